From an optimization exercise on the open Yosys and OpenROAD flow, aimed at small area, a short achievable clock period and few clock cycles; shortcuts taken in it are not production practice. RTL that was checked went through simulation tests only; none was proved equivalent to the original. Runs are listed by start time; runs that overlapped did not see each other's results, and the first one shown may already differ from the original design. Not every run is shown, and edits may drop behaviour that the tests do not exercise. No functional check of the RTL was part of runs 1 to 6, 10 to 13, 18 to 25, 32 and 33. In runs 11 and 13 to 34 the design's own scripts or RTL, not TritonCTS, make the clock network. No driver is modelled on the clock port, so clock power and skew are understated where the tree is cut down; a real chip needs a root buffer or a tree. Power and IR drop assume default switching activity.

==> constraint.sdc <==
create_clock -name core_clock -period 6.0 [get_ports {clk_i}]
set_input_delay 1.2000 -clock core_clock [delete_from_list [all_inputs] [get_ports {clk_i}]]
set_output_delay 1.2000 -clock core_clock [all_outputs]
set_load 0.01 [all_outputs]
==> design.v <==
`default_nettype none
package sps_pkg;
  localparam int MAX_PATTERN_DEF = 16;
  localparam int MAX_TEXT_DEF    = 65536;
  localparam int POS_W     = 16;
  localparam int LEN_W     = 5;
  localparam int CFG_W     = 64;
  localparam int CFG_IDX_W = 3;
  localparam int STATUS_W  = 2;
  localparam int BYTE_W    = 8;
  localparam logic CMD_TEXT = 1'b0;
  localparam logic CMD_END  = 1'b1;
  typedef enum logic [CFG_IDX_W-1:0] {
    CFG_PATTERN_LOW    = 3'd0,
    CFG_PATTERN_HIGH   = 3'd1,
    CFG_PATTERN_LENGTH = 3'd2,
    CFG_SEARCH_BACK    = 3'd3,
    CFG_BOUND_POSITION = 3'd4
  } cfg_idx_e;
  typedef enum logic [STATUS_W-1:0] {
    STATUS_OK        = 2'd0,
    STATUS_BOUND_ERR = 2'd1,
    STATUS_TOO_LONG  = 2'd2
  } status_e;
endpackage
`default_nettype wire
`default_nettype none
module substring_position_search #(
  parameter int MAX_PATTERN = sps_pkg::MAX_PATTERN_DEF,
  parameter int MAX_TEXT    = sps_pkg::MAX_TEXT_DEF
) (
  input  wire logic                          clk_i,
  input  wire logic                          rst_ni,
  input  wire logic                          cfg_we_i,
  input  wire logic [sps_pkg::CFG_IDX_W-1:0] cfg_idx_i,
  input  wire logic [sps_pkg::CFG_W-1:0]     cfg_data_i,
  input  wire logic                          text_valid_i,
  output logic                               text_ready_o,
  input  wire logic                          text_cmd_i,
  input  wire logic [sps_pkg::BYTE_W-1:0]    text_byte_i,
  output logic                               result_valid_o,
  input  wire logic                          result_ready_i,
  output logic                               result_found_o,
  output logic [sps_pkg::POS_W-1:0]          result_position_o,
  output logic [sps_pkg::STATUS_W-1:0]       result_status_o
);
  localparam int CNT_W  = $clog2(MAX_TEXT + 1);
  localparam int POS_W  = sps_pkg::POS_W;
  localparam int LEN_W  = sps_pkg::LEN_W;
  localparam int BYTE_W = sps_pkg::BYTE_W;
  localparam int CMP_W  = (CNT_W > POS_W) ? CNT_W : POS_W;
  logic [sps_pkg::CFG_W-1:0] pat_low_q, pat_high_q;
  logic [LEN_W-1:0]          pat_len_q;
  logic                      backward_q;
  logic [POS_W-1:0]          bound_q;
  logic [BYTE_W-1:0] win_q [MAX_PATTERN];
  logic [CNT_W-1:0]  count_q;
  logic              match_valid_q;
  logic [POS_W-1:0]  match_start_q;
  logic              overflow_q;
  logic                         out_valid_q;
  logic                         found_q;
  logic [POS_W-1:0]             position_q;
  logic [sps_pkg::STATUS_W-1:0] status_q;
  logic                         in_xfer;
  logic                         byte_xfer;
  logic                         end_xfer;
  logic [2*sps_pkg::CFG_W-1:0]  pattern;
  logic [LEN_W-1:0]             len_eff;
  logic [BYTE_W-1:0]            win_new [MAX_PATTERN];
  logic [MAX_PATTERN:1]         hit_len;
  logic                         hit;
  logic                         at_limit;
  logic [CNT_W-1:0]             count_new;
  logic [CNT_W-1:0]             match_begin;
  logic                         take_match;
  logic                         res_found;
  logic [POS_W-1:0]             res_pos;
  sps_pkg::status_e             res_status;
  assign text_ready_o = !out_valid_q || result_ready_i;
  assign in_xfer      = text_valid_i && text_ready_o;
  assign byte_xfer    = in_xfer && (text_cmd_i == sps_pkg::CMD_TEXT);
  assign end_xfer     = in_xfer && (text_cmd_i == sps_pkg::CMD_END);
  assign pattern = {pat_high_q, pat_low_q};
  assign len_eff = (pat_len_q > LEN_W'(MAX_PATTERN)) ? LEN_W'(MAX_PATTERN) : pat_len_q;
  assign at_limit    = (count_q == CNT_W'(MAX_TEXT));
  assign count_new   = count_q + CNT_W'(1);
  assign match_begin = count_new - CNT_W'(len_eff);
  always_comb begin
    win_new[0] = text_byte_i;
    for (int k = 1; k < MAX_PATTERN; k++) begin
      win_new[k] = win_q[k-1];
    end
  end
  always_comb begin
    for (int l = 1; l <= MAX_PATTERN; l++) begin
      hit_len[l] = 1'b1;
      for (int j = 0; j < l; j++) begin
        if (pattern[BYTE_W*j +: BYTE_W] != win_new[l-1-j]) begin
          hit_len[l] = 1'b0;
        end
      end
    end
  end
  always_comb begin
    hit = 1'b0;
    for (int l = 1; l <= MAX_PATTERN; l++) begin
      if (len_eff == LEN_W'(l)) begin
        hit = hit_len[l];
      end
    end
    if (count_new < CNT_W'(len_eff)) begin
      hit = 1'b0;
    end
  end
  always_comb begin
    take_match = 1'b0;
    if (hit) begin
      if (backward_q) begin
        take_match = CMP_W'(count_q) <= CMP_W'(bound_q);
      end else begin
        take_match = !match_valid_q && (CMP_W'(match_begin) >= CMP_W'(bound_q));
      end
    end
  end
  always_comb begin
    res_found  = 1'b0;
    res_pos    = '0;
    res_status = sps_pkg::STATUS_OK;
    if (overflow_q) begin
      res_status = sps_pkg::STATUS_TOO_LONG;
    end else if (backward_q) begin
      if (count_q == '0) begin
        res_found = (len_eff == '0);
      end else if (CMP_W'(bound_q) >= CMP_W'(count_q)) begin
        res_status = sps_pkg::STATUS_BOUND_ERR;
      end else if (len_eff == '0) begin
        res_found = 1'b1;
        res_pos   = bound_q;
      end else if (match_valid_q) begin
        res_found = 1'b1;
        res_pos   = match_start_q;
      end
    end else begin
      if (len_eff == '0) begin
        res_found = 1'b1;
        res_pos   = bound_q;
      end else if (match_valid_q) begin
        res_found = 1'b1;
        res_pos   = match_start_q;
      end
    end
  end
  always_ff @(posedge clk_i or negedge rst_ni) begin
    if (!rst_ni) begin
      pat_low_q  <= '0;
      pat_high_q <= '0;
      pat_len_q  <= '0;
      backward_q <= 1'b0;
      bound_q    <= '0;
    end else if (cfg_we_i) begin
      case (cfg_idx_i)
        sps_pkg::CFG_PATTERN_LOW:    pat_low_q  <= cfg_data_i;
        sps_pkg::CFG_PATTERN_HIGH:   pat_high_q <= cfg_data_i;
        sps_pkg::CFG_PATTERN_LENGTH: pat_len_q  <= cfg_data_i[LEN_W-1:0];
        sps_pkg::CFG_SEARCH_BACK:    backward_q <= cfg_data_i[0];
        sps_pkg::CFG_BOUND_POSITION: bound_q    <= cfg_data_i[POS_W-1:0];
        default: ;
      endcase
    end
  end
  always_ff @(posedge clk_i or negedge rst_ni) begin
    if (!rst_ni) begin
      for (int k = 0; k < MAX_PATTERN; k++) begin
        win_q[k] <= '0;
      end
      count_q       <= '0;
      match_valid_q <= 1'b0;
      match_start_q <= '0;
      overflow_q    <= 1'b0;
    end else if (end_xfer) begin
      for (int k = 0; k < MAX_PATTERN; k++) begin
        win_q[k] <= '0;
      end
      count_q       <= '0;
      match_valid_q <= 1'b0;
      match_start_q <= '0;
      overflow_q    <= 1'b0;
    end else if (byte_xfer && !overflow_q) begin
      if (at_limit) begin
        overflow_q <= 1'b1;
      end else begin
        for (int k = 0; k < MAX_PATTERN; k++) begin
          win_q[k] <= win_new[k];
        end
        count_q <= count_new;
        if (take_match) begin
          match_valid_q <= 1'b1;
          match_start_q <= POS_W'(match_begin);
        end
      end
    end
  end
  always_ff @(posedge clk_i or negedge rst_ni) begin
    if (!rst_ni) begin
      out_valid_q <= 1'b0;
    end else if (end_xfer) begin
      out_valid_q <= 1'b1;
    end else if (result_ready_i) begin
      out_valid_q <= 1'b0;
    end
  end
  always_ff @(posedge clk_i) begin
    if (end_xfer) begin
      found_q    <= res_found;
      position_q <= res_pos;
      status_q   <= res_status;
    end
  end
  assign result_valid_o    = out_valid_q;
  assign result_found_o    = found_q;
  assign result_position_o = position_q;
  assign result_status_o   = status_q;
endmodule
`default_nettype wire
==> config.mk <==
export PLATFORM = sky130hd
export DESIGN_NAME = substring_position_search
export DESIGN_NICKNAME = substring_position_search
export VERILOG_FILES = /design/flow/design.v
export SDC_FILE = /design/flow/constraint.sdc
export NUM_CORES = 4
export LEC_CHECK = 0
export CAP_MARGIN = 20
export CORE_MARGIN = 2
export CORE_UTILIZATION = 40
export SLEW_MARGIN = 20
==> run.sh <==
#!/bin/bash
# synth_recipe.tcl (not shown) runs the flow's synth.tcl, then flattens the netlist and writes it again
# the make line also repeats each setting of config.mk as NAME=value (left out here)
make -C /OpenROAD-flow-scripts/flow DESIGN_CONFIG=/design/flow/config.mk WORK_HOME=/design/flow/orfs CLKGATE_MAP_FILE= SYNTH_SCRIPT=/design/flow/synth_recipe.tcl finish
==> results of run 1 <==
## power by group through the flow
| stage | registers, uW | logic, uW | clock network [uW] |
|---|---|---|---|
| global route | 3350 | 4620 | 2690 |
| CTS | 3330 | 4280 | 2620 |
| detailed placement | 3370 | 4250 | 0 |
| floorplan | 2630 | 2900 | 0 |
| finish | 3430 | 4520 | 2600 |
| global placement | 3380 | 4240 | 0 |
## layout by cell type (no fill, tap or decap), types with 37 or more instances in the layout
cell and count:
a22o_1 121, buf_4 218, clkbuf_16 41, clkdlybuf4s50_1 100, dfrtp_1 286, ha_1 39, inv_1 59, mux2_2 118
nand2_1 143, nand4_1 177, nor2_1 37, nor4_1 172, o21ai_0 61, xnor2_1 528, xor2_1 551
## metal layers
metal / wire length (um) / vias to the layer above
li1: - / 9999
met1: 68900 / 13300
met2: 66600 / 2470
met3: 26600 / 754
met4: 15900 / 6
met5: 70 / -
## flip-flops by register name (all words and copies together), names as in the netlist
signal	flops
count_q	17
found_q	1
match_valid_q	1
overflow_q	1
pat_low_q	64
win_q	120
match_start_q	16
backward_q	1
out_valid_q	1
status_q	2
position_q	16
pat_high_q	64
bound_q	16
pat_len_q	5
## cells by family after synthesis
| group | synth area share (%) |
|---|---|
| AOI/OAI and AO/OA | 7.52 |
| xor gates and xnor gates | 34.7 |
| adders and majority gates | 1.90 |
| buffers and inverters | 6.90 |
| DFF | 30.1 |
| muxes | 5.53 |
| and+or+nand+nor | 13.3 |
## worst register-to-register path: stages (launching register included)
cell and delay (ps):
dfrtp_1 570, xnor2_1 880, nand4_1 570, nor4_2 910, nand2_1 120, o41ai_1 800
o211ai_1 350, a31o_1 330, nor3_4 240, buf_12 200, mux2i_1 210
## layout make-up
class | instances | area [um2] | area share [%]
antenna | 5 | 12.5 | 0.0403
multi-input combinational | 2182 | 17300 | 55.6
tap | 873 | 1090 | 3.52
clock inverter | 15 | 186 | 0.600
timing repair buffer | 327 | 2800 | 9.01
sequential | 325 | 8250 | 26.6
inverter | 67 | 251 | 0.810
clock buffer | 61 | 1190 | 3.83
## worst paths after layout
check | start | to | cells after the start | slack [ps]
worst min-delay path | win_q[11][3] | win_q[11][3] | 1 | 510
worst min register to register | win_q[11][3] | win_q[11][3] | 1 | 510
min in group asynchronous | rst_ni | win_q[8][3] | 1 | 580
max in group asynchronous | rst_ni | pat_low_q[23] | 2 | 4160
worst max register to register | win_q[8][7] | match_start_q[11] | 10 | 710
worst max-delay path | win_q[8][7] | match_start_q[11] | 10 | 710
## metrics by stage
step / hold slack (ps) / utilization (%) / area, um2 / power, uW / setup slack (ps)
after floorplan: 470 / - / 27300 / 5530 / 1850
after global placement: 486 / 44.0 / 29600 / 7610 / 498
after detailed placement: 497 / 44.0 / 29600 / 7620 / 675
after CTS: 512 / 46.0 / 31000 / 10200 / 1050
after global routing: 541 / 46.1 / 31000 / 10700 / 620
final: 513 / 46.1 / 31100 / 10600 / 711
==> results.txt, run 1 <==
max_cap viols 0; Worst Path Required 6490 ps; GP Congestion ~1.1; row count 95; CP Max Fanout 16; met2 usage roughly two thirds; Syn Area/Cell ~9.3 um2; clock share of power about a quarter; Sw Ratio roughly 46%; Yosys Warn Count 3; most used routing layer met2; post-synth top area share 28.0%; unrepaired setup endpoints after global routing false; cts bufs inserted 41; placed cells roughly 3.8k; GR Util met3 between 20% and 30%; drt first pass iters 7; Worst Path Buf+Inv 1; post-CTS setup buffers 0; total power divided by cell area around 340 nW/um2; average routed wire per standard cell around 46 um; Total Wirelength 178000 um; Fmax between 0.15 and 0.2 GHz; first-pass GRT wire length about 230000 um; crit path cell chain xnor2_1 > nand4_1 > nor4_2 > nand2_1 > o41ai_1 > o211ai_1 > a31o_1 > nor3_4 > buf_12 > mux2i_1; DRC violations left 0; relative slew slack between 7 and 8%; EDFF count, synth 19; vias in the first global route roughly 25k; part of the Yosys area used for sequential elements a little under a third; Net Switching about 5000 uW; root buf cell clkbuf_16; Detailed Route Iter0 Violations between 4k and 5k; DP HPWL approximately 130000 um; ys async rst share 94.2%; # resized after CTS 0; Gate Count Post-Synth 2942; Routed Antenna Nets 0; Post-Synthesis Cell Area 27300 um2; worst skew pair latency approximately 600 ps; Finished Layout Cells 3855; htree depth 2; GR Layer Usage met1 between 60% and 70%; total number of vias 26.6k; antenna violations before repair 7; Synth area leaders dfrtp_1 28%, xor2_1 18%, xnor2_1 17%; crit path DAT ~5800 ps; Int Power between 5000 and 6000 uW; clk sink count ~330; Final Hold Violating Endpoints 0; Post-CTS Hold Fix Bufs 0; Tcrit/Tclk final between 80% and 90%; Setup Total Neg Slack 0 ps; most frequent cells after synthesis 551 x xor2_1, 530 x xnor2_1, 306 x dfrtp_1, 177 x nand4_1, 175 x nor4_1; combinational share of power a little over two fifths; max-slew violations 0; Synth Register Bits 325; Worst Max-Slew Pin Slew ~1400 ps; largest net degree at the start of global routing between 100 and 150; IO Pins 102; leakage roughly 0.013 uW; Core Footprint roughly 67000 um2; clock tree buffer depth 3; critical path type reg2reg; VDD IR max between 200 and 250 uV; most common cell in the netlist xor2_1; critical path launch point type flop; fin nets a little over 3k; dominant synthesized flop cell dfrtp_1; Largest stage delay, worst path a little over 900 ps; crit end category flop; Synth cell types ~80; GRT Residual Overflow 0; Die Y approximately 270 um; CTS clk-pin slew, worst paths 60 ps; # fillers roughly 6.5k; outcome complete, no violations; clk_skew 40.7 ps; Tightest Hold Check Type reg2reg; final worst path period need about 5300 ps; CTS tree done; area growth from synthesis to layout 13.8%; CP max-delay cell nor4_2; initial core utilization 40.5%; Die X between 200 and 300 um; Yosys top cell by area dfrtp_1; syn_nets approximately 3.1k; largest delay contributor family on the critical path simple AND/OR/NAND/NOR gates; die area 70400 um2; gr usage total between 40% and 50%; Avg Vias per Cell around 6.9; share of layout cells above drive strength 1 15.6%; Flop pwr share between 30% and 40%; # port buffers ~100; setup violators final 0
==> inputs of run 2 (changes only) <==
==> design.v (replaced) <==
`default_nettype none
package sps_pkg;
  localparam int MAX_PATTERN_DEF = 16;
  localparam int MAX_TEXT_DEF    = 65536;
  localparam int POS_W     = 16;
  localparam int LEN_W     = 5;
  localparam int CFG_W     = 64;
  localparam int CFG_IDX_W = 3;
  localparam int STATUS_W  = 2;
  localparam int BYTE_W    = 8;
  localparam logic CMD_TEXT = 1'b0;
  localparam logic CMD_END  = 1'b1;
  typedef enum logic [CFG_IDX_W-1:0] {
    CFG_PATTERN_LOW    = 3'd0,
    CFG_PATTERN_HIGH   = 3'd1,
    CFG_PATTERN_LENGTH = 3'd2,
    CFG_SEARCH_BACK    = 3'd3,
    CFG_BOUND_POSITION = 3'd4
  } cfg_idx_e;
  typedef enum logic [STATUS_W-1:0] {
    STATUS_OK        = 2'd0,
    STATUS_BOUND_ERR = 2'd1,
    STATUS_TOO_LONG  = 2'd2
  } status_e;
endpackage
`default_nettype wire
`default_nettype none
module substring_position_search #(
  parameter int MAX_PATTERN = sps_pkg::MAX_PATTERN_DEF,
  parameter int MAX_TEXT    = sps_pkg::MAX_TEXT_DEF
) (
  input  wire logic                          clk_i,
  input  wire logic                          rst_ni,
  input  wire logic                          cfg_we_i,
  input  wire logic [sps_pkg::CFG_IDX_W-1:0] cfg_idx_i,
  input  wire logic [sps_pkg::CFG_W-1:0]     cfg_data_i,
  input  wire logic                          text_valid_i,
  output logic                               text_ready_o,
  input  wire logic                          text_cmd_i,
  input  wire logic [sps_pkg::BYTE_W-1:0]    text_byte_i,
  output logic                               result_valid_o,
  input  wire logic                          result_ready_i,
  output logic                               result_found_o,
  output logic [sps_pkg::POS_W-1:0]          result_position_o,
  output logic [sps_pkg::STATUS_W-1:0]       result_status_o
);
  localparam int CNT_W  = $clog2(MAX_TEXT + 1);
  localparam int POS_W  = sps_pkg::POS_W;
  localparam int LEN_W  = sps_pkg::LEN_W;
  localparam int BYTE_W = sps_pkg::BYTE_W;
  logic [sps_pkg::CFG_W-1:0] pat_low_q, pat_high_q;
  logic [LEN_W-1:0]          pat_len_q;
  logic                      backward_q;
  logic [POS_W-1:0]          bound_q;
  logic [MAX_PATTERN-1:0] pm_q;         
  logic [CNT_W-1:0]       count_q;      
  logic                   overflow_q;
  logic                   byte_q;       
  logic                   end_q;        
  logic                   cond_q;       
  logic                   e_empty_q, e_ovf_q, e_back_q, e_len0_q;
  logic                   match_valid_q;
  logic [POS_W-1:0]       match_start_q;
  logic                         out_valid_q;
  logic                         found_q;
  logic [POS_W-1:0]             position_q;
  logic [sps_pkg::STATUS_W-1:0] status_q;
  logic                         ready_q;
  logic                 in_xfer, byte_xfer, end_xfer, byte_adv;
  logic [2*sps_pkg::CFG_W-1:0] pattern;
  logic [LEN_W-1:0]     len_eff;
  logic                 len0;
  logic [MAX_PATTERN-1:0] eq;
  logic [CNT_W-1:0]     thresh;
  logic                 cond_new;
  logic                 hit, take, hold, load;
  logic                 res_found;
  logic [POS_W-1:0]     res_pos;
  logic [sps_pkg::STATUS_W-1:0] res_status;
  assign in_xfer   = text_valid_i && ready_q;
  assign byte_xfer = in_xfer && (text_cmd_i == sps_pkg::CMD_TEXT);
  assign end_xfer  = in_xfer && (text_cmd_i == sps_pkg::CMD_END);
  assign byte_adv  = byte_xfer && !overflow_q && !count_q[CNT_W-1];
  assign pattern = {pat_high_q, pat_low_q};
  assign len_eff = (pat_len_q > LEN_W'(MAX_PATTERN)) ? LEN_W'(MAX_PATTERN) : pat_len_q;
  assign len0    = (pat_len_q == '0);
  always_comb begin
    for (int j = 0; j < MAX_PATTERN; j++) begin
      eq[j] = (pattern[BYTE_W*j +: BYTE_W] == text_byte_i);
    end
  end
  assign thresh   = CNT_W'(bound_q) + (backward_q ? CNT_W'(1) : CNT_W'(len_eff) - CNT_W'(1));
  assign cond_new = (count_q < thresh);
  always_comb begin
    hit = 1'b0;
    for (int l = 1; l <= MAX_PATTERN; l++) begin
      if (len_eff == LEN_W'(l)) hit = pm_q[l-1];
    end
  end
  assign take = byte_q && hit && (backward_q ? cond_q : (!cond_q && !match_valid_q));
  assign hold = end_q && out_valid_q && !result_ready_i;
  assign load = end_q && !hold;
  always_comb begin
    res_found  = 1'b0;
    res_status = sps_pkg::STATUS_OK;
    if (e_ovf_q) begin
      res_status = sps_pkg::STATUS_TOO_LONG;
    end else if (e_back_q) begin
      if (e_empty_q) begin
        res_found = e_len0_q;
      end else if (cond_q) begin
        res_status = sps_pkg::STATUS_BOUND_ERR;
      end else begin
        res_found = e_len0_q || match_valid_q;
      end
    end else begin
      res_found = e_len0_q || match_valid_q;
    end
  end
  assign res_pos = (res_found && !(e_back_q && e_empty_q)) ? match_start_q : '0;
  always_ff @(posedge clk_i or negedge rst_ni) begin
    if (!rst_ni) begin
      pat_low_q  <= '0;
      pat_high_q <= '0;
      pat_len_q  <= '0;
      backward_q <= 1'b0;
      bound_q    <= '0;
    end else if (cfg_we_i) begin
      case (cfg_idx_i)
        sps_pkg::CFG_PATTERN_LOW:    pat_low_q  <= cfg_data_i;
        sps_pkg::CFG_PATTERN_HIGH:   pat_high_q <= cfg_data_i;
        sps_pkg::CFG_PATTERN_LENGTH: pat_len_q  <= cfg_data_i[LEN_W-1:0];
        sps_pkg::CFG_SEARCH_BACK:    backward_q <= cfg_data_i[0];
        sps_pkg::CFG_BOUND_POSITION: bound_q    <= cfg_data_i[POS_W-1:0];
        default: ;
      endcase
    end
  end
  always_ff @(posedge clk_i or negedge rst_ni) begin
    if (!rst_ni) begin
      pm_q       <= '0;
      count_q    <= '0;
      overflow_q <= 1'b0;
    end else if (end_xfer) begin
      pm_q       <= '0;
      count_q    <= '0;
      overflow_q <= 1'b0;
    end else if (byte_xfer && !overflow_q) begin
      if (count_q[CNT_W-1]) begin
        overflow_q <= 1'b1;
      end else begin
        pm_q    <= {pm_q[MAX_PATTERN-2:0], 1'b1} & eq;
        count_q <= count_q + CNT_W'(1);
      end
    end
  end
  always_ff @(posedge clk_i or negedge rst_ni) begin
    if (!rst_ni) begin
      byte_q <= 1'b0;
      end_q  <= 1'b0;
    end else begin
      byte_q <= byte_adv;
      end_q  <= end_xfer || hold;
    end
  end
  always_ff @(posedge clk_i) begin
    if (in_xfer) begin
      cond_q <= cond_new;
    end
    if (end_xfer) begin
      e_empty_q <= (count_q == '0);
      e_ovf_q   <= overflow_q;
      e_back_q  <= backward_q;
      e_len0_q  <= len0;
    end
  end
  always_ff @(posedge clk_i or negedge rst_ni) begin
    if (!rst_ni) begin
      match_valid_q <= 1'b0;
    end else if (load) begin
      match_valid_q <= 1'b0;
    end else if (take) begin
      match_valid_q <= 1'b1;
    end
  end
  always_ff @(posedge clk_i) begin
    if (end_xfer && len0) begin
      match_start_q <= bound_q;
    end else if (take) begin
      match_start_q <= POS_W'(count_q - CNT_W'(len_eff));
    end
  end
  always_ff @(posedge clk_i or negedge rst_ni) begin
    if (!rst_ni) begin
      out_valid_q <= 1'b0;
    end else begin
      out_valid_q <= load || (out_valid_q && !result_ready_i);
    end
  end
  always_ff @(posedge clk_i) begin
    if (load) begin
      found_q    <= res_found;
      position_q <= res_pos;
      status_q   <= res_status;
    end
  end
  always_ff @(posedge clk_i or negedge rst_ni) begin
    if (!rst_ni) begin
      ready_q <= 1'b1;
    end else begin
      ready_q <= !((end_xfer || hold) && (load || (out_valid_q && !result_ready_i)));
    end
  end
  assign text_ready_o      = ready_q;
  assign result_valid_o    = out_valid_q;
  assign result_found_o    = found_q;
  assign result_position_o = position_q;
  assign result_status_o   = status_q;
endmodule
`default_nettype wire
==> run 2 against run 1 <==
Net effect: first-iteration DRC count down 90%; critical path depth is 5 higher; hold slack lost 13 ps; highest routed layer is now met4.
==> results.txt, run 2 <==
crit path DAT 5010 ps (-770 ps); antenna violations before repair 0 (-7); area growth from synthesis to layout 17.8%; DRC violations left 0 (unchanged); gr usage total 18.3% (-32 points); clock share of power 32.8% (+8.1 points); combinational share of power 24.9% (-18 points); EDFF count, synth 40 (+21); dominant synthesized flop cell dfrtp_1; CTS clk-pin slew, worst paths 60 ps (about the same); Worst Path Required 6280 ps (-210 ps); Routed Antenna Nets 0 (unchanged); syn_nets 1184 (-61%); Gate Count Post-Synth 1057 (-64%); Compound-Gate Fraction of Synth Area 6.79% (-0.73 points); critical path launch point type flop; Finished Core Util 47.5% (+1.4 points); GR Layer Usage met1 25.3% (-40 points); htree depth 1 (-1); most frequent cells in the layout 188 x dfrtp_1, 149 x mux2_2, 127 x xnor2_1, 100 x clkdlybuf4s50_1, 57 x a21oi_1; ys async rst share 82.5% (-12 points); post-CTS setup buffers 0 (unchanged); Detailed Route Iter0 Violations 476 (-90%); IO Pins 102 (unchanged); vias in the first global route 8350 (-67%); VDD IR max 213 uV (-4.0%); Antenna Diode Count 0 (-5); leakage 0.00580 uW (-56%); Final Hold Violating Endpoints 0 (unchanged); max_cap viols 0 (unchanged); # resized after CTS 0 (unchanged); Total Wirelength 28200 um (-84%); GP Congestion 0.821 (-28%); Regs by FF count pat_high_q x64, pat_low_q x64, count_q x17; Die Y 179 um (-32%); Synth area leaders dfrtp_1 38%, mux2_2 14%, edfxtp_1 9.8%; most common cell in the netlist dfrtp_1; largest net degree at the start of global routing 85 (-27%); Core Footprint 30400 um2 (-55%); Setup Total Neg Slack 0 ps (unchanged); most frequent cells after synthesis 188 x dfrtp_1, 149 x mux2_2, 127 x xnor2_1, 57 x a21oi_1; most common cell after layout, fill and taps aside dfrtp_1; critical path type reg2reg; total power 4840 uW (-54%); max-slew violations 0 (unchanged); mux share of post-synthesis cell area 13.8% (+8.3 points); met2 usage 30.3% (-35 points); Synth cell types 66 (-19%); average routed wire per standard cell 18.0 um (-61%); Yosys Warn Count 1 (-2); Net Switching 1410 uW (-71%); cts bufs inserted 26 (-37%); Simple-Gate Fraction of Synth Area 11.2% (-2.1 points); Yosys top cell by area dfrtp_1; die area 32100 um2 (-54%); Worst Max-Slew Pin Slew 948 ps (-423 ps); relative slew slack 36.8% (+29 points); Int Power 3430 uW (-39%); WHS Path Cells 2 (+1); initial core utilization 40.3% (-0.20 points); outcome complete, no violations; clk_skew 15.8 ps (-24.9 ps); Sw Ratio 29.2% (-17 points); Avg Vias per Cell 5.22 (-24%); DP HPWL 19700 um (-85%); row count 64 (-33%); Tightest Hold Check Type reg2reg; Flop pwr share 42.3% (+9.8 points); Post-CTS Hold Fix Bufs 0 (unchanged); Finished Layout Cells 1567 (-59%); crit end category flop; post-synth top area share 38.4% (+10 points); main combinational cell family by area after synthesis multiplexers; fin nets 1279 (-58%); Syn Area/Cell 11.6 um2 (+25%); Synth Register Bits 229 (-30%); CP Max Fanout 12 (-4); CTS tree done; total power divided by cell area 335 nW/um2 (-1.3%); drt first pass iters 5 (-2); share of layout cells above drive strength 1 19.3% (+3.7 points); Fmax 0.211 GHz (+12%); GRT Residual Overflow 0 (unchanged); R2R depth 15 (+5); Adder-Cell Fraction of Synth Area 4.81% (+2.9 points); placed cells 1520 (-60%); # port buffers 101 (unchanged); total number of vias 8185 (-69%); clock tree buffer depth 3 (unchanged); final worst path period need 4730 ps (-555 ps); worst skew pair latency 540 ps (-70 ps); Post-Synthesis Cell Area 12300 um2 (-55%); root buf cell clkbuf_16; GR Util met3 2.71% (-19 points); most used routing layer met2; part of the Yosys area used for sequential elements 48.4% (+18 points); Die X 179 um (-32%); first-pass GRT wire length 46000 um (-80%); unrepaired setup endpoints after global routing false; Tcrit/Tclk final 78.9% (-9.2 points); setup violators final 0 (unchanged); clk sink count 229 (-30%); xor/xnor share of the synthesized area 11.6% (-23 points)
-- run 2: cell count changes in the layout (fill, tap and decap cells not counted), moves of 121 or more --
cell | before | now
nand4_1 | 177 | 24
xnor2_1 | 528 | 127
a22o_1 | 121 | 0
buf_4 | 218 | 17
nor4_1 | 172 | 24
xor2_1 | 551 | 36
-- run 2: stage by stage --
step | area [um2] | hold WS, ps | setup WS [ps]
global placement | 13600 | 468 | 1340
global route | 14400 | 528 | 829
floorplan | 12300 | 423 | 1910
detailed placement | 13600 | 474 | 1270
CTS | 14400 | 497 | 1260
finish | 14400 | 500 | 1270
-- run 2: layer usage --
| metal | share of wire (%) | routed length (um) | vias to the layer above |
|---|---|---|---|
| li1 | - | - | 3933 |
| met1 | 47 | 13300 | 4055 |
| met2 | 47 | 13300 | 157 |
| met3 | 3.5 | 1000 | 40 |
| met4 | 2.3 | 648 | 0 |
| met5 | 0 | 0 | - |
-- run 2: cell families after synthesis --
kind of cell / count (synthesis)
muxes: 151
DFF: 229
and+or+nand+nor: 256
xor gates and xnor gates: 163
AOI/OAI and AO/OA: 138
adders and majority gates: 46
buffers and inverters: 74
-- run 2: final cells by class --
cell class | count | area [um2]
Inverter | 23 | 87.6
Clock buffer | 40 | 743
Multi-Input combinational cell | 754 | 5930
Fill cell | 2835 | 16000
Clock inverter | 7 | 114
Timing Repair Buffer | 118 | 1140
Tap cell | 396 | 495
Sequential cell | 229 | 5930
-- run 2: final timing paths --
path	start	endpoint	slack [ps]
worst max-delay path	pat_len_q[2]	cond_q	1270
worst min-delay path	end_q	out_valid_q	500
worst max register to register	pat_len_q[2]	cond_q	1270
worst min register to register	end_q	out_valid_q	500
max in group asynchronous	rst_ni	count_q[11]	4100
min in group asynchronous	rst_ni	pat_high_q[28]	700
-- run 2: power groups by stage --
stage / Sequential, uW / Clock (uW) / Combinational [uW]
6_report: 2050 / 1590 / 1210
5_1_grt: 2090 / 1690 / 1350
4_1_cts: 2050 / 1630 / 1220
3_5_place_dp: 2080 / 0 / 1210
3_3_place_gp: 2070 / 0 / 1190
2_1_floorplan: 2020 / 0 / 915
-- run 2: worst max-delay path, cell delays in order (launching register included) --
cell	delay, ps
dfrtp_1	510
or3_4	380
or3_4	370
nor2_1	680
ha_1	430
a21o_1	180
a21o_1	180
a211oi_1	450
o21ai_0	200
xnor2_1	160
ha_1	280
o21ai_0	80
nand2b_1	80
a21oi_1	80
a2111oi_0	290
a21oi_1	120
==> inputs of run 3 (changes only) <==
--- a/design.v
+++ b/design.v
@@ -57,6 +57,7 @@
   logic                   overflow_q;
   logic                   byte_q;       
   logic                   end_q;        
+  logic                   ge_q;         
   logic                   cond_q;       
   logic                   e_empty_q, e_ovf_q, e_back_q, e_len0_q;
   logic                   match_valid_q;
@@ -71,8 +72,9 @@
   logic [LEN_W-1:0]     len_eff;
   logic                 len0;
   logic [MAX_PATTERN-1:0] eq;
-  logic [CNT_W-1:0]     thresh;
-  logic                 cond_new;
+  logic                 ge_now;
+  logic                 pat_low_set_q, pat_high_set_q;
+  logic                 byte_zero;
   logic                 hit, take, hold, load;
   logic                 res_found;
   logic [POS_W-1:0]     res_pos;
@@ -84,20 +86,24 @@
   assign pattern = {pat_high_q, pat_low_q};
   assign len_eff = (pat_len_q > LEN_W'(MAX_PATTERN)) ? LEN_W'(MAX_PATTERN) : pat_len_q;
   assign len0    = (pat_len_q == '0);
+  assign byte_zero = (text_byte_i == '0);
   always_comb begin
     for (int j = 0; j < MAX_PATTERN; j++) begin
-      eq[j] = (pattern[BYTE_W*j +: BYTE_W] == text_byte_i);
-    end
-  end
-  assign thresh   = CNT_W'(bound_q) + (backward_q ? CNT_W'(1) : CNT_W'(len_eff) - CNT_W'(1));
-  assign cond_new = (count_q < thresh);
+      if ((j < 8) ? pat_low_set_q : pat_high_set_q) begin
+        eq[j] = (pattern[BYTE_W*j +: BYTE_W] == text_byte_i);
+      end else begin
+        eq[j] = byte_zero;
+      end
+    end
+  end
+  assign ge_now = ge_q || (count_q == CNT_W'(bound_q));
   always_comb begin
     hit = 1'b0;
     for (int l = 1; l <= MAX_PATTERN; l++) begin
       if (len_eff == LEN_W'(l)) hit = pm_q[l-1];
     end
   end
-  assign take = byte_q && hit && (backward_q ? cond_q : (!cond_q && !match_valid_q));
+  assign take = byte_q && hit && (backward_q ? !cond_q : !match_valid_q);
   assign hold = end_q && out_valid_q && !result_ready_i;
   assign load = end_q && !hold;
   always_comb begin
@@ -108,7 +114,7 @@
     end else if (e_back_q) begin
       if (e_empty_q) begin
         res_found = e_len0_q;
-      end else if (cond_q) begin
+      end else if (!cond_q) begin
         res_status = sps_pkg::STATUS_BOUND_ERR;
       end else begin
         res_found = e_len0_q || match_valid_q;
@@ -118,17 +124,21 @@
     end
   end
   assign res_pos = (res_found && !(e_back_q && e_empty_q)) ? match_start_q : '0;
-  always_ff @(posedge clk_i or negedge rst_ni) begin
-    if (!rst_ni) begin
-      pat_low_q  <= '0;
-      pat_high_q <= '0;
-      pat_len_q  <= '0;
-      backward_q <= 1'b0;
-      bound_q    <= '0;
+  always_ff @(posedge clk_i) begin
+    if (cfg_we_i && cfg_idx_i == sps_pkg::CFG_PATTERN_LOW)  pat_low_q  <= cfg_data_i;
+    if (cfg_we_i && cfg_idx_i == sps_pkg::CFG_PATTERN_HIGH) pat_high_q <= cfg_data_i;
+  end
+  always_ff @(posedge clk_i or negedge rst_ni) begin
+    if (!rst_ni) begin
+      pat_low_set_q  <= 1'b0;
+      pat_high_set_q <= 1'b0;
+      pat_len_q      <= '0;
+      backward_q     <= 1'b0;
+      bound_q        <= '0;
     end else if (cfg_we_i) begin
       case (cfg_idx_i)
-        sps_pkg::CFG_PATTERN_LOW:    pat_low_q  <= cfg_data_i;
-        sps_pkg::CFG_PATTERN_HIGH:   pat_high_q <= cfg_data_i;
+        sps_pkg::CFG_PATTERN_LOW:    pat_low_set_q  <= 1'b1;
+        sps_pkg::CFG_PATTERN_HIGH:   pat_high_set_q <= 1'b1;
         sps_pkg::CFG_PATTERN_LENGTH: pat_len_q  <= cfg_data_i[LEN_W-1:0];
         sps_pkg::CFG_SEARCH_BACK:    backward_q <= cfg_data_i[0];
         sps_pkg::CFG_BOUND_POSITION: bound_q    <= cfg_data_i[POS_W-1:0];
@@ -141,16 +151,19 @@
       pm_q       <= '0;
       count_q    <= '0;
       overflow_q <= 1'b0;
+      ge_q       <= 1'b0;
     end else if (end_xfer) begin
       pm_q       <= '0;
       count_q    <= '0;
       overflow_q <= 1'b0;
+      ge_q       <= 1'b0;
     end else if (byte_xfer && !overflow_q) begin
       if (count_q[CNT_W-1]) begin
         overflow_q <= 1'b1;
       end else begin
-        pm_q    <= {pm_q[MAX_PATTERN-2:0], 1'b1} & eq;
+        pm_q    <= {pm_q[MAX_PATTERN-2:0], backward_q || ge_now} & eq;
         count_q <= count_q + CNT_W'(1);
+        ge_q    <= ge_now;
       end
     end
   end
@@ -165,7 +178,7 @@
   end
   always_ff @(posedge clk_i) begin
     if (in_xfer) begin
-      cond_q <= cond_new;
+      cond_q <= ge_q;
     end
     if (end_xfer) begin
       e_empty_q <= (count_q == '0);
--- a/config.mk
+++ b/config.mk
@@ -5,7 +5,9 @@
 export SDC_FILE = /design/flow/constraint.sdc
 export NUM_CORES = 4
 export LEC_CHECK = 0
+export ABC_CLOCK_PERIOD_IN_PS = 2400
 export CAP_MARGIN = 20
 export CORE_MARGIN = 2
 export CORE_UTILIZATION = 40
+export SETUP_SLACK_MARGIN = 3.6
 export SLEW_MARGIN = 20
==> run 3 against run 2 <==
Net effect: still clean on timing, DRC and antenna; clock power fell by 9%; cell count down 20%; register-to-register slack better by 2400 ps; fmax increased by 99%; first-iteration DRC count is 21% lower; critical endpoint is now pat_high_q[32]; non-clock buffer count grew 27; worst setup slack better by 2400 ps.
==> results.txt, run 3 <==
outcome complete, no violations; GP Congestion 0.802 (-2.4%); max-slew violations 0 (unchanged); clock tree buffer depth 3 (unchanged); Tcrit/Tclk final 39.7% (-39 points); # port buffers 101 (unchanged); Setup crit start cfg_idx_i[1]; largest net degree at the start of global routing 66 (-22%); Die X 165 um (-7.9%); clk_skew 20.5 ps (+4.70 ps); syn_nets 853 (-28%); cts bufs inserted 26 (unchanged); crit end category flop; die area 27200 um2 (-15%); DRC violations left 0 (unchanged); Largest stage delay, worst path 550 ps (-130 ps); vias in the first global route 6400 (-23%); Yosys top cell by area edfxtp_1; Synth area leaders edfxtp_1 49%, dfrtp_1 15%, xnor2_1 13%; Synth Register Bits 232 (+1.3%); Fmax 0.420 GHz (+99%); Avg Vias per Cell 5.16 (-1.1%); Die Y 165 um (-7.9%); initial core utilization 40.9% (+0.60 points); worst skew pair latency 540 ps (about the same); launching point of the worst reg2reg path pat_len_q[0]; R2R Path End match_start_q[12]; Routed Antenna Nets 0 (unchanged); total number of vias 6455 (-21%); htree depth 1 (unchanged); leakage 0.00454 uW (-22%); first-pass GRT wire length 36600 um (-20%); clk sink count 232 (+1.3%); Seq. cell area 6650 um2 (+12%); unrepaired setup endpoints after global routing true; GRT Residual Overflow 0 (unchanged); Tightest Hold Check Type reg2reg; Syn Area/Cell 13.6 um2 (+17%); post-synth top area share 48.7% (+10 points); reg2reg setup slack 3710 ps (+2440 ps); area growth from synthesis to layout 25.7%; Finished Core Util 51.4% (+3.9 points); part of the Yosys area used for sequential elements 64.2% (+16 points); Worst Path Required 6190 ps (-90 ps); HP Start e_ovf_q; antenna violations before repair 1 (+1); Place WS 2260 ps (+986 ps); Post-CTS Hold Fix Bufs 0 (unchanged); CTS tree done; # fillers 2214 (-22%); relative slew slack 43.6% (+6.8 points); DP HPWL 16200 um (-17%); Worst Max-Slew Pin Slew 845 ps (-103 ps); Gate Count Post-Synth 764 (-28%); setup violators final 0 (unchanged); Setup Total Neg Slack 0 ps (unchanged); critical path type in2reg; crit path DAT 2570 ps (-2440 ps); CP max-delay cell clkdlybuf4s50_1; VDD IR max 251 uV (+18%); Core Footprint 25300 um2 (-17%); crit path cell chain clkdlybuf4s50_1 > nor4bb_4 > clkbuf_16; R2R depth 10 (-5); total power 3950 uW (-18%); hold endpoint status_q[1]; CP Max Fanout 65 (+53); Detailed Route Iter0 Violations 375 (-21%); share of layout cells above drive strength 1 17.0% (-2.3 points); most common cell after layout, fill and taps aside edfxtp_1; final worst slack 3620 ps (+2350 ps); most frequent cells in the layout 168 x edfxtp_1, 154 x xnor2_1, 70 x clkdlybuf4s50_1, 58 x dfrtp_1, 41 x nand4_1; gr usage total 17.9% (-0.37 points); Hold Slack 488 ps (-12.1 ps); root buf cell clkbuf_16; dominant synthesized flop cell edfxtp_1; CTS clk-pin slew, worst paths 60 ps (about the same); Final Hold Violating Endpoints 0 (unchanged); Post-Synthesis Cell Area 10400 um2 (-16%); row count 58 (-9.4%); WHS Path Cells 0 (-2); final worst path period need 2380 ps (-2350 ps); most common cell in the netlist edfxtp_1; max_cap viols 0 (unchanged); Synth cell types 55 (-17%); Yosys Warn Count 1 (unchanged); IO Pins 102 (unchanged); Total Wirelength 23800 um (-16%); Antenna Diode Count 0 (unchanged); EDFF count, synth 168 (+320%); fin nets 989 (-23%); total power divided by cell area 303 nW/um2 (-9.5%); average routed wire per standard cell 19.1 um (+5.9%); area of the multi-input gates 3700 um2 (-38%); Regs by FF count pat_high_q x64, pat_low_q x64, count_q x17; drt first pass iters 6 (+1); ys async rst share 27.6% (-55 points); most frequent cells after synthesis 168 x edfxtp_1, 154 x xnor2_1, 63 x dfrtp_1, 41 x nand4_1, 36 x nand2_1; critical path launch point type input port
run 3: cell type report:
type	instances	share of cell area, %
clock buffer	37	5.39
clock inverter	11	0.538
inverter	14	0.461
multi-input combinational	481	28.4
sequential	232	51.1
tap	330	3.17
timing repair buffer	145	11.0
run 3: stage by stage:
| stage | cells | area, um2 |
|---|---|---|
| final | 1250 | 13000 |
| after global routing | 1250 | 13000 |
| after CTS | 1242 | 12800 |
| after detailed placement | 1170 | 11800 |
| after global placement | 1170 | 11800 |
| after floorplan | 764 | 10500 |
run 3: where the power goes:
part | internal [uW] | total [uW] | switching [uW]
Clock | 816 | 1440 | 620
Sequential | 1840 | 1930 | 86.4
Combinational | 294 | 585 | 291
run 3: cell families (layout without fill, tap and decap cells):
kind of cell               after synthesis  after routing  share of synthesized area [%]
xor gates and xnor gates               163            163                           13.8
DFF                                    232            232                           64.2
buffers and inverters                   52            207                           2.11
adders and majority gates                8              8                           1.04
AOI/OAI and AO/OA                       93             94                           5.83
and+or+nand+nor                        188            188                           10.1
muxes                                   28             28                           2.98
run 3: worst max path at each step:
stage                          end  cells past startpoint  slack [ps]
finish              pat_high_q[32]                      3        3620
global route        pat_high_q[32]                      3        3590
CTS                        pm_q[5]                      6        3600
detailed placement         pm_q[0]                      6        2260
global placement           pm_q[0]                      6        2250
floorplan            pat_high_q[0]                      1        2180
run 3: timing repair:
item,in CTS,in global routing
gates cloned,1,0
gates resized for setup,71,39
pin swaps,10,4
setup endpoints to repair,199,148
setup buffers,23,8
run 3: layer usage:
metal  GRT usage, %  wire [um]  vias up
met5              0          0        -
li1               -          -     3061
met3           2.36        983       42
met2           29.0      11200      182
met4           5.42        646        0
met1           25.2      11000     3170
run 3: worst max-delay path, delay by kind of cell:
family                 cells  cell delay (ps)
buffers and inverters      2              910
and+or+nand+nor            1              370
==> inputs of run 4 (changes only) <==
--- a/config.mk
+++ b/config.mk
@@ -5,9 +5,7 @@
 export SDC_FILE = /design/flow/constraint.sdc
 export NUM_CORES = 4
 export LEC_CHECK = 0
-export ABC_CLOCK_PERIOD_IN_PS = 2400
 export CAP_MARGIN = 20
 export CORE_MARGIN = 2
 export CORE_UTILIZATION = 40
-export SETUP_SLACK_MARGIN = 3.6
 export SLEW_MARGIN = 20
==> run 4 against run 3 <==
Net effect: still clean; count of clock-buffer cells in the layout up 2; critical path depth up 3; hold slack better by 1.7 ps; sequential share of layout area up 1.7 points; sequential cell count unchanged; via count down 4.1%; register-to-register slack worse by 450 ps; critical endpoint is now match_start_q[11]; largest cell class unchanged.
==> results.txt, run 4 <==
outcome complete, no violations; cts bufs inserted 26 (unchanged); ys async rst share 27.6% (unchanged); Simple-Gate Fraction of Synth Area 10.1% (unchanged); leakage 0.00428 uW (-5.7%); combinational share of power 13.1% (-1.7 points); critical path type in2reg; Adder-Cell Fraction of Synth Area 1.04% (unchanged); DP HPWL 15600 um (-3.9%); DRC violations left 0 (unchanged); main combinational cell family by area after synthesis XOR/XNOR gates; Largest stage delay, worst path 650 ps (+100 ps); CP max-delay cell nand2_1; average routed wire per standard cell 18.4 um (-3.5%); most frequent cells after synthesis 168 x edfxtp_1, 154 x xnor2_1, 63 x dfrtp_1, 41 x nand4_1, 36 x nand2_1; row count 58 (unchanged); max_cap viols 0 (unchanged); Setup Total Neg Slack 0 ps (unchanged); crit path DAT 3670 ps (+1100 ps); Int Power 3050 uW (+3.3%); most common cell after layout, fill and taps aside edfxtp_1; Tcrit/Tclk final 58.0% (+18 points); antenna violations before repair 0 (-1); Net Switching 956 uW (-4.2%); EDFF count, synth 168 (unchanged); xor/xnor share of the synthesized area 13.8% (unchanged); final worst slack 2520 ps (-1100 ps); Core Footprint 25300 um2 (unchanged); root buf cell clkbuf_16; GP Congestion 0.871 (+8.6%); vias in the first global route 6108 (-4.6%); crit end category flop; Compound-Gate Fraction of Synth Area 5.83% (unchanged); total power 4010 uW (+1.4%); Post-CTS Hold Fix Bufs 0 (unchanged); Post-Synthesis Cell Area 10400 um2 (unchanged); post-CTS setup buffers 0 (-100%); Die X 165 um (unchanged); total power divided by cell area 318 nW/um2 (+4.8%); Regs by FF count pat_high_q x64, pat_low_q x64, count_q x17; gr usage total 16.7% (-1.2 points); htree depth 1 (unchanged); share of layout cells above drive strength 1 10.0% (-6.9 points); Synth area leaders edfxtp_1 49%, dfrtp_1 15%, xnor2_1 13%; final worst path period need 3480 ps (+1100 ps); IO Pins 102 (unchanged); Antenna Diode Count 0 (unchanged); reg2reg setup slack 3260 ps (-450 ps); R2R Path End match_start_q[11]; crit path cell chain clkdlybuf4s50_1 > and2_1 > nand2_1 > clkinv_1 > nand2_1 > o21ai_2; Tightest Hold Check Type reg2reg; clock share of power 38.7% (+2.3 points); mux share of post-synthesis cell area 2.98% (unchanged); setup violators final 0 (unchanged); Worst Path Required 6190 ps (about the same); unrepaired setup endpoints after global routing false; part of the Yosys area used for sequential elements 64.2% (unchanged); Avg Vias per Cell 5.08 (-1.6%); drt first pass iters 4 (-2); CTS clk-pin slew, worst paths 50 ps (about the same); VDD IR max 215 uV (-14%); WHS Path Cells 0 (unchanged); Total Wirelength 22400 um (-6.0%); Flop pwr share 48.2% (-0.6 points); clk sink count 232 (unchanged); Yosys Warn Count 1 (unchanged); Die Y 165 um (unchanged); Crit path top cell by count nand2_1; HP Start e_ovf_q; Worst Path Buf+Inv 2 (unchanged); first-pass GRT wire length 34200 um (-6.6%); area growth from synthesis to layout 21.6%; Sw Ratio 23.9% (-1.4 points); most frequent cells in the layout 168 x edfxtp_1, 154 x xnor2_1, 100 x clkdlybuf4s50_1, 63 x dfrtp_1, 41 x nand4_1; launching point of the worst reg2reg path ready_q; Final Hold Violating Endpoints 0 (unchanged); R2R depth 5 (-5); GRT Residual Overflow 0 (unchanged); largest delay contributor family on the critical path simple AND/OR/NAND/NOR gates; # port buffers 101 (unchanged); CTS tree done; total number of vias 6190 (-4.1%); Synth Register Bits 232 (unchanged); Worst Max-Slew Pin Slew 989 ps (+143 ps); Fmax 0.287 GHz (-32%); Gate Count Post-Synth 764 (unchanged); CP Max Fanout 20 (-69%); hold endpoint status_q[1]; largest net degree at the start of global routing 66 (unchanged); dominant synthesized flop cell edfxtp_1; Place WS 2010 ps (-246 ps); Yosys top cell by area edfxtp_1; relative slew slack 33.8% (-9.8 points); Routed Antenna Nets 0 (unchanged); Synth cell types 55 (unchanged); initial core utilization 40.9% (unchanged); syn_nets 853 (unchanged); critical path launch point type input port; clock tree buffer depth 3 (unchanged); # resized after CTS 0 (-100%); most common cell in the netlist edfxtp_1; max-slew violations 0 (unchanged); worst skew pair latency 520 ps (-20 ps); clk_skew 6.59 ps (-14.0 ps); post-synth top area share 48.7% (unchanged); # fillers 2221 (+0.32%); Detailed Route Iter0 Violations 387 (+3.2%); Syn Area/Cell 13.6 um2 (unchanged); die area 27200 um2 (unchanged); fin nets 957 (-3.2%)
[run 4: cell counts after synthesis]
Identical to the previous run, type by type.
[run 4: how the worst max path moves through the flow]
stage                            start                end  slack, ps  depth (start not counted)
after floorplan           cfg_idx_i[1]     pat_high_set_q        510                          2
after global placement    text_valid_i  match_start_q[13]       1850                          6
after detailed placement  text_valid_i  match_start_q[14]       2010                          6
after CTS                 text_valid_i   match_start_q[3]       2550                          6
after global routing      text_valid_i   match_start_q[7]       2380                          6
final                     text_valid_i  match_start_q[11]       2520                          6
[run 4: cell type report]
type / instances / area [um2] / area share, %
flip-flops and latches: 232 / 6650 / 52.8
multi-input cells: 480 / 3530 / 28.0
repair buffers: 114 / 1100 / 8.76
clock buffers: 39 / 751 / 5.96
well taps: 330 / 413 / 3.28
clock inverters: 9 / 100 / 0.794
inverters: 14 / 52.6 / 0.417
[run 4: cell families (layout without fill, tap and decap cells)]
family | Yosys count | in the layout
flops | 232 | 232
xor+xnor | 163 | 163
mux | 28 | 28
fa+ha+maj | 8 | 8
buf+inv | 52 | 176
compound gates | 93 | 93
simple gates | 188 | 188
[run 4: stage by stage]
step | std cells | utilization [%] | area, um2 | hold WS [ps]
5_1_grt | 1218 | 49.8 | 12600 | 497
3_5_place_dp | 1170 | 46.4 | 11800 | 474
2_1_floorplan | 764 | - | 10400 | 448
3_3_place_gp | 1170 | 46.4 | 11700 | 479
6_report | 1218 | 49.8 | 12600 | 490
4_1_cts | 1218 | 49.8 | 12600 | 486
[run 4: power groups by stage]
| stage | Clock, uW | Sequential (uW) | Combinational, uW |
|---|---|---|---|
| 2_1_floorplan | 0 | 1930 | 346 |
| 3_3_place_gp | 0 | 1960 | 518 |
| 3_5_place_dp | 0 | 1960 | 526 |
| 4_1_cts | 1590 | 1930 | 529 |
| 5_1_grt | 1650 | 1940 | 581 |
| 6_report | 1550 | 1930 | 523 |
[run 4: layer usage]
| layer | up-vias | global-route usage [%] | part of all wire (%) |
|---|---|---|---|
| met5 | - | 0 | 0 |
| met2 | 140 | 27.9 | 48 |
| met4 | 0 | 4.82 | 2.2 |
| met3 | 35 | 2.69 | 4.7 |
| li1 | 2996 | - | - |
| met1 | 3019 | 22.6 | 46 |
==> inputs of run 5 (changes only) <==
--- a/config.mk
+++ b/config.mk
@@ -5,7 +5,9 @@
 export SDC_FILE = /design/flow/constraint.sdc
 export NUM_CORES = 4
 export LEC_CHECK = 0
+export ABC_CLOCK_PERIOD_IN_PS = 2000
 export CAP_MARGIN = 20
 export CORE_MARGIN = 2
 export CORE_UTILIZATION = 40
+export SETUP_SLACK_MARGIN = 4.0
 export SLEW_MARGIN = 20
==> run 5 against run 4 <==
Net effect: fmax increased by 48%; via count increased by 7.8%; sequential share of layout area decreased by 5.3 points; critical path depth decreased by 5; largest cell class unchanged; non-clock buffer count increased by 79; synthesized cell count unchanged; first-iteration DRC count increased by 24%; highest routed layer unchanged.
==> results.txt, run 5 <==
outcome complete, no violations; CP max-delay cell dfstp_2; Die X 165 um (unchanged); Simple-Gate Fraction of Synth Area 10.1% (unchanged); critical path launch point type flop; Routed Antenna Nets 0 (unchanged); fin area 14000 um2 (+11%); # fillers 2062 (-7.2%); Synth area leaders edfxtp_1 49%, dfrtp_1 15%, xnor2_1 13%; DP HPWL 15700 um (+0.35%); crit path cell chain buf_6; Worst Path Buf+Inv 1 (-1); fin nets 1036 (+8.3%); most common cell in the netlist edfxtp_1; CTS tree done; worst skew pair latency 530 ps (about the same); clk sink count 232 (unchanged); initial core utilization 40.9% (unchanged); part of the Yosys area used for sequential elements 64.2% (unchanged); Adder-Cell Fraction of Synth Area 1.04% (unchanged); # port buffers 101 (unchanged); Regs by FF count pat_high_q x64, pat_low_q x64, count_q x17; antenna violations before repair 0 (unchanged); Die Y 165 um (unchanged); share of layout cells above drive strength 1 29.6% (+20 points); final worst slack 3640 ps (+1120 ps); gr usage total 18.5% (+1.8 points); crit end category primary output; GRT Residual Overflow 0 (unchanged); mux share of post-synthesis cell area 2.98% (unchanged); Yosys Warn Count 1 (unchanged); Total Wirelength 24900 um (+11%); die area 27200 um2 (unchanged); Post-Synthesis Cell Area 10400 um2 (unchanged); crit path DAT 1160 ps (-2510 ps); area growth from synthesis to layout 35.5%; Synth cell types 55 (unchanged); Seq. cell area 6660 um2 (+0.23%); relative slew slack 43.9% (+10 points); Synth Register Bits 232 (unchanged); Core Footprint 25300 um2 (unchanged); leakage 0.00500 uW (+17%); root buf cell clkbuf_16; total number of vias 6670 (+7.8%); Avg Vias per Cell 5.15 (+1.3%); syn_nets 853 (unchanged); Compound-Gate Fraction of Synth Area 5.83% (unchanged); htree depth 1 (unchanged); xor/xnor share of the synthesized area 13.8% (unchanged); drt first pass iters 5 (+1); vias in the first global route 6870 (+12%); GP Congestion 0.816 (-6.3%); unrepaired setup endpoints after global routing true; row count 58 (unchanged); dpl cell area 12000 um2 (+1.8%); VDD IR max 196 uV (-9.0%); DRC violations left 0 (unchanged); CTS clk-pin slew, worst paths 60 ps (about the same); Gate Count Post-Synth 764 (unchanged); most frequent cells in the layout 168 x edfxtp_1, 153 x xnor2_1, 65 x clkdlybuf4s50_1, 61 x buf_4, 51 x dfrtp_1; Detailed Route Iter0 Violations 480 (+24%); Tightest Hold Check Type reg2reg; area of the multi-input gates 4140 um2 (+17%); Place WS 2600 ps (+593 ps); Largest stage delay, worst path 540 ps (-110 ps); largest delay contributor family on the critical path flip-flops; Final Hold Violating Endpoints 0 (unchanged); CP Max Fanout 2 (-90%); Antenna Diode Count 0 (unchanged); setup violators final 0 (unchanged); EDFF count, synth 168 (unchanged); clk_skew 6.26 ps (-0.324 ps); dominant synthesized flop cell edfxtp_1; Tcrit/Tclk final 39.3% (-19 points); ys async rst share 27.6% (unchanged); most frequent cells after synthesis 168 x edfxtp_1, 154 x xnor2_1, 63 x dfrtp_1, 41 x nand4_1, 36 x nand2_1; post-synth top area share 48.7% (unchanged); Worst Max-Slew Pin Slew 842 ps (-147 ps); max-slew violations 0 (unchanged); most common cell after layout, fill and taps aside edfxtp_1; max_cap viols 0 (unchanged); largest net degree at the start of global routing 66 (unchanged); cts bufs inserted 25 (-3.8%); clock tree buffer depth 3 (unchanged); final worst path period need 2360 ps (-1120 ps); average routed wire per standard cell 19.2 um (+4.3%); Setup Total Neg Slack 0 ps (unchanged); critical path type reg2out; Worst Path Required 4800 ps (-1390 ps); Fmax 0.424 GHz (+48%); IO Pins 102 (unchanged); Yosys top cell by area edfxtp_1; main combinational cell family by area after synthesis XOR/XNOR gates; Syn Area/Cell 13.6 um2 (unchanged); total power divided by cell area 310 nW/um2 (-2.5%); first-pass GRT wire length 38500 um (+13%)
-- run 5: changes by cell type in the layout (fill, tap and decap cells not counted), sizes merged --
| cell | change |
|---|---|
| buf | +113 |
| clkdlybuf4s50 | -35 |
| clkbuf | -10 |
| bufinv | +3 |
| bufbuf | +1 |
| clkinv | +5 |
| o21a | +1 |
-- run 5: per-layer routing --
layer / vias up / track usage, % / wire, um
li1: 3160 / - / -
met2: 169 / 32.4 / 12600
met4: 0 / 5.73 / 706
met3: 42 / 2.31 / 859
met5: - / 0 / 0
met1: 3299 / 24.1 / 10700
-- run 5: metrics by stage --
| step | hold slack (ps) | std cells | power (uW) | util (%) |
|---|---|---|---|---|
| after floorplan | 448 | 764 | 2320 | - |
| after global placement | 478 | 1169 | 2520 | 47.2 |
| after detailed placement | 487 | 1169 | 2530 | 47.2 |
| after CTS | 507 | 1282 | 4300 | 54.5 |
| after global routing | 528 | 1296 | 4520 | 55.4 |
| final | 499 | 1296 | 4350 | 55.4 |
-- run 5: path summary, 6_finish.rpt --
kind                         startpoint               end  slack [ps]  depth (start not counted)
min reg2reg                       end_q       out_valid_q         500                          2
max reg2reg                pat_len_q[4]  match_start_q[7]        3730                         11
min in group asynchronous        rst_ni       count_q[13]         840                          2
max in group asynchronous        rst_ni      pat_len_q[2]        4540                          2
max                             ready_q      text_ready_o        3640                          1
min                               end_q       out_valid_q         500                          2
-- run 5: logic make-up after synthesis --
logic type,after synthesis
adders and majority gates,8
DFF,232
buffers and inverters,52
and+or+nand+nor,188
muxes,28
xor gates and xnor gates,163
AOI/OAI and AO/OA,93
-- run 5: repair_timing --
action / 4_1_cts / 5_1_grt
gates cloned: 4 / 0
gates resized for setup: 251 / 52
setup buffers: 63 / 14
setup endpoints to repair: 240 / 198
hold buffers: 0 / 0
pin swaps: 39 / 25
endpoints found under the hold margin: 0 / 0
-- run 5: layout make-up --
cell class,count,area share (%)
clock buffers,29,4.56
clock inverters,17,1.58
inverters,14,0.517
multi-input cells,481,29.4
flip-flops and latches,232,47.4
well taps,330,2.94
repair buffers,193,13.5
-- run 5: power breakdown --
group | total [uW] | internal, uW | switching [uW]
logic | 807 | 437 | 370
registers | 1930 | 1840 | 89.9
clock network | 1610 | 983 | 627
==> inputs of run 6 (changes only) <==
--- a/config.mk
+++ b/config.mk
@@ -9,5 +9,5 @@
 export CAP_MARGIN = 20
 export CORE_MARGIN = 2
 export CORE_UTILIZATION = 40
-export SETUP_SLACK_MARGIN = 4.0
+export SETUP_SLACK_MARGIN = 4.3
 export SLEW_MARGIN = 20
==> run 6 against run 5 <==
Net effect: sequential share of layout area is 4.9 points lower; global-route usage is 2.7 points higher; register-to-register slack got worse by 20 ps; combinational power up about 20%; sequential cell count unchanged; critical endpoint unchanged; die area stayed put; synthesized cell count unchanged.
==> results.txt, run 6 <==
Die Y 165 um (unchanged); dominant synthesized flop cell edfxtp_1; clock tree buffer depth 3 (unchanged); Place WS 2560 ps (-39.3 ps); CTS clk-pin slew, worst paths 60 ps (about the same); Tightest Hold Check Type reg2reg; R2R Path End match_start_q[12]; total power divided by cell area 290 nW/um2 (-6.5%); DP HPWL 15500 um (-1.2%); Post-Synthesis Cell Area 10400 um2 (unchanged); fin nets 1117 (+7.8%); cts bufs inserted 26 (+4.0%); Tcrit/Tclk final 39.2% (-0.12 points); Net Switching 1210 uW (+11%); crit path DAT 1150 ps (about the same); largest delay contributor family on the critical path flip-flops; Die X 165 um (unchanged); Total Wirelength 29900 um (+20%); CTS tree done; Syn Area/Cell 13.6 um2 (unchanged); row count 58 (unchanged); leakage 0.00573 uW (+15%); Setup crit start ready_q; Avg Vias per Cell 5.32 (+3.5%); vias in the first global route 7321 (+6.6%); clk sink count 232 (unchanged); ys async rst share 27.6% (unchanged); combinational share of power 21.2% (+2.6 points); Worst Path Buf+Inv 1 (unchanged); # port buffers 101 (unchanged); die area 27200 um2 (unchanged); most frequent cells after synthesis 168 x edfxtp_1, 154 x xnor2_1, 63 x dfrtp_1, 41 x nand4_1, 36 x nand2_1; CP max-delay cell dfstp_2; Int Power 3340 uW (+2.3%); total power 4540 uW (+4.5%); drt first pass iters 4 (-1); total number of vias 7337 (+10%); IO Pins 102 (unchanged); HP Start match_start_q[13]; Synth Register Bits 232 (unchanged); most common cell in the netlist edfxtp_1; final worst slack 3650 ps (+7.08 ps); syn_nets 853 (unchanged); largest net degree at the start of global routing 65 (-1.5%); worst skew pair latency 540 ps (about the same); clock share of power 36.1% (-0.9 points); average routed wire per standard cell 21.7 um (+13%); most frequent cells in the layout 168 x edfxtp_1, 151 x xnor2_1, 71 x buf_4, 62 x clkdlybuf4s50_1, 48 x dfrtp_1; CP Max Fanout 2 (unchanged); Regs by FF count pat_high_q x64, pat_low_q x64, count_q x17; Worst Max-Slew Pin Slew 853 ps (+10.9 ps); max-slew violations 0 (unchanged); Core Footprint 25300 um2 (unchanged); launching point of the worst reg2reg path pat_len_q[4]; Fmax 0.425 GHz (+0.30%); root buf cell clkbuf_16; Gate Count Post-Synth 764 (unchanged); # fillers 1819 (-12%); clk_skew 21.0 ps (+14.8 ps); reg2reg setup slack 3710 ps (-20 ps); Flop pwr share 42.7% (-1.7 points); setup violators final 0 (unchanged); Sw Ratio 26.5% (+1.5 points); Largest stage delay, worst path 530 ps (about the same); most common cell after layout, fill and taps aside edfxtp_1; crit end category primary output; Synth area leaders edfxtp_1 49%, dfrtp_1 15%, xnor2_1 13%; Yosys Warn Count 1 (unchanged); max_cap viols 0 (unchanged); Antenna Diode Count 0 (unchanged); Synth cell types 55 (unchanged); WHS Path Cells 1 (-1); antenna violations before repair 0 (unchanged); htree depth 1 (unchanged); critical path type reg2out; gr usage total 21.2% (+2.7 points); Final Hold Violating Endpoints 0 (unchanged); unrepaired setup endpoints after global routing true; crit path cell chain buf_6; Detailed Route Iter0 Violations 460 (-4.2%); Worst Path Required 4800 ps (about the same); Setup Total Neg Slack 0 ps (unchanged); GP Congestion 0.834 (+2.3%); GRT Residual Overflow 0 (unchanged); EDFF count, synth 168 (unchanged); critical path launch point type flop; post-synth top area share 48.7% (unchanged); share of layout cells above drive strength 1 38.4% (+8.8 points); initial core utilization 40.9% (unchanged); part of the Yosys area used for sequential elements 64.2% (unchanged); first-pass GRT wire length 42800 um (+11%); relative slew slack 43.1% (-0.73 points); final worst path period need 2350 ps (-7.08 ps); hold endpoint position_q[13]; area growth from synthesis to layout 51.4%; VDD IR max 244 uV (+24%); R2R depth 9 (-2); Routed Antenna Nets 0 (unchanged); DRC violations left 0 (unchanged); Yosys top cell by area edfxtp_1; outcome complete, no violations
## run 6: through the flow
step                utilization (%)  area [um2]  std cells  hold WS [ps]
floorplan                         -       10800        764           448
global placement               47.4       12000       1168           484
detailed placement             47.4       12000       1168           493
CTS                            58.8       14900       1339           507
global route                   61.9       15700       1378           538
finish                         61.9       15700       1378           518
## run 6: kinds of logic (layout without fill, tap and decap cells)
| kind of cell | count (synthesis) | in the layout | synth area share (%) |
|---|---|---|---|
| flip-flops | 232 | 232 | 64.2 |
| AND/OR/NAND/NOR | 188 | 191 | 10.1 |
| XOR/XNOR | 163 | 163 | 13.8 |
| AO/OA/AOI/OAI | 93 | 96 | 5.83 |
| buffers and inverters | 52 | 330 | 2.11 |
| multiplexers | 28 | 28 | 2.98 |
| adder cells (fa/ha/maj) | 8 | 8 | 1.04 |
## run 6: how the worst max path moves through the flow
stage	end	slack, ps	cells after the start
after floorplan	pat_high_q[0]	2180	1
after global placement	pm_q[0]	2590	7
after detailed placement	pm_q[0]	2560	7
after CTS	text_ready_o	3630	1
after global routing	text_ready_o	3620	1
final	text_ready_o	3650	1
## run 6: final cells by class
cell class,instances,area [um2],area share (%)
sequential,232,6670,42.5
multi-input combinational,486,4440,28.3
inverter,14,83.8,0.535
timing repair buffer,266,3160,20.2
timing repair inverter,2,25.0,0.160
clock buffer,28,658,4.20
clock inverter,20,233,1.48
tap,330,413,2.63
## run 6: power by group through the flow
stage          Clock (uW)  Combinational, uW  Sequential, uW
5_1_grt              1730               1030            1950
4_1_cts              1660                806            1930
3_5_place_dp            0                569            1970
6_report             1640                965            1940
2_1_floorplan           0                401            1930
3_3_place_gp            0                562            1970
## run 6: repair_timing
action	in CTS	in global routing
gates resized for setup	327	96
setup buffers	99	35
endpoints found under the hold margin	0	0
pin swaps	45	38
setup endpoints to repair	283	255
hold buffers	0	0
cloned	24	4
## run 6: metal layers
layer | part of all wire (%) | GRT usage, % | up-vias
li1 | - | - | 3345
met1 | 40 | 27.3 | 3672
met2 | 51 | 36.6 | 250
met3 | 5.1 | 3.09 | 70
met4 | 4.0 | 7.67 | 0
met5 | 0 | 0 | -
==> inputs of run 7 (changes only) <==
--- a/design.v
+++ b/design.v
@@ -76,6 +76,9 @@
   logic                 pat_low_set_q, pat_high_set_q;
   logic                 byte_zero;
   logic                 hit, take, hold, load;
+  logic [LEN_W:0]       start_lo;
+  logic [POS_W-LEN_W-1:0] start_hi, start_hi_m1;
+  logic [POS_W-1:0]     start_pos;
   logic                 res_found;
   logic [POS_W-1:0]     res_pos;
   logic [sps_pkg::STATUS_W-1:0] res_status;
@@ -103,6 +106,10 @@
       if (len_eff == LEN_W'(l)) hit = pm_q[l-1];
     end
   end
+  assign start_lo    = {1'b0, count_q[LEN_W-1:0]} - {1'b0, len_eff};
+  assign start_hi    = count_q[POS_W-1:LEN_W];
+  assign start_hi_m1 = count_q[POS_W-1:LEN_W] - 1'b1;
+  assign start_pos   = {start_lo[LEN_W] ? start_hi_m1 : start_hi, start_lo[LEN_W-1:0]};
   assign take = byte_q && hit && (backward_q ? !cond_q : !match_valid_q);
   assign hold = end_q && out_valid_q && !result_ready_i;
   assign load = end_q && !hold;
@@ -200,7 +207,7 @@
     if (end_xfer && len0) begin
       match_start_q <= bound_q;
     end else if (take) begin
-      match_start_q <= POS_W'(count_q - CNT_W'(len_eff));
+      match_start_q <= start_pos;
     end
   end
   always_ff @(posedge clk_i or negedge rst_ni) begin
@@ -219,7 +226,7 @@
   end
   always_ff @(posedge clk_i or negedge rst_ni) begin
     if (!rst_ni) begin
-      ready_q <= 1'b1;
+      ready_q <= 1'b0;
     end else begin
       ready_q <= !((end_xfer || hold) && (load || (out_valid_q && !result_ready_i)));
     end
==> flow/run.sh (new file) <==
#!/bin/bash
set -e
export BUFFER_PORTS_ARGS="-buffer_cell sky130_fd_sc_hd__buf_2"
bash standard.sh > standard.log 2>&1
==> standard.sh (new file) <==
#!/bin/bash
# synth_recipe.tcl (not shown) runs the flow's synth.tcl, then flattens the netlist and writes it again
# the make line also repeats each setting of config.mk as NAME=value (left out here)
make -C /OpenROAD-flow-scripts/flow DESIGN_CONFIG=/design/flow/config.mk WORK_HOME=/design/flow/orfs CLKGATE_MAP_FILE= SYNTH_SCRIPT=/design/flow/synth_recipe.tcl "${@:-finish}"
--- a/config.mk
+++ b/config.mk
@@ -9,5 +9,5 @@
 export CAP_MARGIN = 20
 export CORE_MARGIN = 2
 export CORE_UTILIZATION = 40
-export SETUP_SLACK_MARGIN = 4.3
+export SETUP_SLACK_MARGIN = 3.8
 export SLEW_MARGIN = 20
removed: run.sh
==> run 7 against run 6 <==
Net effect: combinational power decreased by 43%; count of clock-buffer cells in the layout is 10 higher; non-clock buffer count is 147 lower; critical path type unchanged; largest power group unchanged; utilization fell by 13 points; sequential cell count unchanged; cell count shrank 12%.
==> results.txt, run 7 <==
CTS tree done; Total Wirelength 22100 um (-26%); worst skew pair latency 530 ps (about the same); critical path type reg2out; clock tree buffer depth 3 (unchanged); Gate Count Post-Synth 752 (-1.6%); most common cell after layout, fill and taps aside edfxtp_1; final worst path period need 2260 ps (-93.1 ps); largest delay contributor family on the critical path flip-flops; gr usage total 16.7% (-4.5 points); area growth from synthesis to layout 18.8%; Int Power 3040 uW (-9.0%); vias in the first global route 6260 (-14%); relative slew slack 45.5% (+2.3 points); Flop pwr share 48.0% (+5.3 points); total power 4010 uW (-12%); Regs by FF count pat_high_q x64, pat_low_q x64, count_q x17; leakage 0.00454 uW (-21%); total power divided by cell area 325 nW/um2 (+12%); Tcrit/Tclk final 37.6% (-1.6 points); syn_nets 843 (-1.2%); HP Start end_q; VDD IR max 241 uV (-1.3%); Routed Antenna Nets 0 (unchanged); outcome complete, no violations; reg2reg setup slack 3860 ps (+150 ps); Worst Path Buf+Inv 1 (unchanged); crit path DAT 1060 ps (-90 ps); ys async rst share 27.6% (unchanged); crit path cell chain buf_2; GP Congestion 0.804 (-3.7%); max_cap viols 0 (unchanged); most frequent cells after synthesis 168 x edfxtp_1, 134 x xnor2_1, 64 x dfrtp_1, 41 x nand2_1, 39 x nand4_1; DRC violations left 0 (unchanged); most common cell in the netlist edfxtp_1; area of the multi-input gates 3660 um2 (-18%); Sw Ratio 24.2% (-2.3 points); Die X 165 um (+0.13%); average routed wire per standard cell 18.2 um (-16%); die area 27300 um2 (+0.25%); Die Y 165 um (+0.13%); first-pass GRT wire length 34800 um (-19%); R2R depth 9 (unchanged); clk sink count 232 (unchanged); cts bufs inserted 25 (-3.8%); clock share of power 38.4% (+2.3 points); initial core utilization 41.0% (+0.11 points); max-slew violations 0 (unchanged); WP depth 1 (unchanged); Finished Layout Cells 1213 (-12%); post-synth top area share 48.6% (-0.13 points); Yosys top cell by area edfxtp_1; Detailed Route Iter0 Violations 371 (-19%); row count 58 (unchanged); GRT Residual Overflow 0 (unchanged); # fillers 2238 (+23%); Net Switching 971 uW (-20%); Synth cell types 58 (+5.5%); setup violators final 0 (unchanged); Largest stage delay, worst path 390 ps (-140 ps); Worst Path Required 4800 ps (about the same); Syn Area/Cell 13.8 um2 (+1.9%); unrepaired setup endpoints after global routing true; largest net degree at the start of global routing 66 (+1.5%); htree depth 1 (unchanged); Tightest Hold Check Type reg2reg; antenna violations before repair 1 (+1); Post-CTS Hold Fix Bufs 0 (unchanged); DP HPWL 15000 um (-3.2%); crit end category primary output; total number of vias 6152 (-16%); Core Footprint 25300 um2 (unchanged); CP Max Fanout 2 (unchanged); Synth area leaders edfxtp_1 49%, dfrtp_1 15%, xnor2_1 11%; Synth Register Bits 232 (unchanged); share of layout cells above drive strength 1 25.6% (-13 points); EDFF count, synth 168 (unchanged); R2R Path End match_start_q[6]; root buf cell clkbuf_16; CTS clk-pin slew, worst paths 50 ps (about the same); Place WS 3180 ps (+616 ps); Hold Slack 474 ps (-43.7 ps); CP max-delay cell dfrtp_1; Yosys Warn Count 1 (unchanged); combinational share of power 13.6% (-7.6 points); hold endpoint match_valid_q; most frequent cells in the layout 168 x edfxtp_1, 134 x xnor2_1, 93 x buf_2, 60 x dfrtp_1, 39 x nand4_1; clk_skew 10.6 ps (-10.5 ps); Fmax 0.443 GHz (+4.1%); part of the Yosys area used for sequential elements 64.0% (-0.18 points); final worst slack 3740 ps (+93.1 ps); Avg Vias per Cell 5.07 (-4.7%); # port buffers 101 (unchanged); fin nets 955 (-15%); Setup Total Neg Slack 0 ps (unchanged); drt first pass iters 6 (+2); Worst Max-Slew Pin Slew 818 ps (-35.0 ps); dominant synthesized flop cell edfxtp_1; Antenna Diode Count 0 (unchanged); Post-Synthesis Cell Area 10400 um2 (+0.27%); Final Hold Violating Endpoints 0 (unchanged); placed cells 1153 (-1.3%); critical path launch point type flop; IO Pins 102 (unchanged); Seq. cell area 6650 um2 (-0.23%); launching point of the worst reg2reg path pat_len_q[4]; WHS Path Cells 1 (unchanged)
==> run 7: how the worst max path moves through the flow <==
stage	slack, ps	from	end
6_report	3740	ready_q	text_ready_o
5_1_grt	3720	position_q[7]	result_position_o[7]
4_1_cts	3720	ready_q	text_ready_o
3_5_place_dp	3180	text_byte_i[5]	pm_q[0]
3_3_place_gp	3190	text_byte_i[5]	pm_q[0]
2_1_floorplan	2180	cfg_we_i	pat_high_q[0]
==> run 7: cell families after synthesis <==
group	count (synthesis)	synth area share, %
simple gates	182	10.0
fa+ha+maj	10	1.28
flops	232	64.0
buf+inv	50	2.52
mux	26	2.76
xor+xnor	167	14.1
compound gates	85	5.40
==> run 7: layout make-up <==
class / instances / share of cell area [%]
Tap cell: 330 / 3.35
Clock inverter: 8 / 0.872
Sequential cell: 232 / 53.9
Timing Repair Buffer: 119 / 5.76
Clock buffer: 38 / 5.95
Inverter: 15 / 0.537
Multi-Input combinational cell: 471 / 29.6
==> run 7: power groups by stage <==
| stage | clock network [uW] | registers [uW] | logic [uW] |
|---|---|---|---|
| finish | 1540 | 1920 | 546 |
| global route | 1630 | 1940 | 610 |
| CTS | 1580 | 1930 | 501 |
| detailed placement | 0 | 1960 | 480 |
| global placement | 0 | 1960 | 474 |
| floorplan | 0 | 1930 | 356 |
==> run 7: metrics by stage <==
stage | cell area, um2 | util (%)
6_report | 12300 | 48.7
5_1_grt | 12300 | 48.7
2_1_floorplan | 10500 | -
3_5_place_dp | 11300 | 44.4
3_3_place_gp | 11300 | 44.4
4_1_cts | 12200 | 48.0
==> run 7: timing repair <==
action / in CTS / in global routing
pin swaps: 2 / 4
resized for setup: 16 / 18
hold endpoints to repair: 0 / 0
setup buffers: 3 / 10
cloned: 1 / 0
endpoints found under the setup margin: 179 / 67
==> run 7: routing by layer <==
metal  GRT usage, %  share of wire [%]  vias up
met5              0              0.059        -
met4           5.93                3.5        2
met3           2.40                3.7       47
met2           27.9                 48      145
met1           22.3                 45     3007
li1               -                  -     2951
Testbench counts for the RTL of run 7, summed over its fixed seeds: cycles 176,128.
==> inputs of run 8 (changes only) <==
==> flow/run.sh (replaced) <==
#!/bin/bash
set -e
export BUFFER_PORTS_ARGS="-buffer_cell sky130_fd_sc_hd__buf_1"
bash standard.sh > standard.log 2>&1
--- a/config.mk
+++ b/config.mk
@@ -9,5 +9,7 @@
 export CAP_MARGIN = 20
 export CORE_MARGIN = 2
 export CORE_UTILIZATION = 40
+export CTS_CLUSTER_DIAMETER = 100
+export CTS_CLUSTER_SIZE = 20
 export SETUP_SLACK_MARGIN = 3.8
 export SLEW_MARGIN = 20
==> run 8 against run 7 <==
Net effect: global-route usage hardly changed; fmax up 2.4%; sequential share of layout area grew 0.47 points; area after synthesis unchanged; hold slack lost 20 ps; wire length up 1.8%; cell area decreased by 0.86%; worst setup slack improved by 54 ps; critical path type unchanged; largest cell class unchanged; highest routed layer is now met4.
==> results.txt, run 8 <==
clock tree buffer depth 3 (unchanged); vias in the first global route 6112 (-2.4%); most frequent cells in the layout 168 x edfxtp_1, 134 x xnor2_1, 77 x buf_1, 60 x dfrtp_1, 45 x buf_4; syn_nets 843 (unchanged); Synth cell types 58 (unchanged); area of the multi-input gates 3690 um2 (+0.79%); CP max-delay cell dfrtp_1; Synth area leaders edfxtp_1 49%, dfrtp_1 15%, xnor2_1 11%; clk sink count 232 (unchanged); final worst path period need 2200 ps (-53.7 ps); xor/xnor share of the synthesized area 14.1% (unchanged); relative slew slack 44.2% (-1.2 points); first-pass GRT wire length 34800 um (about the same); Final Hold Violating Endpoints 0 (unchanged); fin nets 984 (+3.0%); Largest stage delay, worst path 390 ps (about the same); # port buffers 101 (unchanged); max_cap viols 0 (unchanged); Routed Antenna Nets 0 (unchanged); share of layout cells above drive strength 1 18.7% (-6.9 points); critical path launch point type flop; CTS clk-pin slew, worst paths 70 ps (+20 ps); most common cell after layout, fill and taps aside edfxtp_1; Die X 165 um (unchanged); Worst Max-Slew Pin Slew 836 ps (+18.6 ps); gr usage total 16.7% (about the same); ys async rst share 27.6% (unchanged); total number of vias 6311 (+2.6%); htree depth 1 (unchanged); Synth Register Bits 232 (unchanged); GP Congestion 0.850 (+5.7%); Fmax 0.454 GHz (+2.4%); crit path cell chain buf_2; most common cell in the netlist edfxtp_1; EDFF count, synth 168 (unchanged); CTS tree done; root buf cell clkbuf_16; Regs by FF count pat_high_q x64, pat_low_q x64, count_q x17; antenna violations before repair 0 (-1); area growth from synthesis to layout 17.8%; dominant synthesized flop cell edfxtp_1; worst skew pair latency 490 ps (-40 ps); cts bufs inserted 15 (-40%); Worst Path Buf+Inv 1 (unchanged); critical path type reg2out; Syn Area/Cell 13.8 um2 (unchanged); Hold Slack 454 ps (-20.1 ps); IO Pins 102 (unchanged); crit end category primary output; Core Footprint 25300 um2 (unchanged); Yosys top cell by area edfxtp_1; Detailed Route Iter0 Violations 476 (+28%); Total Wirelength 22500 um (+1.8%); most frequent cells after synthesis 168 x edfxtp_1, 134 x xnor2_1, 64 x dfrtp_1, 41 x nand2_1, 39 x nand4_1; Simple-Gate Fraction of Synth Area 10.0% (unchanged); initial core utilization 41.0% (unchanged); total power divided by cell area 285 nW/um2 (-12%); Place WS 2930 ps (-248 ps); VDD IR max 210 uV (-13%); Compound-Gate Fraction of Synth Area 5.40% (unchanged); unrepaired setup endpoints after global routing true; crit path DAT 1000 ps (-60 ps); GRT Residual Overflow 0 (unchanged); average routed wire per standard cell 18.2 um (+0.24%); clk_skew 19.4 ps (+8.80 ps); Post-Synthesis Cell Area 10400 um2 (unchanged); setup violators final 0 (unchanged); Gate Count Post-Synth 752 (unchanged); row count 58 (unchanged); Yosys Warn Count 1 (unchanged); Tcrit/Tclk final 36.7% (-0.90 points); main combinational cell family by area after synthesis XOR/XNOR gates; post-synth top area share 48.6% (unchanged); die area 27300 um2 (unchanged); max-slew violations 0 (unchanged); part of the Yosys area used for sequential elements 64.0% (unchanged); Adder-Cell Fraction of Synth Area 1.28% (unchanged); Tightest Hold Check Type reg2reg; largest net degree at the start of global routing 66 (unchanged); Antenna Diode Count 0 (unchanged); Avg Vias per Cell 5.12 (+1.0%); final worst slack 3800 ps (+53.7 ps); Setup Total Neg Slack 0 ps (unchanged); Seq. cell area 6650 um2 (unchanged); DRC violations left 0 (unchanged); Worst Path Required 4800 ps (about the same); DP HPWL 15000 um (+0.46%); outcome complete, no violations; mux share of post-synthesis cell area 2.76% (unchanged); largest delay contributor family on the critical path flip-flops; # fillers 2258 (+0.89%); drt first pass iters 5 (-1); CP Max Fanout 2 (unchanged); Die Y 165 um (unchanged); leakage 0.00435 uW (-4.2%)
[run 8: cell counts after synthesis]
No cell type changed its count.
[run 8: area by class of cell]
type	count	share of cell area, %
timing repair buffer	158	8.04
clock inverter	2	0.143
multi-input combinational	471	30.1
tap	330	3.37
inverter	15	0.603
clock buffer	24	3.34
sequential	232	54.4
[run 8: path summary, 6_finish.rpt]
| check | to | cells past startpoint | start | slack (ps) |
|---|---|---|---|---|
| max | text_ready_o | 1 | ready_q | 3800 |
| min | match_valid_q | 1 | end_q | 450 |
| max reg2reg | match_start_q[6] | 8 | pat_len_q[0] | 3860 |
| min reg2reg | match_valid_q | 1 | end_q | 450 |
| max in group asynchronous | pat_len_q[2] | 2 | rst_ni | 4500 |
| min in group asynchronous | match_valid_q | 2 | rst_ni | 900 |
[run 8: per-layer routing]
layer  GRT usage (%)  routed length (um)  vias up
met5               0                   0        -
met1            23.5               10100     3083
li1                -                   -     3013
met2            27.6               10800      168
met3            2.25                 986       47
met4            3.95                 527        0
[run 8: logic make-up (layout without fill, tap and decap cells)]
| family | count (synthesis) | in the layout |
|---|---|---|
| adders and majority gates | 10 | 10 |
| AOI/OAI and AO/OA | 85 | 85 |
| xor gates and xnor gates | 167 | 167 |
| buffers and inverters | 50 | 199 |
| DFF | 232 | 232 |
| muxes | 26 | 26 |
| and+or+nand+nor | 182 | 183 |
[run 8: where the power goes]
part	internal, uW	total (uW)	leakage [uW]	switching [uW]
clock	477	997	0.000205	520
sequential	1840	1920	0.00236	79.4
combinational	274	573	0.00179	298
[run 8: timing repair]
action,CTS,global route
pin swaps,6,10
setup buffers,12,33
resized for setup,25,51
endpoints found under the setup margin,205,102
hold buffers,0,0
cloned,1,0
[run 8: per-stage QoR]
step,util [%],instances,total power [uW],cell area (um2)
3_5_place_dp,44.1,1160,2440,11200
2_1_floorplan,-,752,2290,10500
4_1_cts,46.7,1199,3460,11800
6_report,48.3,1232,3490,12200
5_1_grt,48.3,1232,3650,12200
3_3_place_gp,44.1,1160,2430,11200
==> inputs of run 9 (changes only) <==
--- a/config.mk
+++ b/config.mk
@@ -8,8 +8,9 @@
 export ABC_CLOCK_PERIOD_IN_PS = 2000
 export CAP_MARGIN = 20
 export CORE_MARGIN = 2
-export CORE_UTILIZATION = 40
+export CORE_UTILIZATION = 65
 export CTS_CLUSTER_DIAMETER = 100
 export CTS_CLUSTER_SIZE = 20
+export PLACE_DENSITY = 0.75
 export SETUP_SLACK_MARGIN = 3.8
 export SLEW_MARGIN = 20
==> run 9 against run 8 <==
Net effect: still clean on timing, DRC and antenna; sequential power is essentially flat; wire length grew 0.53%; combinational power grew 7.7%; area after synthesis is the same; critical path depth grew 7; non-clock buffer count grew 7; sequential share of layout area grew 0.073 points; register-to-register slack lost 20 ps; global-route usage grew 10 points; critical endpoint is now pm_q[0]; largest cell class unchanged.
==> results.txt, run 9 <==
Routed Antenna Nets 0 (unchanged); Crit path top cell by count nor2_4; total power divided by cell area 288 nW/um2 (+0.95%); clk_skew 16.7 ps (-2.64 ps); ys async rst share 27.6% (unchanged); Finished Layout Cells 1125 (-8.7%); Yosys top cell by area edfxtp_1; EDFF count, synth 168 (unchanged); Yosys Warn Count 1 (unchanged); row count 46 (-21%); CP Max Fanout 8 (+6); WHS Path Cells 1 (unchanged); Tightest Hold Check Type reg2reg; DRC violations left 0 (unchanged); Final Hold Violating Endpoints 0 (unchanged); syn_nets 843 (unchanged); CTS tree done; max_cap viols 0 (unchanged); most frequent cells after synthesis 168 x edfxtp_1, 134 x xnor2_1, 64 x dfrtp_1, 41 x nand2_1, 39 x nand4_1; largest net degree at the start of global routing 66 (unchanged); fin nets 991 (+0.71%); cts bufs inserted 15 (unchanged); Post-Synthesis Cell Area 10400 um2 (unchanged); unrepaired setup endpoints after global routing true; Post-CTS Hold Fix Bufs 0 (unchanged); GR Layer Usage met1 40.9% (+17 points); Avg Vias per Cell 5.82 (+14%); HP Start end_q; drt first pass iters 5 (unchanged); worst skew pair latency 480 ps (about the same); GR Util met3 4.03% (+1.8 points); Synth Register Bits 232 (unchanged); launching point of the worst reg2reg path pat_len_q[3]; Hold Slack 476 ps (+22.0 ps); Antenna Diode Count 0 (unchanged); CTS clk-pin slew, worst paths 80 ps (about the same); die area 17000 um2 (-38%); htree depth 1 (unchanged); Regs by FF count pat_high_q x64, pat_low_q x64, count_q x17; Synth cell types 58 (unchanged); Detailed Route Iter0 Violations 584 (+23%); Finished Core Util 77.5% (+29 points); most common cell in the netlist edfxtp_1; antenna violations before repair 0 (unchanged); Syn Area/Cell 13.8 um2 (unchanged); post-synth top area share 48.6% (unchanged); gr usage total 27.1% (+10 points); most frequent cells in the layout 168 x edfxtp_1, 134 x xnor2_1, 79 x buf_1, 60 x dfrtp_1, 49 x buf_4; first-pass GRT wire length 34900 um (+0.20%); most used routing layer met2; Largest stage delay, worst path 540 ps (+150 ps); IO Pins 102 (unchanged); Synth area leaders edfxtp_1 49%, dfrtp_1 15%, xnor2_1 11%; CP max-delay cell or4_4; part of the Yosys area used for sequential elements 64.0% (unchanged); GRT Residual Overflow 0 (unchanged); relative slew slack 45.9% (+1.7 points); leakage 0.00440 uW (+1.2%); R2R Path End match_start_q[9]; final worst path period need 2200 ps (-9.37 ps); Worst Path Buf+Inv 2 (+1); Worst Path Required 6420 ps (+1620 ps); setup violators final 0 (unchanged); reg2reg setup slack 3840 ps (-20 ps); Worst Max-Slew Pin Slew 811 ps (-25.4 ps); R2R depth 4 (-4); Setup Total Neg Slack 0 ps (unchanged); # fillers 978 (-57%); outcome complete, no violations; hold endpoint match_valid_q; clk sink count 232 (unchanged); clock tree buffer depth 3 (unchanged); share of layout cells above drive strength 1 20.2% (+1.5 points); Core Footprint 15800 um2 (-38%); most common cell after layout, fill and taps aside edfxtp_1; met2 usage 41.6% (+14 points); average routed wire per standard cell 20.1 um (+10%); root buf cell clkbuf_16; Total Wirelength 22600 um (+0.53%); VDD IR max 294 uV (+40%); initial core utilization 65.9% (+25 points); Die X 130 um (-21%); placed cells 1046 (-9.8%); Gate Count Post-Synth 752 (unchanged); GP Congestion 0.912 (+7.2%); crit path cell chain buf_6 > buf_12 > or4_4 > nor2_4 > nor2_2 > nor2_4 > o311ai_2 > nand2_1; critical path type in2reg; max-slew violations 0 (unchanged); Die Y 130 um (-21%); # port buffers 101 (unchanged); crit path DAT 2610 ps (+1610 ps); DP HPWL 14400 um (-4.1%); critical path launch point type input port; area growth from synthesis to layout 17.6%; vias in the first global route 6438 (+5.3%); Tcrit/Tclk final 36.6% (-0.16 points); total number of vias 6553 (+3.8%); largest delay contributor family on the critical path simple AND/OR/NAND/NOR gates; dominant synthesized flop cell edfxtp_1; crit end category flop; Fmax 0.456 GHz (+0.43%)
-- run 9: cell counts after synthesis --
Identical to the previous run, type by type.
-- run 9: worst max path at each step --
stage	from	to	depth (start not counted)
detailed placement	cfg_idx_i[1]	pat_len_q[0]	3
finish	text_byte_i[5]	pm_q[0]	8
CTS	text_byte_i[3]	pm_q[15]	8
floorplan	cfg_we_i	pat_high_q[0]	1
global route	pat_len_q[4]	match_start_q[9]	9
global placement	cfg_idx_i[0]	pat_high_q[57]	3
-- run 9: area by class of cell --
class	instances	area (um2)	share of cell area, %
inverters	15	76.3	0.625
clock inverters	2	17.5	0.143
clock buffers	24	409	3.35
multi-input cells	471	3750	30.7
flip-flops and latches	232	6650	54.4
well taps	216	270	2.21
repair buffers	165	1040	8.53
-- run 9: what timing repair did --
action	in CTS	in global routing
resized for setup	46	54
pin swaps	12	12
setup endpoints to repair	198	154
cloned	1	0
setup buffers	33	19
-- run 9: logic make-up after synthesis --
family                     Yosys count  synth area share (%)
DFF                                232                  64.0
and+or+nand+nor                    182                  10.0
xor gates and xnor gates           167                  14.1
AOI/OAI and AO/OA                   85                  5.40
buffers and inverters               50                  2.52
muxes                               26                  2.76
adders and majority gates           10                  1.28
-- run 9: power breakdown --
part | leakage (uW) | switching [uW] | internal [uW] | total (uW)
combinational | 0.00184 | 323 | 294 | 617
sequential | 0.00236 | 82.4 | 1840 | 1920
clock | 0.000205 | 502 | 477 | 979
total | 0.00440 | 907 | 2610 | 3520
-- run 9: stage by stage --
step | power [uW] | area [um2] | worst slack [ps]
6_report | 3520 | 12200 | 3800
5_1_grt | 3660 | 12200 | 3730
4_1_cts | 3460 | 11900 | 3800
3_5_place_dp | 2440 | 11000 | 3070
3_3_place_gp | 2420 | 11000 | 3170
2_1_floorplan | 2290 | 10500 | 2180
-- run 9: metal layers --
layer  wire, um  vias up
met1      10000     3217
met2      10400      264
met3       1640       47
met5          0        -
li1           -     3025
met4        544        0
-- run 9: worst register-to-register path: cells and delay by family, from the launching register on --
family	cells	cell delay (ps)
buffers and inverters	1	260
flip-flops	1	470
multiplexers	1	390
AND/OR/NAND/NOR	2	790
==> inputs of run 10 (changes only) <==
--- a/design.v
+++ b/design.v
@@ -49,46 +49,43 @@
   localparam int LEN_W  = sps_pkg::LEN_W;
   localparam int BYTE_W = sps_pkg::BYTE_W;
   logic [sps_pkg::CFG_W-1:0] pat_low_q, pat_high_q;
-  logic [LEN_W-1:0]          pat_len_q;
+  logic                      pat_low_set_q, pat_high_set_q;
+  logic [LEN_W-1:0]          len_q;
   logic                      backward_q;
   logic [POS_W-1:0]          bound_q;
   logic [MAX_PATTERN-1:0] pm_q;         
   logic [CNT_W-1:0]       count_q;      
   logic                   overflow_q;
+  logic                   ge_q;         
   logic                   byte_q;       
+  logic                   may_take_q;   
   logic                   end_q;        
-  logic                   ge_q;         
   logic                   cond_q;       
   logic                   e_empty_q, e_ovf_q, e_back_q, e_len0_q;
-  logic                   match_valid_q;
-  logic [POS_W-1:0]       match_start_q;
+  logic                         match_valid_q;
+  logic [POS_W-1:0]             pos_q;   
   logic                         out_valid_q;
   logic                         found_q;
-  logic [POS_W-1:0]             position_q;
   logic [sps_pkg::STATUS_W-1:0] status_q;
   logic                         ready_q;
-  logic                 in_xfer, byte_xfer, end_xfer, byte_adv;
+  logic                 in_xfer, byte_xfer, end_xfer, byte_adv, may_take;
   logic [2*sps_pkg::CFG_W-1:0] pattern;
-  logic [LEN_W-1:0]     len_eff;
-  logic                 len0;
+  logic                 len0, len_le1, len0_next;
   logic [MAX_PATTERN-1:0] eq;
-  logic                 ge_now;
-  logic                 pat_low_set_q, pat_high_set_q;
-  logic                 byte_zero;
-  logic                 hit, take, hold, load;
+  logic                 byte_zero, ge_now;
+  logic                 hit, take, blocked, hold_end, hold_byte, load, out_next;
   logic [LEN_W:0]       start_lo;
   logic [POS_W-LEN_W-1:0] start_hi, start_hi_m1;
   logic [POS_W-1:0]     start_pos;
-  logic                 res_found;
-  logic [POS_W-1:0]     res_pos;
+  logic                 res_found, res_pos_ok;
   logic [sps_pkg::STATUS_W-1:0] res_status;
   assign in_xfer   = text_valid_i && ready_q;
   assign byte_xfer = in_xfer && (text_cmd_i == sps_pkg::CMD_TEXT);
   assign end_xfer  = in_xfer && (text_cmd_i == sps_pkg::CMD_END);
   assign byte_adv  = byte_xfer && !overflow_q && !count_q[CNT_W-1];
   assign pattern = {pat_high_q, pat_low_q};
-  assign len_eff = (pat_len_q > LEN_W'(MAX_PATTERN)) ? LEN_W'(MAX_PATTERN) : pat_len_q;
-  assign len0    = (pat_len_q == '0);
+  assign len0    = (len_q == '0);
+  assign len_le1 = (len_q[LEN_W-1:1] == '0);
   assign byte_zero = (text_byte_i == '0);
   always_comb begin
     for (int j = 0; j < MAX_PATTERN; j++) begin
@@ -100,19 +97,23 @@
     end
   end
   assign ge_now = ge_q || (count_q == CNT_W'(bound_q));
+  assign may_take = (count_q != '0) || len_le1;
   always_comb begin
     hit = 1'b0;
     for (int l = 1; l <= MAX_PATTERN; l++) begin
-      if (len_eff == LEN_W'(l)) hit = pm_q[l-1];
-    end
-  end
-  assign start_lo    = {1'b0, count_q[LEN_W-1:0]} - {1'b0, len_eff};
+      if (len_q == LEN_W'(l)) hit = pm_q[l-1];
+    end
+  end
+  assign start_lo    = {1'b0, count_q[LEN_W-1:0]} - {1'b0, len_q};
   assign start_hi    = count_q[POS_W-1:LEN_W];
   assign start_hi_m1 = count_q[POS_W-1:LEN_W] - 1'b1;
   assign start_pos   = {start_lo[LEN_W] ? start_hi_m1 : start_hi, start_lo[LEN_W-1:0]};
   assign take = byte_q && hit && (backward_q ? !cond_q : !match_valid_q);
-  assign hold = end_q && out_valid_q && !result_ready_i;
-  assign load = end_q && !hold;
+  assign blocked   = out_valid_q && !result_ready_i;
+  assign hold_end  = end_q && blocked;
+  assign hold_byte = byte_q && may_take_q && blocked;
+  assign load      = end_q && !blocked;
+  assign out_next  = load || blocked;
   always_comb begin
     res_found  = 1'b0;
     res_status = sps_pkg::STATUS_OK;
@@ -130,7 +131,7 @@
       res_found = e_len0_q || match_valid_q;
     end
   end
-  assign res_pos = (res_found && !(e_back_q && e_empty_q)) ? match_start_q : '0;
+  assign res_pos_ok = res_found && !(e_back_q && e_empty_q);
   always_ff @(posedge clk_i) begin
     if (cfg_we_i && cfg_idx_i == sps_pkg::CFG_PATTERN_LOW)  pat_low_q  <= cfg_data_i;
     if (cfg_we_i && cfg_idx_i == sps_pkg::CFG_PATTERN_HIGH) pat_high_q <= cfg_data_i;
@@ -139,14 +140,15 @@
     if (!rst_ni) begin
       pat_low_set_q  <= 1'b0;
       pat_high_set_q <= 1'b0;
-      pat_len_q      <= '0;
+      len_q          <= '0;
       backward_q     <= 1'b0;
       bound_q        <= '0;
     end else if (cfg_we_i) begin
       case (cfg_idx_i)
         sps_pkg::CFG_PATTERN_LOW:    pat_low_set_q  <= 1'b1;
         sps_pkg::CFG_PATTERN_HIGH:   pat_high_set_q <= 1'b1;
-        sps_pkg::CFG_PATTERN_LENGTH: pat_len_q  <= cfg_data_i[LEN_W-1:0];
+        sps_pkg::CFG_PATTERN_LENGTH: len_q <= cfg_data_i[LEN_W-1] ? LEN_W'(MAX_PATTERN)
+                                                                  : cfg_data_i[LEN_W-1:0];
         sps_pkg::CFG_SEARCH_BACK:    backward_q <= cfg_data_i[0];
         sps_pkg::CFG_BOUND_POSITION: bound_q    <= cfg_data_i[POS_W-1:0];
         default: ;
@@ -176,11 +178,13 @@
   end
   always_ff @(posedge clk_i or negedge rst_ni) begin
     if (!rst_ni) begin
-      byte_q <= 1'b0;
-      end_q  <= 1'b0;
-    end else begin
-      byte_q <= byte_adv;
-      end_q  <= end_xfer || hold;
+      byte_q     <= 1'b0;
+      may_take_q <= 1'b0;
+      end_q      <= 1'b0;
+    end else begin
+      byte_q     <= byte_adv || hold_byte;
+      may_take_q <= (byte_adv && may_take) || hold_byte;
+      end_q      <= end_xfer || hold_end;
     end
   end
   always_ff @(posedge clk_i) begin
@@ -199,42 +203,46 @@
       match_valid_q <= 1'b0;
     end else if (load) begin
       match_valid_q <= 1'b0;
-    end else if (take) begin
+    end else if (take && !hold_byte) begin
       match_valid_q <= 1'b1;
     end
   end
   always_ff @(posedge clk_i) begin
-    if (end_xfer && len0) begin
-      match_start_q <= bound_q;
-    end else if (take) begin
-      match_start_q <= start_pos;
+    if (load) begin
+      if (!res_pos_ok) pos_q <= '0;
+    end else if (end_xfer && len0) begin
+      pos_q <= bound_q;
+    end else if (take && !hold_byte) begin
+      pos_q <= start_pos;
     end
   end
   always_ff @(posedge clk_i or negedge rst_ni) begin
     if (!rst_ni) begin
       out_valid_q <= 1'b0;
     end else begin
-      out_valid_q <= load || (out_valid_q && !result_ready_i);
+      out_valid_q <= out_next;
     end
   end
   always_ff @(posedge clk_i) begin
     if (load) begin
-      found_q    <= res_found;
-      position_q <= res_pos;
-      status_q   <= res_status;
-    end
-  end
+      found_q  <= res_found;
+      status_q <= res_status;
+    end
+  end
+  assign len0_next = (cfg_we_i && cfg_idx_i == sps_pkg::CFG_PATTERN_LENGTH)
+                     ? (cfg_data_i[LEN_W-1:0] == '0) : len0;
   always_ff @(posedge clk_i or negedge rst_ni) begin
     if (!rst_ni) begin
       ready_q <= 1'b0;
     end else begin
-      ready_q <= !((end_xfer || hold) && (load || (out_valid_q && !result_ready_i)));
+      ready_q <= !(((end_xfer || hold_end || (byte_adv && may_take) || hold_byte) && out_next)
+                   || (len0_next && (out_next || end_xfer || hold_end)));
     end
   end
   assign text_ready_o      = ready_q;
   assign result_valid_o    = out_valid_q;
   assign result_found_o    = found_q;
-  assign result_position_o = position_q;
+  assign result_position_o = pos_q;
   assign result_status_o   = status_q;
 endmodule
 `default_nettype wire
--- a/config.mk
+++ b/config.mk
@@ -8,9 +8,8 @@
 export ABC_CLOCK_PERIOD_IN_PS = 2000
 export CAP_MARGIN = 20
 export CORE_MARGIN = 2
-export CORE_UTILIZATION = 65
+export CORE_UTILIZATION = 40
 export CTS_CLUSTER_DIAMETER = 100
 export CTS_CLUSTER_SIZE = 20
-export PLACE_DENSITY = 0.75
 export SETUP_SLACK_MARGIN = 3.8
 export SLEW_MARGIN = 20
==> run 10 against run 9 <==
Net effect: cell area down 1.9%; synthesized cell count is 1.7% higher; power is 3.6% higher; non-clock buffer count decreased by 14; hold slack improved by 25 ps; utilization down 28 points; area after synthesis decreased by 3.9%; worst setup slack got worse by 110 ps; critical path type unchanged; cell count rose by 9.1%.
==> results.txt, run 10 <==
total number of vias 6408 (-2.2%); Core Footprint 24400 um2 (+55%); Yosys Warn Count 1 (unchanged); Yosys top cell by area edfxtp_1; leakage 0.00421 uW (-4.5%); clk sink count 217 (-6.5%); IO Pins 102 (unchanged); initial core utilization 40.9% (-25 points); Syn Area/Cell 13.1 um2 (-5.5%); Place WS 2690 ps (-383 ps); most common cell in the netlist edfxtp_1; CTS tree done; GRT Residual Overflow 0 (unchanged); cts bufs inserted 14 (-1); Gate Count Post-Synth 765 (+1.7%); root buf cell clkbuf_16; part of the Yosys area used for sequential elements 62.0% (-2.0 points); gr usage total 18.3% (-8.8 points); area growth from synthesis to layout 20.0%; reg2reg setup slack 3830 ps (about the same); DRC violations left 0 (unchanged); most frequent cells after synthesis 152 x edfxtp_1, 143 x xnor2_1, 65 x dfrtp_1, 42 x nand4_1, 40 x o21ai_0; share of layout cells above drive strength 1 19.9% (-0.31 points); die area 26200 um2 (+54%); max_cap viols 0 (unchanged); Die Y 162 um (+24%); max-slew violations 0 (unchanged); CP Max Fanout 8 (unchanged); largest net degree at the start of global routing 66 (unchanged); Antenna Diode Count 0 (unchanged); vias in the first global route 6303 (-2.1%); Final Hold Violating Endpoints 0 (unchanged); clk_skew 10.2 ps (-6.56 ps); Tcrit/Tclk final 38.4% (+1.8 points); dominant synthesized flop cell edfxtp_1; syn_nets 856 (+1.5%); crit path DAT 2500 ps (-110 ps); Detailed Route Iter0 Violations 543 (-7.0%); most frequent cells in the layout 152 x edfxtp_1, 143 x xnor2_1, 72 x buf_1, 55 x dfrtp_1, 42 x nand4_1; most common cell after layout, fill and taps aside edfxtp_1; clock tree buffer depth 3 (unchanged); VDD IR max 212 uV (-28%); critical path launch point type input port; GP Congestion 0.844 (-7.4%); Avg Vias per Cell 5.22 (-10%); Routed Antenna Nets 0 (unchanged); outcome complete, no violations; Post-Synthesis Cell Area 9980 um2 (-3.9%); htree depth 1 (unchanged); critical path type in2reg; first-pass GRT wire length 36900 um (+5.9%); worst skew pair latency 470 ps (about the same); Synth cell types 57 (-1.7%); average routed wire per standard cell 19.6 um (-2.5%); Setup Total Neg Slack 0 ps (unchanged); DP HPWL 16400 um (+13%); antenna violations before repair 0 (unchanged); ys async rst share 30.0% (+2.4 points); final worst slack 3700 ps (-106 ps); Total Wirelength 24000 um (+6.3%); CTS clk-pin slew, worst paths 80 ps (about the same); # port buffers 101 (unchanged); Tightest Hold Check Type reg2reg; relative slew slack 40.0% (-5.9 points); Worst Path Required 6200 ps (-220 ps); Worst Max-Slew Pin Slew 900 ps (+89.0 ps); fin nets 986 (-0.50%); Regs by FF count pat_high_q x64, pat_low_q x64, count_q x17; setup violators final 0 (unchanged); post-synth top area share 45.7% (-2.8 points); crit end category flop; Die X 162 um (+24%); drt first pass iters 4 (-1); # fillers 2218 (+130%); Synth Register Bits 217 (-6.5%); Synth area leaders edfxtp_1 46%, dfrtp_1 16%, xnor2_1 13%; unrepaired setup endpoints after global routing true; final worst path period need 2300 ps (+106 ps); total power divided by cell area 304 nW/um2 (+5.7%); EDFF count, synth 152 (-9.5%); Fmax 0.435 GHz (-4.6%); row count 57 (+24%)
## run 10: changes by cell type after synthesis, moves of 8 or more
cell	change
a21oi_1	+15
and2_1	-13
clkbuf_1	+10
edfxtp_1	-16
nand2b_1	+10
nor2_1	+8
o21ai_0	+16
o21ai_1	-15
xnor2_1	+9
xor2_1	-10
## run 10: per-layer routing
metal	GRT usage [%]	vias to the layer above	share of wire [%]
met5	0	-	0
met4	3.22	0	1.5
met3	2.76	25	4.4
met2	29.0	138	47
met1	27.1	3213	48
li1	-	3032	-
## run 10: stage by stage
step | hold slack, ps | cell area, um2 | std cells | util [%] | power, uW
finish | 501 | 12000 | 1227 | 49.1 | 3650
global route | 518 | 12000 | 1227 | 49.1 | 3830
CTS | 501 | 11500 | 1203 | 47.2 | 3600
detailed placement | 481 | 10800 | 1163 | 44.3 | 2600
global placement | 478 | 10800 | 1163 | 44.3 | 2600
floorplan | 452 | 10200 | 765 | - | 2390
## run 10: where the power goes
group          leakage, uW  switching, uW  internal [uW]  total, uW
Combinational      0.00179            464            380        843
Clock             0.000196            481            467        947
Sequential         0.00222           94.6           1760       1860
Total              0.00421           1040           2610       3650
## run 10: path summary, 6_finish.rpt
kind / from / endpoint / cells past startpoint
max in group asynchronous: rst_ni / count_q[8] / 2
setup / recovery: result_ready_i / pos_q[15] / 8
setup reg to reg: len_q[1] / pos_q[15] / 8
hold reg to reg: e_ovf_q / status_q[1] / 0
min in group asynchronous: rst_ni / count_q[14] / 2
hold / removal: e_ovf_q / status_q[1] / 0
## run 10: final cells by class
| cell class | count | area (um2) | area share (%) |
|---|---|---|---|
| clock buffer | 23 | 405 | 3.38 |
| sequential | 217 | 6200 | 51.8 |
| clock inverter | 1 | 3.75 | 0.0313 |
| inverter | 17 | 81.3 | 0.679 |
| multi-input combinational | 494 | 3870 | 32.3 |
| tap | 324 | 405 | 3.38 |
| timing repair buffer | 151 | 1010 | 8.41 |
## run 10: kinds of logic (layout without fill, tap and decap cells)
family,after synthesis,after routing,synth area share [%]
AOI/OAI and AO/OA,103,104,6.92
xor gates and xnor gates,166,166,14.6
adders and majority gates,11,11,1.44
buffers and inverters,55,192,2.53
DFF,217,217,62.0
muxes,20,20,2.23
and+or+nand+nor,193,193,10.3
## run 10: critical path, stage by stage
cell and delay (ps):
buf_6 80, nor2b_4 40, a221oi_2 220, and3_1 200
o31a_1 190, o31ai_4 110, a32oi_4 250, clkbuf_16 220
## run 10: timing repair
item / 4_1_cts / 5_1_grt
pin swaps: 7 / 17
cloned: 0 / 3
resized for setup: 46 / 69
hold buffers: 0 / 0
setup buffers: 16 / 21
setup endpoints to repair: 187 / 131
==> inputs of run 11 (changes only) <==
==> flow/run.sh (replaced) <==
#!/bin/bash
set -e
export BUFFER_PORTS_ARGS="-buffer_cell sky130_fd_sc_hd__buf_1"
export PRE_CTS_TCL="$PWD/flow/pre_cts.tcl"
export MTREE_LEAVES=10
bash standard.sh > standard.log 2>&1
==> flow/mtree.tcl (new file) <==
# Hand-built two-level clock tree: one root buffer next to the clock port,
# driving K leaf buffers, each at the centre of a k-means cluster of flops.
proc mtree_build {K bufcell rootcell} {
  set block [ord::get_db_block]
  set db [ord::get_db]
  set clknet [$block findNet clk_i]
  set sinks {}
  foreach it [$clknet getITerms] { lappend sinks $it }
  set n [llength $sinks]
  set xs {}; set ys {}
  foreach it $sinks {
    set inst [$it getInst]
    set bb [$inst getBBox]
    lappend xs [expr {([$bb xMin] + [$bb xMax]) / 2.0}]
    lappend ys [expr {([$bb yMin] + [$bb yMax]) / 2.0}]
  }
  # k-means, initial centres spread by sorted order
  set idx [lsort -integer -indices [lmap x $xs y $ys {expr {int($x + 0.3*$y)}}]]
  set cx {}; set cy {}
  for {set k 0} {$k < $K} {incr k} {
    set i [lindex $idx [expr {int(($k + 0.5) * $n / $K)}]]
    lappend cx [lindex $xs $i]; lappend cy [lindex $ys $i]
  }
  set cap [expr {int(ceil(1.15 * $n / $K))}]
  for {set iter 0} {$iter < 30} {incr iter} {
    # balanced assignment: each sink goes to the nearest centre with room
    set cnt [lrepeat $K 0]
    set asg [lrepeat $n -1]
    set order {}
    for {set i 0} {$i < $n} {incr i} {
      set best 1e30
      for {set k 0} {$k < $K} {incr k} {
        set d [expr {abs([lindex $xs $i]-[lindex $cx $k]) + abs([lindex $ys $i]-[lindex $cy $k])}]
        if {$d < $best} {set best $d}
      }
      lappend order [list $i $best]
    }
    foreach p [lsort -real -decreasing -index 1 $order] {
      set i [lindex $p 0]
      set best 1e30; set bk -1
      for {set k 0} {$k < $K} {incr k} {
        if {[lindex $cnt $k] >= $cap} continue
        set d [expr {abs([lindex $xs $i]-[lindex $cx $k]) + abs([lindex $ys $i]-[lindex $cy $k])}]
        if {$d < $best} {set best $d; set bk $k}
      }
      lset asg $i $bk
      lset cnt $bk [expr {[lindex $cnt $bk] + 1}]
    }
    set sx [lrepeat $K 0.0]; set sy [lrepeat $K 0.0]
    for {set i 0} {$i < $n} {incr i} {
      set k [lindex $asg $i]
      lset sx $k [expr {[lindex $sx $k] + [lindex $xs $i]}]
      lset sy $k [expr {[lindex $sy $k] + [lindex $ys $i]}]
    }
    for {set k 0} {$k < $K} {incr k} {
      set c [lindex $cnt $k]
      if {$c > 0} {
        lset cx $k [expr {[lindex $sx $k] / $c}]
        lset cy $k [expr {[lindex $sy $k] / $c}]
      }
    }
  }
  set bufm [$db findMaster $bufcell]
  set rootm [$db findMaster $rootcell]
  # root buffer at the centroid of the leaf buffers
  set rx 0.0; set ry 0.0
  for {set k 0} {$k < $K} {incr k} { set rx [expr {$rx + [lindex $cx $k]}]; set ry [expr {$ry + [lindex $cy $k]}] }
  set rx [expr {int($rx / $K)}]; set ry [expr {int($ry / $K)}]
  set root [odb::dbInst_create $block $rootm clkbuf_root]
  $root setLocation $rx $ry
  $root setPlacementStatus PLACED
  set rootnet [odb::dbNet_create $block clknet_root]
  $rootnet setSigType CLOCK
  [$root findITerm A] connect $clknet
  [$root findITerm X] connect $rootnet
  set leafnets {}
  for {set k 0} {$k < $K} {incr k} {
    set b [odb::dbInst_create $block $bufm clkbuf_leaf_$k]
    $b setLocation [expr {int([lindex $cx $k])}] [expr {int([lindex $cy $k])}]
    $b setPlacementStatus PLACED
    set net [odb::dbNet_create $block clknet_leaf_$k]
    $net setSigType CLOCK
    [$b findITerm A] connect $rootnet
    [$b findITerm X] connect $net
    lappend leafnets $net
  }
  for {set i 0} {$i < $n} {incr i} {
    set it [lindex $sinks $i]
    $it disconnect
    $it connect [lindex $leafnets [lindex $asg $i]]
  }
  puts "mtree: $n sinks, $K leaves, counts $cnt"
}
==> flow/pre_cts.tcl (new file) <==
# Replace TritonCTS with a hand-built two-level clock tree (mtree.tcl): a root
# buffer driving K leaf buffers, each leaf at the centre of a balanced cluster
# of flip-flops. The rest of the CTS step (legalisation, timing repair) runs
# as usual.
source [file join [file dirname [info script]] mtree.tcl]
mtree_build $::env(MTREE_LEAVES) sky130_fd_sc_hd__clkbuf_16 sky130_fd_sc_hd__clkbuf_16
rename clock_tree_synthesis __tritoncts
proc clock_tree_synthesis {args} { puts "clock tree built by mtree.tcl; TritonCTS not run" }
==> run 11 against run 10 <==
Net effect: sequential share of layout area shrank 4.8 points; cell area is 10% higher; critical path type unchanged; still clean; largest power group unchanged; sequential cell count unchanged; critical endpoint is now pos_q[13]; sequential power hardly changed; global-route usage increased by 2.3 points.
==> results.txt, run 11 <==
outcome complete, no violations; # port buffers 101 (unchanged); total power 3630 uW (-0.62%); Tightest Hold Check Type reg2reg; reg2reg setup slack 3790 ps (-40 ps); Largest stage delay, worst path 220 ps (-30 ps); relative slew slack 40.3% (+0.30 points); Routed Antenna Nets 0 (unchanged); initial core utilization 40.9% (unchanged); most common cell after layout, fill and taps aside edfxtp_1; crit path DAT 2440 ps (-60 ps); critical path type in2reg; DP HPWL 16400 um (unchanged); most common cell in the netlist edfxtp_1; GRT Residual Overflow 0 (unchanged); crit path cell chain buf_1 > nor2b_2 > a221oi_2 > and3_1 > o31a_1 > o31ai_2 > a32oi_4 > buf_12; Post-CTS Hold Fix Bufs 0 (unchanged); syn_nets 856 (unchanged); Synth cell types 57 (unchanged); setup violators final 0 (unchanged); post-synth top area share 45.7% (unchanged); WHS Path Cells 0 (unchanged); Synth Register Bits 217 (unchanged); Total Wirelength 26800 um (+12%); Gate Count Post-Synth 765 (unchanged); clk_skew 20.9 ps (+10.8 ps); final worst slack 3700 ps (-1.60 ps); Core Footprint 24400 um2 (unchanged); area growth from synthesis to layout 32.3%; CP Max Fanout 16 (+8); Detailed Route Iter0 Violations 511 (-5.9%); Tcrit/Tclk final 38.4% (about the same); Syn Area/Cell 13.1 um2 (unchanged); Regs by FF count pat_high_q x64, pat_low_q x64, count_q x17; Post-Synthesis Cell Area 9980 um2 (unchanged); die area 26200 um2 (unchanged); dominant synthesized flop cell edfxtp_1; most frequent cells after synthesis 152 x edfxtp_1, 143 x xnor2_1, 65 x dfrtp_1, 42 x nand4_1, 40 x o21ai_0; Die Y 162 um (unchanged); # fillers 2057 (-7.3%); fin nets 1062 (+7.7%); vias in the first global route 6923 (+9.8%); Synth area leaders edfxtp_1 46%, dfrtp_1 16%, xnor2_1 13%; max-slew violations 0 (unchanged); Place WS 2690 ps (unchanged); total power divided by cell area 274 nW/um2 (-9.9%); Fmax 0.434 GHz (about the same); CP max-delay cell a221oi_2; share of layout cells above drive strength 1 26.8% (+6.9 points); average routed wire per standard cell 20.7 um (+5.8%); total number of vias 6842 (+6.8%); EDFF count, synth 152 (unchanged); DRC violations left 0 (unchanged); max_cap viols 0 (unchanged); ys async rst share 30.0% (unchanged); worst skew pair latency 440 ps (-30 ps); Yosys top cell by area edfxtp_1; IO Pins 102 (unchanged); final worst path period need 2300 ps (+1.60 ps); Setup Total Neg Slack 0 ps (unchanged); hold endpoint status_q[1]; crit end category flop; CTS clk-pin slew, worst paths 90 ps (about the same); HP Start e_ovf_q; Worst Path Required 6140 ps (-60 ps); gr usage total 20.6% (+2.3 points); Avg Vias per Cell 5.29 (+1.2%); unrepaired setup endpoints after global routing true; R2R Path End pos_q[13]; fin area 13200 um2 (+10%); leakage 0.00474 uW (+13%); Final Hold Violating Endpoints 0 (unchanged); critical path launch point type input port; VDD IR max 198 uV (-6.6%); part of the Yosys area used for sequential elements 62.0% (unchanged); Hold Slack 498 ps (-3.69 ps); launching point of the worst reg2reg path len_q[2]; dpl cell area 10800 um2 (unchanged); drt first pass iters 8 (+4); Yosys Warn Count 1 (unchanged); largest net degree at the start of global routing 66 (unchanged); GP Congestion 0.844 (unchanged); Die X 162 um (unchanged); most frequent cells in the layout 152 x edfxtp_1, 143 x xnor2_1, 86 x buf_1, 64 x buf_4, 55 x dfrtp_1; first-pass GRT wire length 41400 um (+12%); antenna violations before repair 1 (+1); R2R depth 8 (unchanged); row count 57 (unchanged); Worst Max-Slew Pin Slew 895 ps (-4.54 ps)
run 11: cell counts after synthesis:
Identical to the previous run, type by type.
run 11: routing by layer:
layer	global-route usage, %	wire length (um)	vias up
li1	-	-	3189
met1	30.3	12300	3424
met2	33.3	12500	193
met3	2.40	1420	36
met4	3.78	599	0
met5	0	0	-
run 11: what timing repair did:
item / in CTS / in global routing
setup buffers: 74 / 22
resized for setup: 184 / 28
endpoints found under the setup margin: 223 / 50
pin swaps: 28 / 12
gates cloned: 23 / 0
run 11: kinds of logic (layout without fill, tap and decap cells):
family / after synthesis / after routing / share of synthesized area [%]
AOI/OAI and AO/OA: 103 / 104 / 6.92
xor gates and xnor gates: 166 / 166 / 14.6
other: 0 / 1 / 0
muxes: 20 / 20 / 2.23
and+or+nand+nor: 193 / 196 / 10.3
DFF: 217 / 217 / 62.0
buffers and inverters: 55 / 255 / 2.53
adders and majority gates: 11 / 11 / 1.44
run 11: per-stage QoR:
stage | std cells | utilization [%]
3_3_place_gp | 1163 | 44.3
4_1_cts | 1271 | 53.1
5_1_grt | 1294 | 54.2
6_report | 1294 | 54.2
2_1_floorplan | 765 | -
3_5_place_dp | 1163 | 44.3
run 11: worst max-delay path by stage:
stage | startpoint | end | cells past startpoint
after floorplan | cfg_we_i | pat_low_q[0] | 2
after global placement | result_ready_i | pos_q[12] | 5
after detailed placement | result_ready_i | pos_q[10] | 5
after CTS | result_ready_i | pos_q[12] | 8
after global routing | result_ready_i | pos_q[13] | 8
final | result_ready_i | pos_q[13] | 8
run 11: power breakdown:
part | total [uW] | switching, uW | internal, uW
Clock | 788 | 461 | 328
Combinational | 973 | 512 | 460
Sequential | 1860 | 102 | 1760
Total | 3630 | 1080 | 2550
run 11: layout make-up:
type | count | area, um2 | area share [%]
tap | 324 | 405 | 3.07
antenna | 1 | 2.50 | 0.0189
inverter | 17 | 87.6 | 0.663
timing repair inverter | 1 | 8.76 | 0.0663
timing repair buffer | 226 | 2170 | 16.4
sequential | 217 | 6200 | 47.0
multi-input combinational | 497 | 4060 | 30.7
buffer | 11 | 275 | 2.08
run 11: worst max-delay path, delay by kind of cell:
family	cells	cell delay (ps)
simple gates	2	250
buf+inv	2	280
compound gates	4	700
==> inputs of run 12 (changes only) <==
--- a/design.v
+++ b/design.v
@@ -109,11 +109,11 @@
   assign start_hi_m1 = count_q[POS_W-1:LEN_W] - 1'b1;
   assign start_pos   = {start_lo[LEN_W] ? start_hi_m1 : start_hi, start_lo[LEN_W-1:0]};
   assign take = byte_q && hit && (backward_q ? !cond_q : !match_valid_q);
-  assign blocked   = out_valid_q && !result_ready_i;
+  assign blocked   = out_valid_q;
   assign hold_end  = end_q && blocked;
   assign hold_byte = byte_q && may_take_q && blocked;
   assign load      = end_q && !blocked;
-  assign out_next  = load || blocked;
+  assign out_next  = load || (out_valid_q && !result_ready_i);
   always_comb begin
     res_found  = 1'b0;
     res_status = sps_pkg::STATUS_OK;
@@ -209,9 +209,7 @@
   end
   always_ff @(posedge clk_i) begin
     if (load) begin
-      if (!res_pos_ok) pos_q <= '0;
-    end else if (end_xfer && len0) begin
-      pos_q <= bound_q;
+      pos_q <= !res_pos_ok ? '0 : e_len0_q ? bound_q : pos_q;
     end else if (take && !hold_byte) begin
       pos_q <= start_pos;
     end
==> flow/run.sh (replaced) <==
#!/bin/bash
set -e
export BUFFER_PORTS_ARGS="-buffer_cell sky130_fd_sc_hd__buf_1"
bash standard.sh > standard.log 2>&1
removed: flow/mtree.tcl
removed: flow/pre_cts.tcl
==> run 12 against run 11 <==
Net effect: fmax rose by 1.7%; worst setup slack improved by 38 ps; register-to-register slack improved by 70 ps; synthesized cell count rose by 1.0%; critical endpoint is now result_position_o[2]; sequential power barely moved; critical path depth fell by 7; cell area fell by 8.7%; cell count fell by 3.3%; global-route usage fell by 2.6 points; utilization fell by 4.9 points; combinational power fell by 15%; clock power rose by 28%.
==> results.txt, run 12 <==
leakage 0.00416 uW (-12%); IO Pins 102 (unchanged); max-slew violations 0 (unchanged); VDD IR max 204 uV (+2.7%); clk sink count roughly 220; Tightest Hold Check Type reg2reg; reg2reg setup slack 3860 ps (+70 ps); clock tree buffer depth 3; worst skew pair latency 500 ps (+60 ps); hold endpoint pm_q[9]; setup violators final 0 (unchanged); most common cell after layout, fill and taps aside edfxtp_1; crit end category primary output; Fmax 0.442 GHz (+1.7%); CTS tree done; Synth Register Bits 217 (unchanged); R2R depth 6 (-2); WHS Path Cells 1 (+1); Post-Synthesis Cell Area 10000 um2 (+0.54%); final worst slack 3740 ps (+38.1 ps); Die X 162 um (+0.26%); Syn Area/Cell 13.0 um2 (-0.50%); gr usage total 18.0% (-2.6 points); die area 26400 um2 (+0.53%); initial core utilization 41.0% (+0.10 points); DP HPWL 15800 um (-3.3%); most frequent cells after synthesis 152 x edfxtp_1, 139 x xnor2_1, 65 x dfrtp_1, 38 x nand2_1, 38 x nand4_1; crit path cell chain buf_1; max_cap viols 0 (unchanged); Setup Total Neg Slack 0 ps (unchanged); EDFF count, synth 152 (unchanged); ys async rst share 30.0% (unchanged); most frequent cells in the layout 152 x edfxtp_1, 139 x xnor2_1, 76 x buf_1, 57 x dfrtp_1, 52 x buf_4; Worst Path Buf+Inv 1 (-1); final worst path period need 2260 ps (-38.1 ps); Yosys top cell by area edfxtp_1; outcome complete, no violations; Tcrit/Tclk final 37.7% (-0.64 points); Regs by FF count pat_high_q x64, pat_low_q x64, count_q x17; R2R Path End pos_q[15]; Place WS 2680 ps (-2.49 ps); cts bufs inserted 15; htree depth 1; Gate Count Post-Synth 773 (+1.0%); critical path type reg2out; Die Y 162 um (+0.26%); antenna violations before repair 0 (-1); Synth cell types 63 (+11%); HP Start pm_q[9]; total power divided by cell area 308 nW/um2 (+12%); Core Footprint 24500 um2 (+0.29%); DRC violations left 0 (unchanged); Worst Max-Slew Pin Slew 859 ps (-36.2 ps); clk_skew 26.3 ps (+5.35 ps); Antenna Diode Count 0 (-1); Synth area leaders edfxtp_1 45%, dfrtp_1 16%, xnor2_1 12%; Hold Slack 532 ps (+34.8 ps); total number of vias 6669 (-2.5%); Routed Antenna Nets 0 (unchanged); CP Max Fanout 1 (-15); Largest stage delay, worst path 420 ps (+200 ps); vias in the first global route 6479 (-6.4%); crit path DAT 1060 ps (-1380 ps); GP Congestion 0.857 (+1.6%); Final Hold Violating Endpoints 0 (unchanged); syn_nets 864 (+0.93%); CP max-delay cell edfxtp_1; most common cell in the netlist edfxtp_1; Detailed Route Iter0 Violations 575 (+13%); Total Wirelength 24100 um (-10%); area growth from synthesis to layout 20.2%; average routed wire per standard cell 19.2 um (-7.1%); # port buffers 101 (unchanged); critical path launch point type flop; Worst Path Required 4800 ps (-1340 ps); dominant synthesized flop cell edfxtp_1; part of the Yosys area used for sequential elements 61.7% (-0.33 points); row count 57 (unchanged); share of layout cells above drive strength 1 19.2% (-7.6 points); CTS clk-pin slew, worst paths 90 ps (about the same); launching point of the worst reg2reg path count_q[1]; Avg Vias per Cell 5.33 (+0.82%); first-pass GRT wire length 36500 um (-12%); root buf cell clkbuf_16; fin nets 1010 (-4.9%); largest delay contributor family on the critical path flip-flops; drt first pass iters 5 (-3); unrepaired setup endpoints after global routing true; Post-CTS Hold Fix Bufs 0 (unchanged); GRT Residual Overflow 0 (unchanged); largest net degree at the start of global routing 66 (unchanged); relative slew slack 42.7% (+2.4 points); Yosys Warn Count 1 (unchanged); post-synth top area share 45.5% (-0.25 points)
-- run 12: cell count changes after synthesis, moves of 5 or more --
cell | previous run | this run
a21oi_1 | 24 | 18
nor2_1 | 36 | 30
nand3_1 | 9 | 20
clkbuf_1 | 16 | 23
nand2b_1 | 13 | 6
buf_2 | 16 | 11
xor2_1 | 23 | 16
nor3_1 | 12 | 18
-- run 12: worst max path at each step --
stage / startpoint / to / slack (ps) / cells after the start
2_1_floorplan: cfg_we_i / pat_high_q[0] / 2180 / 1
3_3_place_gp: out_valid_q / pos_q[3] / 2720 / 8
3_5_place_dp: out_valid_q / pos_q[5] / 2680 / 8
4_1_cts: cfg_idx_i[1] / ready_q / 3610 / 5
5_1_grt: cfg_data_i[4] / ready_q / 3680 / 6
6_report: pos_q[2] / result_position_o[2] / 3740 / 1
-- run 12: metal layers --
| metal | vias to the layer above | part of all wire [%] | GRT usage [%] |
|---|---|---|---|
| li1 | 3134 | - | - |
| met1 | 3319 | 47 | 26.3 |
| met2 | 182 | 46 | 28.8 |
| met3 | 34 | 4.8 | 2.27 |
| met4 | 0 | 2.1 | 4.26 |
| met5 | - | 0 | 0 |
-- run 12: report_power, final --
part	switching (uW)	total (uW)	internal, uW
sequential	106	1870	1770
clock	516	1010	490
combinational	456	830	375
-- run 12: layout make-up --
| type | count | area (um2) |
|---|---|---|
| multi-input combinational | 498 | 3820 |
| clock inverter | 3 | 33.8 |
| tap | 324 | 405 |
| clock buffer | 22 | 412 |
| fill | 2219 | 12400 |
| sequential | 217 | 6200 |
| timing repair buffer | 168 | 1100 |
| inverter | 19 | 83.8 |
-- run 12: logic make-up (layout without fill, tap and decap cells) --
family                   Yosys count  count (layout)  synth area share, %
XOR/XNOR                         155             155                 13.5
multiplexers                      21              21                 2.44
AND/OR/NAND/NOR                  200             201                 10.9
flip-flops                       217             217                 61.7
AO/OA/AOI/OAI                    111             111                 7.47
adder cells (fa/ha/maj)           10              10                 1.32
buffers and inverters             59             212                 2.64
-- run 12: per-stage QoR --
step / instance area (um2) / std cells / util, % / total power [uW]
global placement: 10800 / 1170 / 44.3 / 2600
global route: 12100 / 1251 / 49.3 / 3870
floorplan: 10200 / 773 / - / 2370
detailed placement: 10800 / 1170 / 44.3 / 2600
finish: 12100 / 1251 / 49.3 / 3710
CTS: 11500 / 1205 / 46.8 / 3660
-- run 12: worst reg2reg max path: stages (launching register included) --
cell     delay [ps]
dfrtp_2         480
ha_4            250
nor2b_4         120
o31a_4          360
o21ai_4         230
or4b_1          470
nand3_1          80
-- run 12: timing repair --
item                       CTS  global route
pin swaps                    3             9
setup buffers               10            45
cloned                       0             1
setup endpoints to repair  215           202
resized for setup           20            73
==> inputs of run 13 (changes only) <==
==> flow/run.sh (replaced) <==
#!/bin/bash
set -e
export BUFFER_PORTS_ARGS="-buffer_cell sky130_fd_sc_hd__buf_1"
export PRE_CTS_TCL="$PWD/flow/pre_cts.tcl"
export MTREE_LEAVES=10
bash standard.sh > standard.log 2>&1
==> flow/mtree.tcl: back to that of run 11 <==
==> flow/pre_cts.tcl (new file) <==
# Replace TritonCTS with a hand-built two-level clock tree (mtree.tcl): a root
# buffer driving K leaf buffers, each leaf at the centre of a balanced cluster
# of flip-flops. The rest of the CTS step (legalisation, timing repair) runs
# as usual.
source [file join [file dirname [info script]] mtree.tcl]
mtree_build $::env(MTREE_LEAVES) sky130_fd_sc_hd__clkbuf_16 sky130_fd_sc_hd__clkbuf_16
rename clock_tree_synthesis __tritoncts
proc clock_tree_synthesis {args} { puts "clock tree built by mtree.tcl; TritonCTS not run" }
set_propagated_clock [all_clocks]
==> run 13 against run 12 <==
Net effect: first-iteration DRC count rose by 29%; still clean; sequential share of layout area is 1.0 points higher; utilization fell by 0.97 points; via count is 0.75% lower; sequential cell count stayed put; synthesized cell count is the same; wire length is 0.25% higher.
==> results.txt, run 13 <==
Gate Count Post-Synth 773 (unchanged); total power divided by cell area 291 nW/um2 (-5.2%); largest delay contributor family on the critical path simple AND/OR/NAND/NOR gates; clk_skew 23.0 ps (-3.29 ps); GP Congestion 0.857 (unchanged); Syn Area/Cell 13.0 um2 (unchanged); most frequent cells after synthesis 152 x edfxtp_1, 139 x xnor2_1, 65 x dfrtp_1, 38 x nand2_1, 38 x nand4_1; Tcrit/Tclk final 37.2% (-0.52 points); DP HPWL 15800 um (unchanged); Routed Antenna Nets 0 (unchanged); drt first pass iters 6 (+1); Tightest Hold Check Type reg2reg; Synth Register Bits 217 (unchanged); CP max-delay cell or4_1; Avg Vias per Cell 5.41 (+1.4%); Antenna Diode Count 0 (unchanged); Core Footprint 24500 um2 (unchanged); Setup Total Neg Slack 0 ps (unchanged); Yosys Warn Count 1 (unchanged); VDD IR max 188 uV (-7.5%); # fillers 2247 (+1.3%); R2R depth 6 (unchanged); post-synth top area share 45.5% (unchanged); outcome complete, no violations; max-slew violations 0 (unchanged); Regs by FF count pat_high_q x64, pat_low_q x64, count_q x17; IO Pins 102 (unchanged); fin nets 993 (-1.7%); relative slew slack 42.4% (-0.31 points); share of layout cells above drive strength 1 16.4% (-2.8 points); crit path cell chain buf_1 > o21bai_4 > nand2_4 > or4_1 > a21oi_1; Final Hold Violating Endpoints 0 (unchanged); most common cell in the netlist edfxtp_1; # port buffers 101 (unchanged); Total Wirelength 24100 um (+0.25%); Worst Max-Slew Pin Slew 864 ps (+4.64 ps); WP depth 5 (+4); gr usage total 18.0% (-0.029 points); vias in the first global route 6481 (+0.031%); placed cells 1170 (unchanged); average routed wire per standard cell 19.7 um (+2.5%); fin area 11800 um2 (-2.0%); Die Y 162 um (unchanged); critical path type in2reg; Detailed Route Iter0 Violations 742 (+29%); Die X 162 um (unchanged); total number of vias 6619 (-0.75%); max_cap viols 0 (unchanged); Worst Path Required 6350 ps (+1550 ps); final worst path period need 2230 ps (-31.1 ps); row count 57 (unchanged); antenna violations before repair 0 (unchanged); Finished Layout Cells 1224 (-2.2%); die area 26400 um2 (unchanged); largest net degree at the start of global routing 66 (unchanged); critical path launch point type input port; Yosys top cell by area edfxtp_1; syn_nets 864 (unchanged); most frequent cells in the layout 152 x edfxtp_1, 139 x xnor2_1, 90 x buf_1, 57 x dfrtp_1, 38 x nand4_1; area growth from synthesis to layout 17.8%; Seq. cell area 6200 um2 (unchanged); initial core utilization 41.0% (unchanged); worst skew pair latency 410 ps (-90 ps); most common cell after layout, fill and taps aside edfxtp_1; part of the Yosys area used for sequential elements 61.7% (unchanged); first-pass GRT wire length 36900 um (+1.1%); leakage 0.00397 uW (-4.4%); Worst Path Buf+Inv 1 (unchanged); crit end category flop; Synth cell types 63 (unchanged); GRT Residual Overflow 0 (unchanged); CTS clk-pin slew, worst paths 90 ps (about the same); Largest stage delay, worst path 530 ps (+110 ps); Post-Synthesis Cell Area 10000 um2 (unchanged); ys async rst share 30.0% (unchanged); crit path DAT 2580 ps (+1520 ps); area of the multi-input gates 3840 um2 (+0.56%); DRC violations left 0 (unchanged); dominant synthesized flop cell edfxtp_1; WHS Path Cells 0 (-1); setup violators final 0 (unchanged); dpl cell area 10800 um2 (unchanged); CP Max Fanout 14 (+13); unrepaired setup endpoints after global routing true; EDFF count, synth 152 (unchanged); Fmax 0.448 GHz (+1.4%); Synth area leaders edfxtp_1 45%, dfrtp_1 16%, xnor2_1 12%
run 13: cell counts after synthesis:
Identical to the previous run, type by type.
run 13: final timing paths:
path | startpoint | to | slack (ps)
min in group asynchronous | rst_ni | ready_q | 980
setup reg to reg | count_q[1] | pos_q[15] | 3850
max in group asynchronous | rst_ni | len_q[0] | 4390
hold reg to reg | ge_q | cond_q | 490
setup / recovery | text_cmd_i | count_q[11] | 3770
hold / removal | ge_q | cond_q | 490
run 13: where the power goes:
group | internal (uW) | switching, uW
sequential | 1770 | 106
combinational | 355 | 454
clock | 328 | 436
run 13: worst reg2reg max path: stages, from the launching register on:
cell and delay (ps):
dfrtp_2 480, ha_4 250, nor2b_4 120, o31a_4 360
o21ai_4 230, or4b_1 470, nand3_1 80
run 13: cell families after synthesis:
family | Yosys count | synth area share [%]
AOI/OAI and AO/OA | 111 | 7.47
xor gates and xnor gates | 155 | 13.5
muxes | 21 | 2.44
DFF | 217 | 61.7
and+or+nand+nor | 200 | 10.9
buffers and inverters | 59 | 2.64
adders and majority gates | 10 | 1.32
run 13: layout make-up:
cell class | instances | share of cell area (%)
Multi-Input combinational cell | 498 | 32.5
Buffer | 11 | 2.33
Timing Repair Buffer | 155 | 8.57
Tap cell | 324 | 3.43
Sequential cell | 217 | 52.4
Inverter | 19 | 0.709
run 13: stage by stage:
stage	setup WS [ps]	util, %	power (uW)	hold slack (ps)
2_1_floorplan	2180	-	2370	448
3_3_place_gp	2720	44.3	2600	500
3_5_place_dp	2680	44.3	2600	507
4_1_cts	3730	47.2	3420	487
5_1_grt	3700	48.3	3610	498
6_report	3770	48.3	3450	493
run 13: layer usage:
layer / part of all wire, % / GRT usage, % / up-vias
li1: - / - / 3088
met1: 47 / 27.2 / 3308
met2: 45 / 28.7 / 198
met3: 5.9 / 1.91 / 25
met4: 1.7 / 2.49 / 0
met5: 0 / 0 / -
run 13: what timing repair did:
action / in CTS / in global routing
cloned: 0 / 2
resized for setup: 45 / 52
endpoints found under the hold margin: 0 / 0
setup buffers: 26 / 15
hold buffers: 0 / 0
pin swaps: 5 / 5
endpoints found under the setup margin: 210 / 130
==> inputs of run 14 (changes only) <==
--- a/design.v
+++ b/design.v
@@ -53,6 +53,11 @@
   logic [LEN_W-1:0]          len_q;
   logic                      backward_q;
   logic [POS_W-1:0]          bound_q;
+  logic                   s0_valid_q;
+  logic                   s0_end_q;
+  logic [BYTE_W-1:0]      s0_byte_q;
+  logic                   s0_may_take_q;   
+  logic [1:0]             seen_q;          
   logic [MAX_PATTERN-1:0] pm_q;         
   logic [CNT_W-1:0]       count_q;      
   logic                   overflow_q;
@@ -68,36 +73,53 @@
   logic                         found_q;
   logic [sps_pkg::STATUS_W-1:0] status_q;
   logic                         ready_q;
-  logic                 in_xfer, byte_xfer, end_xfer, byte_adv, may_take;
+  logic                 in_xfer, in_may_take, s1_byte, s1_end, byte_adv;
   logic [2*sps_pkg::CFG_W-1:0] pattern;
-  logic                 len0, len_le1, len0_next;
+  logic                 len0, len0_next;
   logic [MAX_PATTERN-1:0] eq;
   logic                 byte_zero, ge_now;
-  logic                 hit, take, blocked, hold_end, hold_byte, load, out_next;
+  logic                 hit, take, hold_end, hold_byte, load, out_next;
+  logic                 byte_next, may_take_next, end_next, needs_out_next;
   logic [LEN_W:0]       start_lo;
   logic [POS_W-LEN_W-1:0] start_hi, start_hi_m1;
   logic [POS_W-1:0]     start_pos;
   logic                 res_found, res_pos_ok;
   logic [sps_pkg::STATUS_W-1:0] res_status;
-  assign in_xfer   = text_valid_i && ready_q;
-  assign byte_xfer = in_xfer && (text_cmd_i == sps_pkg::CMD_TEXT);
-  assign end_xfer  = in_xfer && (text_cmd_i == sps_pkg::CMD_END);
-  assign byte_adv  = byte_xfer && !overflow_q && !count_q[CNT_W-1];
   assign pattern = {pat_high_q, pat_low_q};
   assign len0    = (len_q == '0);
-  assign len_le1 = (len_q[LEN_W-1:1] == '0);
-  assign byte_zero = (text_byte_i == '0);
+  assign in_xfer = text_valid_i && ready_q;
+  assign in_may_take = seen_q[1] || (len_q <= LEN_W'(seen_q) + LEN_W'(1));
+  always_ff @(posedge clk_i or negedge rst_ni) begin
+    if (!rst_ni) begin
+      s0_valid_q <= 1'b0;
+      seen_q     <= '0;
+    end else begin
+      s0_valid_q <= in_xfer;
+      if (in_xfer) begin
+        if (text_cmd_i == sps_pkg::CMD_END) seen_q <= '0;
+        else if (!seen_q[1])                seen_q <= seen_q + 2'd1;
+      end
+    end
+  end
+  always_ff @(posedge clk_i) begin
+    s0_end_q      <= (text_cmd_i == sps_pkg::CMD_END);
+    s0_byte_q     <= text_byte_i;
+    s0_may_take_q <= in_may_take;
+  end
+  assign s1_byte  = s0_valid_q && !s0_end_q;
+  assign s1_end   = s0_valid_q && s0_end_q;
+  assign byte_adv = s1_byte && !overflow_q && !count_q[CNT_W-1];
+  assign byte_zero = (s0_byte_q == '0);
   always_comb begin
     for (int j = 0; j < MAX_PATTERN; j++) begin
       if ((j < 8) ? pat_low_set_q : pat_high_set_q) begin
-        eq[j] = (pattern[BYTE_W*j +: BYTE_W] == text_byte_i);
+        eq[j] = (pattern[BYTE_W*j +: BYTE_W] == s0_byte_q);
       end else begin
         eq[j] = byte_zero;
       end
     end
   end
   assign ge_now = ge_q || (count_q == CNT_W'(bound_q));
-  assign may_take = (count_q != '0) || len_le1;
   always_comb begin
     hit = 1'b0;
     for (int l = 1; l <= MAX_PATTERN; l++) begin
@@ -109,10 +131,9 @@
   assign start_hi_m1 = count_q[POS_W-1:LEN_W] - 1'b1;
   assign start_pos   = {start_lo[LEN_W] ? start_hi_m1 : start_hi, start_lo[LEN_W-1:0]};
   assign take = byte_q && hit && (backward_q ? !cond_q : !match_valid_q);
-  assign blocked   = out_valid_q;
-  assign hold_end  = end_q && blocked;
-  assign hold_byte = byte_q && may_take_q && blocked;
-  assign load      = end_q && !blocked;
+  assign hold_end  = end_q && out_valid_q;
+  assign hold_byte = byte_q && may_take_q && out_valid_q;
+  assign load      = end_q && !out_valid_q;
   assign out_next  = load || (out_valid_q && !result_ready_i);
   always_comb begin
     res_found  = 1'b0;
@@ -161,12 +182,12 @@
       count_q    <= '0;
       overflow_q <= 1'b0;
       ge_q       <= 1'b0;
-    end else if (end_xfer) begin
+    end else if (s1_end) begin
       pm_q       <= '0;
       count_q    <= '0;
       overflow_q <= 1'b0;
       ge_q       <= 1'b0;
-    end else if (byte_xfer && !overflow_q) begin
+    end else if (s1_byte && !overflow_q) begin
       if (count_q[CNT_W-1]) begin
         overflow_q <= 1'b1;
       end else begin
@@ -176,22 +197,25 @@
       end
     end
   end
+  assign byte_next     = byte_adv || hold_byte;
+  assign may_take_next = (byte_adv && s0_may_take_q) || hold_byte;
+  assign end_next      = s1_end || hold_end;
   always_ff @(posedge clk_i or negedge rst_ni) begin
     if (!rst_ni) begin
       byte_q     <= 1'b0;
       may_take_q <= 1'b0;
       end_q      <= 1'b0;
     end else begin
-      byte_q     <= byte_adv || hold_byte;
-      may_take_q <= (byte_adv && may_take) || hold_byte;
-      end_q      <= end_xfer || hold_end;
-    end
-  end
-  always_ff @(posedge clk_i) begin
-    if (in_xfer) begin
+      byte_q     <= byte_next;
+      may_take_q <= may_take_next;
+      end_q      <= end_next;
+    end
+  end
+  always_ff @(posedge clk_i) begin
+    if (s0_valid_q) begin
       cond_q <= ge_q;
     end
-    if (end_xfer) begin
+    if (s1_end) begin
       e_empty_q <= (count_q == '0);
       e_ovf_q   <= overflow_q;
       e_back_q  <= backward_q;
@@ -209,7 +233,9 @@
   end
   always_ff @(posedge clk_i) begin
     if (load) begin
-      pos_q <= !res_pos_ok ? '0 : e_len0_q ? bound_q : pos_q;
+      if (!res_pos_ok) pos_q <= '0;
+    end else if (s1_end && len0) begin
+      pos_q <= bound_q;
     end else if (take && !hold_byte) begin
       pos_q <= start_pos;
     end
@@ -227,14 +253,17 @@
       status_q <= res_status;
     end
   end
+  assign needs_out_next = (may_take_next && byte_next && out_next)
+                          || (in_xfer && (text_cmd_i == sps_pkg::CMD_END || in_may_take));
   assign len0_next = (cfg_we_i && cfg_idx_i == sps_pkg::CFG_PATTERN_LENGTH)
                      ? (cfg_data_i[LEN_W-1:0] == '0) : len0;
   always_ff @(posedge clk_i or negedge rst_ni) begin
     if (!rst_ni) begin
       ready_q <= 1'b0;
     end else begin
-      ready_q <= !(((end_xfer || hold_end || (byte_adv && may_take) || hold_byte) && out_next)
-                   || (len0_next && (out_next || end_xfer || hold_end)));
+      ready_q <= !((needs_out_next || (end_next && out_next)) && (out_next || end_next))
+                 && !(len0_next && (out_next || end_next
+                                    || (in_xfer && text_cmd_i == sps_pkg::CMD_END)));
     end
   end
   assign text_ready_o      = ready_q;
--- a/config.mk
+++ b/config.mk
@@ -11,5 +11,5 @@
 export CORE_UTILIZATION = 40
 export CTS_CLUSTER_DIAMETER = 100
 export CTS_CLUSTER_SIZE = 20
-export SETUP_SLACK_MARGIN = 3.8
+export SETUP_SLACK_MARGIN = 3.95
 export SLEW_MARGIN = 20
==> run 14 against run 13 <==
Net effect: worst setup slack improved by 46 ps; fmax grew 2.1%; wire length is 4.8% higher; register-to-register slack barely moved; cell count increased by 2.0%; sequential cell count is 13 higher; critical path depth fell by 4; power rose by 8.1%; die area increased by 3.5%; sequential share of layout area grew 0.51 points; global-route usage increased by 0.41 points; clock skew grew 14 ps.
==> results.txt, run 14 <==
outcome complete, no violations; syn_nets 881 (+2.0%); GR Util met3 1.85% (-0.062 points); worst skew pair latency 430 ps (+20 ps); Die Y 165 um (+1.7%); Avg Vias per Cell 5.41 (about the same); Worst Max-Slew Pin Slew 914 ps (+50.1 ps); launching point of the worst reg2reg path len_q[4]; DP HPWL 16400 um (+3.5%); DRC violations left 0 (unchanged); Tightest Hold Check Type reg2reg; part of the Yosys area used for sequential elements 62.2% (+0.52 points); EDFF count, synth 152 (unchanged); crit end category primary output; R2R Path End pos_q[15]; VDD IR max 182 uV (-3.4%); final worst path period need 2190 ps (-46.3 ps); Worst Path Buf+Inv 1 (unchanged); Post-Synthesis Cell Area 10400 um2 (+3.6%); Worst Path Required 4800 ps (-1550 ps); # fillers 2313 (+2.9%); Setup crit start pos_q[1]; area growth from synthesis to layout 17.7% (about the same); antenna violations before repair 0 (unchanged); GR Layer Usage met1 26.2% (-1.0 points); CP Max Fanout 1 (-13); first-pass GRT wire length 38500 um (+4.2%); Core Footprint 25800 um2 (+5.3%); drt first pass iters 5 (-1); crit path cell chain clkbuf_2; critical path type reg2out; clk_skew 37.4 ps (+14.4 ps); Setup crit end result_position_o[1]; Die X 165 um (+1.7%); met2 usage 31.0% (+2.3 points); most common cell after layout, fill and taps aside edfxtp_1; IO Pins 102 (unchanged); most frequent cells in the layout 152 x edfxtp_1, 149 x xnor2_1, 77 x buf_1, 58 x dfrtp_1, 45 x o21ai_0; most common cell in the netlist edfxtp_1; leakage 0.00424 uW (+6.8%); CP max-delay cell edfxtp_1; largest net degree at the start of global routing 69 (+4.5%); setup violators final 0 (unchanged); Synth cell types 64 (+1.6%); Fmax 0.457 GHz (+2.1%); Gate Count Post-Synth 784 (+1.4%); Detailed Route Iter0 Violations 576 (-22%); WP depth 1 (-4); GP Congestion 0.828 (-3.4%); gr usage total 18.4% (+0.41 points); Antenna Diode Count 0 (unchanged); unrepaired setup endpoints after global routing true; fin nets 1013 (+2.0%); total power 3730 uW (+8.1%); vias in the first global route 6718 (+3.7%); Total Wirelength 25300 um (+4.8%); R2R depth 7 (+1); max-slew violations 0 (unchanged); average routed wire per standard cell 20.2 um (+2.7%); total number of vias 6752 (+2.0%); Syn Area/Cell 13.3 um2 (+2.1%); CTS clk-pin slew, worst paths 90 ps (about the same); Final Hold Violating Endpoints 0 (unchanged); dominant synthesized flop cell edfxtp_1; post-synth top area share 43.9% (-1.6 points); Routed Antenna Nets 0 (unchanged); critical path launch point type flop; largest delay contributor family on the critical path flip-flops; total power divided by cell area 305 nW/um2 (+4.5%); most frequent cells after synthesis 152 x edfxtp_1, 149 x xnor2_1, 68 x dfrtp_1, 46 x o21ai_0, 39 x nand4_1; Yosys Warn Count 1 (unchanged); max_cap viols 0 (unchanged); ys async rst share 29.6% (-0.39 points); Regs by FF count pat_high_q x64, pat_low_q x64, count_q x17; most used routing layer met2; Post-CTS Hold Fix Bufs 0 (unchanged); Yosys top cell by area edfxtp_1; share of layout cells above drive strength 1 19.1% (+2.7 points); row count 59 (+3.5%); initial core utilization 40.4% (-0.68 points); reg2reg setup slack 3850 ps (about the same); Synth area leaders edfxtp_1 44%, dfrtp_1 16%, xnor2_1 13%; Tcrit/Tclk final 36.5% (-0.77 points); area of the multi-input gates 4050 um2 (+5.3%); crit path DAT 990 ps (-1590 ps); Synth Register Bits 230 (+6.0%); relative slew slack 39.1% (-3.3 points); Seq. cell area 6480 um2 (+4.5%); die area 27300 um2 (+3.5%); # port buffers 101 (unchanged); Setup Total Neg Slack 0 ps (unchanged); Largest stage delay, worst path 420 ps (-110 ps); GRT Residual Overflow 0 (unchanged)
## run 14: cell count changes in the layout (fill, tap and decap cells not counted), moves of 10 or more
cell	before	now
xnor2_1	139	149
dfxtp_1	0	10
o21ai_0	29	45
buf_1	90	77
clkbuf_2	5	17
mux2_4	0	10
nor3_1	16	3
## run 14: worst min path at each step
stage,from,to,cells past startpoint
after floorplan,s0_may_take_q,may_take_q,2
after global placement,s0_may_take_q,may_take_q,2
after detailed placement,s0_may_take_q,may_take_q,2
after CTS,s0_may_take_q,may_take_q,2
after global routing,s0_may_take_q,may_take_q,2
final,s0_may_take_q,may_take_q,2
## run 14: what timing repair did
item                                    in CTS  in global routing
endpoints found under the setup margin     201                 62
setup buffers                               26                 10
cloned                                       4                  0
pin swaps                                   19                  9
resized for setup                           50                 38
## run 14: final cells by class
cell class | instances | share of cell area, %
sequential | 230 | 53.0
timing repair buffer | 154 | 7.62
multi-input combinational | 500 | 33.1
buffer | 11 | 2.25
tap | 335 | 3.43
inverter | 19 | 0.675
## run 14: cells by family after synthesis
kind of cell / Yosys count / share of synthesized area, %
XOR/XNOR: 160 / 13.5
multiplexers: 23 / 2.58
adder cells (fa/ha/maj): 16 / 2.00
flip-flops: 230 / 62.2
buffers and inverters: 55 / 2.27
AO/OA/AOI/OAI: 115 / 7.14
AND/OR/NAND/NOR: 185 / 10.3
## run 14: per-layer routing
layer / vias to the layer above / share of wire (%)
li1: 3128 / -
met3: 31 / 5.2
met5: - / 0
met1: 3394 / 46
met4: 0 / 1.9
met2: 199 / 47
## run 14: worst min-delay path, stage by stage, from the launching register on
cell and delay, ps:
dfxtp_1 310, inv_1 40, o21ai_1 70
## run 14: metrics by stage
| stage | setup slack (ps) | util, % | std cells | hold WS [ps] | area, um2 |
|---|---|---|---|---|---|
| finish | 3810 | 47.5 | 1249 | 460 | 12200 |
| floorplan | 2180 | - | 784 | 429 | 10600 |
| CTS | 3800 | 46.8 | 1239 | 461 | 12100 |
| global route | 3780 | 47.5 | 1249 | 497 | 12200 |
| global placement | 3000 | 43.8 | 1198 | 450 | 11300 |
| detailed placement | 2950 | 43.8 | 1198 | 446 | 11300 |
## run 14: power breakdown
part           internal, uW  switching [uW]
combinational           440             513
clock                   329             475
sequential             1870             103
Testbench counts for the RTL of run 14, summed over its fixed seeds: cycles 176,684.
==> inputs of run 15 (changes only) <==
--- a/config.mk
+++ b/config.mk
@@ -11,5 +11,5 @@
 export CORE_UTILIZATION = 40
 export CTS_CLUSTER_DIAMETER = 100
 export CTS_CLUSTER_SIZE = 20
-export SETUP_SLACK_MARGIN = 3.95
+export SETUP_SLACK_MARGIN = 4.1
 export SLEW_MARGIN = 20
==> run 15 against run 14 <==
Net effect: combinational power grew 12%; sequential cell count unchanged; wire length increased by 0.87%; area after synthesis is the same; die area is the same; cell count is 1.4% higher; fmax rose by 2.1%; global-route usage is 0.15 points lower; critical endpoint is now pos_q[11]; largest cell class unchanged; highest routed layer unchanged.
==> results.txt, run 15 <==
most frequent cells after synthesis 152 x edfxtp_1, 149 x xnor2_1, 68 x dfrtp_1, 46 x o21ai_0, 39 x nand4_1; worst skew pair latency 430 ps (about the same); final worst path period need 2140 ps (-44.5 ps); IO Pins 102 (unchanged); total number of vias 6696 (-0.83%); dpl cell area 11300 um2 (+0.22%); antenna violations before repair 0 (unchanged); unrepaired setup endpoints after global routing true; Synth Register Bits 230 (unchanged); Post-CTS Hold Fix Bufs 0 (unchanged); max_cap viols 0 (unchanged); area growth from synthesis to layout 22.9%; fin nets 1031 (+1.8%); syn_nets 881 (unchanged); CP max-delay cell or4_4; Setup crit start len_q[1]; vias in the first global route 6331 (-5.8%); gr usage total 18.2% (-0.15 points); met2 usage 31.1% (+0.057 points); part of the Yosys area used for sequential elements 62.2% (unchanged); Yosys top cell by area edfxtp_1; drt first pass iters 4 (-1); EDFF count, synth 152 (unchanged); Avg Vias per Cell 5.28 (-2.2%); max-slew violations 0 (unchanged); DRC violations left 0 (unchanged); Post-Synthesis Cell Area 10400 um2 (unchanged); Setup Total Neg Slack 0 ps (unchanged); dominant synthesized flop cell edfxtp_1; total power 3820 uW (+2.6%); Worst Path Buf+Inv 1 (unchanged); GP Congestion 0.829 (about the same); Detailed Route Iter0 Violations 494 (-14%); GRT Residual Overflow 0 (unchanged); most used routing layer met2; die area 27300 um2 (unchanged); total power divided by cell area 299 nW/um2 (-1.8%); Largest stage delay, worst path 500 ps (+80 ps); launching point of the worst reg2reg path len_q[1]; leakage 0.00447 uW (+5.2%); GR Layer Usage met1 25.3% (-0.87 points); row count 59 (unchanged); Synth cell types 64 (unchanged); Synth area leaders edfxtp_1 44%, dfrtp_1 16%, xnor2_1 13%; crit end category flop; relative slew slack 40.5% (+1.4 points); Worst Path Required 6240 ps (+1440 ps); Fmax 0.467 GHz (+2.1%); Regs by FF count pat_high_q x64, pat_low_q x64, count_q x17; GR Util met3 2.17% (+0.32 points); most common cell after layout, fill and taps aside edfxtp_1; Syn Area/Cell 13.3 um2 (unchanged); critical path launch point type flop; DP HPWL 15900 um (-3.3%); Yosys Warn Count 1 (unchanged); setup violators final 0 (unchanged); critical path type reg2reg; share of layout cells above drive strength 1 23.4% (+4.2 points); VDD IR max 251 uV (+38%); outcome complete, no violations; Final Hold Violating Endpoints 0 (unchanged); Gate Count Post-Synth 784 (unchanged); clk_skew 41.2 ps (+3.77 ps); fin area 12800 um2 (+4.4%); Total Wirelength 25500 um (+0.87%); # port buffers 101 (unchanged); Antenna Diode Count 0 (unchanged); most frequent cells in the layout 152 x edfxtp_1, 149 x xnor2_1, 71 x buf_1, 57 x dfrtp_1, 50 x buf_4; HP Start s0_may_take_q; crit path DAT 2390 ps (+1400 ps); CTS clk-pin slew, worst paths 100 ps (about the same); ys async rst share 29.6% (unchanged); Tightest Hold Check Type reg2reg; crit path cell chain clkinv_4 > ha_4 > nand2b_4 > a21oi_4 > or3_4 > or4_4 > a31oi_4; post-synth top area share 43.9% (unchanged); largest net degree at the start of global routing 69 (unchanged); largest delay contributor family on the critical path simple AND/OR/NAND/NOR gates; Routed Antenna Nets 0 (unchanged); Tcrit/Tclk final 35.7% (-0.74 points); Core Footprint 25800 um2 (unchanged); Die X 165 um (unchanged); Worst Max-Slew Pin Slew 893 ps (-21.4 ps); Die Y 165 um (unchanged); average routed wire per standard cell 20.1 um (-0.56%); first-pass GRT wire length 37700 um (-2.2%); initial core utilization 40.4% (unchanged); CP Max Fanout 4 (+3); Finished Core Util 49.6% (+2.1 points); most common cell in the netlist edfxtp_1
## run 15: cell counts after synthesis
No cell type changed its count.
## run 15: area by class of cell
type	count	area, um2
plain buffers	11	275
well taps	335	419
repair buffers	171	1280
multi-input cells	500	4220
fillers	2250	13000
flip-flops and latches	230	6480
repair inverters	1	5.00
inverters	19	86.3
## run 15: repair_timing
action                     CTS  global route
cloned                       8             3
setup endpoints to repair  230           171
resized for setup           82            68
setup buffers               33            16
pin swaps                   27            16
## run 15: routing by layer
| metal | share of wire (%) | vias up |
|---|---|---|
| met5 | 0 | - |
| met4 | 2.3 | 0 |
| met3 | 5.4 | 30 |
| met2 | 48 | 180 |
| met1 | 44 | 3315 |
| li1 | - | 3171 |
## run 15: cells by family after synthesis
family / share of synthesized area, %
DFF: 62.2
and+or+nand+nor: 10.3
xor gates and xnor gates: 13.5
AOI/OAI and AO/OA: 7.14
buffers and inverters: 2.27
muxes: 2.58
adders and majority gates: 2.00
## run 15: worst min-delay path, cell delays in order (launching register included)
cell and delay, ps:
dfxtp_1 300, inv_1 40, o21ai_1 70
## run 15: power breakdown
part | total, uW | internal, uW | leakage [uW] | switching, uW
registers | 1970 | 1870 | 0.00234 | 103
clock network | 784 | 328 | 0.000136 | 456
logic | 1070 | 520 | 0.00199 | 549
total | 3820 | 2710 | 0.00447 | 1110
## run 15: stage by stage
stage               worst slack [ps]  hold WS [ps]  std cells
floorplan                       2180           429        784
global placement                2960           446       1196
detailed placement              2950           442       1196
CTS                             3860           454       1248
global route                    3770           495       1267
finish                          3860           457       1267
## run 15: worst paths after layout
check | slack (ps) | depth (start not counted) | end
max reg2reg | 3860 | 7 | pos_q[11]
max in group asynchronous | 4390 | 2 | count_q[8]
max | 3860 | 7 | pos_q[11]
min | 460 | 2 | may_take_q
min reg2reg | 460 | 2 | may_take_q
min in group asynchronous | 970 | 2 | count_q[15]
==> inputs of run 16 (changes only) <==
--- a/config.mk
+++ b/config.mk
@@ -11,5 +11,5 @@
 export CORE_UTILIZATION = 40
 export CTS_CLUSTER_DIAMETER = 100
 export CTS_CLUSTER_SIZE = 20
-export SETUP_SLACK_MARGIN = 4.1
+export SETUP_SLACK_MARGIN = 3.8
 export SLEW_MARGIN = 20
==> run 16 against run 15 <==
Net effect: sequential power about the same; register-to-register slack about the same; critical path type unchanged; synthesized cell count unchanged; cell count down 2.4%; clock skew down 22 ps.
==> results.txt, run 16 <==
outcome complete, no violations; Hold Slack 463 ps (+5.64 ps); gr usage total 17.0% (-1.2 points); Post-Synthesis Cell Area 10400 um2 (unchanged); most frequent cells in the layout 152 x edfxtp_1, 149 x xnor2_1, 96 x buf_1, 61 x dfrtp_1, 46 x o21ai_0; area growth from synthesis to layout 14.8%; CP max-delay cell or4_1; clk_skew 19.2 ps (-21.9 ps); CTS clk-pin slew, worst paths 90 ps (about the same); R2R Path End pos_q[11]; post-synth top area share 43.9% (unchanged); fin nets 1001 (-2.9%); antenna violations before repair 0 (unchanged); Yosys top cell by area edfxtp_1; drt first pass iters 5 (+1); max_cap viols 0 (unchanged); Regs by FF count pat_high_q x64, pat_low_q x64, count_q x17; GRT Residual Overflow 0 (unchanged); Yosys Warn Count 1 (unchanged); Tightest Hold Check Type reg2reg; critical path type reg2reg; DRC violations left 0 (unchanged); Antenna Diode Count 0 (unchanged); Worst Max-Slew Pin Slew 913 ps (+20.9 ps); crit end category flop; Synth area leaders edfxtp_1 44%, dfrtp_1 16%, xnor2_1 13%; CP Max Fanout 5 (+1); share of layout cells above drive strength 1 14.3% (-9.1 points); Tcrit/Tclk final 35.7% (-0.063 points); hold endpoint may_take_q; initial core utilization 40.4% (unchanged); row count 59 (unchanged); Fmax 0.467 GHz (+0.18%); total number of vias 6460 (-3.5%); Avg Vias per Cell 5.22 (-1.2%); GP Congestion 0.764 (-7.9%); largest net degree at the start of global routing 69 (unchanged); Routed Antenna Nets 0 (unchanged); Place WS 2410 ps (-532 ps); critical path launch point type flop; # fillers 2346 (+4.3%); Post-CTS Hold Fix Bufs 0 (unchanged); Detailed Route Iter0 Violations 404 (-18%); Total Wirelength 23700 um (-7.2%); worst skew pair latency 430 ps (about the same); Gate Count Post-Synth 784 (unchanged); final worst path period need 2140 ps (-3.75 ps); Largest stage delay, worst path 520 ps (+20 ps); unrepaired setup endpoints after global routing true; total power divided by cell area 303 nW/um2 (+1.3%); ys async rst share 29.6% (unchanged); Die X 165 um (unchanged); most common cell after layout, fill and taps aside edfxtp_1; EDFF count, synth 152 (unchanged); area of the multi-input gates 3930 um2 (-6.8%); Setup Total Neg Slack 0 ps (unchanged); VDD IR max 252 uV (+0.25%); Worst Path Required 6250 ps (about the same); Setup crit start count_q[4]; HP Start s0_may_take_q; DP HPWL 16000 um (+1.0%); dominant synthesized flop cell edfxtp_1; most common cell in the netlist edfxtp_1; max-slew violations 0 (unchanged); Core Footprint 25800 um2 (unchanged); WHS Path Cells 2 (unchanged); # port buffers 101 (unchanged); die area 27300 um2 (unchanged); crit path DAT 2390 ps (about the same); first-pass GRT wire length 35900 um (-4.5%); launching point of the worst reg2reg path count_q[4]; Seq. cell area 6470 um2 (-0.14%); Final Hold Violating Endpoints 0 (unchanged); most frequent cells after synthesis 152 x edfxtp_1, 149 x xnor2_1, 68 x dfrtp_1, 46 x o21ai_0, 39 x nand4_1; part of the Yosys area used for sequential elements 62.2% (unchanged); leakage 0.00407 uW (-8.9%); Synth cell types 64 (unchanged); syn_nets 881 (unchanged); Synth Register Bits 230 (unchanged); setup violators final 0 (unchanged); average routed wire per standard cell 19.1 um (-5.0%); crit path cell chain ha_4 > nand2_2 > nand2_4 > or3_4 > or4_1 > a31oi_1; relative slew slack 39.1% (-1.4 points); Die Y 165 um (unchanged); vias in the first global route 6286 (-0.71%); R2R depth 6 (-1); final worst slack 3860 ps (+3.75 ps); IO Pins 102 (unchanged); reg2reg setup slack 3860 ps (about the same); Syn Area/Cell 13.3 um2 (unchanged)
[run 16: cell count changes in the layout (fill, tap and decap cells not counted), sizes merged]
| cell | previous run | this run |
|---|---|---|
| clkbuf | 35 | 15 |
| buf | 147 | 137 |
| inv | 16 | 18 |
| clkinv | 1 | 0 |
| clkinvlp | 3 | 2 |
[run 16: layout make-up]
type	count	area share, %
Sequential cell	230	54.3
Buffer	11	2.31
Timing Repair inverter	1	0.0419
Multi-Input combinational cell	500	32.9
Tap cell	335	3.51
Inverter	19	0.671
Timing Repair Buffer	141	6.27
[run 16: worst max-delay path by stage]
stage	slack [ps]	depth (start not counted)	end
after global placement	2590	6	pos_q[9]
after floorplan	2180	1	pat_high_q[0]
after CTS	3800	6	pos_q[15]
after detailed placement	2410	6	pos_q[9]
final	3860	6	pos_q[11]
after global routing	3770	7	pos_q[11]
[run 16: power by group]
part / leakage, uW / total (uW) / internal (uW) / switching [uW]
Sequential: 0.00235 / 1960 / 1860 / 98.3
Clock: 0.000136 / 787 / 328 / 459
Combinational: 0.00159 / 868 / 390 / 477
Total: 0.00407 / 3620 / 2580 / 1030
[run 16: kinds of logic (layout without fill, tap and decap cells)]
group                      Yosys count  in the layout  share of synthesized area, %
and+or+nand+nor                    185            186                          10.3
buffers and inverters               55            172                          2.27
muxes                               23             23                          2.58
adders and majority gates           16             16                          2.00
xor gates and xnor gates           160            160                          13.5
AOI/OAI and AO/OA                  115            115                          7.14
DFF                                230            230                          62.2
[run 16: critical path, delay by kind of cell, from the launching register on]
family | cells | cell delay, ps
and+or+nand+nor | 4 | 1080
DFF | 1 | 450
adders and majority gates | 1 | 280
AOI/OAI and AO/OA | 1 | 170
[run 16: routing by layer]
layer / routed length, um / GRT usage, %
met1: 10900 / 24.7
met5: 0 / 0
met2: 11300 / 29.0
met4: 393 / 2.17
met3: 1060 / 1.25
[run 16: what timing repair did]
item | 4_1_cts | 5_1_grt
setup buffers | 15 | 11
resized for setup | 24 | 26
setup endpoints to repair | 181 | 89
gates cloned | 1 | 2
pin swaps | 2 | 10
[run 16: through the flow]
| step | std cells | total power, uW | util [%] | cell area, um2 |
|---|---|---|---|---|
| 5_1_grt | 1237 | 3810 | 46.3 | 11900 |
| 4_1_cts | 1224 | 3600 | 45.5 | 11700 |
| 6_report | 1237 | 3620 | 46.3 | 11900 |
| 3_5_place_dp | 1197 | 2760 | 43.5 | 11200 |
| 3_3_place_gp | 1197 | 2750 | 43.5 | 11200 |
| 2_1_floorplan | 784 | 2520 | - | 10500 |
==> inputs of run 17 (changes only) <==
--- a/config.mk
+++ b/config.mk
@@ -11,5 +11,5 @@
 export CORE_UTILIZATION = 40
 export CTS_CLUSTER_DIAMETER = 100
 export CTS_CLUSTER_SIZE = 20
-export SETUP_SLACK_MARGIN = 3.8
+export SETUP_SLACK_MARGIN = 3.7
 export SLEW_MARGIN = 20
==> run 17 against run 16 <==
Net effect: still clean on timing, DRC and antenna; sequential cell count is the same; utilization shrank 0.89 points; combinational power shrank 7.9%; clock power shrank 2%; sequential share of layout area grew 1.1 points; global-route usage shrank 0.27 points; die area is the same; critical path type is now in2reg; critical endpoint is now pat_low_q[52].
==> results.txt, run 17 <==
crit path DAT 2270 ps (-120 ps); WP depth 3 (-3); reg2reg setup slack 3790 ps (-70 ps); outcome complete, no violations; Post-Synthesis Cell Area 10400 um2 (unchanged); Syn Area/Cell 13.3 um2 (unchanged); combinational share of power 22.5% (-1.5 points); part of the Yosys area used for sequential elements 62.2% (unchanged); Tightest Hold Check Type reg2reg; syn_nets 881 (unchanged); Sw Ratio 28.1% (-0.49 points); row count 59 (unchanged); CP Max Fanout 65 (+60); relative slew slack 30.5% (-8.6 points); vias in the first global route 6213 (-1.2%); gr usage total 16.8% (-0.27 points); Worst Path Buf+Inv 2 (+2); Synth Register Bits 230 (unchanged); DRC violations left 0 (unchanged); leakage 0.00398 uW (-2.1%); Core Footprint 25800 um2 (unchanged); Antenna Diode Count 0 (unchanged); area growth from synthesis to layout 12.6%; Synth cell types 64 (unchanged); antenna violations before repair 0 (unchanged); Net Switching 996 uW (-3.7%); Die Y 165 um (unchanged); R2R depth 7 (+1); fin nets 987 (-1.4%); Int Power 2550 uW (-1.4%); VDD IR max 211 uV (-16%); Routed Antenna Nets 0 (unchanged); crit path cell chain buf_1 > nor4b_4 > clkbuf_8; drt first pass iters 4 (-1); # port buffers 101 (unchanged); Synth area leaders edfxtp_1 44%, dfrtp_1 16%, xnor2_1 13%; Setup crit start cfg_idx_i[1]; crit end category flop; Regs by FF count pat_high_q x64, pat_low_q x64, count_q x17; clk_skew 25.6 ps (+6.42 ps); Die X 165 um (unchanged); total number of vias 6336 (-1.9%); worst skew pair latency 420 ps (about the same); Avg Vias per Cell 5.18 (-0.80%); Flop pwr share 55.6% (+1.3 points); Final Hold Violating Endpoints 0 (unchanged); die area 27300 um2 (unchanged); GP Congestion 0.807 (+5.7%); share of layout cells above drive strength 1 10.9% (-3.4 points); most common cell in the netlist edfxtp_1; dpl cell area 11200 um2 (-0.39%); critical path type in2reg; unrepaired setup endpoints after global routing false; most frequent cells in the layout 152 x edfxtp_1, 149 x xnor2_1, 100 x buf_1, 62 x dfrtp_1, 46 x o21ai_0; clock share of power 21.9% (about the same); average routed wire per standard cell 18.5 um (-3.4%); CTS clk-pin slew, worst paths 90 ps (about the same); initial core utilization 40.4% (unchanged); largest net degree at the start of global routing 69 (unchanged); Setup crit end pat_low_q[52]; IO Pins 102 (unchanged); max-slew violations 0 (unchanged); dominant synthesized flop cell edfxtp_1; Hold Slack 458 ps (-4.22 ps); Detailed Route Iter0 Violations 357 (-12%); Yosys top cell by area edfxtp_1; DP HPWL 15900 um (-0.62%); most frequent cells after synthesis 152 x edfxtp_1, 149 x xnor2_1, 68 x dfrtp_1, 46 x o21ai_0, 39 x nand4_1; setup violators final 0 (unchanged); critical path launch point type input port; GRT Residual Overflow 0 (unchanged); R2R Path End pos_q[15]; max_cap viols 0 (unchanged); first-pass GRT wire length 35500 um (-1.3%); Fmax 0.448 GHz (-4.2%); Tcrit/Tclk final 37.2% (+1.6 points); fin area 11700 um2 (-1.9%); final worst path period need 2230 ps (+94.9 ps); Total Wirelength 22600 um (-4.5%); CP max-delay cell clkbuf_8; Gate Count Post-Synth 784 (unchanged); Setup Total Neg Slack 0 ps (unchanged); Worst Path Required 6040 ps (-210 ps); launching point of the worst reg2reg path len_q[3]; ys async rst share 29.6% (unchanged); total power divided by cell area 303 nW/um2 (-0.13%); Worst Max-Slew Pin Slew 1040 ps (+128 ps); post-synth top area share 43.9% (unchanged); largest delay contributor family on the critical path buffers and inverters; Largest stage delay, worst path 500 ps (-20 ps); Yosys Warn Count 1 (unchanged); EDFF count, synth 152 (unchanged); most common cell after layout, fill and taps aside edfxtp_1
run 17: changes by cell type in the layout (fill, tap and decap cells not counted), sizes merged:
cell      previous run  this run
buf                137       128
clkbuf              15        12
clkinvlp             2         0
inv                 18        19
nand3               15        14
run 17: how the worst min path moves through the flow:
| stage | startpoint | to | cells past startpoint | slack [ps] |
|---|---|---|---|---|
| 2_1_floorplan | s0_may_take_q | may_take_q | 2 | 430 |
| 3_3_place_gp | s0_may_take_q | may_take_q | 2 | 440 |
| 3_5_place_dp | s0_may_take_q | may_take_q | 2 | 450 |
| 4_1_cts | s0_may_take_q | may_take_q | 2 | 460 |
| 5_1_grt | s0_may_take_q | may_take_q | 2 | 520 |
| 6_report | s0_may_take_q | may_take_q | 2 | 460 |
run 17: repair_timing:
action | 4_1_cts | 5_1_grt
hold buffers | 0 | 0
pin swaps | 1 | 6
hold endpoints to repair | 0 | 0
gates resized for setup | 14 | 16
setup endpoints to repair | 177 | 94
setup buffers | 7 | 8
cloned | 0 | 0
run 17: layer usage:
layer / GRT usage [%] / vias up / wire length (um)
met2: 28.9 / 151 / 10800
met1: 24.0 / 3068 / 10400
met4: 2.37 / 0 / 444
met5: 0 / - / 0
met3: 1.02 / 29 / 933
li1: - / 3088 / -
run 17: tightest hold or removal path: cells and delay by family (launching register included):
kind	cells	cell delay (ps)
compound gates	1	70
buf+inv	1	40
flops	1	310
run 17: power groups by stage:
| stage | clock, uW | combinational (uW) | sequential [uW] |
|---|---|---|---|
| 6_report | 775 | 799 | 1970 |
| 3_5_place_dp | 0 | 725 | 2010 |
| 5_1_grt | 863 | 895 | 1990 |
| 3_3_place_gp | 0 | 716 | 2010 |
| 4_1_cts | 804 | 758 | 1970 |
| 2_1_floorplan | 0 | 504 | 1990 |
run 17: cells by family after synthesis:
kind of cell | after synthesis | synth area share (%)
AOI/OAI and AO/OA | 115 | 7.14
xor gates and xnor gates | 160 | 13.5
adders and majority gates | 16 | 2.00
buffers and inverters | 55 | 2.27
DFF | 230 | 62.2
muxes | 23 | 2.58
and+or+nand+nor | 185 | 10.3
run 17: final cells by class:
class,count,area [um2]
inverter,19,71.3
timing repair buffer,129,629
multi-input combinational,499,3840
fill,2349,14100
sequential,230,6470
buffer,11,275
tap,335,419
run 17: per-stage QoR:
| step | worst slack (ps) | instances | util, % | power, uW |
|---|---|---|---|---|
| 6_report | 3770 | 1223 | 45.4 | 3540 |
| 2_1_floorplan | 2180 | 784 | - | 2490 |
| 4_1_cts | 3650 | 1215 | 44.9 | 3530 |
| 5_1_grt | 3700 | 1223 | 45.4 | 3750 |
| 3_3_place_gp | 2970 | 1197 | 43.4 | 2720 |
| 3_5_place_dp | 2910 | 1197 | 43.4 | 2740 |
==> inputs of run 18 (changes only) <==
--- a/design.v
+++ b/design.v
@@ -255,8 +255,7 @@
   end
   assign needs_out_next = (may_take_next && byte_next && out_next)
                           || (in_xfer && (text_cmd_i == sps_pkg::CMD_END || in_may_take));
-  assign len0_next = (cfg_we_i && cfg_idx_i == sps_pkg::CFG_PATTERN_LENGTH)
-                     ? (cfg_data_i[LEN_W-1:0] == '0) : len0;
+  assign len0_next = len0 || (cfg_we_i && cfg_idx_i == sps_pkg::CFG_PATTERN_LENGTH);
   always_ff @(posedge clk_i or negedge rst_ni) begin
     if (!rst_ni) begin
       ready_q <= 1'b0;
==> flow/run.sh (replaced) <==
#!/bin/bash
set -e
export BUFFER_PORTS_ARGS="-buffer_cell sky130_fd_sc_hd__buf_1"
export PRE_CTS_TCL="$PWD/flow/pre_cts.tcl"
export MTREE_LEAVES=10
export MTREE_ROOTS=2
bash standard.sh > standard.log 2>&1
--- a/flow/mtree.tcl
+++ b/flow/mtree.tcl
@@ -1,6 +1,4 @@
-# Hand-built two-level clock tree: one root buffer next to the clock port,
-# driving K leaf buffers, each at the centre of a k-means cluster of flops.
-proc mtree_build {K bufcell rootcell} {
+proc mtree_build {K bufcell rootcell {R 1}} {
   set block [ord::get_db_block]
   set db [ord::get_db]
   set clknet [$block findNet clk_i]
@@ -62,17 +60,59 @@
   }
   set bufm [$db findMaster $bufcell]
   set rootm [$db findMaster $rootcell]
-  # root buffer at the centroid of the leaf buffers
-  set rx 0.0; set ry 0.0
-  for {set k 0} {$k < $K} {incr k} { set rx [expr {$rx + [lindex $cx $k]}]; set ry [expr {$ry + [lindex $cy $k]}] }
-  set rx [expr {int($rx / $K)}]; set ry [expr {int($ry / $K)}]
-  set root [odb::dbInst_create $block $rootm clkbuf_root]
-  $root setLocation $rx $ry
-  $root setPlacementStatus PLACED
-  set rootnet [odb::dbNet_create $block clknet_root]
-  $rootnet setSigType CLOCK
-  [$root findITerm A] connect $clknet
-  [$root findITerm X] connect $rootnet
+  # group the leaves around R root buffers (each fed by the clock port)
+  set gx {}; set gy {}
+  set lidx [lsort -integer -indices [lmap x $cx y $cy {expr {int($x + 0.3*$y)}}]]
+  for {set r 0} {$r < $R} {incr r} {
+    set i [lindex $lidx [expr {int(($r + 0.5) * $K / $R)}]]
+    lappend gx [lindex $cx $i]; lappend gy [lindex $cy $i]
+  }
+  set lcap [expr {int(ceil(double($K) / $R))}]
+  for {set iter 0} {$iter < 20} {incr iter} {
+    set rcnt [lrepeat $R 0]
+    set lasg [lrepeat $K -1]
+    set order {}
+    for {set k 0} {$k < $K} {incr k} {
+      set best 1e30
+      for {set r 0} {$r < $R} {incr r} {
+        set d [expr {abs([lindex $cx $k]-[lindex $gx $r]) + abs([lindex $cy $k]-[lindex $gy $r])}]
+        if {$d < $best} {set best $d}
+      }
+      lappend order [list $k $best]
+    }
+    foreach p [lsort -real -decreasing -index 1 $order] {
+      set k [lindex $p 0]
+      set best 1e30; set br -1
+      for {set r 0} {$r < $R} {incr r} {
+        if {[lindex $rcnt $r] >= $lcap} continue
+        set d [expr {abs([lindex $cx $k]-[lindex $gx $r]) + abs([lindex $cy $k]-[lindex $gy $r])}]
+        if {$d < $best} {set best $d; set br $r}
+      }
+      lset lasg $k $br
+      lset rcnt $br [expr {[lindex $rcnt $br] + 1}]
+    }
+    set sx [lrepeat $R 0.0]; set sy [lrepeat $R 0.0]
+    for {set k 0} {$k < $K} {incr k} {
+      set r [lindex $lasg $k]
+      lset sx $r [expr {[lindex $sx $r] + [lindex $cx $k]}]
+      lset sy $r [expr {[lindex $sy $r] + [lindex $cy $k]}]
+    }
+    for {set r 0} {$r < $R} {incr r} {
+      set c [lindex $rcnt $r]
+      if {$c > 0} { lset gx $r [expr {[lindex $sx $r] / $c}]; lset gy $r [expr {[lindex $sy $r] / $c}] }
+    }
+  }
+  set rootnets {}
+  for {set r 0} {$r < $R} {incr r} {
+    set root [odb::dbInst_create $block $rootm clkbuf_root_$r]
+    $root setLocation [expr {int([lindex $gx $r])}] [expr {int([lindex $gy $r])}]
+    $root setPlacementStatus PLACED
+    set rootnet [odb::dbNet_create $block clknet_root_$r]
+    $rootnet setSigType CLOCK
+    [$root findITerm A] connect $clknet
+    [$root findITerm X] connect $rootnet
+    lappend rootnets $rootnet
+  }
   set leafnets {}
   for {set k 0} {$k < $K} {incr k} {
     set b [odb::dbInst_create $block $bufm clkbuf_leaf_$k]
@@ -80,7 +120,7 @@
     $b setPlacementStatus PLACED
     set net [odb::dbNet_create $block clknet_leaf_$k]
     $net setSigType CLOCK
-    [$b findITerm A] connect $rootnet
+    [$b findITerm A] connect [lindex $rootnets [lindex $lasg $k]]
     [$b findITerm X] connect $net
     lappend leafnets $net
   }
@@ -89,5 +129,5 @@
     $it disconnect
     $it connect [lindex $leafnets [lindex $asg $i]]
   }
-  puts "mtree: $n sinks, $K leaves, counts $cnt"
+  puts "mtree: $n sinks, $R roots, $K leaves, counts $cnt, leaves per root $rcnt"
 }
==> flow/pre_cts.tcl (replaced) <==
# Replace TritonCTS with a hand-built two-level clock tree (mtree.tcl): R root
# buffers fed by the clock port, driving K leaf buffers, each leaf at the centre of a balanced cluster
# of flip-flops. The rest of the CTS step (legalisation, timing repair) runs
# as usual.
source [file join [file dirname [info script]] mtree.tcl]
mtree_build $::env(MTREE_LEAVES) sky130_fd_sc_hd__clkbuf_16 sky130_fd_sc_hd__clkbuf_16 $::env(MTREE_ROOTS)
rename clock_tree_synthesis __tritoncts
proc clock_tree_synthesis {args} { puts "clock tree built by mtree.tcl; TritonCTS not run" }
set_propagated_clock [all_clocks]
--- a/config.mk
+++ b/config.mk
@@ -11,5 +11,5 @@
 export CORE_UTILIZATION = 40
 export CTS_CLUSTER_DIAMETER = 100
 export CTS_CLUSTER_SIZE = 20
-export SETUP_SLACK_MARGIN = 3.7
+export SETUP_SLACK_MARGIN = 3.8
 export SLEW_MARGIN = 20
==> run 18 against run 17 <==
Net effect: wire length rose by 6.1%; fmax rose by 0.32%; cell area rose by 0.77%; utilization rose by 1.3 points; sequential cell count did not move; largest cell class unchanged; largest power group unchanged; worst setup slack improved by 7.2 ps; clock skew fell by 0.97 ps.
==> results.txt, run 18 <==
row count 58 (-1.7%); Tcrit/Tclk final 37.1% (-0.12 points); Synth area leaders edfxtp_1 44%, dfrtp_1 16%, xnor2_1 14%; drt first pass iters 5 (+1); # port buffers 101 (unchanged); Syn Area/Cell 13.2 um2 (-0.57%); Core Footprint 25300 um2 (-2.0%); dominant synthesized flop cell edfxtp_1; CTS clk-pin slew, worst paths 100 ps (about the same); Gate Count Post-Synth 784 (unchanged); fin area 11800 um2 (+0.77%); share of layout cells above drive strength 1 12.8% (+1.9 points); total power divided by cell area 317 nW/um2 (+4.6%); setup violators final 0 (unchanged); R2R Path End pos_q[2]; Setup Total Neg Slack 0 ps (unchanged); most common cell after layout, fill and taps aside xnor2_1; Regs by FF count pat_high_q x64, pat_low_q x64, count_q x17; initial core utilization 40.9% (+0.58 points); critical path type reg2reg; placed cells 1188 (-0.75%); launching point of the worst reg2reg path len_q[1]; unrepaired setup endpoints after global routing true; DRC violations left 0 (unchanged); post-synth top area share 44.2% (+0.25 points); WHS Path Cells 1 (-1); Avg Vias per Cell 5.23 (+1.0%); Synth cell types 61 (-4.7%); HP Start s0_may_take_q; Worst Path Required 6050 ps (about the same); gr usage total 17.5% (+0.75 points); crit end category flop; dpl cell area 11100 um2 (-0.76%); part of the Yosys area used for sequential elements 62.6% (+0.35 points); syn_nets 881 (unchanged); average routed wire per standard cell 19.6 um (+6.2%); die area 27100 um2 (-0.55%); crit path DAT 2270 ps (about the same); leakage 0.00401 uW (+0.78%); antenna violations before repair 0 (unchanged); worst skew pair latency 350 ps (-70 ps); Final Hold Violating Endpoints 0 (unchanged); outcome complete, no violations; Tightest Hold Check Type reg2reg; critical path launch point type flop; Post-Synthesis Cell Area 10300 um2 (-0.57%); first-pass GRT wire length 36600 um (+3.0%); max-slew violations 0 (unchanged); area growth from synthesis to layout 14.1%; Total Wirelength 24000 um (+6.1%); Worst Max-Slew Pin Slew 1090 ps (+47.1 ps); Yosys Warn Count 1 (unchanged); fin nets 991 (+0.41%); area of the multi-input gates 3800 um2 (-0.91%); most frequent cells after synthesis 160 x xnor2_1, 152 x edfxtp_1, 68 x dfrtp_1, 40 x o21ai_0, 39 x nand4_1; Die X 165 um (-0.28%); most frequent cells in the layout 160 x xnor2_1, 152 x edfxtp_1, 98 x buf_1, 60 x dfrtp_1; total power 3730 uW (+5.4%); Yosys top cell by area edfxtp_1; GP Congestion 0.818 (+1.3%); Detailed Route Iter0 Violations 473 (+32%); reg2reg setup slack 3770 ps (-20 ps); Seq. cell area 6480 um2 (about the same); Place WS 2540 ps (-373 ps); CP Max Fanout 8 (-88%); Finished Layout Cells 1222 (-0.082%); largest net degree at the start of global routing 66 (-4.3%); Synth Register Bits 230 (unchanged); Routed Antenna Nets 0 (unchanged); Antenna Diode Count 0 (unchanged); EDFF count, synth 152 (unchanged); clk_skew 24.7 ps (-0.971 ps); final worst path period need 2230 ps (-7.18 ps); most common cell in the netlist xnor2_1; max_cap viols 0 (unchanged); # fillers 2333 (-0.68%); GRT Residual Overflow 0 (unchanged); total number of vias 6396 (+0.95%); vias in the first global route 6337 (+2.0%); R2R depth 7 (unchanged); DP HPWL 15800 um (-0.97%); hold endpoint may_take_q; final worst slack 3770 ps (+7.18 ps); IO Pins 102 (unchanged); ys async rst share 29.6% (unchanged); relative slew slack 27.3% (-3.1 points); VDD IR max 193 uV (-8.5%); Die Y 165 um (-0.28%); Fmax 0.449 GHz (+0.32%)
[run 18: changes by cell type after synthesis, moves of 4 or more]
cell	previous run	this run
nand2_1	30	35
nand3_1	14	8
nor3_1	7	11
o31ai_1	4	0
or3_1	13	7
nor4_1	2	6
a31oi_1	10	2
nor2_1	32	38
xnor2_1	149	160
o21ai_0	46	40
[run 18: how the worst max path moves through the flow]
| stage | cells past startpoint | end | startpoint | slack [ps] |
|---|---|---|---|---|
| after floorplan | 2 | pat_low_q[0] | cfg_we_i | 2540 |
| after global placement | 4 | pat_high_q[42] | cfg_idx_i[0] | 2590 |
| after detailed placement | 4 | pat_high_q[42] | cfg_idx_i[0] | 2540 |
| after CTS | 6 | ready_q | cfg_idx_i[1] | 3730 |
| after global routing | 6 | pos_q[2] | len_q[0] | 3720 |
| final | 7 | pos_q[2] | len_q[1] | 3770 |
[run 18: layout make-up]
class                      instances  share of cell area (%)
timing repair buffer             132                    6.04
multi-input combinational        495                    32.2
sequential                       230                    54.9
buffer                            12                    2.55
inverter                          23                   0.785
tap                              330                    3.50
[run 18: per-stage QoR]
stage / hold slack (ps) / utilization [%]
after CTS: 484 / 45.8
after floorplan: 439 / -
after global placement: 457 / 43.9
after global routing: 530 / 46.7
after detailed placement: 467 / 43.9
final: 496 / 46.7
[run 18: worst max-delay path, stage by stage (launching register included)]
cell,delay [ps]
dfrtp_2,440
inv_2,110
a21oi_1,80
or4_4,500
a41oi_4,220
o21ai_4,100
a31oi_4,270
clkbuf_16,210
[run 18: logic make-up (layout without fill, tap and decap cells)]
family	count (synthesis)	after routing	share of synthesized area, %
adders and majority gates	16	16	2.01
xor gates and xnor gates	170	170	14.4
muxes	24	24	2.66
and+or+nand+nor	178	179	9.15
AOI/OAI and AO/OA	105	106	6.58
buffers and inverters	61	167	2.64
DFF	230	230	62.6
[run 18: where the power goes]
group / switching (uW) / internal [uW] / leakage (uW) / total, uW
Sequential: 114 / 1890 / 0.00235 / 2000
Combinational: 513 / 395 / 0.00152 / 908
Clock: 461 / 361 / 0.000148 / 823
[run 18: timing repair]
item,CTS,global route
setup buffers,9,9
hold buffers,0,0
resized for setup,25,27
pin swaps,4,11
endpoints found under the setup margin,183,64
cloned,2,2
endpoints found under the hold margin,0,0
[run 18: routing by layer]
| layer | wire length [um] | GRT usage, % | share of wire (%) |
|---|---|---|---|
| met1 | 11300 | 26.1 | 47 |
| met2 | 11200 | 28.8 | 46 |
| met3 | 1180 | 1.58 | 4.9 |
| met4 | 361 | 2.41 | 1.5 |
| met5 | 0 | 0 | 0 |
==> inputs of run 19 (changes only) <==
==> flow/run.sh (replaced) <==
#!/bin/bash
set -e
export BUFFER_PORTS_ARGS="-buffer_cell sky130_fd_sc_hd__buf_1"
export PRE_CTS_TCL="$PWD/flow/pre_cts.tcl"
export MTREE_LEAVES=12
export MTREE_ROOTS=4
bash standard.sh > standard.log 2>&1
--- a/config.mk
+++ b/config.mk
@@ -9,7 +9,5 @@
 export CAP_MARGIN = 20
 export CORE_MARGIN = 2
 export CORE_UTILIZATION = 40
-export CTS_CLUSTER_DIAMETER = 100
-export CTS_CLUSTER_SIZE = 20
 export SETUP_SLACK_MARGIN = 3.8
 export SLEW_MARGIN = 20
==> run 19 against run 18 <==
Net effect: critical path depth decreased by 1; wire length increased by 0.62%; power increased by 3.8%; clock power increased by 16%; global-route usage decreased by 0.16 points; largest power group unchanged; clock skew increased by 11 ps; synthesized cell count unchanged; register-to-register slack about the same; via count increased by 1.0%; combinational power increased by 2%.
==> results.txt, run 19 <==
syn_nets 881 (unchanged); DRC violations left 0 (unchanged); Synth area leaders edfxtp_1 44%, dfrtp_1 16%, xnor2_1 14%; Post-CTS Hold Fix Bufs 0 (unchanged); die area 27100 um2 (unchanged); post-synth top area share 44.2% (unchanged); reg2reg setup slack 3760 ps (about the same); Synth Register Bits 230 (unchanged); relative slew slack 27.3% (-0.079 points); Yosys Warn Count 1 (unchanged); VDD IR max 187 uV (-3.1%); crit end category flop; ys async rst share 29.6% (unchanged); vias in the first global route 6367 (+0.47%); Worst Max-Slew Pin Slew 1090 ps (+1.19 ps); leakage 0.00409 uW (+1.9%); max_cap viols 0 (unchanged); outcome complete, no violations; Fmax 0.447 GHz (-0.41%); total number of vias 6463 (+1.0%); final worst path period need 2240 ps (+9.07 ps); DP HPWL 15800 um (unchanged); Worst Path Required 6020 ps (-30 ps); Post-Synthesis Cell Area 10300 um2 (unchanged); most frequent cells in the layout 160 x xnor2_1, 152 x edfxtp_1, 98 x buf_1, 61 x dfrtp_1; Regs by FF count pat_high_q x64, pat_low_q x64, count_q x17; unrepaired setup endpoints after global routing true; Avg Vias per Cell 5.25 (+0.31%); # port buffers 101 (unchanged); GRT Residual Overflow 0 (unchanged); EDFF count, synth 152 (unchanged); row count 58 (unchanged); max-slew violations 0 (unchanged); most common cell in the netlist xnor2_1; average routed wire per standard cell 19.6 um (-0.12%); launching point of the worst reg2reg path len_q[4]; Die X 165 um (unchanged); Detailed Route Iter0 Violations 455 (-3.8%); setup violators final 0 (unchanged); Finished Core Util 47.4% (+0.74 points); Total Wirelength 24100 um (+0.62%); critical path type reg2reg; R2R Path End pos_q[3]; Yosys top cell by area edfxtp_1; Gate Count Post-Synth 784 (unchanged); most frequent cells after synthesis 160 x xnor2_1, 152 x edfxtp_1, 68 x dfrtp_1, 40 x o21ai_0, 39 x nand4_1; Core Footprint 25300 um2 (unchanged); antenna violations before repair 0 (unchanged); fin nets 1000 (+0.91%); worst skew pair latency 310 ps (-40 ps); drt first pass iters 5 (unchanged); Antenna Diode Count 0 (unchanged); share of layout cells above drive strength 1 13.4% (+0.65 points); Routed Antenna Nets 0 (unchanged); critical path launch point type flop; clk_skew 35.8 ps (+11.1 ps); area growth from synthesis to layout 15.9%; CTS clk-pin slew, worst paths 90 ps (about the same); Die Y 165 um (unchanged); Setup crit start len_q[4]; IO Pins 102 (unchanged); R2R depth 6 (-1); dominant synthesized flop cell edfxtp_1; Synth cell types 61 (unchanged); crit path DAT 2250 ps (-20 ps); gr usage total 17.4% (-0.16 points); Tcrit/Tclk final 37.3% (+0.15 points); GP Congestion 0.818 (unchanged); largest net degree at the start of global routing 66 (unchanged); most common cell after layout, fill and taps aside xnor2_1; Setup Total Neg Slack 0 ps (unchanged); Final Hold Violating Endpoints 0 (unchanged); total power divided by cell area 324 nW/um2 (+2.2%); Hold Slack 481 ps (-15.0 ps); Setup crit end pos_q[3]; Syn Area/Cell 13.2 um2 (unchanged); Tightest Hold Check Type reg2reg; part of the Yosys area used for sequential elements 62.6% (unchanged); CP Max Fanout 8 (unchanged); initial core utilization 40.9% (unchanged); first-pass GRT wire length 36400 um (-0.43%)
-- run 19: cell type report --
class | instances | area, um2
Inverter | 23 | 88.8
Fill cell | 2312 | 13300
Sequential cell | 230 | 6470
Buffer | 16 | 400
Multi-Input combinational cell | 495 | 3800
Timing Repair Buffer | 137 | 805
Tap cell | 330 | 413
-- run 19: kinds of logic after synthesis --
family          Yosys count  share of synthesized area (%)
mux                      24                           2.66
compound gates          105                           6.58
fa+ha+maj                16                           2.01
simple gates            178                           9.15
xor+xnor                170                           14.4
buf+inv                  61                           2.64
flops                   230                           62.6
-- run 19: how the worst min path moves through the flow --
stage | from | end | slack, ps | cells past startpoint
global placement | s0_may_take_q | may_take_q | 460 | 1
CTS | s0_may_take_q | may_take_q | 480 | 1
finish | s0_may_take_q | may_take_q | 480 | 1
detailed placement | s0_may_take_q | may_take_q | 470 | 1
floorplan | s0_may_take_q | may_take_q | 440 | 1
global route | ge_q | cond_q | 520 | 0
-- run 19: repair_timing --
| item | 4_1_cts | 5_1_grt |
|---|---|---|
| gates cloned | 1 | 5 |
| gates resized for setup | 23 | 28 |
| pin swaps | 5 | 4 |
| setup buffers | 14 | 7 |
| endpoints found under the setup margin | 183 | 130 |
-- run 19: per-layer routing --
metal  routed length, um  global-route usage (%)  share of wire, %  up-vias
met5                   0                       0                 0        -
met4                 361                    2.57               1.5        0
met3                1360                    2.06               5.6       23
met2               11300                    28.7                47      168
met1               11100                    25.3                46     3212
li1                    -                       -                 -     3060
-- run 19: per-stage QoR --
stage / std cells / cell area (um2) / total power [uW] / setup WS, ps
3_5_place_dp: 1188 / 11100 / 2840 / 2540
4_1_cts: 1219 / 11700 / 3820 / 3800
6_report: 1231 / 12000 / 3880 / 3760
5_1_grt: 1231 / 12000 / 4070 / 3730
3_3_place_gp: 1188 / 11100 / 2830 / 2590
2_1_floorplan: 784 / 10400 / 2580 / 2540
-- run 19: critical path: stages (launching register included) --
cell,delay (ps)
dfrtp_1,410
nand2b_2,240
or4_4,540
a41oi_4,180
o21ai_4,100
a31oi_4,260
clkbuf_16,210
-- run 19: power by group --
| part | internal, uW | leakage (uW) | switching (uW) |
|---|---|---|---|
| combinational | 409 | 0.00155 | 516 |
| clock | 478 | 0.000197 | 474 |
| sequential | 1890 | 0.00235 | 112 |
==> inputs of run 20 (changes only) <==
--- a/design.v
+++ b/design.v
@@ -58,7 +58,8 @@
   logic [BYTE_W-1:0]      s0_byte_q;
   logic                   s0_may_take_q;   
   logic [1:0]             seen_q;          
-  logic [MAX_PATTERN-1:0] pm_q;         
+  logic [MAX_PATTERN-2:0] pm_q;         
+  logic                   hit_q;        
   logic [CNT_W-1:0]       count_q;      
   logic                   overflow_q;
   logic                   ge_q;         
@@ -76,7 +77,7 @@
   logic                 in_xfer, in_may_take, s1_byte, s1_end, byte_adv;
   logic [2*sps_pkg::CFG_W-1:0] pattern;
   logic                 len0, len0_next;
-  logic [MAX_PATTERN-1:0] eq;
+  logic [MAX_PATTERN-1:0] eq, pm_new;
   logic                 byte_zero, ge_now;
   logic                 hit, take, hold_end, hold_byte, load, out_next;
   logic                 byte_next, may_take_next, end_next, needs_out_next;
@@ -120,17 +121,18 @@
     end
   end
   assign ge_now = ge_q || (count_q == CNT_W'(bound_q));
+  assign pm_new = {pm_q, backward_q || ge_now} & eq;
   always_comb begin
     hit = 1'b0;
     for (int l = 1; l <= MAX_PATTERN; l++) begin
-      if (len_q == LEN_W'(l)) hit = pm_q[l-1];
+      if (len_q == LEN_W'(l)) hit = pm_new[l-1];
     end
   end
   assign start_lo    = {1'b0, count_q[LEN_W-1:0]} - {1'b0, len_q};
   assign start_hi    = count_q[POS_W-1:LEN_W];
   assign start_hi_m1 = count_q[POS_W-1:LEN_W] - 1'b1;
   assign start_pos   = {start_lo[LEN_W] ? start_hi_m1 : start_hi, start_lo[LEN_W-1:0]};
-  assign take = byte_q && hit && (backward_q ? !cond_q : !match_valid_q);
+  assign take = byte_q && hit_q && (backward_q ? !cond_q : !match_valid_q);
   assign hold_end  = end_q && out_valid_q;
   assign hold_byte = byte_q && may_take_q && out_valid_q;
   assign load      = end_q && !out_valid_q;
@@ -191,7 +193,7 @@
       if (count_q[CNT_W-1]) begin
         overflow_q <= 1'b1;
       end else begin
-        pm_q    <= {pm_q[MAX_PATTERN-2:0], backward_q || ge_now} & eq;
+        pm_q    <= pm_new[MAX_PATTERN-2:0];
         count_q <= count_q + CNT_W'(1);
         ge_q    <= ge_now;
       end
@@ -214,6 +216,7 @@
   always_ff @(posedge clk_i) begin
     if (s0_valid_q) begin
       cond_q <= ge_q;
+      hit_q  <= hit;
     end
     if (s1_end) begin
       e_empty_q <= (count_q == '0);
==> flow/run.sh (replaced) <==
#!/bin/bash
set -e
export BUFFER_PORTS_ARGS="-buffer_cell sky130_fd_sc_hd__buf_1"
export PRE_CTS_TCL="$PWD/flow/pre_cts.tcl"
export MTREE_LEAVES=10
export MTREE_ROOTS=2
bash standard.sh > standard.log 2>&1
==> run 20 against run 19 <==
Net effect: still clean on timing, DRC and antenna; utilization shrank 0.18 points; sequential power is essentially flat; area after synthesis is 0.59% higher; hold slack lost 47 ps; clock power down 14%; worst setup slack got worse by 400 ps; critical path depth is 3 higher; fmax fell by 15%; combinational power is 4.0% higher; power fell by 2.5%; highest routed layer unchanged.
==> results.txt, run 20 <==
Die X 165 um (+0.29%); leakage 0.00415 uW (+1.5%); Yosys Warn Count 1 (unchanged); Total Wirelength 25300 um (+5.0%); Routed Antenna Nets 0 (unchanged); VDD IR max 200 uV (+6.7%); DRC violations left 0 (unchanged); most frequent cells after synthesis 153 x edfxtp_1, 144 x xnor2_1, 70 x nand2_1, 67 x dfrtp_1; Setup Total Neg Slack 0 ps (unchanged); Post-Synthesis Cell Area 10400 um2 (+0.59%); average routed wire per standard cell 19.7 um (+0.55%); GP Congestion 0.858 (+5.0%); final worst path period need 2640 ps (+402 ps); Regs by FF count pat_high_q x64, pat_low_q x64, count_q x17; Tcrit/Tclk final 44.0% (+6.7 points); syn_nets 928 (+5.3%); gr usage total 18.6% (+1.2 points); post-synth top area share 44.2% (about the same); share of layout cells above drive strength 1 15.6% (+2.1 points); EDFF count, synth 153 (+0.66%); Final Hold Violating Endpoints 0 (unchanged); R2R Path End pos_q[15]; crit path DAT 2790 ps (+540 ps); row count 59 (+1.7%); relative slew slack 39.9% (+13 points); area growth from synthesis to layout 17.1%; critical path type reg2reg; drt first pass iters 5 (unchanged); GRT Residual Overflow 0 (unchanged); total power 3780 uW (-2.5%); Die Y 165 um (+0.29%); most common cell after layout, fill and taps aside edfxtp_1; max-slew violations 0 (unchanged); most frequent cells in the layout 153 x edfxtp_1, 142 x xnor2_1, 98 x buf_1, 67 x nand2_1, 54 x dfrtp_1; unrepaired setup endpoints after global routing true; part of the Yosys area used for sequential elements 62.2% (-0.32 points); max_cap viols 0 (unchanged); HP Start s0_may_take_q; worst skew pair latency 350 ps (+40 ps); Worst Path Required 6160 ps (+140 ps); setup violators final 0 (unchanged); initial core utilization 40.4% (-0.57 points); Tightest Hold Check Type reg2reg; WHS Path Cells 2 (+1); CTS clk-pin slew, worst paths 80 ps (about the same); Gate Count Post-Synth 831 (+6.0%); crit end category flop; DP HPWL 16600 um (+5.5%); first-pass GRT wire length 39000 um (+7.1%); Synth cell types 48 (-21%); Fmax 0.379 GHz (-15%); clk_skew 29.3 ps (-6.50 ps); dominant synthesized flop cell edfxtp_1; Synth area leaders edfxtp_1 44%, dfrtp_1 16%, xnor2_1 12%; total power divided by cell area 311 nW/um2 (-4.0%); # port buffers 101 (unchanged); hold endpoint may_take_q; fin nets 1049 (+4.9%); Detailed Route Iter0 Violations 519 (+14%); total number of vias 6811 (+5.4%); Worst Max-Slew Pin Slew 902 ps (-188 ps); ys async rst share 29.1% (-0.43 points); R2R depth 9 (+3); most common cell in the netlist edfxtp_1; Yosys top cell by area edfxtp_1; CP Max Fanout 7 (-1); vias in the first global route 6827 (+7.2%); launching point of the worst reg2reg path len_q[1]; Synth Register Bits 230 (unchanged); Avg Vias per Cell 5.30 (+0.96%); Place WS 2580 ps (+35.4 ps); critical path launch point type flop; die area 27300 um2 (+0.58%); Syn Area/Cell 12.5 um2 (-5.1%); outcome complete, no violations; Core Footprint 25800 um2 (+2.0%); IO Pins 102 (unchanged); final worst slack 3360 ps (-402 ps); reg2reg setup slack 3360 ps (-400 ps); largest net degree at the start of global routing 68 (+3.0%); antenna violations before repair 0 (unchanged); Antenna Diode Count 0 (unchanged)
==> run 20: kinds of logic after synthesis <==
kind of cell | share of synthesized area (%)
buf+inv | 2.29
fa+ha+maj | 2.00
flops | 62.2
mux | 2.14
simple gates | 11.9
compound gates | 5.69
xor+xnor | 13.7
==> run 20: power breakdown <==
part / switching (uW) / total, uW / leakage (uW) / internal (uW)
logic: 532 / 962 / 0.00167 / 429
registers: 106 / 2000 / 0.00233 / 1890
clock network: 462 / 823 / 0.000148 / 361
==> run 20: critical path, cell delays in order, from the launching register on <==
cell and delay [ps]:
dfrtp_2 420, inv_2 80, ha_4 190, nor2b_4 120
o21ai_2 160, a21boi_2 80, o21a_2 220, or4b_4 540
or3_4 390, a311oi_2 270
==> run 20: layer usage <==
| layer | up-vias | GRT usage, % | part of all wire [%] |
|---|---|---|---|
| met3 | 36 | 1.72 | 4.8 |
| met2 | 184 | 30.6 | 47 |
| met1 | 3399 | 26.8 | 46 |
| met4 | 0 | 4.15 | 2.3 |
| met5 | - | 0 | 0 |
| li1 | 3192 | - | - |
==> run 20: worst max path at each step <==
stage / end / slack (ps) / start / depth (start not counted)
4_1_cts: pos_q[15] / 3340 / len_q[1] / 9
3_3_place_gp: pat_high_q[30] / 2650 / cfg_idx_i[0] / 4
6_report: pos_q[15] / 3360 / len_q[1] / 9
2_1_floorplan: pat_low_q[0] / 2540 / cfg_we_i / 2
5_1_grt: pos_q[15] / 3260 / len_q[1] / 9
3_5_place_dp: pat_high_q[31] / 2580 / cfg_idx_i[0] / 4
==> run 20: per-stage QoR <==
step	hold WS [ps]	area (um2)	utilization, %	instances
3_3_place_gp	436	11200	43.5	1243
6_report	434	12200	47.3	1285
4_1_cts	438	11900	46.1	1274
5_1_grt	467	12200	47.3	1285
2_1_floorplan	416	10500	-	831
3_5_place_dp	434	11200	43.5	1243
==> run 20: cell type report <==
cell class                      instances  area [um2]
Timing Repair inverter                  1        5.00
Inverter                               20        78.8
Tap cell                              335         419
Multi-Input combinational cell        544        4010
Timing Repair Buffer                  143         873
Buffer                                 12         300
Fill cell                            2319       13600
Sequential cell                       230        6490
==> run 20: timing repair <==
item	in CTS	in global routing
setup buffers	17	11
pin swaps	21	27
hold buffers	0	0
gates resized for setup	58	50
endpoints found under the setup margin	185	115
cloned	2	0
==> inputs of run 21 (changes only) <==
==> flow/run.sh (replaced) <==
#!/bin/bash
set -e
export BUFFER_PORTS_ARGS="-buffer_cell sky130_fd_sc_hd__buf_1"
export PRE_CTS_TCL="$PWD/flow/pre_cts.tcl"
export MTREE_LEAVES=10
export MTREE_ROOTS=1
bash standard.sh > standard.log 2>&1
==> run 21 against run 20 <==
Net effect: critical path depth did not move; utilization fell by 0.13 points; via count fell by 0.19%; register-to-register slack barely moved; sequential cell count did not move; fmax rose by 0.22%; cell count rose by 0.23%; critical endpoint unchanged.
==> results.txt, run 21 <==
DRC violations left 0 (unchanged); die area 27300 um2 (unchanged); Worst Path Required 6230 ps (+70 ps); Tcrit/Tclk final 43.9% (-0.098 points); Synth area leaders edfxtp_1 44%, dfrtp_1 16%, xnor2_1 12%; Yosys Warn Count 1 (unchanged); share of layout cells above drive strength 1 15.7% (+0.16 points); Syn Area/Cell 12.5 um2 (unchanged); Finished Layout Cells 1288 (+0.23%); Antenna Diode Count 0 (unchanged); total power divided by cell area 309 nW/um2 (-0.46%); part of the Yosys area used for sequential elements 62.2% (unchanged); drt first pass iters 5 (unchanged); most common cell after layout, fill and taps aside edfxtp_1; VDD IR max 200 uV (about the same); worst skew pair latency 420 ps (+70 ps); CTS clk-pin slew, worst paths 80 ps (about the same); crit end category flop; largest net degree at the start of global routing 68 (unchanged); crit path DAT 2870 ps (+80 ps); R2R Path End pos_q[15]; crit path cell chain inv_2 > ha_4 > nor2b_4 > o21ai_2 > a21boi_2 > o21a_2 > or4b_4 > or3_4 > a311oi_2; main combinational cell family by area after synthesis XOR/XNOR gates; GRT Residual Overflow 0 (unchanged); Setup Total Neg Slack 0 ps (unchanged); Yosys top cell by area edfxtp_1; final worst slack 3370 ps (+5.89 ps); gr usage total 18.6% (about the same); Largest stage delay, worst path 540 ps (about the same); CP max-delay cell or4b_4; Setup crit start len_q[1]; critical path launch point type flop; antenna violations before repair 0 (unchanged); Worst Max-Slew Pin Slew 901 ps (-0.439 ps); leakage 0.00415 uW (about the same); GP Congestion 0.858 (unchanged); Compound-Gate Fraction of Synth Area 5.69% (unchanged); Detailed Route Iter0 Violations 565 (+8.9%); area of the multi-input gates 4010 um2 (-0.19%); area growth from synthesis to layout 16.8%; DP HPWL 16600 um (unchanged); mux share of post-synthesis cell area 2.14% (unchanged); reg2reg setup slack 3370 ps (about the same); fin nets 1052 (+0.29%); Gate Count Post-Synth 831 (unchanged); Die Y 165 um (unchanged); syn_nets 928 (unchanged); Synth cell types 48 (unchanged); unrepaired setup endpoints after global routing true; R2R depth 9 (unchanged); Avg Vias per Cell 5.28 (-0.42%); placed cells 1243 (unchanged); outcome complete, no violations; xor/xnor share of the synthesized area 13.7% (unchanged); EDFF count, synth 153 (unchanged); Fmax 0.380 GHz (+0.22%); # port buffers 101 (unchanged); Place WS 2580 ps (unchanged); CP Max Fanout 7 (unchanged); most common cell in the netlist edfxtp_1; Routed Antenna Nets 0 (unchanged); critical path type reg2reg; Total Wirelength 25400 um (+0.24%); # fillers 2332 (+0.56%); HP Start s0_may_take_q; Final Hold Violating Endpoints 0 (unchanged); setup violators final 0 (unchanged); Hold Slack 436 ps (+2.62 ps); IO Pins 102 (unchanged); post-synth top area share 44.2% (unchanged); Die X 165 um (unchanged); Adder-Cell Fraction of Synth Area 2.00% (unchanged); Post-CTS Hold Fix Bufs 0 (unchanged); relative slew slack 39.9% (about the same); max-slew violations 0 (unchanged); Post-Synthesis Cell Area 10400 um2 (unchanged); average routed wire per standard cell 19.7 um (about the same); most frequent cells in the layout 153 x edfxtp_1, 142 x xnor2_1, 98 x buf_1, 67 x nand2_1, 54 x dfrtp_1; vias in the first global route 6825 (-0.029%); Seq. cell area 6490 um2 (unchanged); final worst path period need 2630 ps (-5.89 ps); Setup crit end pos_q[15]; max_cap viols 0 (unchanged); clk_skew 19.6 ps (-9.73 ps); launching point of the worst reg2reg path len_q[1]; Core Footprint 25800 um2 (unchanged); Regs by FF count pat_high_q x64, pat_low_q x64, count_q x17; dominant synthesized flop cell edfxtp_1; initial core utilization 40.4% (unchanged); Simple-Gate Fraction of Synth Area 11.9% (unchanged); Synth Register Bits 230 (unchanged); row count 59 (unchanged); total number of vias 6798 (-0.19%); Tightest Hold Check Type reg2reg; first-pass GRT wire length 39000 um (+0.11%); ys async rst share 29.1% (unchanged); most frequent cells after synthesis 153 x edfxtp_1, 144 x xnor2_1, 70 x nand2_1, 67 x dfrtp_1
run 21: cell count changes in the layout (fill, tap and decap cells not counted), sizes merged:
cell | previous run | this run
buf | 142 | 145
run 21: power breakdown:
group	switching (uW)	leakage (uW)	internal (uW)
clock network	462	0.000136	329
logic	538	0.00168	433
registers	101	0.00233	1890
run 21: final cells by class:
class	instances	share of cell area, %
plain buffers	11	2.27
inverters	20	0.649
multi-input cells	544	33.0
flip-flops and latches	230	53.4
well taps	335	3.45
repair buffers	147	7.18
repair inverters	1	0.0412
run 21: metrics by stage:
step                      area, um2  total power, uW  util (%)
after floorplan               10500             2540         -
after global placement        11200             2780      43.5
after detailed placement      11200             2800      43.5
after CTS                     11800             3700      46.0
after global routing          12100             3950      47.1
final                         12100             3750      47.1
run 21: kinds of logic (layout without fill, tap and decap cells):
family | Yosys count | in the layout
adders and majority gates | 16 | 16
and+or+nand+nor | 244 | 245
muxes | 20 | 20
DFF | 230 | 230
AOI/OAI and AO/OA | 100 | 100
buffers and inverters | 58 | 179
xor gates and xnor gates | 163 | 163
run 21: worst min path at each step:
stage | slack (ps) | cells past startpoint | end
2_1_floorplan | 420 | 2 | may_take_q
3_3_place_gp | 440 | 2 | may_take_q
3_5_place_dp | 430 | 2 | may_take_q
4_1_cts | 440 | 2 | may_take_q
5_1_grt | 470 | 2 | may_take_q
6_report | 440 | 2 | may_take_q
run 21: metal layers:
metal	track usage, %	wire length (um)	vias up
met4	3.91	550	0
met5	0	0	-
met1	26.9	11800	3388
met2	30.7	12000	186
met3	1.62	1130	26
li1	-	-	3198
run 21: worst max-delay path: cells and delay by family, from the launching register on:
family | cells | cell delay (ps)
AO/OA/AOI/OAI | 4 | 730
adder cells (fa/ha/maj) | 1 | 190
buffers and inverters | 1 | 80
flip-flops | 1 | 420
AND/OR/NAND/NOR | 3 | 1050
run 21: repair_timing:
| item | 4_1_cts | 5_1_grt |
|---|---|---|
| gates cloned | 2 | 0 |
| endpoints found under the setup margin | 186 | 122 |
| setup buffers | 18 | 14 |
| gates resized for setup | 55 | 48 |
| pin swaps | 20 | 24 |
==> inputs of run 22 (changes only) <==
--- a/design.v
+++ b/design.v
@@ -82,7 +82,7 @@
   logic                 hit, take, hold_end, hold_byte, load, out_next;
   logic                 byte_next, may_take_next, end_next, needs_out_next;
   logic [LEN_W:0]       start_lo;
-  logic [POS_W-LEN_W-1:0] start_hi, start_hi_m1;
+  logic [POS_W-LEN_W-1:0] start_hi, hi_zero_below;
   logic [POS_W-1:0]     start_pos;
   logic                 res_found, res_pos_ok;
   logic [sps_pkg::STATUS_W-1:0] res_status;
@@ -128,10 +128,15 @@
       if (len_q == LEN_W'(l)) hit = pm_new[l-1];
     end
   end
-  assign start_lo    = {1'b0, count_q[LEN_W-1:0]} - {1'b0, len_q};
-  assign start_hi    = count_q[POS_W-1:LEN_W];
-  assign start_hi_m1 = count_q[POS_W-1:LEN_W] - 1'b1;
-  assign start_pos   = {start_lo[LEN_W] ? start_hi_m1 : start_hi, start_lo[LEN_W-1:0]};
+  assign start_lo = {1'b0, count_q[LEN_W-1:0]} - {1'b0, len_q};
+  always_comb begin
+    hi_zero_below[0] = 1'b1;
+    for (int i = 1; i < POS_W - LEN_W; i++) begin
+      hi_zero_below[i] = hi_zero_below[i-1] && !count_q[LEN_W+i-1];
+    end
+  end
+  assign start_hi  = count_q[POS_W-1:LEN_W] ^ ({(POS_W-LEN_W){start_lo[LEN_W]}} & hi_zero_below);
+  assign start_pos = {start_hi, start_lo[LEN_W-1:0]};
   assign take = byte_q && hit_q && (backward_q ? !cond_q : !match_valid_q);
   assign hold_end  = end_q && out_valid_q;
   assign hold_byte = byte_q && may_take_q && out_valid_q;
==> flow/run.sh (replaced) <==
#!/bin/bash
set -e
export BUFFER_PORTS_ARGS="-buffer_cell sky130_fd_sc_hd__buf_1"
export PRE_CTS_TCL="$PWD/flow/pre_cts.tcl"
export MTREE_LEAVES=10
export MTREE_ROOTS=2
bash standard.sh > standard.log 2>&1
==> run 22 against run 21 <==
Net effect: utilization is 2.2 points higher; clock power is 4.3% higher; still clean; global-route usage is 0.70 points lower; die area is 1.5% higher; critical path type unchanged; wire length is 3.0% higher; cell area is 5.5% higher; sequential power hardly changed.
==> results.txt, run 22 <==
outcome complete, no violations; area growth from synthesis to layout 21.3%; Fmax 0.438 GHz (+15%); Tcrit/Tclk final 38.0% (-5.8 points); most common cell after layout, fill and taps aside edfxtp_1; leakage 0.00449 uW (+8.1%); Avg Vias per Cell 5.27 (-0.20%); setup violators final 0 (unchanged); max-slew violations 0 (unchanged); Total Wirelength 26200 um (+3.0%); syn_nets 931 (+0.32%); CTS clk-pin slew, worst paths 110 ps (+30 ps); # port buffers 101 (unchanged); drt first pass iters 5 (unchanged); unrepaired setup endpoints after global routing true; share of layout cells above drive strength 1 19.6% (+3.9 points); CP Max Fanout 6 (-1); Synth area leaders edfxtp_1 44%, dfrtp_1 16%, xnor2_1 12%; Post-CTS Hold Fix Bufs 0 (unchanged); row count 59 (unchanged); Adder-Cell Fraction of Synth Area 1.85% (-0.15 points); total power divided by cell area 293 nW/um2 (-5.3%); average routed wire per standard cell 19.7 um (about the same); Worst Path Required 6160 ps (-70 ps); Die X 166 um (+0.73%); placed cells 1243 (unchanged); Largest stage delay, worst path 450 ps (-90 ps); main combinational cell family by area after synthesis XOR/XNOR gates; clk_skew 40.4 ps (+20.8 ps); xor/xnor share of the synthesized area 12.8% (-0.95 points); Synth cell types 58 (+21%); Antenna Diode Count 0 (unchanged); Gate Count Post-Synth 835 (+0.48%); critical path launch point type flop; GRT Residual Overflow 0 (unchanged); Die Y 166 um (+0.73%); mux share of post-synthesis cell area 2.70% (+0.56 points); worst skew pair latency 350 ps (-70 ps); crit path cell chain buf_12 > xnor2_2 > nand4_1 > o21ai_2 > nand2_2 > mux4_2 > o211a_1 > a41oi_2; antenna violations before repair 0 (unchanged); Routed Antenna Nets 0 (unchanged); ys async rst share 29.1% (unchanged); VDD IR max 206 uV (+2.8%); most frequent cells in the layout 153 x edfxtp_1, 139 x xnor2_1, 96 x buf_1, 70 x nand2_1, 56 x dfrtp_1; largest delay contributor family on the critical path compound AO/OA/AOI/OAI gates; Yosys Warn Count 1 (unchanged); Detailed Route Iter0 Violations 587 (+3.9%); Core Footprint 26000 um2 (+0.86%); post-synth top area share 43.5% (-0.65 points); Final Hold Violating Endpoints 0 (unchanged); crit end category flop; critical path type reg2reg; dominant synthesized flop cell edfxtp_1; R2R depth 8 (-1); Simple-Gate Fraction of Synth Area 11.9% (about the same); vias in the first global route 6665 (-2.3%); most common cell in the netlist edfxtp_1; die area 27700 um2 (+1.5%); WP depth 8 (-1); DP HPWL 16200 um (-2.5%); Regs by FF count pat_high_q x64, pat_low_q x64, count_q x17; GP Congestion 0.868 (+1.2%); Compound-Gate Fraction of Synth Area 6.31% (+0.62 points); relative slew slack 37.3% (-2.6 points); Post-Synthesis Cell Area 10600 um2 (+1.5%); IO Pins 102 (unchanged); largest net degree at the start of global routing 68 (unchanged); Yosys top cell by area edfxtp_1; first-pass GRT wire length 39400 um (+0.88%); EDFF count, synth 153 (unchanged); DRC violations left 0 (unchanged); final worst path period need 2280 ps (-350 ps); Syn Area/Cell 12.6 um2 (+1.0%); gr usage total 17.9% (-0.70 points); fin nets 1091 (+3.7%); Hold Slack 461 ps (+24.6 ps); Finished Layout Cells 1328 (+3.1%); total power 3750 uW (-0.13%); Synth Register Bits 230 (unchanged); total number of vias 6995 (+2.9%); Setup Total Neg Slack 0 ps (unchanged); # fillers 2349 (+0.73%); Tightest Hold Check Type reg2reg; Worst Max-Slew Pin Slew 941 ps (+39.7 ps); most frequent cells after synthesis 153 x edfxtp_1, 148 x xnor2_1, 72 x nand2_1, 67 x dfrtp_1, 50 x o21ai_0; CP max-delay cell mux4_2; initial core utilization 40.6% (+0.25 points); Worst Path Buf+Inv 1 (unchanged); WHS Path Cells 2 (unchanged); crit path DAT 2450 ps (-420 ps); part of the Yosys area used for sequential elements 61.3% (-0.91 points); max_cap viols 0 (unchanged)
==> run 22: per-layer routing <==
metal | global-route usage (%) | up-vias | share of wire, %
li1 | - | 3312 | -
met2 | 28.9 | 208 | 47
met3 | 1.38 | 21 | 5.0
met1 | 27.4 | 3454 | 47
met5 | 0 | - | 0
met4 | 2.02 | 0 | 1.3
==> run 22: cell type report <==
cell class | instances | area (um2) | share of cell area (%)
sequential | 230 | 6500 | 50.8
buffer | 12 | 300 | 2.34
tap | 335 | 419 | 3.27
multi-input combinational | 545 | 4080 | 31.9
timing repair buffer | 186 | 1420 | 11.1
inverter | 20 | 82.6 | 0.645
==> run 22: through the flow <==
step	cell area, um2	worst slack, ps	util [%]
floorplan	10600	2180	-
global placement	11300	2720	43.3
detailed placement	11300	2530	43.3
CTS	12300	3760	47.3
global route	12800	3670	49.3
finish	12800	3720	49.3
==> run 22: final timing paths <==
check,slack (ps),to,startpoint
max in group asynchronous,4240,len_q[0],rst_ni
min reg2reg,460,may_take_q,s0_may_take_q
max reg2reg,3720,hit_q,s0_byte_q[7]
max,3720,hit_q,s0_byte_q[7]
min,460,may_take_q,s0_may_take_q
min in group asynchronous,1050,pm_q[11],rst_ni
==> run 22: cell families after synthesis <==
logic type,count (synthesis)
fa+ha+maj,15
simple gates,240
buf+inv,61
xor+xnor,154
compound gates,110
flops,230
mux,25
==> run 22: power breakdown <==
| group | leakage [uW] | switching [uW] | total (uW) | internal, uW |
|---|---|---|---|---|
| registers | 0.00234 | 114 | 2000 | 1890 |
| logic | 0.00200 | 503 | 924 | 422 |
| clock network | 0.000148 | 463 | 825 | 361 |
| total | 0.00449 | 1080 | 3750 | 2670 |
==> run 22: worst min-delay path, stage by stage, from the launching register on <==
cell     delay, ps
dfxtp_1        310
nand2_1         70
nand2_1         50
==> run 22: repair_timing <==
item / in CTS / in global routing
cloned: 2 / 5
pin swaps: 10 / 19
setup buffers: 39 / 27
hold endpoints to repair: 0 / 0
gates resized for setup: 73 / 50
setup endpoints to repair: 191 / 30
==> inputs of run 23 (changes only) <==
==> flow/run.sh (replaced) <==
#!/bin/bash
set -e
export BUFFER_PORTS_ARGS="-buffer_cell sky130_fd_sc_hd__buf_1"
export PRE_CTS_TCL="$PWD/flow/pre_cts.tcl"
export MTREE_LEAVES=10
export MTREE_ROOTS=1
bash standard.sh > standard.log 2>&1
==> run 23 against run 22 <==
Net effect: wire length decreased by 4.1%; sequential share of layout area up 0.64 points; clock skew shrank 6.9 ps; synthesized cell count unchanged; power shrank 0.96%.
==> results.txt, run 23 <==
mux share of post-synthesis cell area 2.70% (unchanged); most frequent cells in the layout 153 x edfxtp_1, 146 x xnor2_1, 94 x buf_1, 70 x nand2_1, 58 x buf_4; Die Y 166 um (unchanged); first-pass GRT wire length 38500 um (-2.3%); Setup Total Neg Slack 0 ps (unchanged); Synth cell types 58 (unchanged); vias in the first global route 6543 (-1.8%); VDD IR max 198 uV (-4.1%); unrepaired setup endpoints after global routing true; antenna violations before repair 0 (unchanged); Synth Register Bits 230 (unchanged); GRT Residual Overflow 0 (unchanged); fin nets 1088 (-0.27%); row count 59 (unchanged); # fillers 2361 (+0.51%); Int Power 2640 uW (-1.3%); Net Switching 1080 uW (-0.23%); HP Start s0_may_take_q; Synth area leaders edfxtp_1 44%, dfrtp_1 16%, xnor2_1 12%; Worst Max-Slew Pin Slew 925 ps (-15.9 ps); drt first pass iters 5 (unchanged); Post-Synthesis Cell Area 10600 um2 (unchanged); R2R depth 8 (unchanged); Die X 166 um (unchanged); combinational share of power 24.9% (+0.3 points); worst skew pair latency 420 ps (+70 ps); max-slew violations 0 (unchanged); reg2reg setup slack 3780 ps (+60 ps); crit path DAT 2460 ps (about the same); most common cell in the netlist edfxtp_1; xor/xnor share of the synthesized area 12.8% (unchanged); clock share of power 21.3% (-0.7 points); GP Congestion 0.868 (unchanged); Gate Count Post-Synth 835 (unchanged); average routed wire per standard cell 18.9 um (-3.9%); share of layout cells above drive strength 1 18.7% (-0.95 points); Tcrit/Tclk final 37.1% (-0.99 points); Regs by FF count pat_high_q x64, pat_low_q x64, count_q x17; main combinational cell family by area after synthesis XOR/XNOR gates; IO Pins 102 (unchanged); Compound-Gate Fraction of Synth Area 6.31% (unchanged); Seq. cell area 6490 um2 (-0.23%); hold endpoint may_take_q; part of the Yosys area used for sequential elements 61.3% (unchanged); die area 27700 um2 (unchanged); syn_nets 931 (unchanged); WHS Path Cells 2 (unchanged); Core Footprint 26000 um2 (unchanged); CP Max Fanout 12 (+6); Fmax 0.450 GHz (+2.7%); outcome complete, no violations; Syn Area/Cell 12.6 um2 (unchanged); Detailed Route Iter0 Violations 517 (-12%); initial core utilization 40.6% (unchanged); critical path type reg2reg; area of the multi-input gates 4040 um2 (-0.98%); relative slew slack 38.3% (+1.1 points); dominant synthesized flop cell edfxtp_1; Final Hold Violating Endpoints 0 (unchanged); area growth from synthesis to layout 19.5%; critical path launch point type flop; launching point of the worst reg2reg path s0_byte_q[2]; R2R Path End hit_q; crit end category flop; leakage 0.00441 uW (-1.7%); ys async rst share 29.1% (unchanged); Yosys top cell by area edfxtp_1; total power divided by cell area 294 nW/um2 (+0.52%); gr usage total 17.4% (-0.55 points); Yosys Warn Count 1 (unchanged); most common cell after layout, fill and taps aside edfxtp_1; clk_skew 33.4 ps (-6.94 ps); Tightest Hold Check Type reg2reg; Finished Core Util 48.6% (-0.73 points); DRC violations left 0 (unchanged); Total Wirelength 25100 um (-4.1%); Avg Vias per Cell 5.26 (about the same); max_cap viols 0 (unchanged); Adder-Cell Fraction of Synth Area 1.85% (unchanged); largest net degree at the start of global routing 68 (unchanged); DP HPWL 16200 um (unchanged); Sw Ratio 29.0% (+0.21 points); post-synth top area share 43.5% (unchanged); final worst path period need 2220 ps (-59.4 ps); CTS clk-pin slew, worst paths 90 ps (-20 ps); Worst Path Required 6240 ps (+80 ps); Routed Antenna Nets 0 (unchanged); Antenna Diode Count 0 (unchanged); setup violators final 0 (unchanged); Flop pwr share 53.7% (+0.3 points); EDFF count, synth 153 (unchanged); most frequent cells after synthesis 153 x edfxtp_1, 148 x xnor2_1, 72 x nand2_1, 67 x dfrtp_1, 50 x o21ai_0; # port buffers 101 (unchanged); total number of vias 6974 (-0.30%); Simple-Gate Fraction of Synth Area 11.9% (unchanged)
-- run 23: cell counts after synthesis --
No cell type changed its count.
-- run 23: logic make-up after synthesis --
group / Yosys count
muxes: 25
and+or+nand+nor: 240
AOI/OAI and AO/OA: 110
adders and majority gates: 15
xor gates and xnor gates: 154
DFF: 230
buffers and inverters: 61
-- run 23: critical path, cell delays in order (launching register included) --
cell and delay, ps:
dfxtp_1 370, buf_12 170, xnor2_1 120, nand4_1 140, o21ai_2 220, nand2_1 110
mux4_2 460, o211a_1 230, a41oi_2 210
-- run 23: how the worst max path moves through the flow --
stage | start | endpoint | slack [ps]
floorplan | cfg_we_i | pat_high_q[0] | 2180
global placement | len_q[1] | pos_q[15] | 2720
detailed placement | len_q[1] | pos_q[5] | 2530
CTS | s0_byte_q[4] | hit_q | 3750
global route | s0_byte_q[0] | hit_q | 3700
finish | s0_byte_q[2] | hit_q | 3780
-- run 23: cell type report --
class | instances | area share [%]
Buffer | 11 | 2.18
Multi-Input combinational cell | 545 | 32.0
Sequential cell | 230 | 51.4
Timing Repair Buffer | 184 | 10.4
Inverter | 20 | 0.655
Tap cell | 335 | 3.32
-- run 23: what timing repair did --
item,in CTS,in global routing
resized for setup,66,44
endpoints found under the setup margin,196,95
hold buffers,0,0
pin swaps,12,11
setup buffers,32,37
gates cloned,0,2
-- run 23: through the flow --
stage          cells  worst slack [ps]  hold WS, ps  power (uW)  instance area (um2)
6_report        1325              3780          457        3710                12600
5_1_grt         1325              3700          477        3900                12600
4_1_cts         1286              3750          459        3670                12100
3_5_place_dp    1243              2530          447        2770                11300
3_3_place_gp    1243              2720          438        2760                11300
2_1_floorplan    835              2180          425        2520                10600
-- run 23: power by group through the flow --
stage / registers, uW / clock network [uW] / logic (uW)
after floorplan: 2020 / 0 / 492
after global placement: 2040 / 0 / 728
after detailed placement: 2040 / 0 / 732
after CTS: 2000 / 817 / 859
after global routing: 2010 / 868 / 1020
final: 2000 / 793 / 925
-- run 23: routing by layer --
layer  global-route usage [%]  up-vias  share of wire (%)
met5                        0        -                  0
met4                     1.91        0                1.2
met3                     1.21       19                4.5
met2                     28.1      187                 47
met1                     26.7     3464                 47
li1                         -     3304                  -
==> inputs of run 24 (changes only) <==
--- a/design.v
+++ b/design.v
@@ -58,8 +58,7 @@
   logic [BYTE_W-1:0]      s0_byte_q;
   logic                   s0_may_take_q;   
   logic [1:0]             seen_q;          
-  logic [MAX_PATTERN-2:0] pm_q;         
-  logic                   hit_q;        
+  logic [MAX_PATTERN-1:0] pm_q;         
   logic [CNT_W-1:0]       count_q;      
   logic                   overflow_q;
   logic                   ge_q;         
@@ -77,7 +76,7 @@
   logic                 in_xfer, in_may_take, s1_byte, s1_end, byte_adv;
   logic [2*sps_pkg::CFG_W-1:0] pattern;
   logic                 len0, len0_next;
-  logic [MAX_PATTERN-1:0] eq, pm_new;
+  logic [MAX_PATTERN-1:0] eq;
   logic                 byte_zero, ge_now;
   logic                 hit, take, hold_end, hold_byte, load, out_next;
   logic                 byte_next, may_take_next, end_next, needs_out_next;
@@ -121,11 +120,10 @@
     end
   end
   assign ge_now = ge_q || (count_q == CNT_W'(bound_q));
-  assign pm_new = {pm_q, backward_q || ge_now} & eq;
   always_comb begin
     hit = 1'b0;
     for (int l = 1; l <= MAX_PATTERN; l++) begin
-      if (len_q == LEN_W'(l)) hit = pm_new[l-1];
+      if (len_q == LEN_W'(l)) hit = pm_q[l-1];
     end
   end
   assign start_lo = {1'b0, count_q[LEN_W-1:0]} - {1'b0, len_q};
@@ -137,7 +135,7 @@
   end
   assign start_hi  = count_q[POS_W-1:LEN_W] ^ ({(POS_W-LEN_W){start_lo[LEN_W]}} & hi_zero_below);
   assign start_pos = {start_hi, start_lo[LEN_W-1:0]};
-  assign take = byte_q && hit_q && (backward_q ? !cond_q : !match_valid_q);
+  assign take = byte_q && hit && (backward_q ? !cond_q : !match_valid_q);
   assign hold_end  = end_q && out_valid_q;
   assign hold_byte = byte_q && may_take_q && out_valid_q;
   assign load      = end_q && !out_valid_q;
@@ -198,7 +196,7 @@
       if (count_q[CNT_W-1]) begin
         overflow_q <= 1'b1;
       end else begin
-        pm_q    <= pm_new[MAX_PATTERN-2:0];
+        pm_q    <= {pm_q[MAX_PATTERN-2:0], backward_q || ge_now} & eq;
         count_q <= count_q + CNT_W'(1);
         ge_q    <= ge_now;
       end
@@ -221,7 +219,6 @@
   always_ff @(posedge clk_i) begin
     if (s0_valid_q) begin
       cond_q <= ge_q;
-      hit_q  <= hit;
     end
     if (s1_end) begin
       e_empty_q <= (count_q == '0);
==> run 24 against run 23 <==
Net effect: fmax down 9.1%; power up 0.21%; sequential cell count unchanged; synthesized cell count down 3.8%; sequential power about the same; die area down 1.7%; via count down 6.0%; hold slack worse by 15 ps; first-iteration DRC count down 3.1%; clock power about the same; area after synthesis down 1.7%; clock skew down 12 ps.
==> results.txt, run 24 <==
most common cell in the netlist xnor2_1; initial core utilization 41.0% (+0.34 points); vias in the first global route 6315 (-3.5%); VDD IR max 221 uV (+12%); dpl cell area 11200 um2 (-0.78%); Yosys top cell by area edfxtp_1; met2 routed WL 11100 um (-5.6%); share of layout cells above drive strength 1 13.9% (-4.8 points); Detailed Route Iter0 Violations 501 (-3.1%); Post-CTS Hold Fix Bufs 0 (unchanged); Die Y 165 um (-0.84%); Setup crit start count_q[7]; Yosys Warn Count 1 (unchanged); largest net degree at the start of global routing 66 (-2.9%); die area 27200 um2 (-1.7%); Worst Max-Slew Pin Slew 761 ps (-164 ps); CTS clk-pin slew, worst paths 100 ps (about the same); Total Wirelength 23800 um (-5.2%); Synth Register Bits 230 (unchanged); DP HPWL 16200 um (-0.31%); CP Max Fanout 4 (-8); max layer used met4; gr usage total 17.3% (-0.10 points); crit path DAT 2700 ps (+240 ps); most frequent cells after synthesis 154 x xnor2_1, 152 x edfxtp_1, 68 x dfrtp_1, 56 x nor2_1, 41 x o21ai_0; Finished Core Util 46.7% (-1.8 points); Avg Vias per Cell 5.28 (+0.27%); antenna violations before repair 0 (unchanged); Antenna Diode Count 0 (unchanged); most common cell after layout, fill and taps aside xnor2_1; Syn Area/Cell 12.9 um2 (+2.2%); Gate Count Post-Synth 803 (-3.8%); placed cells 1206 (-3.0%); Regs by FF count pat_high_q x64, pat_low_q x64, count_q x17; Setup Total Neg Slack 0 ps (unchanged); Tightest Hold Check Type reg2reg; row count 58 (-1.7%); first-pass GRT wire length 36400 um (-5.3%); HP Start s0_may_take_q; total number of vias 6555 (-6.0%); worst skew pair latency 420 ps (about the same); critical path type reg2reg; most frequent cells in the layout 154 x xnor2_1, 152 x edfxtp_1, 91 x buf_1, 58 x dfrtp_1, 51 x nor2_1; part of the Yosys area used for sequential elements 62.3% (+1.0 points); unrepaired setup endpoints after global routing true; max-slew violations 0 (unchanged); Tcrit/Tclk final 40.8% (+3.7 points); clk_skew 21.1 ps (-12.3 ps); syn_nets 899 (-3.4%); dominant synthesized flop cell edfxtp_1; leakage 0.00407 uW (-7.8%); post-synth top area share 44.0% (+0.47 points); total power divided by cell area 314 nW/um2 (+6.8%); Fmax 0.409 GHz (-9.1%); area growth from synthesis to layout 14.1%; fin nets 1010 (-7.2%); launching point of the worst reg2reg path count_q[7]; DRC violations left 0 (unchanged); Post-Synthesis Cell Area 10400 um2 (-1.7%); ys async rst share 29.6% (+0.43 points); Seq. cell area 6480 um2 (-0.14%); Die X 165 um (-0.84%); outcome complete, no violations; crit end category flop; Synth cell types 55 (-5.2%); critical path launch point type flop; relative slew slack 49.1% (+11 points); GRT Residual Overflow 0 (unchanged); GP Congestion 0.830 (-4.4%); average routed wire per standard cell 19.1 um (+1.1%); M1 wire length 11500 um (-3.7%); IO Pins 102 (unchanged); Synth area leaders edfxtp_1 44%, dfrtp_1 16%, xnor2_1 13%; fin area 11800 um2 (-6.2%); reg2reg setup slack 3550 ps (-220 ps); # fillers 2314 (-2.0%); Final Hold Violating Endpoints 0 (unchanged); DR WL met3 787 um (-31%); Core Footprint 25300 um2 (-2.5%); max_cap viols 0 (unchanged); # port buffers 101 (unchanged); EDFF count, synth 152 (-0.65%); Routed Antenna Nets 0 (unchanged); drt first pass iters 5 (unchanged); area of the multi-input gates 3850 um2 (-4.7%); Finished Layout Cells 1242 (-6.3%); Worst Path Required 6260 ps (+20 ps); final worst path period need 2450 ps (+223 ps); setup violators final 0 (unchanged)
==> run 24: cell types whose count changed after synthesis, moves of 5 or more <==
| cell | change |
|---|---|
| o21ai_0 | -9 |
| buf_2 | -6 |
| nor2_1 | +8 |
| buf_6 | -5 |
| a311oi_1 | -6 |
| buf_4 | -12 |
| clkbuf_1 | +19 |
| a32o_1 | +14 |
| nand2_1 | -40 |
| xnor2_1 | +6 |
| nand4b_1 | -5 |
==> run 24: cell families after synthesis <==
logic type,after synthesis,share of synthesized area [%]
AOI/OAI and AO/OA,111,7.19
muxes,26,2.73
xor gates and xnor gates,159,13.4
DFF,230,62.3
buffers and inverters,61,2.32
adders and majority gates,15,1.88
and+or+nand+nor,201,10.1
==> run 24: final cells by class <==
class,instances,share of cell area [%]
Timing Repair Buffer,138,6.26
Tap cell,330,3.49
Inverter,20,0.634
Buffer,11,2.33
Sequential cell,230,54.7
Multi-Input combinational cell,513,32.5
==> run 24: metrics by stage <==
stage / hold slack (ps) / total power (uW) / worst slack (ps)
6_report: 442 / 3720 / 3550
5_1_grt: 484 / 3920 / 3460
4_1_cts: 444 / 3700 / 3580
3_5_place_dp: 427 / 2840 / 3070
3_3_place_gp: 434 / 2830 / 3100
2_1_floorplan: 416 / 2580 / 3200
==> run 24: metal layers <==
| metal | vias to the layer above | track usage, % |
|---|---|---|
| met5 | - | 0 |
| met1 | 3272 | 25.8 |
| met3 | 24 | 0.854 |
| met4 | 0 | 2.81 |
| li1 | 3116 | - |
| met2 | 143 | 28.4 |
==> run 24: repair_timing <==
item | in CTS | in global routing
gates resized for setup | 19 | 38
pin swaps | 5 | 5
setup buffers | 16 | 7
cloned | 1 | 1
setup endpoints to repair | 160 | 180
==> run 24: power breakdown <==
group          internal, uW  leakage [uW]  switching (uW)
logic                   408       0.00159             513
clock network           329      0.000136             463
registers              1890       0.00234             120
==> run 24: worst paths after layout <==
check / cells after the start / endpoint
setup / recovery: 7 / pos_q[13]
hold / removal: 2 / may_take_q
setup reg to reg: 7 / pos_q[13]
hold reg to reg: 2 / may_take_q
max in group asynchronous: 2 / len_q[0]
min in group asynchronous: 1 / len_q[4]
==> run 24: critical path: stages (launching register included) <==
cell	delay, ps
dfrtp_2	430
or3_4	390
or4_4	420
or3_4	380
buf_6	140
nor3_4	190
xnor2_1	100
a211oi_1	240
==> inputs of run 25 (changes only) <==
--- a/design.v
+++ b/design.v
@@ -81,7 +81,7 @@
   logic                 hit, take, hold_end, hold_byte, load, out_next;
   logic                 byte_next, may_take_next, end_next, needs_out_next;
   logic [LEN_W:0]       start_lo;
-  logic [POS_W-LEN_W-1:0] start_hi, hi_zero_below;
+  logic [POS_W-LEN_W-1:0] start_hi, start_hi_m1;
   logic [POS_W-1:0]     start_pos;
   logic                 res_found, res_pos_ok;
   logic [sps_pkg::STATUS_W-1:0] res_status;
@@ -126,15 +126,10 @@
       if (len_q == LEN_W'(l)) hit = pm_q[l-1];
     end
   end
-  assign start_lo = {1'b0, count_q[LEN_W-1:0]} - {1'b0, len_q};
-  always_comb begin
-    hi_zero_below[0] = 1'b1;
-    for (int i = 1; i < POS_W - LEN_W; i++) begin
-      hi_zero_below[i] = hi_zero_below[i-1] && !count_q[LEN_W+i-1];
-    end
-  end
-  assign start_hi  = count_q[POS_W-1:LEN_W] ^ ({(POS_W-LEN_W){start_lo[LEN_W]}} & hi_zero_below);
-  assign start_pos = {start_hi, start_lo[LEN_W-1:0]};
+  assign start_lo    = {1'b0, count_q[LEN_W-1:0]} - {1'b0, len_q};
+  assign start_hi    = count_q[POS_W-1:LEN_W];
+  assign start_hi_m1 = count_q[POS_W-1:LEN_W] - 1'b1;
+  assign start_pos   = {start_lo[LEN_W] ? start_hi_m1 : start_hi, start_lo[LEN_W-1:0]};
   assign take = byte_q && hit && (backward_q ? !cond_q : !match_valid_q);
   assign hold_end  = end_q && out_valid_q;
   assign hold_byte = byte_q && may_take_q && out_valid_q;
==> run 25 against run 24 <==
Net effect: clock power about the same; global-route usage increased by 0.27 points; wire length decreased by 1.2%; via count decreased by 2.6%; power decreased by 0.36%; hold slack improved by 42 ps; cell area decreased by 1.2%; register-to-register slack improved by 240 ps; utilization decreased by 0.44 points; critical path depth decreased by 1; die area decreased by 0.34%; area after synthesis decreased by 0.35%.
==> results.txt, run 25 <==
Routed Antenna Nets 0 (unchanged); area growth from synthesis to layout 13.1%; CP max-delay cell or4_4; max-slew violations 0 (unchanged); Yosys top cell by area edfxtp_1; Final Hold Violating Endpoints 0 (unchanged); # port buffers 101 (unchanged); most common cell after layout, fill and taps aside xnor2_1; CP Max Fanout 6 (+2); Worst Path Required 6140 ps (-120 ps); Post-CTS Hold Fix Bufs 0 (unchanged); worst skew pair latency 420 ps (about the same); outcome complete, no violations; GP Congestion 0.818 (-1.5%); Largest stage delay, worst path 490 ps (+60 ps); Avg Vias per Cell 5.24 (-0.76%); Core Footprint 25300 um2 (-0.29%); Gate Count Post-Synth 784 (-2.4%); antenna violations before repair 0 (unchanged); clk_skew 27.4 ps (+6.36 ps); Fmax 0.452 GHz (+11%); relative slew slack 49.4% (+0.28 points); critical path type reg2reg; VDD IR max 192 uV (-13%); Die X 165 um (-0.17%); most frequent cells in the layout 160 x xnor2_1, 152 x edfxtp_1, 96 x buf_1, 62 x dfrtp_1; critical path launch point type flop; placed cells 1188 (-1.5%); Synth Register Bits 230 (unchanged); vias in the first global route 6310 (-0.079%); Seq. cell area 6470 um2 (about the same); Post-Synthesis Cell Area 10300 um2 (-0.35%); Tightest Hold Check Type reg2reg; crit path cell chain or3_1 > or2_4 > or4_4 > nor3_4 > xnor2_1 > a21oi_1; gr usage total 17.5% (+0.27 points); R2R depth 6 (-1); area of the multi-input gates 3770 um2 (-2.0%); DP HPWL 15800 um (-2.5%); Worst Max-Slew Pin Slew 759 ps (-2.15 ps); Regs by FF count pat_high_q x64, pat_low_q x64, count_q x17; DRC violations left 0 (unchanged); largest net degree at the start of global routing 66 (unchanged); total number of vias 6385 (-2.6%); total power 3710 uW (-0.36%); Setup Total Neg Slack 0 ps (unchanged); part of the Yosys area used for sequential elements 62.6% (+0.22 points); IO Pins 102 (unchanged); crit path DAT 2350 ps (-350 ps); initial core utilization 40.9% (about the same); setup violators final 0 (unchanged); CTS clk-pin slew, worst paths 100 ps (about the same); Detailed Route Iter0 Violations 450 (-10%); first-pass GRT wire length 36600 um (+0.57%); syn_nets 881 (-2.0%); max_cap viols 0 (unchanged); most common cell in the netlist xnor2_1; leakage 0.00398 uW (-2.0%); Yosys Warn Count 1 (unchanged); Synth area leaders edfxtp_1 44%, dfrtp_1 16%, xnor2_1 14%; final worst path period need 2210 ps (-237 ps); average routed wire per standard cell 19.3 um (+0.70%); dpl cell area 11100 um2 (-0.77%); row count 58 (unchanged); post-synth top area share 44.2% (+0.15 points); Tcrit/Tclk final 36.8% (-3.9 points); Die Y 165 um (-0.17%); fin area 11700 um2 (-1.2%); Finished Layout Cells 1219 (-1.9%); die area 27100 um2 (-0.34%); share of layout cells above drive strength 1 12.1% (-1.8 points); # fillers 2351 (+1.6%); unrepaired setup endpoints after global routing true; Antenna Diode Count 0 (unchanged); drt first pass iters 5 (unchanged); WHS Path Cells 1 (-1); EDFF count, synth 152 (unchanged); Synth cell types 61 (+11%); ys async rst share 29.6% (unchanged); crit end category flop; Syn Area/Cell 13.2 um2 (+2.1%); dominant synthesized flop cell edfxtp_1; GRT Residual Overflow 0 (unchanged); Total Wirelength 23500 um (-1.2%); most frequent cells after synthesis 160 x xnor2_1, 152 x edfxtp_1, 68 x dfrtp_1, 40 x o21ai_0, 39 x nand4_1; fin nets 988 (-2.2%); total power divided by cell area 317 nW/um2 (+0.87%)
## run 25: changes by cell type after synthesis, moves of 4 or more
cell      before  now
a21oi_1       16   20
nor2b_1        9    4
xnor2_1      154  160
a211oi_1      12    2
o31ai_1        5    0
nand3_1       14    8
xor2_1         5   10
nor2_1        56   38
buf_2          0   10
clkbuf_1      35   22
## run 25: worst paths after layout
path                               startpoint           to  slack (ps)
worst max-delay path              count_q[11]    pos_q[15]        3790
worst min-delay path            s0_may_take_q   may_take_q         480
worst max register to register    count_q[11]    pos_q[15]        3790
worst min register to register  s0_may_take_q   may_take_q         480
max in group asynchronous              rst_ni  count_q[10]        4260
min in group asynchronous              rst_ni   bound_q[1]         640
## run 25: layer usage
| metal | part of all wire [%] | up-vias | GRT usage [%] |
|---|---|---|---|
| met2 | 46 | 163 | 28.9 |
| li1 | - | 3032 | - |
| met5 | 0 | - | 0 |
| met1 | 47 | 3170 | 26.1 |
| met3 | 5.1 | 20 | 1.63 |
| met4 | 1.3 | 0 | 2.13 |
## run 25: critical path: cells and delay by family (launching register included)
kind	cells	cell delay (ps)
simple gates	4	1260
flops	1	450
xor+xnor	1	140
compound gates	1	100
## run 25: logic make-up (layout without fill, tap and decap cells)
logic type / after synthesis / count (layout) / synth area share [%]
adders and majority gates: 16 / 16 / 2.01
DFF: 230 / 230 / 62.6
muxes: 24 / 24 / 2.66
AOI/OAI and AO/OA: 105 / 106 / 6.58
xor gates and xnor gates: 170 / 170 / 14.4
buffers and inverters: 61 / 164 / 2.64
and+or+nand+nor: 178 / 179 / 9.15
## run 25: final cells by class
type                    instances  area share (%)
repair buffers                130            5.65
inverters                      23           0.781
well taps                     330            3.53
multi-input cells             495            32.3
flip-flops and latches        230            55.4
plain buffers                  11            2.35
## run 25: what timing repair did
action                                  CTS  global route
pin swaps                                 4             5
endpoints found under the setup margin  184           153
gates resized for setup                  18            24
cloned                                    2             0
setup buffers                             9             9
## run 25: stage by stage
| step | hold WS, ps | setup WS, ps | utilization (%) |
|---|---|---|---|
| 2_1_floorplan | 439 | 2540 | - |
| 4_1_cts | 484 | 3720 | 45.7 |
| 5_1_grt | 526 | 3740 | 46.3 |
| 3_5_place_dp | 467 | 2540 | 43.9 |
| 6_report | 484 | 3790 | 46.3 |
| 3_3_place_gp | 457 | 2590 | 43.9 |
## run 25: power by group
part	total (uW)	leakage, uW	switching, uW	internal, uW
Clock	792	0.000136	464	329
Sequential	2000	0.00235	110	1890
Combinational	917	0.00150	512	405
Total	3710	0.00398	1090	2620
==> inputs of run 26 (changes only) <==
--- a/design.v
+++ b/design.v
@@ -255,7 +255,8 @@
   end
   assign needs_out_next = (may_take_next && byte_next && out_next)
                           || (in_xfer && (text_cmd_i == sps_pkg::CMD_END || in_may_take));
-  assign len0_next = len0 || (cfg_we_i && cfg_idx_i == sps_pkg::CFG_PATTERN_LENGTH);
+  assign len0_next = (cfg_we_i && cfg_idx_i == sps_pkg::CFG_PATTERN_LENGTH)
+                     ? (cfg_data_i[LEN_W-1:0] == '0) : len0;
   always_ff @(posedge clk_i or negedge rst_ni) begin
     if (!rst_ni) begin
       ready_q <= 1'b0;
==> flow/run.sh (replaced) <==
#!/bin/bash
set -e
export BUFFER_PORTS_ARGS="-buffer_cell sky130_fd_sc_hd__buf_1"
export PRE_CTS_TCL="$PWD/flow/pre_cts.tcl"
export MTREE_LEAVES=9
bash standard.sh > standard.log 2>&1
==> flow/mtree.tcl: back to that of run 11 <==
==> flow/pre_cts.tcl (replaced) <==
# Replace TritonCTS with a hand-built two-level clock tree (mtree.tcl): a root
# buffer driving K leaf buffers, each leaf at the centre of a balanced cluster
# of flip-flops. The rest of the CTS step (legalisation, timing repair) runs
# as usual.
source [file join [file dirname [info script]] mtree.tcl]
mtree_build $::env(MTREE_LEAVES) sky130_fd_sc_hd__clkbuf_16 sky130_fd_sc_hd__clkbuf_16
rename clock_tree_synthesis __tritoncts
proc clock_tree_synthesis {args} { puts "clock tree built by mtree.tcl; TritonCTS not run" }
set_propagated_clock [all_clocks]
==> run 26 against run 25 <==
Net effect: still clean on timing, DRC and antenna; register-to-register slack better by 70 ps; fmax increased by 3.5%; combinational power shrank 6.7%; critical path depth up 1; hold slack got worse by 21 ps; die area up 0.55%; clock skew fell by 7.7 ps; clock power shrank 5.6%; sequential power shrank 2%; cell count grew 1.3%; global-route usage is 0.49 points lower; highest routed layer unchanged.
==> results.txt, run 26 <==
setup violators final 0 (unchanged); combinational share of power 24.0% (-0.7 points); antenna violations before repair 0 (unchanged); unrepaired setup endpoints after global routing true; average routed wire per standard cell 19.1 um (-0.75%); Synth cell types 64 (+4.9%); outcome complete, no violations; vias in the first global route 6276 (-0.54%); part of the Yosys area used for sequential elements 62.2% (-0.35 points); Yosys Warn Count 1 (unchanged); Final Hold Violating Endpoints 0 (unchanged); clk_skew 19.8 ps (-7.66 ps); Yosys top cell by area edfxtp_1; share of layout cells above drive strength 1 13.6% (+1.4 points); Routed Antenna Nets 0 (unchanged); dpl cell area 11200 um2 (+1.2%); total power divided by cell area 301 nW/um2 (-5.2%); Worst Path Required 6250 ps (+110 ps); Net Switching 1020 uW (-6.0%); most frequent cells after synthesis 152 x edfxtp_1, 149 x xnor2_1, 68 x dfrtp_1, 46 x o21ai_0, 39 x nand4_1; drt first pass iters 4 (-1); Int Power 2550 uW (-2.8%); Die X 165 um (+0.28%); max-slew violations 0 (unchanged); post-synth top area share 43.9% (-0.25 points); IO Pins 102 (unchanged); initial core utilization 40.4% (-0.58 points); Finished Layout Cells 1235 (+1.3%); Tightest Hold Check Type reg2reg; most frequent cells in the layout 152 x edfxtp_1, 149 x xnor2_1, 98 x buf_1, 62 x dfrtp_1, 46 x o21ai_0; Gate Count Post-Synth 784 (unchanged); final worst path period need 2140 ps (-74.4 ps); critical path type reg2reg; area growth from synthesis to layout 14.1%; placed cells 1197 (+0.76%); DP HPWL 16000 um (+1.6%); # fillers 2354 (+0.13%); Worst Max-Slew Pin Slew 909 ps (+150 ps); gr usage total 17.0% (-0.49 points); crit end category flop; first-pass GRT wire length 35900 um (-2.0%); Core Footprint 25800 um2 (+2.0%); worst skew pair latency 410 ps (about the same); most common cell in the netlist edfxtp_1; Sw Ratio 28.6% (-0.69 points); CTS clk-pin slew, worst paths 100 ps (about the same); die area 27300 um2 (+0.55%); Detailed Route Iter0 Violations 436 (-3.1%); Hold Slack 463 ps (-21.4 ps); crit path DAT 2380 ps (+30 ps); Antenna Diode Count 0 (unchanged); Setup Total Neg Slack 0 ps (unchanged); row count 59 (+1.7%); Post-Synthesis Cell Area 10400 um2 (+0.57%); Regs by FF count pat_high_q x64, pat_low_q x64, count_q x17; largest net degree at the start of global routing 69 (+4.5%); Avg Vias per Cell 5.21 (-0.45%); fin area 11900 um2 (+1.5%); Syn Area/Cell 13.3 um2 (+0.57%); Post-CTS Hold Fix Bufs 0 (unchanged); EDFF count, synth 152 (unchanged); CP Max Fanout 6 (unchanged); leakage 0.00404 uW (+1.4%); syn_nets 881 (unchanged); Synth Register Bits 230 (unchanged); Tcrit/Tclk final 35.6% (-1.2 points); GP Congestion 0.764 (-6.6%); Fmax 0.468 GHz (+3.5%); max_cap viols 0 (unchanged); # port buffers 101 (unchanged); relative slew slack 39.4% (-10 points); Total Wirelength 23600 um (+0.55%); total power 3570 uW (-3.8%); most common cell after layout, fill and taps aside edfxtp_1; ys async rst share 29.6% (unchanged); DRC violations left 0 (unchanged); GRT Residual Overflow 0 (unchanged); total number of vias 6440 (+0.86%); clock share of power 21.0% (-0.4 points); fin nets 999 (+1.1%); VDD IR max 260 uV (+35%); dominant synthesized flop cell edfxtp_1; Die Y 165 um (+0.28%); Flop pwr share 55.0% (+1.1 points); critical path launch point type flop; Synth area leaders edfxtp_1 44%, dfrtp_1 16%, xnor2_1 13%
-- run 26: cell families (layout without fill, tap and decap cells) --
family	count (synthesis)	after routing	synth area share, %
multiplexers	23	23	2.58
AO/OA/AOI/OAI	115	115	7.14
XOR/XNOR	160	160	13.5
adder cells (fa/ha/maj)	16	16	2.00
flip-flops	230	230	62.2
AND/OR/NAND/NOR	185	186	10.3
buffers and inverters	55	170	2.27
-- run 26: what timing repair did --
action                     CTS  global route
gates cloned                 1             2
gates resized for setup     23            19
setup endpoints to repair  181           123
pin swaps                    2             8
setup buffers               16             9
-- run 26: worst max-delay path: stages (launching register included) --
cell and delay (ps):
dfrtp_1 400, inv_2 100, ha_4 220, nand3_2 80
nand2_2 110, or3_4 420, or4_1 480, a31oi_1 170
-- run 26: per-layer routing --
metal  vias up  GRT usage [%]  part of all wire (%)
li1       3111              -                     -
met3        15           1.17                   4.4
met5         -              0                     0
met1      3159           24.8                    46
met4         0           2.06                   1.3
met2       155           29.0                    48
-- run 26: layout make-up --
class	instances	area [um2]	share of cell area, %
plain buffers	10	250	2.11
repair inverters	1	5.00	0.0422
well taps	335	419	3.53
flip-flops and latches	230	6470	54.6
repair buffers	140	738	6.22
multi-input cells	500	3900	32.9
inverters	19	80.1	0.675
-- run 26: power groups by stage --
stage	combinational [uW]	sequential [uW]	clock [uW]
floorplan	525	1990	0
global placement	734	2010	0
detailed placement	742	2010	0
CTS	818	1960	776
global route	952	1980	829
finish	856	1960	748
-- run 26: path summary, 6_finish.rpt --
path | startpoint | endpoint | slack, ps | cells past startpoint
worst min-delay path | s0_may_take_q | may_take_q | 460 | 2
worst max register to register | len_q[3] | pos_q[11] | 3860 | 7
worst max-delay path | len_q[3] | pos_q[11] | 3860 | 7
max in group asynchronous | rst_ni | count_q[3] | 4370 | 2
min in group asynchronous | rst_ni | may_take_q | 980 | 2
worst min register to register | s0_may_take_q | may_take_q | 460 | 2
-- run 26: through the flow --
| step | setup WS [ps] | utilization, % |
|---|---|---|
| final | 3860 | 46.1 |
| after global routing | 3770 | 46.1 |
| after CTS | 3800 | 45.4 |
| after detailed placement | 2410 | 43.5 |
| after global placement | 2590 | 43.5 |
| after floorplan | 2180 | - |
Testbench counts for the RTL of run 26, summed over its fixed seeds: cycles 176,684.
==> inputs of run 27 (changes only) <==
--- a/config.mk
+++ b/config.mk
@@ -8,6 +8,6 @@
 export ABC_CLOCK_PERIOD_IN_PS = 2000
 export CAP_MARGIN = 20
 export CORE_MARGIN = 2
-export CORE_UTILIZATION = 40
+export CORE_UTILIZATION = 50
 export SETUP_SLACK_MARGIN = 3.8
 export SLEW_MARGIN = 20
==> run 27 against run 26 <==
Net effect: worst setup slack lost 22 ps; clock skew grew 4.8 ps; still clean; sequential cell count is the same; fmax decreased by 1.0%; largest cell class unchanged; critical path type is now in2reg; cell area is 0.92% lower; critical path depth fell by 3; sequential share of layout area up 0.54 points; cell count is 5.6% lower; register-to-register slack better by 20 ps; highest routed layer unchanged; combinational power decreased by 2%; sequential power hardly changed.
==> results.txt, run 27 <==
outcome complete, no violations; Gate Count Post-Synth 784 (unchanged); dpl cell area 11100 um2 (-0.78%); Regs by FF count pat_high_q x64, pat_low_q x64, count_q x17; WHS Path Cells 2 (unchanged); most common cell after layout, fill and taps aside edfxtp_1; Avg Vias per Cell 5.61 (+7.6%); Yosys top cell by area edfxtp_1; Worst Path Buf+Inv 3 (+2); EDFF count, synth 152 (unchanged); setup violators final 0 (unchanged); VDD IR max 209 uV (-20%); reg2reg setup slack 3880 ps (+20 ps); largest net degree at the start of global routing 69 (unchanged); Post-CTS Hold Fix Bufs 0 (unchanged); Total Wirelength 24000 um (+1.6%); fin area 11800 um2 (-0.92%); Final Hold Violating Endpoints 0 (unchanged); initial core utilization 51.2% (+11 points); critical path launch point type input port; main combinational cell family by area after synthesis XOR/XNOR gates; Synth area leaders edfxtp_1 44%, dfrtp_1 16%, xnor2_1 13%; antenna violations before repair 0 (unchanged); IO Pins 102 (unchanged); Die X 148 um (-10%); row count 52 (-12%); post-synth top area share 43.9% (unchanged); leakage 0.00402 uW (-0.41%); Seq. cell area 6480 um2 (about the same); launching point of the worst reg2reg path count_q[9]; Post-Synthesis Cell Area 10400 um2 (unchanged); Setup Total Neg Slack 0 ps (unchanged); unrepaired setup endpoints after global routing true; GRT Residual Overflow 0 (unchanged); clk_skew 24.6 ps (+4.83 ps); xor/xnor share of the synthesized area 13.5% (unchanged); crit path cell chain buf_2 > nor4bb_4 > buf_4 > buf_8; area of the multi-input gates 3890 um2 (-0.22%); CP Max Fanout 32 (+26); share of layout cells above drive strength 1 13.5% (-0.051 points); relative slew slack 40.8% (+1.4 points); Compound-Gate Fraction of Synth Area 7.14% (unchanged); total number of vias 6543 (+1.6%); Synth cell types 64 (unchanged); Adder-Cell Fraction of Synth Area 2.00% (unchanged); # port buffers 101 (unchanged); Worst Path Required 6110 ps (-140 ps); ys async rst share 29.6% (unchanged); Finished Core Util 57.9% (+12 points); mux share of post-synthesis cell area 2.58% (unchanged); drt first pass iters 5 (+1); DP HPWL 16000 um (+0.20%); GP Congestion 0.830 (+8.7%); area growth from synthesis to layout 13.1%; most common cell in the netlist edfxtp_1; Tcrit/Tclk final 36.0% (+0.37 points); largest delay contributor family on the critical path buffers and inverters; Antenna Diode Count 0 (unchanged); Fmax 0.463 GHz (-1.0%); Largest stage delay, worst path 370 ps (-110 ps); Die Y 148 um (-10%); dominant synthesized flop cell edfxtp_1; most frequent cells in the layout 152 x edfxtp_1, 149 x xnor2_1, 95 x buf_1, 60 x dfrtp_1, 46 x o21ai_0; Routed Antenna Nets 0 (unchanged); Simple-Gate Fraction of Synth Area 10.3% (unchanged); R2R Path End pos_q[15]; Detailed Route Iter0 Violations 411 (-5.7%); worst skew pair latency 410 ps (about the same); # fillers 1717 (-27%); Place WS 2530 ps (+113 ps); part of the Yosys area used for sequential elements 62.2% (unchanged); R2R depth 5 (-2); max-slew violations 0 (unchanged); die area 22000 um2 (-20%); critical path type in2reg; Tightest Hold Check Type reg2reg; Synth Register Bits 230 (unchanged); crit path DAT 2260 ps (-120 ps); Worst Max-Slew Pin Slew 889 ps (-20.7 ps); average routed wire per standard cell 20.6 um (+7.6%); syn_nets 881 (unchanged); CTS clk-pin slew, worst paths 110 ps (about the same); first-pass GRT wire length 36500 um (+1.7%); crit end category flop; CP max-delay cell nor4bb_4; max_cap viols 0 (unchanged); final worst slack 3840 ps (-22.0 ps); Core Footprint 20300 um2 (-21%); total power divided by cell area 302 nW/um2 (+0.51%); Syn Area/Cell 13.3 um2 (unchanged); most frequent cells after synthesis 152 x edfxtp_1, 149 x xnor2_1, 68 x dfrtp_1, 46 x o21ai_0, 39 x nand4_1; DRC violations left 0 (unchanged); vias in the first global route 6650 (+6.0%); HP Start s0_may_take_q; final worst path period need 2160 ps (+22.0 ps); Yosys Warn Count 1 (unchanged); hold endpoint may_take_q; gr usage total 21.2% (+4.1 points); fin nets 995 (-0.40%)
[run 27: worst min-delay path, stage by stage (launching register included)]
cell and delay [ps]:
dfxtp_1 310, inv_1 40, o21ai_1 70
[run 27: worst max-delay path by stage]
stage                  from        endpoint  slack [ps]  cells past startpoint
2_1_floorplan      cfg_we_i   pat_high_q[0]        2180                      1
3_3_place_gp     s0_valid_q       pos_q[10]        2660                      6
3_5_place_dp     s0_valid_q       pos_q[10]        2530                      6
4_1_cts            len_q[2]       pos_q[15]        3810                      7
5_1_grt          count_q[9]       pos_q[15]        3730                      5
6_report       cfg_idx_i[1]  pat_high_q[10]        3840                      4
[run 27: cells by family (layout without fill, tap and decap cells)]
logic type	Yosys count	count (layout)
xor+xnor	160	160
mux	23	23
fa+ha+maj	16	16
buf+inv	55	166
compound gates	115	115
flops	230	230
simple gates	185	186
[run 27: power breakdown]
| group | internal (uW) | switching (uW) | leakage (uW) |
|---|---|---|---|
| clock | 300 | 447 | 0.000123 |
| combinational | 373 | 466 | 0.00155 |
| sequential | 1870 | 102 | 0.00235 |
| total | 2540 | 1010 | 0.00402 |
[run 27: final cells by class]
type,instances,share of cell area (%)
Sequential cell,230,55.1
Multi-Input combinational cell,500,33.1
Timing Repair Buffer,136,6.09
Tap cell,270,2.87
Buffer,10,2.13
Inverter,19,0.681
Timing Repair inverter,1,0.0426
[run 27: per-stage QoR]
stage / hold slack [ps] / total power (uW) / instances
floorplan: 429 / 2520 / 784
global placement: 442 / 2730 / 1131
detailed placement: 453 / 2750 / 1131
CTS: 467 / 3550 / 1157
global route: 495 / 3730 / 1166
finish: 464 / 3550 / 1166
[run 27: routing by layer]
metal	part of all wire, %	GRT usage [%]	up-vias
li1	-	-	3097
met1	42	28.3	3234
met2	51	38.0	175
met3	4.4	1.60	37
met4	2.9	5.05	0
met5	0	0	-
[run 27: timing repair]
action,4_1_cts,5_1_grt
hold endpoints to repair,0,0
cloned,1,3
gates resized for setup,27,17
endpoints found under the setup margin,180,147
pin swaps,2,8
setup buffers,15,6
==> inputs of run 28 (changes only) <==
--- a/config.mk
+++ b/config.mk
@@ -8,6 +8,6 @@
 export ABC_CLOCK_PERIOD_IN_PS = 2000
 export CAP_MARGIN = 20
 export CORE_MARGIN = 2
-export CORE_UTILIZATION = 50
+export CORE_UTILIZATION = 60
 export SETUP_SLACK_MARGIN = 3.8
 export SLEW_MARGIN = 20
==> run 28 against run 27 <==
Net effect: still clean; via count increased by 0.66%; sequential share of layout area is 0.60 points higher; first-iteration DRC count shrank 7.8%; critical endpoint is now pat_high_q[59]; largest cell class unchanged; highest routed layer unchanged.
==> results.txt, run 28 <==
Die Y 136 um (-8.5%); total power divided by cell area 306 nW/um2 (+1.3%); syn_nets 881 (unchanged); Avg Vias per Cell 5.91 (+5.4%); Routed Antenna Nets 0 (unchanged); fin nets 988 (-0.70%); largest net degree at the start of global routing 69 (unchanged); combinational share of power 23.5% (about the same); ys async rst share 29.6% (unchanged); Synth area leaders edfxtp_1 44%, dfrtp_1 16%, xnor2_1 13%; Syn Area/Cell 13.3 um2 (unchanged); initial core utilization 60.7% (+9.5 points); row count 48 (-7.7%); clk_skew 35.4 ps (+10.7 ps); Worst Path Required 6050 ps (-60 ps); M1 wire length 9550 um (-5.5%); most common cell in the netlist edfxtp_1; Final Hold Violating Endpoints 0 (unchanged); setup violators final 0 (unchanged); Gate Count Post-Synth 784 (unchanged); Tcrit/Tclk final 36.6% (+0.62 points); Total Wirelength 23000 um (-4.1%); EDFF count, synth 152 (unchanged); critical path type in2reg; Worst Max-Slew Pin Slew 887 ps (-2.01 ps); met2 routed WL 11800 um (-3.1%); Setup Total Neg Slack 0 ps (unchanged); part of the Yosys area used for sequential elements 62.2% (unchanged); Regs by FF count pat_high_q x64, pat_low_q x64, count_q x17; post-synth top area share 43.9% (unchanged); max-slew violations 0 (unchanged); Yosys Warn Count 1 (unchanged); Core Footprint 17100 um2 (-16%); DP HPWL 16000 um (-0.50%); DR WL met3 959 um (-10%); DRC violations left 0 (unchanged); CP Max Fanout 65 (+100%); Int Power 2540 uW (+0.21%); relative slew slack 40.9% (+0.13 points); Yosys top cell by area edfxtp_1; Detailed Route Iter0 Violations 379 (-7.8%); crit path DAT 2250 ps (about the same); Die X 136 um (-8.5%); Synth Register Bits 230 (unchanged); first-pass GRT wire length 35900 um (-1.7%); critical path launch point type input port; Antenna Diode Count 0 (unchanged); max layer used met4; crit end category flop; Fmax 0.456 GHz (-1.7%); dominant synthesized flop cell edfxtp_1; outcome complete, no violations; average routed wire per standard cell 20.7 um (+0.42%); leakage 0.00400 uW (-0.58%); Tightest Hold Check Type reg2reg; final worst path period need 2190 ps (+37.2 ps); most common cell after layout, fill and taps aside edfxtp_1; GP Congestion 0.868 (+4.5%); Net Switching 1020 uW (+0.51%); vias in the first global route 6558 (-1.4%); antenna violations before repair 0 (unchanged); Post-Synthesis Cell Area 10400 um2 (unchanged); Flop pwr share 55.6% (+0.2 points); most frequent cells after synthesis 152 x edfxtp_1, 149 x xnor2_1, 68 x dfrtp_1, 46 x o21ai_0, 39 x nand4_1; # port buffers 101 (unchanged); drt first pass iters 5 (unchanged); GRT Residual Overflow 0 (unchanged); CTS clk-pin slew, worst paths 90 ps (-20 ps); total number of vias 6586 (+0.66%); share of layout cells above drive strength 1 12.9% (-0.57 points); max_cap viols 0 (unchanged); die area 18400 um2 (-16%); unrepaired setup endpoints after global routing true; # fillers 1300 (-24%); gr usage total 25.2% (+4.0 points); worst skew pair latency 410 ps (about the same); Sw Ratio 28.6% (+0.061 points); Synth cell types 64 (unchanged); placed cells 1082 (-4.3%); clock share of power 20.9% (about the same); Finished Layout Cells 1114 (-4.5%); IO Pins 102 (unchanged); VDD IR max 280 uV (+34%); most frequent cells in the layout 152 x edfxtp_1, 149 x xnor2_1, 96 x buf_1, 62 x dfrtp_1, 46 x o21ai_0; area growth from synthesis to layout 11.9%
[run 28: cell counts after synthesis]
No cell type changed its count.
[run 28: layout make-up]
cell class,instances,area (um2),area share (%)
Inverter,19,76.3,0.656
Tap cell,225,282,2.42
Multi-Input combinational cell,500,3890,33.5
Timing Repair Buffer,130,653,5.61
Sequential cell,230,6480,55.7
Buffer,10,250,2.15
[run 28: through the flow]
step / cell area, um2 / util, % / hold WS, ps / worst slack, ps / power, uW
2_1_floorplan: 10500 / - / 429 / 2180 / 2520
3_3_place_gp: 11000 / 64.5 / 443 / 3030 / 2720
3_5_place_dp: 11000 / 64.5 / 453 / 2950 / 2750
4_1_cts: 11500 / 67.3 / 469 / 3830 / 3540
5_1_grt: 11600 / 68.0 / 493 / 3760 / 3730
6_report: 11600 / 68.0 / 471 / 3810 / 3560
[run 28: worst paths after layout]
kind                               startpoint             end  slack (ps)  depth (start not counted)
min in group asynchronous              rst_ni     count_q[11]         980                          2
worst min register to register  s0_may_take_q      may_take_q         470                          2
max in group asynchronous              rst_ni        len_q[1]        4370                          2
worst max-delay path                 cfg_we_i  pat_high_q[59]        3810                          3
worst max register to register     count_q[8]       pos_q[13]        3850                          5
worst min-delay path            s0_may_take_q      may_take_q         470                          2
[run 28: cell families (layout without fill, tap and decap cells)]
kind of cell / after synthesis / count (layout) / share of synthesized area, %
xor gates and xnor gates: 160 / 160 / 13.5
DFF: 230 / 230 / 62.2
and+or+nand+nor: 185 / 186 / 10.3
muxes: 23 / 23 / 2.58
adders and majority gates: 16 / 16 / 2.00
buffers and inverters: 55 / 159 / 2.27
AOI/OAI and AO/OA: 115 / 115 / 7.14
[run 28: routing by layer]
metal | track usage, % | vias up
met4 | 6.48 | 0
met2 | 44.8 | 192
met1 | 33.7 | 3260
met5 | 0 | -
li1 | - | 3093
met3 | 1.91 | 41
[run 28: power by group through the flow]
stage | clock (uW) | sequential, uW | combinational, uW
finish | 746 | 1980 | 837
global route | 807 | 2000 | 927
CTS | 761 | 1980 | 794
detailed placement | 0 | 2030 | 722
global placement | 0 | 2020 | 699
floorplan | 0 | 1990 | 525
[run 28: timing repair]
action | in CTS | in global routing
setup endpoints to repair | 186 | 32
setup buffers | 14 | 7
cloned | 0 | 1
hold buffers | 0 | 0
pin swaps | 2 | 4
resized for setup | 27 | 18
[run 28: critical path, cell delays in order]
cell	delay [ps]
buf_1	250
nor4bb_4	400
buf_12	350
==> inputs of run 29 (changes only) <==
==> flow/run.sh (replaced) <==
#!/bin/bash
set -e
export BUFFER_PORTS_ARGS="-buffer_cell sky130_fd_sc_hd__buf_1"
export PRE_CTS_TCL="$PWD/flow/pre_cts.tcl"
export MTREE_LEAVES=10
bash standard.sh > standard.log 2>&1
--- a/config.mk
+++ b/config.mk
@@ -8,6 +8,6 @@
 export ABC_CLOCK_PERIOD_IN_PS = 2000
 export CAP_MARGIN = 20
 export CORE_MARGIN = 2
-export CORE_UTILIZATION = 60
+export CORE_UTILIZATION = 50
 export SETUP_SLACK_MARGIN = 3.8
 export SLEW_MARGIN = 20
==> run 29 against run 28 <==
Net effect: still clean; area after synthesis did not move; clock power up 4.2%; cell count increased by 5.2%; wire length up 3.0%; largest cell class unchanged.
==> results.txt, run 29 <==
outcome complete, no violations; Core Footprint 20300 um2 (+19%); CP max-delay cell edfxtp_1; Finished Core Util 58.2% (-9.8 points); most frequent cells in the layout 152 x edfxtp_1, 149 x xnor2_1, 96 x buf_1, 59 x dfrtp_1, 46 x o21ai_0; antenna violations before repair 0 (unchanged); Worst Max-Slew Pin Slew 886 ps (-0.455 ps); Gate Count Post-Synth 784 (unchanged); # fillers 1705 (+31%); Total Wirelength 23700 um (+3.0%); Regs by FF count pat_high_q x64, pat_low_q x64, count_q x17; area growth from synthesis to layout 13.7%; Fmax 0.468 GHz (+2.8%); largest net degree at the start of global routing 69 (unchanged); Syn Area/Cell 13.3 um2 (unchanged); IO Pins 102 (unchanged); max-slew violations 0 (unchanged); crit path cell chain buf_1; Worst Path Required 4800 ps (-1250 ps); Detailed Route Iter0 Violations 353 (-6.9%); # port buffers 101 (unchanged); Finished Layout Cells 1172 (+5.2%); EDFF count, synth 152 (unchanged); crit end category primary output; Die X 148 um (+9.3%); Yosys top cell by area edfxtp_1; first-pass GRT wire length 36500 um (+1.5%); most common cell after layout, fill and taps aside edfxtp_1; Avg Vias per Cell 5.58 (-5.7%); Yosys Warn Count 1 (unchanged); post-synth top area share 43.9% (unchanged); Synth Register Bits 230 (unchanged); drt first pass iters 4 (-1); placed cells 1131 (+4.5%); fin nets 1001 (+1.3%); initial core utilization 51.2% (-9.5 points); Final Hold Violating Endpoints 0 (unchanged); gr usage total 21.1% (-4.0 points); part of the Yosys area used for sequential elements 62.2% (unchanged); met2 usage 37.7% (-7.1 points); Die Y 148 um (+9.3%); Tcrit/Tclk final 35.6% (-0.99 points); VDD IR max 238 uV (-15%); Routed Antenna Nets 0 (unchanged); final worst path period need 2140 ps (-59.1 ps); crit path DAT 940 ps (-1310 ps); setup violators final 0 (unchanged); share of layout cells above drive strength 1 14.2% (+1.3 points); syn_nets 881 (unchanged); unrepaired setup endpoints after global routing true; most frequent cells after synthesis 152 x edfxtp_1, 149 x xnor2_1, 68 x dfrtp_1, 46 x o21ai_0, 39 x nand4_1; most common cell in the netlist edfxtp_1; relative slew slack 40.9% (about the same); CP Max Fanout 1 (-98%); GR Util met3 1.84% (-0.067 points); Largest stage delay, worst path 390 ps (about the same); GP Congestion 0.830 (-4.3%); largest delay contributor family on the critical path flip-flops; GRT Residual Overflow 0 (unchanged); total power divided by cell area 303 nW/um2 (-0.90%); Antenna Diode Count 0 (unchanged); row count 52 (+8.3%); max_cap viols 0 (unchanged); critical path type reg2out; Synth area leaders edfxtp_1 44%, dfrtp_1 16%, xnor2_1 13%; DRC violations left 0 (unchanged); CTS clk-pin slew, worst paths 90 ps (about the same); clk_skew 27.1 ps (-8.28 ps); die area 22000 um2 (+19%); most used routing layer met2; average routed wire per standard cell 20.2 um (-2.1%); Setup Total Neg Slack 0 ps (unchanged); Worst Path Buf+Inv 1 (-1); Post-CTS Hold Fix Bufs 0 (unchanged); total power 3590 uW (+0.65%); leakage 0.00406 uW (+1.4%); total number of vias 6535 (-0.77%); Synth cell types 64 (unchanged); worst skew pair latency 420 ps (about the same); DP HPWL 16000 um (+0.50%); critical path launch point type flop; Post-Synthesis Cell Area 10400 um2 (unchanged); Tightest Hold Check Type reg2reg; ys async rst share 29.6% (unchanged); dominant synthesized flop cell edfxtp_1; vias in the first global route 6670 (+1.7%); GR Layer Usage met1 28.2% (-5.5 points)
## run 29: routing by layer
metal	wire, um	share of wire (%)	up-vias
li1	-	-	3117
met1	9920	42	3208
met2	12100	51	172
met3	1010	4.3	38
met4	625	2.6	0
met5	0	0	-
## run 29: worst paths after layout
| kind | from | to | slack, ps | cells after the start |
|---|---|---|---|---|
| hold reg to reg | s0_may_take_q | may_take_q | 470 | 2 |
| hold / removal | s0_may_take_q | may_take_q | 470 | 2 |
| min in group asynchronous | rst_ni | bound_q[8] | 960 | 2 |
| max in group asynchronous | rst_ni | len_q[2] | 4390 | 2 |
| setup reg to reg | count_q[4] | pos_q[11] | 3900 | 6 |
| setup / recovery | pos_q[3] | result_position_o[3] | 3860 | 1 |
## run 29: through the flow
| stage | hold WS [ps] | instance area, um2 | setup slack (ps) |
|---|---|---|---|
| 4_1_cts | 467 | 11600 | 3810 |
| 3_3_place_gp | 442 | 11100 | 2660 |
| 2_1_floorplan | 429 | 10500 | 2180 |
| 5_1_grt | 495 | 11800 | 3770 |
| 6_report | 465 | 11800 | 3860 |
| 3_5_place_dp | 453 | 11100 | 2530 |
## run 29: power by group
| part | total (uW) | internal [uW] | switching [uW] |
|---|---|---|---|
| Sequential | 1970 | 1870 | 101 |
| Combinational | 844 | 376 | 467 |
| Clock | 777 | 328 | 449 |
| Total | 3590 | 2570 | 1020 |
## run 29: cells by family (layout without fill, tap and decap cells)
family	after synthesis	after routing	share of synthesized area, %
and+or+nand+nor	185	186	10.3
AOI/OAI and AO/OA	115	115	7.14
adders and majority gates	16	16	2.00
buffers and inverters	55	172	2.27
xor gates and xnor gates	160	160	13.5
muxes	23	23	2.58
DFF	230	230	62.2
## run 29: final cells by class
| type | count | area (um2) | share of cell area (%) |
|---|---|---|---|
| Buffer | 11 | 275 | 2.33 |
| Inverter | 19 | 77.6 | 0.656 |
| Multi-Input combinational cell | 500 | 3900 | 33.0 |
| Sequential cell | 230 | 6480 | 54.8 |
| Tap cell | 270 | 338 | 2.86 |
| Timing Repair Buffer | 141 | 748 | 6.33 |
| Timing Repair inverter | 1 | 5.00 | 0.0423 |
## run 29: worst min-delay path, stage by stage (launching register included)
cell and delay (ps):
dfxtp_1 310, inv_1 40, o21ai_1 70
## run 29: timing repair
item                                   4_1_cts  5_1_grt
pin swaps                                    2        8
setup buffers                               15       12
setup endpoints to repair                  181       76
endpoints found under the hold margin        0        0
gates resized for setup                     27       19
cloned                                       1        2
==> inputs of run 30 (changes only) <==
--- a/config.mk
+++ b/config.mk
@@ -5,7 +5,7 @@
 export SDC_FILE = /design/flow/constraint.sdc
 export NUM_CORES = 4
 export LEC_CHECK = 0
-export ABC_CLOCK_PERIOD_IN_PS = 2000
+export ABC_CLOCK_PERIOD_IN_PS = 1500
 export CAP_MARGIN = 20
 export CORE_MARGIN = 2
 export CORE_UTILIZATION = 50
==> run 30 against run 29 <==
Net effect: power unchanged; sequential share of layout area is the same; sequential cell count did not move; synthesized cell count stayed put; worst setup slack did not move; utilization stayed put; via count unchanged; cell area unchanged; wire length unchanged; hold slack stayed put; area after synthesis stayed put; combinational power is essentially flat; highest routed layer unchanged.
==> results.txt, run 30 <==
Fmax 0.468 GHz (unchanged); average routed wire per standard cell 20.2 um (unchanged); CP Max Fanout 1 (unchanged); R2R Path End pos_q[11]; Seq. cell area 6480 um2 (unchanged); Post-CTS Hold Fix Bufs 0 (unchanged); unrepaired setup endpoints after global routing true; reg2reg setup slack 3900 ps (about the same); Worst Path Required 4800 ps (about the same); EDFF count, synth 152 (unchanged); GRT Residual Overflow 0 (unchanged); Hold Slack 465 ps (unchanged); # fillers 1705 (unchanged); GP Congestion 0.830 (unchanged); Total Wirelength 23700 um (unchanged); ys async rst share 29.6% (unchanged); total power divided by cell area 303 nW/um2 (unchanged); Place WS 2530 ps (unchanged); Final Hold Violating Endpoints 0 (unchanged); dominant synthesized flop cell edfxtp_1; most used routing layer met2; clk_skew 27.1 ps (unchanged); worst skew pair latency 420 ps (about the same); gr usage total 21.1% (unchanged); most common cell after layout, fill and taps aside edfxtp_1; fin nets 1001 (unchanged); Setup Total Neg Slack 0 ps (unchanged); Flop pwr share 54.8% (about the same); VDD IR max 238 uV (unchanged); Yosys Warn Count 1 (unchanged); met2 usage 37.7% (unchanged); Detailed Route Iter0 Violations 353 (unchanged); crit path DAT 940 ps (about the same); crit end category primary output; setup violators final 0 (unchanged); Regs by FF count pat_high_q x64, pat_low_q x64, count_q x17; final worst slack 3860 ps (unchanged); Net Switching 1020 uW (unchanged); initial core utilization 51.2% (unchanged); Tightest Hold Check Type reg2reg; row count 52 (unchanged); relative slew slack 40.9% (unchanged); share of layout cells above drive strength 1 14.2% (unchanged); part of the Yosys area used for sequential elements 62.2% (unchanged); Synth area leaders edfxtp_1 44%, dfrtp_1 16%, xnor2_1 13%; final worst path period need 2140 ps (unchanged); Largest stage delay, worst path 390 ps (about the same); Yosys top cell by area edfxtp_1; area growth from synthesis to layout 13.7% (unchanged); max_cap viols 0 (unchanged); syn_nets 881 (unchanged); Sw Ratio 28.4% (unchanged); leakage 0.00406 uW (unchanged); CTS clk-pin slew, worst paths 90 ps (about the same); crit path cell chain buf_1; die area 22000 um2 (unchanged); most frequent cells in the layout 152 x edfxtp_1, 149 x xnor2_1, 96 x buf_1, 59 x dfrtp_1, 46 x o21ai_0; R2R depth 6 (unchanged); most common cell in the netlist edfxtp_1; largest delay contributor family on the critical path flip-flops; GR Util met3 1.84% (unchanged); # port buffers 101 (unchanged); largest net degree at the start of global routing 69 (unchanged); GR Layer Usage met1 28.2% (unchanged); DRC violations left 0 (unchanged); Synth cell types 64 (unchanged); Worst Path Buf+Inv 1 (unchanged); area of the multi-input gates 3900 um2 (unchanged); dpl cell area 11100 um2 (unchanged); WHS Path Cells 2 (unchanged); max-slew violations 0 (unchanged); critical path type reg2out; hold endpoint may_take_q; post-synth top area share 43.9% (unchanged); combinational share of power 23.5% (about the same); Antenna Diode Count 0 (unchanged); vias in the first global route 6670 (unchanged); drt first pass iters 4 (unchanged); CP max-delay cell edfxtp_1; Synth Register Bits 230 (unchanged); Syn Area/Cell 13.3 um2 (unchanged); Core Footprint 20300 um2 (unchanged); Avg Vias per Cell 5.58 (unchanged); antenna violations before repair 0 (unchanged); Worst Max-Slew Pin Slew 886 ps (unchanged); fin area 11800 um2 (unchanged); IO Pins 102 (unchanged); Gate Count Post-Synth 784 (unchanged); Die X 148 um (unchanged); Tcrit/Tclk final 35.6% (unchanged); Routed Antenna Nets 0 (unchanged); total number of vias 6535 (unchanged); first-pass GRT wire length 36500 um (unchanged); Post-Synthesis Cell Area 10400 um2 (unchanged); most frequent cells after synthesis 152 x edfxtp_1, 149 x xnor2_1, 68 x dfrtp_1, 46 x o21ai_0, 39 x nand4_1; launching point of the worst reg2reg path count_q[4]; outcome complete, no violations; clock share of power 21.7% (about the same); Die Y 148 um (unchanged); DP HPWL 16000 um (unchanged); critical path launch point type flop; total power 3590 uW (unchanged); Int Power 2570 uW (unchanged); HP Start s0_may_take_q
-- run 30: cell counts after synthesis --
No cell type changed its count.
-- run 30: worst max-delay path by stage --
stage,startpoint,to,cells after the start
2_1_floorplan,cfg_we_i,pat_high_q[0],1
3_3_place_gp,s0_valid_q,pos_q[10],6
3_5_place_dp,s0_valid_q,pos_q[10],6
4_1_cts,len_q[2],pos_q[15],7
5_1_grt,cfg_idx_i[2],ready_q,6
6_report,pos_q[3],result_position_o[3],1
-- run 30: layer usage --
metal	part of all wire, %	vias to the layer above
met1	42	3208
met3	4.3	38
met5	0	-
met4	2.6	0
met2	51	172
li1	-	3117
-- run 30: cells by family after synthesis --
kind of cell | after synthesis | synth area share, %
xor gates and xnor gates | 160 | 13.5
and+or+nand+nor | 185 | 10.3
AOI/OAI and AO/OA | 115 | 7.14
DFF | 230 | 62.2
adders and majority gates | 16 | 2.00
muxes | 23 | 2.58
buffers and inverters | 55 | 2.27
-- run 30: timing repair --
| action | CTS | global route |
|---|---|---|
| endpoints found under the setup margin | 181 | 76 |
| hold endpoints to repair | 0 | 0 |
| setup buffers | 15 | 12 |
| resized for setup | 27 | 19 |
| cloned | 1 | 2 |
| pin swaps | 2 | 8 |
-- run 30: power by group through the flow --
stage / Clock [uW] / Combinational [uW] / Sequential (uW)
6_report: 777 / 844 / 1970
5_1_grt: 846 / 938 / 1980
4_1_cts: 800 / 813 / 1970
3_5_place_dp: 0 / 735 / 2020
3_3_place_gp: 0 / 717 / 2010
2_1_floorplan: 0 / 525 / 1990
-- run 30: area by class of cell --
type | count | area share [%]
tap | 270 | 2.86
timing repair buffer | 141 | 6.33
sequential | 230 | 54.8
multi-input combinational | 500 | 33.0
timing repair inverter | 1 | 0.0423
buffer | 11 | 2.33
inverter | 19 | 0.656
-- run 30: metrics by stage --
stage / std cells / util, %
final: 1172 / 58.2
after global routing: 1172 / 58.2
after CTS: 1158 / 57.4
after detailed placement: 1131 / 54.8
after global placement: 1131 / 54.8
after floorplan: 784 / -
==> inputs of run 31 (changes only) <==
--- a/flow/pre_cts.tcl
+++ b/flow/pre_cts.tcl
@@ -1,3 +1,16 @@
+# Before the clock tree: give the control inputs that fan out to many register
+# enables a stronger port buffer than the buf_1 used on every port.
+set block [ord::get_db_block]
+foreach p {cfg_we_i cfg_idx_i[0] cfg_idx_i[1] cfg_idx_i[2] text_valid_i text_cmd_i result_ready_i} {
+  set bt [$block findBTerm $p]
+  if {$bt eq "NULL"} continue
+  foreach it [[$bt getNet] getITerms] {
+    set inst [$it getInst]
+    if {[string match *buf_1 [[$inst getMaster] getName]]} {
+      replace_cell [$inst getName] sky130_fd_sc_hd__buf_4
+    }
+  }
+}
 # Replace TritonCTS with a hand-built two-level clock tree (mtree.tcl): a root
 # buffer driving K leaf buffers, each leaf at the centre of a balanced cluster
 # of flip-flops. The rest of the CTS step (legalisation, timing repair) runs
--- a/config.mk
+++ b/config.mk
@@ -5,7 +5,7 @@
 export SDC_FILE = /design/flow/constraint.sdc
 export NUM_CORES = 4
 export LEC_CHECK = 0
-export ABC_CLOCK_PERIOD_IN_PS = 1500
+export ABC_CLOCK_PERIOD_IN_PS = 2000
 export CAP_MARGIN = 20
 export CORE_MARGIN = 2
 export CORE_UTILIZATION = 50
==> run 31 against run 30 <==
Net effect: power grew 0.16%; clock skew about the same; worst setup slack got worse by 16 ps; area after synthesis stayed put; synthesized cell count unchanged; sequential share of layout area is 0.12 points higher; register-to-register slack barely moved; hold slack improved by 2.3 ps; fmax is 0.73% lower.
==> results.txt, run 31 <==
outcome complete, no violations; leakage 0.00405 uW (-0.22%); area growth from synthesis to layout 13.5%; Setup crit start cfg_data_i[4]; largest net degree at the start of global routing 69 (unchanged); Yosys Warn Count 1 (unchanged); max-slew violations 0 (unchanged); Tightest Hold Check Type reg2reg; VDD IR max 238 uV (about the same); die area 22000 um2 (unchanged); Synth area leaders edfxtp_1 44%, dfrtp_1 16%, xnor2_1 13%; most common cell after layout, fill and taps aside edfxtp_1; row count 52 (unchanged); GP Congestion 0.830 (unchanged); DP HPWL 16000 um (unchanged); Post-Synthesis Cell Area 10400 um2 (unchanged); critical path type in2reg; mux share of post-synthesis cell area 2.58% (unchanged); unrepaired setup endpoints after global routing true; Total Wirelength 23600 um (-0.48%); dominant synthesized flop cell edfxtp_1; Final Hold Violating Endpoints 0 (unchanged); Yosys top cell by area edfxtp_1; final worst path period need 2150 ps (+15.7 ps); worst skew pair latency 420 ps (about the same); Regs by FF count pat_high_q x64, pat_low_q x64, count_q x17; share of layout cells above drive strength 1 14.2% (+0.047 points); Antenna Diode Count 0 (unchanged); Worst Path Required 6290 ps (+1490 ps); xor/xnor share of the synthesized area 13.5% (unchanged); crit end category flop; Die Y 148 um (unchanged); most frequent cells in the layout 152 x edfxtp_1, 149 x xnor2_1, 93 x buf_1, 59 x dfrtp_1, 46 x o21ai_0; Avg Vias per Cell 5.60 (+0.49%); Gate Count Post-Synth 784 (unchanged); part of the Yosys area used for sequential elements 62.2% (unchanged); total power divided by cell area 305 nW/um2 (+0.37%); max_cap viols 0 (unchanged); # port buffers 101 (unchanged); Hold Slack 467 ps (+2.26 ps); post-synth top area share 43.9% (unchanged); most common cell in the netlist edfxtp_1; fin nets 998 (-0.30%); Routed Antenna Nets 0 (unchanged); # fillers 1709 (+0.23%); Adder-Cell Fraction of Synth Area 2.00% (unchanged); CP Max Fanout 9 (+8); GRT Residual Overflow 0 (unchanged); average routed wire per standard cell 20.2 um (-0.22%); total number of vias 6550 (+0.23%); main combinational cell family by area after synthesis XOR/XNOR gates; CTS clk-pin slew, worst paths 90 ps (about the same); Crit path top cell by count a21oi_1; EDFF count, synth 152 (unchanged); Seq. cell area 6480 um2 (unchanged); most frequent cells after synthesis 152 x edfxtp_1, 149 x xnor2_1, 68 x dfrtp_1, 46 x o21ai_0, 39 x nand4_1; Fmax 0.465 GHz (-0.73%); clk_skew 27.4 ps (+0.338 ps); CP max-delay cell or4_1; crit path DAT 2440 ps (+1500 ps); IO Pins 102 (unchanged); initial core utilization 51.2% (unchanged); Finished Core Util 58.1% (-0.12 points); first-pass GRT wire length 36400 um (about the same); Tcrit/Tclk final 35.9% (+0.26 points); Die X 148 um (unchanged); Worst Max-Slew Pin Slew 881 ps (-5.48 ps); drt first pass iters 5 (+1); Post-CTS Hold Fix Bufs 0 (unchanged); critical path launch point type input port; Synth cell types 64 (unchanged); vias in the first global route 6656 (-0.21%); antenna violations before repair 0 (unchanged); setup violators final 0 (unchanged); Detailed Route Iter0 Violations 316 (-10%); DRC violations left 0 (unchanged); launching point of the worst reg2reg path count_q[4]; Setup Total Neg Slack 0 ps (unchanged); Compound-Gate Fraction of Synth Area 7.14% (unchanged); Simple-Gate Fraction of Synth Area 10.3% (unchanged); gr usage total 21.1% (about the same); crit path cell chain buf_1 > or4_1 > nor3_1 > a21oi_1 > a21oi_1 > a311oi_1; Syn Area/Cell 13.3 um2 (unchanged); ys async rst share 29.6% (unchanged); area of the multi-input gates 3890 um2 (about the same); Synth Register Bits 230 (unchanged); Core Footprint 20300 um2 (unchanged); relative slew slack 41.3% (+0.37 points); HP Start s0_may_take_q; syn_nets 881 (unchanged); Largest stage delay, worst path 550 ps (+160 ps)
==> run 31: final timing paths <==
kind,end,slack [ps],cells past startpoint
worst max register to register,pos_q[11],3900,6
min in group asynchronous,bound_q[8],960,2
worst min register to register,may_take_q,470,2
max in group asynchronous,len_q[2],4390,2
worst min-delay path,may_take_q,470,2
worst max-delay path,ready_q,3850,6
==> run 31: where the power goes <==
group          switching, uW  total [uW]  internal (uW)
logic                    470         848            378
registers                102        1970           1870
clock network            449         777            328
==> run 31: final cells by class <==
type / count / area share (%)
Tap cell: 270 / 2.86
Timing Repair inverter: 1 / 0.0424
Inverter: 19 / 0.679
Timing Repair Buffer: 138 / 6.14
Multi-Input combinational cell: 500 / 33.0
Buffer: 11 / 2.33
Sequential cell: 230 / 54.9
==> run 31: routing by layer <==
layer / vias to the layer above / global-route usage [%] / share of wire (%)
met5: - / 0 / 0
met3: 40 / 1.78 / 4.1
li1: 3107 / - / -
met4: 0 / 4.76 / 2.7
met2: 172 / 37.9 / 51
met1: 3231 / 28.2 / 42
==> run 31: kinds of logic (layout without fill, tap and decap cells) <==
group	after synthesis	after routing
AO/OA/AOI/OAI	115	115
adder cells (fa/ha/maj)	16	16
flip-flops	230	230
buffers and inverters	55	169
XOR/XNOR	160	160
multiplexers	23	23
AND/OR/NAND/NOR	185	186
==> run 31: through the flow <==
step	power (uW)	setup WS (ps)	std cells	instance area [um2]
detailed placement	2750	2530	1131	11100
global route	3770	3730	1169	11800
global placement	2730	2660	1131	11100
finish	3590	3850	1169	11800
floorplan	2520	2180	784	10500
CTS	3580	3800	1156	11600
==> run 31: worst max-delay path: cells and delay by family <==
family	cells	cell delay, ps
compound gates	3	290
simple gates	2	760
buf+inv	1	180
==> run 31: what timing repair did <==
item,4_1_cts,5_1_grt
pin swaps,1,9
cloned,1,1
setup buffers,13,12
endpoints found under the setup margin,164,149
resized for setup,21,19
==> inputs of run 32 (changes only) <==
--- a/design.v
+++ b/design.v
@@ -255,8 +255,7 @@
   end
   assign needs_out_next = (may_take_next && byte_next && out_next)
                           || (in_xfer && (text_cmd_i == sps_pkg::CMD_END || in_may_take));
-  assign len0_next = (cfg_we_i && cfg_idx_i == sps_pkg::CFG_PATTERN_LENGTH)
-                     ? (cfg_data_i[LEN_W-1:0] == '0) : len0;
+  assign len0_next = len0 || (cfg_we_i && cfg_idx_i == sps_pkg::CFG_PATTERN_LENGTH);
   always_ff @(posedge clk_i or negedge rst_ni) begin
     if (!rst_ni) begin
       ready_q <= 1'b0;
--- a/flow/mtree.tcl
+++ b/flow/mtree.tcl
@@ -1,5 +1,5 @@
-# Hand-built two-level clock tree: one root buffer next to the clock port,
-# driving K leaf buffers, each at the centre of a k-means cluster of flops.
+# Hand-built two-level clock tree: one root buffer (at the centre of the leaf
+# buffers) driving K leaf buffers, each at the centre of a k-means cluster of flops.
 proc mtree_build {K bufcell rootcell} {
   set block [ord::get_db_block]
   set db [ord::get_db]
==> run 32 against run 31 <==
Net effect: still clean; cell area is 2.4% lower; area after synthesis decreased by 0.57%; die area is 0.55% lower; clock skew is 8.3 ps lower; critical path type is now reg2out; critical endpoint is now result_position_o[4]; largest cell class unchanged.
==> results.txt, run 32 <==
Worst Path Required 4800 ps (-1490 ps); crit end category primary output; crit path DAT 1010 ps (-1430 ps); worst skew pair latency 420 ps (about the same); Tightest Hold Check Type reg2reg; total number of vias 6396 (-2.4%); WHS Path Cells 0 (-2); Die Y 148 um (-0.28%); Total Wirelength 22700 um (-3.8%); Post-CTS Hold Fix Bufs 0 (unchanged); vias in the first global route 6318 (-5.1%); GRT Residual Overflow 0 (unchanged); leakage 0.00395 uW (-2.4%); GP Congestion 0.872 (+5.1%); syn_nets 881 (unchanged); Post-Synthesis Cell Area 10300 um2 (-0.57%); launching point of the worst reg2reg path len_q[4]; max-slew violations 0 (unchanged); most common cell after layout, fill and taps aside xnor2_1; Tcrit/Tclk final 36.9% (+1.1 points); reg2reg setup slack 3840 ps (-60 ps); most frequent cells after synthesis 160 x xnor2_1, 152 x edfxtp_1, 68 x dfrtp_1, 40 x o21ai_0, 39 x nand4_1; clk_skew 19.1 ps (-8.34 ps); Antenna Diode Count 0 (unchanged); CP max-delay cell edfxtp_1; post-synth top area share 44.2% (+0.25 points); Seq. cell area 6480 um2 (about the same); most common cell in the netlist xnor2_1; largest net degree at the start of global routing 69 (unchanged); Yosys top cell by area edfxtp_1; area of the multi-input gates 3710 um2 (-4.7%); max_cap viols 0 (unchanged); initial core utilization 51.1% (-0.13 points); DP HPWL 15300 um (-4.5%); Detailed Route Iter0 Violations 401 (+27%); share of layout cells above drive strength 1 11.4% (-2.9 points); Yosys Warn Count 1 (unchanged); ys async rst share 29.6% (unchanged); Die X 148 um (-0.28%); Setup crit end result_position_o[4]; R2R depth 6 (unchanged); # port buffers 101 (unchanged); most frequent cells in the layout 160 x xnor2_1, 152 x edfxtp_1, 90 x buf_1, 62 x dfrtp_1; critical path launch point type flop; area growth from synthesis to layout 11.4%; # fillers 1692 (-0.99%); fin nets 980 (-1.8%); die area 21800 um2 (-0.55%); EDFF count, synth 152 (unchanged); Setup crit start pos_q[4]; Fmax 0.452 GHz (-2.8%); gr usage total 20.6% (-0.50 points); Gate Count Post-Synth 784 (unchanged); relative slew slack 39.8% (-1.5 points); R2R Path End pos_q[15]; Regs by FF count pat_high_q x64, pat_low_q x64, count_q x17; largest delay contributor family on the critical path flip-flops; row count 52 (unchanged); crit path cell chain clkbuf_2; antenna violations before repair 0 (unchanged); IO Pins 102 (unchanged); Syn Area/Cell 13.2 um2 (-0.57%); Core Footprint 20200 um2 (-0.32%); total power 3660 uW (+1.9%); final worst path period need 2210 ps (+63.0 ps); setup violators final 0 (unchanged); Synth Register Bits 230 (unchanged); Synth area leaders edfxtp_1 44%, dfrtp_1 16%, xnor2_1 14%; average routed wire per standard cell 19.7 um (-2.3%); CP Max Fanout 1 (-8); CTS clk-pin slew, worst paths 100 ps (about the same); Worst Path Buf+Inv 1 (unchanged); drt first pass iters 5 (unchanged); Synth cell types 61 (-4.7%); critical path type reg2out; WP depth 1 (-5); VDD IR max 231 uV (-2.7%); outcome complete, no violations; DRC violations left 0 (unchanged); Worst Max-Slew Pin Slew 904 ps (+23.0 ps); Avg Vias per Cell 5.56 (-0.82%); first-pass GRT wire length 35500 um (-2.7%); Setup Total Neg Slack 0 ps (unchanged); total power divided by cell area 318 nW/um2 (+4.4%); Largest stage delay, worst path 440 ps (-110 ps); dominant synthesized flop cell edfxtp_1; part of the Yosys area used for sequential elements 62.6% (+0.35 points); Final Hold Violating Endpoints 0 (unchanged); Routed Antenna Nets 0 (unchanged); unrepaired setup endpoints after global routing true
## run 32: cell count changes in the layout (fill, tap and decap cells not counted), sizes merged, moves of 5 or more
cell   change
or3        -7
a31oi      -8
nand3      -7
nor2       +5
xnor2     +11
nand2      +5
buf       -20
nor3       +5
## run 32: worst min path at each step
stage | startpoint | to | slack, ps
global placement | e_ovf_q | status_q[1] | 470
floorplan | s0_may_take_q | may_take_q | 440
detailed placement | e_ovf_q | status_q[1] | 470
global route | e_ovf_q | status_q[1] | 520
CTS | e_ovf_q | status_q[1] | 490
finish | e_ovf_q | status_q[1] | 500
## run 32: report_power, final
group	leakage (uW)	switching, uW	total (uW)	internal (uW)
clock	0.000136	455	784	328
sequential	0.00235	129	2020	1890
combinational	0.00146	486	859	373
total	0.00395	1070	3660	2590
## run 32: routing by layer
metal | global-route usage, % | routed length (um)
met3 | 1.45 | 1100
met2 | 32.5 | 10300
met1 | 32.3 | 10800
met5 | 0 | 0
met4 | 3.32 | 479
## run 32: final cells by class
class / count / share of cell area, %
repair buffers: 123 / 5.44
flip-flops and latches: 230 / 56.2
multi-input cells: 494 / 32.2
well taps: 270 / 2.93
inverters: 23 / 0.771
plain buffers: 11 / 2.39
## run 32: what timing repair did
action | in CTS | in global routing
hold endpoints to repair | 0 | 0
setup buffers | 4 | 9
endpoints found under the setup margin | 167 | 125
resized for setup | 12 | 15
pin swaps | 0 | 4
gates cloned | 0 | 1
## run 32: through the flow
step | instances | cell area, um2 | util, % | worst slack (ps) | hold WS [ps]
detailed placement | 1126 | 11000 | 54.4 | 3030 | 468
CTS | 1141 | 11400 | 56.2 | 3770 | 494
global route | 1151 | 11500 | 56.9 | 3750 | 520
finish | 1151 | 11500 | 56.9 | 3790 | 497
global placement | 1125 | 11000 | 54.3 | 3170 | 466
floorplan | 784 | 10400 | - | 2540 | 439
## run 32: cell families (layout without fill, tap and decap cells)
kind of cell,Yosys count,count (layout),share of synthesized area (%)
buf+inv,61,157,2.64
simple gates,178,178,9.15
xor+xnor,170,170,14.4
flops,230,230,62.6
mux,24,24,2.66
fa+ha+maj,16,16,2.01
compound gates,105,106,6.58
==> inputs of run 33 (changes only) <==
--- a/config.mk
+++ b/config.mk
@@ -6,8 +6,8 @@
 export NUM_CORES = 4
 export LEC_CHECK = 0
 export ABC_CLOCK_PERIOD_IN_PS = 2000
-export CAP_MARGIN = 20
+export CAP_MARGIN = 10
 export CORE_MARGIN = 2
 export CORE_UTILIZATION = 50
 export SETUP_SLACK_MARGIN = 3.8
-export SLEW_MARGIN = 20
+export SLEW_MARGIN = 10
==> run 33 against run 32 <==
Net effect: critical path depth stayed put; fmax hardly changed; first-iteration DRC count is 5.0% higher; power rose by 1.1%; synthesized cell count is the same; sequential share of layout area decreased by 0.38 points; register-to-register slack got worse by 30 ps; critical endpoint unchanged; still clean; clock power barely moved; cell count up 0.35%; die area unchanged; utilization grew 0.41 points.
==> results.txt, run 33 <==
WHS Path Cells 1 (+1); fin nets 984 (+0.41%); CTS clk-pin slew, worst paths 100 ps (about the same); final worst path period need 2210 ps (-0.500 ps); Post-Synthesis Cell Area 10300 um2 (unchanged); Regs by FF count pat_high_q x64, pat_low_q x64, count_q x17; vias in the first global route 6391 (+1.2%); Worst Path Buf+Inv 1 (unchanged); GP Congestion 0.872 (unchanged); VDD IR max 198 uV (-14%); Synth area leaders edfxtp_1 44%, dfrtp_1 16%, xnor2_1 14%; most common cell in the netlist xnor2_1; area growth from synthesis to layout 12.2%; Core Footprint 20200 um2 (unchanged); Gate Count Post-Synth 784 (unchanged); worst skew pair latency 410 ps (about the same); Worst Max-Slew Pin Slew 1190 ps (+290 ps); outcome complete, no violations; ys async rst share 29.6% (unchanged); initial core utilization 51.1% (unchanged); Routed Antenna Nets 0 (unchanged); R2R Path End pos_q[13]; clk_skew 25.9 ps (+6.82 ps); GRT Residual Overflow 0 (unchanged); critical path type reg2out; row count 52 (unchanged); Final Hold Violating Endpoints 0 (unchanged); Worst Path Required 4800 ps (about the same); critical path launch point type flop; total power divided by cell area 319 nW/um2 (+0.38%); Setup Total Neg Slack 0 ps (unchanged); max_cap viols 0 (unchanged); Yosys Warn Count 1 (unchanged); Yosys top cell by area edfxtp_1; EDFF count, synth 152 (unchanged); Die Y 148 um (unchanged); reg2reg setup slack 3810 ps (-30 ps); Total Wirelength 23100 um (+1.9%); R2R depth 8 (+2); dominant synthesized flop cell edfxtp_1; Syn Area/Cell 13.2 um2 (unchanged); first-pass GRT wire length 35800 um (+0.99%); Tightest Hold Check Type reg2reg; launching point of the worst reg2reg path count_q[1]; crit path cell chain clkbuf_2; fin area 11600 um2 (+0.73%); DP HPWL 15300 um (about the same); hold endpoint may_take_q; relative slew slack 19.9% (-20 points); CP max-delay cell edfxtp_1; antenna violations before repair 0 (unchanged); part of the Yosys area used for sequential elements 62.6% (unchanged); Fmax 0.452 GHz (about the same); drt first pass iters 4 (-1); most frequent cells after synthesis 160 x xnor2_1, 152 x edfxtp_1, 68 x dfrtp_1, 40 x o21ai_0, 39 x nand4_1; IO Pins 102 (unchanged); syn_nets 881 (unchanged); gr usage total 20.8% (+0.13 points); Synth cell types 61 (unchanged); Synth Register Bits 230 (unchanged); Die X 148 um (unchanged); die area 21800 um2 (unchanged); largest net degree at the start of global routing 69 (unchanged); most frequent cells in the layout 160 x xnor2_1, 152 x edfxtp_1, 89 x buf_1, 61 x dfrtp_1, 39 x nand4_1; dpl cell area 11000 um2 (-0.15%); leakage 0.00396 uW (+0.30%); crit end category primary output; Tcrit/Tclk final 36.9% (about the same); largest delay contributor family on the critical path flip-flops; setup violators final 0 (unchanged); Avg Vias per Cell 5.56 (about the same); DRC violations left 0 (unchanged); crit path DAT 1010 ps (about the same); # port buffers 101 (unchanged); total number of vias 6423 (+0.42%); average routed wire per standard cell 20.0 um (+1.5%); post-synth top area share 44.2% (unchanged); share of layout cells above drive strength 1 12.9% (+1.5 points); HP Start s0_may_take_q; unrepaired setup endpoints after global routing true; Largest stage delay, worst path 450 ps (about the same); most common cell after layout, fill and taps aside xnor2_1; CP Max Fanout 1 (unchanged); max-slew violations 0 (unchanged); Detailed Route Iter0 Violations 421 (+5.0%); Antenna Diode Count 0 (unchanged)
==> run 33: how the worst max path moves through the flow <==
stage                     from                    to  slack, ps  cells past startpoint
global placement    s0_valid_q             pos_q[12]       3170                      4
global route          pos_q[4]  result_position_o[4]       3760                      1
floorplan             cfg_we_i          pat_low_q[0]       2540                      2
finish                pos_q[4]  result_position_o[4]       3790                      1
CTS                   pos_q[4]  result_position_o[4]       3770                      1
detailed placement  s0_valid_q              pos_q[9]       3060                      4
==> run 33: where the power goes <==
group          internal (uW)  leakage (uW)  switching, uW
Combinational            397       0.00148            502
Clock                    329      0.000136            455
Sequential              1890       0.00235            129
Total                   2620       0.00396           1090
==> run 33: layout make-up <==
cell class | instances | area (um2)
buffer | 11 | 275
multi-input combinational | 494 | 3750
sequential | 230 | 6480
timing repair buffer | 127 | 667
fill | 1702 | 8630
inverter | 23 | 91.3
tap | 270 | 338
==> run 33: layer usage <==
metal | vias to the layer above | global-route usage (%) | wire length, um
met5 | - | 0 | 0
met4 | 0 | 3.13 | 427
met3 | 30 | 1.73 | 1230
met2 | 192 | 33.2 | 10500
met1 | 3190 | 32.0 | 11000
li1 | 3011 | - | -
==> run 33: timing repair <==
| item | CTS | global route |
|---|---|---|
| resized for setup | 14 | 32 |
| pin swaps | 1 | 8 |
| hold buffers | 0 | 0 |
| endpoints found under the hold margin | 0 | 0 |
| endpoints found under the setup margin | 166 | 136 |
| cloned | 0 | 2 |
| setup buffers | 6 | 11 |
==> run 33: metrics by stage <==
step                utilization (%)  hold slack (ps)  cells  setup slack (ps)  total power [uW]
detailed placement             54.3              473   1125              3060              2840
floorplan                         -              439    784              2540              2580
finish                         57.3              498   1155              3790              3700
global route                   57.3              524   1155              3760              3880
CTS                            56.2              497   1142              3770              3650
global placement               54.3              466   1125              3170              2820
==> run 33: cells by family (layout without fill, tap and decap cells) <==
logic type / after synthesis / in the layout / synth area share, %
and+or+nand+nor: 178 / 178 / 9.15
muxes: 24 / 24 / 2.66
buffers and inverters: 61 / 161 / 2.64
DFF: 230 / 230 / 62.6
xor gates and xnor gates: 170 / 170 / 14.4
adders and majority gates: 16 / 16 / 2.01
AOI/OAI and AO/OA: 105 / 106 / 6.58
==> inputs of run 34 (changes only) <==
--- a/design.v
+++ b/design.v
@@ -255,7 +255,8 @@
   end
   assign needs_out_next = (may_take_next && byte_next && out_next)
                           || (in_xfer && (text_cmd_i == sps_pkg::CMD_END || in_may_take));
-  assign len0_next = len0 || (cfg_we_i && cfg_idx_i == sps_pkg::CFG_PATTERN_LENGTH);
+  assign len0_next = (cfg_we_i && cfg_idx_i == sps_pkg::CFG_PATTERN_LENGTH)
+                     ? (cfg_data_i[LEN_W-1:0] == '0) : len0;
   always_ff @(posedge clk_i or negedge rst_ni) begin
     if (!rst_ni) begin
       ready_q <= 1'b0;
--- a/flow/mtree.tcl
+++ b/flow/mtree.tcl
@@ -1,5 +1,5 @@
-# Hand-built two-level clock tree: one root buffer (at the centre of the leaf
-# buffers) driving K leaf buffers, each at the centre of a k-means cluster of flops.
+# Hand-built two-level clock tree: one root buffer next to the clock port,
+# driving K leaf buffers, each at the centre of a k-means cluster of flops.
 proc mtree_build {K bufcell rootcell} {
   set block [ord::get_db_block]
   set db [ord::get_db]
==> flow/pre_cts.tcl (replaced) <==
# Replace TritonCTS with a hand-built two-level clock tree (mtree.tcl): a root
# buffer driving K leaf buffers, each leaf at the centre of a balanced cluster
# of flip-flops. The rest of the CTS step (legalisation, timing repair) runs
# as usual.
source [file join [file dirname [info script]] mtree.tcl]
mtree_build $::env(MTREE_LEAVES) sky130_fd_sc_hd__clkbuf_16 sky130_fd_sc_hd__clkbuf_16
rename clock_tree_synthesis __tritoncts
proc clock_tree_synthesis {args} { puts "clock tree built by mtree.tcl; TritonCTS not run" }
set_propagated_clock [all_clocks]
==> run 34 against run 33 <==
Net effect: via count rose by 2.6%; utilization rose by 0.68 points; largest cell class unchanged; clock skew rose by 3.4 ps; clock power barely moved; largest power group unchanged; critical path depth rose by 2.
==> results.txt, run 34 <==
Setup Total Neg Slack 0 ps (unchanged); Regs by FF count pat_high_q x64, pat_low_q x64, count_q x17; DP HPWL 16000 um (+4.6%); Die Y 148 um (+0.28%); Antenna Diode Count 0 (unchanged); syn_nets 881 (unchanged); EDFF count, synth 152 (unchanged); Worst Max-Slew Pin Slew 913 ps (-281 ps); area growth from synthesis to layout 13.3%; Int Power 2560 uW (-2.0%); share of layout cells above drive strength 1 13.6% (+0.70 points); most frequent cells in the layout 152 x edfxtp_1, 149 x xnor2_1, 98 x buf_1, 59 x dfrtp_1, 46 x o21ai_0; clk_skew 29.3 ps (+3.38 ps); Synth Register Bits 230 (unchanged); met2 usage 37.6% (+4.4 points); Synth cell types 64 (+4.9%); Final Hold Violating Endpoints 0 (unchanged); Largest stage delay, worst path 400 ps (-50 ps); Synth area leaders edfxtp_1 44%, dfrtp_1 16%, xnor2_1 13%; average routed wire per standard cell 20.2 um (+0.69%); total number of vias 6590 (+2.6%); GRT Residual Overflow 0 (unchanged); max-slew violations 0 (unchanged); antenna violations before repair 0 (unchanged); first-pass GRT wire length 36900 um (+2.9%); clock share of power 21.9% (+0.7 points); Sw Ratio 28.5% (-0.86 points); Yosys top cell by area edfxtp_1; Total Wirelength 23600 um (+1.8%); # port buffers 101 (unchanged); part of the Yosys area used for sequential elements 62.2% (-0.35 points); Yosys Warn Count 1 (unchanged); GR Layer Usage met1 29.3% (-2.7 points); die area 22000 um2 (+0.56%); post-synth top area share 43.9% (-0.25 points); DRC violations left 0 (unchanged); largest delay contributor family on the critical path buffers and inverters; final worst path period need 2180 ps (-38.8 ps); Finished Core Util 58.0% (+0.68 points); outcome complete, no violations; crit path DAT 2260 ps (+1250 ps); Post-Synthesis Cell Area 10400 um2 (+0.57%); combinational share of power 23.1% (-1.2 points); reg2reg setup slack 3850 ps (+40 ps); most frequent cells after synthesis 152 x edfxtp_1, 149 x xnor2_1, 68 x dfrtp_1, 46 x o21ai_0, 39 x nand4_1; total power divided by cell area 304 nW/um2 (-4.7%); Flop pwr share 54.9% (+0.4 points); relative slew slack 39.2% (+19 points); Fmax 0.460 GHz (+1.8%); CTS clk-pin slew, worst paths 90 ps (about the same); CP max-delay cell nor4bb_4; Die X 148 um (+0.28%); drt first pass iters 5 (+1); initial core utilization 51.2% (+0.13 points); dominant synthesized flop cell edfxtp_1; critical path launch point type input port; Avg Vias per Cell 5.64 (+1.5%); CP Max Fanout 65 (+64); critical path type in2reg; total power 3580 uW (-3.2%); IO Pins 102 (unchanged); Core Footprint 20300 um2 (+0.32%); gr usage total 21.4% (+0.65 points); Tightest Hold Check Type reg2reg; largest net degree at the start of global routing 69 (unchanged); max_cap viols 0 (unchanged); crit path cell chain buf_1 > nor4bb_4 > buf_12; Gate Count Post-Synth 784 (unchanged); crit end category flop; most used routing layer met2; Tcrit/Tclk final 36.3% (-0.65 points); Detailed Route Iter0 Violations 348 (-17%); Routed Antenna Nets 0 (unchanged); GP Congestion 0.830 (-4.8%); most common cell in the netlist edfxtp_1; row count 52 (unchanged); Worst Path Buf+Inv 2 (+1); GR Util met3 2.15% (+0.42 points); VDD IR max 193 uV (-2.4%); Worst Path Required 6090 ps (+1290 ps); worst skew pair latency 430 ps (+20 ps); Syn Area/Cell 13.3 um2 (+0.57%); unrepaired setup endpoints after global routing true; Net Switching 1020 uW (-6.0%); ys async rst share 29.6% (unchanged); leakage 0.00403 uW (+1.7%); vias in the first global route 6651 (+4.1%); Post-CTS Hold Fix Bufs 0 (unchanged); setup violators final 0 (unchanged); most common cell after layout, fill and taps aside edfxtp_1; fin nets 997 (+1.3%)
==> run 34: layout make-up <==
type / count / area [um2]
sequential: 230 / 6480
timing repair buffer: 138 / 711
inverter: 19 / 77.6
buffer: 11 / 275
fill: 1715 / 8520
multi-input combinational: 499 / 3890
tap: 270 / 338
timing repair inverter: 1 / 5.00
==> run 34: logic make-up after synthesis <==
family / share of synthesized area (%)
DFF: 62.2
and+or+nand+nor: 10.3
xor gates and xnor gates: 13.5
AOI/OAI and AO/OA: 7.14
buffers and inverters: 2.27
muxes: 2.58
adders and majority gates: 2.00
==> run 34: power by group through the flow <==
stage | sequential, uW | combinational, uW | clock [uW]
after detailed placement | 2020 | 734 | 0
after CTS | 1970 | 801 | 805
after global routing | 1990 | 929 | 864
final | 1970 | 829 | 786
after floorplan | 1990 | 525 | 0
after global placement | 2010 | 717 | 0
==> run 34: repair_timing <==
| action | 4_1_cts | 5_1_grt |
|---|---|---|
| resized for setup | 25 | 17 |
| pin swaps | 2 | 6 |
| setup endpoints to repair | 180 | 101 |
| setup buffers | 12 | 13 |
| cloned | 1 | 0 |
==> run 34: through the flow <==
stage	cell area [um2]	hold slack [ps]	setup slack, ps	instances
2_1_floorplan	10500	429	2180	784
3_3_place_gp	11100	442	2660	1131
3_5_place_dp	11100	453	2520	1131
4_1_cts	11600	466	3800	1155
5_1_grt	11800	495	3710	1168
6_report	11800	461	3820	1168
==> run 34: worst paths after layout <==
| path | end | depth (start not counted) | start |
|---|---|---|---|
| max in group asynchronous | len_q[2] | 2 | rst_ni |
| max reg2reg | pos_q[11] | 6 | count_q[4] |
| min in group asynchronous | bound_q[8] | 2 | rst_ni |
| min | may_take_q | 2 | s0_may_take_q |
| min reg2reg | may_take_q | 2 | s0_may_take_q |
| max | pat_high_q[19] | 3 | cfg_we_i |
==> run 34: metal layers <==
layer	wire [um]	vias to the layer above	share of wire (%)
met2	11800	197	50
met4	540	0	2.3
met1	10000	3263	42
met3	1170	34	5.0
li1	-	3096	-
met5	0	-	0
==> run 34: worst min-delay path, cell delays in order (launching register included) <==
cell     delay, ps
dfxtp_1        300
inv_1           40
o21ai_1         70
Testbench counts for the RTL of run 34, summed over its fixed seeds: cycles 176,684.

==> afterwards: timing with drivers on the ports <==
The flow's constraints put no driver on any port. The routed layouts listed below were extracted and timed again, unchanged, in two steps.
Step 1: set_driving_cell puts a clkbuf_16 on clk_i and a buf_2 on each other input, an assumption about the parent block.
Step 2 moves the port delays by t, midway between the first and last clock arrival at a register: inputs arrive t later, outputs are due t later. That takes back most of the time a late clock gives input paths.
a / b / c = no drivers / after step 1 / after step 2; a / b = the first two.
run	t (ns)	setup WS [ns]	worst setup path at the end
run 1	0.651	0.711 / 0.711 / 0.280	input to register
run 2	0.585	1.266 / 1.266 / 1.266	register to register
run 3	0.573	3.621 / 3.599 / 3.074	input to register
run 4	0.559	2.521 / 2.538 / 1.979	input to register
run 5	0.572	3.642 / 3.597 / 3.346	input to register
run 6	0.575	3.649 / 3.602 / 3.307	input to register
run 7	0.571	3.742 / 3.696 / 3.327	input to register
run 8	0.528	3.795 / 3.749 / 3.288	input to register
run 9	0.518	3.805 / 3.770 / 3.293	input to register
run 10	0.508	3.699 / 3.700 / 3.192	input to register
run 11	0.473	3.697 / 3.715 / 3.242	input to register
run 12	0.528	3.735 / 3.692 / 3.290	input to register
run 13	0.451	3.766 / 3.775 / 3.340	input to register
run 14	0.461	3.813 / 3.765 / 3.540	input to register
run 15	0.456	3.857 / 3.835 / 3.542	input to register
run 16	0.459	3.861 / 3.821 / 3.445	input to register
run 17	0.451	3.766 / 3.751 / 3.337	input to register
run 18	0.398	3.773 / 3.773 / 3.485	input to register
run 19	0.384	3.764 / 3.764 / 3.515	input to register
run 20	0.406	3.362 / 3.362 / 3.362	register to register
run 21	0.456	3.368 / 3.368 / 3.368	register to register
run 22	0.398	3.717 / 3.717 / 3.487	input to register
run 23	0.450	3.777 / 3.747 / 3.414	input to register
run 24	0.453	3.553 / 3.553 / 3.442	input to register
run 25	0.452	3.790 / 3.790 / 3.431	input to register
run 26	0.443	3.864 / 3.833 / 3.449	input to register
run 27	0.447	3.842 / 3.833 / 3.417	input to register
run 28	0.438	3.805 / 3.812 / 3.374	input to register
run 29	0.448	3.864 / 3.822 / 3.442	input to register
run 30	0.448	3.864 / 3.822 / 3.442	input to register
run 31	0.446	3.849 / 3.825 / 3.422	input to register
run 32	0.450	3.786 / 3.744 / 3.440	input to register
run 33	0.444	3.786 / 3.745 / 3.436	input to register
run 34	0.458	3.825 / 3.828 / 3.384	input to register
After both steps every run listed still meets setup and hold. The setup slack of run 3, which loses most, moves by -0.022 ns with the drivers and by -0.547 ns with both steps.
